This design comes from an exercise in tuning for small area and few clock cycles per item on the open sky130 flow, not from production work.
Where RTL was checked, it was by simulation tests only, not by an equivalence proof against the original.
The runs stand in the order in which they began. Some may have run side by side, so a run need not build on the results above it, and the first need not be the original design.
Not every run is shown, and edits may drop behaviour that the tests do not exercise.
Only the layout flow was run in runs 3 to 5; the RTL was not checked for function there.

File: design/flow/constraint.sdc
create_clock -name core_clock -period 10.0 [get_ports {i_clk}]
set_input_delay 2.0000 -clock core_clock [delete_from_list [all_inputs] [get_ports {i_clk}]]
set_output_delay 2.0000 -clock core_clock [all_outputs]
set_load 0.01 [all_outputs]
File: design/flow/config.mk
export PLATFORM = sky130hd
export DESIGN_NAME = pot_average_motor_servo_setpoint
export DESIGN_NICKNAME = pot_average_motor_servo_setpoint
export VERILOG_FILES = /design/flow/design.v
export SDC_FILE = /design/flow/constraint.sdc
export NUM_CORES = 4
export LEC_CHECK = 0
export CAP_MARGIN = 20
export CORE_MARGIN = 2
export CORE_UTILIZATION = 40
export SLEW_MARGIN = 20
File: design/flow/run.sh
#!/bin/bash
# synth_recipe.tcl (not shown) runs the flow's synth.tcl, then flattens the netlist and writes it again
# the make line also repeats each setting of config.mk as NAME=value (left out here)
make -C /OpenROAD-flow-scripts/flow DESIGN_CONFIG=/design/flow/config.mk WORK_HOME=/design/flow/orfs CLKGATE_MAP_FILE= SYNTH_SCRIPT=/design/flow/synth_recipe.tcl finish
File: design/flow/design.v
`default_nettype none
package pav_pkg;
    localparam int WINDOW       = 10;
    localparam int SAMPLE_W     = 10;
    localparam int ADC_FULL     = 1023;
    localparam int SPEED_SPAN   = 198;
    localparam int SPEED_OFFSET = 99;
    localparam int ANGLE_SPAN   = 180;
    localparam int ANGLE_OFFSET = 90;
    localparam int MOTOR_MUL    = 1999;
    localparam int MOTOR_DIV    = 100;
    localparam int SERVO_STEP   = 4500 / ANGLE_SPAN;
    localparam int SERVO_BASE   = 1500;
    localparam int DIVISOR = WINDOW * ADC_FULL;
    localparam int SUM_W   = $clog2(DIVISOR + 1);
    localparam int    SCALE_SHIFT = 2 * SUM_W;
    localparam longint SPEED_RECIP =
        ((longint'(1) << SCALE_SHIFT) * SPEED_SPAN + DIVISOR - 1) / DIVISOR;
    localparam longint ANGLE_RECIP =
        ((longint'(1) << SCALE_SHIFT) * ANGLE_SPAN + DIVISOR - 1) / DIVISOR;
    localparam int RECIP_W = $clog2(SPEED_RECIP + 1);
    localparam int PROD_W  = SUM_W + RECIP_W;
    localparam int SMAG_W  = 7;
    localparam int MOTOR_W = 11;
    localparam int SERVO_W = 13;
    typedef struct packed {
        logic [SAMPLE_W-1:0] speed_sample;
        logic [SAMPLE_W-1:0] angle_sample;
    } t_in_item;
    typedef struct packed {
        logic signed [7:0]   speed_setting;
        logic [SMAG_W-1:0]   speed_magnitude;
        logic signed [7:0]   angle_setting;
        logic [7:0]          angle_magnitude;
        logic                bridge_in1;
        logic                bridge_in2;
        logic [MOTOR_W-1:0]  motor_pulse;
        logic [SERVO_W-1:0]  servo_pulse;
    } t_out_item;
    typedef struct packed {
        logic [SUM_W-1:0] speed_sum;
        logic [SUM_W-1:0] angle_sum;
    } t_sums;
    typedef logic [(1<<SMAG_W)*MOTOR_W-1:0] t_motor_lut;
    function automatic logic [(1<<SMAG_W)*MOTOR_W-1:0] build_motor_lut();
        for (int i = 0; i < (1 << SMAG_W); i++) begin
            build_motor_lut[i*MOTOR_W +: MOTOR_W] = MOTOR_W'((i * MOTOR_MUL) / MOTOR_DIV);
        end
    endfunction
    localparam t_motor_lut MOTOR_LUT = build_motor_lut();
endpackage
`default_nettype wire
`default_nettype none
module pav_cell (
    input  wire                 i_clk,
    input  wire                 i_rst_n,
    input  wire                 i_shift,
    input  pav_pkg::t_in_item   i_pair,
    output pav_pkg::t_in_item   o_pair
);
    pav_pkg::t_in_item r_pair;
    always_ff @(posedge i_clk) begin
        if (!i_rst_n) begin
            r_pair <= '0;
        end else if (i_shift) begin
            r_pair <= i_pair;
        end
    end
    assign o_pair = r_pair;
endmodule
`default_nettype wire
`default_nettype none
module pav_window (
    input  wire                 i_clk,
    input  wire                 i_rst_n,
    input  wire                 i_in_valid,
    output logic                o_in_stall,
    input  pav_pkg::t_in_item   i_in_item,
    output logic                o_valid,
    input  wire                 i_ready,
    output pav_pkg::t_sums      o_sums
);
    localparam int ITEM_W = 2 * pav_pkg::SAMPLE_W;
    logic [(pav_pkg::WINDOW+1)*ITEM_W-1:0] chain;
    pav_pkg::t_in_item leaving;
    logic     accept;
    logic     r_valid;
    pav_pkg::t_sums    r_sums;
    pav_pkg::t_sums    n_sums;
    assign o_in_stall = r_valid && !i_ready;
    assign accept     = i_in_valid && !o_in_stall;
    assign chain[0 +: ITEM_W] = i_in_item;
    for (genvar g = 0; g < pav_pkg::WINDOW; g++) begin : g_cell
        pav_cell u_cell (
            .i_clk   (i_clk),
            .i_rst_n (i_rst_n),
            .i_shift (accept),
            .i_pair  (chain[g*ITEM_W +: ITEM_W]),
            .o_pair  (chain[(g+1)*ITEM_W +: ITEM_W])
        );
    end
    assign leaving = chain[pav_pkg::WINDOW*ITEM_W +: ITEM_W];
    always_comb begin
        n_sums.speed_sum = r_sums.speed_sum - pav_pkg::SUM_W'(leaving.speed_sample)
                         + pav_pkg::SUM_W'(i_in_item.speed_sample);
        n_sums.angle_sum = r_sums.angle_sum - pav_pkg::SUM_W'(leaving.angle_sample)
                         + pav_pkg::SUM_W'(i_in_item.angle_sample);
    end
    always_ff @(posedge i_clk) begin
        if (!i_rst_n) begin
            r_valid <= 1'b0;
            r_sums  <= '0;
        end else begin
            if (accept) begin
                r_valid <= 1'b1;
                r_sums  <= n_sums;
            end else if (i_ready) begin
                r_valid <= 1'b0;
            end
        end
    end
    assign o_valid = r_valid;
    assign o_sums  = r_sums;
endmodule
`default_nettype wire
`default_nettype none
module pav_setpoint (
    input  wire                 i_clk,
    input  wire                 i_rst_n,
    input  wire                 i_valid,
    output logic                o_ready,
    input  pav_pkg::t_sums      i_sums,
    output logic                o_out_valid,
    input  wire                 i_out_stall,
    output pav_pkg::t_out_item  o_out_item
);
    logic [pav_pkg::PROD_W-1:0] speed_prod;
    logic [pav_pkg::PROD_W-1:0] angle_prod;
    logic              r_q_valid;
    logic [7:0]        r_speed_q;
    logic [7:0]        r_angle_q;
    logic              out_ready;
    logic              q_ready;
    logic [8:0]        speed_wide;
    logic [pav_pkg::SMAG_W-1:0] smag;
    pav_pkg::t_out_item         n_item;
    pav_pkg::t_out_item         r_item;
    logic              r_out_valid;
    assign out_ready = !r_out_valid || !i_out_stall;
    assign q_ready   = !r_q_valid || out_ready;
    assign o_ready   = q_ready;
    assign speed_prod = pav_pkg::PROD_W'(i_sums.speed_sum) * pav_pkg::PROD_W'(pav_pkg::SPEED_RECIP);
    assign angle_prod = pav_pkg::PROD_W'(i_sums.angle_sum) * pav_pkg::PROD_W'(pav_pkg::ANGLE_RECIP);
    always_ff @(posedge i_clk) begin
        if (!i_rst_n) begin
            r_q_valid <= 1'b0;
        end else if (q_ready) begin
            r_q_valid <= i_valid;
        end
    end
    always_ff @(posedge i_clk) begin
        if (q_ready && i_valid) begin
            r_speed_q <= speed_prod[pav_pkg::SCALE_SHIFT+7:pav_pkg::SCALE_SHIFT];
            r_angle_q <= angle_prod[pav_pkg::SCALE_SHIFT+7:pav_pkg::SCALE_SHIFT];
        end
    end
    always_comb begin
        speed_wide = {1'b0, r_speed_q} - 9'(pav_pkg::SPEED_OFFSET);
        if (r_speed_q >= 8'(pav_pkg::SPEED_OFFSET)) begin
            smag = pav_pkg::SMAG_W'(r_speed_q - 8'(pav_pkg::SPEED_OFFSET));
        end else begin
            smag = pav_pkg::SMAG_W'(8'(pav_pkg::SPEED_OFFSET) - r_speed_q);
        end
        n_item.speed_setting   = signed'(speed_wide[7:0]);
        n_item.speed_magnitude = smag;
        n_item.angle_setting   = signed'(r_angle_q - 8'(pav_pkg::ANGLE_OFFSET));
        n_item.angle_magnitude = r_angle_q;
        n_item.bridge_in1      = r_speed_q > 8'(pav_pkg::SPEED_OFFSET);
        n_item.bridge_in2      = r_speed_q < 8'(pav_pkg::SPEED_OFFSET);
        n_item.motor_pulse     = pav_pkg::MOTOR_LUT[smag*pav_pkg::MOTOR_W +: pav_pkg::MOTOR_W];
        n_item.servo_pulse     = pav_pkg::SERVO_W'(r_angle_q) * pav_pkg::SERVO_W'(pav_pkg::SERVO_STEP)
                               + pav_pkg::SERVO_W'(pav_pkg::SERVO_BASE);
    end
    always_ff @(posedge i_clk) begin
        if (!i_rst_n) begin
            r_out_valid <= 1'b0;
        end else if (out_ready) begin
            r_out_valid <= r_q_valid;
        end
    end
    always_ff @(posedge i_clk) begin
        if (out_ready && r_q_valid) begin
            r_item <= n_item;
        end
    end
    assign o_out_valid = r_out_valid;
    assign o_out_item  = r_item;
endmodule
`default_nettype wire
`default_nettype none
module pot_average_motor_servo_setpoint (
    input  wire         i_clk,
    input  wire         i_rst_n,
    input  wire         i_in_valid,
    output logic        o_in_stall,
    input  wire  [19:0] i_in_item,
    output logic        o_out_valid,
    input  wire         i_out_stall,
    output logic [56:0] o_out_item
);
    logic               sums_valid;
    logic               sums_ready;
    pav_pkg::t_sums     sums;
    pav_pkg::t_in_item  in_item;
    pav_pkg::t_out_item out_item;
    assign in_item    = i_in_item;
    assign o_out_item = out_item;
    pav_window u_window (
        .i_clk      (i_clk),
        .i_rst_n    (i_rst_n),
        .i_in_valid (i_in_valid),
        .o_in_stall (o_in_stall),
        .i_in_item  (in_item),
        .o_valid    (sums_valid),
        .i_ready    (sums_ready),
        .o_sums     (sums)
    );
    pav_setpoint u_setpoint (
        .i_clk       (i_clk),
        .i_rst_n     (i_rst_n),
        .i_valid     (sums_valid),
        .o_ready     (sums_ready),
        .i_sums      (sums),
        .o_out_valid (o_out_valid),
        .i_out_stall (i_out_stall),
        .o_out_item  (out_item)
    );
endmodule
`default_nettype wire
==> impl_metrics.tcl, run 1 <==
set metrics [dict create \
    status "finished clean" \
    cpPeakStageDelay_ps 550 \
    crit_family "adder cells" \
    netlist-cell-type-count 68 \
    numPortBuffers 82 \
    worst_slew_pin_slew_ps 1050 \
    synth_ff_type "dfxtp_1" \
    yosysMostFrequentCell "nand2_1" \
    relSlewSlack_pct 29.7 \
    syn-cell-area_um2 20700 \
    syn2layout_area_growth_pct 12.3 \
    cp.depth 19 \
    path_class "reg -> reg" \
    cp_slowest_cell "fa_1" \
    ioPinCount 83 \
    grtUsageTotal_pct 15.9 \
    hold_violations 0 \
    yosys.area.top_type "dfxtp_1" \
    antenna_found_initial 0 \
    finalClockSkew_ps 27.7 \
    die_y_um 232 \
    numCtsBuffers 35 \
    syn_inst 2243 \
    clkSinkCount 301 \
    crit_fanout 9 \
    drc_errors 0 \
    hold_depth 2 \
    gp_congestion 0.872 \
    max_cap_viol_count 0 \
    cts_tree "done" \
    fin_worst_hold_slack_ps 456 \
    diodes 0 \
    ys_seq_area_share_pct 32.5 \
    fmax_mhz 169 \
    ant_nets 0 \
    core_um2 51300 \
    synth_commonest_cells "468 x nand2_1, 320 x inv_1, 315 x ha_1" \
    synth_enable_flop_cells 70 \
    overflow 0 \
    end_kind "flip-flop" \
    detailed_place_hpwl_um 30700 \
    drv_slew 0 \
    cts_hold_buffers 0 \
    hp-class "reg -> reg" \
    arrival_ps 6210 \
    cts_root_buf "clkbuf_16" \
    fill_cells 4949 \
    reg2reg_depth 19 \
    cts_max_level 2 \
    yosys_warnings 3 \
    start_util_pct 40.4 \
    die-area_um2 53600 \
    required_ps 10280 \
    postCtsSetupBuffers 0 \
    finalSetupTns_ps 0 \
    period_share_pct 59.3 \
    synthArstFlopShare_pct 0 \
    cts_resized 0 \
    die_width_um 232 \
    vias_per_cell 4.84 \
    synth_top_area_share_pct 22.3 \
    crit_chain "inv_1 > fa_1 > inv_1 > ha_1 > fa_1 > inv_1 > fa_1 > fa_1 > inv_1 > ha_1 > ha_1 > a211oi_1 > nand2_1 > a2111oi_2 > nor3_1 > o31a_1 > a41o_1 > a21oi_1 > xnor2_1" \
    synth_top_cells_by_area "dfxtp_1 22%, ha_1 19%, fa_1 12%" \
    rows 83 \
    start_kind "flip-flop" \
    worst-path-buf-inv 4 \
    synth_seq_cells 301 \
    ff2ff_setup_slack_ps 4070 \
    drt_iter0_drc 720 \
    grt_pass1_vias 14500 \
    drt_first_pass_iters 5 \
    wl_per_cell_um 13.8 \
    clkTransAtPathRegs_ps 60 \
    setup_viol 0 \
    clk_path_buf_depth 3 \
    grt_pass1_wl_um 70200 \
    dr_total_vias 14500 \
    grt_max_degree 128 \
    nNetsFinal 2742 \
    drive_gt1_share_pct 3.55 \
    postSynthAreaPerCell_um2 9.24 \
    routed_wl_um 41100 \
    syn_nets 2703 \
    period_minus_slack_ps 5930 \
    rsz0062_at_grt "false" \
    insertion_delay_ps 550 \
]
[kinds of logic after synthesis]
logic type               share of synthesized area (%)
AO/OA/AOI/OAI                                     13.8
XOR/XNOR                                          2.45
adder cells (fa/ha/maj)                           30.7
buffers and inverters                             7.63
flip-flops                                        32.5
multiplexers                                     0.205
AND/OR/NAND/NOR                                   12.7
[worst register-to-register path: cells and delay by family (launching register included)]
family | cells | cell delay [ps]
simple gates | 2 | 310
xor+xnor | 1 | 70
flops | 1 | 540
fa+ha+maj | 7 | 2960
buf+inv | 4 | 370
compound gates | 5 | 1410
[layer usage]
layer / routed length, um / up-vias / share of wire, % / track usage (%)
met2: 18800 / 182 / 46 / 26.5
met1: 20100 / 6811 / 49 / 21.3
met4: 790 / 0 / 1.9 / 4.35
met3: 1420 / 51 / 3.4 / 2.50
li1: - / 7427 / - / -
met5: 0 / - / 0 / 0
[path summary, 6_finish.rpt]
path / startpoint / endpoint
setup / recovery: u_window.r_sums[20]$_SDFFE_PN0P_ / u_setpoint.r_speed_q[7]$_DFFE_PP_
hold / removal: u_window.g_cell[4].u_cell.r_pair[9]$_SDFFE_PN0P_ / u_window.g_cell[5].u_cell.r_pair[9]$_SDFFE_PN0P_
setup reg to reg: u_window.r_sums[20]$_SDFFE_PN0P_ / u_setpoint.r_speed_q[7]$_DFFE_PP_
hold reg to reg: u_window.g_cell[4].u_cell.r_pair[9]$_SDFFE_PN0P_ / u_window.g_cell[5].u_cell.r_pair[9]$_SDFFE_PN0P_
[flip-flops by register name, summed over array words and instances (netlist names)]
name                           cells
u_window.r_valid                   1
u_window.g_cell.u_cell.r_pair    200
u_setpoint.r_speed_q               8
u_window.r_sums                   28
u_setpoint.r_item                 54
u_setpoint.r_angle_q               8
u_setpoint.r_q_valid               1
u_setpoint.r_out_valid             1
[layout by cell type (no fill, tap or decap), drive strengths merged, types with 5 or more instances in the layout]
cell type,instances
a211oi,8
a21boi,214
a21o,15
a21oi,43
a31oi,7
and2,19
and3,6
buf,9
clkbuf,51
clkdlybuf4s50,81
clkinv,10
dfxtp,231
edfxtp,70
fa,121
ha,315
inv,324
nand2,469
nand2b,9
nand3,18
nand4,7
nor2,41
nor2b,13
nor3,20
o211ai,7
o21a,10
o21ai,53
o21bai,6
o31a,5
o31ai,6
or3,12
xnor2,43
xor2,15
[metrics by stage]
step	instance area [um^2]	util (%)	setup slack [ps]	cells
floorplan	20700	-	3500	2243
global placement	22100	43.1	4100	2925
detailed placement	22100	43.1	4010	2925
CTS	23300	45.3	3980	2988
global route	23300	45.3	3640	2988
finish	23300	45.3	4070	2988
[area by class of cell]
type / count / area, um^2 / area share [%]
sequential: 301 / 6730 / 28.9
tap: 680 / 851 / 3.66
clock inverter: 12 / 154 / 0.662
multi-input combinational: 1530 / 12400 / 53.4
clock buffer: 51 / 996 / 4.28
inverter: 324 / 1220 / 5.24
timing repair buffer: 90 / 882 / 3.79
Testbench counts, summed over its fixed seeds: cycles 16,032, items 16,000.
Power of run 1 is not shown: the default activity estimate is doubtful for this run.
==> inputs of run 2 (changes only) <==
==> design/flow/design.v (replaced) <==
`default_nettype none
module pot_average_motor_servo_setpoint (
    input  wire         i_clk,
    input  wire         i_rst_n,
    input  wire         i_in_valid,
    output logic        o_in_stall,
    input  wire  [19:0] i_in_item,
    output logic        o_out_valid,
    input  wire         i_out_stall,
    output logic [56:0] o_out_item
);
    localparam int WINDOW = 10;
    logic [19:0] r_cell [WINDOW];
    logic [3:0]  r_fill;
    logic        r_full;
    logic [13:0] r_ssum, r_asum;
    logic        r_valid;
    logic        accept;
    logic [9:0]  old_s, old_a;
    assign o_in_stall  = r_valid && i_out_stall;
    assign accept      = i_in_valid && !o_in_stall;
    assign o_out_valid = r_valid;
    always_ff @(posedge i_clk) begin
        if (accept) begin
            r_cell[0] <= i_in_item;
            for (int i = 1; i < WINDOW; i++) r_cell[i] <= r_cell[i-1];
        end
    end
    assign r_full = (r_fill == 4'(WINDOW));
    assign old_s  = r_full ? r_cell[WINDOW-1][19:10] : 10'd0;
    assign old_a  = r_full ? r_cell[WINDOW-1][9:0]   : 10'd0;
    always_ff @(posedge i_clk) begin
        if (!i_rst_n) begin
            r_fill  <= '0;
            r_ssum  <= '0;
            r_asum  <= '0;
            r_valid <= 1'b0;
        end else begin
            r_valid <= accept || (r_valid && i_out_stall);
            if (accept) begin
                if (!r_full) r_fill <= r_fill + 4'd1;
                r_ssum <= r_ssum + 14'(i_in_item[19:10]) - 14'(old_s);
                r_asum <= r_asum + 14'(i_in_item[9:0]) - 14'(old_a);
            end
        end
    end
    logic [7:0]  qs, qa;
    logic [35:0] ps, pa;
    assign ps = 36'(r_ssum) * 36'd40591;
    assign pa = 36'(r_asum) * 36'd9225 + 36'd128;
    assign qs = ps[28:21];
    assign qa = pa[26:19];
    logic [7:0]  speed;
    logic [6:0]  smag;
    assign speed = qs - 8'd99;
    assign smag  = speed[7] ? 7'(-speed) : speed[6:0];
    assign o_out_item[56:49] = speed;
    assign o_out_item[48:42] = smag;
    assign o_out_item[41:34] = qa - 8'd90;
    assign o_out_item[33:26] = qa;
    assign o_out_item[25]    = !speed[7] && (speed != 8'd0);
    assign o_out_item[24]    = speed[7];
    assign o_out_item[23:13] = 11'(smag * 11'd20) - 11'(smag != 7'd0);
    assign o_out_item[12:0]  = 13'(qa) * 13'd25 + 13'd1500;
endmodule
`default_nettype wire
==> impl_metrics.tcl, run 2 <==
set metrics [dict create \
    drt_iter0_drc 440 \
    yosys.area_share.simple_pct 7.01 \
    postLayoutCoreUtil_pct 50.8 \
    synth_comb_area_leader "adder cells" \
    min_from "r_cell[2][12]$_DFFE_PP_" \
    die_y_um 208 \
    insertion_delay_ps 540 \
    required_ps 8000 \
    syn_inst 1419 \
    syn_nets 1822 \
    period_share_pct 103 \
    antenna_found_initial 0 \
    arrival_ps 8350 \
    die-area_um2 43200 \
    hold_violations 0 \
    drc_errors 0 \
    synth_enable_flop_cells 200 \
    overflow 0 \
    wl_per_cell_um 14.5 \
    core_um2 40900 \
    violatedChecks "setup timing" \
    period_minus_slack_ps 10350 \
    ant_nets 0 \
    postSynthAreaPerCell_um2 11.7 \
    critPathMostFrequentCell "inv_2" \
    synthArstFlopShare_pct 0 \
    syn2layout_area_growth_pct 25.2 \
    cts_tree "done" \
    clkSinkCount 233 \
    routed_wl_um 32300 \
    grt_max_degree 147 \
    relSlewSlack_pct 30.3 \
    gp_congestion 0.831 \
    path_class "reg -> out" \
    grt_pass1_vias 10800 \
    rsz0062_at_grt "true" \
    synth_commonest_cells "280 x ha_1, 272 x inv_1, 200 x edfxtp_1" \
    synth_top_area_share_pct 36.1 \
    setup_viol 2 \
    synthMuxAreaShare_pct 0.587 \
    synth_ff_type "edfxtp_1" \
    ioPinCount 83 \
    largest_reg_flops 200 \
    start_util_pct 40.6 \
    synthXorXnorAreaFrac_pct 3.92 \
    worst_slew_pin_slew_ps 1040 \
    fmax_mhz 96.7 \
    vias_per_cell 4.83 \
    synth_seq_cells 233 \
    layout_common_cells "263 x ha_1, 257 x inv_1, 200 x edfxtp_1, 174 x buf_4, 91 x fa_1" \
    diodes 0 \
    cts_max_level 1 \
    grt_pass1_wl_um 52500 \
    top_regs "r_cell x200, r_asum x14, r_ssum x14" \
    grtUsageTotal_pct 14.7 \
    yosysMostFrequentCell "ha_1" \
    drive_gt1_share_pct 21.5 \
    finalClockSkew_ps 25.3 \
    detailed_place_hpwl_um 25000 \
    end_kind "output port" \
    cpPeakStageDelay_ps 560 \
    rows 74 \
    drv_slew 0 \
    synth_fa_ha_area_share_pct 33.0 \
    cts_hold_buffers 0 \
    hp-class "reg -> reg" \
    crit_fanout 4 \
    worstSetupStartpoint "r_ssum[13]$_SDFFE_PN0P_" \
    netlist-cell-type-count 79 \
    ys_seq_area_share_pct 40.1 \
    status "failed layout checks" \
    clkTransAtPathRegs_ps 60 \
    die_width_um 208 \
    dr_total_vias 10800 \
    cts_root_buf "clkbuf_16" \
    synth_top_cells_by_area "edfxtp_1 36%, ha_1 21%, fa_1 12%" \
    regMostFlops "r_cell" \
    syn-cell-area_um2 16600 \
    start_kind "flip-flop" \
    clk_path_buf_depth 3 \
    nNetsFinal 2085 \
    yosys_warnings 2 \
    cp_slowest_cell "fa_1" \
    numCtsBuffers 25 \
    synth_compound_area_share_pct 8.14 \
    drt_first_pass_iters 4 \
    layout_commonest_cell "ha_1" \
    rr_startpoint "r_fill[0]$_SDFFE_PN0P_" \
    max_cap_viol_count 0 \
    numPortBuffers 82 \
    setup_ws_ps -345 \
    yosys.area.top_type "edfxtp_1" \
]
==> run 2: changes by cell type in the layout (fill, tap and decap cells not counted), moves of 12 or more <==
| cell | change |
|---|---|
| nand2_1 | -396 |
| inv_2 | +12 |
| a21boi_0 | -207 |
| ha_1 | -52 |
| inv_1 | -63 |
| dfxtp_1 | -209 |
| fa_1 | -30 |
| ha_4 | +15 |
| o21ai_0 | -25 |
| buf_4 | +166 |
| edfxtp_1 | +130 |
==> run 2: worst paths after layout <==
kind	endpoint	slack [ps]	cells past startpoint
max	o_out_item[22]	-350	36
min	r_cell[3][12]$_DFFE_PP_	420	0
max reg2reg	r_ssum[13]$_SDFFE_PN0P_	5320	18
min reg2reg	r_cell[3][12]$_DFFE_PP_	420	0
==> run 2: final cells by class <==
cell class	instances	area, um^2
fillers	3656	20100
multi-input cells	881	9370
flip-flops and latches	233	6690
repair buffers	266	2210
inverters	275	1050
clock buffers	30	674
well taps	532	666
clock inverters	14	154
==> run 2: metrics by stage <==
step           setup WS [ps]  instances  hold WS, ps  area (um^2)  setup TNS, ps
6_report                -345       2231          415        20800           -653
5_1_grt                 -747       2231          422        20800          -2330
4_1_cts                 -361       2225          415        20500           -715
3_5_place_dp            -577       2149          405        19100          -1240
3_3_place_gp            -491       2149          401        19100          -1060
2_1_floorplan           10.1       1419          400        16700              0
==> run 2: routing by layer <==
metal  GRT usage (%)  routed length [um]  vias up
met5               0                   0        -
met4            4.26                 932        0
met3            1.66                 673       57
met2            25.3               16000      100
met1            19.5               14800     5226
li1                -                   -     5384
==> run 2: cells by family after synthesis <==
family / Yosys count
adder cells (fa/ha/maj): 379
buffers and inverters: 305
flip-flops: 233
AND/OR/NAND/NOR: 228
AO/OA/AOI/OAI: 196
XOR/XNOR: 69
multiplexers: 9
==> run 2: critical path: cells and delay by family (launching register included) <==
family / cells / cell delay, ps
and+or+nand+nor: 5 / 990
buffers and inverters: 11 / 1070
adders and majority gates: 10 / 3670
AOI/OAI and AO/OA: 7 / 1120
xor gates and xnor gates: 3 / 570
DFF: 1 / 370
==> run 2: repair_timing <==
action,in CTS,in global routing
setup buffers,33,10
pin swaps,34,45
resized for setup,77,76
setup endpoints to repair,11,14
Testbench counts for the RTL of run 2, summed over its fixed seeds: cycles 16,016, items 16,000.
Power of run 2 is not shown: default switching activity piles up to over one toggle a cycle in this logic, so the estimate is an artifact.
==> inputs of run 3 (changes only) <==
--- a/design/flow/design.v
+++ b/design/flow/design.v
@@ -13,5 +13,5 @@
     logic [19:0] r_cell [WINDOW];
     logic [3:0]  r_fill;
-    logic        r_full;
+    logic        full;
     logic [13:0] r_ssum, r_asum;
     logic        r_valid;
@@ -27,7 +27,7 @@
         end
     end
-    assign r_full = (r_fill == 4'(WINDOW));
-    assign old_s  = r_full ? r_cell[WINDOW-1][19:10] : 10'd0;
-    assign old_a  = r_full ? r_cell[WINDOW-1][9:0]   : 10'd0;
+    assign full  = (r_fill == 4'(WINDOW));
+    assign old_s = full ? r_cell[WINDOW-1][19:10] : 10'd0;
+    assign old_a = full ? r_cell[WINDOW-1][9:0]   : 10'd0;
     always_ff @(posedge i_clk) begin
         if (!i_rst_n) begin
@@ -39,5 +39,5 @@
             r_valid <= accept || (r_valid && i_out_stall);
             if (accept) begin
-                if (!r_full) r_fill <= r_fill + 4'd1;
+                if (!full) r_fill <= r_fill + 4'd1;
                 r_ssum <= r_ssum + 14'(i_in_item[19:10]) - 14'(old_s);
                 r_asum <= r_asum + 14'(i_in_item[9:0]) - 14'(old_a);
@@ -45,14 +45,356 @@
         end
     end
-    logic [7:0]  qs, qa;
-    logic [35:0] ps, pa;
-    assign ps = 36'(r_ssum) * 36'd40591;
-    assign pa = 36'(r_asum) * 36'd9225 + 36'd128;
-    assign qs = ps[28:21];
-    assign qa = pa[26:19];
-    logic [7:0]  speed;
-    logic [6:0]  smag;
-    assign speed = qs - 8'd99;
-    assign smag  = speed[7] ? 7'(-speed) : speed[6:0];
+    logic [7:0] speed;    
+    logic [7:0] qa;
+    logic ds_1;
+    logic ds_2;
+    logic ds_3;
+    logic ds_4;
+    logic ds_5;
+    logic ds_6;
+    logic ds_7;
+    logic ds_8;
+    logic ds_9;
+    logic ds_10;
+    logic ds_11;
+    logic ds_12;
+    logic ds_13;
+    logic ds_14;
+    logic ds_15;
+    logic ds_16;
+    logic ds_17;
+    logic ds_18;
+    logic ds_19;
+    logic ds_20;
+    logic ds_21;
+    logic ds_22;
+    logic ds_23;
+    logic ds_24;
+    logic ds_25;
+    logic ds_26;
+    logic ds_27;
+    logic ds_28;
+    logic ds_29;
+    logic ds_30;
+    logic ds_31;
+    logic ds_32;
+    logic ds_33;
+    logic ds_34;
+    logic ds_35;
+    logic ds_36;
+    logic ds_37;
+    logic ds_38;
+    logic ds_39;
+    logic ds_40;
+    logic ds_41;
+    logic ds_42;
+    logic ds_43;
+    logic ds_44;
+    logic ds_45;
+    logic ds_46;
+    logic ds_47;
+    logic ds_48;
+    logic ds_49;
+    logic ds_50;
+    logic ds_51;
+    logic ds_52;
+    logic ds_53;
+    logic ds_54;
+    logic ds_55;
+    logic ds_56;
+    logic ds_57;
+    logic ds_58;
+    logic ds_59;
+    logic ds_60;
+    logic ds_61;
+    logic ds_62;
+    logic ds_63;
+    logic ds_64;
+    logic ds_65;
+    logic ds_66;
+    logic ds_67;
+    logic ds_68;
+    logic ds_69;
+    logic ds_70;
+    logic ds_71;
+    logic ds_72;
+    logic ds_73;
+    logic ds_74;
+    logic ds_75;
+    logic ds_76;
+    logic ds_77;
+    logic ds_78;
+    logic ds_79;
+    logic ds_80;
+    logic ds_81;
+    logic ds_82;
+    logic ds_83;
+    logic ds_84;
+    logic ds_85;
+    logic ds_86;
+    logic ds_87;
+    logic ds_88;
+    logic ds_89;
+    logic ds_90;
+    logic ds_91;
+    logic ds_92;
+    logic ds_93;
+    logic ds_94;
+    logic ds_95;
+    logic ds_96;
+    logic ds_97;
+    logic ds_98;
+    logic ds_99;
+    logic ds_100;
+    logic ds_101;
+    logic ds_102;
+    logic ds_103;
+    logic ds_104;
+    logic ds_105;
+    logic ds_106;
+    logic ds_107;
+    logic ds_108;
+    logic ds_109;
+    logic ds_110;
+    logic ds_111;
+    logic da_1;
+    logic da_2;
+    logic da_3;
+    logic da_4;
+    logic da_5;
+    logic da_6;
+    logic da_7;
+    logic da_8;
+    logic da_9;
+    logic da_10;
+    logic da_11;
+    logic da_12;
+    logic da_13;
+    logic da_14;
+    logic da_15;
+    logic da_16;
+    logic da_17;
+    logic da_18;
+    logic da_19;
+    logic da_20;
+    logic da_21;
+    logic da_22;
+    logic da_23;
+    logic da_24;
+    logic da_25;
+    logic da_26;
+    logic da_27;
+    logic da_28;
+    logic da_29;
+    logic da_30;
+    logic da_31;
+    logic da_32;
+    logic da_33;
+    logic da_34;
+    logic da_35;
+    logic da_36;
+    logic da_37;
+    logic da_38;
+    logic da_39;
+    logic da_40;
+    logic da_41;
+    logic da_42;
+    logic da_43;
+    logic da_44;
+    logic da_45;
+    logic da_46;
+    logic da_47;
+    logic da_48;
+    logic da_49;
+    logic da_50;
+    logic da_51;
+    logic da_52;
+    logic da_53;
+    logic da_54;
+    logic da_55;
+    logic da_56;
+    logic da_57;
+    logic da_58;
+    logic da_59;
+    logic da_60;
+    logic da_61;
+    logic da_62;
+    assign ds_1 = r_ssum[7] ^ r_ssum[4] ^ ~r_ssum[2];
+    assign ds_2 = (r_ssum[7] & r_ssum[4]) | (r_ssum[7] & ~r_ssum[2]) | (r_ssum[4] & ~r_ssum[2]);
+    assign ds_3 = r_ssum[8] ^ r_ssum[5] ^ ~r_ssum[12];
+    assign ds_4 = (r_ssum[8] & r_ssum[5]) | (r_ssum[8] & ~r_ssum[12]) | (r_ssum[5] & ~r_ssum[12]);
+    assign ds_5 = r_ssum[9] ^ r_ssum[6] ^ r_ssum[0];
+    assign ds_6 = (r_ssum[9] & r_ssum[6]) | (r_ssum[9] & r_ssum[0]) | (r_ssum[6] & r_ssum[0]);
+    assign ds_7 = r_ssum[10] ^ r_ssum[7] ^ r_ssum[1];
+    assign ds_8 = (r_ssum[10] & r_ssum[7]) | (r_ssum[10] & r_ssum[1]) | (r_ssum[7] & r_ssum[1]);
+    assign ds_9 = r_ssum[11] ^ r_ssum[8] ^ r_ssum[2];
+    assign ds_10 = (r_ssum[11] & r_ssum[8]) | (r_ssum[11] & r_ssum[2]) | (r_ssum[8] & r_ssum[2]);
+    assign ds_11 = r_ssum[0] ^ ~r_ssum[6] ^ 1'b1;
+    assign ds_12 = (r_ssum[0] & ~r_ssum[6]) | (r_ssum[0] & 1'b1) | (~r_ssum[6] & 1'b1);
+    assign ds_13 = r_ssum[12] ^ r_ssum[9] ^ r_ssum[3];
+    assign ds_14 = (r_ssum[12] & r_ssum[9]) | (r_ssum[12] & r_ssum[3]) | (r_ssum[9] & r_ssum[3]);
+    assign ds_15 = r_ssum[1] ^ ~r_ssum[7] ^ 1'b1;
+    assign ds_16 = (r_ssum[1] & ~r_ssum[7]) | (r_ssum[1] & 1'b1) | (~r_ssum[7] & 1'b1);
+    assign ds_17 = r_ssum[13] ^ r_ssum[10] ^ r_ssum[4];
+    assign ds_18 = (r_ssum[13] & r_ssum[10]) | (r_ssum[13] & r_ssum[4]) | (r_ssum[10] & r_ssum[4]);
+    assign ds_19 = r_ssum[2] ^ ~r_ssum[8] ^ 1'b1;
+    assign ds_20 = (r_ssum[2] & ~r_ssum[8]) | (r_ssum[2] & 1'b1) | (~r_ssum[8] & 1'b1);
+    assign ds_21 = r_ssum[11] ^ r_ssum[5] ^ r_ssum[3];
+    assign ds_22 = (r_ssum[11] & r_ssum[5]) | (r_ssum[11] & r_ssum[3]) | (r_ssum[5] & r_ssum[3]);
+    assign ds_23 = r_ssum[12] ^ r_ssum[6] ^ r_ssum[4];
+    assign ds_24 = (r_ssum[12] & r_ssum[6]) | (r_ssum[12] & r_ssum[4]) | (r_ssum[6] & r_ssum[4]);
+    assign ds_25 = r_ssum[13] ^ r_ssum[7] ^ r_ssum[5];
+    assign ds_26 = (r_ssum[13] & r_ssum[7]) | (r_ssum[13] & r_ssum[5]) | (r_ssum[7] & r_ssum[5]);
+    assign ds_27 = r_ssum[8] ^ r_ssum[6] ^ ~r_ssum[12];
+    assign ds_28 = (r_ssum[8] & r_ssum[6]) | (r_ssum[8] & ~r_ssum[12]) | (r_ssum[6] & ~r_ssum[12]);
+    assign ds_29 = r_ssum[9] ^ r_ssum[7] ^ ~r_ssum[13];
+    assign ds_30 = (r_ssum[9] & r_ssum[7]) | (r_ssum[9] & ~r_ssum[13]) | (r_ssum[7] & ~r_ssum[13]);
+    assign ds_31 = r_ssum[11] ^ r_ssum[9] ^ 1'b1;
+    assign ds_32 = (r_ssum[11] & r_ssum[9]) | (r_ssum[11] & 1'b1) | (r_ssum[9] & 1'b1);
+    assign ds_33 = r_ssum[12] ^ r_ssum[10] ^ 1'b1;
+    assign ds_34 = (r_ssum[12] & r_ssum[10]) | (r_ssum[12] & 1'b1) | (r_ssum[10] & 1'b1);
+    assign ds_35 = ds_2 ^ ds_3 ^ ~r_ssum[3];
+    assign ds_36 = (ds_2 & ds_3) | (ds_2 & ~r_ssum[3]) | (ds_3 & ~r_ssum[3]);
+    assign ds_37 = ds_4 ^ ds_5 ^ ~r_ssum[13];
+    assign ds_38 = (ds_4 & ds_5) | (ds_4 & ~r_ssum[13]) | (ds_5 & ~r_ssum[13]);
+    assign ds_39 = ds_6 ^ ds_7 ^ ~r_ssum[5];
+    assign ds_40 = (ds_6 & ds_7) | (ds_6 & ~r_ssum[5]) | (ds_7 & ~r_ssum[5]);
+    assign ds_41 = ds_8 ^ ds_9 ^ ds_11;
+    assign ds_42 = (ds_8 & ds_9) | (ds_8 & ds_11) | (ds_9 & ds_11);
+    assign ds_43 = ds_10 ^ ds_12 ^ ds_13;
+    assign ds_44 = (ds_10 & ds_12) | (ds_10 & ds_13) | (ds_12 & ds_13);
+    assign ds_45 = ds_14 ^ ds_16 ^ ds_17;
+    assign ds_46 = (ds_14 & ds_16) | (ds_14 & ds_17) | (ds_16 & ds_17);
+    assign ds_47 = ds_18 ^ ds_20 ^ ds_21;
+    assign ds_48 = (ds_18 & ds_20) | (ds_18 & ds_21) | (ds_20 & ds_21);
+    assign ds_49 = ds_22 ^ ds_23 ^ ~r_ssum[10];
+    assign ds_50 = (ds_22 & ds_23) | (ds_22 & ~r_ssum[10]) | (ds_23 & ~r_ssum[10]);
+    assign ds_51 = ds_24 ^ ds_25 ^ ~r_ssum[11];
+    assign ds_52 = (ds_24 & ds_25) | (ds_24 & ~r_ssum[11]) | (ds_25 & ~r_ssum[11]);
+    assign ds_53 = ds_30 ^ r_ssum[10] ^ r_ssum[8];
+    assign ds_54 = (ds_30 & r_ssum[10]) | (ds_30 & r_ssum[8]) | (r_ssum[10] & r_ssum[8]);
+    assign ds_55 = ds_34 ^ r_ssum[13] ^ r_ssum[11];
+    assign ds_56 = (ds_34 & r_ssum[13]) | (ds_34 & r_ssum[11]) | (r_ssum[13] & r_ssum[11]);
+    assign ds_57 = ds_36 ^ ds_37 ^ ~r_ssum[4];
+    assign ds_58 = (ds_36 & ds_37) | (ds_36 & ~r_ssum[4]) | (ds_37 & ~r_ssum[4]);
+    assign ds_59 = ds_38 ^ ds_39 ^ 1'b1;
+    assign ds_60 = (ds_38 & ds_39) | (ds_38 & 1'b1) | (ds_39 & 1'b1);
+    assign ds_61 = ds_42 ^ ds_43 ^ ds_15;
+    assign ds_62 = (ds_42 & ds_43) | (ds_42 & ds_15) | (ds_43 & ds_15);
+    assign ds_63 = ds_44 ^ ds_45 ^ ds_19;
+    assign ds_64 = (ds_44 & ds_45) | (ds_44 & ds_19) | (ds_45 & ds_19);
+    assign ds_65 = ds_46 ^ ds_47 ^ ~r_ssum[9];
+    assign ds_66 = (ds_46 & ds_47) | (ds_46 & ~r_ssum[9]) | (ds_47 & ~r_ssum[9]);
+    assign ds_67 = ds_48 ^ ds_49 ^ 1'b1;
+    assign ds_68 = (ds_48 & ds_49) | (ds_48 & 1'b1) | (ds_49 & 1'b1);
+    assign ds_69 = ds_50 ^ ds_51 ^ 1'b1;
+    assign ds_70 = (ds_50 & ds_51) | (ds_50 & 1'b1) | (ds_51 & 1'b1);
+    assign ds_71 = ds_52 ^ ds_26 ^ ds_27;
+    assign ds_72 = (ds_52 & ds_26) | (ds_52 & ds_27) | (ds_26 & ds_27);
+    assign ds_73 = ds_60 ^ ds_40 ^ ds_41;
+    assign ds_74 = (ds_60 & ds_40) | (ds_60 & ds_41) | (ds_40 & ds_41);
+    assign ds_75 = ds_64 ^ ds_65 ^ 1'b1;
+    assign ds_76 = (ds_64 & ds_65) | (ds_64 & 1'b1) | (ds_65 & 1'b1);
+    assign ds_77 = ds_72 ^ ds_28 ^ ds_29;
+    assign ds_78 = (ds_72 & ds_28) | (ds_72 & ds_29) | (ds_28 & ds_29);
+    assign ds_79 = ds_76 ^ ds_66 ^ ds_67;
+    assign ds_80 = (ds_76 & ds_66) | (ds_76 & ds_67) | (ds_66 & ds_67);
+    assign ds_81 = ds_80 ^ ds_68 ^ ds_69;
+    assign ds_82 = (ds_80 & ds_68) | (ds_80 & ds_69) | (ds_68 & ds_69);
+    assign ds_83 = ds_82 ^ ds_70 ^ ds_71;
+    assign ds_84 = (ds_82 & ds_70) | (ds_82 & ds_71) | (ds_70 & ds_71);
+    assign ds_85 = ~r_ssum[1] & 1'b1;
+    assign ds_86 = (ds_1 & 1'b1) | (ds_1 & ds_85) | (1'b1 & ds_85);
+    assign ds_87 = (ds_35 & 1'b1) | (ds_35 & ds_86) | (1'b1 & ds_86);
+    assign ds_88 = ds_57 & ds_87;
+    assign ds_89 = (ds_58 & ds_59) | (ds_58 & ds_88) | (ds_59 & ds_88);
+    assign ds_90 = ds_73 & ds_89;
+    assign ds_91 = (ds_74 & ds_61) | (ds_74 & ds_90) | (ds_61 & ds_90);
+    assign ds_92 = (ds_62 & ds_63) | (ds_62 & ds_91) | (ds_63 & ds_91);
+    assign ds_93 = ds_75 & ds_92;
+    assign ds_94 = ds_79 & ds_93;
+    assign ds_95 = ds_81 & ds_94;
+    assign ds_96 = ds_83 ^ ds_95;
+    assign ds_97 = ds_83 & ds_95;
+    assign ds_98 = ds_84 ^ ds_77 ^ ds_97;
+    assign ds_99 = (ds_84 & ds_77) | (ds_84 & ds_97) | (ds_77 & ds_97);
+    assign ds_100 = ds_78 ^ ds_53 ^ ds_99;
+    assign ds_101 = (ds_78 & ds_53) | (ds_78 & ds_99) | (ds_53 & ds_99);
+    assign ds_102 = ds_54 ^ ds_31 ^ ds_101;
+    assign ds_103 = (ds_54 & ds_31) | (ds_54 & ds_101) | (ds_31 & ds_101);
+    assign ds_104 = ds_32 ^ ds_33 ^ ds_103;
+    assign ds_105 = (ds_32 & ds_33) | (ds_32 & ds_103) | (ds_33 & ds_103);
+    assign ds_106 = ds_55 ^ ds_105;
+    assign ds_107 = ds_55 & ds_105;
+    assign ds_108 = ds_56 ^ r_ssum[12] ^ ds_107;
+    assign ds_109 = (ds_56 & r_ssum[12]) | (ds_56 & ds_107) | (r_ssum[12] & ds_107);
+    assign ds_110 = r_ssum[13] ^ 1'b1 ^ ds_109;
+    assign ds_111 = (r_ssum[13] & 1'b1) | (r_ssum[13] & ds_109) | (1'b1 & ds_109);
+    assign da_1 = r_asum[10] ^ r_asum[7] ^ r_asum[0];
+    assign da_2 = (r_asum[10] & r_asum[7]) | (r_asum[10] & r_asum[0]) | (r_asum[7] & r_asum[0]);
+    assign da_3 = r_asum[11] ^ r_asum[8] ^ r_asum[1];
+    assign da_4 = (r_asum[11] & r_asum[8]) | (r_asum[11] & r_asum[1]) | (r_asum[8] & r_asum[1]);
+    assign da_5 = r_asum[12] ^ r_asum[9] ^ r_asum[2];
+    assign da_6 = (r_asum[12] & r_asum[9]) | (r_asum[12] & r_asum[2]) | (r_asum[9] & r_asum[2]);
+    assign da_7 = r_asum[13] ^ r_asum[10] ^ r_asum[3];
+    assign da_8 = (r_asum[13] & r_asum[10]) | (r_asum[13] & r_asum[3]) | (r_asum[10] & r_asum[3]);
+    assign da_9 = r_asum[11] ^ r_asum[4] ^ r_asum[1];
+    assign da_10 = (r_asum[11] & r_asum[4]) | (r_asum[11] & r_asum[1]) | (r_asum[4] & r_asum[1]);
+    assign da_11 = r_asum[12] ^ r_asum[5] ^ r_asum[2];
+    assign da_12 = (r_asum[12] & r_asum[5]) | (r_asum[12] & r_asum[2]) | (r_asum[5] & r_asum[2]);
+    assign da_13 = r_asum[13] ^ r_asum[6] ^ r_asum[3];
+    assign da_14 = (r_asum[13] & r_asum[6]) | (r_asum[13] & r_asum[3]) | (r_asum[6] & r_asum[3]);
+    assign da_15 = da_6 ^ da_7 ^ r_asum[0];
+    assign da_16 = (da_6 & da_7) | (da_6 & r_asum[0]) | (da_7 & r_asum[0]);
+    assign da_17 = da_14 ^ r_asum[7] ^ r_asum[4];
+    assign da_18 = (da_14 & r_asum[7]) | (da_14 & r_asum[4]) | (r_asum[7] & r_asum[4]);
+    assign da_19 = da_16 ^ da_8 ^ da_9;
+    assign da_20 = (da_16 & da_8) | (da_16 & da_9) | (da_8 & da_9);
+    assign da_21 = da_18 ^ r_asum[8] ^ r_asum[5];
+    assign da_22 = (da_18 & r_asum[8]) | (da_18 & r_asum[5]) | (r_asum[8] & r_asum[5]);
+    assign da_23 = da_20 ^ da_10 ^ da_11;
+    assign da_24 = (da_20 & da_10) | (da_20 & da_11) | (da_10 & da_11);
+    assign da_25 = da_22 ^ r_asum[9] ^ r_asum[6];
+    assign da_26 = (da_22 & r_asum[9]) | (da_22 & r_asum[6]) | (r_asum[9] & r_asum[6]);
+    assign da_27 = da_24 ^ da_12 ^ da_13;
+    assign da_28 = (da_24 & da_12) | (da_24 & da_13) | (da_12 & da_13);
+    assign da_29 = da_26 ^ r_asum[10] ^ r_asum[7];
+    assign da_30 = (da_26 & r_asum[10]) | (da_26 & r_asum[7]) | (r_asum[10] & r_asum[7]);
+    assign da_31 = da_30 ^ r_asum[11] ^ r_asum[8];
+    assign da_32 = (da_30 & r_asum[11]) | (da_30 & r_asum[8]) | (r_asum[11] & r_asum[8]);
+    assign da_33 = da_32 ^ r_asum[12] ^ r_asum[9];
+    assign da_34 = (da_32 & r_asum[12]) | (da_32 & r_asum[9]) | (r_asum[12] & r_asum[9]);
+    assign da_35 = da_34 ^ r_asum[13] ^ r_asum[10];
+    assign da_36 = (da_34 & r_asum[13]) | (da_34 & r_asum[10]) | (r_asum[13] & r_asum[10]);
+    assign da_37 = r_asum[6] & 1'b1;
+    assign da_38 = (da_1 & 1'b1) | (da_1 & da_37) | (1'b1 & da_37);
+    assign da_39 = (da_2 & da_3) | (da_2 & da_38) | (da_3 & da_38);
+    assign da_40 = (da_4 & da_5) | (da_4 & da_39) | (da_5 & da_39);
+    assign da_41 = da_15 & da_40;
+    assign da_42 = da_19 & da_41;
+    assign da_43 = da_23 & da_42;
+    assign da_44 = da_27 & da_43;
+    assign da_45 = (da_28 & da_17) | (da_28 & da_44) | (da_17 & da_44);
+    assign da_46 = da_21 & da_45;
+    assign da_47 = da_25 ^ da_46;
+    assign da_48 = da_25 & da_46;
+    assign da_49 = da_29 ^ da_48;
+    assign da_50 = da_29 & da_48;
+    assign da_51 = da_31 ^ da_50;
+    assign da_52 = da_31 & da_50;
+    assign da_53 = da_33 ^ da_52;
+    assign da_54 = da_33 & da_52;
+    assign da_55 = da_35 ^ da_54;
+    assign da_56 = da_35 & da_54;
+    assign da_57 = da_36 ^ r_asum[11] ^ da_56;
+    assign da_58 = (da_36 & r_asum[11]) | (da_36 & da_56) | (r_asum[11] & da_56);
+    assign da_59 = r_asum[12] ^ da_58;
+    assign da_60 = r_asum[12] & da_58;
+    assign da_61 = r_asum[13] ^ da_60;
+    assign da_62 = r_asum[13] & da_60;
+    assign speed = {ds_110, ds_108, ds_106, ds_104, ds_102, ds_100, ds_98, ds_96};
+    assign qa    = {da_61, da_59, da_57, da_55, da_53, da_51, da_49, da_47};
+    logic [6:0] smag;
+    assign smag = speed[7] ? 7'(-speed) : speed[6:0];
     assign o_out_item[56:49] = speed;
     assign o_out_item[48:42] = smag;
--- a/design/flow/config.mk
+++ b/design/flow/config.mk
@@ -8,4 +8,6 @@
 export CAP_MARGIN = 20
 export CORE_MARGIN = 2
-export CORE_UTILIZATION = 40
+export CORE_UTILIZATION = 50
+export CTS_BUF_LIST = sky130_fd_sc_hd__clkbuf_8
+export CTS_CLUSTER_SIZE = 40
 export SLEW_MARGIN = 20
==> impl_metrics.tcl, run 3 <==
set metrics [dict create \
    status "finished clean" \
    grtUsageTotal_pct 17.1 \
    period_share_pct 98.7 \
    routed_wl_um 21800 \
    period_minus_slack_ps 9870 \
    finalClockSkew_ps 16.7 \
    grt_pass1_wl_um 36100 \
    ant_nets 0 \
    detailed_place_hpwl_um 15400 \
    hold_violations 0 \
    relSlewSlack_pct 31.9 \
    fmax_mhz 101 \
    grt_max_degree 140 \
    start_kind "flip-flop" \
    synth_ff_type "edfxtp_1" \
    cts_root_buf "clkbuf_8" \
    layout_common_cells "200 x edfxtp_1, 181 x inv_1, 81 x ha_1, 72 x fa_1, 71 x clkdlybuf4s50_1" \
    clk_path_buf_depth 3 \
    fill_cells 2053 \
    synth_commonest_cells "200 x edfxtp_1, 182 x inv_1, 89 x ha_1" \
    syn_inst 991 \
    regMostFlops "r_cell" \
    clkSinkCount 233 \
    antenna_found_initial 0 \
    syn-cell-area_um2 12600 \
    wl_per_cell_um 14.7 \
    grt_pass1_vias 7167 \
    overflow 0 \
    cp_slowest_cell "fa_1" \
    hold_depth 0 \
    synthArstFlopShare_pct 0 \
    crit_family "adder cells" \
    drv_slew 0 \
    drt_first_pass_iters 5 \
    min_from "r_cell[8][1]$_DFFE_PP_" \
    start_util_pct 50.6 \
    cts_tree "done" \
    min_to "r_cell[9][1]$_DFFE_PP_" \
    syn2layout_area_growth_pct 18.7 \
    numCtsBuffers 40 \
    worst-path-buf-inv 13 \
    nNetsFinal 1321 \
    dr_total_vias 7308 \
    core_um2 25000 \
    diodes 0 \
    die-area_um2 26600 \
    yosys_warnings 2 \
    gp_congestion 0.822 \
    arrival_ps 7870 \
    cts_max_level 2 \
    crit_fanout 4 \
    ioPinCount 83 \
    hp-class "reg -> reg" \
    insertion_delay_ps 540 \
    layout_commonest_cell "edfxtp_1" \
    yosys.area.top_type "edfxtp_1" \
    path_class "reg -> out" \
    required_ps 8000 \
    r2r_end "r_ssum[10]$_SDFFE_PN0P_" \
    cpPeakStageDelay_ps 530 \
    top_regs "r_cell x200, r_asum x14, r_ssum x14" \
    die_y_um 163 \
    max_cap_viol_count 0 \
    setup_viol 0 \
    synth_top_area_share_pct 47.5 \
    syn_nets 1187 \
    numPortBuffers 82 \
    synth_enable_flop_cells 200 \
    drt_iter0_drc 371 \
    yosysMostFrequentCell "edfxtp_1" \
    worst_slew_pin_slew_ps 1020 \
    fin_worst_hold_slack_ps 409 \
    clkTransAtPathRegs_ps 60 \
    drc_errors 0 \
    synth_top_cells_by_area "edfxtp_1 48%, fa_1 13%, ha_1 8.8%" \
    reg2reg_depth 12 \
    end_kind "output port" \
    rr_startpoint "r_fill[0]$_SDFFE_PN0P_" \
    postSynthAreaPerCell_um2 12.7 \
    drive_gt1_share_pct 14.2 \
    synth_seq_cells 233 \
    ys_seq_area_share_pct 52.8 \
    critPathMostFrequentCell "fa_2" \
    netlist-cell-type-count 64 \
    vias_per_cell 4.92 \
    rows 58 \
    rsz0062_at_grt "true" \
    ff2ff_setup_slack_ps 6230 \
    largest_reg_flops 200 \
    die_width_um 163 \
]
==> run 3: per-stage QoR <==
stage	TNS, ps	area [um^2]	setup WS (ps)	std cells	util, %
after floorplan	0	12600	181	991	-
after global placement	-403	13900	-175	1402	55.8
after detailed placement	-886	13900	-300	1402	55.8
after CTS	-127	15000	-75.1	1486	59.9
after global routing	-792	15000	-289	1485	60.1
final	0	15000	126	1485	60.1
==> run 3: final cells by class <==
type | count | area [um^2] | share of cell area [%]
clock inverter | 30 | 245 | 1.64
tap | 330 | 413 | 2.75
inverter | 183 | 697 | 4.65
clock buffer | 42 | 578 | 3.86
timing repair buffer | 131 | 1170 | 7.81
multi-input combinational | 536 | 5220 | 34.8
sequential | 233 | 6670 | 44.5
==> run 3: how the worst max path moves through the flow <==
stage / to / slack, ps / depth (start not counted) / from
after global placement: o_out_item[23] / -180 / 36 / r_ssum[3]$_SDFFE_PN0P_
after detailed placement: o_out_item[23] / -300 / 37 / r_ssum[3]$_SDFFE_PN0P_
after CTS: o_out_item[23] / -80 / 36 / r_ssum[11]$_SDFFE_PN0P_
after floorplan: o_out_item[23] / 180 / 35 / r_ssum[12]$_SDFFE_PN0P_
after global routing: o_out_item[22] / -290 / 37 / r_ssum[3]$_SDFFE_PN0P_
final: o_out_item[22] / 130 / 37 / r_ssum[3]$_SDFFE_PN0P_
==> run 3: timing repair <==
action	in CTS	in global routing
pin swaps	29	18
setup endpoints to repair	11	14
setup buffers	12	0
resized for setup	57	17
hold buffers	0	0
==> run 3: worst register-to-register path: stages (launching register included) <==
cell,delay [ps]
dfxtp_1,340
inv_1,70
ha_1,150
and3b_1,650
and2_1,250
fa_1,460
fa_1,490
nor2b_1,180
o31a_1,180
o31a_1,230
o2111ai_1,160
a2111oi_0,380
nand3b_1,170
==> run 3: per-layer routing <==
metal  track usage (%)  wire length, um
met5                 0                0
met4              5.07              407
met3              3.26              938
met2              24.8             9480
met1              26.4            11000
==> run 3: kinds of logic (layout without fill, tap and decap cells) <==
group | Yosys count | in the layout | synth area share, %
XOR/XNOR | 40 | 40 | 2.92
AO/OA/AOI/OAI | 130 | 130 | 6.87
buffers and inverters | 222 | 386 | 7.34
multiplexers | 3 | 3 | 0.337
adder cells (fa/ha/maj) | 174 | 174 | 22.1
flip-flops | 233 | 233 | 52.8
AND/OR/NAND/NOR | 189 | 189 | 7.64
Power of run 3 is left out for the same reason.
==> inputs of run 4 (changes only) <==
--- a/design/flow/config.mk
+++ b/design/flow/config.mk
@@ -8,6 +8,6 @@
 export CAP_MARGIN = 20
 export CORE_MARGIN = 2
-export CORE_UTILIZATION = 50
-export CTS_BUF_LIST = sky130_fd_sc_hd__clkbuf_8
-export CTS_CLUSTER_SIZE = 40
+export CORE_UTILIZATION = 60
+export CTS_BUF_LIST = sky130_fd_sc_hd__clkbuf_4
+export CTS_CLUSTER_SIZE = 30
 export SLEW_MARGIN = 20
==> impl_metrics.tcl, run 4 <==
set metrics [dict create \
    cts_max_level 2 \
    rr_startpoint "r_fill[0]$_SDFFE_PN0P_" \
    finalClockSkew_ps 34.4 \
    required_ps 8000 \
    cp_slowest_cell "fa_1" \
    synthArstFlopShare_pct 0 \
    largest_reg_flops 200 \
    vias_per_cell 5.16 \
    cts_tree "done" \
    synth_seq_cells 233 \
    drt_first_pass_iters 5 \
    overflow 0 \
    hold_violations 0 \
    hold_depth 0 \
    fin_worst_hold_slack_ps 396 \
    end_kind "output port" \
    layout_common_cells "200 x edfxtp_1, 172 x inv_1, 90 x clkbuf_4, 74 x ha_1, 71 x fa_1" \
    period_share_pct 101 \
    dp_slack_ps -304 \
    path_class "reg -> out" \
    insertion_delay_ps 670 \
    wl_per_cell_um 15.0 \
    yosysMostFrequentCell "edfxtp_1" \
    ioPinCount 83 \
    fmax_mhz 99.1 \
    syn_inst 991 \
    dr_total_vias 7574 \
    core_um2 20800 \
    syn2layout_area_growth_pct 19.1 \
    yosys.area.top_type "edfxtp_1" \
    clkSinkCount 233 \
    cts_root_buf "clkbuf_4" \
    gp_congestion 0.872 \
    grtUsageTotal_pct 20.3 \
    clkTransAtPathRegs_ps 80 \
    relSlewSlack_pct 31.3 \
    drv_slew 0 \
    detailed_place_hpwl_um 15200 \
    die-area_um2 22200 \
    status "failed layout checks" \
    rows 53 \
    setup_viol 2 \
    grt_pass1_vias 7416 \
    fin_area_um2 15000 \
    layout_commonest_cell "edfxtp_1" \
    crit_family "adder cells" \
    grt_pass1_wl_um 36000 \
    die_y_um 149 \
    crit_fanout 4 \
    place_area_um2 13800 \
    cpPeakStageDelay_ps 550 \
    ys_seq_area_share_pct 52.8 \
    setup_ws_ps -88.1 \
    synth_top_cells_by_area "edfxtp_1 48%, fa_1 13%, ha_1 8.8%" \
    antenna_found_initial 1 \
    critPathMostFrequentCell "fa_2" \
    syn-cell-area_um2 12600 \
    numCtsBuffers 57 \
    start_kind "flip-flop" \
    synth_ff_type "edfxtp_1" \
    drc_errors 0 \
    rsz0062_at_grt "true" \
    synth_top_area_share_pct 47.5 \
    violatedChecks "setup timing" \
    postLayoutCoreUtil_pct 72.2 \
    worst_slew_pin_slew_ps 1030 \
    drive_gt1_share_pct 18.6 \
    routed_wl_um 22100 \
    reg2reg_depth 12 \
    synth_enable_flop_cells 200 \
    ant_nets 0 \
    syn_nets 1187 \
    start_util_pct 60.7 \
    netlist-cell-type-count 64 \
    max_cap_viol_count 0 \
    worst-path-buf-inv 10 \
    hp-class "reg -> reg" \
    min_to "r_cell[2][18]$_DFFE_PP_" \
    die_width_um 149 \
    grt_max_degree 168 \
    postSynthAreaPerCell_um2 12.7 \
    top_regs "r_cell x200, r_asum x14, r_ssum x14" \
    drt_iter0_drc 338 \
    numPortBuffers 82 \
    regMostFlops "r_cell" \
    yosys_warnings 2 \
    ff2ff_setup_slack_ps 6220 \
    arrival_ps 8090 \
    r2r_end "r_ssum[10]$_SDFFE_PN0P_" \
    synth_commonest_cells "200 x edfxtp_1, 182 x inv_1, 89 x ha_1" \
    cts_hold_buffers 0 \
    nNetsFinal 1339 \
    period_minus_slack_ps 10090 \
    clk_path_buf_depth 3 \
    min_from "r_cell[1][18]$_DFFE_PP_" \
]
[run 4: final cells by class]
| class | count | area, um^2 |
|---|---|---|
| Clock inverter | 17 | 104 |
| Fill cell | 1481 | 5780 |
| Tap cell | 275 | 344 |
| Clock buffer | 90 | 676 |
| Antenna cell | 1 | 2.50 |
| Inverter | 183 | 697 |
| Sequential cell | 233 | 6670 |
| Multi-Input combinational cell | 536 | 5360 |
| Timing Repair Buffer | 132 | 1190 |
[run 4: per-stage QoR]
stage / instances / setup TNS (ps)
2_1_floorplan: 991 / 0
3_3_place_gp: 1345 / -380
3_5_place_dp: 1345 / -964
4_1_cts: 1461 / -828
5_1_grt: 1467 / -1550
6_report: 1467 / -136
[run 4: cells by family after synthesis]
| family | count (synthesis) | synth area share [%] |
|---|---|---|
| AO/OA/AOI/OAI | 130 | 6.87 |
| adder cells (fa/ha/maj) | 174 | 22.1 |
| multiplexers | 3 | 0.337 |
| XOR/XNOR | 40 | 2.92 |
| buffers and inverters | 222 | 7.34 |
| AND/OR/NAND/NOR | 189 | 7.64 |
| flip-flops | 233 | 52.8 |
[run 4: how the worst max path moves through the flow]
stage	startpoint	to	slack (ps)	depth (start not counted)
global placement	r_ssum[3]$_SDFFE_PN0P_	o_out_item[23]	-170	36
CTS	r_ssum[11]$_SDFFE_PN0P_	o_out_item[23]	-310	36
floorplan	r_ssum[12]$_SDFFE_PN0P_	o_out_item[23]	180	35
global route	r_ssum[3]$_SDFFE_PN0P_	o_out_item[23]	-480	35
detailed placement	r_ssum[3]$_SDFFE_PN0P_	o_out_item[23]	-300	36
finish	r_ssum[3]$_SDFFE_PN0P_	o_out_item[23]	-90	35
[run 4: worst reg2reg max path: stages (launching register included)]
cell       delay (ps)
dfxtp_1           350
inv_1              70
ha_1              140
and3b_1           690
and2_1            240
fa_1              460
fa_1              480
nor2b_1           170
o31a_1            190
o31a_1            220
o2111ai_1         180
a2111oi_0         370
nand3b_1          170
[run 4: timing repair]
item / in CTS / in global routing
hold endpoints to repair: 0 / 0
endpoints found under the setup margin: 16 / 14
setup buffers: 10 / 6
resized for setup: 70 / 37
pin swaps: 34 / 33
[run 4: metal layers]
| metal | global-route usage [%] | vias up | routed length, um |
|---|---|---|---|
| met3 | 4.25 | 22 | 1140 |
| met2 | 30.6 | 194 | 10100 |
| met4 | 5.86 | 0 | 255 |
| li1 | - | 3712 | - |
| met1 | 30.4 | 3646 | 10600 |
| met5 | 0 | - | 0 |
Power of run 4 is left out for the same reason.
==> inputs of run 5 (changes only) <==
==> design/flow/design.v (replaced) <==
`default_nettype none
module pot_average_motor_servo_setpoint (
    input  wire         i_clk,
    input  wire         i_rst_n,
    input  wire         i_in_valid,
    output logic        o_in_stall,
    input  wire  [19:0] i_in_item,
    output logic        o_out_valid,
    input  wire         i_out_stall,
    output logic [56:0] o_out_item
);
    localparam int WINDOW = 10;
    logic [19:0] r_cell [WINDOW];
    logic [3:0]  r_fill;
    logic        full;
    logic [13:0] r_ssum, r_asum;
    logic [13:0] ssum_next, asum_next;
    logic        r_valid;
    logic        accept;
    logic        take_old;
    logic [9:0]  new_s, new_a, nold_s, nold_a;
    assign o_in_stall  = r_valid && i_out_stall;
    assign accept      = i_in_valid && !o_in_stall;
    assign o_out_valid = r_valid;
    always_ff @(posedge i_clk) begin
        if (accept) begin
            r_cell[0] <= i_in_item;
            for (int i = 1; i < WINDOW; i++) r_cell[i] <= r_cell[i-1];
        end
    end
    assign full     = (r_fill == 4'(WINDOW));
    assign take_old = accept && full;
    assign new_s    = accept ? i_in_item[19:10] : 10'd0;
    assign new_a    = accept ? i_in_item[9:0]   : 10'd0;
    assign nold_s   = take_old ? ~r_cell[WINDOW-1][19:10] : 10'd0;
    assign nold_a   = take_old ? ~r_cell[WINDOW-1][9:0]   : 10'd0;
    always_ff @(posedge i_clk) begin
        if (!i_rst_n) begin
            r_fill  <= '0;
            r_valid <= 1'b0;
        end else begin
            r_valid <= accept || (r_valid && i_out_stall);
            if (accept && !full) r_fill <= r_fill + 4'd1;
        end
    end
    always_ff @(posedge i_clk) begin
        r_ssum <= i_rst_n ? ssum_next : 14'd0;
        r_asum <= i_rst_n ? asum_next : 14'd0;
    end
    logic [7:0]  speed;    
    logic [7:0]  qa;
    logic        neg, pos;
    logic [8:0]  w5;       
    logic [12:0] servo;
    logic [7:0]  aset;
    logic [6:0]  smag;
    assign neg = speed[7];
    assign pos = !neg && (speed != 8'd0);
    logic h_1;
    logic h_2;
    logic h_3;
    logic h_4;
    logic h_5;
    logic h_6;
    logic h_7;
    logic h_8;
    logic h_9;
    logic h_10;
    logic h_11;
    logic h_12;
    logic h_13;
    logic h_14;
    logic h_15;
    logic h_16;
    logic h_17;
    logic h_18;
    logic h_19;
    logic h_20;
    logic h_21;
    logic h_22;
    logic h_23;
    logic h_24;
    logic h_25;
    logic h_26;
    logic h_27;
    logic h_28;
    logic h_29;
    logic h_30;
    logic h_31;
    logic h_32;
    logic h_33;
    logic h_34;
    logic h_35;
    logic h_36;
    logic h_37;
    logic h_38;
    logic h_39;
    logic h_40;
    logic h_41;
    logic h_42;
    logic h_43;
    logic h_44;
    logic h_45;
    logic h_46;
    logic h_47;
    logic h_48;
    logic h_49;
    logic h_50;
    logic h_51;
    logic h_52;
    logic h_53;
    logic h_54;
    logic h_55;
    logic h_56;
    logic h_57;
    logic h_58;
    logic h_59;
    logic h_60;
    logic h_61;
    logic h_62;
    logic h_63;
    logic h_64;
    logic h_65;
    logic h_66;
    logic h_67;
    logic h_68;
    logic h_69;
    logic h_70;
    logic h_71;
    logic h_72;
    logic h_73;
    logic h_74;
    logic h_75;
    logic h_76;
    logic h_77;
    logic h_78;
    logic h_79;
    logic h_80;
    logic h_81;
    logic h_82;
    logic h_83;
    logic h_84;
    logic h_85;
    logic h_86;
    logic h_87;
    logic h_88;
    logic h_89;
    logic h_90;
    logic h_91;
    logic h_92;
    logic h_93;
    logic h_94;
    logic h_95;
    logic h_96;
    logic h_97;
    logic h_98;
    logic h_99;
    logic h_100;
    logic h_101;
    logic h_102;
    logic h_103;
    logic h_104;
    logic h_105;
    logic h_106;
    logic h_107;
    logic h_108;
    logic h_109;
    logic h_110;
    logic h_111;
    logic h_112;
    logic h_113;
    logic h_114;
    logic h_115;
    logic h_116;
    logic h_117;
    logic h_118;
    logic h_119;
    logic h_120;
    logic h_121;
    logic h_122;
    logic h_123;
    logic h_124;
    logic h_125;
    logic h_126;
    logic h_127;
    logic h_128;
    logic h_129;
    logic h_130;
    logic h_131;
    logic h_132;
    logic h_133;
    logic h_134;
    logic h_135;
    logic h_136;
    logic h_137;
    logic h_138;
    logic h_139;
    logic h_140;
    logic h_141;
    logic h_142;
    logic h_143;
    logic h_144;
    logic h_145;
    logic h_146;
    logic h_147;
    logic h_148;
    logic h_149;
    logic h_150;
    logic h_151;
    logic h_152;
    logic h_153;
    logic h_154;
    logic h_155;
    logic h_156;
    logic h_157;
    logic h_158;
    logic h_159;
    logic h_160;
    logic h_161;
    logic h_162;
    logic h_163;
    logic h_164;
    logic h_165;
    logic h_166;
    logic h_167;
    logic h_168;
    logic h_169;
    logic h_170;
    logic h_171;
    logic h_172;
    logic h_173;
    logic h_174;
    logic h_175;
    logic h_176;
    logic h_177;
    logic h_178;
    logic h_179;
    logic h_180;
    logic h_181;
    logic h_182;
    logic h_183;
    logic h_184;
    logic h_185;
    logic h_186;
    logic h_187;
    logic h_188;
    logic h_189;
    logic h_190;
    logic h_191;
    logic h_192;
    logic h_193;
    logic h_194;
    logic h_195;
    logic h_196;
    logic h_197;
    logic h_198;
    logic h_199;
    logic h_200;
    logic h_201;
    logic h_202;
    logic h_203;
    logic h_204;
    logic h_205;
    logic h_206;
    logic h_207;
    logic h_208;
    logic h_209;
    logic h_210;
    logic h_211;
    logic h_212;
    logic h_213;
    logic h_214;
    logic h_215;
    logic h_216;
    logic h_217;
    logic h_218;
    logic h_219;
    logic h_220;
    logic h_221;
    logic h_222;
    logic h_223;
    logic h_224;
    logic h_225;
    logic h_226;
    logic h_227;
    logic h_228;
    logic h_229;
    logic h_230;
    logic h_231;
    logic h_232;
    logic h_233;
    logic h_234;
    logic h_235;
    logic h_236;
    logic h_237;
    logic h_238;
    logic h_239;
    logic h_240;
    logic h_241;
    logic h_242;
    logic h_243;
    logic h_244;
    logic h_245;
    logic h_246;
    logic h_247;
    logic h_248;
    logic h_249;
    logic h_250;
    logic h_251;
    logic h_252;
    logic h_253;
    logic h_254;
    logic h_255;
    logic h_256;
    logic h_257;
    logic h_258;
    logic h_259;
    logic h_260;
    logic h_261;
    logic h_262;
    logic h_263;
    logic h_264;
    logic h_265;
    logic h_266;
    logic h_267;
    logic h_268;
    logic h_269;
    logic h_270;
    logic h_271;
    logic h_272;
    logic h_273;
    logic h_274;
    logic h_275;
    logic h_276;
    logic h_277;
    logic h_278;
    logic h_279;
    logic h_280;
    logic h_281;
    logic h_282;
    logic h_283;
    logic h_284;
    logic h_285;
    logic h_286;
    logic h_287;
    logic h_288;
    logic h_289;
    logic h_290;
    logic h_291;
    logic h_292;
    logic h_293;
    logic h_294;
    logic h_295;
    logic h_296;
    logic h_297;
    logic h_298;
    logic h_299;
    logic h_300;
    logic h_301;
    logic h_302;
    logic h_303;
    logic h_304;
    logic h_305;
    logic h_306;
    logic h_307;
    logic h_308;
    logic h_309;
    logic h_310;
    logic h_311;
    logic h_312;
    logic h_313;
    logic h_314;
    logic h_315;
    logic h_316;
    logic h_317;
    logic h_318;
    logic h_319;
    logic h_320;
    logic h_321;
    logic h_322;
    logic h_323;
    logic h_324;
    logic h_325;
    logic h_326;
    logic h_327;
    logic h_328;
    logic h_329;
    logic h_330;
    logic h_331;
    logic h_332;
    logic h_333;
    logic h_334;
    logic h_335;
    logic h_336;
    logic h_337;
    logic h_338;
    logic h_339;
    logic h_340;
    logic h_341;
    logic h_342;
    logic h_343;
    logic h_344;
    logic h_345;
    logic h_346;
    logic h_347;
    logic h_348;
    logic h_349;
    logic h_350;
    logic h_351;
    logic h_352;
    logic h_353;
    logic h_354;
    logic h_355;
    logic h_356;
    logic h_357;
    logic h_358;
    logic h_359;
    logic h_360;
    logic h_361;
    logic h_362;
    logic h_363;
    logic h_364;
    logic h_365;
    logic h_366;
    logic h_367;
    logic h_368;
    logic h_369;
    logic h_370;
    logic h_371;
    logic h_372;
    logic h_373;
    logic h_374;
    logic h_375;
    logic h_376;
    logic h_377;
    assign h_1 = r_ssum[0] ^ new_s[0] ^ nold_s[0];
    assign h_2 = (r_ssum[0] & new_s[0]) | (r_ssum[0] & nold_s[0]) | (new_s[0] & nold_s[0]);
    assign h_3 = r_ssum[1] ^ new_s[1] ^ nold_s[1];
    assign h_4 = (r_ssum[1] & new_s[1]) | (r_ssum[1] & nold_s[1]) | (new_s[1] & nold_s[1]);
    assign h_5 = r_ssum[2] ^ new_s[2] ^ nold_s[2];
    assign h_6 = (r_ssum[2] & new_s[2]) | (r_ssum[2] & nold_s[2]) | (new_s[2] & nold_s[2]);
    assign h_7 = r_ssum[3] ^ new_s[3] ^ nold_s[3];
    assign h_8 = (r_ssum[3] & new_s[3]) | (r_ssum[3] & nold_s[3]) | (new_s[3] & nold_s[3]);
    assign h_9 = r_ssum[4] ^ new_s[4] ^ nold_s[4];
    assign h_10 = (r_ssum[4] & new_s[4]) | (r_ssum[4] & nold_s[4]) | (new_s[4] & nold_s[4]);
    assign h_11 = r_ssum[5] ^ new_s[5] ^ nold_s[5];
    assign h_12 = (r_ssum[5] & new_s[5]) | (r_ssum[5] & nold_s[5]) | (new_s[5] & nold_s[5]);
    assign h_13 = r_ssum[6] ^ new_s[6] ^ nold_s[6];
    assign h_14 = (r_ssum[6] & new_s[6]) | (r_ssum[6] & nold_s[6]) | (new_s[6] & nold_s[6]);
    assign h_15 = r_ssum[7] ^ new_s[7] ^ nold_s[7];
    assign h_16 = (r_ssum[7] & new_s[7]) | (r_ssum[7] & nold_s[7]) | (new_s[7] & nold_s[7]);
    assign h_17 = r_ssum[8] ^ new_s[8] ^ nold_s[8];
    assign h_18 = (r_ssum[8] & new_s[8]) | (r_ssum[8] & nold_s[8]) | (new_s[8] & nold_s[8]);
    assign h_19 = r_ssum[9] ^ new_s[9] ^ nold_s[9];
    assign h_20 = (r_ssum[9] & new_s[9]) | (r_ssum[9] & nold_s[9]) | (new_s[9] & nold_s[9]);
    assign h_21 = h_20 ^ r_ssum[10] ^ take_old;
    assign h_22 = (h_20 & r_ssum[10]) | (h_20 & take_old) | (r_ssum[10] & take_old);
    assign h_23 = h_22 ^ r_ssum[11] ^ take_old;
    assign h_24 = (h_22 & r_ssum[11]) | (h_22 & take_old) | (r_ssum[11] & take_old);
    assign h_25 = h_24 ^ r_ssum[12] ^ take_old;
    assign h_26 = (h_24 & r_ssum[12]) | (h_24 & take_old) | (r_ssum[12] & take_old);
    assign h_27 = h_26 ^ r_ssum[13] ^ take_old;
    assign h_28 = (h_26 & r_ssum[13]) | (h_26 & take_old) | (r_ssum[13] & take_old);
    assign h_29 = h_1 ^ take_old;
    assign h_30 = h_1 & take_old;
    assign h_31 = h_2 ^ h_3 ^ h_30;
    assign h_32 = (h_2 & h_3) | (h_2 & h_30) | (h_3 & h_30);
    assign h_33 = h_4 ^ h_5 ^ h_32;
    assign h_34 = (h_4 & h_5) | (h_4 & h_32) | (h_5 & h_32);
    assign h_35 = h_6 ^ h_7 ^ h_34;
    assign h_36 = (h_6 & h_7) | (h_6 & h_34) | (h_7 & h_34);
    assign h_37 = h_8 ^ h_9 ^ h_36;
    assign h_38 = (h_8 & h_9) | (h_8 & h_36) | (h_9 & h_36);
    assign h_39 = h_10 ^ h_11 ^ h_38;
    assign h_40 = (h_10 & h_11) | (h_10 & h_38) | (h_11 & h_38);
    assign h_41 = h_12 ^ h_13 ^ h_40;
    assign h_42 = (h_12 & h_13) | (h_12 & h_40) | (h_13 & h_40);
    assign h_43 = h_14 ^ h_15 ^ h_42;
    assign h_44 = (h_14 & h_15) | (h_14 & h_42) | (h_15 & h_42);
    assign h_45 = h_16 ^ h_17 ^ h_44;
    assign h_46 = (h_16 & h_17) | (h_16 & h_44) | (h_17 & h_44);
    assign h_47 = h_18 ^ h_19 ^ h_46;
    assign h_48 = (h_18 & h_19) | (h_18 & h_46) | (h_19 & h_46);
    assign h_49 = h_21 ^ h_48;
    assign h_50 = h_21 & h_48;
    assign h_51 = h_23 ^ h_50;
    assign h_52 = h_23 & h_50;
    assign h_53 = h_25 ^ h_52;
    assign h_54 = h_25 & h_52;
    assign h_55 = h_27 ^ h_54;
    assign h_56 = h_27 & h_54;
    assign h_57 = r_asum[0] ^ new_a[0] ^ nold_a[0];
    assign h_58 = (r_asum[0] & new_a[0]) | (r_asum[0] & nold_a[0]) | (new_a[0] & nold_a[0]);
    assign h_59 = r_asum[1] ^ new_a[1] ^ nold_a[1];
    assign h_60 = (r_asum[1] & new_a[1]) | (r_asum[1] & nold_a[1]) | (new_a[1] & nold_a[1]);
    assign h_61 = r_asum[2] ^ new_a[2] ^ nold_a[2];
    assign h_62 = (r_asum[2] & new_a[2]) | (r_asum[2] & nold_a[2]) | (new_a[2] & nold_a[2]);
    assign h_63 = r_asum[3] ^ new_a[3] ^ nold_a[3];
    assign h_64 = (r_asum[3] & new_a[3]) | (r_asum[3] & nold_a[3]) | (new_a[3] & nold_a[3]);
    assign h_65 = r_asum[4] ^ new_a[4] ^ nold_a[4];
    assign h_66 = (r_asum[4] & new_a[4]) | (r_asum[4] & nold_a[4]) | (new_a[4] & nold_a[4]);
    assign h_67 = r_asum[5] ^ new_a[5] ^ nold_a[5];
    assign h_68 = (r_asum[5] & new_a[5]) | (r_asum[5] & nold_a[5]) | (new_a[5] & nold_a[5]);
    assign h_69 = r_asum[6] ^ new_a[6] ^ nold_a[6];
    assign h_70 = (r_asum[6] & new_a[6]) | (r_asum[6] & nold_a[6]) | (new_a[6] & nold_a[6]);
    assign h_71 = r_asum[7] ^ new_a[7] ^ nold_a[7];
    assign h_72 = (r_asum[7] & new_a[7]) | (r_asum[7] & nold_a[7]) | (new_a[7] & nold_a[7]);
    assign h_73 = r_asum[8] ^ new_a[8] ^ nold_a[8];
    assign h_74 = (r_asum[8] & new_a[8]) | (r_asum[8] & nold_a[8]) | (new_a[8] & nold_a[8]);
    assign h_75 = r_asum[9] ^ new_a[9] ^ nold_a[9];
    assign h_76 = (r_asum[9] & new_a[9]) | (r_asum[9] & nold_a[9]) | (new_a[9] & nold_a[9]);
    assign h_77 = h_76 ^ r_asum[10] ^ take_old;
    assign h_78 = (h_76 & r_asum[10]) | (h_76 & take_old) | (r_asum[10] & take_old);
    assign h_79 = h_78 ^ r_asum[11] ^ take_old;
    assign h_80 = (h_78 & r_asum[11]) | (h_78 & take_old) | (r_asum[11] & take_old);
    assign h_81 = h_80 ^ r_asum[12] ^ take_old;
    assign h_82 = (h_80 & r_asum[12]) | (h_80 & take_old) | (r_asum[12] & take_old);
    assign h_83 = h_82 ^ r_asum[13] ^ take_old;
    assign h_84 = (h_82 & r_asum[13]) | (h_82 & take_old) | (r_asum[13] & take_old);
    assign h_85 = h_57 ^ take_old;
    assign h_86 = h_57 & take_old;
    assign h_87 = h_58 ^ h_59 ^ h_86;
    assign h_88 = (h_58 & h_59) | (h_58 & h_86) | (h_59 & h_86);
    assign h_89 = h_60 ^ h_61 ^ h_88;
    assign h_90 = (h_60 & h_61) | (h_60 & h_88) | (h_61 & h_88);
    assign h_91 = h_62 ^ h_63 ^ h_90;
    assign h_92 = (h_62 & h_63) | (h_62 & h_90) | (h_63 & h_90);
    assign h_93 = h_64 ^ h_65 ^ h_92;
    assign h_94 = (h_64 & h_65) | (h_64 & h_92) | (h_65 & h_92);
    assign h_95 = h_66 ^ h_67 ^ h_94;
    assign h_96 = (h_66 & h_67) | (h_66 & h_94) | (h_67 & h_94);
    assign h_97 = h_68 ^ h_69 ^ h_96;
    assign h_98 = (h_68 & h_69) | (h_68 & h_96) | (h_69 & h_96);
    assign h_99 = h_70 ^ h_71 ^ h_98;
    assign h_100 = (h_70 & h_71) | (h_70 & h_98) | (h_71 & h_98);
    assign h_101 = h_72 ^ h_73 ^ h_100;
    assign h_102 = (h_72 & h_73) | (h_72 & h_100) | (h_73 & h_100);
    assign h_103 = h_74 ^ h_75 ^ h_102;
    assign h_104 = (h_74 & h_75) | (h_74 & h_102) | (h_75 & h_102);
    assign h_105 = h_77 ^ h_104;
    assign h_106 = h_77 & h_104;
    assign h_107 = h_79 ^ h_106;
    assign h_108 = h_79 & h_106;
    assign h_109 = h_81 ^ h_108;
    assign h_110 = h_81 & h_108;
    assign h_111 = h_83 ^ h_110;
    assign h_112 = h_83 & h_110;
    assign h_113 = r_ssum[7] ^ r_ssum[4] ^ ~r_ssum[2];
    assign h_114 = (r_ssum[7] & r_ssum[4]) | (r_ssum[7] & ~r_ssum[2]) | (r_ssum[4] & ~r_ssum[2]);
    assign h_115 = r_ssum[8] ^ r_ssum[5] ^ ~r_ssum[12];
    assign h_116 = (r_ssum[8] & r_ssum[5]) | (r_ssum[8] & ~r_ssum[12]) | (r_ssum[5] & ~r_ssum[12]);
    assign h_117 = r_ssum[9] ^ r_ssum[6] ^ r_ssum[0];
    assign h_118 = (r_ssum[9] & r_ssum[6]) | (r_ssum[9] & r_ssum[0]) | (r_ssum[6] & r_ssum[0]);
    assign h_119 = r_ssum[10] ^ r_ssum[7] ^ r_ssum[1];
    assign h_120 = (r_ssum[10] & r_ssum[7]) | (r_ssum[10] & r_ssum[1]) | (r_ssum[7] & r_ssum[1]);
    assign h_121 = r_ssum[11] ^ r_ssum[8] ^ r_ssum[2];
    assign h_122 = (r_ssum[11] & r_ssum[8]) | (r_ssum[11] & r_ssum[2]) | (r_ssum[8] & r_ssum[2]);
    assign h_123 = r_ssum[0] ^ ~r_ssum[6] ^ 1'b1;
    assign h_124 = (r_ssum[0] & ~r_ssum[6]) | (r_ssum[0] & 1'b1) | (~r_ssum[6] & 1'b1);
    assign h_125 = r_ssum[12] ^ r_ssum[9] ^ r_ssum[3];
    assign h_126 = (r_ssum[12] & r_ssum[9]) | (r_ssum[12] & r_ssum[3]) | (r_ssum[9] & r_ssum[3]);
    assign h_127 = r_ssum[1] ^ ~r_ssum[7] ^ 1'b1;
    assign h_128 = (r_ssum[1] & ~r_ssum[7]) | (r_ssum[1] & 1'b1) | (~r_ssum[7] & 1'b1);
    assign h_129 = r_ssum[13] ^ r_ssum[10] ^ r_ssum[4];
    assign h_130 = (r_ssum[13] & r_ssum[10]) | (r_ssum[13] & r_ssum[4]) | (r_ssum[10] & r_ssum[4]);
    assign h_131 = r_ssum[2] ^ ~r_ssum[8] ^ 1'b1;
    assign h_132 = (r_ssum[2] & ~r_ssum[8]) | (r_ssum[2] & 1'b1) | (~r_ssum[8] & 1'b1);
    assign h_133 = r_ssum[11] ^ r_ssum[5] ^ r_ssum[3];
    assign h_134 = (r_ssum[11] & r_ssum[5]) | (r_ssum[11] & r_ssum[3]) | (r_ssum[5] & r_ssum[3]);
    assign h_135 = r_ssum[12] ^ r_ssum[6] ^ r_ssum[4];
    assign h_136 = (r_ssum[12] & r_ssum[6]) | (r_ssum[12] & r_ssum[4]) | (r_ssum[6] & r_ssum[4]);
    assign h_137 = r_ssum[13] ^ r_ssum[7] ^ r_ssum[5];
    assign h_138 = (r_ssum[13] & r_ssum[7]) | (r_ssum[13] & r_ssum[5]) | (r_ssum[7] & r_ssum[5]);
    assign h_139 = r_ssum[8] ^ r_ssum[6] ^ ~r_ssum[12];
    assign h_140 = (r_ssum[8] & r_ssum[6]) | (r_ssum[8] & ~r_ssum[12]) | (r_ssum[6] & ~r_ssum[12]);
    assign h_141 = r_ssum[9] ^ r_ssum[7] ^ ~r_ssum[13];
    assign h_142 = (r_ssum[9] & r_ssum[7]) | (r_ssum[9] & ~r_ssum[13]) | (r_ssum[7] & ~r_ssum[13]);
    assign h_143 = r_ssum[11] ^ r_ssum[9] ^ 1'b1;
    assign h_144 = (r_ssum[11] & r_ssum[9]) | (r_ssum[11] & 1'b1) | (r_ssum[9] & 1'b1);
    assign h_145 = r_ssum[12] ^ r_ssum[10] ^ 1'b1;
    assign h_146 = (r_ssum[12] & r_ssum[10]) | (r_ssum[12] & 1'b1) | (r_ssum[10] & 1'b1);
    assign h_147 = h_114 ^ h_115 ^ ~r_ssum[3];
    assign h_148 = (h_114 & h_115) | (h_114 & ~r_ssum[3]) | (h_115 & ~r_ssum[3]);
    assign h_149 = h_116 ^ h_117 ^ ~r_ssum[13];
    assign h_150 = (h_116 & h_117) | (h_116 & ~r_ssum[13]) | (h_117 & ~r_ssum[13]);
    assign h_151 = h_118 ^ h_119 ^ ~r_ssum[5];
    assign h_152 = (h_118 & h_119) | (h_118 & ~r_ssum[5]) | (h_119 & ~r_ssum[5]);
    assign h_153 = h_120 ^ h_121 ^ h_123;
    assign h_154 = (h_120 & h_121) | (h_120 & h_123) | (h_121 & h_123);
    assign h_155 = h_122 ^ h_124 ^ h_125;
    assign h_156 = (h_122 & h_124) | (h_122 & h_125) | (h_124 & h_125);
    assign h_157 = h_126 ^ h_128 ^ h_129;
    assign h_158 = (h_126 & h_128) | (h_126 & h_129) | (h_128 & h_129);
    assign h_159 = h_130 ^ h_132 ^ h_133;
    assign h_160 = (h_130 & h_132) | (h_130 & h_133) | (h_132 & h_133);
    assign h_161 = h_134 ^ h_135 ^ ~r_ssum[10];
    assign h_162 = (h_134 & h_135) | (h_134 & ~r_ssum[10]) | (h_135 & ~r_ssum[10]);
    assign h_163 = h_136 ^ h_137 ^ ~r_ssum[11];
    assign h_164 = (h_136 & h_137) | (h_136 & ~r_ssum[11]) | (h_137 & ~r_ssum[11]);
    assign h_165 = h_142 ^ r_ssum[10] ^ r_ssum[8];
    assign h_166 = (h_142 & r_ssum[10]) | (h_142 & r_ssum[8]) | (r_ssum[10] & r_ssum[8]);
    assign h_167 = h_146 ^ r_ssum[13] ^ r_ssum[11];
    assign h_168 = (h_146 & r_ssum[13]) | (h_146 & r_ssum[11]) | (r_ssum[13] & r_ssum[11]);
    assign h_169 = h_148 ^ h_149 ^ ~r_ssum[4];
    assign h_170 = (h_148 & h_149) | (h_148 & ~r_ssum[4]) | (h_149 & ~r_ssum[4]);
    assign h_171 = h_150 ^ h_151 ^ 1'b1;
    assign h_172 = (h_150 & h_151) | (h_150 & 1'b1) | (h_151 & 1'b1);
    assign h_173 = h_154 ^ h_155 ^ h_127;
    assign h_174 = (h_154 & h_155) | (h_154 & h_127) | (h_155 & h_127);
    assign h_175 = h_156 ^ h_157 ^ h_131;
    assign h_176 = (h_156 & h_157) | (h_156 & h_131) | (h_157 & h_131);
    assign h_177 = h_158 ^ h_159 ^ ~r_ssum[9];
    assign h_178 = (h_158 & h_159) | (h_158 & ~r_ssum[9]) | (h_159 & ~r_ssum[9]);
    assign h_179 = h_160 ^ h_161 ^ 1'b1;
    assign h_180 = (h_160 & h_161) | (h_160 & 1'b1) | (h_161 & 1'b1);
    assign h_181 = h_162 ^ h_163 ^ 1'b1;
    assign h_182 = (h_162 & h_163) | (h_162 & 1'b1) | (h_163 & 1'b1);
    assign h_183 = h_164 ^ h_138 ^ h_139;
    assign h_184 = (h_164 & h_138) | (h_164 & h_139) | (h_138 & h_139);
    assign h_185 = h_172 ^ h_152 ^ h_153;
    assign h_186 = (h_172 & h_152) | (h_172 & h_153) | (h_152 & h_153);
    assign h_187 = h_176 ^ h_177 ^ 1'b1;
    assign h_188 = (h_176 & h_177) | (h_176 & 1'b1) | (h_177 & 1'b1);
    assign h_189 = h_184 ^ h_140 ^ h_141;
    assign h_190 = (h_184 & h_140) | (h_184 & h_141) | (h_140 & h_141);
    assign h_191 = h_188 ^ h_178 ^ h_179;
    assign h_192 = (h_188 & h_178) | (h_188 & h_179) | (h_178 & h_179);
    assign h_193 = h_192 ^ h_180 ^ h_181;
    assign h_194 = (h_192 & h_180) | (h_192 & h_181) | (h_180 & h_181);
    assign h_195 = h_194 ^ h_182 ^ h_183;
    assign h_196 = (h_194 & h_182) | (h_194 & h_183) | (h_182 & h_183);
    assign h_197 = ~r_ssum[1] & 1'b1;
    assign h_198 = (h_113 & 1'b1) | (h_113 & h_197) | (1'b1 & h_197);
    assign h_199 = (h_147 & 1'b1) | (h_147 & h_198) | (1'b1 & h_198);
    assign h_200 = h_169 & h_199;
    assign h_201 = (h_170 & h_171) | (h_170 & h_200) | (h_171 & h_200);
    assign h_202 = h_185 & h_201;
    assign h_203 = (h_186 & h_173) | (h_186 & h_202) | (h_173 & h_202);
    assign h_204 = (h_174 & h_175) | (h_174 & h_203) | (h_175 & h_203);
    assign h_205 = h_187 & h_204;
    assign h_206 = h_191 & h_205;
    assign h_207 = h_193 & h_206;
    assign h_208 = h_195 ^ h_207;
    assign h_209 = h_195 & h_207;
    assign h_210 = h_196 ^ h_189 ^ h_209;
    assign h_211 = (h_196 & h_189) | (h_196 & h_209) | (h_189 & h_209);
    assign h_212 = h_190 ^ h_165 ^ h_211;
    assign h_213 = (h_190 & h_165) | (h_190 & h_211) | (h_165 & h_211);
    assign h_214 = h_166 ^ h_143 ^ h_213;
    assign h_215 = (h_166 & h_143) | (h_166 & h_213) | (h_143 & h_213);
    assign h_216 = h_144 ^ h_145 ^ h_215;
    assign h_217 = (h_144 & h_145) | (h_144 & h_215) | (h_145 & h_215);
    assign h_218 = h_167 ^ h_217;
    assign h_219 = h_167 & h_217;
    assign h_220 = h_168 ^ r_ssum[12] ^ h_219;
    assign h_221 = (h_168 & r_ssum[12]) | (h_168 & h_219) | (r_ssum[12] & h_219);
    assign h_222 = r_ssum[13] ^ 1'b1 ^ h_221;
    assign h_223 = (r_ssum[13] & 1'b1) | (r_ssum[13] & h_221) | (1'b1 & h_221);
    assign h_224 = r_asum[10] ^ r_asum[7] ^ r_asum[0];
    assign h_225 = (r_asum[10] & r_asum[7]) | (r_asum[10] & r_asum[0]) | (r_asum[7] & r_asum[0]);
    assign h_226 = r_asum[11] ^ r_asum[8] ^ r_asum[1];
    assign h_227 = (r_asum[11] & r_asum[8]) | (r_asum[11] & r_asum[1]) | (r_asum[8] & r_asum[1]);
    assign h_228 = r_asum[12] ^ r_asum[9] ^ r_asum[2];
    assign h_229 = (r_asum[12] & r_asum[9]) | (r_asum[12] & r_asum[2]) | (r_asum[9] & r_asum[2]);
    assign h_230 = r_asum[13] ^ r_asum[10] ^ r_asum[3];
    assign h_231 = (r_asum[13] & r_asum[10]) | (r_asum[13] & r_asum[3]) | (r_asum[10] & r_asum[3]);
    assign h_232 = r_asum[11] ^ r_asum[4] ^ r_asum[1];
    assign h_233 = (r_asum[11] & r_asum[4]) | (r_asum[11] & r_asum[1]) | (r_asum[4] & r_asum[1]);
    assign h_234 = r_asum[12] ^ r_asum[5] ^ r_asum[2];
    assign h_235 = (r_asum[12] & r_asum[5]) | (r_asum[12] & r_asum[2]) | (r_asum[5] & r_asum[2]);
    assign h_236 = r_asum[13] ^ r_asum[6] ^ r_asum[3];
    assign h_237 = (r_asum[13] & r_asum[6]) | (r_asum[13] & r_asum[3]) | (r_asum[6] & r_asum[3]);
    assign h_238 = h_229 ^ h_230 ^ r_asum[0];
    assign h_239 = (h_229 & h_230) | (h_229 & r_asum[0]) | (h_230 & r_asum[0]);
    assign h_240 = h_237 ^ r_asum[7] ^ r_asum[4];
    assign h_241 = (h_237 & r_asum[7]) | (h_237 & r_asum[4]) | (r_asum[7] & r_asum[4]);
    assign h_242 = h_239 ^ h_231 ^ h_232;
    assign h_243 = (h_239 & h_231) | (h_239 & h_232) | (h_231 & h_232);
    assign h_244 = h_241 ^ r_asum[8] ^ r_asum[5];
    assign h_245 = (h_241 & r_asum[8]) | (h_241 & r_asum[5]) | (r_asum[8] & r_asum[5]);
    assign h_246 = h_243 ^ h_233 ^ h_234;
    assign h_247 = (h_243 & h_233) | (h_243 & h_234) | (h_233 & h_234);
    assign h_248 = h_245 ^ r_asum[9] ^ r_asum[6];
    assign h_249 = (h_245 & r_asum[9]) | (h_245 & r_asum[6]) | (r_asum[9] & r_asum[6]);
    assign h_250 = h_247 ^ h_235 ^ h_236;
    assign h_251 = (h_247 & h_235) | (h_247 & h_236) | (h_235 & h_236);
    assign h_252 = h_249 ^ r_asum[10] ^ r_asum[7];
    assign h_253 = (h_249 & r_asum[10]) | (h_249 & r_asum[7]) | (r_asum[10] & r_asum[7]);
    assign h_254 = h_253 ^ r_asum[11] ^ r_asum[8];
    assign h_255 = (h_253 & r_asum[11]) | (h_253 & r_asum[8]) | (r_asum[11] & r_asum[8]);
    assign h_256 = h_255 ^ r_asum[12] ^ r_asum[9];
    assign h_257 = (h_255 & r_asum[12]) | (h_255 & r_asum[9]) | (r_asum[12] & r_asum[9]);
    assign h_258 = h_257 ^ r_asum[13] ^ r_asum[10];
    assign h_259 = (h_257 & r_asum[13]) | (h_257 & r_asum[10]) | (r_asum[13] & r_asum[10]);
    assign h_260 = r_asum[6] & 1'b1;
    assign h_261 = (h_224 & 1'b1) | (h_224 & h_260) | (1'b1 & h_260);
    assign h_262 = (h_225 & h_226) | (h_225 & h_261) | (h_226 & h_261);
    assign h_263 = (h_227 & h_228) | (h_227 & h_262) | (h_228 & h_262);
    assign h_264 = h_238 & h_263;
    assign h_265 = h_242 & h_264;
    assign h_266 = h_246 & h_265;
    assign h_267 = h_250 & h_266;
    assign h_268 = (h_251 & h_240) | (h_251 & h_267) | (h_240 & h_267);
    assign h_269 = h_244 & h_268;
    assign h_270 = h_248 ^ h_269;
    assign h_271 = h_248 & h_269;
    assign h_272 = h_252 ^ h_271;
    assign h_273 = h_252 & h_271;
    assign h_274 = h_254 ^ h_273;
    assign h_275 = h_254 & h_273;
    assign h_276 = h_256 ^ h_275;
    assign h_277 = h_256 & h_275;
    assign h_278 = h_258 ^ h_277;
    assign h_279 = h_258 & h_277;
    assign h_280 = h_259 ^ r_asum[11] ^ h_279;
    assign h_281 = (h_259 & r_asum[11]) | (h_259 & h_279) | (r_asum[11] & h_279);
    assign h_282 = r_asum[12] ^ h_281;
    assign h_283 = r_asum[12] & h_281;
    assign h_284 = r_asum[13] ^ h_283;
    assign h_285 = r_asum[13] & h_283;
    assign h_286 = speed[0] ^ ~pos ^ 1'b1;
    assign h_287 = (speed[0] & ~pos) | (speed[0] & 1'b1) | (~pos & 1'b1);
    assign h_288 = speed[2] ^ speed[0] ^ 1'b1;
    assign h_289 = (speed[2] & speed[0]) | (speed[2] & 1'b1) | (speed[0] & 1'b1);
    assign h_290 = speed[3] ^ speed[1] ^ 1'b1;
    assign h_291 = (speed[3] & speed[1]) | (speed[3] & 1'b1) | (speed[1] & 1'b1);
    assign h_292 = speed[4] ^ speed[2] ^ 1'b1;
    assign h_293 = (speed[4] & speed[2]) | (speed[4] & 1'b1) | (speed[2] & 1'b1);
    assign h_294 = speed[5] ^ speed[3] ^ 1'b1;
    assign h_295 = (speed[5] & speed[3]) | (speed[5] & 1'b1) | (speed[3] & 1'b1);
    assign h_296 = speed[6] ^ speed[4] ^ 1'b1;
    assign h_297 = (speed[6] & speed[4]) | (speed[6] & 1'b1) | (speed[4] & 1'b1);
    assign h_298 = speed[7] ^ speed[5] ^ 1'b1;
    assign h_299 = (speed[7] & speed[5]) | (speed[7] & 1'b1) | (speed[5] & 1'b1);
    assign h_300 = speed[7] ^ speed[6] ^ 1'b1;
    assign h_301 = (speed[7] & speed[6]) | (speed[7] & 1'b1) | (speed[6] & 1'b1);
    assign h_302 = h_287 ^ speed[1] ^ 1'b1;
    assign h_303 = (h_287 & speed[1]) | (h_287 & 1'b1) | (speed[1] & 1'b1);
    assign h_304 = h_303 ^ h_288;
    assign h_305 = h_303 & h_288;
    assign h_306 = h_289 ^ h_290 ^ h_305;
    assign h_307 = (h_289 & h_290) | (h_289 & h_305) | (h_290 & h_305);
    assign h_308 = h_291 ^ h_292 ^ h_307;
    assign h_309 = (h_291 & h_292) | (h_291 & h_307) | (h_292 & h_307);
    assign h_310 = h_293 ^ h_294 ^ h_309;
    assign h_311 = (h_293 & h_294) | (h_293 & h_309) | (h_294 & h_309);
    assign h_312 = h_295 ^ h_296 ^ h_311;
    assign h_313 = (h_295 & h_296) | (h_295 & h_311) | (h_296 & h_311);
    assign h_314 = h_297 ^ h_298 ^ h_313;
    assign h_315 = (h_297 & h_298) | (h_297 & h_313) | (h_298 & h_313);
    assign h_316 = h_299 ^ h_300 ^ h_315;
    assign h_317 = (h_299 & h_300) | (h_299 & h_315) | (h_300 & h_315);
    assign h_318 = qa[0] ^ qa[3] ^ 1'b1;
    assign h_319 = (qa[0] & qa[3]) | (qa[0] & 1'b1) | (qa[3] & 1'b1);
    assign h_320 = qa[0] ^ qa[1] ^ qa[4];
    assign h_321 = (qa[0] & qa[1]) | (qa[0] & qa[4]) | (qa[1] & qa[4]);
    assign h_322 = qa[1] ^ qa[2] ^ qa[5];
    assign h_323 = (qa[1] & qa[2]) | (qa[1] & qa[5]) | (qa[2] & qa[5]);
    assign h_324 = qa[2] ^ qa[3] ^ qa[6];
    assign h_325 = (qa[2] & qa[3]) | (qa[2] & qa[6]) | (qa[3] & qa[6]);
    assign h_326 = qa[3] ^ qa[4] ^ qa[7];
    assign h_327 = (qa[3] & qa[4]) | (qa[3] & qa[7]) | (qa[4] & qa[7]);
    assign h_328 = qa[4] ^ qa[5] ^ 1'b1;
    assign h_329 = (qa[4] & qa[5]) | (qa[4] & 1'b1) | (qa[5] & 1'b1);
    assign h_330 = qa[6] ^ qa[7] ^ 1'b1;
    assign h_331 = (qa[6] & qa[7]) | (qa[6] & 1'b1) | (qa[7] & 1'b1);
    assign h_332 = h_319 ^ h_320 ^ 1'b1;
    assign h_333 = (h_319 & h_320) | (h_319 & 1'b1) | (h_320 & 1'b1);
    assign h_334 = h_323 ^ h_324 ^ 1'b1;
    assign h_335 = (h_323 & h_324) | (h_323 & 1'b1) | (h_324 & 1'b1);
    assign h_336 = h_325 ^ h_326 ^ 1'b1;
    assign h_337 = (h_325 & h_326) | (h_325 & 1'b1) | (h_326 & 1'b1);
    assign h_338 = h_329 ^ qa[5] ^ qa[6];
    assign h_339 = (h_329 & qa[5]) | (h_329 & qa[6]) | (qa[5] & qa[6]);
    assign h_340 = h_333 ^ h_321 ^ h_322;
    assign h_341 = (h_333 & h_321) | (h_333 & h_322) | (h_321 & h_322);
    assign h_342 = h_337 ^ h_327 ^ h_328;
    assign h_343 = (h_337 & h_327) | (h_337 & h_328) | (h_327 & h_328);
    assign h_344 = qa[2] ^ 1'b1;
    assign h_345 = qa[2] & 1'b1;
    assign h_346 = h_318 ^ h_345;
    assign h_347 = h_318 & h_345;
    assign h_348 = h_332 ^ h_347;
    assign h_349 = h_332 & h_347;
    assign h_350 = h_340 ^ h_349;
    assign h_351 = h_340 & h_349;
    assign h_352 = h_341 ^ h_334 ^ h_351;
    assign h_353 = (h_341 & h_334) | (h_341 & h_351) | (h_334 & h_351);
    assign h_354 = h_335 ^ h_336 ^ h_353;
    assign h_355 = (h_335 & h_336) | (h_335 & h_353) | (h_336 & h_353);
    assign h_356 = h_342 ^ h_355;
    assign h_357 = h_342 & h_355;
    assign h_358 = h_343 ^ h_338 ^ h_357;
    assign h_359 = (h_343 & h_338) | (h_343 & h_357) | (h_338 & h_357);
    assign h_360 = h_339 ^ h_330 ^ h_359;
    assign h_361 = (h_339 & h_330) | (h_339 & h_359) | (h_330 & h_359);
    assign h_362 = h_331 ^ qa[7] ^ h_361;
    assign h_363 = (h_331 & qa[7]) | (h_331 & h_361) | (qa[7] & h_361);
    assign h_364 = qa[1] ^ 1'b1;
    assign h_365 = qa[1] & 1'b1;
    assign h_366 = qa[2] ^ 1'b1 ^ h_365;
    assign h_367 = (qa[2] & 1'b1) | (qa[2] & h_365) | (1'b1 & h_365);
    assign h_368 = qa[3] ^ h_367;
    assign h_369 = qa[3] & h_367;
    assign h_370 = qa[4] ^ h_369;
    assign h_371 = qa[4] & h_369;
    assign h_372 = qa[5] ^ 1'b1 ^ h_371;
    assign h_373 = (qa[5] & 1'b1) | (qa[5] & h_371) | (1'b1 & h_371);
    assign h_374 = qa[6] ^ h_373;
    assign h_375 = qa[6] & h_373;
    assign h_376 = qa[7] ^ 1'b1 ^ h_375;
    assign h_377 = (qa[7] & 1'b1) | (qa[7] & h_375) | (1'b1 & h_375);
    assign ssum_next = {h_55, h_53, h_51, h_49, h_47, h_45, h_43, h_41, h_39, h_37, h_35, h_33, h_31, h_29};
    assign asum_next = {h_111, h_109, h_107, h_105, h_103, h_101, h_99, h_97, h_95, h_93, h_91, h_89, h_87, h_85};
    assign speed = {h_222, h_220, h_218, h_216, h_214, h_212, h_210, h_208};
    assign qa = {h_284, h_282, h_280, h_278, h_276, h_274, h_272, h_270};
    assign w5 = {h_316, h_314, h_312, h_310, h_308, h_306, h_304, h_302, h_286};
    assign servo = {h_363, h_362, h_360, h_358, h_356, h_354, h_352, h_350, h_348, h_346, h_344, qa[1], qa[0]};
    assign aset = {h_376, h_374, h_372, h_370, h_368, h_366, h_364, qa[0]};
    always_comb begin
        logic seen;
        seen = 1'b0;
        for (int i = 0; i < 7; i++) begin
            smag[i] = speed[i] ^ (neg && seen);
            seen    = seen || speed[i];
        end
    end
    assign o_out_item[56:49] = speed;
    assign o_out_item[48:42] = smag;
    assign o_out_item[41:34] = aset;
    assign o_out_item[33:26] = qa;
    assign o_out_item[25]    = pos;
    assign o_out_item[24]    = neg;
    assign o_out_item[23:13] = {w5, pos, pos} ^ {11{neg}};
    assign o_out_item[12:0]  = servo;
endmodule
`default_nettype wire
--- a/design/flow/config.mk
+++ b/design/flow/config.mk
@@ -8,6 +8,4 @@
 export CAP_MARGIN = 20
 export CORE_MARGIN = 2
-export CORE_UTILIZATION = 60
-export CTS_BUF_LIST = sky130_fd_sc_hd__clkbuf_4
-export CTS_CLUSTER_SIZE = 30
+export CORE_UTILIZATION = 40
 export SLEW_MARGIN = 20
==> impl_metrics.tcl, run 5 <==
set metrics [dict create \
    grt_max_degree 124 \
    relSlewSlack_pct 61.0 \
    crit_fanout 3 \
    largest_reg_flops 200 \
    rsz0062_at_grt "true" \
    rr_startpoint "r_fill[0]$_SDFFE_PN0P_" \
    grt_pass1_vias 5734 \
    fmax_mhz 91.7 \
    violatedChecks "setup timing" \
    netlist-cell-type-count 37 \
    die-area_um2 30400 \
    path_class "reg -> out" \
    clkSinkCount 233 \
    syn-cell-area_um2 11600 \
    ant_nets 0 \
    yosys.area.top_type "edfxtp_1" \
    start_util_pct 40.5 \
    overflow 0 \
    die_width_um 174 \
    yosysMostFrequentCell "edfxtp_1" \
    cts_max_level 1 \
    status "failed layout checks" \
    ys_seq_area_share_pct 57.5 \
    ioPinCount 83 \
    setup_ws_ps -902 \
    drt_first_pass_iters 4 \
    hp-class "reg -> reg" \
    diodes 0 \
    synth_enable_flop_cells 200 \
    cpPeakStageDelay_ps 540 \
    setup_viol 4 \
    reg2reg_depth 25 \
    synth_top_cells_by_area "edfxtp_1 52%, fa_1 20%, ha_1 6.1%" \
    ff2ff_setup_slack_ps 3290 \
    period_share_pct 109 \
    drive_gt1_share_pct 20.1 \
    top_regs "r_cell x200, r_asum x14, r_ssum x14" \
    arrival_ps 8900 \
    critPathMostFrequentCell "fa_2" \
    synth_ff_type "edfxtp_1" \
    cp_slowest_cell "fa_1" \
    period_minus_slack_ps 10900 \
    worst-path-buf-inv 9 \
    antenna_found_initial 0 \
    cts_tree "done" \
    grtUsageTotal_pct 12.3 \
    detailed_place_hpwl_um 12900 \
    max_cap_viol_count 0 \
    syn_nets 953 \
    wl_per_cell_um 14.2 \
    clkTransAtPathRegs_ps 60 \
    cts_root_buf "clkbuf_16" \
    gp_congestion 0.778 \
    yosys_warnings 2 \
    end_kind "output port" \
    hold_violations 0 \
    cp.depth 40 \
    rows 62 \
    syn_inst 757 \
    finalClockSkew_ps 12.4 \
    worstSetupStartpoint "r_ssum[3]$_SDFF_PN0_" \
    drt_iter0_drc 309 \
    die_y_um 174 \
    synth_top_area_share_pct 51.8 \
    routed_wl_um 18200 \
    layout_common_cells "200 x edfxtp_1, 138 x inv_1, 93 x fa_1, 72 x clkdlybuf4s50_1, 54 x buf_4" \
    dr_total_vias 5448 \
    drv_slew 0 \
    crit_end "o_out_item[23]" \
    worst_slew_pin_slew_ps 586 \
    synth_commonest_cells "200 x edfxtp_1, 151 x inv_1, 115 x fa_1" \
    crit_family "adder cells" \
    start_kind "flip-flop" \
    cts_hold_buffers 0 \
    min_from "r_cell[7][10]$_DFFE_PP_" \
    fin_worst_hold_slack_ps 413 \
    layout_commonest_cell "edfxtp_1" \
    clk_path_buf_depth 3 \
    nNetsFinal 1072 \
    grt_pass1_wl_um 29800 \
    dp_slack_ps -868 \
    core_um2 28600 \
    drc_errors 0 \
    numPortBuffers 82 \
    insertion_delay_ps 530 \
    required_ps 8000 \
    regMostFlops "r_cell" \
    synthArstFlopShare_pct 0 \
    postSynthAreaPerCell_um2 15.3 \
    r2r_end "r_asum[13]$_SDFF_PN0_" \
    synth_seq_cells 233 \
    numCtsBuffers 25 \
    vias_per_cell 4.26 \
    syn2layout_area_growth_pct 22.0 \
]
[run 5: cell types whose count changed after synthesis, sizes merged, moves of 29 or more]
cell | before | now
a21oi | 37 | 1
fa | 83 | 115
nand2 | 48 | 10
ha | 89 | 57
and2 | 20 | 49
inv | 183 | 152
[run 5: final cells by class]
type                    count  area [um^2]
clock buffers              34          719
inverters                 152          576
repair buffers            140         1250
flip-flops and latches    233         6680
clock inverters            12          183
well taps                 384          480
multi-input cells         324         4280
fillers                  2467        14500
[run 5: repair_timing]
action | 4_1_cts | 5_1_grt
pin swaps | 16 | 11
resized for setup | 52 | 31
setup buffers | 5 | 0
endpoints found under the setup margin | 9 | 10
[run 5: worst min path at each step]
stage                         endpoint  slack [ps]  cells after the start
6_report       r_cell[8][10]$_DFFE_PP_         410                      0
5_1_grt        r_cell[3][13]$_DFFE_PP_         420                      0
4_1_cts         r_cell[8][3]$_DFFE_PP_         410                      0
3_5_place_dp    r_cell[1][6]$_DFFE_PP_         400                      0
3_3_place_gp    r_cell[3][0]$_DFFE_PP_         400                      0
2_1_floorplan   r_cell[1][0]$_DFFE_PP_         400                      0
[run 5: cell families after synthesis]
kind of cell,count (synthesis),share of synthesized area [%]
adders and majority gates,174,26.2
buffers and inverters,200,7.84
xor gates and xnor gates,31,2.57
and+or+nand+nor,103,4.83
AOI/OAI and AO/OA,16,1.15
DFF,233,57.5
[run 5: through the flow]
stage / setup TNS (ps) / util, % / cell area [um^2] / std cells
floorplan: -352 / - / 11700 / 757
global placement: -1730 / 45.7 / 13100 / 1228
detailed placement: -2320 / 45.7 / 13100 / 1228
CTS: -2450 / 49.1 / 14100 / 1279
global route: -3650 / 49.5 / 14200 / 1279
finish: -2000 / 49.5 / 14200 / 1279
[run 5: routing by layer]
layer	wire, um	up-vias	share of wire (%)	GRT usage [%]
li1	-	2640	-	-
met1	9180	2709	50	18.6
met2	8070	76	44	18.5
met3	636	23	3.5	2.23
met4	294	0	1.6	2.94
met5	0	-	0	0
Power of run 5 is not shown: the default activity estimate is doubtful for this run.
==> inputs of run 6 (changes only) <==
--- a/design/flow/design.v
+++ b/design/flow/design.v
@@ -55,6 +55,6 @@
     logic [7:0]  aset;
     logic [6:0]  smag;
-    assign neg = speed[7];
-    assign pos = !neg && (speed != 8'd0);
+    assign neg = r_ssum < 14'd5115;
+    assign pos = r_ssum >= 14'd5167;
     logic h_1;
     logic h_2;
@@ -434,4 +434,43 @@
     logic h_376;
     logic h_377;
+    logic h_378;
+    logic h_379;
+    logic h_380;
+    logic h_381;
+    logic h_382;
+    logic h_383;
+    logic h_384;
+    logic h_385;
+    logic h_386;
+    logic h_387;
+    logic h_388;
+    logic h_389;
+    logic h_390;
+    logic h_391;
+    logic h_392;
+    logic h_393;
+    logic h_394;
+    logic h_395;
+    logic h_396;
+    logic h_397;
+    logic h_398;
+    logic h_399;
+    logic h_400;
+    logic h_401;
+    logic h_402;
+    logic h_403;
+    logic h_404;
+    logic h_405;
+    logic h_406;
+    logic h_407;
+    logic h_408;
+    logic h_409;
+    logic h_410;
+    logic h_411;
+    logic h_412;
+    logic h_413;
+    logic h_414;
+    logic h_415;
+    logic h_416;
     assign h_1 = r_ssum[0] ^ new_s[0] ^ nold_s[0];
     assign h_2 = (r_ssum[0] & new_s[0]) | (r_ssum[0] & nold_s[0]) | (new_s[0] & nold_s[0]);
@@ -631,191 +670,230 @@
     assign h_196 = (h_194 & h_182) | (h_194 & h_183) | (h_182 & h_183);
     assign h_197 = ~r_ssum[1] & 1'b1;
-    assign h_198 = (h_113 & 1'b1) | (h_113 & h_197) | (1'b1 & h_197);
-    assign h_199 = (h_147 & 1'b1) | (h_147 & h_198) | (1'b1 & h_198);
-    assign h_200 = h_169 & h_199;
-    assign h_201 = (h_170 & h_171) | (h_170 & h_200) | (h_171 & h_200);
-    assign h_202 = h_185 & h_201;
-    assign h_203 = (h_186 & h_173) | (h_186 & h_202) | (h_173 & h_202);
-    assign h_204 = (h_174 & h_175) | (h_174 & h_203) | (h_175 & h_203);
-    assign h_205 = h_187 & h_204;
-    assign h_206 = h_191 & h_205;
-    assign h_207 = h_193 & h_206;
-    assign h_208 = h_195 ^ h_207;
-    assign h_209 = h_195 & h_207;
-    assign h_210 = h_196 ^ h_189 ^ h_209;
-    assign h_211 = (h_196 & h_189) | (h_196 & h_209) | (h_189 & h_209);
-    assign h_212 = h_190 ^ h_165 ^ h_211;
-    assign h_213 = (h_190 & h_165) | (h_190 & h_211) | (h_165 & h_211);
-    assign h_214 = h_166 ^ h_143 ^ h_213;
-    assign h_215 = (h_166 & h_143) | (h_166 & h_213) | (h_143 & h_213);
-    assign h_216 = h_144 ^ h_145 ^ h_215;
-    assign h_217 = (h_144 & h_145) | (h_144 & h_215) | (h_145 & h_215);
-    assign h_218 = h_167 ^ h_217;
-    assign h_219 = h_167 & h_217;
-    assign h_220 = h_168 ^ r_ssum[12] ^ h_219;
-    assign h_221 = (h_168 & r_ssum[12]) | (h_168 & h_219) | (r_ssum[12] & h_219);
-    assign h_222 = r_ssum[13] ^ 1'b1 ^ h_221;
-    assign h_223 = (r_ssum[13] & 1'b1) | (r_ssum[13] & h_221) | (1'b1 & h_221);
-    assign h_224 = r_asum[10] ^ r_asum[7] ^ r_asum[0];
-    assign h_225 = (r_asum[10] & r_asum[7]) | (r_asum[10] & r_asum[0]) | (r_asum[7] & r_asum[0]);
-    assign h_226 = r_asum[11] ^ r_asum[8] ^ r_asum[1];
-    assign h_227 = (r_asum[11] & r_asum[8]) | (r_asum[11] & r_asum[1]) | (r_asum[8] & r_asum[1]);
-    assign h_228 = r_asum[12] ^ r_asum[9] ^ r_asum[2];
-    assign h_229 = (r_asum[12] & r_asum[9]) | (r_asum[12] & r_asum[2]) | (r_asum[9] & r_asum[2]);
-    assign h_230 = r_asum[13] ^ r_asum[10] ^ r_asum[3];
-    assign h_231 = (r_asum[13] & r_asum[10]) | (r_asum[13] & r_asum[3]) | (r_asum[10] & r_asum[3]);
-    assign h_232 = r_asum[11] ^ r_asum[4] ^ r_asum[1];
-    assign h_233 = (r_asum[11] & r_asum[4]) | (r_asum[11] & r_asum[1]) | (r_asum[4] & r_asum[1]);
-    assign h_234 = r_asum[12] ^ r_asum[5] ^ r_asum[2];
-    assign h_235 = (r_asum[12] & r_asum[5]) | (r_asum[12] & r_asum[2]) | (r_asum[5] & r_asum[2]);
-    assign h_236 = r_asum[13] ^ r_asum[6] ^ r_asum[3];
-    assign h_237 = (r_asum[13] & r_asum[6]) | (r_asum[13] & r_asum[3]) | (r_asum[6] & r_asum[3]);
-    assign h_238 = h_229 ^ h_230 ^ r_asum[0];
-    assign h_239 = (h_229 & h_230) | (h_229 & r_asum[0]) | (h_230 & r_asum[0]);
-    assign h_240 = h_237 ^ r_asum[7] ^ r_asum[4];
-    assign h_241 = (h_237 & r_asum[7]) | (h_237 & r_asum[4]) | (r_asum[7] & r_asum[4]);
-    assign h_242 = h_239 ^ h_231 ^ h_232;
-    assign h_243 = (h_239 & h_231) | (h_239 & h_232) | (h_231 & h_232);
-    assign h_244 = h_241 ^ r_asum[8] ^ r_asum[5];
-    assign h_245 = (h_241 & r_asum[8]) | (h_241 & r_asum[5]) | (r_asum[8] & r_asum[5]);
-    assign h_246 = h_243 ^ h_233 ^ h_234;
-    assign h_247 = (h_243 & h_233) | (h_243 & h_234) | (h_233 & h_234);
-    assign h_248 = h_245 ^ r_asum[9] ^ r_asum[6];
-    assign h_249 = (h_245 & r_asum[9]) | (h_245 & r_asum[6]) | (r_asum[9] & r_asum[6]);
-    assign h_250 = h_247 ^ h_235 ^ h_236;
-    assign h_251 = (h_247 & h_235) | (h_247 & h_236) | (h_235 & h_236);
-    assign h_252 = h_249 ^ r_asum[10] ^ r_asum[7];
-    assign h_253 = (h_249 & r_asum[10]) | (h_249 & r_asum[7]) | (r_asum[10] & r_asum[7]);
-    assign h_254 = h_253 ^ r_asum[11] ^ r_asum[8];
-    assign h_255 = (h_253 & r_asum[11]) | (h_253 & r_asum[8]) | (r_asum[11] & r_asum[8]);
-    assign h_256 = h_255 ^ r_asum[12] ^ r_asum[9];
-    assign h_257 = (h_255 & r_asum[12]) | (h_255 & r_asum[9]) | (r_asum[12] & r_asum[9]);
-    assign h_258 = h_257 ^ r_asum[13] ^ r_asum[10];
-    assign h_259 = (h_257 & r_asum[13]) | (h_257 & r_asum[10]) | (r_asum[13] & r_asum[10]);
-    assign h_260 = r_asum[6] & 1'b1;
-    assign h_261 = (h_224 & 1'b1) | (h_224 & h_260) | (1'b1 & h_260);
-    assign h_262 = (h_225 & h_226) | (h_225 & h_261) | (h_226 & h_261);
-    assign h_263 = (h_227 & h_228) | (h_227 & h_262) | (h_228 & h_262);
-    assign h_264 = h_238 & h_263;
-    assign h_265 = h_242 & h_264;
-    assign h_266 = h_246 & h_265;
-    assign h_267 = h_250 & h_266;
-    assign h_268 = (h_251 & h_240) | (h_251 & h_267) | (h_240 & h_267);
-    assign h_269 = h_244 & h_268;
-    assign h_270 = h_248 ^ h_269;
-    assign h_271 = h_248 & h_269;
-    assign h_272 = h_252 ^ h_271;
-    assign h_273 = h_252 & h_271;
-    assign h_274 = h_254 ^ h_273;
-    assign h_275 = h_254 & h_273;
-    assign h_276 = h_256 ^ h_275;
-    assign h_277 = h_256 & h_275;
-    assign h_278 = h_258 ^ h_277;
-    assign h_279 = h_258 & h_277;
-    assign h_280 = h_259 ^ r_asum[11] ^ h_279;
-    assign h_281 = (h_259 & r_asum[11]) | (h_259 & h_279) | (r_asum[11] & h_279);
-    assign h_282 = r_asum[12] ^ h_281;
-    assign h_283 = r_asum[12] & h_281;
-    assign h_284 = r_asum[13] ^ h_283;
-    assign h_285 = r_asum[13] & h_283;
-    assign h_286 = speed[0] ^ ~pos ^ 1'b1;
-    assign h_287 = (speed[0] & ~pos) | (speed[0] & 1'b1) | (~pos & 1'b1);
-    assign h_288 = speed[2] ^ speed[0] ^ 1'b1;
-    assign h_289 = (speed[2] & speed[0]) | (speed[2] & 1'b1) | (speed[0] & 1'b1);
-    assign h_290 = speed[3] ^ speed[1] ^ 1'b1;
-    assign h_291 = (speed[3] & speed[1]) | (speed[3] & 1'b1) | (speed[1] & 1'b1);
-    assign h_292 = speed[4] ^ speed[2] ^ 1'b1;
-    assign h_293 = (speed[4] & speed[2]) | (speed[4] & 1'b1) | (speed[2] & 1'b1);
-    assign h_294 = speed[5] ^ speed[3] ^ 1'b1;
-    assign h_295 = (speed[5] & speed[3]) | (speed[5] & 1'b1) | (speed[3] & 1'b1);
-    assign h_296 = speed[6] ^ speed[4] ^ 1'b1;
-    assign h_297 = (speed[6] & speed[4]) | (speed[6] & 1'b1) | (speed[4] & 1'b1);
-    assign h_298 = speed[7] ^ speed[5] ^ 1'b1;
-    assign h_299 = (speed[7] & speed[5]) | (speed[7] & 1'b1) | (speed[5] & 1'b1);
-    assign h_300 = speed[7] ^ speed[6] ^ 1'b1;
-    assign h_301 = (speed[7] & speed[6]) | (speed[7] & 1'b1) | (speed[6] & 1'b1);
-    assign h_302 = h_287 ^ speed[1] ^ 1'b1;
-    assign h_303 = (h_287 & speed[1]) | (h_287 & 1'b1) | (speed[1] & 1'b1);
-    assign h_304 = h_303 ^ h_288;
-    assign h_305 = h_303 & h_288;
-    assign h_306 = h_289 ^ h_290 ^ h_305;
-    assign h_307 = (h_289 & h_290) | (h_289 & h_305) | (h_290 & h_305);
-    assign h_308 = h_291 ^ h_292 ^ h_307;
-    assign h_309 = (h_291 & h_292) | (h_291 & h_307) | (h_292 & h_307);
-    assign h_310 = h_293 ^ h_294 ^ h_309;
-    assign h_311 = (h_293 & h_294) | (h_293 & h_309) | (h_294 & h_309);
-    assign h_312 = h_295 ^ h_296 ^ h_311;
-    assign h_313 = (h_295 & h_296) | (h_295 & h_311) | (h_296 & h_311);
-    assign h_314 = h_297 ^ h_298 ^ h_313;
-    assign h_315 = (h_297 & h_298) | (h_297 & h_313) | (h_298 & h_313);
-    assign h_316 = h_299 ^ h_300 ^ h_315;
-    assign h_317 = (h_299 & h_300) | (h_299 & h_315) | (h_300 & h_315);
-    assign h_318 = qa[0] ^ qa[3] ^ 1'b1;
-    assign h_319 = (qa[0] & qa[3]) | (qa[0] & 1'b1) | (qa[3] & 1'b1);
-    assign h_320 = qa[0] ^ qa[1] ^ qa[4];
-    assign h_321 = (qa[0] & qa[1]) | (qa[0] & qa[4]) | (qa[1] & qa[4]);
-    assign h_322 = qa[1] ^ qa[2] ^ qa[5];
-    assign h_323 = (qa[1] & qa[2]) | (qa[1] & qa[5]) | (qa[2] & qa[5]);
-    assign h_324 = qa[2] ^ qa[3] ^ qa[6];
-    assign h_325 = (qa[2] & qa[3]) | (qa[2] & qa[6]) | (qa[3] & qa[6]);
-    assign h_326 = qa[3] ^ qa[4] ^ qa[7];
-    assign h_327 = (qa[3] & qa[4]) | (qa[3] & qa[7]) | (qa[4] & qa[7]);
-    assign h_328 = qa[4] ^ qa[5] ^ 1'b1;
-    assign h_329 = (qa[4] & qa[5]) | (qa[4] & 1'b1) | (qa[5] & 1'b1);
-    assign h_330 = qa[6] ^ qa[7] ^ 1'b1;
-    assign h_331 = (qa[6] & qa[7]) | (qa[6] & 1'b1) | (qa[7] & 1'b1);
-    assign h_332 = h_319 ^ h_320 ^ 1'b1;
-    assign h_333 = (h_319 & h_320) | (h_319 & 1'b1) | (h_320 & 1'b1);
-    assign h_334 = h_323 ^ h_324 ^ 1'b1;
-    assign h_335 = (h_323 & h_324) | (h_323 & 1'b1) | (h_324 & 1'b1);
-    assign h_336 = h_325 ^ h_326 ^ 1'b1;
-    assign h_337 = (h_325 & h_326) | (h_325 & 1'b1) | (h_326 & 1'b1);
-    assign h_338 = h_329 ^ qa[5] ^ qa[6];
-    assign h_339 = (h_329 & qa[5]) | (h_329 & qa[6]) | (qa[5] & qa[6]);
-    assign h_340 = h_333 ^ h_321 ^ h_322;
-    assign h_341 = (h_333 & h_321) | (h_333 & h_322) | (h_321 & h_322);
-    assign h_342 = h_337 ^ h_327 ^ h_328;
-    assign h_343 = (h_337 & h_327) | (h_337 & h_328) | (h_327 & h_328);
-    assign h_344 = qa[2] ^ 1'b1;
-    assign h_345 = qa[2] & 1'b1;
-    assign h_346 = h_318 ^ h_345;
-    assign h_347 = h_318 & h_345;
-    assign h_348 = h_332 ^ h_347;
-    assign h_349 = h_332 & h_347;
-    assign h_350 = h_340 ^ h_349;
-    assign h_351 = h_340 & h_349;
-    assign h_352 = h_341 ^ h_334 ^ h_351;
-    assign h_353 = (h_341 & h_334) | (h_341 & h_351) | (h_334 & h_351);
-    assign h_354 = h_335 ^ h_336 ^ h_353;
-    assign h_355 = (h_335 & h_336) | (h_335 & h_353) | (h_336 & h_353);
-    assign h_356 = h_342 ^ h_355;
-    assign h_357 = h_342 & h_355;
-    assign h_358 = h_343 ^ h_338 ^ h_357;
-    assign h_359 = (h_343 & h_338) | (h_343 & h_357) | (h_338 & h_357);
-    assign h_360 = h_339 ^ h_330 ^ h_359;
-    assign h_361 = (h_339 & h_330) | (h_339 & h_359) | (h_330 & h_359);
-    assign h_362 = h_331 ^ qa[7] ^ h_361;
-    assign h_363 = (h_331 & qa[7]) | (h_331 & h_361) | (qa[7] & h_361);
-    assign h_364 = qa[1] ^ 1'b1;
-    assign h_365 = qa[1] & 1'b1;
-    assign h_366 = qa[2] ^ 1'b1 ^ h_365;
-    assign h_367 = (qa[2] & 1'b1) | (qa[2] & h_365) | (1'b1 & h_365);
-    assign h_368 = qa[3] ^ h_367;
-    assign h_369 = qa[3] & h_367;
-    assign h_370 = qa[4] ^ h_369;
-    assign h_371 = qa[4] & h_369;
-    assign h_372 = qa[5] ^ 1'b1 ^ h_371;
-    assign h_373 = (qa[5] & 1'b1) | (qa[5] & h_371) | (1'b1 & h_371);
-    assign h_374 = qa[6] ^ h_373;
-    assign h_375 = qa[6] & h_373;
-    assign h_376 = qa[7] ^ 1'b1 ^ h_375;
-    assign h_377 = (qa[7] & 1'b1) | (qa[7] & h_375) | (1'b1 & h_375);
+    assign h_198 = ~r_ssum[1] | 1'b1;
+    assign h_199 = h_113 & 1'b1;
+    assign h_200 = h_113 | 1'b1;
+    assign h_201 = h_147 & 1'b1;
+    assign h_202 = h_147 | 1'b1;
+    assign h_203 = h_170 & h_171;
+    assign h_204 = h_170 | h_171;
+    assign h_205 = h_186 & h_173;
+    assign h_206 = h_186 | h_173;
+    assign h_207 = h_174 & h_175;
+    assign h_208 = h_174 | h_175;
+    assign h_209 = h_199 | (h_200 & h_197);
+    assign h_210 = h_200 & h_198;
+    assign h_211 = 1'b0 | (h_169 & h_201);
+    assign h_212 = h_169 & h_202;
+    assign h_213 = 1'b0 | (h_185 & h_203);
+    assign h_214 = h_185 & h_204;
+    assign h_215 = h_207 | (h_208 & h_205);
+    assign h_216 = h_208 & h_206;
+    assign h_217 = 1'b0 | (h_191 & 1'b0);
+    assign h_218 = h_191 & h_187;
+    assign h_219 = h_211 | (h_212 & h_209);
+    assign h_220 = h_212 & h_210;
+    assign h_221 = h_215 | (h_216 & h_213);
+    assign h_222 = h_216 & h_214;
+    assign h_223 = 1'b0 | (h_193 & h_217);
+    assign h_224 = h_193 & h_218;
+    assign h_225 = h_221 | (h_222 & h_219);
+    assign h_226 = h_222 & h_220;
+    assign h_227 = h_223 | (h_224 & h_225);
+    assign h_228 = h_224 & h_226;
+    assign h_229 = h_195 ^ h_227;
+    assign h_230 = h_195 & h_227;
+    assign h_231 = h_196 ^ h_189 ^ h_230;
+    assign h_232 = (h_196 & h_189) | (h_196 & h_230) | (h_189 & h_230);
+    assign h_233 = h_190 ^ h_165 ^ h_232;
+    assign h_234 = (h_190 & h_165) | (h_190 & h_232) | (h_165 & h_232);
+    assign h_235 = h_166 ^ h_143 ^ h_234;
+    assign h_236 = (h_166 & h_143) | (h_166 & h_234) | (h_143 & h_234);
+    assign h_237 = h_144 ^ h_145 ^ h_236;
+    assign h_238 = (h_144 & h_145) | (h_144 & h_236) | (h_145 & h_236);
+    assign h_239 = h_167 ^ h_238;
+    assign h_240 = h_167 & h_238;
+    assign h_241 = h_168 ^ r_ssum[12] ^ h_240;
+    assign h_242 = (h_168 & r_ssum[12]) | (h_168 & h_240) | (r_ssum[12] & h_240);
+    assign h_243 = r_ssum[13] ^ 1'b1 ^ h_242;
+    assign h_244 = (r_ssum[13] & 1'b1) | (r_ssum[13] & h_242) | (1'b1 & h_242);
+    assign h_245 = r_asum[10] ^ r_asum[7] ^ r_asum[0];
+    assign h_246 = (r_asum[10] & r_asum[7]) | (r_asum[10] & r_asum[0]) | (r_asum[7] & r_asum[0]);
+    assign h_247 = r_asum[11] ^ r_asum[8] ^ r_asum[1];
+    assign h_248 = (r_asum[11] & r_asum[8]) | (r_asum[11] & r_asum[1]) | (r_asum[8] & r_asum[1]);
+    assign h_249 = r_asum[12] ^ r_asum[9] ^ r_asum[2];
+    assign h_250 = (r_asum[12] & r_asum[9]) | (r_asum[12] & r_asum[2]) | (r_asum[9] & r_asum[2]);
+    assign h_251 = r_asum[13] ^ r_asum[10] ^ r_asum[3];
+    assign h_252 = (r_asum[13] & r_asum[10]) | (r_asum[13] & r_asum[3]) | (r_asum[10] & r_asum[3]);
+    assign h_253 = r_asum[11] ^ r_asum[4] ^ r_asum[1];
+    assign h_254 = (r_asum[11] & r_asum[4]) | (r_asum[11] & r_asum[1]) | (r_asum[4] & r_asum[1]);
+    assign h_255 = r_asum[12] ^ r_asum[5] ^ r_asum[2];
+    assign h_256 = (r_asum[12] & r_asum[5]) | (r_asum[12] & r_asum[2]) | (r_asum[5] & r_asum[2]);
+    assign h_257 = r_asum[13] ^ r_asum[6] ^ r_asum[3];
+    assign h_258 = (r_asum[13] & r_asum[6]) | (r_asum[13] & r_asum[3]) | (r_asum[6] & r_asum[3]);
+    assign h_259 = h_250 ^ h_251 ^ r_asum[0];
+    assign h_260 = (h_250 & h_251) | (h_250 & r_asum[0]) | (h_251 & r_asum[0]);
+    assign h_261 = h_258 ^ r_asum[7] ^ r_asum[4];
+    assign h_262 = (h_258 & r_asum[7]) | (h_258 & r_asum[4]) | (r_asum[7] & r_asum[4]);
+    assign h_263 = h_260 ^ h_252 ^ h_253;
+    assign h_264 = (h_260 & h_252) | (h_260 & h_253) | (h_252 & h_253);
+    assign h_265 = h_262 ^ r_asum[8] ^ r_asum[5];
+    assign h_266 = (h_262 & r_asum[8]) | (h_262 & r_asum[5]) | (r_asum[8] & r_asum[5]);
+    assign h_267 = h_264 ^ h_254 ^ h_255;
+    assign h_268 = (h_264 & h_254) | (h_264 & h_255) | (h_254 & h_255);
+    assign h_269 = h_266 ^ r_asum[9] ^ r_asum[6];
+    assign h_270 = (h_266 & r_asum[9]) | (h_266 & r_asum[6]) | (r_asum[9] & r_asum[6]);
+    assign h_271 = h_268 ^ h_256 ^ h_257;
+    assign h_272 = (h_268 & h_256) | (h_268 & h_257) | (h_256 & h_257);
+    assign h_273 = h_270 ^ r_asum[10] ^ r_asum[7];
+    assign h_274 = (h_270 & r_asum[10]) | (h_270 & r_asum[7]) | (r_asum[10] & r_asum[7]);
+    assign h_275 = h_274 ^ r_asum[11] ^ r_asum[8];
+    assign h_276 = (h_274 & r_asum[11]) | (h_274 & r_asum[8]) | (r_asum[11] & r_asum[8]);
+    assign h_277 = h_276 ^ r_asum[12] ^ r_asum[9];
+    assign h_278 = (h_276 & r_asum[12]) | (h_276 & r_asum[9]) | (r_asum[12] & r_asum[9]);
+    assign h_279 = h_278 ^ r_asum[13] ^ r_asum[10];
+    assign h_280 = (h_278 & r_asum[13]) | (h_278 & r_asum[10]) | (r_asum[13] & r_asum[10]);
+    assign h_281 = r_asum[6] & 1'b1;
+    assign h_282 = r_asum[6] | 1'b1;
+    assign h_283 = h_245 & 1'b1;
+    assign h_284 = h_245 | 1'b1;
+    assign h_285 = h_246 & h_247;
+    assign h_286 = h_246 | h_247;
+    assign h_287 = h_248 & h_249;
+    assign h_288 = h_248 | h_249;
+    assign h_289 = h_272 & h_261;
+    assign h_290 = h_272 | h_261;
+    assign h_291 = h_283 | (h_284 & h_281);
+    assign h_292 = h_284 & h_282;
+    assign h_293 = h_287 | (h_288 & h_285);
+    assign h_294 = h_288 & h_286;
+    assign h_295 = 1'b0 | (h_263 & 1'b0);
+    assign h_296 = h_263 & h_259;
+    assign h_297 = 1'b0 | (h_271 & 1'b0);
+    assign h_298 = h_271 & h_267;
+    assign h_299 = 1'b0 | (h_265 & h_289);
+    assign h_300 = h_265 & h_290;
+    assign h_301 = h_293 | (h_294 & h_291);
+    assign h_302 = h_294 & h_292;
+    assign h_303 = h_297 | (h_298 & h_295);
+    assign h_304 = h_298 & h_296;
+    assign h_305 = h_303 | (h_304 & h_301);
+    assign h_306 = h_304 & h_302;
+    assign h_307 = h_299 | (h_300 & h_305);
+    assign h_308 = h_300 & h_306;
+    assign h_309 = h_269 ^ h_307;
+    assign h_310 = h_269 & h_307;
+    assign h_311 = h_273 ^ h_310;
+    assign h_312 = h_273 & h_310;
+    assign h_313 = h_275 ^ h_312;
+    assign h_314 = h_275 & h_312;
+    assign h_315 = h_277 ^ h_314;
+    assign h_316 = h_277 & h_314;
+    assign h_317 = h_279 ^ h_316;
+    assign h_318 = h_279 & h_316;
+    assign h_319 = h_280 ^ r_asum[11] ^ h_318;
+    assign h_320 = (h_280 & r_asum[11]) | (h_280 & h_318) | (r_asum[11] & h_318);
+    assign h_321 = r_asum[12] ^ h_320;
+    assign h_322 = r_asum[12] & h_320;
+    assign h_323 = r_asum[13] ^ h_322;
+    assign h_324 = r_asum[13] & h_322;
+    assign h_325 = speed[0] ^ ~pos ^ 1'b1;
+    assign h_326 = (speed[0] & ~pos) | (speed[0] & 1'b1) | (~pos & 1'b1);
+    assign h_327 = speed[2] ^ speed[0] ^ 1'b1;
+    assign h_328 = (speed[2] & speed[0]) | (speed[2] & 1'b1) | (speed[0] & 1'b1);
+    assign h_329 = speed[3] ^ speed[1] ^ 1'b1;
+    assign h_330 = (speed[3] & speed[1]) | (speed[3] & 1'b1) | (speed[1] & 1'b1);
+    assign h_331 = speed[4] ^ speed[2] ^ 1'b1;
+    assign h_332 = (speed[4] & speed[2]) | (speed[4] & 1'b1) | (speed[2] & 1'b1);
+    assign h_333 = speed[5] ^ speed[3] ^ 1'b1;
+    assign h_334 = (speed[5] & speed[3]) | (speed[5] & 1'b1) | (speed[3] & 1'b1);
+    assign h_335 = speed[6] ^ speed[4] ^ 1'b1;
+    assign h_336 = (speed[6] & speed[4]) | (speed[6] & 1'b1) | (speed[4] & 1'b1);
+    assign h_337 = speed[7] ^ speed[5] ^ 1'b1;
+    assign h_338 = (speed[7] & speed[5]) | (speed[7] & 1'b1) | (speed[5] & 1'b1);
+    assign h_339 = speed[7] ^ speed[6] ^ 1'b1;
+    assign h_340 = (speed[7] & speed[6]) | (speed[7] & 1'b1) | (speed[6] & 1'b1);
+    assign h_341 = h_326 ^ speed[1] ^ 1'b1;
+    assign h_342 = (h_326 & speed[1]) | (h_326 & 1'b1) | (speed[1] & 1'b1);
+    assign h_343 = h_342 ^ h_327;
+    assign h_344 = h_342 & h_327;
+    assign h_345 = h_328 ^ h_329 ^ h_344;
+    assign h_346 = (h_328 & h_329) | (h_328 & h_344) | (h_329 & h_344);
+    assign h_347 = h_330 ^ h_331 ^ h_346;
+    assign h_348 = (h_330 & h_331) | (h_330 & h_346) | (h_331 & h_346);
+    assign h_349 = h_332 ^ h_333 ^ h_348;
+    assign h_350 = (h_332 & h_333) | (h_332 & h_348) | (h_333 & h_348);
+    assign h_351 = h_334 ^ h_335 ^ h_350;
+    assign h_352 = (h_334 & h_335) | (h_334 & h_350) | (h_335 & h_350);
+    assign h_353 = h_336 ^ h_337 ^ h_352;
+    assign h_354 = (h_336 & h_337) | (h_336 & h_352) | (h_337 & h_352);
+    assign h_355 = h_338 ^ h_339 ^ h_354;
+    assign h_356 = (h_338 & h_339) | (h_338 & h_354) | (h_339 & h_354);
+    assign h_357 = qa[0] ^ qa[3] ^ 1'b1;
+    assign h_358 = (qa[0] & qa[3]) | (qa[0] & 1'b1) | (qa[3] & 1'b1);
+    assign h_359 = qa[0] ^ qa[1] ^ qa[4];
+    assign h_360 = (qa[0] & qa[1]) | (qa[0] & qa[4]) | (qa[1] & qa[4]);
+    assign h_361 = qa[1] ^ qa[2] ^ qa[5];
+    assign h_362 = (qa[1] & qa[2]) | (qa[1] & qa[5]) | (qa[2] & qa[5]);
+    assign h_363 = qa[2] ^ qa[3] ^ qa[6];
+    assign h_364 = (qa[2] & qa[3]) | (qa[2] & qa[6]) | (qa[3] & qa[6]);
+    assign h_365 = qa[3] ^ qa[4] ^ qa[7];
+    assign h_366 = (qa[3] & qa[4]) | (qa[3] & qa[7]) | (qa[4] & qa[7]);
+    assign h_367 = qa[4] ^ qa[5] ^ 1'b1;
+    assign h_368 = (qa[4] & qa[5]) | (qa[4] & 1'b1) | (qa[5] & 1'b1);
+    assign h_369 = qa[6] ^ qa[7] ^ 1'b1;
+    assign h_370 = (qa[6] & qa[7]) | (qa[6] & 1'b1) | (qa[7] & 1'b1);
+    assign h_371 = h_358 ^ h_359 ^ 1'b1;
+    assign h_372 = (h_358 & h_359) | (h_358 & 1'b1) | (h_359 & 1'b1);
+    assign h_373 = h_362 ^ h_363 ^ 1'b1;
+    assign h_374 = (h_362 & h_363) | (h_362 & 1'b1) | (h_363 & 1'b1);
+    assign h_375 = h_364 ^ h_365 ^ 1'b1;
+    assign h_376 = (h_364 & h_365) | (h_364 & 1'b1) | (h_365 & 1'b1);
+    assign h_377 = h_368 ^ qa[5] ^ qa[6];
+    assign h_378 = (h_368 & qa[5]) | (h_368 & qa[6]) | (qa[5] & qa[6]);
+    assign h_379 = h_372 ^ h_360 ^ h_361;
+    assign h_380 = (h_372 & h_360) | (h_372 & h_361) | (h_360 & h_361);
+    assign h_381 = h_376 ^ h_366 ^ h_367;
+    assign h_382 = (h_376 & h_366) | (h_376 & h_367) | (h_366 & h_367);
+    assign h_383 = qa[2] ^ 1'b1;
+    assign h_384 = qa[2] & 1'b1;
+    assign h_385 = h_357 ^ h_384;
+    assign h_386 = h_357 & h_384;
+    assign h_387 = h_371 ^ h_386;
+    assign h_388 = h_371 & h_386;
+    assign h_389 = h_379 ^ h_388;
+    assign h_390 = h_379 & h_388;
+    assign h_391 = h_380 ^ h_373 ^ h_390;
+    assign h_392 = (h_380 & h_373) | (h_380 & h_390) | (h_373 & h_390);
+    assign h_393 = h_374 ^ h_375 ^ h_392;
+    assign h_394 = (h_374 & h_375) | (h_374 & h_392) | (h_375 & h_392);
+    assign h_395 = h_381 ^ h_394;
+    assign h_396 = h_381 & h_394;
+    assign h_397 = h_382 ^ h_377 ^ h_396;
+    assign h_398 = (h_382 & h_377) | (h_382 & h_396) | (h_377 & h_396);
+    assign h_399 = h_378 ^ h_369 ^ h_398;
+    assign h_400 = (h_378 & h_369) | (h_378 & h_398) | (h_369 & h_398);
+    assign h_401 = h_370 ^ qa[7] ^ h_400;
+    assign h_402 = (h_370 & qa[7]) | (h_370 & h_400) | (qa[7] & h_400);
+    assign h_403 = qa[1] ^ 1'b1;
+    assign h_404 = qa[1] & 1'b1;
+    assign h_405 = qa[2] ^ 1'b1 ^ h_404;
+    assign h_406 = (qa[2] & 1'b1) | (qa[2] & h_404) | (1'b1 & h_404);
+    assign h_407 = qa[3] ^ h_406;
+    assign h_408 = qa[3] & h_406;
+    assign h_409 = qa[4] ^ h_408;
+    assign h_410 = qa[4] & h_408;
+    assign h_411 = qa[5] ^ 1'b1 ^ h_410;
+    assign h_412 = (qa[5] & 1'b1) | (qa[5] & h_410) | (1'b1 & h_410);
+    assign h_413 = qa[6] ^ h_412;
+    assign h_414 = qa[6] & h_412;
+    assign h_415 = qa[7] ^ 1'b1 ^ h_414;
+    assign h_416 = (qa[7] & 1'b1) | (qa[7] & h_414) | (1'b1 & h_414);
     assign ssum_next = {h_55, h_53, h_51, h_49, h_47, h_45, h_43, h_41, h_39, h_37, h_35, h_33, h_31, h_29};
     assign asum_next = {h_111, h_109, h_107, h_105, h_103, h_101, h_99, h_97, h_95, h_93, h_91, h_89, h_87, h_85};
-    assign speed = {h_222, h_220, h_218, h_216, h_214, h_212, h_210, h_208};
-    assign qa = {h_284, h_282, h_280, h_278, h_276, h_274, h_272, h_270};
-    assign w5 = {h_316, h_314, h_312, h_310, h_308, h_306, h_304, h_302, h_286};
-    assign servo = {h_363, h_362, h_360, h_358, h_356, h_354, h_352, h_350, h_348, h_346, h_344, qa[1], qa[0]};
-    assign aset = {h_376, h_374, h_372, h_370, h_368, h_366, h_364, qa[0]};
+    assign speed = {h_243, h_241, h_239, h_237, h_235, h_233, h_231, h_229};
+    assign qa = {h_323, h_321, h_319, h_317, h_315, h_313, h_311, h_309};
+    assign w5 = {h_355, h_353, h_351, h_349, h_347, h_345, h_343, h_341, h_325};
+    assign servo = {h_402, h_401, h_399, h_397, h_395, h_393, h_391, h_389, h_387, h_385, h_383, qa[1], qa[0]};
+    assign aset = {h_415, h_413, h_411, h_409, h_407, h_405, h_403, qa[0]};
     always_comb begin
         logic seen;
==> impl_metrics.tcl, run 6 <==
set metrics [dict create \
    yosysMostFrequentCell "edfxtp_1" \
    insertion_delay_ps 500 \
    synth_top_area_share_pct 51.5 \
    fin_worst_hold_slack_ps 413 \
    overflow 0 \
    fin_cells 1272 \
    arrival_ps 7900 \
    cts_root_buf "clkbuf_16" \
    cts_tree "done" \
    synth_commonest_cells "200 x edfxtp_1, 144 x inv_1, 112 x fa_1" \
    die_y_um 175 \
    core_um2 28700 \
    place_inst 1233 \
    start_kind "flip-flop" \
    drt_first_pass_iters 4 \
    dr_total_vias 5532 \
    vias_per_cell 4.35 \
    grt_pass1_wl_um 29200 \
    fill_cells 2524 \
    period_minus_slack_ps 9900 \
    setup_viol 0 \
    largest_reg_flops 200 \
    end_kind "output port" \
    drv_slew 0 \
    relSlewSlack_pct 53.7 \
    ys_seq_area_share_pct 57.2 \
    rsz0062_at_grt "true" \
    layout_common_cells "200 x edfxtp_1, 135 x inv_1, 96 x fa_1, 75 x clkdlybuf4s50_1, 49 x and2_1" \
    grtUsageTotal_pct 12.0 \
    regMostFlops "r_cell" \
    critPathMostFrequentCell "fa_2" \
    numPortBuffers 82 \
    postSynthAreaPerCell_um2 15.2 \
    rows 62 \
    cts_hold_buffers 0 \
    numCtsBuffers 22 \
    yosys.area.top_type "edfxtp_1" \
    diodes 0 \
    hp-class "reg -> reg" \
    detailed_place_hpwl_um 13300 \
    die-area_um2 30500 \
    finalClockSkew_ps 7.47 \
    syn2layout_area_growth_pct 18.7 \
    clkTransAtPathRegs_ps 60 \
    synth_top_cells_by_area "edfxtp_1 52%, fa_1 19%, ha_1 5.8%" \
    grt_max_degree 60 \
    syn_nets 959 \
    routed_wl_um 17800 \
    path_class "reg -> out" \
    syn-cell-area_um2 11700 \
    antenna_found_initial 0 \
    top_regs "r_cell x200, r_asum x14, r_ssum x14" \
    clkSinkCount 233 \
    syn_inst 769 \
    postLayoutCoreUtil_pct 48.2 \
    crit_fanout 3 \
    hold_violations 0 \
    ant_nets 0 \
    synth_enable_flop_cells 200 \
    drc_errors 0 \
    ioPinCount 83 \
    netlist-cell-type-count 41 \
    cts_max_level 1 \
    required_ps 8000 \
    period_share_pct 99.0 \
    start_util_pct 40.6 \
    die_width_um 175 \
    cp_slowest_cell "fa_1" \
    synth_seq_cells 233 \
    gp_congestion 0.814 \
    worst_slew_pin_slew_ps 694 \
    nNetsFinal 1064 \
    synthArstFlopShare_pct 0 \
    drt_iter0_drc 357 \
    status "finished clean" \
    clk_path_buf_depth 3 \
    yosys_warnings 2 \
    fmax_mhz 101 \
    seqCellArea_um2 6680 \
    drive_gt1_share_pct 14.6 \
    cpPeakStageDelay_ps 530 \
    multi_input_area_um2 4280 \
    max_cap_viol_count 0 \
    grt_pass1_vias 5640 \
    synth_ff_type "edfxtp_1" \
    finalSetupTns_ps 0 \
    wl_per_cell_um 14.0 \
    layout_commonest_cell "edfxtp_1" \
]
run 6: cell count changes in the layout (fill, tap and decap cells not counted), moves of 5 or more:
cell / previous run / this run
fa_2: 22 / 16
ha_2: 6 / 1
buf_2: 8 / 3
nand2b_1: 0 / 5
xor2_1: 2 / 9
buf_4: 54 / 48
run 6: final cells by class:
type / count / area share (%)
Sequential cell: 233 / 48.3
Multi-Input combinational cell: 343 / 31.0
Timing Repair Buffer: 130 / 8.40
Clock buffer: 32 / 4.62
Inverter: 144 / 3.91
Tap cell: 384 / 3.47
Clock inverter: 6 / 0.362
run 6: kinds of logic after synthesis:
kind of cell,synth area share (%)
compound gates,1.41
xor+xnor,2.93
fa+ha+maj,25.2
buf+inv,7.60
flops,57.2
simple gates,5.63
run 6: worst paths after layout:
kind	depth (start not counted)	startpoint	end	slack [ps]
worst min-delay path	0	r_cell[4][3]$_DFFE_PP_	r_cell[5][3]$_DFFE_PP_	410
worst max register to register	26	r_fill[0]$_SDFFE_PN0P_	r_ssum[13]$_SDFF_PN0_	3430
worst min register to register	0	r_cell[4][3]$_DFFE_PP_	r_cell[5][3]$_DFFE_PP_	410
worst max-delay path	32	r_ssum[11]$_SDFF_PN0_	o_out_item[23]	100
run 6: layer usage:
layer	global-route usage, %	share of wire, %
met5	0	0
met3	1.46	3.3
met4	3.16	2.1
met1	18.6	51
met2	17.8	44
run 6: timing repair:
action,in CTS,in global routing
resized for setup,36,28
endpoints found under the setup margin,7,7
pin swaps,15,26
setup buffers,1,0
cloned,0,0
run 6: worst max-delay path: cells and delay by family, from the launching register on:
family                     cells  cell delay [ps]
AOI/OAI and AO/OA              2              220
xor gates and xnor gates       4              540
adders and majority gates     16             5490
buffers and inverters          8              510
DFF                            1              330
and+or+nand+nor                2              310
run 6: through the flow:
stage,cell area (um^2),setup WS (ps)
4_1_cts,13700,-206
5_1_grt,13800,-200
2_1_floorplan,11700,263
6_report,13800,105
3_3_place_gp,13000,-252
3_5_place_dp,13000,-377
Testbench counts for the RTL of run 6, summed over its fixed seeds: cycles 16,016, items 16,000.
Power of run 6 is not shown: the default activity estimate is doubtful for this run.
==> inputs of run 7 (changes only) <==
==> design/flow/flow/run.sh (new file) <==
#!/bin/bash
# The standard layout, with small port buffers and no CTS dummy loads.
# Each make step writes its own log under orfs/logs; this log holds make's output.
bash standard.sh \
  "BUFFER_PORTS_ARGS=-buffer_cell sky130_fd_sc_hd__buf_1" \
  "CTS_ARGS=-sink_clustering_enable -repair_clock_nets -dont_use_dummy_load" \
  finish > standard.log 2>&1
==> design/flow/standard.sh (new file) <==
#!/bin/bash
# synth_recipe.tcl (not shown) runs the flow's synth.tcl, then flattens the netlist and writes it again
# the make line also repeats each setting of config.mk as NAME=value (left out here)
make -C /OpenROAD-flow-scripts/flow DESIGN_CONFIG=/design/flow/config.mk WORK_HOME=/design/flow/orfs CLKGATE_MAP_FILE= SYNTH_SCRIPT=/design/flow/synth_recipe.tcl "${@:-finish}"
removed: design/flow/run.sh
==> impl_metrics.tcl, run 7 <==
set metrics [dict create \
    numCtsBuffers 22 \
    layout_common_cells "200 x edfxtp_1, 131 x inv_1, 100 x fa_1, 78 x buf_1" \
    cp_slowest_cell "fa_1" \
    yosys.area_share.simple_pct 5.63 \
    max_cap_viol_count 0 \
    worst_slew_pin_slew_ps 784 \
    drv_slew 0 \
    overflow 0 \
    numPortBuffers 82 \
    regMostFlops "r_cell" \
    fin_worst_hold_slack_ps 404 \
    grtUsageTotal_pct 12.0 \
    ioPinCount 83 \
    drc_errors 0 \
    die_y_um 175 \
    synth_enable_flop_cells 200 \
    use_met2_pct 18.5 \
    hold_violations 0 \
    synth_comb_area_leader "adder cells" \
    synthXorXnorAreaFrac_pct 2.93 \
    wl_per_cell_um 14.3 \
    cts_hold_buffers 0 \
    detailed_place_hpwl_um 13100 \
    fill_cells 2657 \
    synth_seq_cells 233 \
    setup_viol 0 \
    rsz0062_at_grt "true" \
    synthArstFlopShare_pct 0 \
    largest_reg_flops 200 \
    syn_nets 959 \
    drt_iter0_drc 263 \
    routed_wl_um 17700 \
    clkSinkCount 233 \
    cts_max_level 1 \
    syn_inst 769 \
    cts_tree "done" \
    grt_max_degree 68 \
    synthMuxAreaShare_pct 0 \
    crit_family "adder cells" \
    grt_use_met1_pct 18.3 \
    start_kind "flip-flop" \
    finalClockSkew_ps 12.5 \
    grt_pass1_wl_um 29500 \
    drive_gt1_share_pct 11.9 \
    synth_commonest_cells "200 x edfxtp_1, 144 x inv_1, 112 x fa_1" \
    netlist-cell-type-count 41 \
    period_share_pct 99.2 \
    crit_fanout 3 \
    status "finished clean" \
    synth_ff_type "edfxtp_1" \
    cpPeakStageDelay_ps 540 \
    syn-cell-area_um2 11700 \
    period_minus_slack_ps 9920 \
    insertion_delay_ps 490 \
    gp_congestion 0.784 \
    synth_top_cells_by_area "edfxtp_1 52%, fa_1 19%, ha_1 5.8%" \
    start_util_pct 40.6 \
    clkTransAtPathRegs_ps 60 \
    vias_per_cell 4.39 \
    relSlewSlack_pct 47.8 \
    end_kind "output port" \
    yosys.area.top_type "edfxtp_1" \
    place_area_um2 12300 \
    syn2layout_area_growth_pct 11.5 \
    nNetsFinal 1042 \
    grt-busiest-layer "met2" \
    cts_root_buf "clkbuf_16" \
    required_ps 8000 \
    top_regs "r_cell x200, r_asum x14, r_ssum x14" \
    use_met3_pct 1.57 \
    yosysMostFrequentCell "edfxtp_1" \
    clk_path_buf_depth 3 \
    yosys_warnings 2 \
    drt_first_pass_iters 4 \
    rows 62 \
    die-area_um2 30500 \
    core_um2 28700 \
    seqCellArea_um2 6680 \
    critPathMostFrequentCell "fa_2" \
    postSynthAreaPerCell_um2 15.2 \
    arrival_ps 7920 \
    multi_input_area_um2 4240 \
    synth_compound_area_share_pct 1.41 \
    dr_total_vias 5421 \
    grt_pass1_vias 5712 \
    fmax_mhz 101 \
    synth_fa_ha_area_share_pct 25.2 \
    path_class "reg -> out" \
    hp-class "reg -> reg" \
    layout_commonest_cell "edfxtp_1" \
    die_width_um 175 \
    ys_seq_area_share_pct 57.2 \
    worst-path-buf-inv 8 \
    ant_nets 0 \
    fin_area_um2 13000 \
    diodes 0 \
    synth_top_area_share_pct 51.5 \
    antenna_found_initial 0 \
]
## run 7: worst register-to-register path, stage by stage, from the launching register on
cell and delay, ps:
dfxtp_1 340, a21boi_4 310, buf_4 470, and2_1 290, fa_1 440, inv_1 80, fa_1 170, inv_1 50
fa_1 380, fa_1 410, fa_1 420, fa_1 390, fa_1 400, fa_1 400, fa_1 400, fa_1 400
ha_1 190, ha_1 180, ha_1 180, xnor2_1 130, xnor2_1 140, xor2_1 140, and2_1 160
## run 7: area by class of cell
| class | count | share of cell area, % |
|---|---|---|
| Timing Repair Buffer | 108 | 3.91 |
| Clock buffer | 22 | 4.24 |
| Tap cell | 384 | 3.70 |
| Sequential cell | 233 | 51.4 |
| Inverter | 144 | 4.16 |
| Multi-Input combinational cell | 343 | 32.6 |
## run 7: routing by layer
layer	part of all wire [%]	vias to the layer above
met5	0	-
met4	1.5	0
met3	3.2	18
met2	44	81
met1	51	2712
li1	-	2610
## run 7: path summary, 6_finish.rpt
path | endpoint | slack (ps) | depth (start not counted) | startpoint
setup / recovery | o_out_item[23] | 80 | 32 | r_ssum[5]$_SDFF_PN0_
hold / removal | r_cell[5][14]$_DFFE_PP_ | 400 | 0 | r_cell[4][14]$_DFFE_PP_
setup reg to reg | r_asum[13]$_SDFF_PN0_ | 3440 | 22 | r_valid$_SDFF_PN0_
hold reg to reg | r_cell[5][14]$_DFFE_PP_ | 400 | 0 | r_cell[4][14]$_DFFE_PP_
## run 7: cells by family (layout without fill, tap and decap cells)
group | count (synthesis) | in the layout
flip-flops | 233 | 233
AND/OR/NAND/NOR | 114 | 114
XOR/XNOR | 39 | 39
adder cells (fa/ha/maj) | 168 | 168
AO/OA/AOI/OAI | 22 | 22
buffers and inverters | 193 | 274
## run 7: what timing repair did
action / CTS / global route
pin swaps: 22 / 10
setup buffers: 2 / 0
gates resized for setup: 32 / 22
endpoints found under the setup margin: 5 / 5
## run 7: per-stage QoR
step                worst slack (ps)  util (%)  instances  TNS [ps]
finish                          83.7      45.3       1234         0
detailed placement              5.14      42.8       1210         0
floorplan                        263         -        769         0
global placement                 147      42.8       1210         0
CTS                            -8.85      45.1       1234     -8.85
global route                    -181      45.3       1234      -360
Power of run 7 is not shown: the default activity estimate is doubtful for this run.
==> inputs of run 8 (changes only) <==
==> design/flow/flow/run.sh (replaced) <==
#!/bin/bash
# The standard layout, with small port buffers and a lighter clock tree.
# Each make step writes its own log under orfs/logs; this log holds make's output.
bash standard.sh \
  "BUFFER_PORTS_ARGS=-buffer_cell sky130_fd_sc_hd__buf_1" \
  "CTS_ARGS=-sink_clustering_enable -repair_clock_nets -dont_use_dummy_load -buf_list sky130_fd_sc_hd__clkbuf_16 -sink_clustering_size 25 -sink_clustering_max_diameter 60" \
  finish > standard.log 2>&1
==> impl_metrics.tcl, run 8 <==
set metrics [dict create \
    status "finished clean" \
    drt_iter0_drc 330 \
    worstSetupStartpoint "r_ssum[3]$_SDFF_PN0_" \
    synth_top_area_share_pct 51.5 \
    grt_pass1_vias 5580 \
    detailed_place_hpwl_um 13100 \
    relSlewSlack_pct 48.6 \
    setup_viol 0 \
    yosysMostFrequentCell "edfxtp_1" \
    cts_hold_buffers 0 \
    critPathMostFrequentCell "fa_2" \
    syn2layout_area_growth_pct 9.99 \
    nNetsFinal 1036 \
    die_y_um 175 \
    routed_wl_um 17500 \
    overflow 0 \
    cts_root_buf "clkbuf_16" \
    numPortBuffers 82 \
    cts_max_level 1 \
    end_kind "output port" \
    dr_total_vias 5400 \
    clk_path_buf_depth 3 \
    die_width_um 175 \
    start_util_pct 40.6 \
    synth_top_cells_by_area "edfxtp_1 52%, fa_1 19%, ha_1 5.8%" \
    max_cap_viol_count 0 \
    drv_slew 0 \
    die-area_um2 30500 \
    cp_slowest_cell "fa_2" \
    syn-cell-area_um2 11700 \
    postSynthAreaPerCell_um2 15.2 \
    start_kind "flip-flop" \
    yosys.area.top_type "edfxtp_1" \
    ant_nets 0 \
    ioPinCount 83 \
    finalClockSkew_ps 42.3 \
    place_area_um2 12300 \
    fill_cells 2671 \
    diodes 0 \
    clkTransAtPathRegs_ps 90 \
    layout_commonest_cell "edfxtp_1" \
    core_um2 28700 \
    crit_family "adder cells" \
    syn_inst 769 \
    arrival_ps 7860 \
    syn_nets 959 \
    gp_congestion 0.784 \
    rows 62 \
    largest_reg_flops 200 \
    vias_per_cell 4.40 \
    cts_tree "done" \
    period_share_pct 98.6 \
    synth_seq_cells 233 \
    required_ps 8000 \
    ys_seq_area_share_pct 57.2 \
    drive_gt1_share_pct 10.1 \
    crit_fanout 3 \
    netlist-cell-type-count 41 \
    period_minus_slack_ps 9860 \
    worst-path-buf-inv 10 \
    synth_enable_flop_cells 200 \
    drc_errors 0 \
    rsz0062_at_grt "true" \
    rr_startpoint "r_valid$_SDFF_PN0_" \
    regMostFlops "r_cell" \
    synth_commonest_cells "200 x edfxtp_1, 144 x inv_1, 112 x fa_1" \
    top_regs "r_cell x200, r_asum x14, r_ssum x14" \
    synthArstFlopShare_pct 0 \
    synth_ff_type "edfxtp_1" \
    antenna_found_initial 0 \
    min_from "r_cell[1][14]$_DFFE_PP_" \
    yosys_warnings 2 \
    grtUsageTotal_pct 11.8 \
    wl_per_cell_um 14.2 \
    worst_slew_pin_slew_ps 772 \
    drt_first_pass_iters 4 \
    numCtsBuffers 15 \
    path_class "reg -> out" \
    fin_area_um2 12800 \
    insertion_delay_ps 470 \
    grt_pass1_wl_um 28800 \
    hp-class "reg -> reg" \
    layout_common_cells "200 x edfxtp_1, 137 x inv_1, 101 x fa_1, 79 x buf_1" \
    cpPeakStageDelay_ps 550 \
    clkSinkCount 233 \
    hold_violations 0 \
    fmax_mhz 101 \
    grt_max_degree 68 \
]
-- run 8: cell count changes in the layout (fill, tap and decap cells not counted), sizes merged --
| cell | change |
|---|---|
| clkbuf | -7 |
| buf | +1 |
-- run 8: logic make-up after synthesis --
family / Yosys count / share of synthesized area [%]
compound gates: 22 / 1.41
xor+xnor: 39 / 2.93
fa+ha+maj: 168 / 25.2
buf+inv: 193 / 7.60
flops: 233 / 57.2
simple gates: 114 / 5.63
-- run 8: worst paths after layout --
kind	cells after the start	end	slack, ps
hold / removal	0	r_cell[2][14]$_DFFE_PP_	400
hold reg to reg	0	r_cell[2][14]$_DFFE_PP_	400
setup reg to reg	22	r_asum[13]$_SDFF_PN0_	3410
setup / recovery	34	o_out_item[23]	140
-- run 8: per-stage QoR --
step,std cells,hold WS (ps),utilization (%),setup TNS [ps],setup slack [ps]
after floorplan,769,400,-,0,263
after global placement,1210,400,42.8,0,147
after detailed placement,1210,405,42.8,0,5.14
after CTS,1226,383,44.3,0,2.47
after global routing,1228,389,44.6,-398,-198
final,1228,396,44.6,0,139
-- run 8: layout make-up --
class | count | area, um^2 | area share [%]
Clock buffer | 15 | 375 | 2.93
Inverter | 144 | 541 | 4.22
Multi-Input combinational cell | 343 | 4230 | 33.0
Sequential cell | 233 | 6680 | 52.1
Tap cell | 384 | 480 | 3.75
Timing Repair Buffer | 109 | 514 | 4.01
-- run 8: worst register-to-register path, delay by kind of cell (launching register included) --
family	cells	cell delay, ps
AND/OR/NAND/NOR	2	450
XOR/XNOR	3	410
adder cells (fa/ha/maj)	13	4350
flip-flops	1	350
AO/OA/AOI/OAI	1	300
buffers and inverters	3	590
-- run 8: layer usage --
layer / wire length (um) / vias up / global-route usage, %
met2: 7740 / 74 / 18.0
met1: 9030 / 2710 / 18.3
met4: 187 / 0 / 2.50
met5: 0 / - / 0
li1: - / 2601 / -
met3: 495 / 15 / 1.28
-- run 8: what timing repair did --
item	in CTS	in global routing
setup buffers	1	2
endpoints found under the hold margin	0	0
pin swaps	17	10
setup endpoints to repair	5	5
gates resized for setup	26	16
Power of run 8 is not shown: the default activity estimate is doubtful for this run.
==> inputs of run 9 (changes only) <==
==> design/flow/flow/run.sh (replaced) <==
#!/bin/bash
# The standard layout, with small port buffers and a lighter clock tree.
# Each make step writes its own log under orfs/logs; this log holds make's output.
bash standard.sh \
  "BUFFER_PORTS_ARGS=-buffer_cell sky130_fd_sc_hd__buf_1" \
  "CTS_ARGS=-sink_clustering_enable -repair_clock_nets -dont_use_dummy_load -buf_list sky130_fd_sc_hd__clkbuf_8 -sink_clustering_size 20 -sink_clustering_max_diameter 60" \
  finish > standard.log 2>&1
==> impl_metrics.tcl, run 9 <==
set metrics [dict create \
    status "finished clean" \
    synthXorXnorAreaFrac_pct 2.93 \
    hp-class "reg -> reg" \
    ys_seq_area_share_pct 57.2 \
    synth_commonest_cells "200 x edfxtp_1, 144 x inv_1, 112 x fa_1" \
    clkSinkCount 233 \
    yosys.area_share.simple_pct 5.63 \
    dr_total_vias 5402 \
    layout_common_cells "200 x edfxtp_1, 135 x inv_1, 97 x fa_1, 78 x buf_1, 49 x and2_1" \
    fin_cells 1233 \
    regMostFlops "r_cell" \
    required_ps 8000 \
    synth_ff_type "edfxtp_1" \
    grtUsageTotal_pct 11.9 \
    start_kind "flip-flop" \
    drive_gt1_share_pct 11.7 \
    antenna_found_initial 0 \
    cpPeakStageDelay_ps 550 \
    fin_worst_hold_slack_ps 400 \
    fin_area_um2 12700 \
    period_minus_slack_ps 9900 \
    relSlewSlack_pct 47.1 \
    fmax_mhz 101 \
    synth_seq_cells 233 \
    netlist-cell-type-count 41 \
    insertion_delay_ps 500 \
    drc_errors 0 \
    yosysMostFrequentCell "edfxtp_1" \
    arrival_ps 7900 \
    cp_slowest_cell "fa_2" \
    path_class "reg -> out" \
    cts_root_buf "clkbuf_8" \
    synth_compound_area_share_pct 1.41 \
    vias_per_cell 4.38 \
    largest_reg_flops 200 \
    clkTransAtPathRegs_ps 110 \
    nNetsFinal 1041 \
    synthArstFlopShare_pct 0 \
    cts_tree "done" \
    critPathMostFrequentCell "fa_2" \
    ioPinCount 83 \
    overflow 0 \
    routed_wl_um 17700 \
    period_share_pct 99.0 \
    syn_inst 769 \
    gp_congestion 0.784 \
    grt_pass1_wl_um 29000 \
    place_inst 1210 \
    grt_max_degree 68 \
    rsz0062_at_grt "true" \
    syn_nets 959 \
    synth_top_area_share_pct 51.5 \
    crit_fanout 3 \
    detailed_place_hpwl_um 13100 \
    max_cap_viol_count 0 \
    hold_violations 0 \
    syn-cell-area_um2 11700 \
    rows 62 \
    die-area_um2 30500 \
    numCtsBuffers 16 \
    die_width_um 175 \
    finalClockSkew_ps 37.3 \
    diodes 0 \
    drv_slew 0 \
    layout_commonest_cell "edfxtp_1" \
    wl_per_cell_um 14.3 \
    drt_first_pass_iters 4 \
    start_util_pct 40.6 \
    drt_iter0_drc 304 \
    ant_nets 0 \
    worst_slew_pin_slew_ps 794 \
    synthMuxAreaShare_pct 0 \
    core_um2 28700 \
    clk_path_buf_depth 3 \
    grt_pass1_vias 5605 \
    syn2layout_area_growth_pct 9.20 \
    yosys_warnings 2 \
    die_y_um 175 \
    numPortBuffers 82 \
    synth_comb_area_leader "adder cells" \
    fill_cells 2678 \
    synth_fa_ha_area_share_pct 25.2 \
    synth_enable_flop_cells 200 \
    postSynthAreaPerCell_um2 15.2 \
    cts_hold_buffers 0 \
    place_area_um2 12300 \
    setup_viol 0 \
    top_regs "r_cell x200, r_asum x14, r_ssum x14" \
    cts_max_level 1 \
    yosys.area.top_type "edfxtp_1" \
    synth_top_cells_by_area "edfxtp_1 52%, fa_1 19%, ha_1 5.8%" \
    end_kind "output port" \
]
run 9: cell counts after synthesis:
No cell type changed its count.
run 9: per-stage QoR:
step                utilization, %  setup TNS (ps)  worst slack, ps
global placement              42.8               0              147
CTS                           43.8           -42.7            -42.7
global route                  44.3            -280             -233
detailed placement            42.8               0             5.14
finish                        44.3               0             97.3
floorplan                        -               0              263
run 9: timing repair:
| action | in CTS | in global routing |
|---|---|---|
| pin swaps | 17 | 13 |
| hold endpoints to repair | 0 | 0 |
| setup buffers | 1 | 6 |
| gates resized for setup | 26 | 26 |
| setup endpoints to repair | 6 | 5 |
run 9: kinds of logic (layout without fill, tap and decap cells):
| group | after synthesis | in the layout |
|---|---|---|
| AOI/OAI and AO/OA | 22 | 22 |
| xor gates and xnor gates | 39 | 39 |
| adders and majority gates | 168 | 168 |
| buffers and inverters | 193 | 273 |
| DFF | 233 | 233 |
| and+or+nand+nor | 114 | 114 |
run 9: worst paths after layout:
check / cells after the start / endpoint / slack [ps] / startpoint
setup / recovery: 34 / o_out_item[23] / 100 / r_ssum[3]$_SDFF_PN0_
hold / removal: 0 / r_cell[7][9]$_DFFE_PP_ / 400 / r_cell[6][9]$_DFFE_PP_
setup reg to reg: 22 / r_asum[13]$_SDFF_PN0_ / 3410 / r_valid$_SDFF_PN0_
hold reg to reg: 0 / r_cell[7][9]$_DFFE_PP_ / 400 / r_cell[6][9]$_DFFE_PP_
run 9: final cells by class:
type | count | area, um^2 | area share (%)
clock buffers | 16 | 220 | 1.73
inverters | 144 | 541 | 4.25
multi-input cells | 343 | 4260 | 33.5
flip-flops and latches | 233 | 6680 | 52.5
well taps | 384 | 480 | 3.78
repair buffers | 113 | 546 | 4.29
run 9: critical path: cells and delay by family (launching register included):
family | cells | cell delay, ps
fa+ha+maj | 16 | 5320
buf+inv | 10 | 620
xor+xnor | 4 | 590
flops | 1 | 350
simple gates | 2 | 290
compound gates | 2 | 240
run 9: per-layer routing:
| metal | share of wire (%) | GRT usage (%) |
|---|---|---|
| met4 | 1.3 | 2.43 |
| met5 | 0 | 0 |
| met3 | 3.2 | 1.50 |
| met1 | 52 | 18.3 |
| met2 | 44 | 18.1 |
Power of run 9 is not shown: the default activity estimate is doubtful for this run.
==> inputs of run 10 (changes only) <==
==> design/flow/flow/run.sh (replaced) <==
#!/bin/bash
# Layout flow: the standard synthesis and layout (standard.sh), with
#  - an inverter clean-up of the synthesized netlist around the full-adder cells
#    (polfix.py; full adders are self-dual, so inverters can be moved), checked
#    for combinational equivalence with yosys (registers unchanged); if the check
#    does not pass, the standard netlist is used as it is;
#  - port buffers of the smallest buffer cell (every port still gets one);
#  - a clock tree without dummy loads, with 8x clock buffers.
# Each tool writes its own log in this folder.
set -u
R=orfs/results/sky130hd/pot_average_motor_servo_setpoint/base
bash standard.sh synth > synth.log 2>&1 || exit 1
cp $R/1_2_yosys.v $R/1_2_yosys_std.v
if python3 flow/polfix.py $R/1_2_yosys_std.v polfix_out.v > polfix.log 2>&1 \
   && python3 flow/cutff.py $R/1_2_yosys_std.v eq_gold.v >> polfix.log 2>&1 \
   && python3 flow/cutff.py polfix_out.v eq_gate.v >> polfix.log 2>&1 \
   && $FLOW_HOME/../tools/install/yosys/bin/yosys -q -l eq.log -p "
        read_liberty -ignore_miss_func $FLOW_HOME/platforms/sky130hd/lib/sky130_fd_sc_hd__tt_025C_1v80.lib
        read_verilog eq_gold.v; rename $FLOW_TOP gold
        read_verilog eq_gate.v; rename $FLOW_TOP gate
        hierarchy -check; flatten; opt_clean -purge
        miter -equiv -flatten -make_assert gold gate miter
        hierarchy -top miter
        sat -verify -prove-asserts miter" > eq_stdout.log 2>&1; then
  echo "polfix netlist proven equivalent; using it" >> polfix.log
  cp polfix_out.v $R/1_2_yosys.v
  rm -f $R/1_synth.odb $R/1_synth.sdc
else
  echo "polfix not used" >> polfix.log
fi
bash standard.sh \
  "BUFFER_PORTS_ARGS=-buffer_cell sky130_fd_sc_hd__buf_1" \
  "CTS_ARGS=-sink_clustering_enable -repair_clock_nets -dont_use_dummy_load -buf_list sky130_fd_sc_hd__clkbuf_8 -sink_clustering_size 16 -sink_clustering_max_diameter 50" \
  finish > standard.log 2>&1
==> design/flow/flow/cutff.py (new file) <==
"""Replace every flip-flop instance by ports: its Q net becomes an input, its other
input pins become outputs (named after the instance), so two netlists with the same
registers can be compared combinationally."""
import re, sys
src = open(sys.argv[1]).read()
cell_re = re.compile(r'^(\s*)(sky130_fd_sc_hd__(\w*df\w*|\w*dl\w*))\s+(\\\S+\s|\S+)\s*\((.*?)\);\n', re.S | re.M)
pin_re = re.compile(r'\.(\w+)\(([^()]*)\)')
ins, outs, assigns = [], [], []
def rep(m):
    name = re.sub(r'[^A-Za-z0-9_]', '_', m.group(4).strip())
    for p, n in pin_re.findall(m.group(5)):
        n = n.strip()
        if p == 'CLK': continue
        if p in ('Q', 'Q_N'):
            ins.append((f"q_{name}_{p}", n))
        else:
            outs.append((f"o_{name}_{p}", n))
    return ''
body = cell_re.sub(rep, src)
hdr_end = body.index(');', body.index('module ')) + 2
decl = ''.join(f"  input {a};\n" for a, n in ins) + ''.join(f"  output {a};\n" for a, n in outs)
conn = ''.join(f"  assign {n}{' ' if n.startswith(chr(92)) else ''} = {a};\n" for a, n in ins) + \
       ''.join(f"  assign {a} = {n}{' ' if n.startswith(chr(92)) else ''};\n" for a, n in outs)
hdr = body[:hdr_end]
hdr = hdr.replace(');', ', ' + ', '.join(a for a, n in ins + outs) + ');', 1) if False else hdr
# add ports to the port list
i = hdr.rindex(')')
hdr = hdr[:i] + ''.join(', ' + a for a, n in ins + outs) + hdr[i:]
open(sys.argv[2], 'w').write(hdr + decl + conn + body[hdr_end:])
==> design/flow/flow/polfix.py (new file) <==
#!/usr/bin/env python3
"""Inverter polarity clean-up for a Yosys gate netlist with sky130 full adders.

A full adder is self-dual: FA(~a,~b,~c) = (~sum, ~cout). Flipping an adder (complementing
all three inputs and both outputs) leaves the function unchanged, so the inverters around
adders can be re-placed. This picks a flip for each fa cell (local search) that needs the
fewest inverters, then rewrites the netlist: all inverters whose input or output touches a
full adder are removed and the needed ones are re-created, one per inverted net.
Registers and every other cell are left as they are.
usage: polfix.py IN.v OUT.v
"""
import re, sys, random

FA = 'sky130_fd_sc_hd__fa_'
INV = ('sky130_fd_sc_hd__inv_', 'sky130_fd_sc_hd__clkinv_')
OUTS = {'X', 'Y', 'Q', 'Q_N', 'SUM', 'COUT', 'HI', 'LO'}

src = open(sys.argv[1]).read()
mod_start = src.index('module ')
body_start = src.index(');', mod_start) + 2
end = src.rindex('endmodule')
header, body, tail = src[:body_start], src[body_start:end], src[end:]

cell_re = re.compile(r'^(\s*)(sky130_fd_sc_hd__\w+)\s+(\\\S+\s|\S+)\s*\((.*?)\);\n', re.S | re.M)
pin_re = re.compile(r'\.(\w+)\(([^()]*)\)')

cells = []   # [type, name, [(pin, net)], span]
for m in cell_re.finditer(body):
    pins = [(p, n.strip()) for p, n in pin_re.findall(m.group(4))]
    cells.append([m.group(2), m.group(3).strip(), pins, m.span()])

def is_fa(c): return c[0].startswith(FA)
def is_inv(c): return c[0].startswith(INV)

driver = {}
for i, c in enumerate(cells):
    for p, n in c[2]:
        if p in OUTS and n:
            driver[n] = (i, p)

# nets read by ports (output ports) -- treat as consumers
port_outs = set()
port_names = set(re.findall(r'^\s*output\s+(?:\[[^\]]*\]\s*)?(\S+?);', header + body, re.M))
for m in re.finditer(r'^\s*output\s+(\[[^\]]*\]\s*)?(\S+?);', header + body, re.M):
    port_outs.add(m.group(2))
assigns = re.findall(r'^\s*assign\s+(.*?)\s*=\s*(.*?);', body, re.M)

def root(n):
    """(root net, polarity) following inverter chains"""
    pol = 0
    seen = 0
    while n in driver and is_inv(cells[driver[n][0]]) and seen < 20:
        c = cells[driver[n][0]]
        n = dict(c[2])['A']; pol ^= 1; seen += 1
    return n, pol

# which inverters are "touching" an adder (to be rebuilt)
fa_ids = [i for i, c in enumerate(cells) if is_fa(c)]
fa_index = {i: k for k, i in enumerate(fa_ids)}

def drv_fa(net):
    d = driver.get(net)
    if d and is_fa(cells[d[0]]):
        return fa_index[d[0]]
    return None

# consumers: (cell index or None for port/assign, pin, root, pol)
consumers = []
for i, c in enumerate(cells):
    if is_inv(c):
        continue
    for p, n in c[2]:
        if p in OUTS or not n or n.startswith("1'"):
            continue
        r, pol = root(n)
        consumers.append((i, p, r, pol, n))
# inverters that drive a port or assign directly must stay (as consumers of root)
used_in_assign = set()
for lhs, rhs in assigns:
    for n in re.findall(r'\\\S+\s|[\w\[\]\.$]+', rhs):
        used_in_assign.add(n.strip())

inv_out_nets = {dict(c[2])['Y'] for c in cells if is_inv(c)}
for c in cells:
    if is_inv(c):
        y = dict(c[2])['Y']
        if y in port_outs or y in used_in_assign:
            r, pol = root(y)
            consumers.append((None, 'PORT', r, pol, y))

# only consider consumers whose root or consuming cell involves an adder
relevant = []
for (i, p, r, pol, n) in consumers:
    f_cons = fa_index.get(i) if i is not None else None
    f_drv = drv_fa(r)
    if f_cons is None and f_drv is None:
        continue
    relevant.append((f_cons, f_drv, r, pol, i, p, n))

nfa = len(fa_ids)
x = [0] * nfa

def cost(x):
    need = set()
    for f_cons, f_drv, r, pol, i, p, n in relevant:
        v = pol ^ (x[f_cons] if f_cons is not None else 0) ^ (x[f_drv] if f_drv is not None else 0)
        if v:
            need.add(r)
    return len(need)

# incremental local search
best = cost(x)
start = best
random.seed(1)
improved = True
byfa = {k: [] for k in range(nfa)}
while improved:
    improved = False
    order = list(range(nfa)); random.shuffle(order)
    for k in order:
        x[k] ^= 1
        c = cost(x)
        if c < best:
            best = c; improved = True
        else:
            x[k] ^= 1
print(f"polfix: {nfa} adders, inverters around adders {start} -> {best}", file=sys.stderr)
if len(sys.argv) < 3:
    sys.exit(0)

def outbuf_cleanup(text):
    """Synthesis leaves a buf_4 in front of each output port; the layout's port buffering
    adds its own buffer after it. Shrink these to buf_1 (the resizer can size them up)."""
    n = 0
    def rep(m):
        nonlocal n
        pins = dict((p, v.strip()) for p, v in pin_re.findall(m.group(0)))
        if pins.get('X', '').split('[')[0].lstrip('\\') in port_names:
            n += 1
            return m.group(0).replace(m.group(2), 'sky130_fd_sc_hd__buf_1', 1)
        return m.group(0)
    text = cell_re.sub(lambda m: rep(m) if re.match(r'sky130_fd_sc_hd__(buf|clkbuf)_\d+$', m.group(2)) else m.group(0), text)
    print(f"polfix: {n} output-port buffers from synthesis set to buf_1", file=sys.stderr)
    return text

# ---- rewrite ----
need = {}
for f_cons, f_drv, r, pol, i, p, n in relevant:
    v = pol ^ (x[f_cons] if f_cons is not None else 0) ^ (x[f_drv] if f_drv is not None else 0)
    if v:
        need.setdefault(r, None)
# nets driven by flipped adders carry the complement; name new nets
newpins = {}  # (cell idx, pin) -> net
extra = []
k = 0
def inv_net(r):
    global k
    if need[r] is None:
        k += 1
        nn = f"_polinv{k}_"
        need[r] = nn
        extra.append(f"  sky130_fd_sc_hd__inv_1 _polinv_cell{k}_ (\n    .A({r}{' ' if r.startswith(chr(92)) else ''}),\n    .Y({nn})\n  );\n")
    return need[r]
def netref(n):
    return n + ' ' if n.startswith('\\') else n
port_fix = []
for f_cons, f_drv, r, pol, i, p, n in relevant:
    v = pol ^ (x[f_cons] if f_cons is not None else 0) ^ (x[f_drv] if f_drv is not None else 0)
    target = inv_net(r) if v else r
    if i is None:
        port_fix.append((n, target))
    else:
        newpins[(i, p)] = target
# remove inverters that only fed relevant consumers (rebuild); keep others
keep_inv = set()
for (i, p, r, pol, n) in consumers:
    pass
relevant_keys = {(i, p) for f_cons, f_drv, r, pol, i, p, n in relevant}
# an inverter is still needed if some non-relevant consumer reads its output
inv_needed_nets = set()
for (i, p, r, pol, n) in consumers:
    if (i, p) not in relevant_keys and n in inv_out_nets:
        inv_needed_nets.add(n)
# and transitively its input chain
def mark(n):
    while n in driver and is_inv(cells[driver[n][0]]):
        inv_needed_nets.add(n)
        n = dict(cells[driver[n][0]][2])['A']
for n in list(inv_needed_nets):
    mark(n)
# ports/assign nets whose driver is an inverter: handled via port_fix, inverter removed
port_nets_fixed = {n for n, t in port_fix}

out = []
pos = 0
removed = 0
for idx, c in enumerate(cells):
    s, e = c[3]
    out.append(body[pos:s]); pos = e
    text = body[s:e]
    if is_inv(c):
        y = dict(c[2])['Y']
        if y not in inv_needed_nets:
            removed += 1
            continue
    if any((idx, p) in newpins for p, _ in c[2]):
        def rep(m):
            p = m.group(1)
            if (idx, p) in newpins:
                return f".{p}({netref(newpins[(idx, p)])})"
            return m.group(0)
        text = pin_re.sub(rep, text)
    out.append(text)
out.append(body[pos:])
nb = ''.join(out)
# port nets: drive with a buffer-free connection via an assign-free approach: an inverter
# or buffer cell whose output is the port net
for n, t in port_fix:
    k += 1
    if t == n:
        continue
    extra.append(f"  sky130_fd_sc_hd__buf_1 _polbuf_cell{k}_ (\n    .A({netref(t)}),\n    .X({netref(n)})\n  );\n")
# flipped adders: their output nets now carry complements; consumers were rewired above
decl = ''.join(f"  wire _polinv{j}_;\n" for j in range(1, k + 1) if f"_polinv{j}_" in ''.join(extra))
nb = decl + nb + ''.join(extra)
text = header + nb + tail
text = outbuf_cleanup(text)
open(sys.argv[2], 'w').write(text)
print(f"polfix: removed {removed} inverters, added {sum(1 for e in extra if 'inv_1' in e)} inverters, {sum(1 for e in extra if 'buf_1' in e)} port buffers", file=sys.stderr)
==> impl_metrics.tcl, run 10 <==
set metrics [dict create \
    status "failed layout checks" \
    violatedChecks "setup timing" \
    hold_depth 0 \
    rows 61 \
    required_ps 8000 \
    drive_gt1_share_pct 13.7 \
    hp-class "reg -> reg" \
    cp_slowest_cell "fa_2" \
    fill_cells 2467 \
    cpPeakStageDelay_ps 570 \
    grt_pass1_wl_um 28200 \
    grtUsageTotal_pct 12.2 \
    drt_iter0_drc 256 \
    die_y_um 172 \
    routed_wl_um 17700 \
    largest_reg_flops 200 \
    min_to "r_cell[7][9]$_DFFE_PP_" \
    setup_ws_ps -226 \
    syn2layout_area_growth_pct 12.6 \
    rr_startpoint "r_fill[0]$_SDFFE_PN0P_" \
    syn_inst 731 \
    gp_congestion 0.791 \
    postSynthAreaPerCell_um2 15.5 \
    cts_root_buf "clkbuf_8" \
    top_regs "r_cell x200, r_asum x14, r_ssum x14" \
    rsz0062_at_grt "true" \
    worst-path-buf-inv 4 \
    start_kind "flip-flop" \
    insertion_delay_ps 530 \
    max_cap_viol_count 0 \
    r2r_end "r_asum[13]$_SDFF_PN0_" \
    finalSetupTns_ps -226 \
    postLayoutCoreUtil_pct 45.9 \
    die-area_um2 29800 \
    arrival_ps 8230 \
    layout_commonest_cell "edfxtp_1" \
    syn_nets 921 \
    regMostFlops "r_cell" \
    drc_errors 0 \
    numCtsBuffers 25 \
    grt-busiest-layer "met1" \
    ioPinCount 83 \
    grt_max_degree 81 \
    vias_per_cell 4.42 \
    crit_fanout 3 \
    end_kind "output port" \
    min_from "r_cell[6][9]$_DFFE_PP_" \
    diodes 0 \
    fin_cells 1208 \
    nNetsFinal 1022 \
    hold_violations 0 \
    yosys_warnings 2 \
    ant_nets 0 \
    period_share_pct 102 \
    grt_use_met1_pct 18.8 \
    drt_first_pass_iters 4 \
    detailed_place_hpwl_um 13100 \
    dr_total_vias 5334 \
    cts_tree "done" \
    cts_max_level 1 \
    use_met3_pct 1.72 \
    drv_slew 0 \
    fmax_mhz 97.8 \
    numPortBuffers 82 \
    clkSinkCount 233 \
    start_util_pct 40.8 \
    finalClockSkew_ps 48.0 \
    dp_slack_ps -354 \
    place_inst 1182 \
    core_um2 27900 \
    syn-cell-area_um2 11400 \
    worst_slew_pin_slew_ps 819 \
    antenna_found_initial 0 \
    overflow 0 \
    layout_common_cells "200 x edfxtp_1, 103 x inv_1, 94 x fa_1, 78 x buf_1" \
    grt_pass1_vias 5418 \
    wl_per_cell_um 14.7 \
    cts_hold_buffers 0 \
    setup_viol 1 \
    period_minus_slack_ps 10230 \
    reg2reg_depth 23 \
    use_met2_pct 18.2 \
    ff2ff_setup_slack_ps 3090 \
    relSlewSlack_pct 45.4 \
    path_class "reg -> out" \
    clkTransAtPathRegs_ps 80 \
    die_width_um 172 \
    critPathMostFrequentCell "fa_2" \
    clk_path_buf_depth 3 \
    crit_family "adder cells" \
]
==> run 10: cell types whose count changed in the layout (fill, tap and decap cells not counted), moves of 3 or more <==
cell	before	now
inv_1	135	103
buf_4	31	40
fa_1	97	94
inv_2	9	3
fa_2	15	18
clkbuf_8	16	25
==> run 10: repair_timing <==
action	CTS	global route
endpoints found under the setup margin	6	6
cloned	0	0
resized for setup	22	17
setup buffers	1	0
pin swaps	21	7
==> run 10: layer usage <==
layer  wire [um]  part of all wire, %
met5           0                    0
met4         359                  2.0
met3         734                  4.1
met2        7480                   42
met1        9140                   52
==> run 10: final cells by class <==
type	count	area [um^2]	area share, %
clock buffers	25	344	2.69
inverters	106	398	3.11
multi-input cells	343	4250	33.2
flip-flops and latches	233	6680	52.3
well taps	378	473	3.70
repair buffers	123	633	4.95
==> run 10: how the worst max path moves through the flow <==
stage                               from        endpoint  slack (ps)  cells after the start
floorplan           r_ssum[5]$_SDFF_PN0_  o_out_item[23]         0.5                     27
global placement    r_ssum[3]$_SDFF_PN0_  o_out_item[23]        -180                     28
detailed placement  r_ssum[3]$_SDFF_PN0_  o_out_item[23]        -350                     28
CTS                 r_ssum[3]$_SDFF_PN0_  o_out_item[23]        -360                     28
global route        r_ssum[3]$_SDFF_PN0_  o_out_item[23]        -540                     28
finish              r_ssum[3]$_SDFF_PN0_  o_out_item[23]        -230                     28
==> run 10: metrics by stage <==
| step | instance area [um^2] | hold WS (ps) |
|---|---|---|
| final | 12800 | 371 |
| after global routing | 12800 | 372 |
| after CTS | 12700 | 377 |
| after detailed placement | 12300 | 405 |
| after global placement | 12300 | 401 |
| after floorplan | 11400 | 400 |
Power of run 10 is not shown: the default activity estimate is doubtful for this run.
==> inputs of run 11 (changes only) <==
--- a/design/flow/flow/run.sh
+++ b/design/flow/flow/run.sh
@@ -31,4 +31,4 @@
 bash standard.sh \
   "BUFFER_PORTS_ARGS=-buffer_cell sky130_fd_sc_hd__buf_1" \
-  "CTS_ARGS=-sink_clustering_enable -repair_clock_nets -dont_use_dummy_load -buf_list sky130_fd_sc_hd__clkbuf_8 -sink_clustering_size 16 -sink_clustering_max_diameter 50" \
+  "CTS_ARGS=-sink_clustering_enable -repair_clock_nets -dont_use_dummy_load -buf_list sky130_fd_sc_hd__clkbuf_8 -sink_clustering_size 20 -sink_clustering_max_diameter 60" \
   finish > standard.log 2>&1
==> impl_metrics.tcl, run 11 <==
set metrics [dict create \
    cts_tree "done" \
    rows 61 \
    drt_iter0_drc 305 \
    crit_fanout 3 \
    finalClockSkew_ps 62.8 \
    path_class "reg -> out" \
    hp-class "reg -> reg" \
    fin_area_um2 12700 \
    rsz0062_at_grt "true" \
    place_area_um2 12300 \
    critPathMostFrequentCell "fa_2" \
    numCtsBuffers 20 \
    core_um2 27900 \
    antenna_found_initial 0 \
    syn_inst 731 \
    layout_common_cells "200 x edfxtp_1, 103 x inv_1, 96 x fa_1, 79 x buf_1, 49 x and2_1" \
    regMostFlops "r_cell" \
    routed_wl_um 17700 \
    period_share_pct 102 \
    clkTransAtPathRegs_ps 100 \
    fin_cells 1203 \
    drv_slew 0 \
    worst_slew_pin_slew_ps 823 \
    drt_first_pass_iters 4 \
    detailed_place_hpwl_um 13100 \
    cpPeakStageDelay_ps 570 \
    nNetsFinal 1017 \
    layout_commonest_cell "edfxtp_1" \
    start_util_pct 40.8 \
    grt_max_degree 81 \
    relSlewSlack_pct 45.1 \
    cts_root_buf "clkbuf_8" \
    insertion_delay_ps 520 \
    postSynthAreaPerCell_um2 15.5 \
    cts_max_level 1 \
    grt_pass1_vias 5331 \
    status "failed layout checks" \
    grtUsageTotal_pct 12.3 \
    clkSinkCount 233 \
    violatedChecks "setup timing" \
    period_minus_slack_ps 10230 \
    fmax_mhz 97.7 \
    largest_reg_flops 200 \
    die-area_um2 29800 \
    arrival_ps 8230 \
    overflow 0 \
    ioPinCount 83 \
    vias_per_cell 4.42 \
    wl_per_cell_um 14.7 \
    ant_nets 0 \
    start_kind "flip-flop" \
    setup_viol 1 \
    yosys_warnings 2 \
    drc_errors 0 \
    fill_cells 2484 \
    dp_slack_ps -354 \
    max_cap_viol_count 0 \
    required_ps 8000 \
    cp_slowest_cell "fa_2" \
    diodes 0 \
    clk_path_buf_depth 3 \
    end_kind "output port" \
    numPortBuffers 82 \
    top_regs "r_cell x200, r_asum x14, r_ssum x14" \
    grt_pass1_wl_um 28200 \
    syn2layout_area_growth_pct 11.9 \
    hold_violations 0 \
    setup_ws_ps -234 \
    dr_total_vias 5317 \
    cts_hold_buffers 0 \
    drive_gt1_share_pct 13.0 \
    place_inst 1182 \
    syn-cell-area_um2 11400 \
    syn_nets 921 \
    die_width_um 172 \
    finalSetupTns_ps -234 \
    gp_congestion 0.791 \
    die_y_um 172 \
]
==> run 11: path summary, 6_finish.rpt <==
path	startpoint	to	slack (ps)	cells past startpoint
hold / removal	r_cell[2][19]$_DFFE_PP_	r_cell[3][19]$_DFFE_PP_	390	0
hold reg to reg	r_cell[2][19]$_DFFE_PP_	r_cell[3][19]$_DFFE_PP_	390	0
setup / recovery	r_ssum[3]$_SDFF_PN0_	o_out_item[23]	-230	28
setup reg to reg	r_fill[0]$_SDFFE_PN0P_	r_asum[13]$_SDFF_PN0_	3110	23
==> run 11: critical path, delay by kind of cell, from the launching register on <==
kind                     cells  cell delay (ps)
adder cells (fa/ha/maj)     16             5880
XOR/XNOR                     4              600
AO/OA/AOI/OAI                2              390
flip-flops                   1              340
buffers and inverters        4              280
AND/OR/NAND/NOR              2              260
==> run 11: timing repair <==
item / 4_1_cts / 5_1_grt
setup buffers: 1 / 0
endpoints found under the setup margin: 6 / 6
gates resized for setup: 19 / 18
pin swaps: 20 / 8
==> run 11: routing by layer <==
metal	track usage (%)	part of all wire (%)	up-vias
li1	-	-	2553
met1	19.1	52	2637
met2	17.9	42	101
met3	1.76	4.0	26
met4	3.47	1.9	0
met5	0	0	-
==> run 11: per-stage QoR <==
step,hold slack (ps),utilization (%)
2_1_floorplan,400,-
3_3_place_gp,401,44.1
3_5_place_dp,405,44.1
4_1_cts,387,45.3
5_1_grt,404,45.6
6_report,388,45.6
==> run 11: layout make-up <==
type                    count  area, um^2  area share [%]
well taps                 378         473            3.72
multi-input cells         343        4250            33.4
inverters                 106         398            3.13
flip-flops and latches    233        6680            52.6
clock buffers              20         275            2.17
repair buffers            123         632            4.97
Power of run 11 is not shown: the default activity estimate is doubtful for this run.
==> inputs of run 12 (changes only) <==
--- a/design/flow/design.v
+++ b/design/flow/design.v
@@ -457,20 +457,4 @@
     logic h_399;
     logic h_400;
-    logic h_401;
-    logic h_402;
-    logic h_403;
-    logic h_404;
-    logic h_405;
-    logic h_406;
-    logic h_407;
-    logic h_408;
-    logic h_409;
-    logic h_410;
-    logic h_411;
-    logic h_412;
-    logic h_413;
-    logic h_414;
-    logic h_415;
-    logic h_416;
     assign h_1 = r_ssum[0] ^ new_s[0] ^ nold_s[0];
     assign h_2 = (r_ssum[0] & new_s[0]) | (r_ssum[0] & nold_s[0]) | (new_s[0] & nold_s[0]);
@@ -585,12 +569,12 @@
     assign h_111 = h_83 ^ h_110;
     assign h_112 = h_83 & h_110;
-    assign h_113 = r_ssum[7] ^ r_ssum[4] ^ ~r_ssum[2];
-    assign h_114 = (r_ssum[7] & r_ssum[4]) | (r_ssum[7] & ~r_ssum[2]) | (r_ssum[4] & ~r_ssum[2]);
-    assign h_115 = r_ssum[8] ^ r_ssum[5] ^ ~r_ssum[12];
-    assign h_116 = (r_ssum[8] & r_ssum[5]) | (r_ssum[8] & ~r_ssum[12]) | (r_ssum[5] & ~r_ssum[12]);
-    assign h_117 = r_ssum[9] ^ r_ssum[6] ^ r_ssum[0];
-    assign h_118 = (r_ssum[9] & r_ssum[6]) | (r_ssum[9] & r_ssum[0]) | (r_ssum[6] & r_ssum[0]);
-    assign h_119 = r_ssum[10] ^ r_ssum[7] ^ r_ssum[1];
-    assign h_120 = (r_ssum[10] & r_ssum[7]) | (r_ssum[10] & r_ssum[1]) | (r_ssum[7] & r_ssum[1]);
+    assign h_113 = r_ssum[8] ^ r_ssum[5] ^ ~r_ssum[3];
+    assign h_114 = (r_ssum[8] & r_ssum[5]) | (r_ssum[8] & ~r_ssum[3]) | (r_ssum[5] & ~r_ssum[3]);
+    assign h_115 = r_ssum[9] ^ r_ssum[6] ^ r_ssum[0];
+    assign h_116 = (r_ssum[9] & r_ssum[6]) | (r_ssum[9] & r_ssum[0]) | (r_ssum[6] & r_ssum[0]);
+    assign h_117 = r_ssum[10] ^ r_ssum[7] ^ r_ssum[1];
+    assign h_118 = (r_ssum[10] & r_ssum[7]) | (r_ssum[10] & r_ssum[1]) | (r_ssum[7] & r_ssum[1]);
+    assign h_119 = r_ssum[13] ^ r_ssum[5] ^ 1'b0;
+    assign h_120 = (r_ssum[13] & r_ssum[5]) | (r_ssum[13] & 1'b0) | (r_ssum[5] & 1'b0);
     assign h_121 = r_ssum[11] ^ r_ssum[8] ^ r_ssum[2];
     assign h_122 = (r_ssum[11] & r_ssum[8]) | (r_ssum[11] & r_ssum[2]) | (r_ssum[8] & r_ssum[2]);
@@ -619,281 +603,265 @@
     assign h_145 = r_ssum[12] ^ r_ssum[10] ^ 1'b1;
     assign h_146 = (r_ssum[12] & r_ssum[10]) | (r_ssum[12] & 1'b1) | (r_ssum[10] & 1'b1);
-    assign h_147 = h_114 ^ h_115 ^ ~r_ssum[3];
-    assign h_148 = (h_114 & h_115) | (h_114 & ~r_ssum[3]) | (h_115 & ~r_ssum[3]);
-    assign h_149 = h_116 ^ h_117 ^ ~r_ssum[13];
-    assign h_150 = (h_116 & h_117) | (h_116 & ~r_ssum[13]) | (h_117 & ~r_ssum[13]);
-    assign h_151 = h_118 ^ h_119 ^ ~r_ssum[5];
-    assign h_152 = (h_118 & h_119) | (h_118 & ~r_ssum[5]) | (h_119 & ~r_ssum[5]);
-    assign h_153 = h_120 ^ h_121 ^ h_123;
-    assign h_154 = (h_120 & h_121) | (h_120 & h_123) | (h_121 & h_123);
-    assign h_155 = h_122 ^ h_124 ^ h_125;
-    assign h_156 = (h_122 & h_124) | (h_122 & h_125) | (h_124 & h_125);
-    assign h_157 = h_126 ^ h_128 ^ h_129;
-    assign h_158 = (h_126 & h_128) | (h_126 & h_129) | (h_128 & h_129);
-    assign h_159 = h_130 ^ h_132 ^ h_133;
-    assign h_160 = (h_130 & h_132) | (h_130 & h_133) | (h_132 & h_133);
-    assign h_161 = h_134 ^ h_135 ^ ~r_ssum[10];
-    assign h_162 = (h_134 & h_135) | (h_134 & ~r_ssum[10]) | (h_135 & ~r_ssum[10]);
-    assign h_163 = h_136 ^ h_137 ^ ~r_ssum[11];
-    assign h_164 = (h_136 & h_137) | (h_136 & ~r_ssum[11]) | (h_137 & ~r_ssum[11]);
-    assign h_165 = h_142 ^ r_ssum[10] ^ r_ssum[8];
-    assign h_166 = (h_142 & r_ssum[10]) | (h_142 & r_ssum[8]) | (r_ssum[10] & r_ssum[8]);
-    assign h_167 = h_146 ^ r_ssum[13] ^ r_ssum[11];
-    assign h_168 = (h_146 & r_ssum[13]) | (h_146 & r_ssum[11]) | (r_ssum[13] & r_ssum[11]);
-    assign h_169 = h_148 ^ h_149 ^ ~r_ssum[4];
-    assign h_170 = (h_148 & h_149) | (h_148 & ~r_ssum[4]) | (h_149 & ~r_ssum[4]);
-    assign h_171 = h_150 ^ h_151 ^ 1'b1;
-    assign h_172 = (h_150 & h_151) | (h_150 & 1'b1) | (h_151 & 1'b1);
-    assign h_173 = h_154 ^ h_155 ^ h_127;
-    assign h_174 = (h_154 & h_155) | (h_154 & h_127) | (h_155 & h_127);
-    assign h_175 = h_156 ^ h_157 ^ h_131;
-    assign h_176 = (h_156 & h_157) | (h_156 & h_131) | (h_157 & h_131);
-    assign h_177 = h_158 ^ h_159 ^ ~r_ssum[9];
-    assign h_178 = (h_158 & h_159) | (h_158 & ~r_ssum[9]) | (h_159 & ~r_ssum[9]);
-    assign h_179 = h_160 ^ h_161 ^ 1'b1;
-    assign h_180 = (h_160 & h_161) | (h_160 & 1'b1) | (h_161 & 1'b1);
-    assign h_181 = h_162 ^ h_163 ^ 1'b1;
-    assign h_182 = (h_162 & h_163) | (h_162 & 1'b1) | (h_163 & 1'b1);
-    assign h_183 = h_164 ^ h_138 ^ h_139;
-    assign h_184 = (h_164 & h_138) | (h_164 & h_139) | (h_138 & h_139);
-    assign h_185 = h_172 ^ h_152 ^ h_153;
-    assign h_186 = (h_172 & h_152) | (h_172 & h_153) | (h_152 & h_153);
-    assign h_187 = h_176 ^ h_177 ^ 1'b1;
-    assign h_188 = (h_176 & h_177) | (h_176 & 1'b1) | (h_177 & 1'b1);
-    assign h_189 = h_184 ^ h_140 ^ h_141;
-    assign h_190 = (h_184 & h_140) | (h_184 & h_141) | (h_140 & h_141);
-    assign h_191 = h_188 ^ h_178 ^ h_179;
-    assign h_192 = (h_188 & h_178) | (h_188 & h_179) | (h_178 & h_179);
-    assign h_193 = h_192 ^ h_180 ^ h_181;
-    assign h_194 = (h_192 & h_180) | (h_192 & h_181) | (h_180 & h_181);
-    assign h_195 = h_194 ^ h_182 ^ h_183;
-    assign h_196 = (h_194 & h_182) | (h_194 & h_183) | (h_182 & h_183);
-    assign h_197 = ~r_ssum[1] & 1'b1;
-    assign h_198 = ~r_ssum[1] | 1'b1;
-    assign h_199 = h_113 & 1'b1;
-    assign h_200 = h_113 | 1'b1;
-    assign h_201 = h_147 & 1'b1;
-    assign h_202 = h_147 | 1'b1;
-    assign h_203 = h_170 & h_171;
-    assign h_204 = h_170 | h_171;
-    assign h_205 = h_186 & h_173;
-    assign h_206 = h_186 | h_173;
-    assign h_207 = h_174 & h_175;
-    assign h_208 = h_174 | h_175;
-    assign h_209 = h_199 | (h_200 & h_197);
-    assign h_210 = h_200 & h_198;
-    assign h_211 = 1'b0 | (h_169 & h_201);
-    assign h_212 = h_169 & h_202;
-    assign h_213 = 1'b0 | (h_185 & h_203);
-    assign h_214 = h_185 & h_204;
-    assign h_215 = h_207 | (h_208 & h_205);
-    assign h_216 = h_208 & h_206;
-    assign h_217 = 1'b0 | (h_191 & 1'b0);
-    assign h_218 = h_191 & h_187;
-    assign h_219 = h_211 | (h_212 & h_209);
-    assign h_220 = h_212 & h_210;
-    assign h_221 = h_215 | (h_216 & h_213);
-    assign h_222 = h_216 & h_214;
-    assign h_223 = 1'b0 | (h_193 & h_217);
-    assign h_224 = h_193 & h_218;
-    assign h_225 = h_221 | (h_222 & h_219);
-    assign h_226 = h_222 & h_220;
-    assign h_227 = h_223 | (h_224 & h_225);
-    assign h_228 = h_224 & h_226;
-    assign h_229 = h_195 ^ h_227;
-    assign h_230 = h_195 & h_227;
-    assign h_231 = h_196 ^ h_189 ^ h_230;
-    assign h_232 = (h_196 & h_189) | (h_196 & h_230) | (h_189 & h_230);
-    assign h_233 = h_190 ^ h_165 ^ h_232;
-    assign h_234 = (h_190 & h_165) | (h_190 & h_232) | (h_165 & h_232);
-    assign h_235 = h_166 ^ h_143 ^ h_234;
-    assign h_236 = (h_166 & h_143) | (h_166 & h_234) | (h_143 & h_234);
-    assign h_237 = h_144 ^ h_145 ^ h_236;
-    assign h_238 = (h_144 & h_145) | (h_144 & h_236) | (h_145 & h_236);
-    assign h_239 = h_167 ^ h_238;
-    assign h_240 = h_167 & h_238;
-    assign h_241 = h_168 ^ r_ssum[12] ^ h_240;
-    assign h_242 = (h_168 & r_ssum[12]) | (h_168 & h_240) | (r_ssum[12] & h_240);
-    assign h_243 = r_ssum[13] ^ 1'b1 ^ h_242;
-    assign h_244 = (r_ssum[13] & 1'b1) | (r_ssum[13] & h_242) | (1'b1 & h_242);
-    assign h_245 = r_asum[10] ^ r_asum[7] ^ r_asum[0];
-    assign h_246 = (r_asum[10] & r_asum[7]) | (r_asum[10] & r_asum[0]) | (r_asum[7] & r_asum[0]);
-    assign h_247 = r_asum[11] ^ r_asum[8] ^ r_asum[1];
-    assign h_248 = (r_asum[11] & r_asum[8]) | (r_asum[11] & r_asum[1]) | (r_asum[8] & r_asum[1]);
-    assign h_249 = r_asum[12] ^ r_asum[9] ^ r_asum[2];
-    assign h_250 = (r_asum[12] & r_asum[9]) | (r_asum[12] & r_asum[2]) | (r_asum[9] & r_asum[2]);
-    assign h_251 = r_asum[13] ^ r_asum[10] ^ r_asum[3];
-    assign h_252 = (r_asum[13] & r_asum[10]) | (r_asum[13] & r_asum[3]) | (r_asum[10] & r_asum[3]);
-    assign h_253 = r_asum[11] ^ r_asum[4] ^ r_asum[1];
-    assign h_254 = (r_asum[11] & r_asum[4]) | (r_asum[11] & r_asum[1]) | (r_asum[4] & r_asum[1]);
-    assign h_255 = r_asum[12] ^ r_asum[5] ^ r_asum[2];
-    assign h_256 = (r_asum[12] & r_asum[5]) | (r_asum[12] & r_asum[2]) | (r_asum[5] & r_asum[2]);
-    assign h_257 = r_asum[13] ^ r_asum[6] ^ r_asum[3];
-    assign h_258 = (r_asum[13] & r_asum[6]) | (r_asum[13] & r_asum[3]) | (r_asum[6] & r_asum[3]);
-    assign h_259 = h_250 ^ h_251 ^ r_asum[0];
-    assign h_260 = (h_250 & h_251) | (h_250 & r_asum[0]) | (h_251 & r_asum[0]);
-    assign h_261 = h_258 ^ r_asum[7] ^ r_asum[4];
-    assign h_262 = (h_258 & r_asum[7]) | (h_258 & r_asum[4]) | (r_asum[7] & r_asum[4]);
-    assign h_263 = h_260 ^ h_252 ^ h_253;
-    assign h_264 = (h_260 & h_252) | (h_260 & h_253) | (h_252 & h_253);
-    assign h_265 = h_262 ^ r_asum[8] ^ r_asum[5];
-    assign h_266 = (h_262 & r_asum[8]) | (h_262 & r_asum[5]) | (r_asum[8] & r_asum[5]);
-    assign h_267 = h_264 ^ h_254 ^ h_255;
-    assign h_268 = (h_264 & h_254) | (h_264 & h_255) | (h_254 & h_255);
-    assign h_269 = h_266 ^ r_asum[9] ^ r_asum[6];
-    assign h_270 = (h_266 & r_asum[9]) | (h_266 & r_asum[6]) | (r_asum[9] & r_asum[6]);
-    assign h_271 = h_268 ^ h_256 ^ h_257;
-    assign h_272 = (h_268 & h_256) | (h_268 & h_257) | (h_256 & h_257);
-    assign h_273 = h_270 ^ r_asum[10] ^ r_asum[7];
-    assign h_274 = (h_270 & r_asum[10]) | (h_270 & r_asum[7]) | (r_asum[10] & r_asum[7]);
-    assign h_275 = h_274 ^ r_asum[11] ^ r_asum[8];
-    assign h_276 = (h_274 & r_asum[11]) | (h_274 & r_asum[8]) | (r_asum[11] & r_asum[8]);
-    assign h_277 = h_276 ^ r_asum[12] ^ r_asum[9];
-    assign h_278 = (h_276 & r_asum[12]) | (h_276 & r_asum[9]) | (r_asum[12] & r_asum[9]);
-    assign h_279 = h_278 ^ r_asum[13] ^ r_asum[10];
-    assign h_280 = (h_278 & r_asum[13]) | (h_278 & r_asum[10]) | (r_asum[13] & r_asum[10]);
-    assign h_281 = r_asum[6] & 1'b1;
-    assign h_282 = r_asum[6] | 1'b1;
-    assign h_283 = h_245 & 1'b1;
-    assign h_284 = h_245 | 1'b1;
-    assign h_285 = h_246 & h_247;
-    assign h_286 = h_246 | h_247;
-    assign h_287 = h_248 & h_249;
-    assign h_288 = h_248 | h_249;
-    assign h_289 = h_272 & h_261;
-    assign h_290 = h_272 | h_261;
-    assign h_291 = h_283 | (h_284 & h_281);
-    assign h_292 = h_284 & h_282;
-    assign h_293 = h_287 | (h_288 & h_285);
-    assign h_294 = h_288 & h_286;
-    assign h_295 = 1'b0 | (h_263 & 1'b0);
-    assign h_296 = h_263 & h_259;
-    assign h_297 = 1'b0 | (h_271 & 1'b0);
-    assign h_298 = h_271 & h_267;
-    assign h_299 = 1'b0 | (h_265 & h_289);
-    assign h_300 = h_265 & h_290;
-    assign h_301 = h_293 | (h_294 & h_291);
-    assign h_302 = h_294 & h_292;
-    assign h_303 = h_297 | (h_298 & h_295);
-    assign h_304 = h_298 & h_296;
-    assign h_305 = h_303 | (h_304 & h_301);
-    assign h_306 = h_304 & h_302;
-    assign h_307 = h_299 | (h_300 & h_305);
-    assign h_308 = h_300 & h_306;
-    assign h_309 = h_269 ^ h_307;
-    assign h_310 = h_269 & h_307;
-    assign h_311 = h_273 ^ h_310;
-    assign h_312 = h_273 & h_310;
-    assign h_313 = h_275 ^ h_312;
-    assign h_314 = h_275 & h_312;
-    assign h_315 = h_277 ^ h_314;
-    assign h_316 = h_277 & h_314;
-    assign h_317 = h_279 ^ h_316;
-    assign h_318 = h_279 & h_316;
-    assign h_319 = h_280 ^ r_asum[11] ^ h_318;
-    assign h_320 = (h_280 & r_asum[11]) | (h_280 & h_318) | (r_asum[11] & h_318);
-    assign h_321 = r_asum[12] ^ h_320;
-    assign h_322 = r_asum[12] & h_320;
-    assign h_323 = r_asum[13] ^ h_322;
-    assign h_324 = r_asum[13] & h_322;
-    assign h_325 = speed[0] ^ ~pos ^ 1'b1;
-    assign h_326 = (speed[0] & ~pos) | (speed[0] & 1'b1) | (~pos & 1'b1);
-    assign h_327 = speed[2] ^ speed[0] ^ 1'b1;
-    assign h_328 = (speed[2] & speed[0]) | (speed[2] & 1'b1) | (speed[0] & 1'b1);
-    assign h_329 = speed[3] ^ speed[1] ^ 1'b1;
-    assign h_330 = (speed[3] & speed[1]) | (speed[3] & 1'b1) | (speed[1] & 1'b1);
-    assign h_331 = speed[4] ^ speed[2] ^ 1'b1;
-    assign h_332 = (speed[4] & speed[2]) | (speed[4] & 1'b1) | (speed[2] & 1'b1);
-    assign h_333 = speed[5] ^ speed[3] ^ 1'b1;
-    assign h_334 = (speed[5] & speed[3]) | (speed[5] & 1'b1) | (speed[3] & 1'b1);
-    assign h_335 = speed[6] ^ speed[4] ^ 1'b1;
-    assign h_336 = (speed[6] & speed[4]) | (speed[6] & 1'b1) | (speed[4] & 1'b1);
-    assign h_337 = speed[7] ^ speed[5] ^ 1'b1;
-    assign h_338 = (speed[7] & speed[5]) | (speed[7] & 1'b1) | (speed[5] & 1'b1);
-    assign h_339 = speed[7] ^ speed[6] ^ 1'b1;
-    assign h_340 = (speed[7] & speed[6]) | (speed[7] & 1'b1) | (speed[6] & 1'b1);
-    assign h_341 = h_326 ^ speed[1] ^ 1'b1;
-    assign h_342 = (h_326 & speed[1]) | (h_326 & 1'b1) | (speed[1] & 1'b1);
-    assign h_343 = h_342 ^ h_327;
-    assign h_344 = h_342 & h_327;
-    assign h_345 = h_328 ^ h_329 ^ h_344;
-    assign h_346 = (h_328 & h_329) | (h_328 & h_344) | (h_329 & h_344);
-    assign h_347 = h_330 ^ h_331 ^ h_346;
-    assign h_348 = (h_330 & h_331) | (h_330 & h_346) | (h_331 & h_346);
-    assign h_349 = h_332 ^ h_333 ^ h_348;
-    assign h_350 = (h_332 & h_333) | (h_332 & h_348) | (h_333 & h_348);
-    assign h_351 = h_334 ^ h_335 ^ h_350;
-    assign h_352 = (h_334 & h_335) | (h_334 & h_350) | (h_335 & h_350);
-    assign h_353 = h_336 ^ h_337 ^ h_352;
-    assign h_354 = (h_336 & h_337) | (h_336 & h_352) | (h_337 & h_352);
-    assign h_355 = h_338 ^ h_339 ^ h_354;
-    assign h_356 = (h_338 & h_339) | (h_338 & h_354) | (h_339 & h_354);
-    assign h_357 = qa[0] ^ qa[3] ^ 1'b1;
-    assign h_358 = (qa[0] & qa[3]) | (qa[0] & 1'b1) | (qa[3] & 1'b1);
-    assign h_359 = qa[0] ^ qa[1] ^ qa[4];
-    assign h_360 = (qa[0] & qa[1]) | (qa[0] & qa[4]) | (qa[1] & qa[4]);
-    assign h_361 = qa[1] ^ qa[2] ^ qa[5];
-    assign h_362 = (qa[1] & qa[2]) | (qa[1] & qa[5]) | (qa[2] & qa[5]);
-    assign h_363 = qa[2] ^ qa[3] ^ qa[6];
-    assign h_364 = (qa[2] & qa[3]) | (qa[2] & qa[6]) | (qa[3] & qa[6]);
-    assign h_365 = qa[3] ^ qa[4] ^ qa[7];
-    assign h_366 = (qa[3] & qa[4]) | (qa[3] & qa[7]) | (qa[4] & qa[7]);
-    assign h_367 = qa[4] ^ qa[5] ^ 1'b1;
-    assign h_368 = (qa[4] & qa[5]) | (qa[4] & 1'b1) | (qa[5] & 1'b1);
-    assign h_369 = qa[6] ^ qa[7] ^ 1'b1;
-    assign h_370 = (qa[6] & qa[7]) | (qa[6] & 1'b1) | (qa[7] & 1'b1);
-    assign h_371 = h_358 ^ h_359 ^ 1'b1;
-    assign h_372 = (h_358 & h_359) | (h_358 & 1'b1) | (h_359 & 1'b1);
-    assign h_373 = h_362 ^ h_363 ^ 1'b1;
-    assign h_374 = (h_362 & h_363) | (h_362 & 1'b1) | (h_363 & 1'b1);
-    assign h_375 = h_364 ^ h_365 ^ 1'b1;
-    assign h_376 = (h_364 & h_365) | (h_364 & 1'b1) | (h_365 & 1'b1);
-    assign h_377 = h_368 ^ qa[5] ^ qa[6];
-    assign h_378 = (h_368 & qa[5]) | (h_368 & qa[6]) | (qa[5] & qa[6]);
-    assign h_379 = h_372 ^ h_360 ^ h_361;
-    assign h_380 = (h_372 & h_360) | (h_372 & h_361) | (h_360 & h_361);
-    assign h_381 = h_376 ^ h_366 ^ h_367;
-    assign h_382 = (h_376 & h_366) | (h_376 & h_367) | (h_366 & h_367);
-    assign h_383 = qa[2] ^ 1'b1;
-    assign h_384 = qa[2] & 1'b1;
-    assign h_385 = h_357 ^ h_384;
-    assign h_386 = h_357 & h_384;
-    assign h_387 = h_371 ^ h_386;
-    assign h_388 = h_371 & h_386;
-    assign h_389 = h_379 ^ h_388;
-    assign h_390 = h_379 & h_388;
-    assign h_391 = h_380 ^ h_373 ^ h_390;
-    assign h_392 = (h_380 & h_373) | (h_380 & h_390) | (h_373 & h_390);
-    assign h_393 = h_374 ^ h_375 ^ h_392;
-    assign h_394 = (h_374 & h_375) | (h_374 & h_392) | (h_375 & h_392);
-    assign h_395 = h_381 ^ h_394;
-    assign h_396 = h_381 & h_394;
-    assign h_397 = h_382 ^ h_377 ^ h_396;
-    assign h_398 = (h_382 & h_377) | (h_382 & h_396) | (h_377 & h_396);
-    assign h_399 = h_378 ^ h_369 ^ h_398;
-    assign h_400 = (h_378 & h_369) | (h_378 & h_398) | (h_369 & h_398);
-    assign h_401 = h_370 ^ qa[7] ^ h_400;
-    assign h_402 = (h_370 & qa[7]) | (h_370 & h_400) | (qa[7] & h_400);
-    assign h_403 = qa[1] ^ 1'b1;
-    assign h_404 = qa[1] & 1'b1;
-    assign h_405 = qa[2] ^ 1'b1 ^ h_404;
-    assign h_406 = (qa[2] & 1'b1) | (qa[2] & h_404) | (1'b1 & h_404);
-    assign h_407 = qa[3] ^ h_406;
-    assign h_408 = qa[3] & h_406;
-    assign h_409 = qa[4] ^ h_408;
-    assign h_410 = qa[4] & h_408;
-    assign h_411 = qa[5] ^ 1'b1 ^ h_410;
-    assign h_412 = (qa[5] & 1'b1) | (qa[5] & h_410) | (1'b1 & h_410);
-    assign h_413 = qa[6] ^ h_412;
-    assign h_414 = qa[6] & h_412;
-    assign h_415 = qa[7] ^ 1'b1 ^ h_414;
-    assign h_416 = (qa[7] & 1'b1) | (qa[7] & h_414) | (1'b1 & h_414);
+    assign h_147 = h_114 ^ h_115 ^ ~r_ssum[12];
+    assign h_148 = (h_114 & h_115) | (h_114 & ~r_ssum[12]) | (h_115 & ~r_ssum[12]);
+    assign h_149 = h_116 ^ h_117 ^ ~h_119;
+    assign h_150 = (h_116 & h_117) | (h_116 & ~h_119) | (h_117 & ~h_119);
+    assign h_151 = h_118 ^ h_121 ^ h_123;
+    assign h_152 = (h_118 & h_121) | (h_118 & h_123) | (h_121 & h_123);
+    assign h_153 = h_122 ^ h_124 ^ h_125;
+    assign h_154 = (h_122 & h_124) | (h_122 & h_125) | (h_124 & h_125);
+    assign h_155 = h_126 ^ h_128 ^ h_129;
+    assign h_156 = (h_126 & h_128) | (h_126 & h_129) | (h_128 & h_129);
+    assign h_157 = h_130 ^ h_132 ^ h_133;
+    assign h_158 = (h_130 & h_132) | (h_130 & h_133) | (h_132 & h_133);
+    assign h_159 = h_134 ^ h_135 ^ ~r_ssum[10];
+    assign h_160 = (h_134 & h_135) | (h_134 & ~r_ssum[10]) | (h_135 & ~r_ssum[10]);
+    assign h_161 = h_136 ^ h_137 ^ ~r_ssum[11];
+    assign h_162 = (h_136 & h_137) | (h_136 & ~r_ssum[11]) | (h_137 & ~r_ssum[11]);
+    assign h_163 = h_142 ^ r_ssum[10] ^ r_ssum[8];
+    assign h_164 = (h_142 & r_ssum[10]) | (h_142 & r_ssum[8]) | (r_ssum[10] & r_ssum[8]);
+    assign h_165 = h_146 ^ r_ssum[13] ^ r_ssum[11];
+    assign h_166 = (h_146 & r_ssum[13]) | (h_146 & r_ssum[11]) | (r_ssum[13] & r_ssum[11]);
+    assign h_167 = h_150 ^ h_151 ^ ~h_120;
+    assign h_168 = (h_150 & h_151) | (h_150 & ~h_120) | (h_151 & ~h_120);
+    assign h_169 = h_152 ^ h_153 ^ h_127;
+    assign h_170 = (h_152 & h_153) | (h_152 & h_127) | (h_153 & h_127);
+    assign h_171 = h_154 ^ h_155 ^ h_131;
+    assign h_172 = (h_154 & h_155) | (h_154 & h_131) | (h_155 & h_131);
+    assign h_173 = h_156 ^ h_157 ^ ~r_ssum[9];
+    assign h_174 = (h_156 & h_157) | (h_156 & ~r_ssum[9]) | (h_157 & ~r_ssum[9]);
+    assign h_175 = h_158 ^ h_159 ^ 1'b1;
+    assign h_176 = (h_158 & h_159) | (h_158 & 1'b1) | (h_159 & 1'b1);
+    assign h_177 = h_160 ^ h_161 ^ 1'b1;
+    assign h_178 = (h_160 & h_161) | (h_160 & 1'b1) | (h_161 & 1'b1);
+    assign h_179 = h_162 ^ h_138 ^ h_139;
+    assign h_180 = (h_162 & h_138) | (h_162 & h_139) | (h_138 & h_139);
+    assign h_181 = h_172 ^ h_173 ^ 1'b1;
+    assign h_182 = (h_172 & h_173) | (h_172 & 1'b1) | (h_173 & 1'b1);
+    assign h_183 = h_180 ^ h_140 ^ h_141;
+    assign h_184 = (h_180 & h_140) | (h_180 & h_141) | (h_140 & h_141);
+    assign h_185 = h_182 ^ h_174 ^ h_175;
+    assign h_186 = (h_182 & h_174) | (h_182 & h_175) | (h_174 & h_175);
+    assign h_187 = h_186 ^ h_176 ^ h_177;
+    assign h_188 = (h_186 & h_176) | (h_186 & h_177) | (h_176 & h_177);
+    assign h_189 = h_188 ^ h_178 ^ h_179;
+    assign h_190 = (h_188 & h_178) | (h_188 & h_179) | (h_178 & h_179);
+    assign h_191 = h_147 & ~r_ssum[4];
+    assign h_192 = h_147 | ~r_ssum[4];
+    assign h_193 = h_148 & h_149;
+    assign h_194 = h_148 | h_149;
+    assign h_195 = h_168 & h_169;
+    assign h_196 = h_168 | h_169;
+    assign h_197 = h_170 & h_171;
+    assign h_198 = h_170 | h_171;
+    assign h_199 = h_193 | (h_194 & h_191);
+    assign h_200 = h_194 & h_192;
+    assign h_201 = h_195 | (h_196 & 1'b0);
+    assign h_202 = h_196 & h_167;
+    assign h_203 = 1'b0 | (h_181 & h_197);
+    assign h_204 = h_181 & h_198;
+    assign h_205 = 1'b0 | (h_187 & 1'b0);
+    assign h_206 = h_187 & h_185;
+    assign h_207 = h_201 | (h_202 & h_199);
+    assign h_208 = h_202 & h_200;
+    assign h_209 = h_205 | (h_206 & h_203);
+    assign h_210 = h_206 & h_204;
+    assign h_211 = h_209 | (h_210 & h_207);
+    assign h_212 = h_210 & h_208;
+    assign h_213 = h_189 ^ h_211;
+    assign h_214 = h_189 & h_211;
+    assign h_215 = h_190 ^ h_183 ^ h_214;
+    assign h_216 = (h_190 & h_183) | (h_190 & h_214) | (h_183 & h_214);
+    assign h_217 = h_184 ^ h_163 ^ h_216;
+    assign h_218 = (h_184 & h_163) | (h_184 & h_216) | (h_163 & h_216);
+    assign h_219 = h_164 ^ h_143 ^ h_218;
+    assign h_220 = (h_164 & h_143) | (h_164 & h_218) | (h_143 & h_218);
+    assign h_221 = h_144 ^ h_145 ^ h_220;
+    assign h_222 = (h_144 & h_145) | (h_144 & h_220) | (h_145 & h_220);
+    assign h_223 = h_165 ^ h_222;
+    assign h_224 = h_165 & h_222;
+    assign h_225 = h_166 ^ r_ssum[12] ^ h_224;
+    assign h_226 = (h_166 & r_ssum[12]) | (h_166 & h_224) | (r_ssum[12] & h_224);
+    assign h_227 = r_ssum[13] ^ 1'b1 ^ h_226;
+    assign h_228 = (r_ssum[13] & 1'b1) | (r_ssum[13] & h_226) | (1'b1 & h_226);
+    assign h_229 = r_asum[10] ^ r_asum[7] ^ r_asum[0];
+    assign h_230 = (r_asum[10] & r_asum[7]) | (r_asum[10] & r_asum[0]) | (r_asum[7] & r_asum[0]);
+    assign h_231 = r_asum[11] ^ r_asum[8] ^ r_asum[1];
+    assign h_232 = (r_asum[11] & r_asum[8]) | (r_asum[11] & r_asum[1]) | (r_asum[8] & r_asum[1]);
+    assign h_233 = r_asum[12] ^ r_asum[9] ^ r_asum[2];
+    assign h_234 = (r_asum[12] & r_asum[9]) | (r_asum[12] & r_asum[2]) | (r_asum[9] & r_asum[2]);
+    assign h_235 = r_asum[13] ^ r_asum[10] ^ r_asum[3];
+    assign h_236 = (r_asum[13] & r_asum[10]) | (r_asum[13] & r_asum[3]) | (r_asum[10] & r_asum[3]);
+    assign h_237 = r_asum[11] ^ r_asum[4] ^ r_asum[1];
+    assign h_238 = (r_asum[11] & r_asum[4]) | (r_asum[11] & r_asum[1]) | (r_asum[4] & r_asum[1]);
+    assign h_239 = r_asum[12] ^ r_asum[5] ^ r_asum[2];
+    assign h_240 = (r_asum[12] & r_asum[5]) | (r_asum[12] & r_asum[2]) | (r_asum[5] & r_asum[2]);
+    assign h_241 = r_asum[13] ^ r_asum[6] ^ r_asum[3];
+    assign h_242 = (r_asum[13] & r_asum[6]) | (r_asum[13] & r_asum[3]) | (r_asum[6] & r_asum[3]);
+    assign h_243 = h_234 ^ h_235 ^ r_asum[0];
+    assign h_244 = (h_234 & h_235) | (h_234 & r_asum[0]) | (h_235 & r_asum[0]);
+    assign h_245 = h_242 ^ r_asum[7] ^ r_asum[4];
+    assign h_246 = (h_242 & r_asum[7]) | (h_242 & r_asum[4]) | (r_asum[7] & r_asum[4]);
+    assign h_247 = h_244 ^ h_236 ^ h_237;
+    assign h_248 = (h_244 & h_236) | (h_244 & h_237) | (h_236 & h_237);
+    assign h_249 = h_246 ^ r_asum[8] ^ r_asum[5];
+    assign h_250 = (h_246 & r_asum[8]) | (h_246 & r_asum[5]) | (r_asum[8] & r_asum[5]);
+    assign h_251 = h_248 ^ h_238 ^ h_239;
+    assign h_252 = (h_248 & h_238) | (h_248 & h_239) | (h_238 & h_239);
+    assign h_253 = h_250 ^ r_asum[9] ^ r_asum[6];
+    assign h_254 = (h_250 & r_asum[9]) | (h_250 & r_asum[6]) | (r_asum[9] & r_asum[6]);
+    assign h_255 = h_252 ^ h_240 ^ h_241;
+    assign h_256 = (h_252 & h_240) | (h_252 & h_241) | (h_240 & h_241);
+    assign h_257 = h_254 ^ r_asum[10] ^ r_asum[7];
+    assign h_258 = (h_254 & r_asum[10]) | (h_254 & r_asum[7]) | (r_asum[10] & r_asum[7]);
+    assign h_259 = h_258 ^ r_asum[11] ^ r_asum[8];
+    assign h_260 = (h_258 & r_asum[11]) | (h_258 & r_asum[8]) | (r_asum[11] & r_asum[8]);
+    assign h_261 = h_260 ^ r_asum[12] ^ r_asum[9];
+    assign h_262 = (h_260 & r_asum[12]) | (h_260 & r_asum[9]) | (r_asum[12] & r_asum[9]);
+    assign h_263 = h_262 ^ r_asum[13] ^ r_asum[10];
+    assign h_264 = (h_262 & r_asum[13]) | (h_262 & r_asum[10]) | (r_asum[13] & r_asum[10]);
+    assign h_265 = r_asum[6] & 1'b1;
+    assign h_266 = r_asum[6] | 1'b1;
+    assign h_267 = h_229 & 1'b1;
+    assign h_268 = h_229 | 1'b1;
+    assign h_269 = h_230 & h_231;
+    assign h_270 = h_230 | h_231;
+    assign h_271 = h_232 & h_233;
+    assign h_272 = h_232 | h_233;
+    assign h_273 = h_256 & h_245;
+    assign h_274 = h_256 | h_245;
+    assign h_275 = h_267 | (h_268 & h_265);
+    assign h_276 = h_268 & h_266;
+    assign h_277 = h_271 | (h_272 & h_269);
+    assign h_278 = h_272 & h_270;
+    assign h_279 = 1'b0 | (h_247 & 1'b0);
+    assign h_280 = h_247 & h_243;
+    assign h_281 = 1'b0 | (h_255 & 1'b0);
+    assign h_282 = h_255 & h_251;
+    assign h_283 = 1'b0 | (h_249 & h_273);
+    assign h_284 = h_249 & h_274;
+    assign h_285 = h_277 | (h_278 & h_275);
+    assign h_286 = h_278 & h_276;
+    assign h_287 = h_281 | (h_282 & h_279);
+    assign h_288 = h_282 & h_280;
+    assign h_289 = h_287 | (h_288 & h_285);
+    assign h_290 = h_288 & h_286;
+    assign h_291 = h_283 | (h_284 & h_289);
+    assign h_292 = h_284 & h_290;
+    assign h_293 = h_253 ^ h_291;
+    assign h_294 = h_253 & h_291;
+    assign h_295 = h_257 ^ h_294;
+    assign h_296 = h_257 & h_294;
+    assign h_297 = h_259 ^ h_296;
+    assign h_298 = h_259 & h_296;
+    assign h_299 = h_261 ^ h_298;
+    assign h_300 = h_261 & h_298;
+    assign h_301 = h_263 ^ h_300;
+    assign h_302 = h_263 & h_300;
+    assign h_303 = h_264 ^ r_asum[11] ^ h_302;
+    assign h_304 = (h_264 & r_asum[11]) | (h_264 & h_302) | (r_asum[11] & h_302);
+    assign h_305 = r_asum[12] ^ h_304;
+    assign h_306 = r_asum[12] & h_304;
+    assign h_307 = r_asum[13] ^ h_306;
+    assign h_308 = r_asum[13] & h_306;
+    assign h_309 = speed[0] ^ ~pos ^ 1'b1;
+    assign h_310 = (speed[0] & ~pos) | (speed[0] & 1'b1) | (~pos & 1'b1);
+    assign h_311 = speed[2] ^ speed[0] ^ 1'b1;
+    assign h_312 = (speed[2] & speed[0]) | (speed[2] & 1'b1) | (speed[0] & 1'b1);
+    assign h_313 = speed[3] ^ speed[1] ^ 1'b1;
+    assign h_314 = (speed[3] & speed[1]) | (speed[3] & 1'b1) | (speed[1] & 1'b1);
+    assign h_315 = speed[4] ^ speed[2] ^ 1'b1;
+    assign h_316 = (speed[4] & speed[2]) | (speed[4] & 1'b1) | (speed[2] & 1'b1);
+    assign h_317 = speed[5] ^ speed[3] ^ 1'b1;
+    assign h_318 = (speed[5] & speed[3]) | (speed[5] & 1'b1) | (speed[3] & 1'b1);
+    assign h_319 = speed[6] ^ speed[4] ^ 1'b1;
+    assign h_320 = (speed[6] & speed[4]) | (speed[6] & 1'b1) | (speed[4] & 1'b1);
+    assign h_321 = speed[7] ^ speed[5] ^ 1'b1;
+    assign h_322 = (speed[7] & speed[5]) | (speed[7] & 1'b1) | (speed[5] & 1'b1);
+    assign h_323 = speed[7] ^ speed[6] ^ 1'b1;
+    assign h_324 = (speed[7] & speed[6]) | (speed[7] & 1'b1) | (speed[6] & 1'b1);
+    assign h_325 = h_310 ^ speed[1] ^ 1'b1;
+    assign h_326 = (h_310 & speed[1]) | (h_310 & 1'b1) | (speed[1] & 1'b1);
+    assign h_327 = h_326 ^ h_311;
+    assign h_328 = h_326 & h_311;
+    assign h_329 = h_312 ^ h_313 ^ h_328;
+    assign h_330 = (h_312 & h_313) | (h_312 & h_328) | (h_313 & h_328);
+    assign h_331 = h_314 ^ h_315 ^ h_330;
+    assign h_332 = (h_314 & h_315) | (h_314 & h_330) | (h_315 & h_330);
+    assign h_333 = h_316 ^ h_317 ^ h_332;
+    assign h_334 = (h_316 & h_317) | (h_316 & h_332) | (h_317 & h_332);
+    assign h_335 = h_318 ^ h_319 ^ h_334;
+    assign h_336 = (h_318 & h_319) | (h_318 & h_334) | (h_319 & h_334);
+    assign h_337 = h_320 ^ h_321 ^ h_336;
+    assign h_338 = (h_320 & h_321) | (h_320 & h_336) | (h_321 & h_336);
+    assign h_339 = h_322 ^ h_323 ^ h_338;
+    assign h_340 = (h_322 & h_323) | (h_322 & h_338) | (h_323 & h_338);
+    assign h_341 = qa[0] ^ qa[3] ^ 1'b1;
+    assign h_342 = (qa[0] & qa[3]) | (qa[0] & 1'b1) | (qa[3] & 1'b1);
+    assign h_343 = qa[0] ^ qa[1] ^ qa[4];
+    assign h_344 = (qa[0] & qa[1]) | (qa[0] & qa[4]) | (qa[1] & qa[4]);
+    assign h_345 = qa[1] ^ qa[2] ^ qa[5];
+    assign h_346 = (qa[1] & qa[2]) | (qa[1] & qa[5]) | (qa[2] & qa[5]);
+    assign h_347 = qa[2] ^ qa[3] ^ qa[6];
+    assign h_348 = (qa[2] & qa[3]) | (qa[2] & qa[6]) | (qa[3] & qa[6]);
+    assign h_349 = qa[3] ^ qa[4] ^ qa[7];
+    assign h_350 = (qa[3] & qa[4]) | (qa[3] & qa[7]) | (qa[4] & qa[7]);
+    assign h_351 = qa[4] ^ qa[5] ^ 1'b1;
+    assign h_352 = (qa[4] & qa[5]) | (qa[4] & 1'b1) | (qa[5] & 1'b1);
+    assign h_353 = qa[6] ^ qa[7] ^ 1'b1;
+    assign h_354 = (qa[6] & qa[7]) | (qa[6] & 1'b1) | (qa[7] & 1'b1);
+    assign h_355 = h_342 ^ h_343 ^ 1'b1;
+    assign h_356 = (h_342 & h_343) | (h_342 & 1'b1) | (h_343 & 1'b1);
+    assign h_357 = h_346 ^ h_347 ^ 1'b1;
+    assign h_358 = (h_346 & h_347) | (h_346 & 1'b1) | (h_347 & 1'b1);
+    assign h_359 = h_348 ^ h_349 ^ 1'b1;
+    assign h_360 = (h_348 & h_349) | (h_348 & 1'b1) | (h_349 & 1'b1);
+    assign h_361 = h_352 ^ qa[5] ^ qa[6];
+    assign h_362 = (h_352 & qa[5]) | (h_352 & qa[6]) | (qa[5] & qa[6]);
+    assign h_363 = h_356 ^ h_344 ^ h_345;
+    assign h_364 = (h_356 & h_344) | (h_356 & h_345) | (h_344 & h_345);
+    assign h_365 = h_360 ^ h_350 ^ h_351;
+    assign h_366 = (h_360 & h_350) | (h_360 & h_351) | (h_350 & h_351);
+    assign h_367 = qa[2] ^ 1'b1;
+    assign h_368 = qa[2] & 1'b1;
+    assign h_369 = h_341 ^ h_368;
+    assign h_370 = h_341 & h_368;
+    assign h_371 = h_355 ^ h_370;
+    assign h_372 = h_355 & h_370;
+    assign h_373 = h_363 ^ h_372;
+    assign h_374 = h_363 & h_372;
+    assign h_375 = h_364 ^ h_357 ^ h_374;
+    assign h_376 = (h_364 & h_357) | (h_364 & h_374) | (h_357 & h_374);
+    assign h_377 = h_358 ^ h_359 ^ h_376;
+    assign h_378 = (h_358 & h_359) | (h_358 & h_376) | (h_359 & h_376);
+    assign h_379 = h_365 ^ h_378;
+    assign h_380 = h_365 & h_378;
+    assign h_381 = h_366 ^ h_361 ^ h_380;
+    assign h_382 = (h_366 & h_361) | (h_366 & h_380) | (h_361 & h_380);
+    assign h_383 = h_362 ^ h_353 ^ h_382;
+    assign h_384 = (h_362 & h_353) | (h_362 & h_382) | (h_353 & h_382);
+    assign h_385 = h_354 ^ qa[7] ^ h_384;
+    assign h_386 = (h_354 & qa[7]) | (h_354 & h_384) | (qa[7] & h_384);
+    assign h_387 = qa[1] ^ 1'b1;
+    assign h_388 = qa[1] & 1'b1;
+    assign h_389 = qa[2] ^ 1'b1 ^ h_388;
+    assign h_390 = (qa[2] & 1'b1) | (qa[2] & h_388) | (1'b1 & h_388);
+    assign h_391 = qa[3] ^ h_390;
+    assign h_392 = qa[3] & h_390;
+    assign h_393 = qa[4] ^ h_392;
+    assign h_394 = qa[4] & h_392;
+    assign h_395 = qa[5] ^ 1'b1 ^ h_394;
+    assign h_396 = (qa[5] & 1'b1) | (qa[5] & h_394) | (1'b1 & h_394);
+    assign h_397 = qa[6] ^ h_396;
+    assign h_398 = qa[6] & h_396;
+    assign h_399 = qa[7] ^ 1'b1 ^ h_398;
+    assign h_400 = (qa[7] & 1'b1) | (qa[7] & h_398) | (1'b1 & h_398);
     assign ssum_next = {h_55, h_53, h_51, h_49, h_47, h_45, h_43, h_41, h_39, h_37, h_35, h_33, h_31, h_29};
     assign asum_next = {h_111, h_109, h_107, h_105, h_103, h_101, h_99, h_97, h_95, h_93, h_91, h_89, h_87, h_85};
-    assign speed = {h_243, h_241, h_239, h_237, h_235, h_233, h_231, h_229};
-    assign qa = {h_323, h_321, h_319, h_317, h_315, h_313, h_311, h_309};
-    assign w5 = {h_355, h_353, h_351, h_349, h_347, h_345, h_343, h_341, h_325};
-    assign servo = {h_402, h_401, h_399, h_397, h_395, h_393, h_391, h_389, h_387, h_385, h_383, qa[1], qa[0]};
-    assign aset = {h_415, h_413, h_411, h_409, h_407, h_405, h_403, qa[0]};
+    assign speed = {h_227, h_225, h_223, h_221, h_219, h_217, h_215, h_213};
+    assign qa = {h_307, h_305, h_303, h_301, h_299, h_297, h_295, h_293};
+    assign w5 = {h_339, h_337, h_335, h_333, h_331, h_329, h_327, h_325, h_309};
+    assign servo = {h_386, h_385, h_383, h_381, h_379, h_377, h_375, h_373, h_371, h_369, h_367, qa[1], qa[0]};
+    assign aset = {h_399, h_397, h_395, h_393, h_391, h_389, h_387, qa[0]};
     always_comb begin
         logic seen;
--- a/design/flow/flow/polfix.py
+++ b/design/flow/flow/polfix.py
@@ -109,20 +109,28 @@
     return len(need)
 
-# incremental local search
-best = cost(x)
-start = best
-random.seed(1)
-improved = True
-byfa = {k: [] for k in range(nfa)}
-while improved:
-    improved = False
-    order = list(range(nfa)); random.shuffle(order)
-    for k in order:
-        x[k] ^= 1
-        c = cost(x)
-        if c < best:
-            best = c; improved = True
-        else:
+# local search with random restarts and single-flip moves
+def search(seed):
+    rnd = random.Random(seed)
+    x = [rnd.randint(0, 1) if seed else 0 for _ in range(nfa)]
+    best = cost(x)
+    improved = True
+    while improved:
+        improved = False
+        order = list(range(nfa)); rnd.shuffle(order)
+        for k in order:
             x[k] ^= 1
+            c = cost(x)
+            if c <= best and (c < best or rnd.random() < 0.3):
+                if c < best: improved = True
+                best = c
+            else:
+                x[k] ^= 1
+    return best, x
+start = cost(x)
+best, x = search(0)
+for seed in range(1, 300):
+    b, xx = search(seed)
+    if b < best:
+        best, x = b, xx
 print(f"polfix: {nfa} adders, inverters around adders {start} -> {best}", file=sys.stderr)
 if len(sys.argv) < 3:
--- a/design/flow/config.mk
+++ b/design/flow/config.mk
@@ -6,4 +6,5 @@
 export NUM_CORES = 4
 export LEC_CHECK = 0
+export ABC_CLOCK_PERIOD_IN_PS = 8500
 export CAP_MARGIN = 20
 export CORE_MARGIN = 2
==> impl_metrics.tcl, run 12 <==
set metrics [dict create \
    drive_gt1_share_pct 12.3 \
    period_minus_slack_ps 9930 \
    fin_area_um2 12400 \
    syn-cell-area_um2 11200 \
    min_to "r_cell[4][15]$_DFFE_PP_" \
    ant_nets 0 \
    setup_viol 0 \
    r2r_end "r_asum[13]$_SDFF_PN0_" \
    hold_violations 0 \
    overflow 0 \
    grt_pass1_vias 5285 \
    dp_slack_ps -192 \
    worst_slew_pin_slew_ps 777 \
    insertion_delay_ps 510 \
    max_cap_viol_count 0 \
    antenna_found_initial 0 \
    regMostFlops "r_cell" \
    rows 61 \
    cts_root_buf "clkbuf_8" \
    hp-class "reg -> reg" \
    min_from "r_cell[3][15]$_DFFE_PP_" \
    required_ps 8000 \
    reg2reg_depth 23 \
    clk_path_buf_depth 3 \
    place_area_um2 12100 \
    arrival_ps 7930 \
    ff2ff_setup_slack_ps 3120 \
    grt_pass1_wl_um 28000 \
    core_um2 27700 \
    clkTransAtPathRegs_ps 110 \
    fill_cells 2461 \
    vias_per_cell 4.42 \
    drt_first_pass_iters 4 \
    die_y_um 171 \
    gp_congestion 0.837 \
    grtUsageTotal_pct 12.2 \
    syn2layout_area_growth_pct 11.1 \
    rr_startpoint "r_fill[0]$_SDFFE_PN0P_" \
    syn_nets 896 \
    cts_tree "done" \
    yosys_warnings 2 \
    period_share_pct 99.3 \
    grt_max_degree 97 \
    setup_ws_ps 73.4 \
    nNetsFinal 984 \
    drt_iter0_drc 395 \
    end_kind "output port" \
    numCtsBuffers 16 \
    relSlewSlack_pct 48.2 \
    drc_errors 0 \
    hold_depth 0 \
    cts_max_level 1 \
    die-area_um2 29400 \
    top_regs "r_cell x200, r_asum x14, r_ssum x14" \
    diodes 0 \
    drv_slew 0 \
    layout_common_cells "200 x edfxtp_1, 91 x fa_1, 85 x inv_1, 80 x buf_1, 50 x ha_1" \
    numPortBuffers 82 \
    cts_hold_buffers 0 \
    fmax_mhz 101 \
    fin_worst_hold_slack_ps 393 \
    layout_commonest_cell "edfxtp_1" \
    die_width_um 171 \
    dr_total_vias 5192 \
    finalClockSkew_ps 52.5 \
    start_kind "flip-flop" \
    rsz0062_at_grt "true" \
    path_class "reg -> out" \
    start_util_pct 40.4 \
    detailed_place_hpwl_um 12500 \
    postLayoutCoreUtil_pct 44.9 \
    wl_per_cell_um 14.6 \
    crit_fanout 2 \
    largest_reg_flops 200 \
    postSynthAreaPerCell_um2 15.8 \
    clkSinkCount 233 \
    status "finished clean" \
    ioPinCount 83 \
    syn_inst 710 \
    routed_wl_um 17100 \
]
==> run 12: how the worst max path moves through the flow <==
stage	from	to	cells past startpoint
3_5_place_dp	r_ssum[3]$_SDFF_PN0_	o_out_item[23]	26
5_1_grt	r_ssum[3]$_SDFF_PN0_	o_out_item[23]	26
2_1_floorplan	r_ssum[3]$_SDFF_PN0_	o_out_item[23]	25
4_1_cts	r_ssum[5]$_SDFF_PN0_	o_out_item[23]	26
3_3_place_gp	r_ssum[3]$_SDFF_PN0_	o_out_item[23]	26
6_report	r_ssum[3]$_SDFF_PN0_	o_out_item[23]	26
==> run 12: repair_timing <==
item | CTS | global route
endpoints found under the setup margin | 5 | 6
pin swaps | 17 | 10
resized for setup | 23 | 14
setup buffers | 1 | 2
==> run 12: stage by stage <==
stage | TNS [ps] | instances
floorplan | 0 | 710
detailed placement | -192 | 1155
finish | 0 | 1174
global placement | -143 | 1155
CTS | -137 | 1172
global route | -320 | 1174
==> run 12: area by class of cell <==
| type | count | area, um^2 | area share (%) |
|---|---|---|---|
| Multi-Input combinational cell | 340 | 4140 | 33.3 |
| Clock buffer | 16 | 220 | 1.77 |
| Sequential cell | 233 | 6680 | 53.7 |
| Timing Repair Buffer | 119 | 601 | 4.83 |
| Inverter | 88 | 330 | 2.65 |
| Tap cell | 378 | 473 | 3.80 |
==> run 12: critical path: stages, from the launching register on <==
cell     delay [ps]
dfxtp_2         340
inv_2            60
fa_1            550
fa_1            430
fa_1            450
ha_2            190
fa_2            340
fa_2            350
fa_1            470
inv_1            60
ha_1            130
inv_1            50
fa_2            340
fa_2            370
fa_2            570
ha_4            210
fa_2            340
fa_2            370
fa_2            350
fa_2            340
fa_2            340
inv_2            70
xor2_2          130
xnor2_1         150
xnor2_1         150
xnor2_1         140
buf_2           150
==> run 12: routing by layer <==
layer | vias up | track usage (%) | part of all wire [%]
met5 | - | 0 | 0
li1 | 2493 | - | -
met4 | 0 | 2.69 | 1.3
met2 | 92 | 18.9 | 44
met3 | 18 | 1.54 | 4.0
met1 | 2589 | 18.4 | 51
Testbench counts for the RTL of run 12, summed over its fixed seeds: cycles 16,016, items 16,000.
Power of run 12 is not shown: the default activity estimate is doubtful for this run.
==> inputs of run 13 (changes only) <==
--- a/design/flow/config.mk
+++ b/design/flow/config.mk
@@ -6,5 +6,5 @@
 export NUM_CORES = 4
 export LEC_CHECK = 0
-export ABC_CLOCK_PERIOD_IN_PS = 8500
+export ABC_CLOCK_PERIOD_IN_PS = 7000
 export CAP_MARGIN = 20
 export CORE_MARGIN = 2
==> impl_metrics.tcl, run 13 <==
set metrics [dict create \
    insertion_delay_ps 510 \
    setup_viol 0 \
    grt_max_degree 97 \
    syn2layout_area_growth_pct 11.1 \
    fin_worst_hold_slack_ps 393 \
    clk_path_buf_depth 3 \
    drt_iter0_drc 395 \
    fin_cells 1174 \
    worstSetupStartpoint "r_ssum[3]$_SDFF_PN0_" \
    period_share_pct 99.3 \
    setup_ws_ps 73.4 \
    cts_hold_buffers 0 \
    finalSetupTns_ps 0 \
    numCtsBuffers 16 \
    vias_per_cell 4.42 \
    fmax_mhz 101 \
    detailed_place_hpwl_um 12500 \
    grtUsageTotal_pct 12.2 \
    worst_slew_pin_slew_ps 777 \
    drt_first_pass_iters 4 \
    syn_nets 896 \
    max_cap_viol_count 0 \
    die-area_um2 29400 \
    start_kind "flip-flop" \
    hp-class "reg -> reg" \
    rows 61 \
    largest_reg_flops 200 \
    drive_gt1_share_pct 12.3 \
    r2r_end "r_asum[13]$_SDFF_PN0_" \
    dp_slack_ps -192 \
    dr_total_vias 5192 \
    status "finished clean" \
    multi_input_area_um2 4140 \
    diodes 0 \
    gp_congestion 0.837 \
    ff2ff_setup_slack_ps 3120 \
    arrival_ps 7930 \
    required_ps 8000 \
    start_util_pct 40.4 \
    ioPinCount 83 \
    ant_nets 0 \
    end_kind "output port" \
    cts_tree "done" \
    die_width_um 171 \
    place_inst 1155 \
    drc_errors 0 \
    hold_violations 0 \
    numPortBuffers 82 \
    syn_inst 710 \
    routed_wl_um 17100 \
    crit_end "o_out_item[23]" \
    core_um2 27700 \
    top_regs "r_cell x200, r_asum x14, r_ssum x14" \
    cts_max_level 1 \
    rr_startpoint "r_fill[0]$_SDFFE_PN0P_" \
    crit_fanout 2 \
    drv_slew 0 \
    regMostFlops "r_cell" \
    clkSinkCount 233 \
    yosys_warnings 2 \
    wl_per_cell_um 14.6 \
    path_class "reg -> out" \
    layout_commonest_cell "edfxtp_1" \
    rsz0062_at_grt "true" \
    layout_common_cells "200 x edfxtp_1, 91 x fa_1, 85 x inv_1, 80 x buf_1, 50 x ha_1" \
    relSlewSlack_pct 48.2 \
    grt_pass1_vias 5285 \
    clkTransAtPathRegs_ps 110 \
    cts_root_buf "clkbuf_8" \
    nNetsFinal 984 \
    postSynthAreaPerCell_um2 15.8 \
    die_y_um 171 \
    antenna_found_initial 0 \
    reg2reg_depth 23 \
    grt_pass1_wl_um 28000 \
    overflow 0 \
    finalClockSkew_ps 52.5 \
    seqCellArea_um2 6680 \
    period_minus_slack_ps 9930 \
    fill_cells 2461 \
    syn-cell-area_um2 11200 \
]
==> run 13: how the worst min path moves through the flow <==
stage,from,end,slack [ps],depth (start not counted)
6_report,r_cell[3][15]$_DFFE_PP_,r_cell[4][15]$_DFFE_PP_,390,0
5_1_grt,r_cell[3][15]$_DFFE_PP_,r_cell[4][15]$_DFFE_PP_,400,0
4_1_cts,r_cell[1][16]$_DFFE_PP_,r_cell[2][16]$_DFFE_PP_,390,0
3_5_place_dp,r_cell[2][17]$_DFFE_PP_,r_cell[3][17]$_DFFE_PP_,400,0
3_3_place_gp,r_cell[2][0]$_DFFE_PP_,r_cell[3][0]$_DFFE_PP_,400,0
2_1_floorplan,r_cell[0][0]$_DFFE_PP_,r_cell[1][0]$_DFFE_PP_,400,0
==> run 13: cell type report <==
class / count / area share (%)
flip-flops and latches: 233 / 53.7
multi-input cells: 340 / 33.3
well taps: 378 / 3.80
inverters: 88 / 2.65
clock buffers: 16 / 1.77
repair buffers: 119 / 4.83
==> run 13: repair_timing <==
item / CTS / global route
setup buffers: 1 / 2
hold endpoints to repair: 0 / 0
resized for setup: 23 / 14
setup endpoints to repair: 5 / 6
pin swaps: 17 / 10
==> run 13: metal layers <==
layer	share of wire (%)	global-route usage (%)	wire length, um	vias to the layer above
li1	-	-	-	2493
met1	51	18.4	8650	2589
met2	44	18.9	7550	92
met3	4.0	1.54	682	18
met4	1.3	2.69	231	0
met5	0	0	0	-
==> run 13: worst max-delay path: stages, from the launching register on <==
cell,delay [ps]
dfxtp_2,340
inv_2,60
fa_1,550
fa_1,430
fa_1,450
ha_2,190
fa_2,340
fa_2,350
fa_1,470
inv_1,60
ha_1,130
inv_1,50
fa_2,340
fa_2,370
fa_2,570
ha_4,210
fa_2,340
fa_2,370
fa_2,350
fa_2,340
fa_2,340
inv_2,70
xor2_2,130
xnor2_1,150
xnor2_1,150
xnor2_1,140
buf_2,150
==> run 13: through the flow <==
stage / util, % / instance area (um^2)
after floorplan: - / 11200
after global placement: 43.6 / 12100
after detailed placement: 43.6 / 12100
after CTS: 44.6 / 12400
after global routing: 44.9 / 12400
final: 44.9 / 12400
Power of run 13 is not shown: the default activity estimate is doubtful for this run.
==> inputs of run 14 (changes only) <==
--- a/design/flow/config.mk
+++ b/design/flow/config.mk
@@ -6,5 +6,4 @@
 export NUM_CORES = 4
 export LEC_CHECK = 0
-export ABC_CLOCK_PERIOD_IN_PS = 7000
 export CAP_MARGIN = 20
 export CORE_MARGIN = 2
==> impl_metrics.tcl, run 14 <==
set metrics [dict create \
    status "finished clean" \
    cts_root_buf "clkbuf_8" \
    rows 61 \
    die-area_um2 29400 \
    postLayoutCoreUtil_pct 44.9 \
    fmax_mhz 101 \
    period_minus_slack_ps 9930 \
    syn_inst 710 \
    ant_nets 0 \
    hp-class "reg -> reg" \
    clkTransAtPathRegs_ps 110 \
    period_share_pct 99.3 \
    worst-path-buf-inv 5 \
    diodes 0 \
    relSlewSlack_pct 48.2 \
    drc_errors 0 \
    min_from "r_cell[3][15]$_DFFE_PP_" \
    drt_iter0_drc 395 \
    arrival_ps 7930 \
    clkSinkCount 233 \
    syn-cell-area_um2 11200 \
    insertion_delay_ps 510 \
    setup_viol 0 \
    overflow 0 \
    crit_family "adder cells" \
    highest_layer "met4" \
    crit_fanout 2 \
    place_area_um2 12100 \
    detailed_place_hpwl_um 12500 \
    numPortBuffers 82 \
    fin_area_um2 12400 \
    route.met2.wl_um 7550 \
    syn_nets 896 \
    rsz0062_at_grt "true" \
    met3_length_um 682 \
    clk_path_buf_depth 3 \
    path_class "reg -> out" \
    max_cap_viol_count 0 \
    worst_slew_pin_slew_ps 777 \
    gp_congestion 0.837 \
    met1_length_um 8650 \
    postSynthAreaPerCell_um2 15.8 \
    die_y_um 171 \
    grt_max_degree 97 \
    worstSetupStartpoint "r_ssum[3]$_SDFF_PN0_" \
    ioPinCount 83 \
    finalClockSkew_ps 52.5 \
    fill_cells 2461 \
    numCtsBuffers 16 \
    start_util_pct 40.4 \
    layout_commonest_cell "edfxtp_1" \
    cts_tree "done" \
    ff2ff_setup_slack_ps 3120 \
    cpPeakStageDelay_ps 570 \
    cp_slowest_cell "fa_2" \
    drive_gt1_share_pct 12.3 \
    regMostFlops "r_cell" \
    hold_violations 0 \
    cts_hold_buffers 0 \
    required_ps 8000 \
    dr_total_vias 5192 \
    grtUsageTotal_pct 12.2 \
    grt_pass1_vias 5285 \
    yosys_warnings 2 \
    vias_per_cell 4.42 \
    critPathMostFrequentCell "fa_2" \
    largest_reg_flops 200 \
    antenna_found_initial 0 \
    top_regs "r_cell x200, r_asum x14, r_ssum x14" \
    drt_first_pass_iters 4 \
    core_um2 27700 \
    grt_pass1_wl_um 28000 \
    nNetsFinal 984 \
    wl_per_cell_um 14.6 \
    cts_max_level 1 \
    end_kind "output port" \
    rr_startpoint "r_fill[0]$_SDFFE_PN0P_" \
    syn2layout_area_growth_pct 11.1 \
    layout_common_cells "200 x edfxtp_1, 91 x fa_1, 85 x inv_1, 80 x buf_1, 50 x ha_1" \
    drv_slew 0 \
    start_kind "flip-flop" \
    die_width_um 171 \
    routed_wl_um 17100 \
]
[run 14: cell counts in the layout (fill, tap and decap cells not counted)]
No cell type changed its count.
[run 14: path summary, 6_finish.rpt]
check / cells after the start / to
worst min-delay path: 0 / r_cell[4][15]$_DFFE_PP_
worst min register to register: 0 / r_cell[4][15]$_DFFE_PP_
worst max-delay path: 26 / o_out_item[23]
worst max register to register: 23 / r_asum[13]$_SDFF_PN0_
[run 14: metal layers]
layer / vias to the layer above / global-route usage (%)
met1: 2589 / 18.4
met4: 0 / 2.69
li1: 2493 / -
met2: 92 / 18.9
met5: - / 0
met3: 18 / 1.54
[run 14: layout make-up]
type | count | area, um^2 | share of cell area, %
sequential | 233 | 6680 | 53.7
timing repair buffer | 119 | 601 | 4.83
clock buffer | 16 | 220 | 1.77
inverter | 88 | 330 | 2.65
tap | 378 | 473 | 3.80
multi-input combinational | 340 | 4140 | 33.3
[run 14: worst register-to-register path, cell delays in order (launching register included)]
cell and delay [ps]:
dfxtp_1 370, inv_1 80, ha_1 180, and3b_1 200
nand2_1 440, nor2_1 120, fa_1 450, ha_1 200
fa_1 380, fa_1 390, fa_1 390, fa_1 410
fa_1 400, fa_1 400, fa_1 400, fa_1 430
fa_1 380, ha_1 190, ha_1 180, ha_1 190
xnor2_1 160, xnor2_1 160, xnor2_1 80, and2_1 140
[run 14: metrics by stage]
stage | hold WS (ps) | std cells | TNS (ps) | setup WS [ps]
after floorplan | 400 | 710 | 0 | 17.4
after global placement | 400 | 1155 | -143 | -143
after detailed placement | 405 | 1155 | -192 | -192
after CTS | 395 | 1172 | -137 | -137
after global routing | 402 | 1174 | -320 | -281
final | 393 | 1174 | 0 | 73.4
[run 14: timing repair]
action	in CTS	in global routing
pin swaps	17	10
setup endpoints to repair	5	6
setup buffers	1	2
gates resized for setup	23	14
Power of run 14 is not shown: the default activity estimate is doubtful for this run.
==> inputs of run 15 (changes only) <==
--- a/design/flow/config.mk
+++ b/design/flow/config.mk
@@ -6,6 +6,6 @@
 export NUM_CORES = 4
 export LEC_CHECK = 0
-export CAP_MARGIN = 20
+export CAP_MARGIN = 5
 export CORE_MARGIN = 2
-export CORE_UTILIZATION = 40
-export SLEW_MARGIN = 20
+export CORE_UTILIZATION = 60
+export SLEW_MARGIN = 5
==> impl_metrics.tcl, run 15 <==
set metrics [dict create \
    use_met2_pct 30.2 \
    worst_slew_pin_slew_ps 761 \
    finalClockSkew_ps 74.4 \
    clk_path_buf_depth 3 \
    cts_root_buf "clkbuf_8" \
    fill_cells 1257 \
    top_regs "r_cell x200, r_asum x14, r_ssum x14" \
    crit_fanout 2 \
    start_kind "flip-flop" \
    grt_pass1_wl_um 28700 \
    dr_total_vias 5246 \
    worstSetupStartpoint "r_ssum[5]$_SDFF_PN0_" \
    ff2ff_setup_slack_ps 2750 \
    detailed_place_hpwl_um 13000 \
    start_util_pct 61.7 \
    cts_tree "done" \
    relSlewSlack_pct 49.2 \
    period_share_pct 99.2 \
    drv_slew 0 \
    rows 49 \
    setup_viol 0 \
    die-area_um2 19800 \
    arrival_ps 7920 \
    fmax_mhz 101 \
    clkTransAtPathRegs_ps 100 \
    antenna_found_initial 0 \
    grt_max_degree 67 \
    grt-busiest-layer "met2" \
    end_kind "output port" \
    syn_inst 710 \
    period_minus_slack_ps 9920 \
    drt_iter0_drc 354 \
    grtUsageTotal_pct 18.7 \
    use_met3_pct 2.24 \
    status "finished clean" \
    hold_violations 0 \
    rsz0062_at_grt "true" \
    max_cap_viol_count 0 \
    place_area_um2 11900 \
    crit_family "adder cells" \
    die_y_um 141 \
    cts_max_level 1 \
    ioPinCount 83 \
    layout_common_cells "200 x edfxtp_1, 90 x fa_1, 85 x inv_1, 79 x buf_1, 50 x ha_1" \
    r2r_end "r_ssum[13]$_SDFF_PN0_" \
    ant_nets 0 \
    layout_commonest_cell "edfxtp_1" \
    rr_startpoint "r_valid$_SDFF_PN0_" \
    syn-cell-area_um2 11200 \
    grt_use_met1_pct 28.5 \
    path_class "reg -> out" \
    critPathMostFrequentCell "fa_2" \
    cp.depth 26 \
    drc_errors 0 \
    postSynthAreaPerCell_um2 15.8 \
    yosys_warnings 2 \
    worst-path-buf-inv 5 \
    insertion_delay_ps 500 \
    syn2layout_area_growth_pct 9.26 \
    required_ps 8000 \
    syn_nets 896 \
    crit_end "o_out_item[23]" \
    nNetsFinal 984 \
    wl_per_cell_um 17.1 \
    cp_slowest_cell "fa_2" \
    postLayoutCoreUtil_pct 67.4 \
    clkSinkCount 233 \
    drive_gt1_share_pct 12.3 \
    hold_depth 0 \
    reg2reg_depth 21 \
    gp_congestion 0.792 \
    grt_pass1_vias 5577 \
    numPortBuffers 82 \
    largest_reg_flops 200 \
    fin_area_um2 12200 \
    die_width_um 141 \
    diodes 0 \
    hp-class "reg -> reg" \
    routed_wl_um 17500 \
    numCtsBuffers 17 \
    overflow 0 \
    cpPeakStageDelay_ps 570 \
    regMostFlops "r_cell" \
    vias_per_cell 5.12 \
    core_um2 18100 \
    drt_first_pass_iters 4 \
]
[run 15: area by class of cell]
class                           instances  area (um^2)  share of cell area, %
Multi-Input combinational cell        340         4130                   33.7
Clock buffer                           17          234                   1.91
Inverter                               88          330                   2.70
Tap cell                              229          287                   2.34
Timing Repair Buffer                  118          582                   4.75
Sequential cell                       233         6680                   54.6
[run 15: what timing repair did]
action                     CTS  global route
setup buffers                0             1
resized for setup           23            12
cloned                       0             0
setup endpoints to repair    6             6
pin swaps                   18            11
hold buffers                 0             0
[run 15: metrics by stage]
step	TNS, ps	hold WS (ps)	setup slack, ps	std cells
after floorplan	0	400	17.4	710
after global placement	-142	400	-142	1007
after detailed placement	-192	405	-192	1007
after CTS	-85.7	366	-85.7	1024
after global routing	-279	360	-279	1025
final	0	367	77.7	1025
[run 15: worst min path at each step]
stage	endpoint	slack, ps	start
CTS	r_cell[3][12]$_DFFE_PP_	370	r_cell[2][12]$_DFFE_PP_
floorplan	r_cell[1][0]$_DFFE_PP_	400	r_cell[0][0]$_DFFE_PP_
finish	r_cell[2][13]$_DFFE_PP_	370	r_cell[1][13]$_DFFE_PP_
global placement	r_cell[6][6]$_DFFE_PP_	400	r_cell[5][6]$_DFFE_PP_
global route	r_cell[3][12]$_DFFE_PP_	360	r_cell[2][12]$_DFFE_PP_
detailed placement	r_cell[3][2]$_DFFE_PP_	400	r_cell[2][2]$_DFFE_PP_
[run 15: layer usage]
metal / part of all wire (%) / wire [um]
met1: 48 / 8490
met3: 4.0 / 692
met4: 1.1 / 188
met5: 0 / 0
met2: 47 / 8150
Power of run 15 is not shown: the default activity estimate is doubtful for this run.
==> inputs of run 16 (changes only) <==
--- a/design/flow/config.mk
+++ b/design/flow/config.mk
@@ -6,6 +6,7 @@
 export NUM_CORES = 4
 export LEC_CHECK = 0
-export CAP_MARGIN = 5
+export CAP_MARGIN = 20
 export CORE_MARGIN = 2
-export CORE_UTILIZATION = 60
-export SLEW_MARGIN = 5
+export CORE_UTILIZATION = 40
+export GPL_TIMING_DRIVEN = 0
+export SLEW_MARGIN = 20
==> impl_metrics.tcl, run 16 <==
set metrics [dict create \
    status "failed layout checks" \
    violatedChecks "setup timing" \
    hp-class "reg -> reg" \
    fmax_mhz 99.8 \
    rows 61 \
    nNetsFinal 1014 \
    top_regs "r_cell x200, r_asum x14, r_ssum x14" \
    diodes 0 \
    cts_root_buf "clkbuf_8" \
    die_width_um 171 \
    fin_area_um2 12600 \
    drt_iter0_drc 263 \
    period_share_pct 100 \
    core_um2 27700 \
    layout_common_cells "200 x edfxtp_1, 120 x buf_1, 88 x fa_1, 80 x inv_1, 49 x and2_1" \
    path_class "reg -> out" \
    clkTransAtPathRegs_ps 110 \
    arrival_ps 8020 \
    finalClockSkew_ps 41.1 \
    rr_startpoint "r_valid$_SDFF_PN0_" \
    yosys_warnings 2 \
    required_ps 8000 \
    setup_viol 1 \
    antenna_found_initial 0 \
    dp_slack_ps -589 \
    place_area_um2 12000 \
    syn_inst 710 \
    wl_per_cell_um 14.1 \
    grtUsageTotal_pct 12.0 \
    ant_nets 0 \
    routed_wl_um 17000 \
    min_from "r_cell[8][19]$_DFFE_PP_" \
    overflow 0 \
    cts_max_level 1 \
    rsz0062_at_grt "true" \
    clk_path_buf_depth 3 \
    setup_ws_ps -15.4 \
    period_minus_slack_ps 10020 \
    hold_depth 0 \
    insertion_delay_ps 510 \
    relSlewSlack_pct 53.5 \
    numCtsBuffers 16 \
    drv_slew 0 \
    start_kind "flip-flop" \
    numPortBuffers 82 \
    crit_fanout 2 \
    drt_first_pass_iters 4 \
    die-area_um2 29400 \
    drc_errors 0 \
    reg2reg_depth 22 \
    start_util_pct 40.4 \
    detailed_place_hpwl_um 12100 \
    grt_max_degree 110 \
    cts_hold_buffers 0 \
    gp_congestion 0.806 \
    end_kind "output port" \
    regMostFlops "r_cell" \
    die_y_um 171 \
    clkSinkCount 233 \
    worst_slew_pin_slew_ps 695 \
    r2r_end "r_ssum[13]$_SDFF_PN0_" \
    min_to "r_cell[9][19]$_DFFE_PP_" \
    max_cap_viol_count 0 \
    syn2layout_area_growth_pct 12.4 \
    dr_total_vias 5332 \
    cts_tree "done" \
    ff2ff_setup_slack_ps 2340 \
    hold_violations 0 \
    largest_reg_flops 200 \
    ioPinCount 83 \
    drive_gt1_share_pct 11.9 \
    finalSetupTns_ps -15.4 \
    grt_pass1_wl_um 27500 \
    syn-cell-area_um2 11200 \
    grt_pass1_vias 5282 \
    layout_commonest_cell "edfxtp_1" \
    postSynthAreaPerCell_um2 15.8 \
    vias_per_cell 4.43 \
    syn_nets 896 \
]
run 16: final cells by class:
| type | count | area [um^2] |
|---|---|---|
| clock buffers | 16 | 220 |
| plain buffers | 49 | 213 |
| flip-flops and latches | 233 | 6720 |
| inverters | 88 | 337 |
| well taps | 378 | 473 |
| repair buffers | 100 | 467 |
| fillers | 2495 | 15100 |
| multi-input cells | 340 | 4160 |
run 16: what timing repair did:
| item | 4_1_cts | 5_1_grt |
|---|---|---|
| setup buffers | 9 | 8 |
| pin swaps | 18 | 11 |
| setup endpoints to repair | 7 | 6 |
| cloned | 0 | 0 |
| gates resized for setup | 50 | 20 |
run 16: how the worst max path moves through the flow:
stage	start	to	slack [ps]	cells past startpoint
3_3_place_gp	i_in_valid	r_ssum[13]$_SDFF_PN0_	-710	22
2_1_floorplan	r_ssum[3]$_SDFF_PN0_	o_out_item[23]	20	25
4_1_cts	r_ssum[5]$_SDFF_PN0_	o_out_item[23]	-130	26
6_report	r_ssum[5]$_SDFF_PN0_	o_out_item[23]	-20	26
5_1_grt	r_ssum[5]$_SDFF_PN0_	o_out_item[23]	-320	26
3_5_place_dp	r_ssum[9]$_SDFF_PN0_	o_out_item[23]	-590	26
run 16: critical path: stages (launching register included):
cell and delay, ps:
dfxtp_4 390, inv_4 40, fa_1 550, fa_1 430, fa_1 450, ha_2 190, fa_2 330, fa_2 350
fa_1 430, inv_1 70, ha_2 170, inv_2 30, fa_2 330, fa_2 370, fa_2 580, ha_4 210
fa_2 340, fa_2 370, fa_2 380, fa_2 370, fa_2 340, inv_2 60, xor2_1 150, xnor2_1 150
xnor2_1 160, xnor2_1 130, buf_2 140
run 16: metrics by stage:
| stage | cells | util, % | hold WS, ps |
|---|---|---|---|
| 3_5_place_dp | 1171 | 43.5 | 405 |
| 5_1_grt | 1204 | 45.4 | 432 |
| 6_report | 1204 | 45.4 | 412 |
| 3_3_place_gp | 1170 | 43.3 | 401 |
| 4_1_cts | 1196 | 45.0 | 417 |
| 2_1_floorplan | 710 | - | 400 |
run 16: layer usage:
metal  part of all wire (%)  global-route usage, %
met5                      0                      0
met2                     44                   17.9
met3                    3.2                   1.52
met4                    1.8                   3.28
met1                     51                   18.6
Power of run 16 is not shown: the default activity estimate is doubtful for this run.
==> inputs of run 17 (changes only) <==
--- a/design/flow/config.mk
+++ b/design/flow/config.mk
@@ -8,5 +8,5 @@
 export CAP_MARGIN = 20
 export CORE_MARGIN = 2
-export CORE_UTILIZATION = 40
-export GPL_TIMING_DRIVEN = 0
+export CORE_UTILIZATION = 45
+export PLACE_DENSITY = 0.55
 export SLEW_MARGIN = 20
==> impl_metrics.tcl, run 17 <==
set metrics [dict create \
    layout_common_cells "200 x edfxtp_1, 91 x fa_1, 85 x inv_1, 78 x buf_1, 50 x ha_1" \
    drt_iter0_drc 275 \
    grt_pass1_vias 5678 \
    crit_fanout 2 \
    cts_hold_buffers 0 \
    fin_area_um2 12400 \
    diodes 0 \
    reg2reg_depth 23 \
    grtUsageTotal_pct 14.4 \
    syn2layout_area_growth_pct 10.4 \
    critPathMostFrequentCell "fa_2" \
    crit_end "o_out_item[23]" \
    start_kind "flip-flop" \
    worst_slew_pin_slew_ps 808 \
    hold_violations 0 \
    grt_pass1_wl_um 29700 \
    die-area_um2 26200 \
    cpPeakStageDelay_ps 570 \
    numPortBuffers 82 \
    ant_nets 0 \
    r2r_end "r_ssum[13]$_SDFF_PN0_" \
    cts_tree "done" \
    detailed_place_hpwl_um 13500 \
    vias_per_cell 4.70 \
    drt_first_pass_iters 6 \
    cp_slowest_cell "fa_2" \
    postSynthAreaPerCell_um2 15.8 \
    rr_startpoint "r_fill[0]$_SDFFE_PN0P_" \
    end_kind "output port" \
    routed_wl_um 18200 \
    clkSinkCount 233 \
    postLayoutCoreUtil_pct 50.7 \
    required_ps 8000 \
    drv_slew 0 \
    dr_total_vias 5267 \
    rows 57 \
    wl_per_cell_um 16.2 \
    period_share_pct 99.4 \
    worst-path-buf-inv 5 \
    ioPinCount 83 \
    start_util_pct 45.9 \
    crit_family "adder cells" \
    nNetsFinal 985 \
    path_class "reg -> out" \
    max_cap_viol_count 0 \
    syn_inst 710 \
    insertion_delay_ps 520 \
    status "finished clean" \
    overflow 0 \
    relSlewSlack_pct 46.1 \
    numCtsBuffers 17 \
    place_area_um2 12000 \
    core_um2 24400 \
    clkTransAtPathRegs_ps 120 \
    min_from "r_cell[7][5]$_DFFE_PP_" \
    rsz0062_at_grt "true" \
    grt_max_degree 72 \
    fill_cells 2153 \
    yosys_warnings 2 \
    hp-class "reg -> reg" \
    largest_reg_flops 200 \
    die_y_um 162 \
    syn_nets 896 \
    drive_gt1_share_pct 12.5 \
    finalClockSkew_ps 83.0 \
    antenna_found_initial 0 \
    cts_root_buf "clkbuf_8" \
    arrival_ps 7940 \
    ff2ff_setup_slack_ps 2790 \
    period_minus_slack_ps 9940 \
    cts_max_level 1 \
    regMostFlops "r_cell" \
    gp_congestion 0.772 \
    cp.depth 26 \
    worstSetupStartpoint "r_ssum[5]$_SDFF_PN0_" \
    syn-cell-area_um2 11200 \
    layout_commonest_cell "edfxtp_1" \
    clk_path_buf_depth 3 \
    drc_errors 0 \
    fmax_mhz 101 \
    top_regs "r_cell x200, r_asum x14, r_ssum x14" \
    die_width_um 162 \
    setup_viol 0 \
]
-- run 17: changes by cell type in the layout (fill, tap and decap cells not counted), sizes merged --
| cell | before | now |
|---|---|---|
| inv | 87 | 88 |
| clkbuf | 24 | 17 |
| clkinvlp | 1 | 0 |
| buf | 141 | 119 |
-- run 17: layout make-up --
type	instances	area, um^2	share of cell area (%)
multi-input combinational	340	4120	33.3
inverter	88	330	2.67
timing repair buffer	119	591	4.78
tap	324	405	3.28
clock buffer	17	234	1.89
sequential	233	6680	54.0
-- run 17: worst min-delay path by stage --
| stage | to | slack [ps] | depth (start not counted) |
|---|---|---|---|
| floorplan | r_cell[1][0]$_DFFE_PP_ | 400 | 0 |
| finish | r_cell[8][5]$_DFFE_PP_ | 370 | 0 |
| global placement | r_cell[7][9]$_DFFE_PP_ | 400 | 0 |
| global route | r_cell[8][5]$_DFFE_PP_ | 380 | 0 |
| detailed placement | r_cell[2][11]$_DFFE_PP_ | 400 | 0 |
| CTS | r_cell[8][5]$_DFFE_PP_ | 370 | 0 |
-- run 17: what timing repair did --
action | 4_1_cts | 5_1_grt
pin swaps | 11 | 5
setup buffers | 0 | 1
gates resized for setup | 27 | 10
endpoints found under the setup margin | 6 | 6
-- run 17: metrics by stage --
step                setup TNS [ps]  setup slack (ps)  std cells  hold WS [ps]
floorplan                        0              17.4        710           400
global placement              -186              -186       1103           401
detailed placement            -225              -225       1103           405
CTS                          -36.1             -36.1       1120           371
global route                  -297              -297       1121           383
finish                           0              64.0       1121           373
-- run 17: worst reg2reg max path, cell delays in order, from the launching register on --
cell	delay, ps
dfxtp_1	370
inv_1	80
ha_1	180
and3b_1	200
nand2_1	570
buf_4	280
nor2_1	60
fa_1	470
fa_1	430
fa_1	400
fa_1	400
fa_1	390
fa_1	390
fa_1	410
fa_1	420
fa_1	430
fa_1	390
ha_1	190
ha_1	180
ha_1	190
xnor2_1	170
xnor2_1	150
xnor2_1	80
and2_1	180
-- run 17: per-layer routing --
| metal | track usage (%) | up-vias | wire length (um) | part of all wire (%) |
|---|---|---|---|---|
| met3 | 2.09 | 16 | 724 | 4.0 |
| met2 | 23.3 | 110 | 8340 | 46 |
| li1 | - | 2484 | - | - |
| met4 | 2.78 | 0 | 200 | 1.1 |
| met1 | 21.3 | 2657 | 8890 | 49 |
| met5 | 0 | - | 0 | 0 |
Power of run 17 is not shown: the default activity estimate is doubtful for this run.
==> inputs of run 18 (changes only) <==
--- a/design/flow/design.v
+++ b/design/flow/design.v
@@ -52,4 +52,5 @@
     logic        neg, pos;
     logic [8:0]  w5;       
+    logic        nz;       
     logic [12:0] servo;
     logic [7:0]  aset;
@@ -57,4 +58,5 @@
     assign neg = r_ssum < 14'd5115;
     assign pos = r_ssum >= 14'd5167;
+    assign nz  = neg || pos;
     logic h_1;
     logic h_2;
@@ -765,24 +767,24 @@
     assign h_307 = r_asum[13] ^ h_306;
     assign h_308 = r_asum[13] & h_306;
-    assign h_309 = speed[0] ^ ~pos ^ 1'b1;
-    assign h_310 = (speed[0] & ~pos) | (speed[0] & 1'b1) | (~pos & 1'b1);
-    assign h_311 = speed[2] ^ speed[0] ^ 1'b1;
-    assign h_312 = (speed[2] & speed[0]) | (speed[2] & 1'b1) | (speed[0] & 1'b1);
-    assign h_313 = speed[3] ^ speed[1] ^ 1'b1;
-    assign h_314 = (speed[3] & speed[1]) | (speed[3] & 1'b1) | (speed[1] & 1'b1);
-    assign h_315 = speed[4] ^ speed[2] ^ 1'b1;
-    assign h_316 = (speed[4] & speed[2]) | (speed[4] & 1'b1) | (speed[2] & 1'b1);
-    assign h_317 = speed[5] ^ speed[3] ^ 1'b1;
-    assign h_318 = (speed[5] & speed[3]) | (speed[5] & 1'b1) | (speed[3] & 1'b1);
-    assign h_319 = speed[6] ^ speed[4] ^ 1'b1;
-    assign h_320 = (speed[6] & speed[4]) | (speed[6] & 1'b1) | (speed[4] & 1'b1);
-    assign h_321 = speed[7] ^ speed[5] ^ 1'b1;
-    assign h_322 = (speed[7] & speed[5]) | (speed[7] & 1'b1) | (speed[5] & 1'b1);
-    assign h_323 = speed[7] ^ speed[6] ^ 1'b1;
-    assign h_324 = (speed[7] & speed[6]) | (speed[7] & 1'b1) | (speed[6] & 1'b1);
-    assign h_325 = h_310 ^ speed[1] ^ 1'b1;
-    assign h_326 = (h_310 & speed[1]) | (h_310 & 1'b1) | (speed[1] & 1'b1);
-    assign h_327 = h_326 ^ h_311;
-    assign h_328 = h_326 & h_311;
+    assign h_309 = smag[0] ^ ~nz ^ 1'b1;
+    assign h_310 = (smag[0] & ~nz) | (smag[0] & 1'b1) | (~nz & 1'b1);
+    assign h_311 = smag[2] ^ smag[0] ^ 1'b1;
+    assign h_312 = (smag[2] & smag[0]) | (smag[2] & 1'b1) | (smag[0] & 1'b1);
+    assign h_313 = smag[3] ^ smag[1] ^ 1'b1;
+    assign h_314 = (smag[3] & smag[1]) | (smag[3] & 1'b1) | (smag[1] & 1'b1);
+    assign h_315 = smag[4] ^ smag[2] ^ 1'b1;
+    assign h_316 = (smag[4] & smag[2]) | (smag[4] & 1'b1) | (smag[2] & 1'b1);
+    assign h_317 = smag[5] ^ smag[3] ^ 1'b1;
+    assign h_318 = (smag[5] & smag[3]) | (smag[5] & 1'b1) | (smag[3] & 1'b1);
+    assign h_319 = smag[6] ^ smag[4] ^ 1'b1;
+    assign h_320 = (smag[6] & smag[4]) | (smag[6] & 1'b1) | (smag[4] & 1'b1);
+    assign h_321 = h_310 ^ smag[1] ^ 1'b1;
+    assign h_322 = (h_310 & smag[1]) | (h_310 & 1'b1) | (smag[1] & 1'b1);
+    assign h_323 = h_320 ^ smag[5] ^ 1'b1;
+    assign h_324 = (h_320 & smag[5]) | (h_320 & 1'b1) | (smag[5] & 1'b1);
+    assign h_325 = h_324 ^ smag[6] ^ 1'b1;
+    assign h_326 = (h_324 & smag[6]) | (h_324 & 1'b1) | (smag[6] & 1'b1);
+    assign h_327 = h_322 ^ h_311;
+    assign h_328 = h_322 & h_311;
     assign h_329 = h_312 ^ h_313 ^ h_328;
     assign h_330 = (h_312 & h_313) | (h_312 & h_328) | (h_313 & h_328);
@@ -793,8 +795,8 @@
     assign h_335 = h_318 ^ h_319 ^ h_334;
     assign h_336 = (h_318 & h_319) | (h_318 & h_334) | (h_319 & h_334);
-    assign h_337 = h_320 ^ h_321 ^ h_336;
-    assign h_338 = (h_320 & h_321) | (h_320 & h_336) | (h_321 & h_336);
-    assign h_339 = h_322 ^ h_323 ^ h_338;
-    assign h_340 = (h_322 & h_323) | (h_322 & h_338) | (h_323 & h_338);
+    assign h_337 = h_323 ^ h_336;
+    assign h_338 = h_323 & h_336;
+    assign h_339 = h_325 ^ h_338;
+    assign h_340 = h_325 & h_338;
     assign h_341 = qa[0] ^ qa[3] ^ 1'b1;
     assign h_342 = (qa[0] & qa[3]) | (qa[0] & 1'b1) | (qa[3] & 1'b1);
@@ -861,5 +863,5 @@
     assign speed = {h_227, h_225, h_223, h_221, h_219, h_217, h_215, h_213};
     assign qa = {h_307, h_305, h_303, h_301, h_299, h_297, h_295, h_293};
-    assign w5 = {h_339, h_337, h_335, h_333, h_331, h_329, h_327, h_325, h_309};
+    assign w5 = {h_339, h_337, h_335, h_333, h_331, h_329, h_327, h_321, h_309};
     assign servo = {h_386, h_385, h_383, h_381, h_379, h_377, h_375, h_373, h_371, h_369, h_367, qa[1], qa[0]};
     assign aset = {h_399, h_397, h_395, h_393, h_391, h_389, h_387, qa[0]};
@@ -878,5 +880,5 @@
     assign o_out_item[25]    = pos;
     assign o_out_item[24]    = neg;
-    assign o_out_item[23:13] = {w5, pos, pos} ^ {11{neg}};
+    assign o_out_item[23:13] = {w5, nz, nz};
     assign o_out_item[12:0]  = servo;
 endmodule
--- a/design/flow/config.mk
+++ b/design/flow/config.mk
@@ -8,5 +8,4 @@
 export CAP_MARGIN = 20
 export CORE_MARGIN = 2
-export CORE_UTILIZATION = 45
-export PLACE_DENSITY = 0.55
+export CORE_UTILIZATION = 40
 export SLEW_MARGIN = 20
==> impl_metrics.tcl, run 18 <==
set metrics [dict create \
    regMostFlops "r_cell" \
    setup_viol 0 \
    worst_slew_pin_slew_ps 703 \
    die_y_um 171 \
    gp_congestion 0.804 \
    nNetsFinal 982 \
    drc_errors 0 \
    syn_inst 714 \
    insertion_delay_ps 500 \
    min_to "r_cell[3][19]$_DFFE_PP_" \
    r2r_end "r_ssum[13]$_SDFF_PN0_" \
    rr_startpoint "r_fill[0]$_SDFFE_PN0P_" \
    clkSinkCount 233 \
    min_from "r_cell[2][19]$_DFFE_PP_" \
    layout_commonest_cell "edfxtp_1" \
    fin_cells 1171 \
    numPortBuffers 82 \
    cts_tree "done" \
    ioPinCount 83 \
    overflow 0 \
    place_inst 1143 \
    status "finished clean" \
    routed_wl_um 17200 \
    core_um2 27700 \
    die_width_um 171 \
    syn2layout_area_growth_pct 10.6 \
    finalClockSkew_ps 43.7 \
    postSynthAreaPerCell_um2 15.7 \
    rsz0062_at_grt "true" \
    largest_reg_flops 200 \
    drive_gt1_share_pct 11.6 \
    fmax_mhz 101 \
    grtUsageTotal_pct 12.1 \
    drt_iter0_drc 262 \
    max_cap_viol_count 0 \
    antenna_found_initial 0 \
    diodes 0 \
    hold_violations 0 \
    required_ps 8000 \
    period_share_pct 98.7 \
    start_util_pct 40.5 \
    detailed_place_hpwl_um 12700 \
    arrival_ps 7870 \
    start_kind "flip-flop" \
    clkTransAtPathRegs_ps 110 \
    cts_hold_buffers 0 \
    hp-class "reg -> reg" \
    worst-path-buf-inv 5 \
    cts_root_buf "clkbuf_8" \
    layout_common_cells "200 x edfxtp_1, 92 x fa_1, 83 x inv_1, 80 x buf_1, 54 x ha_1" \
    yosys_warnings 2 \
    die-area_um2 29400 \
    wl_per_cell_um 14.7 \
    relSlewSlack_pct 53.2 \
    cp_slowest_cell "fa_1" \
    top_regs "r_cell x200, r_asum x14, r_ssum x14" \
    crit_family "adder cells" \
    hold_depth 0 \
    cpPeakStageDelay_ps 530 \
    finalSetupTns_ps 0 \
    crit_fanout 2 \
    rows 61 \
    grt_max_degree 59 \
    syn_nets 901 \
    clk_path_buf_depth 3 \
    ant_nets 0 \
    period_minus_slack_ps 9870 \
    drt_first_pass_iters 4 \
    grt_pass1_vias 5256 \
    dr_total_vias 5223 \
    grt_pass1_wl_um 28000 \
    cts_max_level 1 \
    ff2ff_setup_slack_ps 3100 \
    vias_per_cell 4.46 \
    postLayoutCoreUtil_pct 44.8 \
    reg2reg_depth 23 \
    numCtsBuffers 16 \
    end_kind "output port" \
    path_class "reg -> out" \
    drv_slew 0 \
    syn-cell-area_um2 11200 \
]
## run 18: area by class of cell
| class | count | area [um^2] |
|---|---|---|
| Fill cell | 2497 | 15300 |
| Sequential cell | 233 | 6680 |
| Multi-Input combinational cell | 337 | 4110 |
| Timing Repair Buffer | 121 | 603 |
| Tap cell | 378 | 473 |
| Inverter | 86 | 323 |
| Clock buffer | 16 | 220 |
## run 18: how the worst max path moves through the flow
| stage | start | to | slack (ps) | cells past startpoint |
|---|---|---|---|---|
| after global routing | r_ssum[5]$_SDFF_PN0_ | o_out_item[23] | -240 | 26 |
| after floorplan | r_ssum[11]$_SDFF_PN0_ | o_out_item[23] | 200 | 26 |
| final | r_ssum[5]$_SDFF_PN0_ | o_out_item[23] | 130 | 26 |
| after global placement | r_ssum[3]$_SDFF_PN0_ | o_out_item[23] | 200 | 26 |
| after CTS | r_ssum[5]$_SDFF_PN0_ | o_out_item[23] | -30 | 26 |
| after detailed placement | r_ssum[3]$_SDFF_PN0_ | o_out_item[23] | 90 | 26 |
## run 18: worst register-to-register path: stages, from the launching register on
cell and delay [ps]:
dfxtp_1 370, inv_1 80, ha_1 200, and3b_1 210
nand2_1 310, buf_4 310, nor2_1 80, fa_1 460
fa_1 420, fa_1 420, fa_1 400, fa_1 390
fa_1 400, fa_1 390, fa_1 400, fa_1 410
fa_1 390, ha_1 190, ha_1 180, ha_1 190
xnor2_1 160, xnor2_1 160, xnor2_1 80, and2_1 160
## run 18: timing repair
item                                    4_1_cts  5_1_grt
setup buffers                                 8        4
resized for setup                            21       18
endpoints found under the setup margin        6        6
pin swaps                                     8       10
## run 18: per-layer routing
layer | part of all wire (%) | GRT usage (%)
met2 | 43 | 18.3
met3 | 3.7 | 1.59
met5 | 0 | 0
met4 | 1.3 | 2.73
met1 | 52 | 18.8
## run 18: through the flow
stage          setup WS (ps)  instance area (um^2)  hold WS [ps]
2_1_floorplan            198                 11200           400
3_3_place_gp             204                 12000           400
3_5_place_dp            93.0                 12000           405
4_1_cts                -33.2                 12300           419
5_1_grt                 -236                 12400           417
6_report                 130                 12400           411
Testbench counts for the RTL of run 18, summed over its fixed seeds: cycles 16,016, items 16,000.
Power of run 18 is not shown: the default activity estimate is doubtful for this run.
==> inputs of run 19 (changes only) <==
--- a/design/flow/flow/run.sh
+++ b/design/flow/flow/run.sh
@@ -32,3 +32,4 @@
   "BUFFER_PORTS_ARGS=-buffer_cell sky130_fd_sc_hd__buf_1" \
   "CTS_ARGS=-sink_clustering_enable -repair_clock_nets -dont_use_dummy_load -buf_list sky130_fd_sc_hd__clkbuf_8 -sink_clustering_size 20 -sink_clustering_max_diameter 60" \
+  "GPL_KEEP_OVERFLOW=0" \
   finish > standard.log 2>&1
==> impl_metrics.tcl, run 19 <==
set metrics [dict create \
    status "finished clean" \
    drc_errors 0 \
    largest_reg_flops 200 \
    required_ps 8000 \
    cts_root_buf "clkbuf_8" \
    grtUsageTotal_pct 11.7 \
    dr_total_vias 5184 \
    clkSinkCount 233 \
    regMostFlops "r_cell" \
    rows 61 \
    period_share_pct 97.3 \
    rsz0062_at_grt "true" \
    detailed_place_hpwl_um 12300 \
    routed_wl_um 16800 \
    finalClockSkew_ps 44.5 \
    wl_per_cell_um 14.5 \
    layout_commonest_cell "edfxtp_1" \
    syn2layout_area_growth_pct 12.3 \
    top_regs "r_cell x200, r_asum x14, r_ssum x14" \
    core_um2 27700 \
    cts_hold_buffers 0 \
    cpPeakStageDelay_ps 550 \
    path_class "reg -> out" \
    arrival_ps 7730 \
    fin_cells 1155 \
    cts_max_level 1 \
    grt_pass1_vias 5139 \
    diodes 0 \
    die_y_um 171 \
    postSynthAreaPerCell_um2 15.7 \
    numPortBuffers 82 \
    ioPinCount 83 \
    clkTransAtPathRegs_ps 110 \
    crit_fanout 2 \
    yosys_warnings 2 \
    drive_gt1_share_pct 12.2 \
    setup_viol 0 \
    syn_inst 714 \
    numCtsBuffers 16 \
    ant_nets 0 \
    grt_max_degree 34 \
    die_width_um 171 \
    drt_first_pass_iters 4 \
    max_cap_viol_count 0 \
    hold_depth 0 \
    overflow 0 \
    hp-class "reg -> reg" \
    syn-cell-area_um2 11200 \
    grt_pass1_wl_um 26700 \
    relSlewSlack_pct 35.2 \
    start_kind "flip-flop" \
    hold_violations 0 \
    gp_congestion 0.788 \
    end_kind "output port" \
    vias_per_cell 4.49 \
    drv_slew 0 \
    period_minus_slack_ps 9730 \
    syn_nets 901 \
    drt_iter0_drc 303 \
    antenna_found_initial 0 \
    nNetsFinal 966 \
    cts_tree "done" \
    cp_slowest_cell "fa_1" \
    clk_path_buf_depth 3 \
    die-area_um2 29400 \
    critPathMostFrequentCell "fa_2" \
    insertion_delay_ps 510 \
    fmax_mhz 103 \
    place_inst 1127 \
    worst_slew_pin_slew_ps 970 \
    start_util_pct 40.5 \
    layout_common_cells "200 x edfxtp_1, 93 x fa_1, 80 x inv_1, 78 x buf_1, 52 x ha_1" \
    reg2reg_depth 24 \
]
[run 19: metal layers]
metal	wire [um]	track usage (%)	share of wire (%)	vias to the layer above
met4	262	3.24	1.6	0
met3	688	1.75	4.1	19
met2	7290	17.7	43	87
li1	-	-	-	2458
met5	0	0	0	-
met1	8560	17.8	51	2620
[run 19: final cells by class]
type / count / area, um^2
tap: 378 / 473
inverter: 86 / 323
clock buffer: 16 / 220
sequential: 233 / 6710
multi-input combinational: 337 / 4180
timing repair buffer: 105 / 693
fill: 2469 / 15100
[run 19: worst paths after layout]
check / from / endpoint / slack, ps
worst max register to register: r_valid$_SDFF_PN0_ / r_ssum[13]$_SDFF_PN0_ / 2170
worst min-delay path: r_cell[2][9]$_DFFE_PP_ / r_cell[3][9]$_DFFE_PP_ / 400
worst max-delay path: r_ssum[5]$_SDFF_PN0_ / o_out_item[23] / 270
worst min register to register: r_cell[2][9]$_DFFE_PP_ / r_cell[3][9]$_DFFE_PP_ / 400
[run 19: timing repair]
action / in CTS / in global routing
pin swaps: 10 / 11
setup endpoints to repair: 7 / 5
setup buffers: 9 / 3
gates resized for setup: 39 / 28
gates cloned: 0 / 0
[run 19: through the flow]
step,hold slack (ps),instance area (um^2),worst slack (ps),setup TNS (ps),util [%]
after floorplan,400,11200,198,0,-
after global placement,401,11800,-18570,-1808930,42.5
after detailed placement,405,12100,-258,-258,43.6
after CTS,397,12500,17.1,0,44.9
after global routing,408,12600,-12.2,-12.2,45.5
final,398,12600,267,0,45.5
[run 19: critical path: cells and delay by family (launching register included)]
kind	cells	cell delay, ps
simple gates	2	430
flops	1	370
fa+ha+maj	16	5580
buf+inv	5	370
xor+xnor	3	480
Power of run 19 is not shown: the default activity estimate is doubtful for this run.
==> inputs of run 20 (changes only) <==
--- a/design/flow/flow/run.sh
+++ b/design/flow/flow/run.sh
@@ -32,4 +32,3 @@
   "BUFFER_PORTS_ARGS=-buffer_cell sky130_fd_sc_hd__buf_1" \
   "CTS_ARGS=-sink_clustering_enable -repair_clock_nets -dont_use_dummy_load -buf_list sky130_fd_sc_hd__clkbuf_8 -sink_clustering_size 20 -sink_clustering_max_diameter 60" \
-  "GPL_KEEP_OVERFLOW=0" \
   finish > standard.log 2>&1
--- a/design/flow/flow/polfix.py
+++ b/design/flow/flow/polfix.py
@@ -13,4 +13,5 @@
 
 FA = 'sky130_fd_sc_hd__fa_'
+HA = 'sky130_fd_sc_hd__ha_'
 INV = ('sky130_fd_sc_hd__inv_', 'sky130_fd_sc_hd__clkinv_')
 OUTS = {'X', 'Y', 'Q', 'Q_N', 'SUM', 'COUT', 'HI', 'LO'}
@@ -31,4 +32,6 @@
 
 def is_fa(c): return c[0].startswith(FA)
+def is_ha(c): return c[0].startswith(HA)
+def is_var(c): return is_fa(c) or is_ha(c)
 def is_inv(c): return c[0].startswith(INV)
 
@@ -56,5 +59,5 @@
 
 # which inverters are "touching" an adder (to be rebuilt)
-fa_ids = [i for i, c in enumerate(cells) if is_fa(c)]
+fa_ids = [i for i, c in enumerate(cells) if is_var(c)]
 fa_index = {i: k for k, i in enumerate(fa_ids)}
 
@@ -219,4 +222,14 @@
             return m.group(0)
         text = pin_re.sub(rep, text)
+    if is_ha(c) and x[fa_index[idx]]:
+        # flipped half adder: inputs arrive complemented; a^b = ~a^~b, a&b = ~(~a|~b)
+        pins = dict((p, v.strip()) for p, v in pin_re.findall(text))
+        nm = c[1].lstrip('\\').rstrip()
+        nm = re.sub(r'[^A-Za-z0-9_]', '_', nm)
+        text = ''
+        if pins.get('SUM'):
+            text += f"  sky130_fd_sc_hd__xor2_1 {nm}_hx (\n    .A({netref(pins['A'])}),\n    .B({netref(pins['B'])}),\n    .X({netref(pins['SUM'])})\n  );\n"
+        if pins.get('COUT'):
+            text += f"  sky130_fd_sc_hd__nor2_1 {nm}_hc (\n    .A({netref(pins['A'])}),\n    .B({netref(pins['B'])}),\n    .Y({netref(pins['COUT'])})\n  );\n"
     out.append(text)
 out.append(body[pos:])
==> impl_metrics.tcl, run 20 <==
set metrics [dict create \
    fin_worst_hold_slack_ps 380 \
    rows 61 \
    ioPinCount 83 \
    die_y_um 171 \
    cts_hold_buffers 0 \
    insertion_delay_ps 520 \
    gp_congestion 0.785 \
    crit_fanout 3 \
    routed_wl_um 16700 \
    drive_gt1_share_pct 12.7 \
    cts_max_level 1 \
    dr_total_vias 5162 \
    die-area_um2 29200 \
    fin_cells 1166 \
    yosys_warnings 2 \
    overflow 0 \
    clkTransAtPathRegs_ps 120 \
    crit_chain "fa_1 > fa_1 > fa_1 > nor2_1 > fa_2 > fa_2 > inv_2 > fa_1 > ha_2 > fa_1 > fa_2 > fa_1 > inv_1 > and4bb_2 > nor3_4 > xnor2_2 > ha_1 > fa_2 > fa_2 > fa_2 > nor2_2 > xnor2_1 > xnor3_1 > clkbuf_2" \
    finalClockSkew_ps 61.1 \
    clk_path_buf_depth 3 \
    worstSetupStartpoint "r_ssum[3]$_SDFF_PN0_" \
    period_share_pct 97.0 \
    crit_family "adder cells" \
    numPortBuffers 82 \
    path_class "reg -> out" \
    cp_slowest_cell "fa_1" \
    postSynthAreaPerCell_um2 15.6 \
    hold_violations 0 \
    syn2layout_area_growth_pct 10.8 \
    ant_nets 0 \
    dp_slack_ps 129 \
    core_um2 27600 \
    grtUsageTotal_pct 11.6 \
    worst_slew_pin_slew_ps 696 \
    start_util_pct 40.3 \
    worst-path-buf-inv 3 \
    antenna_found_initial 0 \
    grt_max_degree 119 \
    hp-class "reg -> reg" \
    start_kind "flip-flop" \
    detailed_place_hpwl_um 11600 \
    layout_common_cells "200 x edfxtp_1, 89 x fa_1, 80 x buf_1, 66 x inv_1, 49 x and2_1" \
    min_from "r_cell[7][19]$_DFFE_PP_" \
    cts_tree "done" \
    end_kind "output port" \
    die_width_um 171 \
    regMostFlops "r_cell" \
    period_minus_slack_ps 9700 \
    diodes 0 \
    max_cap_viol_count 0 \
    largest_reg_flops 200 \
    drc_errors 0 \
    wl_per_cell_um 14.3 \
    setup_viol 0 \
    cpPeakStageDelay_ps 550 \
    fmax_mhz 103 \
    grt_pass1_vias 5023 \
    drt_iter0_drc 348 \
    arrival_ps 7700 \
    syn_inst 714 \
    rr_startpoint "r_fill[0]$_SDFFE_PN0P_" \
    nNetsFinal 959 \
    relSlewSlack_pct 53.4 \
    syn_nets 883 \
    numCtsBuffers 17 \
    top_regs "r_cell x200, r_asum x14, r_ssum x14" \
    vias_per_cell 4.43 \
    syn-cell-area_um2 11100 \
    status "finished clean" \
    setup_ws_ps 301 \
    drt_first_pass_iters 4 \
    cts_root_buf "clkbuf_8" \
    grt_pass1_wl_um 26600 \
    clkSinkCount 233 \
    required_ps 8000 \
    place_inst 1136 \
    layout_commonest_cell "edfxtp_1" \
    drv_slew 0 \
]
run 20: metrics by stage:
step | instance area [um^2] | setup TNS [ps] | util, %
after floorplan | 11100 | 0 | -
final | 12300 | 0 | 44.7
after global placement | 11900 | 0 | 43.0
after CTS | 12200 | 0 | 44.3
after detailed placement | 11900 | 0 | 43.0
after global routing | 12300 | -46.9 | 44.7
run 20: worst paths after layout:
kind	endpoint	slack [ps]	cells after the start
max	o_out_item[23]	300	24
min	r_cell[8][19]$_DFFE_PP_	380	0
max reg2reg	r_asum[13]$_SDFF_PN0_	3110	23
min reg2reg	r_cell[8][19]$_DFFE_PP_	380	0
run 20: worst register-to-register path: stages (launching register included):
cell	delay, ps
dfxtp_1	380
inv_1	60
ha_1	180
and3b_1	200
nand2_1	410
buf_4	310
inv_1	270
ha_1	320
fa_1	390
fa_1	400
fa_1	390
fa_1	390
fa_1	390
fa_1	410
fa_1	410
fa_1	400
fa_1	400
ha_1	210
ha_1	180
ha_1	190
xnor2_1	170
xnor2_1	160
xnor2_1	80
and2_1	150
run 20: what timing repair did:
action                                 in CTS  in global routing
endpoints found under the hold margin       0                  0
setup buffers                               9                  4
pin swaps                                   5                 12
resized for setup                          21                 29
setup endpoints to repair                   6                  4
run 20: area by class of cell:
class,instances,area (um^2)
Tap cell,378,473
Clock buffer,17,234
Sequential cell,233,6680
Fill cell,2543,15300
Inverter,70,263
Multi-Input combinational cell,353,4100
Timing Repair Buffer,115,583
run 20: layer usage:
layer / up-vias / GRT usage [%] / share of wire, %
met5: - / 0 / 0
met4: 0 / 2.91 / 1.5
met3: 15 / 1.60 / 3.9
met2: 96 / 17.2 / 43
met1: 2576 / 18.1 / 52
li1: 2475 / - / -
Power of run 20 is left out: the tool's default activity adds up to more than one toggle a clock period on the data nets, which glitch-free logic cannot reach.
==> inputs of run 21 (changes only) <==
--- a/design/flow/flow/run.sh
+++ b/design/flow/flow/run.sh
@@ -12,5 +12,5 @@
 bash standard.sh synth > synth.log 2>&1 || exit 1
 cp $R/1_2_yosys.v $R/1_2_yosys_std.v
-if python3 flow/polfix.py $R/1_2_yosys_std.v polfix_out.v > polfix.log 2>&1 \
+if python3 flow/polfix.py $R/1_2_yosys_std.v polfix_out.v 6 > polfix.log 2>&1 \
    && python3 flow/cutff.py $R/1_2_yosys_std.v eq_gold.v >> polfix.log 2>&1 \
    && python3 flow/cutff.py polfix_out.v eq_gate.v >> polfix.log 2>&1 \
==> design/flow/flow/polfix.py (replaced) <==
#!/usr/bin/env python3
"""Polarity clean-up of a Yosys gate netlist (sky130), around adder cells.

Some cells can absorb a complement at their inputs and/or output for free or at a
lower area:  a full adder is self-dual, FA(~a,~b,~c) = (~sum, ~cout);  a half adder on
complemented inputs is xor2 + nor2 (same area);  and2/nand2/or2/nor2 swap into each
other by De Morgan.  This picks, for each such cell, the form that with the inverters
it needs has the least area (local search), removes every inverter and re-creates one
inverter per net that some pin needs complemented.  Registers, ports and all other
cells keep their names and functions.
usage: polfix.py IN.v OUT.v
"""
import re, sys, random
from collections import defaultdict

P = 'sky130_fd_sc_hd__'
A_INV = 3.7536
AREA = {'and2': 6.256, 'nand2': 3.7536, 'or2': 6.256, 'nor2': 3.7536}
# gate modes: (xi, xo) -> type; function of the (0,0) type
GATE_MODES = {
    'and2':  {(0, 0): 'and2', (0, 1): 'nand2', (1, 0): 'nor2', (1, 1): 'or2'},
    'nand2': {(0, 0): 'nand2', (0, 1): 'and2', (1, 0): 'or2', (1, 1): 'nor2'},
    'or2':   {(0, 0): 'or2', (0, 1): 'nor2', (1, 0): 'nand2', (1, 1): 'and2'},
    'nor2':  {(0, 0): 'nor2', (0, 1): 'or2', (1, 0): 'and2', (1, 1): 'nand2'},
}
OUTPIN = {'and2': 'X', 'or2': 'X', 'nand2': 'Y', 'nor2': 'Y'}
OUTS = {'X', 'Y', 'Q', 'Q_N', 'SUM', 'COUT', 'HI', 'LO'}

src = open(sys.argv[1]).read()
mod_start = src.index('module ')
body_start = src.index(');', mod_start) + 2
end = src.rindex('endmodule')
header, body, tail = src[:body_start], src[body_start:end], src[end:]
cell_re = re.compile(r'^(\s*)(sky130_fd_sc_hd__\w+)\s+(\\\S+\s|\S+)\s*\((.*?)\);\n', re.S | re.M)
pin_re = re.compile(r'\.(\w+)\(([^()]*)\)')

cells = []
for m in cell_re.finditer(body):
    pins = [(p, n.strip()) for p, n in pin_re.findall(m.group(4))]
    cells.append({'type': m.group(2)[len(P):], 'name': m.group(3).strip(), 'pins': pins, 'span': m.span()})

def base(t): return re.sub(r'_\d+$', '', t)
def netref(n): return n + ' ' if n.startswith('\\') else n

driver = {}
for i, c in enumerate(cells):
    for p, n in c['pins']:
        if p in OUTS and n:
            driver[n] = i

ports = set(re.findall(r'^\s*(?:output|input)\s+(?:\[[^\]]*\]\s*)?(\S+?);', header + body, re.M))
assigns = re.findall(r'^\s*assign\s+(.*?)\s*=\s*(.*?);', body, re.M)
pinned_names = set()
for lhs, rhs in assigns:
    for n in re.findall(r'\\\S+\s|[A-Za-z_][\w\[\]\.$]*', lhs + ' ' + rhs):
        pinned_names.add(n.strip())
def pinned(n):
    return n.split('[')[0].lstrip('\\') in ports or n in pinned_names or n.split('[')[0] in ports

def is_inv(i): return base(cells[i]['type']) in ('inv', 'clkinv')
# inverters that drive pinned nets stay (treated as fixed cells)
removable = set(i for i, c in enumerate(cells) if is_inv(i)
                and not pinned(dict(c['pins'])['Y']))

def root(n):
    pol = 0
    for _ in range(50):
        i = driver.get(n)
        if i is None or i not in removable:
            break
        n = dict(cells[i]['pins'])['A']; pol ^= 1
    return n, pol

# variable cells and their modes: list of (xi, xo, area)
var_of = {}
modes = []
for i, c in enumerate(cells):
    b = base(c['type'])
    outs = [n for p, n in c['pins'] if p in OUTS and n]
    if any(pinned(n) for n in outs):
        continue   # its output is a port or in an assign: keep as is
    if b == 'fa':
        var_of[i] = len(modes); modes.append([(0, 0, 0.0), (1, 1, 0.0)])
    elif b == 'ha':
        var_of[i] = len(modes); modes.append([(0, 0, 0.0), (1, 0, 0.0)])
    elif b in GATE_MODES and c['type'].endswith(('_0', '_1')):
        ms = []
        for (xi, xo), t in GATE_MODES[b].items():
            ms.append((xi, xo, AREA[t] - AREA[b]))
        var_of[i] = len(modes); modes.append(ms)

# consumer pins: every input pin of a non-removable cell
cons = []   # (cell, pin, root, pol)
for i, c in enumerate(cells):
    if i in removable:
        continue
    for p, n in c['pins']:
        if p in OUTS or not n or n.startswith("1'") or p == 'CLK':
            continue
        r, pol = root(n)
        cons.append((i, p, r, pol))
# pinned nets driven by removable... none (those inverters are fixed). Nets used by
# assigns/ports are consumers too: if such a net was driven through a removable
# inverter it would have been pinned, so nothing to add.

roots = sorted(set(r for _, _, r, _ in cons))
rid = {r: k for k, r in enumerate(roots)}
drv_var = [var_of.get(driver.get(r)) if driver.get(r) is not None else None for r in roots]
cons_by_var_in = defaultdict(list)    # var -> consumer indices (its own input pins)
cons_by_var_out = defaultdict(list)   # var -> consumer indices reading its outputs
cinfo = []
for k, (i, p, r, pol) in enumerate(cons):
    cv = var_of.get(i)
    dv = drv_var[rid[r]]
    cinfo.append((cv, dv, rid[r], pol))
    if cv is not None: cons_by_var_in[cv].append(k)
    if dv is not None: cons_by_var_out[dv].append(k)

nv = len(modes)

def need_of(k, m):
    cv, dv, r, pol = cinfo[k]
    return pol ^ (modes[cv][m[cv]][0] if cv is not None else 0) ^ (modes[dv][m[dv]][1] if dv is not None else 0)

def full_cost(m):
    cnt = [0] * len(roots)
    for k in range(len(cinfo)):
        if need_of(k, m):
            cnt[cinfo[k][2]] += 1
    area = sum(modes[v][m[v]][2] for v in range(nv))
    return cnt, area + A_INV * sum(1 for x in cnt if x)

def move_delta(m, cnt, v, alt):
    cur = m[v]
    ks = set(cons_by_var_in[v]) | set(cons_by_var_out[v])
    delta = modes[v][alt][2] - modes[v][cur][2]
    changes = defaultdict(int)
    for k in ks:
        before = need_of(k, m)
        m[v] = alt
        after = need_of(k, m)
        m[v] = cur
        if before != after:
            changes[cinfo[k][2]] += (after - before)
    for r, dc in changes.items():
        delta += A_INV * (((cnt[r] + dc) > 0) - (cnt[r] > 0))
    return delta, ks

def apply(m, cnt, v, alt, ks):
    for k in ks:
        cnt[cinfo[k][2]] -= need_of(k, m)
    m[v] = alt
    for k in ks:
        cnt[cinfo[k][2]] += need_of(k, m)

def search(seed, steps=400000):
    """simulated annealing over cell modes"""
    rnd = random.Random(seed)
    m = [0] * nv
    cnt, cost = full_cost(m)
    best, bm = cost, list(m)
    T0, T1 = 4.0, 0.05
    for step in range(steps):
        T = T0 * (T1 / T0) ** (step / steps)
        v = rnd.randrange(nv)
        if len(modes[v]) < 2: continue
        alt = rnd.randrange(len(modes[v]) - 1)
        if alt >= m[v]: alt += 1
        d, ks = move_delta(m, cnt, v, alt)
        if d <= 0 or rnd.random() < pow(2.718281828, -d / T):
            apply(m, cnt, v, alt, ks)
            cost += d
            if cost < best - 1e-9:
                best, bm = cost, list(m)
    # greedy finish
    m = bm; cnt, cost = full_cost(m)
    improved = True
    while improved:
        improved = False
        for v in range(nv):
            for alt in range(len(modes[v])):
                if alt == m[v]: continue
                d, ks = move_delta(m, cnt, v, alt)
                if d < -1e-9:
                    apply(m, cnt, v, alt, ks); cost += d; improved = True
    return full_cost(m)[1], m

start_cost = full_cost([0] * nv)[1]
best, bm = search(0)
restarts = int(sys.argv[3]) if len(sys.argv) > 3 else 8
for s in range(1, restarts):
    c, m = search(s)
    if c < best - 1e-9:
        best, bm = c, m
print(f"polfix: {nv} flexible cells, {len(removable)} inverters; inverter+gate area {start_cost:.1f} -> {best:.1f} (relative)", file=sys.stderr)
if len(sys.argv) < 3:
    sys.exit(0)

# ---- rewrite ----
m = bm
invnet = {}
extra = []
def inv_of(r):
    if r not in invnet:
        k = len(invnet) + 1
        invnet[r] = f"_polinv{k}_"
        extra.append(f"  {P}inv_1 _polinv_cell{k}_ (\n    .A({netref(r)}),\n    .Y(_polinv{k}_)\n  );\n")
    return invnet[r]
newpin = {}
for k, (i, p, r, pol) in enumerate(cons):
    newpin[(i, p)] = inv_of(roots[cinfo[k][2]]) if need_of(k, m) else r

out = []
pos = 0
for i, c in enumerate(cells):
    s, e = c['span']
    out.append(body[pos:s]); pos = e
    if i in removable:
        continue
    pins = c['pins']
    conn = {p: newpin.get((i, p), n) for p, n in pins}
    t = c['type']; b = base(t)
    v = var_of.get(i)
    mode = modes[v][m[v]] if v is not None else (0, 0, 0)
    nm = c['name']
    def cell(tt, name, pl):
        return f"  {P}{tt} {name} (\n" + ",\n".join(f"    .{p}({netref(n)})" for p, n in pl) + "\n  );\n"
    if v is None or mode[:2] == (0, 0):
        out.append(cell(t, nm, [(p, conn[p]) for p, _ in pins]))
    elif b == 'fa':
        out.append(cell(t, nm, [(p, conn[p]) for p, _ in pins]))
    elif b == 'ha':
        clean = re.sub(r'[^A-Za-z0-9_]', '_', nm.lstrip('\\'))
        if conn.get('SUM'):
            out.append(cell('xor2_1', f"{clean}_hx", [('A', conn['A']), ('B', conn['B']), ('X', conn['SUM'])]))
        if conn.get('COUT'):
            out.append(cell('nor2_1', f"{clean}_hc", [('A', conn['A']), ('B', conn['B']), ('Y', conn['COUT'])]))
    else:
        nt = GATE_MODES[b][mode[:2]]
        o = conn[OUTPIN[b]]
        out.append(cell(nt + '_1', nm, [('A', conn['A']), ('B', conn['B']), (OUTPIN[nt], o)]))
out.append(body[pos:])
nb = ''.join(f"  wire _polinv{k}_;\n" for k in range(1, len(invnet) + 1)) + ''.join(out) + ''.join(extra)
open(sys.argv[2], 'w').write(header + nb + tail)
print(f"polfix: removed {len(removable)} inverters, added {len(invnet)}", file=sys.stderr)
==> impl_metrics.tcl, run 21 <==
set metrics [dict create \
    clkTransAtPathRegs_ps 120 \
    cts_hold_buffers 0 \
    antenna_found_initial 0 \
    ff2ff_setup_slack_ps 3160 \
    path_class "reg -> out" \
    layout_commonest_cell "edfxtp_1" \
    die_y_um 172 \
    period_share_pct 97.9 \
    syn-cell-area_um2 11300 \
    core_um2 27800 \
    top_regs "r_cell x200, r_asum x14, r_ssum x14" \
    diodes 0 \
    insertion_delay_ps 500 \
    drt_iter0_drc 305 \
    fin_cells 1153 \
    worst-path-buf-inv 4 \
    vias_per_cell 4.42 \
    worst_slew_pin_slew_ps 714 \
    fmax_mhz 102 \
    cts_max_level 1 \
    relSlewSlack_pct 52.4 \
    wl_per_cell_um 14.6 \
    fill_cells 2538 \
    reg2reg_depth 23 \
    layout_common_cells "200 x edfxtp_1, 91 x fa_1, 80 x buf_1, 54 x inv_1, 50 x and2_1" \
    grt_max_degree 61 \
    clk_path_buf_depth 3 \
    largest_reg_flops 200 \
    grt_pass1_wl_um 26700 \
    crit_end "o_out_item[23]" \
    max_cap_viol_count 0 \
    hp-class "reg -> reg" \
    cts_tree "done" \
    end_kind "output port" \
    nNetsFinal 945 \
    dr_total_vias 5100 \
    arrival_ps 7790 \
    drive_gt1_share_pct 11.5 \
    numCtsBuffers 16 \
    period_minus_slack_ps 9790 \
    start_kind "flip-flop" \
    worstSetupStartpoint "r_ssum[5]$_SDFF_PN0_" \
    ant_nets 0 \
    cp_slowest_cell "fa_2" \
    grtUsageTotal_pct 11.6 \
    numPortBuffers 82 \
    cp.depth 24 \
    required_ps 8000 \
    hold_violations 0 \
    crit_fanout 4 \
    drv_slew 0 \
    status "finished clean" \
    postSynthAreaPerCell_um2 16.0 \
    die-area_um2 29600 \
    rows 61 \
    yosys_warnings 2 \
    routed_wl_um 16800 \
    seqCellArea_um2 6680 \
    rsz0062_at_grt "true" \
    regMostFlops "r_cell" \
    drt_first_pass_iters 4 \
    drc_errors 0 \
    syn_nets 874 \
    cpPeakStageDelay_ps 570 \
    cts_root_buf "clkbuf_8" \
    clkSinkCount 233 \
    die_width_um 172 \
    setup_viol 0 \
    detailed_place_hpwl_um 12100 \
    place_inst 1130 \
    start_util_pct 40.7 \
    ioPinCount 83 \
    r2r_end "r_asum[13]$_SDFF_PN0_" \
    crit_chain "inv_4 > fa_1 > fa_1 > fa_1 > ha_2 > fa_2 > fa_2 > fa_1 > nor2_1 > inv_1 > fa_2 > fa_2 > fa_2 > fa_2 > inv_2 > xnor2_2 > ha_1 > fa_2 > fa_2 > fa_2 > nor2_4 > xnor2_2 > xnor3_1 > buf_2" \
    grt_pass1_vias 5108 \
    syn_inst 706 \
    multi_input_area_um2 4090 \
    rr_startpoint "r_fill[0]$_SDFFE_PN0P_" \
    overflow 0 \
    gp_congestion 0.812 \
    finalClockSkew_ps 62.5 \
    syn2layout_area_growth_pct 8.22 \
    crit_family "adder cells" \
    critPathMostFrequentCell "fa_2" \
]
[run 21: what timing repair did]
item / 4_1_cts / 5_1_grt
gates resized for setup: 22 / 24
pin swaps: 9 / 6
endpoints found under the setup margin: 6 / 4
setup buffers: 4 / 3
[run 21: worst reg2reg max path, delay by kind of cell, from the launching register on]
| family | cells | cell delay [ps] |
|---|---|---|
| adders and majority gates | 15 | 4970 |
| and+or+nand+nor | 4 | 920 |
| xor gates and xnor gates | 3 | 390 |
| DFF | 1 | 370 |
| buffers and inverters | 1 | 70 |
[run 21: final cells by class]
class	instances	share of cell area (%)
inverters	61	1.89
well taps	378	3.87
repair buffers	111	4.32
flip-flops and latches	233	54.6
multi-input cells	354	33.5
clock buffers	16	1.80
[run 21: stage by stage]
stage	util [%]	hold slack, ps	setup TNS, ps	area, um^2	setup WS, ps
final	44.0	356	0	12200	214
after global routing	44.0	373	-196	12200	-119
after CTS	43.7	358	0	12100	1.25
after detailed placement	42.6	405	0	11800	123
after global placement	42.6	401	0	11800	174
after floorplan	-	400	0	11300	194
[run 21: worst min-delay path by stage]
stage	from	endpoint	slack (ps)	depth (start not counted)
after floorplan	r_cell[0][0]$_DFFE_PP_	r_cell[1][0]$_DFFE_PP_	400	0
after global placement	r_cell[5][14]$_DFFE_PP_	r_cell[6][14]$_DFFE_PP_	400	0
after detailed placement	r_cell[2][16]$_DFFE_PP_	r_cell[3][16]$_DFFE_PP_	400	0
after CTS	r_cell[6][10]$_DFFE_PP_	r_cell[7][10]$_DFFE_PP_	360	0
after global routing	r_cell[6][10]$_DFFE_PP_	r_cell[7][10]$_DFFE_PP_	370	0
final	r_cell[6][10]$_DFFE_PP_	r_cell[7][10]$_DFFE_PP_	360	0
[run 21: layer usage]
| metal | part of all wire (%) | vias up | track usage, % |
|---|---|---|---|
| met5 | 0 | - | 0 |
| met4 | 0.93 | 0 | 2.48 |
| met3 | 4.1 | 9 | 1.69 |
| met2 | 43 | 85 | 17.4 |
| met1 | 52 | 2558 | 17.9 |
| li1 | - | 2448 | - |
Power of run 21 is not shown: the default activity estimate is doubtful for this run.
==> inputs of run 22 (changes only) <==
--- a/design/flow/flow/polfix.py
+++ b/design/flow/flow/polfix.py
@@ -81,11 +81,26 @@
         continue   # its output is a port or in an assign: keep as is
     if b == 'fa':
-        var_of[i] = len(modes); modes.append([(0, 0, 0.0), (1, 1, 0.0)])
-    elif b == 'ha':
-        var_of[i] = len(modes); modes.append([(0, 0, 0.0), (1, 0, 0.0)])
+        var_of[i] = len(modes); modes.append([({'A': 0, 'B': 0, 'CIN': 0}, {'SUM': 0, 'COUT': 0}, 0.0),
+                                              ({'A': 1, 'B': 1, 'CIN': 1}, {'SUM': 1, 'COUT': 1}, 0.0)])
+    elif b == 'ha' and c['type'] == 'ha_1':
+        ms = [({'A': 0, 'B': 0}, {'SUM': 0, 'COUT': 0}, 0.0)]
+        for xi in (0, 1):
+            for so in (0, 1):
+                for co in (0, 1):
+                    if (xi, so, co) == (0, 0, 0): continue
+                    extra_area = 2.5024 if (xi, co) in ((0, 0), (1, 1)) else 0.0
+                    ms.append(({'A': xi, 'B': xi}, {'SUM': so, 'COUT': co}, extra_area))
+        var_of[i] = len(modes); modes.append(ms)
     elif b in GATE_MODES and c['type'].endswith(('_0', '_1')):
         ms = []
         for (xi, xo), t in GATE_MODES[b].items():
-            ms.append((xi, xo, AREA[t] - AREA[b]))
+            ms.append(({'A': xi, 'B': xi}, {OUTPIN[b]: xo}, AREA[t] - AREA[b]))
+        var_of[i] = len(modes); modes.append(ms)
+    elif b in ('xor2', 'xnor2') and c['type'].endswith('_1'):
+        ms = []
+        for xa in (0, 1):
+            for xb in (0, 1):
+                for xo in (0, 1):
+                    ms.append(({'A': xa, 'B': xb}, {('X' if b == 'xor2' else 'Y'): xo}, 0.0))
         var_of[i] = len(modes); modes.append(ms)
 
@@ -107,7 +122,12 @@
 rid = {r: k for k, r in enumerate(roots)}
 drv_var = [var_of.get(driver.get(r)) if driver.get(r) is not None else None for r in roots]
+def outpin_of(i, n):
+    for p, nn in cells[i]['pins']:
+        if nn == n and p in OUTS: return p
+drv_pin = [outpin_of(driver[r], r) if drv_var[k] is not None else None for k, r in enumerate(roots)]
 cons_by_var_in = defaultdict(list)    # var -> consumer indices (its own input pins)
 cons_by_var_out = defaultdict(list)   # var -> consumer indices reading its outputs
 cinfo = []
+cpin = [p for (i, p, r, pol) in cons]
 for k, (i, p, r, pol) in enumerate(cons):
     cv = var_of.get(i)
@@ -121,5 +141,5 @@
 def need_of(k, m):
     cv, dv, r, pol = cinfo[k]
-    return pol ^ (modes[cv][m[cv]][0] if cv is not None else 0) ^ (modes[dv][m[dv]][1] if dv is not None else 0)
+    return pol ^ (modes[cv][m[cv]][0][cpin[k]] if cv is not None else 0) ^ (modes[dv][m[dv]][1][drv_pin[r]] if dv is not None else 0)
 
 def full_cost(m):
@@ -222,20 +242,27 @@
     t = c['type']; b = base(t)
     v = var_of.get(i)
-    mode = modes[v][m[v]] if v is not None else (0, 0, 0)
+    mode = modes[v][m[v]] if v is not None else (None, 0, 0)
     nm = c['name']
     def cell(tt, name, pl):
         return f"  {P}{tt} {name} (\n" + ",\n".join(f"    .{p}({netref(n)})" for p, n in pl) + "\n  );\n"
-    if v is None or mode[:2] == (0, 0):
+    if v is None or (not any(mode[0].values()) and not any(mode[1].values())):
         out.append(cell(t, nm, [(p, conn[p]) for p, _ in pins]))
+    elif b in ('xor2', 'xnor2'):
+        par = mode[0]['A'] ^ mode[0]['B'] ^ list(mode[1].values())[0] ^ (1 if b == 'xnor2' else 0)
+        nt = 'xnor2' if par else 'xor2'
+        out.append(cell(nt + '_1', nm, [('A', conn['A']), ('B', conn['B']), ('X' if nt == 'xor2' else 'Y', conn['X' if b == 'xor2' else 'Y'])]))
     elif b == 'fa':
         out.append(cell(t, nm, [(p, conn[p]) for p, _ in pins]))
     elif b == 'ha':
         clean = re.sub(r'[^A-Za-z0-9_]', '_', nm.lstrip('\\'))
+        xi, so, co = mode[0]['A'], mode[1]['SUM'], mode[1]['COUT']
         if conn.get('SUM'):
-            out.append(cell('xor2_1', f"{clean}_hx", [('A', conn['A']), ('B', conn['B']), ('X', conn['SUM'])]))
+            st = 'xnor2' if so else 'xor2'
+            out.append(cell(st + '_1', f"{clean}_hx", [('A', conn['A']), ('B', conn['B']), ('Y' if so else 'X', conn['SUM'])]))
         if conn.get('COUT'):
-            out.append(cell('nor2_1', f"{clean}_hc", [('A', conn['A']), ('B', conn['B']), ('Y', conn['COUT'])]))
+            ct = {(0, 0): 'and2', (0, 1): 'nand2', (1, 0): 'nor2', (1, 1): 'or2'}[(xi, co)]
+            out.append(cell(ct + '_1', f"{clean}_hc", [('A', conn['A']), ('B', conn['B']), (OUTPIN[ct], conn['COUT'])]))
     else:
-        nt = GATE_MODES[b][mode[:2]]
+        nt = GATE_MODES[b][(mode[0]['A'], mode[1][OUTPIN[b]])]
         o = conn[OUTPIN[b]]
         out.append(cell(nt + '_1', nm, [('A', conn['A']), ('B', conn['B']), (OUTPIN[nt], o)]))
==> impl_metrics.tcl, run 22 <==
set metrics [dict create \
    start_kind "flip-flop" \
    yosys_warnings 2 \
    numCtsBuffers 17 \
    clkSinkCount 233 \
    hold_depth 0 \
    layout_common_cells "200 x edfxtp_1, 87 x fa_1, 81 x buf_1, 45 x nor2_1, 41 x xnor2_1" \
    die-area_um2 29400 \
    grt_pass1_vias 5322 \
    ff2ff_setup_slack_ps 3540 \
    insertion_delay_ps 520 \
    regMostFlops "r_cell" \
    path_class "reg -> out" \
    ioPinCount 83 \
    postLayoutCoreUtil_pct 44.5 \
    hold_violations 0 \
    largest_reg_flops 200 \
    postSynthAreaPerCell_um2 16.0 \
    rsz0062_at_grt "false" \
    die_width_um 171 \
    worst_slew_pin_slew_ps 993 \
    period_share_pct 96.6 \
    syn_nets 854 \
    cts_hold_buffers 0 \
    numPortBuffers 82 \
    relSlewSlack_pct 33.8 \
    period_minus_slack_ps 9660 \
    multi_input_area_um2 4220 \
    drv_slew 0 \
    place_area_um2 11700 \
    syn-cell-area_um2 11200 \
    grt_max_degree 73 \
    nNetsFinal 932 \
    crit_fanout 4 \
    routed_wl_um 16900 \
    status "finished clean" \
    finalClockSkew_ps 67.3 \
    antenna_found_initial 0 \
    fmax_mhz 104 \
    drt_iter0_drc 271 \
    syn2layout_area_growth_pct 10.1 \
    overflow 0 \
    wl_per_cell_um 14.6 \
    drc_errors 0 \
    cts_max_level 1 \
    fill_cells 2456 \
    worstSetupStartpoint "r_asum[13]$_SDFF_PN0_" \
    gp_congestion 0.780 \
    core_um2 27700 \
    syn_inst 702 \
    grt_pass1_wl_um 27400 \
    crit_end "o_out_item[12]" \
    finalSetupTns_ps 0 \
    fin_area_um2 12300 \
    reg2reg_depth 21 \
    setup_viol 0 \
    diodes 0 \
    die_y_um 171 \
    hp-class "reg -> reg" \
    ant_nets 0 \
    detailed_place_hpwl_um 12100 \
    drt_first_pass_iters 4 \
    clk_path_buf_depth 3 \
    dr_total_vias 5122 \
    clkTransAtPathRegs_ps 120 \
    r2r_end "r_asum[13]$_SDFF_PN0_" \
    start_util_pct 40.4 \
    top_regs "r_cell x200, r_asum x14, r_ssum x14" \
    rows 61 \
    rr_startpoint "r_valid$_SDFF_PN0_" \
    max_cap_viol_count 0 \
    required_ps 8000 \
    layout_commonest_cell "edfxtp_1" \
    end_kind "output port" \
    cts_root_buf "clkbuf_8" \
    vias_per_cell 4.43 \
    seqCellArea_um2 6680 \
    grtUsageTotal_pct 11.8 \
    drive_gt1_share_pct 13.8 \
    cts_tree "done" \
    arrival_ps 7660 \
]
## run 22: cell types whose count changed in the layout (fill, tap and decap cells not counted), sizes merged
cell | previous run | this run
and2 | 50 | 34
buf | 111 | 117
clkbuf | 16 | 17
ha | 38 | 22
inv | 61 | 41
nand2 | 10 | 37
nor2 | 48 | 45
or2 | 2 | 10
xnor2 | 28 | 50
xor2 | 24 | 18
## run 22: what timing repair did
| action | 4_1_cts | 5_1_grt |
|---|---|---|
| setup buffers | 11 | 3 |
| pin swaps | 10 | 19 |
| gates cloned | 0 | 0 |
| gates resized for setup | 28 | 34 |
| endpoints found under the setup margin | 6 | 6 |
## run 22: worst max-delay path: stages (launching register included)
cell and delay (ps):
dfxtp_2 350, buf_4 170, fa_1 410, fa_1 390, fa_1 400, fa_2 360, fa_1 390, fa_1 400
fa_2 370, fa_2 580, buf_4 140, xor2_4 200, xnor2_2 150, nand2_1 100, fa_1 490, ha_1 230
fa_2 350, fa_1 380, ha_1 210, fa_2 340, fa_1 380, inv_2 70, maj3_1 150, inv_1 40
buf_1 110
## run 22: final cells by class
type	count	share of cell area [%]
sequential	233	54.2
multi-input combinational	370	34.2
timing repair buffer	117	4.64
tap	378	3.84
clock buffer	17	1.90
inverter	41	1.25
## run 22: worst min path at each step
| stage | from | endpoint | slack (ps) |
|---|---|---|---|
| 4_1_cts | r_cell[3][14]$_DFFE_PP_ | r_cell[4][14]$_DFFE_PP_ | 390 |
| 6_report | r_cell[3][14]$_DFFE_PP_ | r_cell[4][14]$_DFFE_PP_ | 390 |
| 2_1_floorplan | r_cell[0][0]$_DFFE_PP_ | r_cell[1][0]$_DFFE_PP_ | 400 |
| 5_1_grt | r_cell[0][9]$_DFFE_PP_ | r_cell[1][9]$_DFFE_PP_ | 400 |
| 3_5_place_dp | r_cell[3][2]$_DFFE_PP_ | r_cell[4][2]$_DFFE_PP_ | 400 |
| 3_3_place_gp | r_cell[2][14]$_DFFE_PP_ | r_cell[3][14]$_DFFE_PP_ | 400 |
## run 22: metal layers
| layer | GRT usage, % | vias to the layer above | routed length (um) |
|---|---|---|---|
| li1 | - | 2453 | - |
| met1 | 17.4 | 2575 | 8420 |
| met2 | 18.7 | 74 | 7610 |
| met3 | 2.09 | 20 | 578 |
| met4 | 2.39 | 0 | 280 |
| met5 | 0 | - | 0 |
## run 22: stage by stage
| step | cells | setup WS [ps] | hold WS (ps) |
|---|---|---|---|
| after floorplan | 702 | 256 | 400 |
| after global placement | 1125 | 235 | 401 |
| after detailed placement | 1125 | 109 | 405 |
| after CTS | 1153 | 0.611 | 393 |
| after global routing | 1156 | 10.4 | 402 |
| final | 1156 | 340 | 391 |
Power of run 22 is not shown: the default activity estimate is doubtful for this run.
==> inputs of run 23 (changes only) <==
--- a/design/flow/flow/run.sh
+++ b/design/flow/flow/run.sh
@@ -31,4 +31,4 @@
 bash standard.sh \
   "BUFFER_PORTS_ARGS=-buffer_cell sky130_fd_sc_hd__buf_1" \
-  "CTS_ARGS=-sink_clustering_enable -repair_clock_nets -dont_use_dummy_load -buf_list sky130_fd_sc_hd__clkbuf_8 -sink_clustering_size 20 -sink_clustering_max_diameter 60" \
+  "CTS_ARGS=-sink_clustering_enable -repair_clock_nets -dont_use_dummy_load -buf_list sky130_fd_sc_hd__clkbuf_8 -sink_clustering_size 18 -sink_clustering_max_diameter 55" \
   finish > standard.log 2>&1
==> design/flow/flow/polfix.py: back to that of run 21 <==
==> impl_metrics.tcl, run 23 <==
set metrics [dict create \
    place_inst 1130 \
    numPortBuffers 82 \
    path_class "reg -> out" \
    cp_slowest_cell "fa_1" \
    dr_total_vias 5127 \
    drive_gt1_share_pct 12.0 \
    largest_reg_flops 200 \
    layout_common_cells "200 x edfxtp_1, 90 x fa_1, 80 x buf_1, 55 x inv_1, 50 x and2_1" \
    syn_inst 706 \
    ioPinCount 83 \
    drv_slew 0 \
    fmax_mhz 102 \
    grt_pass1_wl_um 26800 \
    postSynthAreaPerCell_um2 16.0 \
    relSlewSlack_pct 52.1 \
    rows 61 \
    postLayoutCoreUtil_pct 44.2 \
    grt_pass1_vias 5133 \
    cts_hold_buffers 0 \
    core_um2 27800 \
    clkTransAtPathRegs_ps 100 \
    crit_chain "inv_1 > fa_1 > fa_1 > fa_1 > ha_2 > fa_2 > fa_2 > fa_1 > nor2_1 > inv_1 > fa_2 > fa_2 > fa_2 > fa_2 > inv_2 > xnor2_2 > ha_1 > fa_2 > fa_2 > fa_2 > nor2_4 > xnor2_2 > xnor3_1 > buf_2" \
    arrival_ps 7770 \
    antenna_found_initial 0 \
    top_regs "r_cell x200, r_asum x14, r_ssum x14" \
    ff2ff_setup_slack_ps 3150 \
    start_kind "flip-flop" \
    detailed_place_hpwl_um 12100 \
    required_ps 8000 \
    syn_nets 874 \
    drt_iter0_drc 315 \
    period_minus_slack_ps 9770 \
    insertion_delay_ps 500 \
    regMostFlops "r_cell" \
    cts_root_buf "clkbuf_8" \
    status "finished clean" \
    diodes 0 \
    cpPeakStageDelay_ps 570 \
    overflow 0 \
    grtUsageTotal_pct 11.6 \
    hold_violations 0 \
    grt_max_degree 61 \
    cts_tree "done" \
    routed_wl_um 16900 \
    layout_commonest_cell "edfxtp_1" \
    die_width_um 172 \
    start_util_pct 40.7 \
    syn-cell-area_um2 11300 \
    crit_fanout 4 \
    ant_nets 0 \
    syn2layout_area_growth_pct 8.77 \
    numCtsBuffers 19 \
    fin_cells 1159 \
    drt_first_pass_iters 4 \
    worst_slew_pin_slew_ps 718 \
    end_kind "output port" \
    die_y_um 172 \
    wl_per_cell_um 14.6 \
    nNetsFinal 951 \
    cts_max_level 1 \
    finalClockSkew_ps 27.7 \
    vias_per_cell 4.42 \
    gp_congestion 0.812 \
    drc_errors 0 \
    yosys_warnings 2 \
    multi_input_area_um2 4100 \
    max_cap_viol_count 0 \
    clk_path_buf_depth 3 \
    die-area_um2 29600 \
    critPathMostFrequentCell "fa_2" \
    fin_area_um2 12300 \
    period_share_pct 97.7 \
    clkSinkCount 233 \
    setup_viol 0 \
    seqCellArea_um2 6680 \
    place_area_um2 11800 \
    rsz0062_at_grt "true" \
    fill_cells 2515 \
    hp-class "reg -> reg" \
    fin_worst_hold_slack_ps 400 \
]
==> run 23: routing by layer <==
layer	wire length (um)	vias to the layer above	global-route usage, %
met1	8650	2553	17.7
met5	0	-	0
met2	7320	97	17.5
met3	659	18	1.63
li1	-	2459	-
met4	252	0	2.81
==> run 23: worst paths after layout <==
path / cells after the start / to / startpoint
max: 24 / o_out_item[23] / r_ssum[13]$_SDFF_PN0_
min: 0 / r_cell[5][15]$_DFFE_PP_ / r_cell[4][15]$_DFFE_PP_
max reg2reg: 23 / r_asum[13]$_SDFF_PN0_ / r_fill[0]$_SDFFE_PN0P_
min reg2reg: 0 / r_cell[5][15]$_DFFE_PP_ / r_cell[4][15]$_DFFE_PP_
==> run 23: timing repair <==
action | in CTS | in global routing
gates resized for setup | 18 | 26
pin swaps | 8 | 6
setup buffers | 4 | 6
endpoints found under the setup margin | 6 | 4
==> run 23: final cells by class <==
class / instances / share of cell area, %
well taps: 378 / 3.85
multi-input cells: 354 / 33.3
clock buffers: 19 / 2.13
inverters: 61 / 1.88
flip-flops and latches: 233 / 54.3
repair buffers: 114 / 4.48
==> run 23: stage by stage <==
step	TNS (ps)	setup slack [ps]
floorplan	0	194
global placement	0	174
detailed placement	0	123
CTS	0	20.0
global route	-92.7	-70.5
finish	0	235
==> run 23: worst max-delay path: cells and delay by family, from the launching register on <==
family	cells	cell delay, ps
xor+xnor	3	450
buf+inv	4	330
simple gates	2	240
flops	1	330
fa+ha+maj	15	5920
Power of run 23 is not shown: the default activity estimate is doubtful for this run.
==> inputs of run 24 (changes only) <==
--- a/design/flow/flow/run.sh
+++ b/design/flow/flow/run.sh
@@ -32,3 +32,4 @@
   "BUFFER_PORTS_ARGS=-buffer_cell sky130_fd_sc_hd__buf_1" \
   "CTS_ARGS=-sink_clustering_enable -repair_clock_nets -dont_use_dummy_load -buf_list sky130_fd_sc_hd__clkbuf_8 -sink_clustering_size 18 -sink_clustering_max_diameter 55" \
+  "RECOVER_POWER=100" \
   finish > standard.log 2>&1
==> impl_metrics.tcl, run 24 <==
set metrics [dict create \
    grt_max_degree 61 \
    worst_slew_pin_slew_ps 2280 \
    drt_iter0_drc 294 \
    status "failed layout checks" \
    finalSetupTns_ps 0 \
    worst-path-buf-inv 4 \
    syn2layout_area_growth_pct 8.53 \
    start_kind "flip-flop" \
    hold_violations 0 \
    regMostFlops "r_cell" \
    die-area_um2 29600 \
    top_regs "r_cell x200, r_asum x14, r_ssum x14" \
    grtUsageTotal_pct 11.6 \
    cts_hold_buffers 0 \
    grt_pass1_wl_um 26800 \
    syn-cell-area_um2 11300 \
    overflow 0 \
    cts_max_level 1 \
    clk_path_buf_depth 3 \
    ant_nets 0 \
    critPathMostFrequentCell "fa_2" \
    crit_chain "inv_1 > fa_1 > fa_1 > fa_1 > ha_2 > fa_2 > fa_2 > fa_1 > nor2_1 > inv_1 > fa_2 > fa_2 > fa_2 > fa_2 > inv_2 > xnor2_2 > ha_1 > fa_2 > fa_2 > fa_2 > nor2_4 > xnor2_2 > xnor3_1 > buf_2" \
    layout_commonest_cell "edfxtp_1" \
    detailed_place_hpwl_um 12100 \
    start_util_pct 40.7 \
    numPortBuffers 82 \
    gp_congestion 0.812 \
    fmax_mhz 102 \
    diodes 0 \
    rows 61 \
    numCtsBuffers 19 \
    finalClockSkew_ps 28.3 \
    clkSinkCount 233 \
    ff2ff_setup_slack_ps 1870 \
    wl_per_cell_um 14.6 \
    required_ps 8000 \
    postSynthAreaPerCell_um2 16.0 \
    syn_nets 874 \
    die_y_um 172 \
    ioPinCount 83 \
    antenna_found_initial 0 \
    nNetsFinal 951 \
    hp-class "reg -> reg" \
    cpPeakStageDelay_ps 570 \
    layout_common_cells "200 x edfxtp_1, 90 x fa_1, 80 x buf_1, 55 x inv_1, 47 x nor2_1" \
    arrival_ps 7770 \
    setup_viol 0 \
    cts_root_buf "clkbuf_8" \
    crit_family "adder cells" \
    path_class "reg -> out" \
    syn_inst 706 \
    cp_slowest_cell "fa_1" \
    cts_tree "done" \
    clkTransAtPathRegs_ps 100 \
    insertion_delay_ps 500 \
    vias_per_cell 4.40 \
    rsz0062_at_grt "true" \
    grt_pass1_vias 5133 \
    relSlewSlack_pct -51.8 \
    drc_errors 0 \
    crit_fanout 4 \
    routed_wl_um 16900 \
    end_kind "output port" \
    violatedChecks "capacitance limit, slew limit" \
    period_share_pct 97.7 \
    yosys_warnings 2 \
    drv_slew 79 \
    drt_first_pass_iters 4 \
    max_cap_viol_count 2 \
    largest_reg_flops 200 \
    dr_total_vias 5097 \
    core_um2 27800 \
    drive_gt1_share_pct 11.4 \
    period_minus_slack_ps 9770 \
    die_width_um 172 \
]
run 24: cell count changes in the layout (fill, tap and decap cells not counted), sizes merged:
cell / before / now
buf: 114 / 111
clkbuf: 19 / 22
run 24: path summary, 6_finish.rpt:
check	cells after the start	end	startpoint
setup reg to reg	21	r_asum[13]$_SDFF_PN0_	r_valid$_SDFF_PN0_
hold reg to reg	0	r_cell[5][15]$_DFFE_PP_	r_cell[4][15]$_DFFE_PP_
hold / removal	0	r_cell[5][15]$_DFFE_PP_	r_cell[4][15]$_DFFE_PP_
setup / recovery	24	o_out_item[23]	r_ssum[13]$_SDFF_PN0_
run 24: stage by stage:
step                      instance area [um^2]  worst slack [ps]  std cells  hold WS [ps]  util [%]
after global routing                     12300             -70.5       1159           401      44.1
after global placement                   11800               174       1130           401      42.6
after floorplan                          11300               194        706           400         -
final                                    12300               233       1159           398      44.1
after CTS                                12200              20.0       1153           396      43.8
after detailed placement                 11800               123       1130           405      42.6
run 24: metal layers:
layer  vias to the layer above  part of all wire, %  global-route usage (%)
met4                         0                  1.5                    2.81
met1                      2524                   51                    17.7
met5                         -                    0                       0
li1                       2462                    -                       -
met2                        94                   43                    17.5
met3                        17                  3.9                    1.63
run 24: timing repair:
action	in CTS	in global routing
setup endpoints to repair	6	4
setup buffers	4	6
pin swaps	8	6
resized for setup	18	26
run 24: cell type report:
| cell class | instances | area (um^2) |
|---|---|---|
| clock buffers | 19 | 262 |
| flip-flops and latches | 233 | 6680 |
| multi-input cells | 354 | 4080 |
| repair buffers | 114 | 539 |
| well taps | 378 | 473 |
| fillers | 2519 | 15500 |
| inverters | 61 | 231 |
Power of run 24 is not shown: the default activity estimate is doubtful for this run.
==> inputs of run 25 (changes only) <==
--- a/design/flow/flow/run.sh
+++ b/design/flow/flow/run.sh
@@ -32,4 +32,3 @@
   "BUFFER_PORTS_ARGS=-buffer_cell sky130_fd_sc_hd__buf_1" \
   "CTS_ARGS=-sink_clustering_enable -repair_clock_nets -dont_use_dummy_load -buf_list sky130_fd_sc_hd__clkbuf_8 -sink_clustering_size 18 -sink_clustering_max_diameter 55" \
-  "RECOVER_POWER=100" \
   finish > standard.log 2>&1
--- a/design/flow/flow/polfix.py
+++ b/design/flow/flow/polfix.py
@@ -81,11 +81,18 @@
         continue   # its output is a port or in an assign: keep as is
     if b == 'fa':
-        var_of[i] = len(modes); modes.append([(0, 0, 0.0), (1, 1, 0.0)])
+        var_of[i] = len(modes); modes.append([({'A': 0, 'B': 0, 'CIN': 0}, 0, 0.0), ({'A': 1, 'B': 1, 'CIN': 1}, 1, 0.0)])
     elif b == 'ha':
-        var_of[i] = len(modes); modes.append([(0, 0, 0.0), (1, 0, 0.0)])
+        var_of[i] = len(modes); modes.append([({'A': 0, 'B': 0}, 0, 0.0), ({'A': 1, 'B': 1}, 0, 0.0)])
     elif b in GATE_MODES and c['type'].endswith(('_0', '_1')):
         ms = []
         for (xi, xo), t in GATE_MODES[b].items():
-            ms.append((xi, xo, AREA[t] - AREA[b]))
+            ms.append(({'A': xi, 'B': xi}, xo, AREA[t] - AREA[b]))
+        var_of[i] = len(modes); modes.append(ms)
+    elif b in ('xor2', 'xnor2') and c['type'].endswith('_1'):
+        ms = []
+        for xa in (0, 1):
+            for xb in (0, 1):
+                for xo in (0, 1):
+                    ms.append(({'A': xa, 'B': xb}, xo, 0.0))
         var_of[i] = len(modes); modes.append(ms)
 
@@ -110,4 +117,5 @@
 cons_by_var_out = defaultdict(list)   # var -> consumer indices reading its outputs
 cinfo = []
+cpin = [p for (i, p, r, pol) in cons]
 for k, (i, p, r, pol) in enumerate(cons):
     cv = var_of.get(i)
@@ -121,5 +129,5 @@
 def need_of(k, m):
     cv, dv, r, pol = cinfo[k]
-    return pol ^ (modes[cv][m[cv]][0] if cv is not None else 0) ^ (modes[dv][m[dv]][1] if dv is not None else 0)
+    return pol ^ (modes[cv][m[cv]][0][cpin[k]] if cv is not None else 0) ^ (modes[dv][m[dv]][1] if dv is not None else 0)
 
 def full_cost(m):
@@ -222,10 +230,14 @@
     t = c['type']; b = base(t)
     v = var_of.get(i)
-    mode = modes[v][m[v]] if v is not None else (0, 0, 0)
+    mode = modes[v][m[v]] if v is not None else (None, 0, 0)
     nm = c['name']
     def cell(tt, name, pl):
         return f"  {P}{tt} {name} (\n" + ",\n".join(f"    .{p}({netref(n)})" for p, n in pl) + "\n  );\n"
-    if v is None or mode[:2] == (0, 0):
+    if v is None or (not any(mode[0].values()) and mode[1] == 0):
         out.append(cell(t, nm, [(p, conn[p]) for p, _ in pins]))
+    elif b in ('xor2', 'xnor2'):
+        par = mode[0]['A'] ^ mode[0]['B'] ^ mode[1] ^ (1 if b == 'xnor2' else 0)
+        nt = 'xnor2' if par else 'xor2'
+        out.append(cell(nt + '_1', nm, [('A', conn['A']), ('B', conn['B']), ('X' if nt == 'xor2' else 'Y', conn['X' if b == 'xor2' else 'Y'])]))
     elif b == 'fa':
         out.append(cell(t, nm, [(p, conn[p]) for p, _ in pins]))
@@ -237,5 +249,5 @@
             out.append(cell('nor2_1', f"{clean}_hc", [('A', conn['A']), ('B', conn['B']), ('Y', conn['COUT'])]))
     else:
-        nt = GATE_MODES[b][mode[:2]]
+        nt = GATE_MODES[b][(mode[0]['A'], mode[1])]
         o = conn[OUTPIN[b]]
         out.append(cell(nt + '_1', nm, [('A', conn['A']), ('B', conn['B']), (OUTPIN[nt], o)]))
==> impl_metrics.tcl, run 25 <==
set metrics [dict create \
    hold_violations 0 \
    period_share_pct 97.0 \
    end_kind "output port" \
    wl_per_cell_um 14.8 \
    dp_slack_ps 95.4 \
    start_kind "flip-flop" \
    cpPeakStageDelay_ps 550 \
    grt_pass1_vias 5346 \
    r2r_end "r_asum[13]$_SDFF_PN0_" \
    clkSinkCount 233 \
    required_ps 8000 \
    die_y_um 172 \
    finalClockSkew_ps 44.1 \
    crit_chain "inv_6 > fa_1 > fa_1 > fa_1 > ha_2 > fa_2 > fa_2 > fa_1 > nor2_1 > inv_1 > fa_2 > fa_2 > fa_2 > fa_1 > buf_6 > a211oi_4 > xnor2_2 > ha_1 > fa_2 > fa_2 > nor2_2 > xnor2_1 > xnor3_1 > buf_2" \
    drt_iter0_drc 314 \
    drive_gt1_share_pct 13.2 \
    status "finished clean" \
    postSynthAreaPerCell_um2 15.9 \
    crit_fanout 5 \
    nNetsFinal 956 \
    path_class "reg -> out" \
    antenna_found_initial 1 \
    syn_nets 879 \
    grt_pass1_wl_um 27800 \
    largest_reg_flops 200 \
    grt_max_degree 119 \
    grtUsageTotal_pct 12.1 \
    period_minus_slack_ps 9700 \
    die_width_um 172 \
    ant_nets 0 \
    vias_per_cell 4.43 \
    gp_congestion 0.831 \
    relSlewSlack_pct 50.7 \
    cts_max_level 1 \
    hold_depth 0 \
    place_area_um2 11800 \
    arrival_ps 7700 \
    cts_tree "done" \
    hp-class "reg -> reg" \
    crit_family "adder cells" \
    yosys_warnings 2 \
    worst-path-buf-inv 4 \
    numPortBuffers 82 \
    ff2ff_setup_slack_ps 3080 \
    detailed_place_hpwl_um 12300 \
    clk_path_buf_depth 3 \
    setup_viol 0 \
    critPathMostFrequentCell "fa_2" \
    dr_total_vias 5170 \
    cp.depth 24 \
    drt_first_pass_iters 4 \
    layout_commonest_cell "edfxtp_1" \
    clkTransAtPathRegs_ps 100 \
    rows 61 \
    routed_wl_um 17300 \
    numCtsBuffers 21 \
    overflow 0 \
    top_regs "r_cell x200, r_asum x14, r_ssum x14" \
    die-area_um2 29600 \
    syn_inst 712 \
    layout_common_cells "200 x edfxtp_1, 88 x fa_1, 81 x buf_1, 58 x inv_1, 48 x nor2_1" \
    cts_root_buf "clkbuf_8" \
    worstSetupStartpoint "r_ssum[5]$_SDFF_PN0_" \
    ioPinCount 83 \
    fmax_mhz 103 \
    cp_slowest_cell "fa_1" \
    drc_errors 0 \
    max_cap_viol_count 0 \
    crit_end "o_out_item[23]" \
    worst_slew_pin_slew_ps 738 \
    reg2reg_depth 23 \
    syn2layout_area_growth_pct 9.52 \
    regMostFlops "r_cell" \
    core_um2 27800 \
    insertion_delay_ps 520 \
    drv_slew 0 \
    syn-cell-area_um2 11300 \
    fin_area_um2 12400 \
    postLayoutCoreUtil_pct 44.5 \
    setup_ws_ps 304 \
    start_util_pct 40.6 \
    rr_startpoint "r_fill[0]$_SDFFE_PN0P_" \
]
## run 25: through the flow
stage | hold WS [ps] | cells | setup TNS, ps
6_report | 375 | 1166 | 0
5_1_grt | 390 | 1165 | -8.90
4_1_cts | 382 | 1156 | 0
3_5_place_dp | 405 | 1132 | 0
3_3_place_gp | 400 | 1132 | 0
2_1_floorplan | 400 | 712 | 0
## run 25: area by class of cell
type / instances / area [um^2]
inverter: 66 / 258
clock buffer: 21 / 289
sequential: 233 / 6690
multi-input combinational: 355 / 4100
antenna: 1 / 2.50
tap: 378 / 473
timing repair buffer: 112 / 551
fill: 2515 / 15400
## run 25: routing by layer
metal / global-route usage [%] / share of wire [%] / vias to the layer above
met5: 0 / 0 / -
met4: 2.74 / 1.4 / 0
met3: 2.15 / 4.1 / 23
met2: 18.8 / 44 / 87
met1: 17.8 / 50 / 2588
li1: - / - / 2472
## run 25: worst min-delay path by stage
stage / start / end
finish: r_cell[1][12]$_DFFE_PP_ / r_cell[2][12]$_DFFE_PP_
global route: r_cell[1][12]$_DFFE_PP_ / r_cell[2][12]$_DFFE_PP_
CTS: r_cell[1][12]$_DFFE_PP_ / r_cell[2][12]$_DFFE_PP_
detailed placement: r_cell[2][10]$_DFFE_PP_ / r_cell[3][10]$_DFFE_PP_
global placement: r_cell[2][10]$_DFFE_PP_ / r_cell[3][10]$_DFFE_PP_
floorplan: r_cell[0][0]$_DFFE_PP_ / r_cell[1][0]$_DFFE_PP_
## run 25: timing repair
item	in CTS	in global routing
pin swaps	1	14
resized for setup	29	33
endpoints found under the hold margin	0	0
setup endpoints to repair	6	6
hold buffers	0	0
gates cloned	0	0
setup buffers	3	9
Power of run 25 is left out: the tool's default activity adds up to more than one toggle a clock period on the data nets, which glitch-free logic cannot reach.
==> inputs of run 26 (changes only) <==
--- a/design/flow/flow/run.sh
+++ b/design/flow/flow/run.sh
@@ -31,4 +31,4 @@
 bash standard.sh \
   "BUFFER_PORTS_ARGS=-buffer_cell sky130_fd_sc_hd__buf_1" \
-  "CTS_ARGS=-sink_clustering_enable -repair_clock_nets -dont_use_dummy_load -buf_list sky130_fd_sc_hd__clkbuf_8 -sink_clustering_size 18 -sink_clustering_max_diameter 55" \
+  "CTS_ARGS=-sink_clustering_enable -repair_clock_nets -dont_use_dummy_load -buf_list sky130_fd_sc_hd__clkbuf_4 -sink_clustering_size 12 -sink_clustering_max_diameter 45" \
   finish > standard.log 2>&1
==> design/flow/flow/polfix.py: back to that of run 21 <==
==> impl_metrics.tcl, run 26 <==
set metrics [dict create \
    syn2layout_area_growth_pct 8.79 \
    max_cap_viol_count 0 \
    crit_fanout 4 \
    setup_viol 0 \
    worst_slew_pin_slew_ps 721 \
    rows 61 \
    drv_slew 0 \
    start_kind "flip-flop" \
    die_y_um 172 \
    routed_wl_um 17000 \
    clk_path_buf_depth 3 \
    layout_common_cells "200 x edfxtp_1, 87 x fa_1, 80 x buf_1, 53 x inv_1, 50 x and2_1" \
    drive_gt1_share_pct 14.4 \
    die_width_um 172 \
    grt_pass1_wl_um 27200 \
    period_share_pct 98.0 \
    period_minus_slack_ps 9800 \
    drc_errors 0 \
    place_inst 1130 \
    dp_slack_ps 123 \
    core_um2 27800 \
    grt_pass1_vias 5300 \
    ioPinCount 83 \
    postLayoutCoreUtil_pct 44.2 \
    arrival_ps 7800 \
    largest_reg_flops 200 \
    gp_congestion 0.812 \
    layout_commonest_cell "edfxtp_1" \
    detailed_place_hpwl_um 12100 \
    drt_iter0_drc 279 \
    finalClockSkew_ps 71.0 \
    syn_inst 706 \
    ant_nets 0 \
    numPortBuffers 82 \
    start_util_pct 40.7 \
    setup_ws_ps 197 \
    cts_tree "done" \
    end_kind "output port" \
    syn-cell-area_um2 11300 \
    yosys_warnings 2 \
    clkSinkCount 233 \
    relSlewSlack_pct 51.9 \
    regMostFlops "r_cell" \
    wl_per_cell_um 14.5 \
    rsz0062_at_grt "true" \
    path_class "reg -> out" \
    nNetsFinal 963 \
    postSynthAreaPerCell_um2 16.0 \
    fmax_mhz 102 \
    die-area_um2 29600 \
    required_ps 8000 \
    fin_cells 1172 \
    numCtsBuffers 27 \
    cts_root_buf "clkbuf_4" \
    hold_violations 0 \
    grt_max_degree 61 \
    fin_worst_hold_slack_ps 376 \
    antenna_found_initial 1 \
    dr_total_vias 5205 \
    fill_cells 2538 \
    hp-class "reg -> reg" \
    cts_max_level 1 \
    syn_nets 874 \
    insertion_delay_ps 620 \
    overflow 0 \
    drt_first_pass_iters 6 \
    grtUsageTotal_pct 11.8 \
    top_regs "r_cell x200, r_asum x14, r_ssum x14" \
    vias_per_cell 4.44 \
    clkTransAtPathRegs_ps 120 \
    cts_hold_buffers 0 \
    status "finished clean" \
]
==> run 26: worst max-delay path, stage by stage, from the launching register on <==
cell	delay (ps)
dfxtp_2	370
inv_4	50
fa_1	540
fa_1	420
fa_1	440
ha_2	200
fa_2	400
fa_2	410
nor2_1	100
o211ai_1	90
or2_1	230
nor2_1	100
inv_1	50
fa_2	340
fa_2	350
fa_2	350
fa_2	570
inv_2	60
xnor2_2	130
ha_1	310
fa_2	370
fa_2	350
fa_2	370
nor2_4	110
xnor2_2	110
xnor3_1	210
buf_2	150
==> run 26: routing by layer <==
metal | part of all wire, % | GRT usage, %
met5 | 0 | 0
met4 | 2.0 | 3.43
met3 | 4.1 | 1.72
met2 | 43 | 18.0
met1 | 51 | 17.6
==> run 26: final timing paths <==
| kind | startpoint | to | slack [ps] | cells after the start |
|---|---|---|---|---|
| max | r_ssum[5]$_SDFF_PN0_ | o_out_item[23] | 200 | 26 |
| min | r_cell[8][19]$_DFFE_PP_ | r_cell[9][19]$_DFFE_PP_ | 380 | 0 |
| max reg2reg | r_fill[0]$_SDFFE_PN0P_ | r_asum[13]$_SDFF_PN0_ | 3170 | 23 |
| min reg2reg | r_cell[8][19]$_DFFE_PP_ | r_cell[9][19]$_DFFE_PP_ | 380 | 0 |
==> run 26: area by class of cell <==
cell class	instances	area, um^2	area share (%)
Tap cell	378	473	3.85
Timing Repair Buffer	118	581	4.72
Sequential cell	233	6680	54.4
Clock buffer	27	203	1.65
Inverter	61	231	1.88
Multi-Input combinational cell	354	4120	33.5
Antenna cell	1	2.50	0.0204
==> run 26: per-stage QoR <==
step           setup TNS [ps]  instance area, um^2
4_1_cts                 -25.0                12200
3_5_place_dp                0                11800
3_3_place_gp                0                11800
5_1_grt                  -217                12300
2_1_floorplan               0                11300
6_report                    0                12300
==> run 26: repair_timing <==
item,4_1_cts,5_1_grt
setup endpoints to repair,7,5
pin swaps,13,9
setup buffers,5,9
resized for setup,31,24
Power of run 26 is not shown: the default activity estimate is doubtful for this run.
==> inputs of run 27 (changes only) <==
--- a/design/flow/flow/run.sh
+++ b/design/flow/flow/run.sh
@@ -31,4 +31,4 @@
 bash standard.sh \
   "BUFFER_PORTS_ARGS=-buffer_cell sky130_fd_sc_hd__buf_1" \
-  "CTS_ARGS=-sink_clustering_enable -repair_clock_nets -dont_use_dummy_load -buf_list sky130_fd_sc_hd__clkbuf_4 -sink_clustering_size 12 -sink_clustering_max_diameter 45" \
+  "CTS_ARGS=-sink_clustering_enable -repair_clock_nets -dont_use_dummy_load -buf_list {sky130_fd_sc_hd__clkbuf_4 sky130_fd_sc_hd__clkbuf_8} -sink_clustering_size 14 -sink_clustering_max_diameter 50" \
   finish > standard.log 2>&1
==> impl_metrics.tcl, run 27 <==
set metrics [dict create \
    max_cap_viol_count 0 \
    top_regs "r_cell x200, r_asum x14, r_ssum x14" \
    die-area_um2 29600 \
    fin_cells 1162 \
    period_share_pct 97.7 \
    wl_per_cell_um 14.6 \
    fmax_mhz 102 \
    gp_congestion 0.812 \
    overflow 0 \
    r2r_end "r_asum[13]$_SDFF_PN0_" \
    crit_fanout 4 \
    syn-cell-area_um2 11300 \
    detailed_place_hpwl_um 12100 \
    min_from "r_cell[6][10]$_DFFE_PP_" \
    postSynthAreaPerCell_um2 16.0 \
    hold_violations 0 \
    insertion_delay_ps 520 \
    hold_depth 0 \
    regMostFlops "r_cell" \
    drc_errors 0 \
    clk_path_buf_depth 3 \
    numPortBuffers 82 \
    fin_worst_hold_slack_ps 389 \
    drv_slew 0 \
    drive_gt1_share_pct 12.4 \
    worst_slew_pin_slew_ps 713 \
    dr_total_vias 5136 \
    layout_common_cells "200 x edfxtp_1, 90 x fa_1, 80 x buf_1, 55 x inv_1, 50 x and2_1" \
    drt_first_pass_iters 4 \
    antenna_found_initial 0 \
    clkSinkCount 233 \
    seqCellArea_um2 6680 \
    die_y_um 172 \
    grtUsageTotal_pct 11.7 \
    finalSetupTns_ps 0 \
    dp_slack_ps 123 \
    diodes 0 \
    start_util_pct 40.7 \
    relSlewSlack_pct 52.5 \
    routed_wl_um 16900 \
    min_to "r_cell[7][10]$_DFFE_PP_" \
    numCtsBuffers 23 \
    multi_input_area_um2 4110 \
    reg2reg_depth 23 \
    status "finished clean" \
    setup_ws_ps 235 \
    syn_inst 706 \
    ioPinCount 83 \
    arrival_ps 7770 \
    grt_max_degree 61 \
    cts_max_level 1 \
    setup_viol 0 \
    die_width_um 172 \
    end_kind "output port" \
    yosys_warnings 2 \
    layout_commonest_cell "edfxtp_1" \
    vias_per_cell 4.42 \
    finalClockSkew_ps 57.9 \
    core_um2 27800 \
    cts_tree "done" \
    place_inst 1130 \
    hp-class "reg -> reg" \
    ff2ff_setup_slack_ps 3170 \
    start_kind "flip-flop" \
    drt_iter0_drc 291 \
    cts_root_buf "clkbuf_8" \
    ant_nets 0 \
    required_ps 8000 \
    path_class "reg -> out" \
    nNetsFinal 954 \
    grt_pass1_vias 5184 \
    period_minus_slack_ps 9770 \
    syn2layout_area_growth_pct 9.31 \
    rr_startpoint "r_fill[0]$_SDFFE_PN0P_" \
    clkTransAtPathRegs_ps 90 \
    rows 61 \
    syn_nets 874 \
    rsz0062_at_grt "true" \
    fill_cells 2530 \
    grt_pass1_wl_um 27000 \
    largest_reg_flops 200 \
]
[run 27: changes by cell type in the layout (fill, tap and decap cells not counted), moves of 3 or more]
cell	delta
fa_2	-3
fa_1	+3
clkbuf_8	+23
buf_4	-5
clkbuf_4	-27
[run 27: final cells by class]
class,count,share of cell area [%]
Sequential cell,233,54.1
Multi-Input combinational cell,354,33.3
Timing Repair Buffer,113,4.40
Tap cell,378,3.83
Clock buffer,23,2.56
Inverter,61,1.87
[run 27: worst max path at each step]
stage          slack, ps                  start              to
6_report             230  r_ssum[13]$_SDFF_PN0_  o_out_item[23]
3_3_place_gp         170  r_asum[10]$_SDFF_PN0_  o_out_item[12]
2_1_floorplan        190  r_ssum[11]$_SDFF_PN0_  o_out_item[23]
5_1_grt              -80   r_ssum[5]$_SDFF_PN0_  o_out_item[23]
3_5_place_dp         120   r_ssum[5]$_SDFF_PN0_  o_out_item[23]
4_1_cts               20   r_ssum[5]$_SDFF_PN0_  o_out_item[23]
[run 27: critical path, cell delays in order, from the launching register on]
cell and delay [ps]:
dfxtp_1 330, inv_1 70, fa_1 460, fa_1 570, fa_1 420, ha_2 190, fa_2 360, fa_2 400
fa_1 480, nor2_1 110, inv_1 50, fa_2 340, fa_2 350, fa_2 350, fa_2 570, inv_2 60
xnor2_2 130, ha_1 310, fa_2 370, fa_2 350, fa_2 400, nor2_4 130, xnor2_2 110, xnor3_1 210
buf_2 150
[run 27: through the flow]
| step | area [um^2] | util [%] |
|---|---|---|
| global placement | 11800 | 42.6 |
| CTS | 12200 | 44.0 |
| finish | 12300 | 44.5 |
| detailed placement | 11800 | 42.6 |
| floorplan | 11300 | - |
| global route | 12300 | 44.5 |
[run 27: repair_timing]
action                     4_1_cts  5_1_grt
hold buffers                     0        0
gates resized for setup         20       26
pin swaps                        8        5
setup buffers                    4        5
setup endpoints to repair        6        4
[run 27: metal layers]
layer	up-vias	GRT usage, %	share of wire, %
met5	-	0	0
met4	0	3.11	1.4
met3	17	1.76	4.3
met2	98	17.5	43
met1	2559	17.8	51
li1	2462	-	-
Power of run 27 is not shown: the default activity estimate is doubtful for this run.
==> inputs of run 28 (changes only) <==
--- a/design/flow/design.v
+++ b/design/flow/design.v
@@ -33,6 +33,6 @@
     assign new_s    = accept ? i_in_item[19:10] : 10'd0;
     assign new_a    = accept ? i_in_item[9:0]   : 10'd0;
-    assign nold_s   = take_old ? ~r_cell[WINDOW-1][19:10] : 10'd0;
-    assign nold_a   = take_old ? ~r_cell[WINDOW-1][9:0]   : 10'd0;
+    assign nold_s   = ~(r_cell[WINDOW-1][19:10] & {10{take_old}});
+    assign nold_a   = ~(r_cell[WINDOW-1][9:0]   & {10{take_old}});
     always_ff @(posedge i_clk) begin
         if (!i_rst_n) begin
@@ -479,14 +479,14 @@
     assign h_19 = r_ssum[9] ^ new_s[9] ^ nold_s[9];
     assign h_20 = (r_ssum[9] & new_s[9]) | (r_ssum[9] & nold_s[9]) | (new_s[9] & nold_s[9]);
-    assign h_21 = h_20 ^ r_ssum[10] ^ take_old;
-    assign h_22 = (h_20 & r_ssum[10]) | (h_20 & take_old) | (r_ssum[10] & take_old);
-    assign h_23 = h_22 ^ r_ssum[11] ^ take_old;
-    assign h_24 = (h_22 & r_ssum[11]) | (h_22 & take_old) | (r_ssum[11] & take_old);
-    assign h_25 = h_24 ^ r_ssum[12] ^ take_old;
-    assign h_26 = (h_24 & r_ssum[12]) | (h_24 & take_old) | (r_ssum[12] & take_old);
-    assign h_27 = h_26 ^ r_ssum[13] ^ take_old;
-    assign h_28 = (h_26 & r_ssum[13]) | (h_26 & take_old) | (r_ssum[13] & take_old);
-    assign h_29 = h_1 ^ take_old;
-    assign h_30 = h_1 & take_old;
+    assign h_21 = h_20 ^ r_ssum[10] ^ 1'b1;
+    assign h_22 = (h_20 & r_ssum[10]) | (h_20 & 1'b1) | (r_ssum[10] & 1'b1);
+    assign h_23 = h_22 ^ r_ssum[11] ^ 1'b1;
+    assign h_24 = (h_22 & r_ssum[11]) | (h_22 & 1'b1) | (r_ssum[11] & 1'b1);
+    assign h_25 = h_24 ^ r_ssum[12] ^ 1'b1;
+    assign h_26 = (h_24 & r_ssum[12]) | (h_24 & 1'b1) | (r_ssum[12] & 1'b1);
+    assign h_27 = h_26 ^ r_ssum[13] ^ 1'b1;
+    assign h_28 = (h_26 & r_ssum[13]) | (h_26 & 1'b1) | (r_ssum[13] & 1'b1);
+    assign h_29 = h_1 ^ 1'b1;
+    assign h_30 = h_1 & 1'b1;
     assign h_31 = h_2 ^ h_3 ^ h_30;
     assign h_32 = (h_2 & h_3) | (h_2 & h_30) | (h_3 & h_30);
@@ -535,14 +535,14 @@
     assign h_75 = r_asum[9] ^ new_a[9] ^ nold_a[9];
     assign h_76 = (r_asum[9] & new_a[9]) | (r_asum[9] & nold_a[9]) | (new_a[9] & nold_a[9]);
-    assign h_77 = h_76 ^ r_asum[10] ^ take_old;
-    assign h_78 = (h_76 & r_asum[10]) | (h_76 & take_old) | (r_asum[10] & take_old);
-    assign h_79 = h_78 ^ r_asum[11] ^ take_old;
-    assign h_80 = (h_78 & r_asum[11]) | (h_78 & take_old) | (r_asum[11] & take_old);
-    assign h_81 = h_80 ^ r_asum[12] ^ take_old;
-    assign h_82 = (h_80 & r_asum[12]) | (h_80 & take_old) | (r_asum[12] & take_old);
-    assign h_83 = h_82 ^ r_asum[13] ^ take_old;
-    assign h_84 = (h_82 & r_asum[13]) | (h_82 & take_old) | (r_asum[13] & take_old);
-    assign h_85 = h_57 ^ take_old;
-    assign h_86 = h_57 & take_old;
+    assign h_77 = h_76 ^ r_asum[10] ^ 1'b1;
+    assign h_78 = (h_76 & r_asum[10]) | (h_76 & 1'b1) | (r_asum[10] & 1'b1);
+    assign h_79 = h_78 ^ r_asum[11] ^ 1'b1;
+    assign h_80 = (h_78 & r_asum[11]) | (h_78 & 1'b1) | (r_asum[11] & 1'b1);
+    assign h_81 = h_80 ^ r_asum[12] ^ 1'b1;
+    assign h_82 = (h_80 & r_asum[12]) | (h_80 & 1'b1) | (r_asum[12] & 1'b1);
+    assign h_83 = h_82 ^ r_asum[13] ^ 1'b1;
+    assign h_84 = (h_82 & r_asum[13]) | (h_82 & 1'b1) | (r_asum[13] & 1'b1);
+    assign h_85 = h_57 ^ 1'b1;
+    assign h_86 = h_57 & 1'b1;
     assign h_87 = h_58 ^ h_59 ^ h_86;
     assign h_88 = (h_58 & h_59) | (h_58 & h_86) | (h_59 & h_86);
--- a/design/flow/flow/run.sh
+++ b/design/flow/flow/run.sh
@@ -31,4 +31,4 @@
 bash standard.sh \
   "BUFFER_PORTS_ARGS=-buffer_cell sky130_fd_sc_hd__buf_1" \
-  "CTS_ARGS=-sink_clustering_enable -repair_clock_nets -dont_use_dummy_load -buf_list {sky130_fd_sc_hd__clkbuf_4 sky130_fd_sc_hd__clkbuf_8} -sink_clustering_size 14 -sink_clustering_max_diameter 50" \
+  "CTS_ARGS=-sink_clustering_enable -repair_clock_nets -dont_use_dummy_load -buf_list sky130_fd_sc_hd__clkbuf_8 -sink_clustering_size 18 -sink_clustering_max_diameter 55" \
   finish > standard.log 2>&1
==> impl_metrics.tcl, run 28 <==
set metrics [dict create \
    grt_pass1_wl_um 26300 \
    period_share_pct 97.7 \
    grt-busiest-layer "met1" \
    regMostFlops "r_cell" \
    wl_per_cell_um 14.0 \
    layout_commonest_cell "edfxtp_1" \
    grt_pass1_vias 5126 \
    r2r_end "r_ssum[13]$_SDFF_PN0_" \
    ant_nets 0 \
    clkSinkCount 233 \
    required_ps 8000 \
    cp_slowest_cell "fa_1" \
    top_regs "r_cell x200, r_asum x14, r_ssum x14" \
    core_um2 27600 \
    grtUsageTotal_pct 11.5 \
    use_met2_pct 16.6 \
    yosys_warnings 2 \
    ff2ff_setup_slack_ps 3190 \
    worst-path-buf-inv 5 \
    fmax_mhz 102 \
    crit_fanout 4 \
    relSlewSlack_pct 34.0 \
    fill_cells 2510 \
    min_from "r_cell[3][5]$_DFFE_PP_" \
    max_cap_viol_count 0 \
    min_to "r_cell[4][5]$_DFFE_PP_" \
    place_inst 1141 \
    setup_viol 0 \
    multi_input_area_um2 3940 \
    seqCellArea_um2 6680 \
    status "finished clean" \
    grt_use_met1_pct 18.0 \
    die-area_um2 29300 \
    cpPeakStageDelay_ps 550 \
    use_met3_pct 1.73 \
    syn_nets 880 \
    rr_startpoint "r_fill[0]$_SDFFE_PN0P_" \
    finalClockSkew_ps 48.4 \
    path_class "reg -> out" \
    diodes 0 \
    end_kind "output port" \
    drv_slew 0 \
    nNetsFinal 958 \
    overflow 0 \
    rows 61 \
    cts_hold_buffers 0 \
    die_width_um 171 \
    antenna_found_initial 0 \
    detailed_place_hpwl_um 12000 \
    hold_violations 0 \
    start_kind "flip-flop" \
    vias_per_cell 4.42 \
    insertion_delay_ps 520 \
    drt_iter0_drc 227 \
    numCtsBuffers 22 \
    hp-class "reg -> reg" \
    routed_wl_um 16400 \
    crit_family "adder cells" \
    hold_depth 0 \
    grt_max_degree 55 \
    largest_reg_flops 200 \
    syn_inst 714 \
    postSynthAreaPerCell_um2 15.7 \
    cts_tree "done" \
    drt_first_pass_iters 4 \
    gp_congestion 0.844 \
    clk_path_buf_depth 3 \
    numPortBuffers 82 \
    cts_root_buf "clkbuf_8" \
    postLayoutCoreUtil_pct 44.2 \
    syn-cell-area_um2 11200 \
    period_minus_slack_ps 9770 \
    fin_cells 1168 \
    dr_total_vias 5158 \
    ioPinCount 83 \
    rsz0062_at_grt "true" \
    clkTransAtPathRegs_ps 100 \
    worst_slew_pin_slew_ps 989 \
    critPathMostFrequentCell "fa_2" \
    die_y_um 171 \
    layout_common_cells "200 x edfxtp_1, 82 x fa_1, 79 x buf_1, 70 x inv_1, 42 x and2_1" \
    syn2layout_area_growth_pct 9.25 \
    drive_gt1_share_pct 13.2 \
    drc_errors 0 \
    start_util_pct 40.5 \
    arrival_ps 7770 \
    reg2reg_depth 23 \
    cts_max_level 1 \
]
run 28: layout make-up:
cell class              count  share of cell area (%)
repair buffers            113                    4.45
clock buffers              22                    2.48
flip-flops and latches    233                    54.7
multi-input cells         347                    32.2
well taps                 378                    3.87
inverters                  75                    2.32
run 28: worst max path at each step:
stage | from | to | depth (start not counted)
2_1_floorplan | r_ssum[13]$_SDFF_PN0_ | o_out_item[23] | 25
3_3_place_gp | r_ssum[3]$_SDFF_PN0_ | o_out_item[23] | 25
3_5_place_dp | r_ssum[3]$_SDFF_PN0_ | o_out_item[23] | 25
4_1_cts | r_asum[3]$_SDFF_PN0_ | o_out_item[12] | 32
5_1_grt | r_ssum[3]$_SDFF_PN0_ | o_out_item[23] | 25
6_report | r_ssum[3]$_SDFF_PN0_ | o_out_item[23] | 25
run 28: what timing repair did:
item,in CTS,in global routing
resized for setup,28,22
endpoints found under the setup margin,6,4
hold endpoints to repair,0,0
pin swaps,5,11
setup buffers,2,3
run 28: routing by layer:
metal,vias to the layer above,wire length (um)
met2,118,6690
met4,0,347
met3,27,785
met5,-,0
met1,2544,8570
li1,2469,-
run 28: metrics by stage:
step | setup TNS (ps) | hold WS, ps | setup WS (ps) | cell area (um^2)
detailed placement | 0 | 405 | 34.5 | 11800
global placement | 0 | 400 | 106 | 11800
CTS | 0 | 389 | 24.2 | 12100
floorplan | 0 | 400 | 262 | 11200
global route | -65.8 | 393 | -65.8 | 12200
finish | 0 | 384 | 230 | 12200
Testbench counts for the RTL of run 28, summed over its fixed seeds: cycles 16,016, items 16,000.
Power of run 28 is left out: the tool's default activity adds up to more than one toggle a clock period on the data nets, which glitch-free logic cannot reach.
==> inputs of run 29 (changes only) <==
--- a/design/flow/flow/run.sh
+++ b/design/flow/flow/run.sh
@@ -1,10 +1,11 @@
 #!/bin/bash
 # Layout flow: the standard synthesis and layout (standard.sh), with
-#  - an inverter clean-up of the synthesized netlist around the full-adder cells
-#    (polfix.py; full adders are self-dual, so inverters can be moved), checked
-#    for combinational equivalence with yosys (registers unchanged); if the check
+#  - an inverter clean-up of the synthesized netlist (polfix.py): full adders are
+#    self-dual, half adders and 2-input and/or gates can take complemented inputs
+#    by De Morgan, so inverters can be moved or dropped; the result is checked for
+#    combinational equivalence with yosys (registers unchanged) and, if the check
 #    does not pass, the standard netlist is used as it is;
 #  - port buffers of the smallest buffer cell (every port still gets one);
-#  - a clock tree without dummy loads, with 8x clock buffers.
+#  - a clock tree without dummy loads, with 8x clock buffers in clusters of up to 18.
 # Each tool writes its own log in this folder.
 set -u
==> impl_metrics.tcl, run 29 <==
set metrics [dict create \
    worst-path-buf-inv 5 \
    status "finished clean" \
    ioPinCount 83 \
    arrival_ps 7770 \
    grt_pass1_wl_um 26300 \
    gp_congestion 0.844 \
    syn_nets 880 \
    required_ps 8000 \
    yosys_warnings 2 \
    hold_depth 0 \
    routed_wl_um 16400 \
    die_y_um 171 \
    end_kind "output port" \
    postSynthAreaPerCell_um2 15.7 \
    diodes 0 \
    ff2ff_setup_slack_ps 3190 \
    die_width_um 171 \
    core_um2 27600 \
    critPathMostFrequentCell "fa_2" \
    period_minus_slack_ps 9770 \
    cpPeakStageDelay_ps 550 \
    drc_errors 0 \
    layout_common_cells "200 x edfxtp_1, 82 x fa_1, 79 x buf_1, 70 x inv_1, 42 x and2_1" \
    worst_slew_pin_slew_ps 989 \
    worstSetupStartpoint "r_ssum[3]$_SDFF_PN0_" \
    detailed_place_hpwl_um 12000 \
    drv_slew 0 \
    syn-cell-area_um2 11200 \
    relSlewSlack_pct 34.0 \
    fill_cells 2510 \
    grt_pass1_vias 5126 \
    vias_per_cell 4.42 \
    grtUsageTotal_pct 11.5 \
    fin_worst_hold_slack_ps 384 \
    hold_violations 0 \
    start_util_pct 40.5 \
    wl_per_cell_um 14.0 \
    max_cap_viol_count 0 \
    syn2layout_area_growth_pct 9.25 \
    r2r_end "r_ssum[13]$_SDFF_PN0_" \
    cts_hold_buffers 0 \
    crit_fanout 4 \
    drive_gt1_share_pct 13.2 \
    cts_max_level 1 \
    antenna_found_initial 0 \
    postLayoutCoreUtil_pct 44.2 \
    largest_reg_flops 200 \
    die-area_um2 29300 \
    reg2reg_depth 23 \
    overflow 0 \
    ant_nets 0 \
    numCtsBuffers 22 \
    cp.depth 25 \
    clk_path_buf_depth 3 \
    drt_iter0_drc 227 \
    clkTransAtPathRegs_ps 100 \
    top_regs "r_cell x200, r_asum x14, r_ssum x14" \
    finalClockSkew_ps 48.4 \
    path_class "reg -> out" \
    rows 61 \
    start_kind "flip-flop" \
    fin_area_um2 12200 \
    nNetsFinal 958 \
    hp-class "reg -> reg" \
    crit_family "adder cells" \
    insertion_delay_ps 520 \
    syn_inst 714 \
    drt_first_pass_iters 4 \
    clkSinkCount 233 \
    grt_max_degree 55 \
    regMostFlops "r_cell" \
    crit_end "o_out_item[23]" \
    cp_slowest_cell "fa_1" \
    cts_tree "done" \
    place_inst 1141 \
    fin_cells 1168 \
    numPortBuffers 82 \
    place_area_um2 11800 \
    period_share_pct 97.7 \
    rr_startpoint "r_fill[0]$_SDFFE_PN0P_" \
    layout_commonest_cell "edfxtp_1" \
    setup_viol 0 \
    dr_total_vias 5158 \
    cts_root_buf "clkbuf_8" \
    fmax_mhz 102 \
    rsz0062_at_grt "true" \
]
## run 29: worst min-delay path by stage
stage,start,endpoint
floorplan,r_cell[0][0]$_DFFE_PP_,r_cell[1][0]$_DFFE_PP_
global placement,r_cell[2][0]$_DFFE_PP_,r_cell[3][0]$_DFFE_PP_
detailed placement,r_cell[1][8]$_DFFE_PP_,r_cell[2][8]$_DFFE_PP_
CTS,r_cell[3][5]$_DFFE_PP_,r_cell[4][5]$_DFFE_PP_
global route,r_cell[4][1]$_DFFE_PP_,r_cell[5][1]$_DFFE_PP_
finish,r_cell[3][5]$_DFFE_PP_,r_cell[4][5]$_DFFE_PP_
## run 29: cell type report
cell class              count  area (um^2)  share of cell area (%)
inverters                  75          284                    2.32
flip-flops and latches    233         6680                    54.7
multi-input cells         347         3940                    32.2
well taps                 378          473                    3.87
clock buffers              22          303                    2.48
repair buffers            113          544                    4.45
## run 29: repair_timing
action,in CTS,in global routing
setup buffers,2,3
gates cloned,0,0
setup endpoints to repair,6,4
gates resized for setup,28,22
pin swaps,5,11
## run 29: per-stage QoR
step / TNS [ps] / setup slack [ps]
3_3_place_gp: 0 / 106
2_1_floorplan: 0 / 262
4_1_cts: 0 / 24.2
5_1_grt: -65.8 / -65.8
6_report: 0 / 230
3_5_place_dp: 0 / 34.5
## run 29: per-layer routing
metal | track usage [%] | vias to the layer above | wire length (um) | part of all wire (%)
met5 | 0 | - | 0 | 0
met4 | 3.46 | 0 | 347 | 2.1
met3 | 1.73 | 27 | 785 | 4.8
met2 | 16.6 | 118 | 6690 | 41
met1 | 18.0 | 2544 | 8570 | 52
li1 | - | 2469 | - | -
Power of run 29 is left out for the same reason.
==> inputs of run 30 (changes only) <==
--- a/design/flow/flow/polfix.py
+++ b/design/flow/flow/polfix.py
@@ -81,11 +81,19 @@
         continue   # its output is a port or in an assign: keep as is
     if b == 'fa':
-        var_of[i] = len(modes); modes.append([(0, 0, 0.0), (1, 1, 0.0)])
-    elif b == 'ha':
-        var_of[i] = len(modes); modes.append([(0, 0, 0.0), (1, 0, 0.0)])
+        var_of[i] = len(modes); modes.append([({'A': 0, 'B': 0, 'CIN': 0}, {'SUM': 0, 'COUT': 0}, 0.0),
+                                              ({'A': 1, 'B': 1, 'CIN': 1}, {'SUM': 1, 'COUT': 1}, 0.0)])
+    elif b == 'ha' and c['type'] == 'ha_1':
+        ms = [({'A': 0, 'B': 0}, {'SUM': 0, 'COUT': 0}, 0.0)]
+        for xi in (0, 1):
+            for so in (0,):
+                for co in (0, 1):
+                    if (xi, so, co) == (0, 0, 0): continue
+                    extra_area = 2.5024 if (xi, co) in ((0, 0), (1, 1)) else 0.0
+                    ms.append(({'A': xi, 'B': xi}, {'SUM': so, 'COUT': co}, extra_area))
+        var_of[i] = len(modes); modes.append(ms)
     elif b in GATE_MODES and c['type'].endswith(('_0', '_1')):
         ms = []
         for (xi, xo), t in GATE_MODES[b].items():
-            ms.append((xi, xo, AREA[t] - AREA[b]))
+            ms.append(({'A': xi, 'B': xi}, {OUTPIN[b]: xo}, AREA[t] - AREA[b]))
         var_of[i] = len(modes); modes.append(ms)
 
@@ -107,7 +115,12 @@
 rid = {r: k for k, r in enumerate(roots)}
 drv_var = [var_of.get(driver.get(r)) if driver.get(r) is not None else None for r in roots]
+def outpin_of(i, n):
+    for p, nn in cells[i]['pins']:
+        if nn == n and p in OUTS: return p
+drv_pin = [outpin_of(driver[r], r) if drv_var[k] is not None else None for k, r in enumerate(roots)]
 cons_by_var_in = defaultdict(list)    # var -> consumer indices (its own input pins)
 cons_by_var_out = defaultdict(list)   # var -> consumer indices reading its outputs
 cinfo = []
+cpin = [p for (i, p, r, pol) in cons]
 for k, (i, p, r, pol) in enumerate(cons):
     cv = var_of.get(i)
@@ -121,5 +134,5 @@
 def need_of(k, m):
     cv, dv, r, pol = cinfo[k]
-    return pol ^ (modes[cv][m[cv]][0] if cv is not None else 0) ^ (modes[dv][m[dv]][1] if dv is not None else 0)
+    return pol ^ (modes[cv][m[cv]][0][cpin[k]] if cv is not None else 0) ^ (modes[dv][m[dv]][1][drv_pin[r]] if dv is not None else 0)
 
 def full_cost(m):
@@ -222,20 +235,27 @@
     t = c['type']; b = base(t)
     v = var_of.get(i)
-    mode = modes[v][m[v]] if v is not None else (0, 0, 0)
+    mode = modes[v][m[v]] if v is not None else (None, 0, 0)
     nm = c['name']
     def cell(tt, name, pl):
         return f"  {P}{tt} {name} (\n" + ",\n".join(f"    .{p}({netref(n)})" for p, n in pl) + "\n  );\n"
-    if v is None or mode[:2] == (0, 0):
+    if v is None or (not any(mode[0].values()) and not any(mode[1].values())):
         out.append(cell(t, nm, [(p, conn[p]) for p, _ in pins]))
+    elif b in ('xor2', 'xnor2'):
+        par = mode[0]['A'] ^ mode[0]['B'] ^ list(mode[1].values())[0] ^ (1 if b == 'xnor2' else 0)
+        nt = 'xnor2' if par else 'xor2'
+        out.append(cell(nt + '_1', nm, [('A', conn['A']), ('B', conn['B']), ('X' if nt == 'xor2' else 'Y', conn['X' if b == 'xor2' else 'Y'])]))
     elif b == 'fa':
         out.append(cell(t, nm, [(p, conn[p]) for p, _ in pins]))
     elif b == 'ha':
         clean = re.sub(r'[^A-Za-z0-9_]', '_', nm.lstrip('\\'))
+        xi, so, co = mode[0]['A'], mode[1]['SUM'], mode[1]['COUT']
         if conn.get('SUM'):
-            out.append(cell('xor2_1', f"{clean}_hx", [('A', conn['A']), ('B', conn['B']), ('X', conn['SUM'])]))
+            st = 'xnor2' if so else 'xor2'
+            out.append(cell(st + '_1', f"{clean}_hx", [('A', conn['A']), ('B', conn['B']), ('Y' if so else 'X', conn['SUM'])]))
         if conn.get('COUT'):
-            out.append(cell('nor2_1', f"{clean}_hc", [('A', conn['A']), ('B', conn['B']), ('Y', conn['COUT'])]))
+            ct = {(0, 0): 'and2', (0, 1): 'nand2', (1, 0): 'nor2', (1, 1): 'or2'}[(xi, co)]
+            out.append(cell(ct + '_1', f"{clean}_hc", [('A', conn['A']), ('B', conn['B']), (OUTPIN[ct], conn['COUT'])]))
     else:
-        nt = GATE_MODES[b][mode[:2]]
+        nt = GATE_MODES[b][(mode[0]['A'], mode[1][OUTPIN[b]])]
         o = conn[OUTPIN[b]]
         out.append(cell(nt + '_1', nm, [('A', conn['A']), ('B', conn['B']), (OUTPIN[nt], o)]))
==> impl_metrics.tcl, run 30 <==
set metrics [dict create \
    fmax_mhz 103 \
    core_um2 27600 \
    grt_pass1_wl_um 26700 \
    die-area_um2 29200 \
    detailed_place_hpwl_um 11800 \
    required_ps 8000 \
    diodes 0 \
    setup_ws_ps 314 \
    grtUsageTotal_pct 11.6 \
    grt_max_degree 110 \
    insertion_delay_ps 560 \
    rows 61 \
    start_util_pct 40.4 \
    grt_pass1_vias 5274 \
    hold_violations 0 \
    place_area_um2 11700 \
    overflow 0 \
    die_y_um 171 \
    hold_depth 0 \
    ff2ff_setup_slack_ps 3720 \
    ioPinCount 83 \
    period_share_pct 96.9 \
    arrival_ps 7690 \
    crit_fanout 5 \
    numCtsBuffers 23 \
    clkSinkCount 233 \
    ant_nets 0 \
    reg2reg_depth 22 \
    cpPeakStageDelay_ps 540 \
    regMostFlops "r_cell" \
    dp_slack_ps 64.1 \
    routed_wl_um 16300 \
    path_class "reg -> out" \
    cts_max_level 1 \
    cts_root_buf "clkbuf_8" \
    drt_first_pass_iters 4 \
    largest_reg_flops 200 \
    drv_slew 0 \
    wl_per_cell_um 13.9 \
    layout_commonest_cell "edfxtp_1" \
    crit_chain "inv_1 > fa_1 > fa_1 > fa_1 > ha_2 > fa_2 > fa_2 > fa_1 > inv_2 > nand2_1 > fa_2 > fa_2 > fa_2 > fa_1 > inv_2 > xnor2_2 > ha_1 > fa_2 > fa_2 > fa_2 > nor2_2 > xor2_1 > xnor2_1 > buf_2" \
    vias_per_cell 4.40 \
    die_width_um 171 \
    start_kind "flip-flop" \
    gp_congestion 0.813 \
    place_inst 1141 \
    top_regs "r_cell x200, r_asum x14, r_ssum x14" \
    postSynthAreaPerCell_um2 15.5 \
    setup_viol 0 \
    antenna_found_initial 0 \
    yosys_warnings 2 \
    clk_path_buf_depth 3 \
    cts_tree "done" \
    fin_area_um2 12200 \
    hp-class "reg -> reg" \
    drt_iter0_drc 411 \
    drive_gt1_share_pct 12.9 \
    syn-cell-area_um2 11200 \
    clkTransAtPathRegs_ps 100 \
    finalSetupTns_ps 0 \
    syn2layout_area_growth_pct 9.42 \
    period_minus_slack_ps 9690 \
    status "finished clean" \
    syn_inst 718 \
    worst_slew_pin_slew_ps 956 \
    finalClockSkew_ps 116 \
    fin_cells 1170 \
    layout_common_cells "200 x edfxtp_1, 84 x fa_1, 80 x buf_1, 63 x inv_1, 42 x and2_1" \
    critPathMostFrequentCell "fa_2" \
    cp_slowest_cell "fa_1" \
    nNetsFinal 948 \
    dr_total_vias 5146 \
    numPortBuffers 82 \
    end_kind "output port" \
    max_cap_viol_count 0 \
    relSlewSlack_pct 36.3 \
    drc_errors 0 \
    syn_nets 872 \
    rsz0062_at_grt "true" \
]
[run 30: cell type report]
class | count | area (um^2)
clock buffers | 23 | 317
inverters | 68 | 255
repair buffers | 110 | 533
fillers | 2548 | 15400
multi-input cells | 358 | 3950
well taps | 378 | 473
flip-flops and latches | 233 | 6680
[run 30: worst paths after layout]
kind / to / from
min reg2reg: r_cell[2][13]$_DFFE_PP_ / r_cell[1][13]$_DFFE_PP_
min: r_cell[2][13]$_DFFE_PP_ / r_cell[1][13]$_DFFE_PP_
max: o_out_item[23] / r_ssum[5]$_SDFF_PN0_
max reg2reg: r_ssum[13]$_SDFF_PN0_ / r_fill[0]$_SDFFE_PN0P_
[run 30: through the flow]
stage,util [%],hold WS (ps)
global placement,42.4,400
global route,44.2,369
finish,44.2,370
CTS,43.8,369
detailed placement,42.4,405
floorplan,-,400
[run 30: repair_timing]
action                                  4_1_cts  5_1_grt
endpoints found under the setup margin        7        6
resized for setup                            26       23
hold buffers                                  0        0
setup buffers                                 2        4
pin swaps                                     3       19
[run 30: critical path, delay by kind of cell, from the launching register on]
kind | cells | cell delay [ps]
xor+xnor | 3 | 450
fa+ha+maj | 15 | 5870
buf+inv | 4 | 340
flops | 1 | 370
simple gates | 2 | 160
[run 30: per-layer routing]
layer | vias to the layer above | routed length (um) | GRT usage [%]
met5 | - | 0 | 0
met4 | 0 | 318 | 3.10
met3 | 24 | 806 | 2.01
met2 | 115 | 6760 | 17.1
met1 | 2538 | 8400 | 17.8
li1 | 2469 | - | -
Power of run 30 is left out for the same reason.
==> inputs of run 31 (changes only) <==
--- a/design/flow/flow/polfix.py
+++ b/design/flow/flow/polfix.py
@@ -86,5 +86,5 @@
         ms = [({'A': 0, 'B': 0}, {'SUM': 0, 'COUT': 0}, 0.0)]
         for xi in (0, 1):
-            for so in (0,):
+            for so in (0, 1):
                 for co in (0, 1):
                     if (xi, so, co) == (0, 0, 0): continue
@@ -96,4 +96,11 @@
         for (xi, xo), t in GATE_MODES[b].items():
             ms.append(({'A': xi, 'B': xi}, {OUTPIN[b]: xo}, AREA[t] - AREA[b]))
+        var_of[i] = len(modes); modes.append(ms)
+    elif b in ('xor2', 'xnor2') and c['type'].endswith('_1'):
+        ms = []
+        for xa in (0, 1):
+            for xb in (0, 1):
+                for xo in (0, 1):
+                    ms.append(({'A': xa, 'B': xb}, {('X' if b == 'xor2' else 'Y'): xo}, 0.0))
         var_of[i] = len(modes); modes.append(ms)
 
==> impl_metrics.tcl, run 31 <==
set metrics [dict create \
    status "finished clean" \
    diodes 0 \
    clk_path_buf_depth 3 \
    end_kind "output port" \
    cts_root_buf "clkbuf_8" \
    max_cap_viol_count 0 \
    grt_pass1_wl_um 28000 \
    fill_cells 2410 \
    rows 60 \
    detailed_place_hpwl_um 12500 \
    die_y_um 170 \
    nNetsFinal 944 \
    fmax_mhz 103 \
    period_share_pct 96.9 \
    start_util_pct 40.9 \
    finalClockSkew_ps 64.4 \
    arrival_ps 7690 \
    layout_common_cells "200 x edfxtp_1, 80 x buf_1, 79 x fa_1, 53 x nand2_1, 47 x inv_1" \
    drv_slew 0 \
    postSynthAreaPerCell_um2 15.6 \
    start_kind "flip-flop" \
    yosys_warnings 2 \
    path_class "reg -> out" \
    hold_depth 0 \
    syn_nets 854 \
    cts_max_level 1 \
    antenna_found_initial 0 \
    routed_wl_um 17400 \
    grt_pass1_vias 5374 \
    numCtsBuffers 19 \
    required_ps 8000 \
    syn2layout_area_growth_pct 10.8 \
    syn-cell-area_um2 11100 \
    overflow 0 \
    core_um2 27100 \
    drive_gt1_share_pct 15.5 \
    grtUsageTotal_pct 12.3 \
    drt_first_pass_iters 4 \
    ioPinCount 83 \
    cts_tree "done" \
    ant_nets 0 \
    drt_iter0_drc 284 \
    clkSinkCount 233 \
    crit_fanout 6 \
    hold_violations 0 \
    hp-class "reg -> reg" \
    top_regs "r_cell x200, r_asum x14, r_ssum x14" \
    insertion_delay_ps 530 \
    drc_errors 0 \
    layout_commonest_cell "edfxtp_1" \
    numPortBuffers 82 \
    setup_viol 0 \
    die_width_um 170 \
    vias_per_cell 4.46 \
    clkTransAtPathRegs_ps 100 \
    grt_max_degree 65 \
    syn_inst 712 \
    reg2reg_depth 19 \
    die-area_um2 29000 \
    relSlewSlack_pct 48.2 \
    worst_slew_pin_slew_ps 777 \
    gp_congestion 0.837 \
    dr_total_vias 5225 \
    largest_reg_flops 200 \
    period_minus_slack_ps 9690 \
    wl_per_cell_um 14.9 \
    fin_worst_hold_slack_ps 384 \
    regMostFlops "r_cell" \
    ff2ff_setup_slack_ps 3570 \
]
==> run 31: layout make-up <==
type | instances | area [um^2] | share of cell area [%]
clock buffer | 19 | 262 | 2.13
inverter | 49 | 184 | 1.50
multi-input combinational | 371 | 4030 | 32.9
sequential | 233 | 6680 | 54.4
tap | 372 | 465 | 3.79
timing repair buffer | 128 | 656 | 5.34
==> run 31: final timing paths <==
| check | from | to |
|---|---|---|
| worst max-delay path | r_ssum[3]$_SDFF_PN0_ | o_out_item[23] |
| worst min register to register | r_cell[2][5]$_DFFE_PP_ | r_cell[3][5]$_DFFE_PP_ |
| worst min-delay path | r_cell[2][5]$_DFFE_PP_ | r_cell[3][5]$_DFFE_PP_ |
| worst max register to register | r_valid$_SDFF_PN0_ | r_ssum[13]$_SDFF_PN0_ |
==> run 31: worst max-delay path: stages, from the launching register on <==
cell      delay (ps)
dfxtp_4          390
fa_1             470
fa_1             520
fa_1             420
or2_1            270
fa_2             410
fa_2             400
fa_1             470
ha_2             200
fa_2             330
fa_2             340
fa_2             580
xnor2_2          140
xnor2_1          120
ha_1             200
a211oi_1         160
inv_1             90
fa_2             380
fa_2             370
fa_2             340
ha_2             190
xnor2_2          130
xor2_1           150
buf_2            140
==> run 31: through the flow <==
step | cell area (um^2) | setup slack (ps) | utilization [%] | TNS (ps) | cells
2_1_floorplan | 11100 | 157 | - | 0 | 712
3_3_place_gp | 11600 | 268 | 43.0 | 0 | 1134
3_5_place_dp | 11600 | 91.7 | 43.0 | 0 | 1134
4_1_cts | 12100 | 11.1 | 44.7 | 0 | 1166
5_1_grt | 12300 | -3.13 | 45.3 | -3.13 | 1172
6_report | 12300 | 312 | 45.3 | 0 | 1172
==> run 31: repair_timing <==
item                       CTS  global route
setup buffers               13             6
hold buffers                 0             0
gates resized for setup     32            30
setup endpoints to repair    6             5
pin swaps                   16            32
==> run 31: metal layers <==
layer  up-vias  share of wire, %  GRT usage [%]
met5         -                 0              0
met4         0               1.7           3.72
met3        19               3.8           1.63
met2       110                45           19.2
met1      2612                50           17.9
li1       2484                 -              -
Power of run 31 is left out for the same reason.

-- port drivers added, routing unchanged --
Ports are ideal in the flow. The routed layouts listed here were re-timed in OpenROAD.
Step 1 (the two cells are an assumption about what drives the block):
set clk [get_ports {i_clk}]
set_driving_cell -lib_cell sky130_fd_sc_hd__clkbuf_16 $clk
set_driving_cell -lib_cell sky130_fd_sc_hd__buf_2 [delete_from_list [all_inputs] $clk]
Step 2 moves the port delays by t, midway between the first and last clock arrival at a register: inputs arrive t later, outputs are due t later. That takes back most of the time a late clock gives input paths.
a / b / c = ideal / step 1 / step 2; a / b = the first two.
run | t, ns | setup WS [ns] | clock arrival spread, ns | worst data-port slew with drivers (ns)
run 1 | 0.589 | 4.066 / 4.066 / 4.066 | 0.028 / 0.029 | 0.04
run 2 | 0.577 | -0.345 / -0.395 / 0.182 | 0.025 / 0.026 | 0.04
run 3 | 0.570 | 0.126 / 0.084 / 0.654 | 0.017 / 0.017 | 0.04
run 4 | 0.694 | -0.088 / -0.130 / 0.564 | 0.036 / 0.036 | 0.04
run 5 | 0.565 | -0.902 / -0.947 / -0.382 | 0.014 / 0.014 | 0.05
run 6 | 0.533 | 0.105 / 0.064 / 0.597 | 0.009 / 0.008 | 0.03
run 7 | 0.524 | 0.084 / 0.043 / 0.566 | 0.017 / 0.017 | 0.03
run 8 | 0.485 | 0.139 / 0.101 / 0.586 | 0.046 / 0.046 | 0.03
run 9 | 0.522 | 0.097 / 0.061 / 0.583 | 0.037 / 0.037 | 0.03
run 10 | 0.546 | -0.226 / -0.264 / 0.282 | 0.053 / 0.054 | 0.04
run 11 | 0.539 | -0.234 / -0.275 / 0.264 | 0.075 / 0.076 | 0.04
run 12 | 0.522 | 0.073 / 0.034 / 0.556 | 0.060 / 0.059 | 0.03
run 13 | 0.522 | 0.073 / 0.034 / 0.556 | 0.060 / 0.059 | 0.03
run 14 | 0.522 | 0.073 / 0.034 / 0.556 | 0.060 / 0.059 | 0.03
run 15 | 0.515 | 0.078 / 0.039 / 0.554 | 0.090 / 0.090 | 0.04
run 16 | 0.530 | -0.015 / -0.058 / 0.473 | 0.041 / 0.041 | 0.05
run 17 | 0.514 | 0.064 / 0.028 / 0.542 | 0.084 / 0.084 | 0.04
run 18 | 0.520 | 0.130 / 0.093 / 0.613 | 0.044 / 0.044 | 0.06
run 19 | 0.524 | 0.267 / 0.228 / 0.425 | 0.046 / 0.047 | 0.05
run 20 | 0.526 | 0.301 / 0.263 / 0.789 | 0.066 / 0.067 | 0.05
run 21 | 0.508 | 0.214 / 0.179 / 0.687 | 0.063 / 0.063 | 0.03
run 22 | 0.525 | 0.340 / 0.302 / 0.827 | 0.067 / 0.068 | 0.05
run 23 | 0.522 | 0.235 / 0.198 / 0.720 | 0.033 / 0.034 | 0.03
run 24 | 0.524 | 0.233 / 0.197 / 0.047 | 0.034 / 0.033 | 0.03
run 25 | 0.534 | 0.304 / 0.266 / 0.801 | 0.044 / 0.045 | 0.08
run 26 | 0.625 | 0.197 / 0.163 / 0.787 | 0.071 / 0.071 | 0.03
run 27 | 0.530 | 0.235 / 0.199 / 0.729 | 0.058 / 0.058 | 0.03
run 28 | 0.540 | 0.230 / 0.193 / 0.733 | 0.057 / 0.058 | 0.06
run 29 | 0.540 | 0.230 / 0.193 / 0.733 | 0.057 / 0.058 | 0.06
run 30 | 0.540 | 0.314 / 0.275 / 0.815 | 0.116 / 0.116 | 0.04
run 31 | 0.532 | 0.312 / 0.272 / 0.805 | 0.064 / 0.065 | 0.03
For run 24, which loses most, drivers alone change the setup slack by -0.036 ns; drivers and shift together by -0.186 ns.
